Source: an optimization exercise on an open RTL-to-GDS flow (aim: small area, a short achievable clock period and few clock cycles per item). Production flows keep margins and buffers that such runs may drop.
Function was checked by simulation only, so behaviour that the tests miss may differ from the original.
Runs are listed by start time; runs that overlapped did not see each other's results, and the first one shown may already differ from the original design.
Some runs may be left out. An edit can pass the tests and still lose a function that they never use.
Power is estimated from default activity; no workload was simulated.

===== config.mk =====
export PLATFORM = sky130hd
export DESIGN_NAME = pi_speed_controller_with_position_core
export DESIGN_NICKNAME = pi_speed_controller_with_position_core
export VERILOG_FILES = /design/flow/design.v
export SDC_FILE = /design/flow/constraint.sdc
export NUM_CORES = 4
export LEC_CHECK = 0
export CAP_MARGIN = 20
export CORE_MARGIN = 2
export CORE_UTILIZATION = 40
export SLEW_MARGIN = 20

===== design.v =====
`timescale 1ns / 1ps
package pisc_pkg;
    localparam int DELTA_W  = 16;
    localparam int TARGET_W = 8;
    localparam int DUTY_W   = 7;
    localparam int CMP_W    = 16;
    localparam int ERR_W    = 17;
    localparam int INTEG_W  = 12;
    localparam int COUNT_W  = 32;
    localparam int GEAR_W   = 14;
    localparam int IN_W     = 32;
    localparam int OUT_W    = 136;
    localparam int APB_AW = 4;
    localparam int APB_DW = 32;
    localparam int GAIN_W = 8;
    localparam int PER_W  = 16;
    localparam logic [GAIN_W-1:0] PROP_GAIN_RST  = 8'd1;
    localparam logic [GAIN_W-1:0] INTEG_GAIN_RST = 8'd1;
    localparam logic [PER_W-1:0]  PWM_PERIOD_RST = 16'd1200;
    localparam int GEAR_MODULUS_DEF   = 12800;
    localparam int INTEGRAL_LIMIT_DEF = 3200;
    localparam int DUTY_MAX   = 100;
    localparam int SUM_SHIFT  = 5;
    localparam int SUM_W      = 27;
    localparam int CMP_X_W   = 23;
    localparam int CMP_SHIFT = 30;
    localparam int CMP_RC_W  = 24;
    localparam logic [CMP_RC_W-1:0] CMP_RECIP =
        CMP_RC_W'(((1 << CMP_SHIFT) + DUTY_MAX - 1) / DUTY_MAX);
    localparam int GV_W = 17;
    localparam int MUL_W  = 25;
    localparam int PROD_W = 2 * MUL_W;
    localparam int STEP_W = 3;
    typedef enum logic [1:0] {
        REG_PROP_GAIN  = 2'd0,
        REG_INTEG_GAIN = 2'd1,
        REG_PWM_PERIOD = 2'd2
    } t_reg_idx;
    typedef enum logic [2:0] {
        MUL_NONE     = 3'd0,
        MUL_ERR_IG   = 3'd1,
        MUL_ERR_PG   = 3'd2,
        MUL_GV_RCP   = 3'd3,
        MUL_DUTY_PER = 3'd4,
        MUL_Q_MOD    = 3'd5,
        MUL_X_RCP    = 3'd6
    } t_mul_sel;
    typedef enum logic [2:0] {
        WB_NONE   = 3'd0,
        WB_LOAD   = 3'd1,
        WB_INTEG  = 3'd2,
        WB_DUTY   = 3'd3,
        WB_GQ     = 3'd4,
        WB_X      = 3'd5,
        WB_GREM   = 3'd6,
        WB_FINISH = 3'd7
    } t_wb_op;
    typedef enum logic [1:0] {
        CND_ALWAYS  = 2'd0,
        CND_IN_WORD = 2'd1,
        CND_OUT_FREE = 2'd2
    } t_cond;
    typedef struct packed {
        t_mul_sel          mul;
        t_wb_op            wb;
        t_cond             cond;
        logic [STEP_W-1:0] target;
    } t_uc_word;
    function automatic t_uc_word uc_rom(input logic [STEP_W-1:0] addr);
        case (addr)
            3'd0:    uc_rom = {pisc_pkg::MUL_NONE,     pisc_pkg::WB_LOAD,   pisc_pkg::CND_IN_WORD,  3'd1};
            3'd1:    uc_rom = {pisc_pkg::MUL_ERR_IG,   pisc_pkg::WB_NONE,   pisc_pkg::CND_ALWAYS,   3'd2};
            3'd2:    uc_rom = {pisc_pkg::MUL_ERR_PG,   pisc_pkg::WB_INTEG,  pisc_pkg::CND_ALWAYS,   3'd3};
            3'd3:    uc_rom = {pisc_pkg::MUL_GV_RCP,   pisc_pkg::WB_DUTY,   pisc_pkg::CND_ALWAYS,   3'd4};
            3'd4:    uc_rom = {pisc_pkg::MUL_DUTY_PER, pisc_pkg::WB_GQ,     pisc_pkg::CND_ALWAYS,   3'd5};
            3'd5:    uc_rom = {pisc_pkg::MUL_Q_MOD,    pisc_pkg::WB_X,      pisc_pkg::CND_ALWAYS,   3'd6};
            3'd6:    uc_rom = {pisc_pkg::MUL_X_RCP,    pisc_pkg::WB_GREM,   pisc_pkg::CND_ALWAYS,   3'd7};
            3'd7:    uc_rom = {pisc_pkg::MUL_NONE,     pisc_pkg::WB_FINISH, pisc_pkg::CND_OUT_FREE, 3'd0};
            default: uc_rom = {pisc_pkg::MUL_NONE,     pisc_pkg::WB_NONE,   pisc_pkg::CND_ALWAYS,   3'd0};
        endcase
    endfunction
endpackage
`timescale 1ns / 1ps
module pi_speed_controller_with_position_core #(
    parameter int GEAR_MODULUS   = pisc_pkg::GEAR_MODULUS_DEF,
    parameter int INTEGRAL_LIMIT = pisc_pkg::INTEGRAL_LIMIT_DEF
) (
    input  logic                          i_clk,
    input  logic                          i_rst_n,
    input  logic                          i_s_tvalid,
    output logic                          o_s_tready,
    input  logic [pisc_pkg::IN_W-1:0]     i_s_tdata,
    output logic                          o_m_tvalid,
    input  logic                          i_m_tready,
    output logic [pisc_pkg::OUT_W-1:0]    o_m_tdata,
    input  logic                          psel,
    input  logic                          penable,
    input  logic                          pwrite,
    input  logic [pisc_pkg::APB_AW-1:0]   paddr,
    input  logic [pisc_pkg::APB_DW-1:0]   pwdata,
    output logic [pisc_pkg::APB_DW-1:0]   prdata,
    output logic                          pready
);
    localparam int HALF_DELTA = 1 << (pisc_pkg::DELTA_W - 1);
    localparam int GEAR_OFS_I =
        ((HALF_DELTA + GEAR_MODULUS - 1) / GEAR_MODULUS) * GEAR_MODULUS;
    localparam int GEAR_RCP_I = (1 << pisc_pkg::GV_W) / GEAR_MODULUS;
    localparam logic [pisc_pkg::GV_W:0]   GEAR_OFS  = (pisc_pkg::GV_W + 1)'(GEAR_OFS_I);
    localparam logic [pisc_pkg::GV_W-1:0] GEAR_RCP  = pisc_pkg::GV_W'(GEAR_RCP_I);
    localparam logic [pisc_pkg::GV_W-1:0] GEAR_MODV = pisc_pkg::GV_W'(GEAR_MODULUS);
    localparam logic [pisc_pkg::SUM_W-1:0] ILIM_S = pisc_pkg::SUM_W'(INTEGRAL_LIMIT);
    localparam logic [pisc_pkg::INTEG_W-1:0] ILIM = pisc_pkg::INTEG_W'(INTEGRAL_LIMIT);
    localparam logic [pisc_pkg::SUM_W-pisc_pkg::SUM_SHIFT-1:0] DMAX_S =
        (pisc_pkg::SUM_W - pisc_pkg::SUM_SHIFT)'(pisc_pkg::DUTY_MAX);
    localparam logic [pisc_pkg::DUTY_W-1:0] DMAX = pisc_pkg::DUTY_W'(pisc_pkg::DUTY_MAX);
    logic [pisc_pkg::GAIN_W-1:0] r_prop_gain;
    logic [pisc_pkg::GAIN_W-1:0] r_integ_gain;
    logic [pisc_pkg::PER_W-1:0]  r_pwm_period;
    logic                        w_cfg_wr;
    pisc_pkg::t_reg_idx          w_reg_idx;
    assign pready    = 1'b1;
    assign w_cfg_wr  = psel && penable && pwrite;
    assign w_reg_idx = pisc_pkg::t_reg_idx'(paddr[3:2]);
    always_ff @(posedge i_clk) begin
        if (!i_rst_n) begin
            r_prop_gain  <= pisc_pkg::PROP_GAIN_RST;
            r_integ_gain <= pisc_pkg::INTEG_GAIN_RST;
            r_pwm_period <= pisc_pkg::PWM_PERIOD_RST;
        end else if (w_cfg_wr) begin
            case (w_reg_idx)
                pisc_pkg::REG_PROP_GAIN:  r_prop_gain  <= pwdata[pisc_pkg::GAIN_W-1:0];
                pisc_pkg::REG_INTEG_GAIN: r_integ_gain <= pwdata[pisc_pkg::GAIN_W-1:0];
                pisc_pkg::REG_PWM_PERIOD: r_pwm_period <= pwdata[pisc_pkg::PER_W-1:0];
                default: ;
            endcase
        end
    end
    always_comb begin
        case (w_reg_idx)
            pisc_pkg::REG_PROP_GAIN:  prdata = {24'd0, r_prop_gain};
            pisc_pkg::REG_INTEG_GAIN: prdata = {24'd0, r_integ_gain};
            pisc_pkg::REG_PWM_PERIOD: prdata = {16'd0, r_pwm_period};
            default:                  prdata = '0;
        endcase
    end
    logic [pisc_pkg::STEP_W-1:0] r_step;
    logic [pisc_pkg::STEP_W-1:0] n_step;
    pisc_pkg::t_uc_word          w_uc;
    logic                        w_go;
    logic                        r_out_valid;
    assign w_uc = pisc_pkg::uc_rom(r_step);
    always_comb begin
        case (w_uc.cond)
            pisc_pkg::CND_ALWAYS:   w_go = 1'b1;
            pisc_pkg::CND_IN_WORD:  w_go = i_s_tvalid;
            pisc_pkg::CND_OUT_FREE: w_go = !r_out_valid || i_m_tready;
            default:                w_go = 1'b0;
        endcase
    end
    assign n_step     = w_go ? w_uc.target : r_step;
    assign o_s_tready = (w_uc.cond == pisc_pkg::CND_IN_WORD);
    always_ff @(posedge i_clk) begin
        if (!i_rst_n) begin
            r_step <= '0;
        end else begin
            r_step <= n_step;
        end
    end
    logic signed [pisc_pkg::ERR_W-1:0]  r_err;
    logic [pisc_pkg::DUTY_W-1:0]        r_duty;
    logic [pisc_pkg::GV_W-1:0]          r_gv;
    logic [pisc_pkg::GV_W-1:0]          r_q;
    logic [pisc_pkg::CMP_X_W-1:0]       r_x;
    logic                               r_zero_pos;
    logic signed [pisc_pkg::PROD_W-1:0] r_prod;
    logic [pisc_pkg::INTEG_W-1:0]       r_integ;
    logic [pisc_pkg::COUNT_W-1:0]       r_travel;
    logic [pisc_pkg::COUNT_W-1:0]       r_segment;
    logic [pisc_pkg::GEAR_W-1:0]        r_gear;
    logic signed [pisc_pkg::DELTA_W-1:0] w_delta;
    logic [pisc_pkg::TARGET_W-1:0]       w_target;
    logic                                w_reverse;
    logic                                w_clr_travel;
    logic                                w_clr_segment;
    logic                                w_zero_pos;
    assign w_delta       = $signed(i_s_tdata[15:0]);
    assign w_target      = i_s_tdata[23:16];
    assign w_reverse     = i_s_tdata[24];
    assign w_clr_travel  = i_s_tdata[25];
    assign w_clr_segment = i_s_tdata[26];
    assign w_zero_pos    = i_s_tdata[27];
    logic signed [pisc_pkg::ERR_W-1:0] w_dbl;
    logic signed [pisc_pkg::ERR_W-1:0] w_d17;
    logic signed [pisc_pkg::ERR_W-1:0] w_err;
    logic [pisc_pkg::COUNT_W-1:0]      w_d32;
    logic [pisc_pkg::GV_W:0]           w_gv;
    assign w_dbl = $signed({8'd0, w_target, 1'b0});
    assign w_d17 = $signed({w_delta[15], w_delta});
    assign w_err = w_reverse ? (w_dbl + w_d17) : (w_dbl - w_d17);
    assign w_d32 = {{16{w_delta[15]}}, w_delta};
    assign w_gv  = {4'd0, r_gear} + {{2{w_delta[15]}}, w_delta} + GEAR_OFS;
    logic signed [pisc_pkg::MUL_W-1:0] w_mul_a;
    logic signed [pisc_pkg::MUL_W-1:0] w_mul_b;
    always_comb begin
        case (w_uc.mul)
            pisc_pkg::MUL_ERR_IG: begin
                w_mul_a = {{8{r_err[16]}}, r_err};
                w_mul_b = {17'd0, r_integ_gain};
            end
            pisc_pkg::MUL_ERR_PG: begin
                w_mul_a = {{8{r_err[16]}}, r_err};
                w_mul_b = {17'd0, r_prop_gain};
            end
            pisc_pkg::MUL_GV_RCP: begin
                w_mul_a = {8'd0, r_gv};
                w_mul_b = {8'd0, GEAR_RCP};
            end
            pisc_pkg::MUL_DUTY_PER: begin
                w_mul_a = {18'd0, r_duty};
                w_mul_b = {9'd0, r_pwm_period};
            end
            pisc_pkg::MUL_Q_MOD: begin
                w_mul_a = {8'd0, r_q};
                w_mul_b = {8'd0, GEAR_MODV};
            end
            pisc_pkg::MUL_X_RCP: begin
                w_mul_a = {2'd0, r_x};
                w_mul_b = {1'b0, pisc_pkg::CMP_RECIP};
            end
            default: begin
                w_mul_a = '0;
                w_mul_b = '0;
            end
        endcase
    end
    logic [pisc_pkg::SUM_W-1:0]   w_isum;
    logic [pisc_pkg::INTEG_W-1:0] w_integ;
    assign w_isum = r_prod[pisc_pkg::SUM_W-1:0] + {15'd0, r_integ};
    always_comb begin
        if (w_isum[pisc_pkg::SUM_W-1]) begin
            w_integ = '0;
        end else if (w_isum >= ILIM_S) begin
            w_integ = ILIM;
        end else begin
            w_integ = w_isum[pisc_pkg::INTEG_W-1:0];
        end
    end
    logic [pisc_pkg::SUM_W-1:0]                    w_dsum;
    logic [pisc_pkg::SUM_W-pisc_pkg::SUM_SHIFT-1:0] w_dshift;
    logic [pisc_pkg::DUTY_W-1:0]                   w_duty;
    assign w_dsum   = r_prod[pisc_pkg::SUM_W-1:0] + {15'd0, r_integ};
    assign w_dshift = w_dsum[pisc_pkg::SUM_W-1:pisc_pkg::SUM_SHIFT];
    always_comb begin
        if (w_dsum[pisc_pkg::SUM_W-1] || (w_dsum == '0)) begin
            w_duty = '0;
        end else if (w_dshift > DMAX_S) begin
            w_duty = DMAX;
        end else begin
            w_duty = w_dshift[pisc_pkg::DUTY_W-1:0];
        end
    end
    logic [pisc_pkg::GV_W-1:0]   w_grem;
    logic [pisc_pkg::GEAR_W-1:0] w_gear;
    logic [pisc_pkg::CMP_W-1:0]  w_cmp;
    assign w_grem = (r_gv >= GEAR_MODV) ? (r_gv - GEAR_MODV) : r_gv;
    assign w_gear = r_zero_pos ? '0 : w_grem[pisc_pkg::GEAR_W-1:0];
    assign w_cmp  = r_prod[pisc_pkg::CMP_SHIFT +: pisc_pkg::CMP_W];
    logic w_wb;
    assign w_wb = w_go;
    always_ff @(posedge i_clk) begin
        if (w_uc.mul != pisc_pkg::MUL_NONE) begin
            r_prod <= w_mul_a * w_mul_b;
        end
        if (w_wb) begin
            case (w_uc.wb)
                pisc_pkg::WB_LOAD: begin
                    r_err      <= w_err;
                    r_gv       <= w_gv[pisc_pkg::GV_W-1:0];
                    r_zero_pos <= w_zero_pos;
                end
                pisc_pkg::WB_DUTY: r_duty <= w_duty;
                pisc_pkg::WB_GQ:   r_q    <= r_prod[pisc_pkg::GV_W +: pisc_pkg::GV_W];
                pisc_pkg::WB_X:    r_x    <= r_prod[pisc_pkg::CMP_X_W-1:0];
                pisc_pkg::WB_GREM: r_gv   <= r_gv - r_prod[pisc_pkg::GV_W-1:0];
                default: ;
            endcase
        end
    end
    always_ff @(posedge i_clk) begin
        if (!i_rst_n) begin
            r_integ   <= '0;
            r_travel  <= '0;
            r_segment <= '0;
            r_gear    <= '0;
        end else if (w_wb) begin
            case (w_uc.wb)
                pisc_pkg::WB_LOAD: begin
                    if (w_clr_travel) begin
                        r_travel  <= w_d32;
                        r_segment <= w_d32;
                    end else begin
                        r_travel  <= r_travel + w_d32;
                        r_segment <= (w_clr_segment ? '0 : r_segment) + w_d32;
                    end
                end
                pisc_pkg::WB_INTEG:  r_integ <= w_integ;
                pisc_pkg::WB_FINISH: r_gear  <= w_gear;
                default: ;
            endcase
        end
    end
    logic                        w_finish;
    logic [pisc_pkg::OUT_W-1:0]  r_out_data;
    assign w_finish = w_wb && (w_uc.wb == pisc_pkg::WB_FINISH);
    always_ff @(posedge i_clk) begin
        if (!i_rst_n) begin
            r_out_valid <= 1'b0;
        end else if (w_finish) begin
            r_out_valid <= 1'b1;
        end else if (i_m_tready) begin
            r_out_valid <= 1'b0;
        end
    end
    always_ff @(posedge i_clk) begin
        if (w_finish) begin
            r_out_data <= {6'd0, w_gear, r_segment, r_travel, r_integ,
                           r_err, w_cmp, r_duty};
        end
    end
    assign o_m_tvalid = r_out_valid;
    assign o_m_tdata  = r_out_data;
endmodule

===== constraint.sdc =====
create_clock -name core_clock -period 10.0 [get_ports {i_clk}]
set_input_delay 2.0000 -clock core_clock [delete_from_list [all_inputs] [get_ports {i_clk}]]
set_output_delay 2.0000 -clock core_clock [all_outputs]
set_load 0.01 [all_outputs]

===== run.sh =====
#!/bin/bash
# synth_recipe.tcl (not shown) runs the flow's synth.tcl, then flattens the netlist and writes it again
# the make line also repeats each setting of config.mk as NAME=value (left out here)
make -C /OpenROAD-flow-scripts/flow DESIGN_CONFIG=/design/flow/config.mk WORK_HOME=/design/flow/orfs CLKGATE_MAP_FILE= SYNTH_SCRIPT=/design/flow/synth_recipe.tcl finish

==> notes.md, run 1 <==
Worst-path clk slew 0.07 ns; vias per std cell 5.18; Hold Crit Class register to register; core outline area 95000 µm²; fraction of registers with async set/reset 0; via count 28000; Period minus WS final 9.30 ns; GRT overflow 0; Pre-antenna DRT Iters 6; CTS-repair resized insts 0; share of the synthesized area in the top cell type 0.255; delay of the slowest cell on the worst path 0.66 ns; prevailing post-synth register cell sky130_fd_sc_hd__edfxtp_1; met2 Track Usage GR 0.369; met3 global-route usage 0.0352; Post-CTS Setup Bufs 0; Synthesis Warnings 1; net count of the finished layout 4980; proportion of power drawn by combinational gates 0.506; buffer levels on the longest clock path 3; overall global routing resource usage 0.216; share of layout cells above drive strength 1 0.0510; final WL 105000 µm; final-report setup violation count 0; count of standard-cell rows 113; Clk Latency, worst-skew pair 0.60 ns; # placed instances 5324; setup skew after layout 0.0238 ns; layout overhead on the synthesized area 14.0%; count of pins on the block boundary 246; synth cell count leaders sky130_fd_sc_hd__inv_1 (701), sky130_fd_sc_hd__fa_1 (488), sky130_fd_sc_hd__nand2_1 (314); number of I/O port buffers 200; Die Area 98400 µm²; number of antenna-violating nets in the routed design 0; count of final max-slew check failures 0; Leakage 20.3 nW; max capacitance violation total 0; number of antenna violations at the first check in global routing 5; CTS Sinks 395; Max Fanout on Critical Path 52; run status complete, no violations; initial cell density of the core 0.404; final RePlAce weighted congestion 0.909; non-filler cells in the finished layout 5405; most used cell, CP sky130_fd_sc_hd__fa_1; CP delay by family, top adder cells; clock group share of total power 0.197; post-synthesis cell type with the largest combined area sky130_fd_sc_hd__fa_1; flops & latches, synth 395; transition time of the tightest slew-check pin 1.08 ns; max frequency 108 MHz; critical path arrival 9.76 ns; wire length of the first global-routing pass 165000 µm; combined area of all synthesized cells 38400 µm²; register area share after synthesis 0.274; proportion of power drawn by flip-flops and latches 0.297; CP max stage cell sky130_fd_sc_hd__dfxtp_2; data required time at the worst endpoint 10.46 ns; number of global-route vias before repair 28900; Cell Int Power 0.00493 W; average wire per standard cell 19.3 µm; cell types with the largest area share after synthesis sky130_fd_sc_hd__fa_1 (25%), sky130_fd_sc_hd__edfxtp_1 (20%), sky130_fd_sc_hd__ha_1 (10%), sky130_fd_sc_hd__dfxtp_1 (7.2%), sky130_fd_sc_hd__inv_1 (6.9%); TritonCTS clock tree done; Die X 314 µm; vertical die dimension 314 µm; routing usage on met1 0.283; Slew Limit Headroom 0.280; Iter 0 DRT Violations 1780; busiest metal layer after global routing met2; fin crit share 0.930; distinct cell type count of the synthesized netlist 80; unrepaired setup endpoints after global routing no; top-count cell post-synth sky130_fd_sc_hd__inv_1; crit start category register; master cell of the clock root buffer sky130_fd_sc_hd__clkbuf_16; Post-synth EDFFs 258; hold-fix buffer count after cts 0; Antenna diodes 0; remaining design rule violation count 0; pin count of the biggest net entering global routing 99; peak supply drop 0.283 mV; final HPWL from detailed placement 82900 µm; depth of the CTS H-tree 2; accumulated negative setup slack 0 ns; final-report hold violation count 0; combined buffer and inverter count along the critical path 6; count of mapped cells out of synthesis 3851; power density over the cells 192 nW/µm²; Num CTS Buffers 44; critical path capture point type register; Mean Syn Cell Area 9.96 µm²; net switching share of the total power 0.412; classification of the worst setup path register to register; net switching power of the design 0.00346 W
worst register-to-register path, delay by kind of cell, from the launching register on:
family          cells  cell delay [ns]
fa+ha+maj           8             3.79
simple gates        8             1.91
compound gates      7             1.76
buf+inv             6             1.06
flops               1             0.66
per-layer routing:
metal,vias to the layer above,wire length (µm)
met5,-,43
met4,8,3230
li1,13200,-
met3,148,5550
met2,660,50500
met1,14000,45300
worst paths after layout:
kind | endpoint | cells after the start | startpoint | slack (ns)
max | r_prod[37] | 29 | w_uc[9] | 0.70
min | r_q[11] | 0 | r_prod[28] | 0.41
max reg2reg | r_prod[37] | 29 | w_uc[9] | 0.70
min reg2reg | r_q[11] | 0 | r_prod[28] | 0.41
cell families (layout without fill, tap and decap cells):
group | after synthesis | after routing | synth area share
AO/OA/AOI/OAI | 683 | 683 | 0.119
XOR/XNOR | 145 | 145 | 0.0331
adder cells (fa/ha/maj) | 800 | 800 | 0.357
buffers and inverters | 842 | 1068 | 0.0847
flip-flops | 395 | 395 | 0.274
multiplexers | 54 | 54 | 0.0142
other | 2 | 65 | 0.000196
AND/OR/NAND/NOR | 930 | 930 | 0.119
through the flow:
stage	hold WS (ns)	power, W	util	instance area [µm²]	setup WS [ns]
after CTS	0.417	0.00844	0.460	43700	0.777
after detailed placement	0.405	0.00673	0.445	42200	0.848
after global routing	0.426	0.00911	0.460	43700	0.298
after global placement	0.403	0.00670	0.445	42200	0.889
final	0.412	0.00839	0.460	43700	0.704
after floorplan	0.400	0.00559	-	38600	1.74
power groups by stage:
stage	Combinational, W	Clock (W)	Sequential (W)
after global routing	0.00483	0.00175	0.00252
after floorplan	0.00323	0	0.00235
after detailed placement	0.00421	0	0.00252
final	0.00424	0.00166	0.00249
after CTS	0.00425	0.00170	0.00249
after global placement	0.00418	0	0.00252
final cells by class:
cell class / count / area [µm²]
Fill cell: 9076 / 51300
Multi-Input combinational cell: 2677 / 24900
Sequential cell: 395 / 10500
Inverter: 703 / 2650
Timing Repair Buffer: 284 / 2630
Tap cell: 1265 / 1580
Clock buffer: 62 / 1240
Clock inverter: 19 / 216
cell usage in the layout (no fill, tap or decap), types with 20 or more instances in the layout:
master                            count
sky130_fd_sc_hd__inv_1              700
sky130_fd_sc_hd__fa_1               488
sky130_fd_sc_hd__nand2_1            314
sky130_fd_sc_hd__ha_1               312
sky130_fd_sc_hd__edfxtp_1           258
sky130_fd_sc_hd__clkdlybuf4s50_1    197
sky130_fd_sc_hd__nor2_1             186
sky130_fd_sc_hd__a21oi_1            165
sky130_fd_sc_hd__o21ai_0            147
sky130_fd_sc_hd__dfxtp_1            136
sky130_fd_sc_hd__nor2b_1            100
sky130_fd_sc_hd__xnor2_1             91
sky130_fd_sc_hd__buf_4               84
sky130_fd_sc_hd__and3_1              72
sky130_fd_sc_hd__conb_1              65
sky130_fd_sc_hd__xor2_1              54
sky130_fd_sc_hd__mux2i_1             51
sky130_fd_sc_hd__a21o_1              50
sky130_fd_sc_hd__nand3_1             46
sky130_fd_sc_hd__clkbuf_16           45
sky130_fd_sc_hd__nor3_1              40
sky130_fd_sc_hd__nand2b_1            29
sky130_fd_sc_hd__a21boi_0            29
sky130_fd_sc_hd__o211a_1             29
sky130_fd_sc_hd__and2_1              28
sky130_fd_sc_hd__o21bai_1            28
sky130_fd_sc_hd__o21a_1              25
sky130_fd_sc_hd__or2_2               23
sky130_fd_sc_hd__o211ai_1            23
sky130_fd_sc_hd__or3_1               20
state kept, by name, indices dropped and copies added, names as in the netlist, 12 cells and up:
signal	flops
r_integ	12
r_err	17
r_prod	46
r_gv	17
r_out_data	130
r_travel	32
r_segment	32
r_gear	14
r_x	23
r_pwm_period	16
r_q	17
Testbench counts, summed over its fixed seeds: cycles 16,392, items 2,048.
==> inputs of run 2 (changes only) <==
==> design.v (replaced) <==
`timescale 1ns / 1ps
package pisc_pkg;
    localparam int DELTA_W  = 16;
    localparam int TARGET_W = 8;
    localparam int DUTY_W   = 7;
    localparam int CMP_W    = 16;
    localparam int ERR_W    = 17;
    localparam int INTEG_W  = 12;
    localparam int COUNT_W  = 32;
    localparam int GEAR_W   = 14;
    localparam int IN_W     = 32;
    localparam int OUT_W    = 136;
    localparam int APB_AW = 4;
    localparam int APB_DW = 32;
    localparam int GAIN_W = 8;
    localparam int PER_W  = 16;
    localparam logic [GAIN_W-1:0] PROP_GAIN_RST  = 8'd1;
    localparam logic [GAIN_W-1:0] INTEG_GAIN_RST = 8'd1;
    localparam logic [PER_W-1:0]  PWM_PERIOD_RST = 16'd1200;
    localparam int GEAR_MODULUS_DEF   = 12800;
    localparam int INTEGRAL_LIMIT_DEF = 3200;
    localparam int DUTY_MAX   = 100;
    localparam int SUM_SHIFT  = 5;
    localparam int SUM_W      = 27;
    localparam int CMP_X_W   = 23;
    localparam int CMP_SHIFT = 30;
    localparam int CMP_RC_W  = 24;
    localparam logic [CMP_RC_W-1:0] CMP_RECIP =
        CMP_RC_W'(((1 << CMP_SHIFT) + DUTY_MAX - 1) / DUTY_MAX);
    localparam int GV_W = 17;
    localparam int MUL_W  = 25;
    localparam int PROD_W = 2 * MUL_W;
    localparam int STEP_W = 3;
    typedef enum logic [1:0] {
        REG_PROP_GAIN  = 2'd0,
        REG_INTEG_GAIN = 2'd1,
        REG_PWM_PERIOD = 2'd2
    } t_reg_idx;
    typedef enum logic [2:0] {
        MUL_NONE     = 3'd0,
        MUL_ERR_IG   = 3'd1,
        MUL_ERR_PG   = 3'd2,
        MUL_GV_RCP   = 3'd3,
        MUL_DUTY_PER = 3'd4,
        MUL_Q_MOD    = 3'd5,
        MUL_X_RCP    = 3'd6
    } t_mul_sel;
    typedef enum logic [2:0] {
        WB_NONE   = 3'd0,
        WB_LOAD   = 3'd1,
        WB_INTEG  = 3'd2,
        WB_DUTY   = 3'd3,
        WB_GQ     = 3'd4,
        WB_X      = 3'd5,
        WB_GREM   = 3'd6,
        WB_FINISH = 3'd7
    } t_wb_op;
    typedef enum logic [1:0] {
        CND_ALWAYS  = 2'd0,
        CND_IN_WORD = 2'd1,
        CND_OUT_FREE = 2'd2
    } t_cond;
    typedef struct packed {
        t_mul_sel          mul;
        t_wb_op            wb;
        t_cond             cond;
        logic [STEP_W-1:0] target;
    } t_uc_word;
    function automatic t_uc_word uc_rom(input logic [STEP_W-1:0] addr);
        case (addr)
            3'd0:    uc_rom = {pisc_pkg::MUL_NONE,     pisc_pkg::WB_LOAD,   pisc_pkg::CND_IN_WORD,  3'd1};
            3'd1:    uc_rom = {pisc_pkg::MUL_ERR_IG,   pisc_pkg::WB_NONE,   pisc_pkg::CND_ALWAYS,   3'd2};
            3'd2:    uc_rom = {pisc_pkg::MUL_ERR_PG,   pisc_pkg::WB_INTEG,  pisc_pkg::CND_ALWAYS,   3'd3};
            3'd3:    uc_rom = {pisc_pkg::MUL_GV_RCP,   pisc_pkg::WB_DUTY,   pisc_pkg::CND_ALWAYS,   3'd4};
            3'd4:    uc_rom = {pisc_pkg::MUL_DUTY_PER, pisc_pkg::WB_GQ,     pisc_pkg::CND_ALWAYS,   3'd5};
            3'd5:    uc_rom = {pisc_pkg::MUL_Q_MOD,    pisc_pkg::WB_X,      pisc_pkg::CND_ALWAYS,   3'd6};
            3'd6:    uc_rom = {pisc_pkg::MUL_X_RCP,    pisc_pkg::WB_GREM,   pisc_pkg::CND_ALWAYS,   3'd7};
            3'd7:    uc_rom = {pisc_pkg::MUL_NONE,     pisc_pkg::WB_FINISH, pisc_pkg::CND_OUT_FREE, 3'd0};
            default: uc_rom = {pisc_pkg::MUL_NONE,     pisc_pkg::WB_NONE,   pisc_pkg::CND_ALWAYS,   3'd0};
        endcase
    endfunction
endpackage
`timescale 1ns / 1ps
module pi_speed_controller_with_position_core #(
    parameter int GEAR_MODULUS   = pisc_pkg::GEAR_MODULUS_DEF,
    parameter int INTEGRAL_LIMIT = pisc_pkg::INTEGRAL_LIMIT_DEF
) (
    input  logic                          i_clk,
    input  logic                          i_rst_n,
    input  logic                          i_s_tvalid,
    output logic                          o_s_tready,
    input  logic [pisc_pkg::IN_W-1:0]     i_s_tdata,
    output logic                          o_m_tvalid,
    input  logic                          i_m_tready,
    output logic [pisc_pkg::OUT_W-1:0]    o_m_tdata,
    input  logic                          psel,
    input  logic                          penable,
    input  logic                          pwrite,
    input  logic [pisc_pkg::APB_AW-1:0]   paddr,
    input  logic [pisc_pkg::APB_DW-1:0]   pwdata,
    output logic [pisc_pkg::APB_DW-1:0]   prdata,
    output logic                          pready
);
    localparam logic [23:0] W_RST = 24'((pisc_pkg::PWM_PERIOD_RST * 4096 + 24) / 25);
    logic [7:0]  r_kp;
    logic [7:0]  r_ki;
    logic [15:0] r_per;
    logic        w_cfg_wr;
    assign pready   = 1'b1;
    assign w_cfg_wr = psel && penable && pwrite;
    always_ff @(posedge i_clk) begin
        if (!i_rst_n) begin
            r_kp  <= pisc_pkg::PROP_GAIN_RST;
            r_ki  <= pisc_pkg::INTEG_GAIN_RST;
            r_per <= pisc_pkg::PWM_PERIOD_RST;
        end else if (w_cfg_wr) begin
            case (paddr[3:2])
                2'd0: r_kp  <= pwdata[7:0];
                2'd1: r_ki  <= pwdata[7:0];
                2'd2: r_per <= pwdata[15:0];
                default: ;
            endcase
        end
    end
    always_comb begin
        case (paddr[3:2])
            2'd0:    prdata = {24'd0, r_kp};
            2'd1:    prdata = {24'd0, r_ki};
            2'd2:    prdata = {16'd0, r_per};
            default: prdata = '0;
        endcase
    end
    logic [23:0] r_w;
    logic [4:0]  r_rem;
    logic [2:0]  r_wcnt;
    logic        w_busy;
    logic [3:0]  w_nib;
    logic [8:0]  w_dv;
    logic [3:0]  w_qd;
    logic [4:0]  w_rd;
    assign w_busy = (r_wcnt != 3'd0);
    always_comb begin
        case (r_wcnt)
            3'd6:    w_nib = r_per[11:8];
            3'd5:    w_nib = r_per[7:4];
            3'd4:    w_nib = r_per[3:0];
            3'd3:    w_nib = 4'd0;
            3'd2:    w_nib = 4'd1;
            default: w_nib = 4'd8;
        endcase
    end
    assign w_dv = {r_rem, w_nib};
    assign w_qd = 4'(w_dv / 9'd25);
    assign w_rd = 5'(w_dv - 9'(w_qd) * 9'd25);
    always_ff @(posedge i_clk) begin
        if (!i_rst_n) begin
            r_wcnt <= 3'd0;
            r_w    <= W_RST;
        end else if (w_cfg_wr && paddr[3:2] == 2'd2) begin
            r_wcnt <= 3'd6;
        end else if (w_busy) begin
            r_wcnt <= r_wcnt - 3'd1;
            r_w    <= {r_w[19:0], w_qd};
        end
    end
    always_ff @(posedge i_clk) begin
        if (w_cfg_wr && paddr[3:2] == 2'd2) begin
            r_rem <= {1'b0, pwdata[15:12]};
        end else begin
            r_rem <= w_rd;
        end
    end
    logic r_v1, r_v2, r_v3, r_vo;
    logic w_adv;
    logic w_take;
    assign w_adv      = !r_vo || i_m_tready;
    assign o_s_tready = w_adv && !w_busy;
    assign w_take     = i_s_tvalid && o_s_tready;
    always_ff @(posedge i_clk) begin
        if (!i_rst_n) begin
            r_v1 <= 1'b0;
            r_v2 <= 1'b0;
            r_v3 <= 1'b0;
            r_vo <= 1'b0;
        end else if (w_adv) begin
            r_v1 <= w_take;
            r_v2 <= r_v1;
            r_v3 <= r_v2;
            r_vo <= r_v3;
        end
    end
    logic signed [15:0] w_delta;
    logic [16:0]        w_dbl;
    logic [16:0]        w_d17;
    logic [16:0]        w_err;
    assign w_delta = $signed(i_s_tdata[15:0]);
    assign w_dbl   = {8'd0, i_s_tdata[23:16], 1'b0};
    assign w_d17   = {i_s_tdata[15], i_s_tdata[15:0]};
    assign w_err   = i_s_tdata[24] ? (w_dbl + w_d17) : (w_dbl - w_d17);
    logic [16:0] r_err1, r_err2, r_err3;
    logic [15:0] r_d1, r_d2, r_d3;
    logic [2:0]  r_f1, r_f2, r_f3;        
    function automatic logic signed [12:0] sat13(input logic signed [21:0] x);
        if (x > 22'sd4095)       sat13 = 13'sd4095;
        else if (x < -22'sd4096) sat13 = -13'sd4096;
        else                     sat13 = x[12:0];
    endfunction
    logic signed [12:0] w_errc;
    logic signed [21:0] w_pi;
    logic signed [21:0] w_pp;
    logic signed [12:0] r_pi2, r_pp2;
    assign w_errc = sat13({{5{r_err1[16]}}, r_err1});
    assign w_pi   = w_errc * $signed({1'b0, r_ki});
    assign w_pp   = w_errc * $signed({1'b0, r_kp});
    logic [11:0]        r_integ;
    logic [6:0]         r_duty3;
    logic signed [13:0] w_s;
    logic signed [13:0] w_sa;
    logic signed [13:0] w_sum;
    logic [11:0]        w_integ;
    logic [6:0]         w_duty;
    logic signed [13:0] w_pi14, w_pp14;
    assign w_pi14 = {r_pi2[12], r_pi2};
    assign w_pp14 = {r_pp2[12], r_pp2};
    assign w_s    = $signed({2'b00, r_integ}) + w_pi14;
    assign w_sa   = $signed({2'b00, r_integ}) + w_pi14 + w_pp14;
    always_comb begin
        if (w_s < 0) begin
            w_integ = 12'd0;
            w_sum   = w_pp14;
        end else if (w_s >= 14'sd3200) begin
            w_integ = 12'd3200;
            w_sum   = w_pp14 + 14'sd3200;
        end else begin
            w_integ = w_s[11:0];
            w_sum   = w_sa;
        end
        if (w_sum < 0)              w_duty = 7'd0;
        else if (w_sum >= 14'sd3200) w_duty = 7'd100;
        else                        w_duty = w_sum[11:5];
    end
    logic [29:0] w_cmpx;
    logic [31:0] w_d32;
    logic [13:0] w_dmod;
    logic [14:0] w_g1;
    logic [13:0] w_gnew;
    assign w_cmpx = r_duty3 * r_w;
    assign w_d32  = {{16{r_d3[15]}}, r_d3};
    logic signed [16:0] d;
    assign d = {r_d3[15], r_d3};
    always_comb begin
        if (d >= 17'sd25600)       w_dmod = 14'(d - 17'sd25600);
        else if (d >= 17'sd12800)  w_dmod = 14'(d - 17'sd12800);
        else if (d >= 17'sd0)      w_dmod = 14'(d);
        else if (d >= -17'sd12800) w_dmod = 14'(d + 17'sd12800);
        else if (d >= -17'sd25600) w_dmod = 14'(d + 17'sd25600);
        else                       w_dmod = 14'(d + 17'sd38400);
    end
    assign w_g1   = {1'b0, r_gear} + {1'b0, w_dmod};
    assign w_gnew = (w_g1 >= 15'd12800) ? 14'(w_g1 - 15'd12800) : w_g1[13:0];
    logic [6:0]  r_duty;
    logic [15:0] r_cmp;
    logic [16:0] r_err;
    logic [11:0] r_integ_o;
    logic [31:0] r_travel;
    logic [31:0] r_segment;
    logic [13:0] r_gear;
    always_ff @(posedge i_clk) begin
        if (w_adv) begin
            r_err1 <= w_err;
            r_d1   <= i_s_tdata[15:0];
            r_f1   <= i_s_tdata[27:25];
            r_err2 <= r_err1;
            r_d2   <= r_d1;
            r_f2   <= r_f1;
            r_pi2  <= sat13(w_pi);
            r_pp2  <= sat13(w_pp);
            r_err3  <= r_err2;
            r_d3    <= r_d2;
            r_f3    <= r_f2;
            r_duty3 <= w_duty;
            r_err     <= r_err3;
            r_duty    <= r_duty3;
            r_cmp     <= w_cmpx[29:14];
            r_integ_o <= r_integ;
        end
    end
    always_ff @(posedge i_clk) begin
        if (!i_rst_n) begin
            r_integ <= '0;
        end else if (w_adv && r_v2) begin
            r_integ <= w_integ;
        end
    end
    always_ff @(posedge i_clk) begin
        if (!i_rst_n) begin
            r_travel  <= '0;
            r_segment <= '0;
            r_gear    <= '0;
        end else if (w_adv && r_v3) begin
            r_travel  <= (r_f3[0] ? 32'd0 : r_travel) + w_d32;
            r_segment <= ((r_f3[0] || r_f3[1]) ? 32'd0 : r_segment) + w_d32;
            r_gear    <= r_f3[2] ? 14'd0 : w_gnew;
        end
    end
    assign o_m_tvalid = r_vo;
    assign o_m_tdata  = {6'd0, r_gear, r_segment, r_travel, r_integ_o,
                         r_err, r_cmp, r_duty};
endmodule
==> notes.md, run 2 <==
run status complete, no violations; r2r startpoint r_err1[13]; Num CTS Buffers 42 (-4.5%); average wire per standard cell 16.2 µm (-16%); number of antenna-violating nets in the routed design 0 (unchanged); commonest cells after routing, fill and taps aside sky130_fd_sc_hd__nand2_1 (441), sky130_fd_sc_hd__inv_1 (421), sky130_fd_sc_hd__fa_1 (284), sky130_fd_sc_hd__and2_1 (271), sky130_fd_sc_hd__ha_1 (270); final-report setup violation count 0 (unchanged); CTS Sinks 348 (-12%); Final Power 0.00626 W (-25%); Synthesis Warnings 1 (unchanged); critical path capture point type register; number of fill cells 7601 (-16%); vertical die dimension 287 µm (-8.6%); worst-case register-to-register setup slack 2.09 ns (+1.38 ns); Reg-to-Reg End r_pp2[8]; setup skew after layout 0.0174 ns (-0.00640 ns); wire length of the first global-routing pass 125000 µm (-24%); count of final max-slew check failures 0 (unchanged); GRT overflow 0 (unchanged); remaining design rule violation count 0 (unchanged); share of the synthesized area in the top cell type 0.179 (-0.0762); register area share after synthesis 0.278 (+0.00401); transition time of the tightest slew-check pin 1.02 ns (-0.0604 ns); number of global-route vias before repair 23600 (-18%); Slew Limit Headroom 0.302 (+0.0227); post-synthesis cell type with the largest combined area sky130_fd_sc_hd__edfxtp_1; max frequency 126 MHz (+17%); number of antenna violations at the first check in global routing 2 (-3); via count 23700 (-15%); synth cell count leaders sky130_fd_sc_hd__nand2_1 (442), sky130_fd_sc_hd__inv_1 (422), sky130_fd_sc_hd__fa_1 (284); initial cell density of the core 0.404 (+0.000846); count of standard-cell rows 103 (-8.8%); master cell of the clock root buffer sky130_fd_sc_hd__clkbuf_16; leading cell type in the layout, fill and taps excluded sky130_fd_sc_hd__nand2_1; pin count of the biggest net entering global routing 83 (-16%); TritonCTS clock tree done; Clk Latency, worst-skew pair 0.59 ns (about the same); distinct cell type count of the synthesized netlist 96 (+20%); depth of the CTS H-tree 2 (unchanged); Hold Crit Start r_d1[9]; crit start category register; CTS-repair resized insts 0 (unchanged); Die X 287 µm (-8.6%); hold path depth 0 (unchanged); combined area of all synthesized cells 32000 µm² (-17%); Mean Syn Cell Area 9.26 µm² (-7.0%); core outline area 79000 µm² (-17%); top-count cell post-synth sky130_fd_sc_hd__nand2_1; Max Fanout on Critical Path 16 (-69%); Pre-antenna DRT Iters 7 (+1); Period minus WS final 7.91 ns (-1.38 ns); logic depth of the worst register-to-register path 26 (-10%); peak supply drop 0.253 mV (-11%); unrepaired setup endpoints after global routing no; count of pins on the block boundary 246 (unchanged); hold-fix buffer count after cts 0 (unchanged); Critical Path End r_pp2[8]; share of layout cells above drive strength 1 0.0371 (-0.0138); vias per std cell 5.08 (-2.0%); fin crit share 0.791 (-0.138); final-report hold violation count 0 (unchanged); max capacitance violation total 0 (unchanged); Leakage 16.5 nW (-19%); largest registers r_segment (32), r_travel (32), r_w (24); Worst-path clk slew 0.06 ns (about the same); Iter 0 DRT Violations 1200 (-33%); Post-CTS Setup Bufs 0 (unchanged); Worst Setup SP r_err1[13]; Post-synth EDFFs 190 (-26%); final WL 75600 µm (-28%); net count of the finished layout 4204 (-16%); classification of the worst setup path register to register; prevailing post-synth register cell sky130_fd_sc_hd__edfxtp_1; buffer levels on the longest clock path 3 (unchanged); critical path arrival 8.20 ns (-1.56 ns); final RePlAce weighted congestion 0.867 (-4.6%); overall global routing resource usage 0.187 (-0.0290); number of I/O port buffers 200 (unchanged); count of mapped cells out of synthesis 3452 (-10%); final HPWL from detailed placement 56000 µm (-32%); layout overhead on the synthesized area 13.3%; flops & latches, synth 348 (-12%); Die Area 82200 µm² (-16%); power density over the cells 173 nW/µm² (-9.9%); cell types with the largest area share after synthesis sky130_fd_sc_hd__edfxtp_1 (18%), sky130_fd_sc_hd__fa_1 (18%), sky130_fd_sc_hd__ha_1 (11%), sky130_fd_sc_hd__dfxtp_1 (9.9%), sky130_fd_sc_hd__and2_1 (5.3%); data required time at the worst endpoint 10.29 ns (-0.17 ns); fraction of registers with async set/reset 0 (unchanged); accumulated negative setup slack 0 ns (unchanged); Hold Crit Class register to register
==> run 2: cell types whose count changed in the layout (fill, tap and decap cells not counted), moves of 61 or more <==
cell / before / now
sky130_fd_sc_hd__buf_4: 84 / 23
sky130_fd_sc_hd__nand2_1: 314 / 441
sky130_fd_sc_hd__fa_1: 488 / 284
sky130_fd_sc_hd__inv_1: 700 / 421
sky130_fd_sc_hd__edfxtp_1: 258 / 190
sky130_fd_sc_hd__and2_1: 28 / 271
==> run 2: final cells by class <==
class                      count  area [µm²]  share of cell area
sequential                   348        8870               0.245
tap                         1050        1310              0.0363
antenna                        2        5.00            0.000138
clock buffer                  53        1150              0.0319
clock inverter                25         234             0.00646
timing repair buffer         222        2160              0.0598
multi-input combinational   2537       20900               0.576
inverter                     424        1600              0.0442
==> run 2: worst min path at each step <==
| stage | end | slack [ns] |
|---|---|---|
| floorplan | r_d2[10] | 0.40 |
| global placement | r_err3[16] | 0.40 |
| detailed placement | r_d2[7] | 0.40 |
| CTS | r_d3[3] | 0.41 |
| global route | r_err3[14] | 0.42 |
| finish | r_d2[9] | 0.41 |
==> run 2: cell families (layout without fill, tap and decap cells) <==
kind of cell             after synthesis  in the layout  synth area share
AND/OR/NAND/NOR                     1105           1105             0.171
AO/OA/AOI/OAI                        641            641             0.134
buffers and inverters                588            724            0.0723
adder cells (fa/ha/maj)              555            555             0.284
flip-flops                           348            348             0.278
XOR/XNOR                             162            162            0.0444
multiplexers                          51             51            0.0162
other                                  2             25          0.000235
==> run 2: metrics by stage <==
| step | hold WS [ns] | std cells | setup slack [ns] | instance area (µm²) | util |
|---|---|---|---|---|---|
| final | 0.415 | 4661 | 2.09 | 36200 | 0.458 |
| after global routing | 0.421 | 4661 | 1.56 | 36200 | 0.458 |
| after CTS | 0.414 | 4659 | 2.07 | 36200 | 0.458 |
| after detailed placement | 0.405 | 4581 | 2.10 | 34800 | 0.441 |
| after global placement | 0.401 | 4581 | 2.22 | 34800 | 0.441 |
| after floorplan | 0.400 | 3473 | 1.65 | 32000 | - |
==> run 2: where the power goes <==
part / internal [W] / switching (W)
logic: 0.00126 / 0.00152
registers: 0.00173 / 0.000207
clock network: 0.000883 / 0.000660
==> run 2: critical path, cell delays in order (launching register included) <==
cell and delay, ns:
sky130_fd_sc_hd__edfxtp_1 0.38, sky130_fd_sc_hd__nand4_1 0.12, sky130_fd_sc_hd__nand2_1 0.33, sky130_fd_sc_hd__o21a_1 0.66
sky130_fd_sc_hd__nand2_1 0.16, sky130_fd_sc_hd__fa_1 0.53, sky130_fd_sc_hd__fa_1 0.52, sky130_fd_sc_hd__inv_1 0.04
sky130_fd_sc_hd__ha_1 0.26, sky130_fd_sc_hd__inv_1 0.05, sky130_fd_sc_hd__fa_1 0.52, sky130_fd_sc_hd__inv_1 0.06
sky130_fd_sc_hd__ha_1 0.28, sky130_fd_sc_hd__a21o_1 0.15, sky130_fd_sc_hd__a21oi_1 0.21, sky130_fd_sc_hd__o21bai_1 0.10
sky130_fd_sc_hd__a21oi_1 0.24, sky130_fd_sc_hd__o21bai_1 0.10, sky130_fd_sc_hd__a21oi_1 0.22, sky130_fd_sc_hd__o21bai_1 0.14
sky130_fd_sc_hd__a2111o_1 0.44, sky130_fd_sc_hd__a31oi_1 0.26, sky130_fd_sc_hd__o21ai_0 0.19, sky130_fd_sc_hd__and4_1 0.24
sky130_fd_sc_hd__nor3_1 0.68, sky130_fd_sc_hd__o31a_1 0.60, sky130_fd_sc_hd__a21oi_1 0.12
==> run 2: layer usage <==
layer	global-route usage	vias to the layer above	routed length, µm
met5	0	-	0
met4	0.0510	0	1790
met3	0.0188	100	2230
met2	0.321	380	36600
met1	0.251	11500	35000
li1	-	11700	-
Testbench counts for the RTL of run 2, summed over its fixed seeds: cycles 2,080, items 2,048.
==> inputs of run 3 (changes only) <==
--- a/config.mk
+++ b/config.mk
@@ -7,2 +7,3 @@
 export LEC_CHECK = 0
+export ABC_CLOCK_PERIOD_IN_PS = 5000
 export CAP_MARGIN = 20
@@ -10,2 +11,3 @@
 export CORE_UTILIZATION = 40
+export SETUP_SLACK_MARGIN = 4.5
 export SLEW_MARGIN = 20
==> notes.md, run 3 <==
number of antenna violations at the first check in global routing 2 (unchanged); vias per std cell 5.05 (-0.53%); # placed instances 4578 (-0.065%); Period minus WS final 6.64 ns (-1.27 ns); count of mapped cells out of synthesis 3452 (unchanged); post-route cell area 38900 µm² (+7.4%); main combinational cell family by area after synthesis adder cells; share of the synthesized area in the top cell type 0.179 (unchanged); Mean Syn Cell Area 9.26 µm² (unchanged); combined area of all synthesized cells 32000 µm² (unchanged); FF+latch area 8890 µm² (+0.24%); accumulated negative setup slack 0 ns (unchanged); share of layout cells above drive strength 1 0.133 (+0.0963); prevailing post-synth register cell sky130_fd_sc_hd__edfxtp_1; Hold Crit Class register to register; average wire per standard cell 16.8 µm (+3.5%); final HPWL from detailed placement 56500 µm (+0.90%); final-report hold violation count 0 (unchanged); Worst-path clk slew 0.06 ns (about the same); CP max stage cell sky130_fd_sc_hd__fa_1; number of global-route vias before repair 24700 (+4.6%); setup skew after layout 0.0192 ns (+0.00179 ns); compound-cell area share of the yosys netlist 0.134 (unchanged); Die X 287 µm (unchanged); fin crit share 0.664 (-0.127); GRT overflow 0 (unchanged); depth of the CTS H-tree 2 (unchanged); max frequency 151 MHz (+19%); power density over the cells 183 nW/µm² (+5.5%); count of final max-slew check failures 0 (unchanged); Clk Latency, worst-skew pair 0.57 ns (-0.02 ns); hold-fix buffer count after cts 0 (unchanged); fraction of registers with async set/reset 0 (unchanged); largest registers r_segment (32), r_travel (32), r_w (24); net count of the finished layout 4353 (+3.5%); commonest cells after routing, fill and taps aside sky130_fd_sc_hd__nand2_1 (423), sky130_fd_sc_hd__inv_1 (397), sky130_fd_sc_hd__fa_1 (276), sky130_fd_sc_hd__and2_1 (263), sky130_fd_sc_hd__ha_1 (246); master cell of the clock root buffer sky130_fd_sc_hd__clkbuf_16; leading cell type in the layout, fill and taps excluded sky130_fd_sc_hd__nand2_1; Die Area 82200 µm² (unchanged); overall global routing resource usage 0.198 (+0.0105); unrepaired setup endpoints after global routing yes; Post-synth EDFFs 190 (unchanged); combined area of the multi-input logic cells 22300 µm² (+6.6%); flops & latches, synth 348 (unchanged); crit start category register; total placed instance area 35200 µm² (+1.1%); final RePlAce weighted congestion 0.853 (-1.6%); run status complete, no violations; initial cell density of the core 0.404 (unchanged); via count 24300 (+2.6%); number of fill cells 7338 (-3.5%); Slew Limit Headroom 0.344 (+0.0417); critical path capture point type register; area fraction in and, or, nand and nor cells after synthesis 0.171 (unchanged); data required time at the worst endpoint 10.30 ns (about the same); wire length of the first global-routing pass 131000 µm (+5.1%); layout overhead on the synthesized area 21.7%; final WL 80800 µm (+6.8%); vertical die dimension 287 µm (unchanged); Synthesis Warnings 1 (unchanged); pin count of the biggest net entering global routing 77 (-7.2%); worst-case register-to-register setup slack 3.36 ns (+1.27 ns); delay of the slowest cell on the worst path 0.51 ns (-0.17 ns); worst setup slack after layout 3.36 ns (+1.27 ns); peak supply drop 0.378 mV (+50%); classification of the worst setup path register to register; count of standard-cell rows 103 (unchanged); post-synthesis cell type with the largest combined area sky130_fd_sc_hd__edfxtp_1; cell types with the largest area share after synthesis sky130_fd_sc_hd__edfxtp_1 (18%), sky130_fd_sc_hd__fa_1 (18%), sky130_fd_sc_hd__ha_1 (11%), sky130_fd_sc_hd__dfxtp_1 (9.9%), sky130_fd_sc_hd__and2_1 (5.3%); max capacitance violation total 0 (unchanged); synth cell count leaders sky130_fd_sc_hd__nand2_1 (442), sky130_fd_sc_hd__inv_1 (422), sky130_fd_sc_hd__fa_1 (284); final-report setup violation count 0 (unchanged); share of the synthesized netlist area taken by xor and xnor gates 0.0444 (unchanged); proportion of synthesized area in mux cells 0.0162 (unchanged); core outline area 79000 µm² (unchanged); non-filler cells in the finished layout 4808 (+3.2%); TritonCTS clock tree done; transition time of the tightest slew-check pin 0.981 ns (-0.0391 ns); top-count cell post-synth sky130_fd_sc_hd__nand2_1; Max Fanout on Critical Path 6 (-10); buffer levels on the longest clock path 3 (unchanged); Num CTS Buffers 41 (-2.4%); Iter 0 DRT Violations 1063 (-11%); distinct cell type count of the synthesized netlist 96 (unchanged); adder-cell share of the synthesized area 0.284 (unchanged); number of I/O port buffers 200 (unchanged); most used cell, CP sky130_fd_sc_hd__a21oi_2; remaining design rule violation count 0 (unchanged); worst setup slack after placement 2.18 ns (+0.0879 ns); Pre-antenna DRT Iters 5 (-2); CTS Sinks 348 (unchanged); count of pins on the block boundary 246 (unchanged); core occupancy in the finished layout 0.492 (+0.0341); register area share after synthesis 0.278 (unchanged); number of antenna-violating nets in the routed design 0 (unchanged); critical path arrival 6.94 ns (-1.26 ns); Leakage 17.6 nW (+6.2%)
-- run 3: changes by cell type in the layout (fill, tap and decap cells not counted), moves of 20 or more --
cell / before / now
sky130_fd_sc_hd__a21oi_1: 152 / 103
sky130_fd_sc_hd__a21oi_2: 1 / 44
sky130_fd_sc_hd__buf_4: 23 / 130
sky130_fd_sc_hd__buf_6: 0 / 21
sky130_fd_sc_hd__ha_1: 270 / 246
sky130_fd_sc_hd__ha_4: 0 / 20
sky130_fd_sc_hd__inv_1: 421 / 397
sky130_fd_sc_hd__inv_2: 2 / 25
sky130_fd_sc_hd__o21ai_0: 143 / 95
sky130_fd_sc_hd__o21ai_1: 3 / 47
-- run 3: cell type report --
cell class,count,area share
flip-flops and latches,348,0.229
well taps,1050,0.0338
diodes,2,0.000129
clock buffers,61,0.0316
multi-input cells,2547,0.572
clock inverters,14,0.00389
repair buffers,361,0.0886
repair inverters,1,0.000129
inverters,424,0.0412
-- run 3: worst paths after layout --
kind,start,endpoint,cells after the start
worst max-delay path,r_err1[15],r_pi2[11],27
worst min-delay path,r_err2[5],r_err3[5],0
worst max register to register,r_err1[15],r_pi2[11],27
worst min register to register,r_err2[5],r_err3[5],0
-- run 3: critical path, delay by kind of cell (launching register included) --
family / cells / cell delay, ns
XOR/XNOR: 1 / 0.29
AO/OA/AOI/OAI: 13 / 2.62
AND/OR/NAND/NOR: 3 / 0.53
buffers and inverters: 5 / 0.49
adder cells (fa/ha/maj): 5 / 2.01
flip-flops: 1 / 0.44
-- run 3: what timing repair did --
item                       in CTS  in global routing
pin swaps                     103                 63
cloned                         13                  1
resized for setup             170                 62
setup buffers                 108                 31
setup endpoints to repair      57                 44
-- run 3: cells by family after synthesis --
logic type               after synthesis
other                                  2
multiplexers                          51
AO/OA/AOI/OAI                        641
flip-flops                           348
AND/OR/NAND/NOR                     1105
adder cells (fa/ha/maj)              555
buffers and inverters                588
XOR/XNOR                             162
-- run 3: per-stage QoR --
| step | total power, W | hold slack [ns] |
|---|---|---|
| floorplan | 0.00421 | 0.400 |
| global placement | 0.00486 | 0.400 |
| detailed placement | 0.00491 | 0.405 |
| CTS | 0.00699 | 0.412 |
| global route | 0.00762 | 0.418 |
| finish | 0.00710 | 0.414 |
-- run 3: report_power, final --
group / internal (W) / total (W) / switching [W]
Clock: 0.000928 / 0.00154 / 0.000607
Sequential: 0.00174 / 0.00188 / 0.000141
Combinational: 0.00180 / 0.00369 / 0.00189
-- run 3: per-layer routing --
metal / part of all wire / routed length, µm / up-vias / track usage
met5: 0 / 0 / - / 0
met2: 0.50 / 40500 / 380 / 0.349
met4: 0.023 / 1890 / 0 / 0.0539
met1: 0.44 / 35900 / 11800 / 0.256
li1: - / - / 12000 / -
met3: 0.031 / 2480 / 108 / 0.0200
==> inputs of run 4 (changes only) <==
--- a/design.v
+++ b/design.v
@@ -152,4 +152,10 @@
     assign w_dv = {r_rem, w_nib};
-    assign w_qd = 4'(w_dv / 9'd25);
-    assign w_rd = 5'(w_dv - 9'(w_qd) * 9'd25);
+    always_comb begin
+        logic [15:0] ge;
+        ge[0] = 1'b1;
+        for (int j = 1; j < 16; j++) ge[j] = (w_dv >= 9'(25 * j));
+        w_qd = '0;
+        for (int j = 1; j < 16; j++) if (ge[j]) w_qd = 4'(j);
+    end
+    assign w_rd = 5'(w_dv - {w_qd, 4'b0} - {w_qd, 3'b0} - {5'b0, w_qd});
     always_ff @(posedge i_clk) begin
@@ -202,14 +208,16 @@
     logic [2:0]  r_f1, r_f2, r_f3;        
-    function automatic logic signed [12:0] sat13(input logic signed [21:0] x);
-        if (x > 22'sd4095)       sat13 = 13'sd4095;
-        else if (x < -22'sd4096) sat13 = -13'sd4096;
-        else                     sat13 = x[12:0];
-    endfunction
-    logic signed [12:0] w_errc;
-    logic signed [21:0] w_pi;
-    logic signed [21:0] w_pp;
+    logic        w_err_ovf;
+    logic [21:0] w_pi;
+    logic [21:0] w_pp;
     logic signed [12:0] r_pi2, r_pp2;
-    assign w_errc = sat13({{5{r_err1[16]}}, r_err1});
-    assign w_pi   = w_errc * $signed({1'b0, r_ki});
-    assign w_pp   = w_errc * $signed({1'b0, r_kp});
+    assign w_err_ovf = !(&r_err1[16:12]) && (|r_err1[16:12]);
+    assign w_pi = $signed(r_err1[12:0]) * $signed({1'b0, r_ki});
+    assign w_pp = $signed(r_err1[12:0]) * $signed({1'b0, r_kp});
+    function automatic logic [12:0] sat13(input logic [21:0] p, input logic eovf,
+                                          input logic sgn);
+        if (eovf || (!(&p[21:12]) && (|p[21:12])))
+            sat13 = sgn ? 13'h1000 : 13'h0FFF;
+        else
+            sat13 = p[12:0];
+    endfunction
     logic [11:0]        r_integ;
@@ -275,4 +283,4 @@
             r_f2   <= r_f1;
-            r_pi2  <= sat13(w_pi);
-            r_pp2  <= sat13(w_pp);
+            r_pi2  <= sat13(w_pi, w_err_ovf && (r_ki != 8'd0), r_err1[16]);
+            r_pp2  <= sat13(w_pp, w_err_ovf && (r_kp != 8'd0), r_err1[16]);
             r_err3  <= r_err2;
--- a/config.mk
+++ b/config.mk
@@ -7,3 +7,3 @@
 export LEC_CHECK = 0
-export ABC_CLOCK_PERIOD_IN_PS = 5000
+export ABC_CLOCK_PERIOD_IN_PS = 4500
 export CAP_MARGIN = 20
@@ -11,3 +11,3 @@
 export CORE_UTILIZATION = 40
-export SETUP_SLACK_MARGIN = 4.5
+export SETUP_SLACK_MARGIN = 5
 export SLEW_MARGIN = 20
==> notes.md, run 4 <==
master cell of the clock root buffer sky130_fd_sc_hd__clkbuf_16; prevailing post-synth register cell sky130_fd_sc_hd__edfxtp_1; post-route cell area 38400 µm² (-1.3%); fin crit share 0.576 (-0.0881); number of I/O port buffers 200 (unchanged); number of antenna-violating nets in the routed design 0 (unchanged); chain of cells forming the critical path buf_12, buf_4, nand2_1, fa_1, fa_1, inv_1, fa_1, fa_1, ha_1, o21ai_2, a21o_1, a31oi_4, buf_4, a211oi_4, nor2_1, xnor2_1, nand2_1, or4_4, nand2_8, mux2_2; largest registers r_segment (32), r_travel (32), r_w (24); power density over the cells 146 nW/µm² (-20%); Die X 286 µm (about the same); worst-case register-to-register setup slack 4.24 ns (+0.88 ns); crit start category register; non-filler cells in the finished layout 4836 (+0.58%); max frequency 174 MHz (+15%); transition time of the tightest slew-check pin 1.09 ns (+0.111 ns); initial cell density of the core 0.404 (-0.000744); critical path arrival 6.08 ns (-0.86 ns); count of pins on the block boundary 246 (unchanged); Antenna diodes 0 (-2); worst hold slack 0.416 ns (+0.00168 ns); final RePlAce weighted congestion 0.868 (+1.8%); Iter 0 DRT Violations 1237 (+16%); final WL 83500 µm (+3.4%); # placed instances 4629 (+1.1%); count of mapped cells out of synthesis 3504 (+1.5%); Die Area 82000 µm² (-0.18%); flops & latches, synth 348 (unchanged); number of antenna violations at the first check in global routing 1 (-1); delay of the slowest cell on the worst path 0.59 ns (+0.08 ns); Leakage 17.1 nW (-2.7%); routing usage on met1 0.275 (+0.0189); classification of the worst setup path register to register; Num CTS Buffers 45 (+9.8%); data required time at the worst endpoint 10.32 ns (+0.02 ns); Clk Latency, worst-skew pair 0.58 ns (about the same); register area share after synthesis 0.278 (+0.000512); Max Fanout on Critical Path 7 (+1); count of standard-cell rows 103 (unchanged); final-report hold violation count 0 (unchanged); Worst Setup SP r_err1[5]; overall global routing resource usage 0.206 (+0.00809); buffer levels on the longest clock path 3 (unchanged); synth cell count leaders sky130_fd_sc_hd__nand2_1 (488), sky130_fd_sc_hd__inv_1 (405), sky130_fd_sc_hd__fa_1 (283); vias per std cell 5.16 (+2.2%); vertical die dimension 286 µm (about the same); total placed instance area 34900 µm² (-0.82%); r2r startpoint r_err1[5]; Hold Crit Start r_err2[16]; CP delay by family, top adder cells; TritonCTS clock tree done; peak supply drop 0.111 mV (-71%); Post-synth EDFFs 190 (unchanged); count of final max-slew check failures 0 (unchanged); Reg-to-Reg End r_pi2[2]; via count 25000 (+2.8%); final-report setup violation count 0 (unchanged); busiest metal layer after global routing met2; CP max stage cell sky130_fd_sc_hd__or4_4; Slew Limit Headroom 0.271 (-0.0728); Worst-path clk slew 0.06 ns (about the same); depth of the CTS H-tree 2 (unchanged); critical path capture point type register; max capacitance violation total 0 (unchanged); GRT overflow 0 (unchanged); setup skew after layout 0.0127 ns (-0.00655 ns); combined buffer and inverter count along the critical path 4 (-1); core occupancy in the finished layout 0.486 (-0.00635); combined area of all synthesized cells 31900 µm² (-0.18%); cell types with the largest area share after synthesis sky130_fd_sc_hd__edfxtp_1 (18%), sky130_fd_sc_hd__fa_1 (18%), sky130_fd_sc_hd__ha_1 (10%), sky130_fd_sc_hd__dfxtp_1 (9.9%), sky130_fd_sc_hd__nand2_1 (5.7%); share of layout cells above drive strength 1 0.110 (-0.0238); met3 global-route usage 0.0233 (+0.00334); top-count cell post-synth sky130_fd_sc_hd__nand2_1; net count of the finished layout 4373 (+0.46%); Mean Syn Cell Area 9.10 µm² (-1.7%); commonest cells after routing, fill and taps aside sky130_fd_sc_hd__nand2_1 (476), sky130_fd_sc_hd__inv_1 (395), sky130_fd_sc_hd__fa_1 (277), sky130_fd_sc_hd__ha_1 (241), sky130_fd_sc_hd__a21oi_1 (207); Hold Crit Class register to register; layout overhead on the synthesized area 20.4%; average wire per standard cell 17.3 µm (+2.8%); most used cell, CP sky130_fd_sc_hd__fa_1; leading cell type in the layout, fill and taps excluded sky130_fd_sc_hd__nand2_1; CTS Sinks 348 (unchanged); Pre-antenna DRT Iters 5 (unchanged); post-synthesis cell type with the largest combined area sky130_fd_sc_hd__edfxtp_1; pin count of the biggest net entering global routing 157 (+100%); number of global-route vias before repair 24900 (+0.86%); Critical Path End r_pi2[2]; Worst path depth 20 (-26%); Period minus WS final 5.76 ns (-0.881 ns); core outline area 79000 µm² (unchanged); unrepaired setup endpoints after global routing yes; accumulated negative setup slack 0 ns (unchanged); wire length of the first global-routing pass 135000 µm (+2.9%); Synthesis Warnings 1 (unchanged); final HPWL from detailed placement 57800 µm (+2.3%); logic depth of the worst register-to-register path 20 (-26%); distinct cell type count of the synthesized netlist 82 (-15%); run status complete, no violations; fraction of registers with async set/reset 0 (unchanged); remaining design rule violation count 0 (unchanged); share of the synthesized area in the top cell type 0.179 (+0.000329); met2 Track Usage GR 0.353 (+0.00375); hold path depth 0 (unchanged)
## run 4: per-layer routing
layer | share of wire | vias up
met5 | 0 | -
met4 | 0.025 | 0
met3 | 0.035 | 114
met2 | 0.48 | 430
met1 | 0.46 | 12200
li1 | - | 12200
## run 4: worst reg2reg max path: cells and delay by family, from the launching register on
| kind | cells | cell delay, ns |
|---|---|---|
| AO/OA/AOI/OAI | 4 | 0.70 |
| XOR/XNOR | 1 | 0.21 |
| adder cells (fa/ha/maj) | 5 | 2.32 |
| buffers and inverters | 4 | 0.55 |
| flip-flops | 1 | 0.42 |
| multiplexers | 1 | 0.33 |
| AND/OR/NAND/NOR | 5 | 0.97 |
## run 4: repair_timing
item,CTS,global route
setup buffers,100,14
setup endpoints to repair,61,51
hold buffers,0,0
resized for setup,165,65
pin swaps,64,39
cloned,8,0
## run 4: worst min path at each step
stage	to	slack, ns
2_1_floorplan	r_d2[10]	0.40
3_3_place_gp	r_f3[1]	0.40
3_5_place_dp	r_d2[1]	0.40
4_1_cts	r_err3[16]	0.42
5_1_grt	r_d2[11]	0.42
6_report	r_err3[16]	0.42
## run 4: metrics by stage
stage	power (W)	worst slack, ns
after global placement	0.00356	3.43
after floorplan	0.00309	4.44
after global routing	0.00597	3.97
after detailed placement	0.00358	3.41
final	0.00559	4.24
after CTS	0.00560	4.28
## run 4: final cells by class
class	count	area [µm²]
Fill cell	7479	40600
Multi-Input combinational cell	2606	21700
Sequential cell	348	8920
Timing Repair Buffer	338	3370
Inverter	408	1550
Tap cell	1050	1310
Clock buffer	56	1230
Clock inverter	28	337
Timing Repair inverter	2	17.5
## run 4: power by group
group | switching, W | internal [W]
clock network | 0.000683 | 0.00103
registers | 0.000132 | 0.00168
logic | 0.00111 | 0.000946
## run 4: cells by family (layout without fill, tap and decap cells)
kind of cell | Yosys count | count (layout) | synth area share
fa+ha+maj | 549 | 549 | 0.282
flops | 348 | 348 | 0.278
simple gates | 1150 | 1152 | 0.173
mux | 69 | 69 | 0.0222
xor+xnor | 157 | 157 | 0.0431
other cells | 2 | 23 | 0.000235
buf+inv | 573 | 832 | 0.0713
compound gates | 656 | 656 | 0.131
Testbench counts for the RTL of run 4, summed over its fixed seeds: cycles 2,080, items 2,048.
==> inputs of run 5 (changes only) <==
--- a/config.mk
+++ b/config.mk
@@ -7,3 +7,2 @@
 export LEC_CHECK = 0
-export ABC_CLOCK_PERIOD_IN_PS = 4500
 export CAP_MARGIN = 20
==> notes.md, run 5 <==
run status complete, no violations; final WL 83500 µm (unchanged); count of final max-slew check failures 0 (unchanged); count of standard-cell rows 103 (unchanged); Antenna diodes 0 (unchanged); vias per std cell 5.16 (unchanged); classification of the worst setup path register to register; count of pins on the block boundary 246 (unchanged); number of fill cells 7479 (unchanged); peak supply drop 0.111 mV (unchanged); flops & latches, synth 348 (unchanged); CP delay by family, top adder cells; fin crit share 0.576 (unchanged); total placed instance area 34900 µm² (unchanged); hold-fix buffer count after cts 0 (unchanged); Die X 286 µm (unchanged); logic depth of the worst register-to-register path 20 (unchanged); Pre-antenna DRT Iters 5 (unchanged); post-synthesis cell type with the largest combined area sky130_fd_sc_hd__edfxtp_1; largest registers r_segment (32), r_travel (32), r_w (24); count of mapped cells out of synthesis 3504 (unchanged); cell types with the largest area share after synthesis sky130_fd_sc_hd__edfxtp_1 (18%), sky130_fd_sc_hd__fa_1 (18%), sky130_fd_sc_hd__ha_1 (10%), sky130_fd_sc_hd__dfxtp_1 (9.9%), sky130_fd_sc_hd__nand2_1 (5.7%); pin count of the biggest net entering global routing 157 (unchanged); master cell of the clock root buffer sky130_fd_sc_hd__clkbuf_16; initial cell density of the core 0.404 (unchanged); share of the synthesized area in the top cell type 0.179 (unchanged); Iter 0 DRT Violations 1237 (unchanged); Clk Latency, worst-skew pair 0.58 ns (about the same); layout overhead on the synthesized area 20.4% (unchanged); Hold Crit Class register to register; worst-case register-to-register setup slack 4.24 ns (about the same); met3 global-route usage 0.0233 (unchanged); FF+latch area 8920 µm² (unchanged); Max Fanout on Critical Path 7 (unchanged); Worst-path clk slew 0.06 ns (about the same); Die Area 82000 µm² (unchanged); critical path arrival 6.08 ns (about the same); leading cell type in the layout, fill and taps excluded sky130_fd_sc_hd__nand2_1; Reg-to-Reg End r_pi2[2]; overall global routing resource usage 0.206 (unchanged); Period minus WS final 5.76 ns (unchanged); number of antenna violations at the first check in global routing 1 (unchanged); CTS Sinks 348 (unchanged); Leakage 17.1 nW (unchanged); TritonCTS clock tree done; wire length of the first global-routing pass 135000 µm (unchanged); vertical die dimension 286 µm (unchanged); Hold Crit Start r_err2[16]; critical path capture point type register; accumulated negative setup slack 0 ns (unchanged); Slew Limit Headroom 0.271 (unchanged); transition time of the tightest slew-check pin 1.09 ns (unchanged); hold path depth 0 (unchanged); setup skew after layout 0.0127 ns (unchanged); final-report setup violation count 0 (unchanged); data required time at the worst endpoint 10.32 ns (about the same); via count 25000 (unchanged); most used cell, CP sky130_fd_sc_hd__fa_1; number of antenna-violating nets in the routed design 0 (unchanged); combined area of all synthesized cells 31900 µm² (unchanged); power density over the cells 146 nW/µm² (unchanged); met2 Track Usage GR 0.353 (unchanged); number of I/O port buffers 200 (unchanged); register area share after synthesis 0.278 (unchanged); commonest cells after routing, fill and taps aside sky130_fd_sc_hd__nand2_1 (476), sky130_fd_sc_hd__inv_1 (395), sky130_fd_sc_hd__fa_1 (277), sky130_fd_sc_hd__ha_1 (241), sky130_fd_sc_hd__a21oi_1 (207); Synthesis Warnings 1 (unchanged); synth cell count leaders sky130_fd_sc_hd__nand2_1 (488), sky130_fd_sc_hd__inv_1 (405), sky130_fd_sc_hd__fa_1 (283); unrepaired setup endpoints after global routing yes; Num CTS Buffers 45 (unchanged); crit start category register; top-count cell post-synth sky130_fd_sc_hd__nand2_1; chain of cells forming the critical path buf_12, buf_4, nand2_1, fa_1, fa_1, inv_1, fa_1, fa_1, ha_1, o21ai_2, a21o_1, a31oi_4, buf_4, a211oi_4, nor2_1, xnor2_1, nand2_1, or4_4, nand2_8, mux2_2; average wire per standard cell 17.3 µm (unchanged); Post-synth EDFFs 190 (unchanged); buffer levels on the longest clock path 3 (unchanged); depth of the CTS H-tree 2 (unchanged); number of global-route vias before repair 24900 (unchanged); prevailing post-synth register cell sky130_fd_sc_hd__edfxtp_1; routing usage on met1 0.275 (unchanged); fraction of registers with async set/reset 0 (unchanged); core outline area 79000 µm² (unchanged); distinct cell type count of the synthesized netlist 82 (unchanged); GRT overflow 0 (unchanged); Mean Syn Cell Area 9.10 µm² (unchanged); remaining design rule violation count 0 (unchanged); net count of the finished layout 4373 (unchanged); r2r startpoint r_err1[5]; busiest metal layer after global routing met2; CP max stage cell sky130_fd_sc_hd__or4_4; share of layout cells above drive strength 1 0.110 (unchanged); delay of the slowest cell on the worst path 0.59 ns (about the same); combined buffer and inverter count along the critical path 4 (unchanged); post-route cell area 38400 µm² (unchanged); combined area of the multi-input logic cells 21700 µm² (unchanged); final-report hold violation count 0 (unchanged); final RePlAce weighted congestion 0.868 (unchanged); final HPWL from detailed placement 57800 µm (unchanged); max frequency 174 MHz (unchanged); max capacitance violation total 0 (unchanged); hold worst-path end r_err3[16]
==> run 5: through the flow <==
step | std cells | utilization | worst slack, ns | hold slack, ns | total power, W
6_report | 4836 | 0.486 | 4.24 | 0.416 | 0.00559
5_1_grt | 4836 | 0.486 | 3.97 | 0.420 | 0.00597
4_1_cts | 4821 | 0.482 | 4.28 | 0.417 | 0.00560
3_5_place_dp | 4629 | 0.442 | 3.41 | 0.405 | 0.00358
3_3_place_gp | 4629 | 0.442 | 3.43 | 0.401 | 0.00356
2_1_floorplan | 3525 | - | 4.44 | 0.400 | 0.00309
==> run 5: what timing repair did <==
action                     CTS  global route
pin swaps                   64            39
cloned                       8             0
setup buffers              100            14
setup endpoints to repair   61            51
gates resized for setup    165            65
==> run 5: logic make-up after synthesis <==
family          synth area share
simple gates               0.173
buf+inv                   0.0713
mux                       0.0222
compound gates             0.131
xor+xnor                  0.0431
flops                      0.278
other cells             0.000235
fa+ha+maj                  0.282
==> run 5: metal layers <==
| layer | part of all wire | up-vias |
|---|---|---|
| met5 | 0 | - |
| met4 | 0.025 | 0 |
| met3 | 0.035 | 114 |
| met2 | 0.48 | 430 |
| met1 | 0.46 | 12200 |
| li1 | - | 12200 |
==> run 5: worst max-delay path by stage <==
| stage | start | end | cells past startpoint |
|---|---|---|---|
| final | r_err1[5] | r_pi2[2] | 20 |
| after global routing | r_err1[12] | r_pi2[1] | 21 |
| after CTS | r_err1[8] | r_pi2[2] | 19 |
| after detailed placement | r_err1[6] | r_pi2[2] | 17 |
| after global placement | r_err1[6] | r_pi2[2] | 18 |
| after floorplan | r_err1[9] | r_pi2[3] | 21 |
==> run 5: cell type report <==
class,count,area share
multi-input cells,2606,0.564
flip-flops and latches,348,0.232
repair buffers,338,0.0878
inverters,408,0.0403
well taps,1050,0.0342
clock buffers,56,0.0320
clock inverters,28,0.00877
repair inverters,2,0.000456
==> run 5: power breakdown <==
group | switching [W] | internal (W) | total (W)
logic | 0.00111 | 0.000946 | 0.00206
registers | 0.000132 | 0.00168 | 0.00182
clock network | 0.000683 | 0.00103 | 0.00172
==> run 6: too many edits to list; what changed since run 5 <==
design.v: 317 -> 2814 lines; modules unchanged: 0
  pi_speed_controller_with_position_core: edited, 234 -> 239 lines
  pisc_mul_s13u8: new, 748 lines, not shown
  pisc_mul_u24u7: new, 1144 lines, shown in part
  pisc_bk32: new, 310 lines
  pisc_bk17: new, 160 lines
  pisc_bk14: new, 130 lines
==> module pi_speed_controller_with_position_core as of run 6 <==
module pi_speed_controller_with_position_core #(
    parameter int GEAR_MODULUS   = pisc_pkg::GEAR_MODULUS_DEF,
    parameter int INTEGRAL_LIMIT = pisc_pkg::INTEGRAL_LIMIT_DEF
) (
    input  logic                          i_clk,
    input  logic                          i_rst_n,
    input  logic                          i_s_tvalid,
    output logic                          o_s_tready,
    input  logic [pisc_pkg::IN_W-1:0]     i_s_tdata,
    output logic                          o_m_tvalid,
    input  logic                          i_m_tready,
    output logic [pisc_pkg::OUT_W-1:0]    o_m_tdata,
    input  logic                          psel,
    input  logic                          penable,
    input  logic                          pwrite,
    input  logic [pisc_pkg::APB_AW-1:0]   paddr,
    input  logic [pisc_pkg::APB_DW-1:0]   pwdata,
    output logic [pisc_pkg::APB_DW-1:0]   prdata,
    output logic                          pready
);
    localparam logic [23:0] W_RST = 24'((pisc_pkg::PWM_PERIOD_RST * 4096 + 24) / 25);
    logic [7:0]  r_kp;
    logic [7:0]  r_ki;
    logic [15:0] r_per;
    logic        w_cfg_wr;
    assign pready   = 1'b1;
    assign w_cfg_wr = psel && penable && pwrite;
    always_ff @(posedge i_clk) begin
        if (!i_rst_n) begin
            r_kp  <= pisc_pkg::PROP_GAIN_RST;
            r_ki  <= pisc_pkg::INTEG_GAIN_RST;
            r_per <= pisc_pkg::PWM_PERIOD_RST;
        end else if (w_cfg_wr) begin
            case (paddr[3:2])
                2'd0: r_kp  <= pwdata[7:0];
                2'd1: r_ki  <= pwdata[7:0];
                2'd2: r_per <= pwdata[15:0];
                default: ;
            endcase
        end
    end
    always_comb begin
        case (paddr[3:2])
            2'd0:    prdata = {24'd0, r_kp};
            2'd1:    prdata = {24'd0, r_ki};
            2'd2:    prdata = {16'd0, r_per};
            default: prdata = '0;
        endcase
    end
    logic [23:0] r_w;
    logic [4:0]  r_rem;
    logic [3:0]  r_wcnt;
    logic        w_per_wr;
    logic [2:0]  w_dig;
    logic [7:0]  w_dv;
    logic [2:0]  w_qd;
    logic [4:0]  w_rd;
    assign w_per_wr = w_cfg_wr && (paddr[3:2] == 2'd2);
    always_comb begin
        case (r_wcnt)
            4'd8:    w_dig = r_per[11:9];
            4'd7:    w_dig = r_per[8:6];
            4'd6:    w_dig = r_per[5:3];
            4'd5:    w_dig = r_per[2:0];
            4'd2:    w_dig = 3'd3;
            default: w_dig = 3'd0;
        endcase
    end
    assign w_dv = {r_rem, w_dig};
    always_comb begin
        w_qd = '0;
        for (int j = 1; j < 8; j++) if (w_dv >= 8'(25 * j)) w_qd = 3'(j);
    end
    assign w_rd = 5'(w_dv - {w_qd, 4'b0} - {w_qd, 3'b0} - {5'b0, w_qd});
    always_ff @(posedge i_clk) begin
        if (!i_rst_n) begin
            r_wcnt <= 4'd0;
            r_w    <= W_RST;
        end else if (w_per_wr) begin
            r_wcnt <= 4'd8;
        end else if (r_wcnt != 4'd0) begin
            r_wcnt <= r_wcnt - 4'd1;
            r_w    <= {r_w[20:0], w_qd};
        end
    end
    always_ff @(posedge i_clk) begin
        if (w_per_wr) begin
            r_rem <= {1'b0, pwdata[15:12]};
        end else begin
            r_rem <= w_rd;
        end
    end
    logic w_busy;
    assign w_busy = (r_wcnt > 4'd3);
    logic r_v1, r_v2, r_v3, r_vo;
    logic w_adv;
    logic w_take;
    assign w_adv      = !r_vo || i_m_tready;
    assign o_s_tready = w_adv && !w_busy;
    assign w_take     = i_s_tvalid && o_s_tready;
    always_ff @(posedge i_clk) begin
        if (!i_rst_n) begin
            r_v1 <= 1'b0;
            r_v2 <= 1'b0;
            r_v3 <= 1'b0;
            r_vo <= 1'b0;
        end else if (w_adv) begin
            r_v1 <= w_take;
            r_v2 <= r_v1;
            r_v3 <= r_v2;
            r_vo <= r_v3;
        end
    end
    logic signed [15:0] w_delta;
    logic [16:0]        w_dbl;
    logic [16:0]        w_d17;
    logic [16:0]        w_err;
    assign w_delta = $signed(i_s_tdata[15:0]);
    assign w_dbl   = {8'd0, i_s_tdata[23:16], 1'b0};
    assign w_d17   = {i_s_tdata[15], i_s_tdata[15:0]};
    pisc_bk17 u_add_err (.i_a(w_dbl), .i_b(w_d17 ^ {17{!i_s_tdata[24]}}),
                         .i_c(!i_s_tdata[24]), .o_s(w_err), .o_c());
    logic [16:0] r_err1, r_err2, r_err3;
    logic [15:0] r_d1, r_d2, r_d3;
    logic [2:0]  r_f1, r_f2, r_f3;        
    logic        w_err_ovf;
    logic [21:0] w_pi;
    logic [21:0] w_pp;
    logic signed [12:0] r_pi2, r_pp2;
    assign w_err_ovf = !(&r_err1[16:12]) && (|r_err1[16:12]);
    pisc_mul_s13u8 u_mul_pi (.i_a(r_err1[12:0]), .i_b(r_ki), .o_p(w_pi));
    pisc_mul_s13u8 u_mul_pp (.i_a(r_err1[12:0]), .i_b(r_kp), .o_p(w_pp));
    function automatic logic [12:0] sat13(input logic [21:0] p, input logic eovf,
                                          input logic sgn);
        if (eovf || (!(&p[21:12]) && (|p[21:12])))
            sat13 = sgn ? 13'h1000 : 13'h0FFF;
        else
            sat13 = p[12:0];
    endfunction
    logic [11:0]        r_integ;
    logic [6:0]         r_duty3;
    logic signed [13:0] w_s;
    logic signed [13:0] w_sum;
    logic [11:0]        w_integ;
    logic [6:0]         w_duty;
    logic [13:0] w_pi14, w_pp14, w_sum14;
    assign w_pi14 = {r_pi2[12], r_pi2};
    assign w_pp14 = {r_pp2[12], r_pp2};
    pisc_bk14 u_add_int (.i_a({2'b00, r_integ}), .i_b(w_pi14), .i_c(1'b0),
                         .o_s(w_s), .o_c());
    always_comb begin
        if (w_s[13])                   w_integ = 12'd0;
        else if (w_s >= 14'sd3200)     w_integ = 12'd3200;
        else                           w_integ = w_s[11:0];
    end
    pisc_bk14 u_add_sum (.i_a({2'b00, w_integ}), .i_b(w_pp14), .i_c(1'b0),
                         .o_s(w_sum14), .o_c());
    assign w_sum = w_sum14;
    always_comb begin
        if (w_sum[13])                 w_duty = 7'd0;
        else if (w_sum >= 14'sd3200)   w_duty = 7'd100;
        else                           w_duty = w_sum[11:5];
    end
    logic [29:0] w_cmpx;
    logic [31:0] w_d32;
    logic [13:0] w_gnew;
    pisc_mul_u24u7 u_mul_cmp (.i_a(r_w), .i_b(r_duty3), .o_p(w_cmpx));
    assign w_d32  = {{16{r_d3[15]}}, r_d3};
    logic [9:0]        w_glo;
    logic signed [7:0] w_ghs;
    logic [4:0]        w_ghi;
    assign w_glo = {1'b0, r_gear[8:0]} + {1'b0, r_d3[8:0]};
    assign w_ghs = $signed({3'b000, r_gear[13:9]}) + $signed(r_d3[15:9])
                 + $signed({7'd0, w_glo[9]});
    always_comb begin
        if (w_ghs >= 8'sd75)       w_ghi = 5'(w_ghs - 8'sd75);
        else if (w_ghs >= 8'sd50)  w_ghi = 5'(w_ghs - 8'sd50);
        else if (w_ghs >= 8'sd25)  w_ghi = 5'(w_ghs - 8'sd25);
        else if (w_ghs >= 8'sd0)   w_ghi = 5'(w_ghs);
        else if (w_ghs >= -8'sd25) w_ghi = 5'(w_ghs + 8'sd25);
        else if (w_ghs >= -8'sd50) w_ghi = 5'(w_ghs + 8'sd50);
        else                       w_ghi = 5'(w_ghs + 8'sd75);
    end
    assign w_gnew = {w_ghi, w_glo[8:0]};
    logic [6:0]  r_duty;
    logic [15:0] r_cmp;
    logic [16:0] r_err;
    logic [11:0] r_integ_o;
    logic [31:0] r_travel;
    logic [31:0] r_segment;
    logic [13:0] r_gear;
    logic [31:0] w_travel;
    logic [31:0] w_segment;
    pisc_bk32 u_add_trv (.i_a(r_f3[0] ? 32'd0 : r_travel), .i_b(w_d32), .i_c(1'b0),
                         .o_s(w_travel), .o_c());
    pisc_bk32 u_add_seg (.i_a((r_f3[0] || r_f3[1]) ? 32'd0 : r_segment), .i_b(w_d32),
                         .i_c(1'b0), .o_s(w_segment), .o_c());
    always_ff @(posedge i_clk) begin
        if (w_adv) begin
            r_err1 <= w_err;
            r_d1   <= i_s_tdata[15:0];
            r_f1   <= i_s_tdata[27:25];
            r_err2 <= r_err1;
            r_d2   <= r_d1;
            r_f2   <= r_f1;
            r_pi2  <= sat13(w_pi, w_err_ovf && (r_ki != 8'd0), r_err1[16]);
            r_pp2  <= sat13(w_pp, w_err_ovf && (r_kp != 8'd0), r_err1[16]);
            r_err3  <= r_err2;
            r_d3    <= r_d2;
            r_f3    <= r_f2;
            r_duty3 <= w_duty;
            r_err     <= r_err3;
            r_duty    <= r_duty3;
            r_cmp     <= w_cmpx[29:14];
            r_integ_o <= r_integ;
        end
    end
    always_ff @(posedge i_clk) begin
        if (!i_rst_n) begin
            r_integ <= '0;
        end else if (w_adv && r_v2) begin
            r_integ <= w_integ;
        end
    end
    always_ff @(posedge i_clk) begin
        if (!i_rst_n) begin
            r_travel  <= '0;
            r_segment <= '0;
            r_gear    <= '0;
        end else if (w_adv && r_v3) begin
            r_travel  <= w_travel;
            r_segment <= w_segment;
            r_gear    <= r_f3[2] ? 14'd0 : w_gnew;
        end
    end
    assign o_m_tvalid = r_vo;
    assign o_m_tdata  = {6'd0, r_gear, r_segment, r_travel, r_integ_o,
                         r_err, r_cmp, r_duty};
endmodule
==> module pisc_mul_u24u7 as of run 6, first 95 of 1144 lines <==
module pisc_mul_u24u7 (
    input  logic [23:0] i_a,
    input  logic [6:0] i_b,
    output logic [29:0] o_p
);
    logic pp_0_0;
    logic pp_0_1;
    logic pp_0_2;
    logic pp_0_3;
    logic pp_0_4;
    logic pp_0_5;
    logic pp_0_6;
    logic pp_0_7;
    logic pp_0_8;
    logic pp_0_9;
    logic pp_0_10;
    logic pp_0_11;
    logic pp_0_12;
    logic pp_0_13;
    logic pp_0_14;
    logic pp_0_15;
    logic pp_0_16;
    logic pp_0_17;
    logic pp_0_18;
    logic pp_0_19;
    logic pp_0_20;
    logic pp_0_21;
    logic pp_0_22;
    logic pp_0_23;
    logic pp_1_0;
    logic pp_1_1;
    logic pp_1_2;
    logic pp_1_3;
    logic pp_1_4;
    logic pp_1_5;
    logic pp_1_6;
    logic pp_1_7;
    logic pp_1_8;
    logic pp_1_9;
    logic pp_1_10;
    logic pp_1_11;
    logic pp_1_12;
    logic pp_1_13;
    logic pp_1_14;
    logic pp_1_15;
    logic pp_1_16;
    logic pp_1_17;
    logic pp_1_18;
    logic pp_1_19;
    logic pp_1_20;
    logic pp_1_21;
    logic pp_1_22;
    logic pp_1_23;
    logic pp_2_0;
    logic pp_2_1;
    logic pp_2_2;
    logic pp_2_3;
    logic pp_2_4;
    logic pp_2_5;
    logic pp_2_6;
    logic pp_2_7;
    logic pp_2_8;
    logic pp_2_9;
    logic pp_2_10;
    logic pp_2_11;
    logic pp_2_12;
    logic pp_2_13;
    logic pp_2_14;
    logic pp_2_15;
    logic pp_2_16;
    logic pp_2_17;
    logic pp_2_18;
    logic pp_2_19;
    logic pp_2_20;
    logic pp_2_21;
    logic pp_2_22;
    logic pp_2_23;
    logic pp_3_0;
    logic pp_3_1;
    logic pp_3_2;
    logic pp_3_3;
    logic pp_3_4;
    logic pp_3_5;
    logic pp_3_6;
    logic pp_3_7;
    logic pp_3_8;
    logic pp_3_9;
    logic pp_3_10;
    logic pp_3_11;
    logic pp_3_12;
    logic pp_3_13;
    logic pp_3_14;
    logic pp_3_15;
    logic pp_3_16;
    logic pp_3_17;
==> module pisc_bk32 as of run 6 <==
module pisc_bk32 (
    input  logic [31:0] i_a,
    input  logic [31:0] i_b,
    input  logic i_c,
    output logic [31:0] o_s,
    output logic o_c
);
    logic [31:0] p0;
    assign p0 = i_a ^ i_b;
    logic g_0_0, p_0_0;
    assign g_0_0 = (i_a[0] & i_b[0]) | (p0[0] & i_c);
    assign p_0_0 = 1'b0;
    logic g_1_0, p_1_0;
    assign g_1_0 = i_a[1] & i_b[1];
    assign p_1_0 = p0[1];
    logic g_2_0, p_2_0;
    assign g_2_0 = i_a[2] & i_b[2];
    assign p_2_0 = p0[2];
    logic g_3_0, p_3_0;
    assign g_3_0 = i_a[3] & i_b[3];
    assign p_3_0 = p0[3];
    logic g_4_0, p_4_0;
    assign g_4_0 = i_a[4] & i_b[4];
    assign p_4_0 = p0[4];
    logic g_5_0, p_5_0;
    assign g_5_0 = i_a[5] & i_b[5];
    assign p_5_0 = p0[5];
    logic g_6_0, p_6_0;
    assign g_6_0 = i_a[6] & i_b[6];
    assign p_6_0 = p0[6];
    logic g_7_0, p_7_0;
    assign g_7_0 = i_a[7] & i_b[7];
    assign p_7_0 = p0[7];
    logic g_8_0, p_8_0;
    assign g_8_0 = i_a[8] & i_b[8];
    assign p_8_0 = p0[8];
    logic g_9_0, p_9_0;
    assign g_9_0 = i_a[9] & i_b[9];
    assign p_9_0 = p0[9];
    logic g_10_0, p_10_0;
    assign g_10_0 = i_a[10] & i_b[10];
    assign p_10_0 = p0[10];
    logic g_11_0, p_11_0;
    assign g_11_0 = i_a[11] & i_b[11];
    assign p_11_0 = p0[11];
    logic g_12_0, p_12_0;
    assign g_12_0 = i_a[12] & i_b[12];
    assign p_12_0 = p0[12];
    logic g_13_0, p_13_0;
    assign g_13_0 = i_a[13] & i_b[13];
    assign p_13_0 = p0[13];
    logic g_14_0, p_14_0;
    assign g_14_0 = i_a[14] & i_b[14];
    assign p_14_0 = p0[14];
    logic g_15_0, p_15_0;
    assign g_15_0 = i_a[15] & i_b[15];
    assign p_15_0 = p0[15];
    logic g_16_0, p_16_0;
    assign g_16_0 = i_a[16] & i_b[16];
    assign p_16_0 = p0[16];
    logic g_17_0, p_17_0;
    assign g_17_0 = i_a[17] & i_b[17];
    assign p_17_0 = p0[17];
    logic g_18_0, p_18_0;
    assign g_18_0 = i_a[18] & i_b[18];
    assign p_18_0 = p0[18];
    logic g_19_0, p_19_0;
    assign g_19_0 = i_a[19] & i_b[19];
    assign p_19_0 = p0[19];
    logic g_20_0, p_20_0;
    assign g_20_0 = i_a[20] & i_b[20];
    assign p_20_0 = p0[20];
    logic g_21_0, p_21_0;
    assign g_21_0 = i_a[21] & i_b[21];
    assign p_21_0 = p0[21];
    logic g_22_0, p_22_0;
    assign g_22_0 = i_a[22] & i_b[22];
    assign p_22_0 = p0[22];
    logic g_23_0, p_23_0;
    assign g_23_0 = i_a[23] & i_b[23];
    assign p_23_0 = p0[23];
    logic g_24_0, p_24_0;
    assign g_24_0 = i_a[24] & i_b[24];
    assign p_24_0 = p0[24];
    logic g_25_0, p_25_0;
    assign g_25_0 = i_a[25] & i_b[25];
    assign p_25_0 = p0[25];
    logic g_26_0, p_26_0;
    assign g_26_0 = i_a[26] & i_b[26];
    assign p_26_0 = p0[26];
    logic g_27_0, p_27_0;
    assign g_27_0 = i_a[27] & i_b[27];
    assign p_27_0 = p0[27];
    logic g_28_0, p_28_0;
    assign g_28_0 = i_a[28] & i_b[28];
    assign p_28_0 = p0[28];
    logic g_29_0, p_29_0;
    assign g_29_0 = i_a[29] & i_b[29];
    assign p_29_0 = p0[29];
    logic g_30_0, p_30_0;
    assign g_30_0 = i_a[30] & i_b[30];
    assign p_30_0 = p0[30];
    logic g_31_0, p_31_0;
    assign g_31_0 = i_a[31] & i_b[31];
    assign p_31_0 = p0[31];
    logic g_1_1, p_1_1;
    assign g_1_1 = g_1_0 | (p_1_0 & g_0_0);
    assign p_1_1 = p_1_0 & p_0_0;
    logic g_3_1, p_3_1;
    assign g_3_1 = g_3_0 | (p_3_0 & g_2_0);
    assign p_3_1 = p_3_0 & p_2_0;
    logic g_5_1, p_5_1;
    assign g_5_1 = g_5_0 | (p_5_0 & g_4_0);
    assign p_5_1 = p_5_0 & p_4_0;
    logic g_7_1, p_7_1;
    assign g_7_1 = g_7_0 | (p_7_0 & g_6_0);
    assign p_7_1 = p_7_0 & p_6_0;
    logic g_9_1, p_9_1;
    assign g_9_1 = g_9_0 | (p_9_0 & g_8_0);
    assign p_9_1 = p_9_0 & p_8_0;
    logic g_11_1, p_11_1;
    assign g_11_1 = g_11_0 | (p_11_0 & g_10_0);
    assign p_11_1 = p_11_0 & p_10_0;
    logic g_13_1, p_13_1;
    assign g_13_1 = g_13_0 | (p_13_0 & g_12_0);
    assign p_13_1 = p_13_0 & p_12_0;
    logic g_15_1, p_15_1;
    assign g_15_1 = g_15_0 | (p_15_0 & g_14_0);
    assign p_15_1 = p_15_0 & p_14_0;
    logic g_17_1, p_17_1;
    assign g_17_1 = g_17_0 | (p_17_0 & g_16_0);
    assign p_17_1 = p_17_0 & p_16_0;
    logic g_19_1, p_19_1;
    assign g_19_1 = g_19_0 | (p_19_0 & g_18_0);
    assign p_19_1 = p_19_0 & p_18_0;
    logic g_21_1, p_21_1;
    assign g_21_1 = g_21_0 | (p_21_0 & g_20_0);
    assign p_21_1 = p_21_0 & p_20_0;
    logic g_23_1, p_23_1;
    assign g_23_1 = g_23_0 | (p_23_0 & g_22_0);
    assign p_23_1 = p_23_0 & p_22_0;
    logic g_25_1, p_25_1;
    assign g_25_1 = g_25_0 | (p_25_0 & g_24_0);
    assign p_25_1 = p_25_0 & p_24_0;
    logic g_27_1, p_27_1;
    assign g_27_1 = g_27_0 | (p_27_0 & g_26_0);
    assign p_27_1 = p_27_0 & p_26_0;
    logic g_29_1, p_29_1;
    assign g_29_1 = g_29_0 | (p_29_0 & g_28_0);
    assign p_29_1 = p_29_0 & p_28_0;
    logic g_31_1, p_31_1;
    assign g_31_1 = g_31_0 | (p_31_0 & g_30_0);
    assign p_31_1 = p_31_0 & p_30_0;
    logic g_3_2, p_3_2;
    assign g_3_2 = g_3_1 | (p_3_1 & g_1_1);
    assign p_3_2 = p_3_1 & p_1_1;
    logic g_7_2, p_7_2;
    assign g_7_2 = g_7_1 | (p_7_1 & g_5_1);
    assign p_7_2 = p_7_1 & p_5_1;
    logic g_11_2, p_11_2;
    assign g_11_2 = g_11_1 | (p_11_1 & g_9_1);
    assign p_11_2 = p_11_1 & p_9_1;
    logic g_15_2, p_15_2;
    assign g_15_2 = g_15_1 | (p_15_1 & g_13_1);
    assign p_15_2 = p_15_1 & p_13_1;
    logic g_19_2, p_19_2;
    assign g_19_2 = g_19_1 | (p_19_1 & g_17_1);
    assign p_19_2 = p_19_1 & p_17_1;
    logic g_23_2, p_23_2;
    assign g_23_2 = g_23_1 | (p_23_1 & g_21_1);
    assign p_23_2 = p_23_1 & p_21_1;
    logic g_27_2, p_27_2;
    assign g_27_2 = g_27_1 | (p_27_1 & g_25_1);
    assign p_27_2 = p_27_1 & p_25_1;
    logic g_31_2, p_31_2;
    assign g_31_2 = g_31_1 | (p_31_1 & g_29_1);
    assign p_31_2 = p_31_1 & p_29_1;
    logic g_7_3, p_7_3;
    assign g_7_3 = g_7_2 | (p_7_2 & g_3_2);
    assign p_7_3 = p_7_2 & p_3_2;
    logic g_15_3, p_15_3;
    assign g_15_3 = g_15_2 | (p_15_2 & g_11_2);
    assign p_15_3 = p_15_2 & p_11_2;
    logic g_23_3, p_23_3;
    assign g_23_3 = g_23_2 | (p_23_2 & g_19_2);
    assign p_23_3 = p_23_2 & p_19_2;
    logic g_31_3, p_31_3;
    assign g_31_3 = g_31_2 | (p_31_2 & g_27_2);
    assign p_31_3 = p_31_2 & p_27_2;
    logic g_15_4, p_15_4;
    assign g_15_4 = g_15_3 | (p_15_3 & g_7_3);
    assign p_15_4 = p_15_3 & p_7_3;
    logic g_31_4, p_31_4;
    assign g_31_4 = g_31_3 | (p_31_3 & g_23_3);
    assign p_31_4 = p_31_3 & p_23_3;
    logic g_31_5, p_31_5;
    assign g_31_5 = g_31_4 | (p_31_4 & g_15_4);
    assign p_31_5 = p_31_4 & p_15_4;
    logic g_23_4, p_23_4;
    assign g_23_4 = g_23_3 | (p_23_3 & g_15_4);
    assign p_23_4 = p_23_3 & p_15_4;
    logic g_11_3, p_11_3;
    assign g_11_3 = g_11_2 | (p_11_2 & g_7_3);
    assign p_11_3 = p_11_2 & p_7_3;
    logic g_19_3, p_19_3;
    assign g_19_3 = g_19_2 | (p_19_2 & g_15_4);
    assign p_19_3 = p_19_2 & p_15_4;
    logic g_27_3, p_27_3;
    assign g_27_3 = g_27_2 | (p_27_2 & g_23_4);
    assign p_27_3 = p_27_2 & p_23_4;
    logic g_5_2, p_5_2;
    assign g_5_2 = g_5_1 | (p_5_1 & g_3_2);
    assign p_5_2 = p_5_1 & p_3_2;
    logic g_9_2, p_9_2;
    assign g_9_2 = g_9_1 | (p_9_1 & g_7_3);
    assign p_9_2 = p_9_1 & p_7_3;
    logic g_13_2, p_13_2;
    assign g_13_2 = g_13_1 | (p_13_1 & g_11_3);
    assign p_13_2 = p_13_1 & p_11_3;
    logic g_17_2, p_17_2;
    assign g_17_2 = g_17_1 | (p_17_1 & g_15_4);
    assign p_17_2 = p_17_1 & p_15_4;
    logic g_21_2, p_21_2;
    assign g_21_2 = g_21_1 | (p_21_1 & g_19_3);
    assign p_21_2 = p_21_1 & p_19_3;
    logic g_25_2, p_25_2;
    assign g_25_2 = g_25_1 | (p_25_1 & g_23_4);
    assign p_25_2 = p_25_1 & p_23_4;
    logic g_29_2, p_29_2;
    assign g_29_2 = g_29_1 | (p_29_1 & g_27_3);
    assign p_29_2 = p_29_1 & p_27_3;
    logic g_2_1, p_2_1;
    assign g_2_1 = g_2_0 | (p_2_0 & g_1_1);
    assign p_2_1 = p_2_0 & p_1_1;
    logic g_4_1, p_4_1;
    assign g_4_1 = g_4_0 | (p_4_0 & g_3_2);
    assign p_4_1 = p_4_0 & p_3_2;
    logic g_6_1, p_6_1;
    assign g_6_1 = g_6_0 | (p_6_0 & g_5_2);
    assign p_6_1 = p_6_0 & p_5_2;
    logic g_8_1, p_8_1;
    assign g_8_1 = g_8_0 | (p_8_0 & g_7_3);
    assign p_8_1 = p_8_0 & p_7_3;
    logic g_10_1, p_10_1;
    assign g_10_1 = g_10_0 | (p_10_0 & g_9_2);
    assign p_10_1 = p_10_0 & p_9_2;
    logic g_12_1, p_12_1;
    assign g_12_1 = g_12_0 | (p_12_0 & g_11_3);
    assign p_12_1 = p_12_0 & p_11_3;
    logic g_14_1, p_14_1;
    assign g_14_1 = g_14_0 | (p_14_0 & g_13_2);
    assign p_14_1 = p_14_0 & p_13_2;
    logic g_16_1, p_16_1;
    assign g_16_1 = g_16_0 | (p_16_0 & g_15_4);
    assign p_16_1 = p_16_0 & p_15_4;
    logic g_18_1, p_18_1;
    assign g_18_1 = g_18_0 | (p_18_0 & g_17_2);
    assign p_18_1 = p_18_0 & p_17_2;
    logic g_20_1, p_20_1;
    assign g_20_1 = g_20_0 | (p_20_0 & g_19_3);
    assign p_20_1 = p_20_0 & p_19_3;
    logic g_22_1, p_22_1;
    assign g_22_1 = g_22_0 | (p_22_0 & g_21_2);
    assign p_22_1 = p_22_0 & p_21_2;
    logic g_24_1, p_24_1;
    assign g_24_1 = g_24_0 | (p_24_0 & g_23_4);
    assign p_24_1 = p_24_0 & p_23_4;
    logic g_26_1, p_26_1;
    assign g_26_1 = g_26_0 | (p_26_0 & g_25_2);
    assign p_26_1 = p_26_0 & p_25_2;
    logic g_28_1, p_28_1;
    assign g_28_1 = g_28_0 | (p_28_0 & g_27_3);
    assign p_28_1 = p_28_0 & p_27_3;
    logic g_30_1, p_30_1;
    assign g_30_1 = g_30_0 | (p_30_0 & g_29_2);
    assign p_30_1 = p_30_0 & p_29_2;
    assign o_s[0] = p0[0] ^ i_c;
    assign o_s[1] = p0[1] ^ g_0_0;
    assign o_s[2] = p0[2] ^ g_1_1;
    assign o_s[3] = p0[3] ^ g_2_1;
    assign o_s[4] = p0[4] ^ g_3_2;
    assign o_s[5] = p0[5] ^ g_4_1;
    assign o_s[6] = p0[6] ^ g_5_2;
    assign o_s[7] = p0[7] ^ g_6_1;
    assign o_s[8] = p0[8] ^ g_7_3;
    assign o_s[9] = p0[9] ^ g_8_1;
    assign o_s[10] = p0[10] ^ g_9_2;
    assign o_s[11] = p0[11] ^ g_10_1;
    assign o_s[12] = p0[12] ^ g_11_3;
    assign o_s[13] = p0[13] ^ g_12_1;
    assign o_s[14] = p0[14] ^ g_13_2;
    assign o_s[15] = p0[15] ^ g_14_1;
    assign o_s[16] = p0[16] ^ g_15_4;
    assign o_s[17] = p0[17] ^ g_16_1;
    assign o_s[18] = p0[18] ^ g_17_2;
    assign o_s[19] = p0[19] ^ g_18_1;
    assign o_s[20] = p0[20] ^ g_19_3;
    assign o_s[21] = p0[21] ^ g_20_1;
    assign o_s[22] = p0[22] ^ g_21_2;
    assign o_s[23] = p0[23] ^ g_22_1;
    assign o_s[24] = p0[24] ^ g_23_4;
    assign o_s[25] = p0[25] ^ g_24_1;
    assign o_s[26] = p0[26] ^ g_25_2;
    assign o_s[27] = p0[27] ^ g_26_1;
    assign o_s[28] = p0[28] ^ g_27_3;
    assign o_s[29] = p0[29] ^ g_28_1;
    assign o_s[30] = p0[30] ^ g_29_2;
    assign o_s[31] = p0[31] ^ g_30_1;
    assign o_c = g_31_5;
endmodule
==> module pisc_bk17 as of run 6 <==
module pisc_bk17 (
    input  logic [16:0] i_a,
    input  logic [16:0] i_b,
    input  logic i_c,
    output logic [16:0] o_s,
    output logic o_c
);
    logic [16:0] p0;
    assign p0 = i_a ^ i_b;
    logic g_0_0, p_0_0;
    assign g_0_0 = (i_a[0] & i_b[0]) | (p0[0] & i_c);
    assign p_0_0 = 1'b0;
    logic g_1_0, p_1_0;
    assign g_1_0 = i_a[1] & i_b[1];
    assign p_1_0 = p0[1];
    logic g_2_0, p_2_0;
    assign g_2_0 = i_a[2] & i_b[2];
    assign p_2_0 = p0[2];
    logic g_3_0, p_3_0;
    assign g_3_0 = i_a[3] & i_b[3];
    assign p_3_0 = p0[3];
    logic g_4_0, p_4_0;
    assign g_4_0 = i_a[4] & i_b[4];
    assign p_4_0 = p0[4];
    logic g_5_0, p_5_0;
    assign g_5_0 = i_a[5] & i_b[5];
    assign p_5_0 = p0[5];
    logic g_6_0, p_6_0;
    assign g_6_0 = i_a[6] & i_b[6];
    assign p_6_0 = p0[6];
    logic g_7_0, p_7_0;
    assign g_7_0 = i_a[7] & i_b[7];
    assign p_7_0 = p0[7];
    logic g_8_0, p_8_0;
    assign g_8_0 = i_a[8] & i_b[8];
    assign p_8_0 = p0[8];
    logic g_9_0, p_9_0;
    assign g_9_0 = i_a[9] & i_b[9];
    assign p_9_0 = p0[9];
    logic g_10_0, p_10_0;
    assign g_10_0 = i_a[10] & i_b[10];
    assign p_10_0 = p0[10];
    logic g_11_0, p_11_0;
    assign g_11_0 = i_a[11] & i_b[11];
    assign p_11_0 = p0[11];
    logic g_12_0, p_12_0;
    assign g_12_0 = i_a[12] & i_b[12];
    assign p_12_0 = p0[12];
    logic g_13_0, p_13_0;
    assign g_13_0 = i_a[13] & i_b[13];
    assign p_13_0 = p0[13];
    logic g_14_0, p_14_0;
    assign g_14_0 = i_a[14] & i_b[14];
    assign p_14_0 = p0[14];
    logic g_15_0, p_15_0;
    assign g_15_0 = i_a[15] & i_b[15];
    assign p_15_0 = p0[15];
    logic g_16_0, p_16_0;
    assign g_16_0 = i_a[16] & i_b[16];
    assign p_16_0 = p0[16];
    logic g_1_1, p_1_1;
    assign g_1_1 = g_1_0 | (p_1_0 & g_0_0);
    assign p_1_1 = p_1_0 & p_0_0;
    logic g_3_1, p_3_1;
    assign g_3_1 = g_3_0 | (p_3_0 & g_2_0);
    assign p_3_1 = p_3_0 & p_2_0;
    logic g_5_1, p_5_1;
    assign g_5_1 = g_5_0 | (p_5_0 & g_4_0);
    assign p_5_1 = p_5_0 & p_4_0;
    logic g_7_1, p_7_1;
    assign g_7_1 = g_7_0 | (p_7_0 & g_6_0);
    assign p_7_1 = p_7_0 & p_6_0;
    logic g_9_1, p_9_1;
    assign g_9_1 = g_9_0 | (p_9_0 & g_8_0);
    assign p_9_1 = p_9_0 & p_8_0;
    logic g_11_1, p_11_1;
    assign g_11_1 = g_11_0 | (p_11_0 & g_10_0);
    assign p_11_1 = p_11_0 & p_10_0;
    logic g_13_1, p_13_1;
    assign g_13_1 = g_13_0 | (p_13_0 & g_12_0);
    assign p_13_1 = p_13_0 & p_12_0;
    logic g_15_1, p_15_1;
    assign g_15_1 = g_15_0 | (p_15_0 & g_14_0);
    assign p_15_1 = p_15_0 & p_14_0;
    logic g_3_2, p_3_2;
    assign g_3_2 = g_3_1 | (p_3_1 & g_1_1);
    assign p_3_2 = p_3_1 & p_1_1;
    logic g_7_2, p_7_2;
    assign g_7_2 = g_7_1 | (p_7_1 & g_5_1);
    assign p_7_2 = p_7_1 & p_5_1;
    logic g_11_2, p_11_2;
    assign g_11_2 = g_11_1 | (p_11_1 & g_9_1);
    assign p_11_2 = p_11_1 & p_9_1;
    logic g_15_2, p_15_2;
    assign g_15_2 = g_15_1 | (p_15_1 & g_13_1);
    assign p_15_2 = p_15_1 & p_13_1;
    logic g_7_3, p_7_3;
    assign g_7_3 = g_7_2 | (p_7_2 & g_3_2);
    assign p_7_3 = p_7_2 & p_3_2;
    logic g_15_3, p_15_3;
    assign g_15_3 = g_15_2 | (p_15_2 & g_11_2);
    assign p_15_3 = p_15_2 & p_11_2;
    logic g_15_4, p_15_4;
    assign g_15_4 = g_15_3 | (p_15_3 & g_7_3);
    assign p_15_4 = p_15_3 & p_7_3;
    logic g_11_3, p_11_3;
    assign g_11_3 = g_11_2 | (p_11_2 & g_7_3);
    assign p_11_3 = p_11_2 & p_7_3;
    logic g_5_2, p_5_2;
    assign g_5_2 = g_5_1 | (p_5_1 & g_3_2);
    assign p_5_2 = p_5_1 & p_3_2;
    logic g_9_2, p_9_2;
    assign g_9_2 = g_9_1 | (p_9_1 & g_7_3);
    assign p_9_2 = p_9_1 & p_7_3;
    logic g_13_2, p_13_2;
    assign g_13_2 = g_13_1 | (p_13_1 & g_11_3);
    assign p_13_2 = p_13_1 & p_11_3;
    logic g_2_1, p_2_1;
    assign g_2_1 = g_2_0 | (p_2_0 & g_1_1);
    assign p_2_1 = p_2_0 & p_1_1;
    logic g_4_1, p_4_1;
    assign g_4_1 = g_4_0 | (p_4_0 & g_3_2);
    assign p_4_1 = p_4_0 & p_3_2;
    logic g_6_1, p_6_1;
    assign g_6_1 = g_6_0 | (p_6_0 & g_5_2);
    assign p_6_1 = p_6_0 & p_5_2;
    logic g_8_1, p_8_1;
    assign g_8_1 = g_8_0 | (p_8_0 & g_7_3);
    assign p_8_1 = p_8_0 & p_7_3;
    logic g_10_1, p_10_1;
    assign g_10_1 = g_10_0 | (p_10_0 & g_9_2);
    assign p_10_1 = p_10_0 & p_9_2;
    logic g_12_1, p_12_1;
    assign g_12_1 = g_12_0 | (p_12_0 & g_11_3);
    assign p_12_1 = p_12_0 & p_11_3;
    logic g_14_1, p_14_1;
    assign g_14_1 = g_14_0 | (p_14_0 & g_13_2);
    assign p_14_1 = p_14_0 & p_13_2;
    logic g_16_1, p_16_1;
    assign g_16_1 = g_16_0 | (p_16_0 & g_15_4);
    assign p_16_1 = p_16_0 & p_15_4;
    assign o_s[0] = p0[0] ^ i_c;
    assign o_s[1] = p0[1] ^ g_0_0;
    assign o_s[2] = p0[2] ^ g_1_1;
    assign o_s[3] = p0[3] ^ g_2_1;
    assign o_s[4] = p0[4] ^ g_3_2;
    assign o_s[5] = p0[5] ^ g_4_1;
    assign o_s[6] = p0[6] ^ g_5_2;
    assign o_s[7] = p0[7] ^ g_6_1;
    assign o_s[8] = p0[8] ^ g_7_3;
    assign o_s[9] = p0[9] ^ g_8_1;
    assign o_s[10] = p0[10] ^ g_9_2;
    assign o_s[11] = p0[11] ^ g_10_1;
    assign o_s[12] = p0[12] ^ g_11_3;
    assign o_s[13] = p0[13] ^ g_12_1;
    assign o_s[14] = p0[14] ^ g_13_2;
    assign o_s[15] = p0[15] ^ g_14_1;
    assign o_s[16] = p0[16] ^ g_15_4;
    assign o_c = g_16_1;
endmodule
==> module pisc_bk14 as of run 6 <==
module pisc_bk14 (
    input  logic [13:0] i_a,
    input  logic [13:0] i_b,
    input  logic i_c,
    output logic [13:0] o_s,
    output logic o_c
);
    logic [13:0] p0;
    assign p0 = i_a ^ i_b;
    logic g_0_0, p_0_0;
    assign g_0_0 = (i_a[0] & i_b[0]) | (p0[0] & i_c);
    assign p_0_0 = 1'b0;
    logic g_1_0, p_1_0;
    assign g_1_0 = i_a[1] & i_b[1];
    assign p_1_0 = p0[1];
    logic g_2_0, p_2_0;
    assign g_2_0 = i_a[2] & i_b[2];
    assign p_2_0 = p0[2];
    logic g_3_0, p_3_0;
    assign g_3_0 = i_a[3] & i_b[3];
    assign p_3_0 = p0[3];
    logic g_4_0, p_4_0;
    assign g_4_0 = i_a[4] & i_b[4];
    assign p_4_0 = p0[4];
    logic g_5_0, p_5_0;
    assign g_5_0 = i_a[5] & i_b[5];
    assign p_5_0 = p0[5];
    logic g_6_0, p_6_0;
    assign g_6_0 = i_a[6] & i_b[6];
    assign p_6_0 = p0[6];
    logic g_7_0, p_7_0;
    assign g_7_0 = i_a[7] & i_b[7];
    assign p_7_0 = p0[7];
    logic g_8_0, p_8_0;
    assign g_8_0 = i_a[8] & i_b[8];
    assign p_8_0 = p0[8];
    logic g_9_0, p_9_0;
    assign g_9_0 = i_a[9] & i_b[9];
    assign p_9_0 = p0[9];
    logic g_10_0, p_10_0;
    assign g_10_0 = i_a[10] & i_b[10];
    assign p_10_0 = p0[10];
    logic g_11_0, p_11_0;
    assign g_11_0 = i_a[11] & i_b[11];
    assign p_11_0 = p0[11];
    logic g_12_0, p_12_0;
    assign g_12_0 = i_a[12] & i_b[12];
    assign p_12_0 = p0[12];
    logic g_13_0, p_13_0;
    assign g_13_0 = i_a[13] & i_b[13];
    assign p_13_0 = p0[13];
    logic g_1_1, p_1_1;
    assign g_1_1 = g_1_0 | (p_1_0 & g_0_0);
    assign p_1_1 = p_1_0 & p_0_0;
    logic g_3_1, p_3_1;
    assign g_3_1 = g_3_0 | (p_3_0 & g_2_0);
    assign p_3_1 = p_3_0 & p_2_0;
    logic g_5_1, p_5_1;
    assign g_5_1 = g_5_0 | (p_5_0 & g_4_0);
    assign p_5_1 = p_5_0 & p_4_0;
    logic g_7_1, p_7_1;
    assign g_7_1 = g_7_0 | (p_7_0 & g_6_0);
    assign p_7_1 = p_7_0 & p_6_0;
    logic g_9_1, p_9_1;
    assign g_9_1 = g_9_0 | (p_9_0 & g_8_0);
    assign p_9_1 = p_9_0 & p_8_0;
    logic g_11_1, p_11_1;
    assign g_11_1 = g_11_0 | (p_11_0 & g_10_0);
    assign p_11_1 = p_11_0 & p_10_0;
    logic g_13_1, p_13_1;
    assign g_13_1 = g_13_0 | (p_13_0 & g_12_0);
    assign p_13_1 = p_13_0 & p_12_0;
    logic g_3_2, p_3_2;
    assign g_3_2 = g_3_1 | (p_3_1 & g_1_1);
    assign p_3_2 = p_3_1 & p_1_1;
    logic g_7_2, p_7_2;
    assign g_7_2 = g_7_1 | (p_7_1 & g_5_1);
    assign p_7_2 = p_7_1 & p_5_1;
    logic g_11_2, p_11_2;
    assign g_11_2 = g_11_1 | (p_11_1 & g_9_1);
    assign p_11_2 = p_11_1 & p_9_1;
    logic g_7_3, p_7_3;
    assign g_7_3 = g_7_2 | (p_7_2 & g_3_2);
    assign p_7_3 = p_7_2 & p_3_2;
    logic g_11_3, p_11_3;
    assign g_11_3 = g_11_2 | (p_11_2 & g_7_3);
    assign p_11_3 = p_11_2 & p_7_3;
    logic g_5_2, p_5_2;
    assign g_5_2 = g_5_1 | (p_5_1 & g_3_2);
    assign p_5_2 = p_5_1 & p_3_2;
    logic g_9_2, p_9_2;
    assign g_9_2 = g_9_1 | (p_9_1 & g_7_3);
    assign p_9_2 = p_9_1 & p_7_3;
    logic g_13_2, p_13_2;
    assign g_13_2 = g_13_1 | (p_13_1 & g_11_3);
    assign p_13_2 = p_13_1 & p_11_3;
    logic g_2_1, p_2_1;
    assign g_2_1 = g_2_0 | (p_2_0 & g_1_1);
    assign p_2_1 = p_2_0 & p_1_1;
    logic g_4_1, p_4_1;
    assign g_4_1 = g_4_0 | (p_4_0 & g_3_2);
    assign p_4_1 = p_4_0 & p_3_2;
    logic g_6_1, p_6_1;
    assign g_6_1 = g_6_0 | (p_6_0 & g_5_2);
    assign p_6_1 = p_6_0 & p_5_2;
    logic g_8_1, p_8_1;
    assign g_8_1 = g_8_0 | (p_8_0 & g_7_3);
    assign p_8_1 = p_8_0 & p_7_3;
    logic g_10_1, p_10_1;
    assign g_10_1 = g_10_0 | (p_10_0 & g_9_2);
    assign p_10_1 = p_10_0 & p_9_2;
    logic g_12_1, p_12_1;
    assign g_12_1 = g_12_0 | (p_12_0 & g_11_3);
    assign p_12_1 = p_12_0 & p_11_3;
    assign o_s[0] = p0[0] ^ i_c;
    assign o_s[1] = p0[1] ^ g_0_0;
    assign o_s[2] = p0[2] ^ g_1_1;
    assign o_s[3] = p0[3] ^ g_2_1;
    assign o_s[4] = p0[4] ^ g_3_2;
    assign o_s[5] = p0[5] ^ g_4_1;
    assign o_s[6] = p0[6] ^ g_5_2;
    assign o_s[7] = p0[7] ^ g_6_1;
    assign o_s[8] = p0[8] ^ g_7_3;
    assign o_s[9] = p0[9] ^ g_8_1;
    assign o_s[10] = p0[10] ^ g_9_2;
    assign o_s[11] = p0[11] ^ g_10_1;
    assign o_s[12] = p0[12] ^ g_11_3;
    assign o_s[13] = p0[13] ^ g_12_1;
    assign o_c = g_13_2;
endmodule
==> notes.md, run 6 <==
synth cell count leaders sky130_fd_sc_hd__inv_1 (339), sky130_fd_sc_hd__nand2_1 (325), sky130_fd_sc_hd__fa_1 (317); layout overhead on the synthesized area 24.3%; via count 21700 (-13%); flops & latches, synth 352 (+1.1%); classification of the worst setup path register to register; fin crit share 0.611 (+0.0355); Hold Crit Class register to register; Max Fanout on Critical Path 13 (+6); master cell of the clock root buffer sky130_fd_sc_hd__clkbuf_16; count of standard-cell rows 98 (-4.9%); combined area of all synthesized cells 28900 µm² (-9.3%); count of pins on the block boundary 246 (unchanged); adder-cell share of the synthesized area 0.310 (+0.0283); CP delay by family, top adder cells; Die X 273 µm (-4.7%); depth of the CTS H-tree 2 (unchanged); cell types with the largest area share after synthesis sky130_fd_sc_hd__fa_1 (22%), sky130_fd_sc_hd__edfxtp_1 (20%), sky130_fd_sc_hd__dfxtp_1 (11%), sky130_fd_sc_hd__ha_1 (9.1%), sky130_fd_sc_hd__and2_1 (6.7%); total placed instance area 32000 µm² (-8.4%); final RePlAce weighted congestion 0.844 (-2.7%); hold-fix buffer count after cts 0 (unchanged); final-report hold violation count 0 (unchanged); register area share after synthesis 0.310 (+0.0323); crit start category register; Num CTS Buffers 44 (-2.2%); share of the synthesized netlist area taken by xor and xnor gates 0.0342 (-0.00890); number of I/O port buffers 200 (unchanged); transition time of the tightest slew-check pin 1.07 ns (-0.0202 ns); Final Power 0.00626 W (+12%); critical path arrival 6.43 ns (+0.35 ns); commonest cells after routing, fill and taps aside sky130_fd_sc_hd__nand2_1 (322), sky130_fd_sc_hd__inv_1 (311), sky130_fd_sc_hd__and2_1 (288), sky130_fd_sc_hd__fa_1 (261), sky130_fd_sc_hd__edfxtp_1 (193); TritonCTS clock tree done; count of final max-slew check failures 0 (unchanged); final-report setup violation count 0 (unchanged); Cell Int Power 0.00397 W (+8.5%); final HPWL from detailed placement 54300 µm (-6.1%); Leakage 15.6 nW (-9.0%); final WL 78600 µm (-5.9%); average wire per standard cell 18.7 µm (+8.1%); CTS Sinks 352 (+1.1%); Synthesis Warnings 1 (unchanged); number of antenna violations at the first check in global routing 7 (+6); chain of cells forming the critical path buf_12, and2_4, fa_2, inv_2, fa_2, inv_2, fa_1, fa_2, ha_4, o21ai_2, o21bai_1, o211a_1, o21ai_1, nand2b_1, a21o_1, a21o_1, fa_2, nand4_1, or4_4, mux2i_4, buf_12, mux2_2; unrepaired setup endpoints after global routing yes; overall global routing resource usage 0.209 (+0.00374); most used cell, CP sky130_fd_sc_hd__fa_2; vias per std cell 5.14 (-0.39%); proportion of synthesized area in mux cells 0.0162 (-0.00599); main combinational cell family by area after synthesis adder cells; largest registers r_segment (32), r_travel (32), r_w (24); Mean Syn Cell Area 9.94 µm² (+9.2%); number of fill cells 6411 (-14%); number of antenna-violating nets in the routed design 0 (unchanged); wire length of the first global-routing pass 124000 µm (-8.6%); vertical die dimension 273 µm (-4.7%); power density over the cells 174 nW/µm² (+20%); initial cell density of the core 0.405 (+0.000901); net switching share of the total power 0.365 (+0.0209); count of mapped cells out of synthesis 2909 (-17%); buffer levels on the longest clock path 3 (unchanged); GRT overflow 0 (unchanged); core outline area 71500 µm² (-9.5%); run status complete, no violations; post-route cell area 35900 µm² (-6.4%); Slew Limit Headroom 0.285 (+0.0143); number of global-route vias before repair 22700 (-8.9%); proportion of power drawn by combinational gates 0.418 (+0.050); setup skew after layout 0.0433 ns (+0.0306 ns); post-synthesis cell type with the largest combined area sky130_fd_sc_hd__fa_1; combined area of the multi-input logic cells 19200 µm² (-11%); delay of the slowest cell on the worst path 0.64 ns (+0.05 ns); Iter 0 DRT Violations 1387 (+12%); peak supply drop 0.115 mV (+4.3%); CP max stage cell sky130_fd_sc_hd__fa_2; compound-cell area share of the yosys netlist 0.0929 (-0.0378); Pre-antenna DRT Iters 5 (unchanged); data required time at the worst endpoint 10.31 ns (about the same); remaining design rule violation count 0 (unchanged); Clk Latency, worst-skew pair 0.60 ns (+0.02 ns); Post-synth EDFFs 193 (+1.6%); Period minus WS final 6.11 ns (+0.355 ns); leading cell type in the layout, fill and taps excluded sky130_fd_sc_hd__nand2_1; share of layout cells above drive strength 1 0.167 (+0.0574); pin count of the biggest net entering global routing 98 (-38%); proportion of power drawn by flip-flops and latches 0.321 (-0.004); max capacitance violation total 0 (unchanged); clock group share of total power 0.262 (-0.045); FF+latch area 9000 µm² (+0.90%); net switching power of the design 0.00229 W (+19%); Worst-path clk slew 0.06 ns (about the same); max frequency 164 MHz (-5.8%); fraction of registers with async set/reset 0 (unchanged); combined buffer and inverter count along the critical path 4 (unchanged); Die Area 74500 µm² (-9.2%); worst hold slack 0.416 ns (+0.000608 ns); net count of the finished layout 3823 (-13%); area fraction in and, or, nand and nor cells after synthesis 0.170 (-0.00262); critical path capture point type register; prevailing post-synth register cell sky130_fd_sc_hd__edfxtp_1; share of the synthesized area in the top cell type 0.219 (+0.0405); distinct cell type count of the synthesized netlist 85 (+3.7%); top-count cell post-synth sky130_fd_sc_hd__inv_1; accumulated negative setup slack 0 ns (unchanged)
## run 6: cell types whose count changed after synthesis, sizes merged, moves of 28 or more
cell | previous run | this run
nand2 | 489 | 325
and2 | 215 | 309
o21ai | 132 | 58
inv | 407 | 340
a21oi | 221 | 158
ha | 266 | 210
fa | 283 | 317
nand3 | 55 | 27
## run 6: logic make-up after synthesis
family	after synthesis
buffers and inverters	476
XOR/XNOR	113
AND/OR/NAND/NOR	975
flip-flops	352
multiplexers	46
AO/OA/AOI/OAI	418
other	2
adder cells (fa/ha/maj)	527
## run 6: through the flow
stage           util  std cells  setup slack [ns]
2_1_floorplan      -       2930              4.17
3_3_place_gp   0.448       3961              3.34
3_5_place_dp   0.448       3961              3.31
4_1_cts        0.494       4174              3.96
5_1_grt        0.503       4212              3.69
6_report       0.503       4213              3.89
## run 6: final cells by class
class | instances | area share
flip-flops and latches | 352 | 0.250
inverters | 340 | 0.0359
clock buffers | 56 | 0.0327
diodes | 6 | 0.000418
well taps | 950 | 0.0331
repair buffers | 381 | 0.104
clock inverters | 26 | 0.00846
multi-input cells | 2102 | 0.535
## run 6: layer usage
metal | vias up | global-route usage | routed length, µm
met4 | 4 | 0.0745 | 2730
li1 | 10200 | - | -
met2 | 520 | 0.346 | 37600
met3 | 151 | 0.0276 | 3840
met1 | 10800 | 0.282 | 34400
met5 | - | 0 | 27
## run 6: power by group through the flow
stage	Sequential [W]	Clock (W)	Combinational (W)
floorplan	0.00197	0	0.00151
global placement	0.00216	0	0.00188
detailed placement	0.00217	0	0.00195
CTS	0.00201	0.00169	0.00249
global route	0.00204	0.00173	0.00291
finish	0.00201	0.00164	0.00262
## run 6: final timing paths
check	startpoint	end	slack [ns]	cells after the start
setup / recovery	r_err1[8]	r_pp2[1]	3.89	22
hold / removal	r_d2[11]	r_d3[11]	0.42	0
setup reg to reg	r_err1[8]	r_pp2[1]	3.89	22
hold reg to reg	r_d2[11]	r_d3[11]	0.42	0
## run 6: what timing repair did
action,in CTS,in global routing
setup buffers,125,31
resized for setup,255,100
cloned,6,2
setup endpoints to repair,69,67
pin swaps,107,74
## run 6: worst reg2reg max path, stage by stage, from the launching register on
cell and delay [ns]:
sky130_fd_sc_hd__edfxtp_1 0.41, sky130_fd_sc_hd__buf_12 0.17, sky130_fd_sc_hd__and2_4 0.17, sky130_fd_sc_hd__fa_2 0.56, sky130_fd_sc_hd__inv_2 0.04, sky130_fd_sc_hd__fa_2 0.33
sky130_fd_sc_hd__inv_2 0.06, sky130_fd_sc_hd__fa_1 0.44, sky130_fd_sc_hd__fa_2 0.64, sky130_fd_sc_hd__ha_4 0.22, sky130_fd_sc_hd__o21ai_2 0.12, sky130_fd_sc_hd__o21bai_1 0.08
sky130_fd_sc_hd__o211a_1 0.17, sky130_fd_sc_hd__o21ai_1 0.15, sky130_fd_sc_hd__nand2b_1 0.10, sky130_fd_sc_hd__a21o_1 0.16, sky130_fd_sc_hd__a21o_1 0.17, sky130_fd_sc_hd__fa_2 0.54
sky130_fd_sc_hd__nand4_1 0.09, sky130_fd_sc_hd__or4_4 0.51, sky130_fd_sc_hd__mux2i_4 0.21, sky130_fd_sc_hd__buf_12 0.16, sky130_fd_sc_hd__mux2_2 0.33
Testbench counts for the RTL of run 6, summed over its fixed seeds: cycles 2,080, items 2,048.
==> inputs of run 7 (changes only) <==
--- a/config.mk
+++ b/config.mk
@@ -10,3 +10,3 @@
 export CORE_UTILIZATION = 40
-export SETUP_SLACK_MARGIN = 5
+export SETUP_SLACK_MARGIN = 3.5
 export SLEW_MARGIN = 20
==> notes.md, run 7 <==
run status complete, no violations; classification of the worst setup path register to register; max capacitance violation total 0 (unchanged); peak supply drop 0.117 mV (+1.2%); routed wire length on met3 2240 µm (-42%); leading cell type in the layout, fill and taps excluded sky130_fd_sc_hd__inv_1; synth cell count leaders sky130_fd_sc_hd__inv_1 (339), sky130_fd_sc_hd__nand2_1 (325), sky130_fd_sc_hd__fa_1 (317); remaining design rule violation count 0 (unchanged); via count 20700 (-4.5%); Leakage 14.7 nW (-5.5%); distinct cell type count of the synthesized netlist 85 (unchanged); r2r startpoint r_err1[12]; critical path capture point type register; fin crit share 0.632 (+0.0204); initial cell density of the core 0.405 (unchanged); share of layout cells above drive strength 1 0.0665 (-0.101); max frequency 158 MHz (-3.2%); wire length of the first global-routing pass 113000 µm (-8.3%); Mean Syn Cell Area 9.94 µm² (unchanged); # placed instances 3964 (+0.076%); Slew Limit Headroom 0.298 (+0.0129); post-synthesis cell type with the largest combined area sky130_fd_sc_hd__fa_1; number of antenna violations at the first check in global routing 0 (-7); Post-synth EDFFs 193 (unchanged); top-count cell post-synth sky130_fd_sc_hd__inv_1; buffer levels on the longest clock path 3 (unchanged); Max Fanout on Critical Path 8 (-5); DR top layer met4; Synthesis Warnings 1 (unchanged); Reg-to-Reg End r_pp2[5]; critical path arrival 6.63 ns (+0.20 ns); transition time of the tightest slew-check pin 1.05 ns (-0.0193 ns); Hold Crit Class register to register; commonest cells after routing, fill and taps aside sky130_fd_sc_hd__inv_1 (338), sky130_fd_sc_hd__nand2_1 (323), sky130_fd_sc_hd__fa_1 (312), sky130_fd_sc_hd__and2_1 (305), sky130_fd_sc_hd__ha_1 (206); count of standard-cell rows 98 (unchanged); master cell of the clock root buffer sky130_fd_sc_hd__clkbuf_16; Worst-path clk slew 0.06 ns (about the same); Antenna diodes 0 (-6); CTS Sinks 352 (unchanged); Period minus WS final 6.32 ns (+0.204 ns); flops & latches, synth 352 (unchanged); Iter 0 DRT Violations 1096 (-21%); net count of the finished layout 3699 (-3.2%); Die Area 74500 µm² (unchanged); crit start category register; number of antenna-violating nets in the routed design 0 (unchanged); Die X 273 µm (unchanged); Num CTS Buffers 41 (-6.8%); hold path depth 0 (unchanged); vertical die dimension 273 µm (unchanged); number of global-route vias before repair 21600 (-5.0%); depth of the CTS H-tree 2 (unchanged); average wire per standard cell 17.2 µm (-7.9%); logic depth of the worst register-to-register path 19 (-14%); number of I/O port buffers 200 (unchanged); prevailing post-synth register cell sky130_fd_sc_hd__edfxtp_1; combined area of all synthesized cells 28900 µm² (unchanged); count of pins on the block boundary 246 (unchanged); overall global routing resource usage 0.189 (-0.0208); count of final max-slew check failures 0 (unchanged); largest registers r_segment (32), r_travel (32), r_w (24); cell types with the largest area share after synthesis sky130_fd_sc_hd__fa_1 (22%), sky130_fd_sc_hd__edfxtp_1 (20%), sky130_fd_sc_hd__dfxtp_1 (11%), sky130_fd_sc_hd__ha_1 (9.1%), sky130_fd_sc_hd__and2_1 (6.7%); final RePlAce weighted congestion 0.857 (+1.6%); data required time at the worst endpoint 10.31 ns (about the same); routed wl met2 35400 µm (-5.9%); Pre-antenna DRT Iters 5 (unchanged); final HPWL from detailed placement 50900 µm (-6.2%); worst-case register-to-register setup slack 3.68 ns (-0.20 ns); number of fill cells 6634 (+3.5%); fraction of registers with async set/reset 0 (unchanged); layout overhead on the synthesized area 16.3%; non-filler cells in the finished layout 4079 (-3.2%); hold-fix buffer count after cts 0 (unchanged); Hold Crit Start r_err2[11]; power density over the cells 168 nW/µm² (-3.8%); accumulated negative setup slack 0 ns (unchanged); final-report hold violation count 0 (unchanged); Clk Latency, worst-skew pair 0.58 ns (-0.02 ns); register area share after synthesis 0.310 (unchanged); core outline area 71500 µm² (unchanged); count of mapped cells out of synthesis 2909 (unchanged); pin count of the biggest net entering global routing 98 (unchanged); setup skew after layout 0.0140 ns (-0.0293 ns); final WL 70100 µm (-11%); Final Power 0.00564 W (-9.9%); unrepaired setup endpoints after global routing yes; share of the synthesized area in the top cell type 0.219 (unchanged); hold worst-path end r_err3[11]; GRT overflow 0 (unchanged); TritonCTS clock tree done; vias per std cell 5.07 (-1.4%); final-report setup violation count 0 (unchanged); core occupancy in the finished layout 0.471 (-0.0320); M1 WL 30400 µm (-12%)
run 7: critical path: stages, from the launching register on:
cell                       delay [ns]
sky130_fd_sc_hd__edfxtp_1        0.59
sky130_fd_sc_hd__and2_4          0.27
sky130_fd_sc_hd__fa_1            0.53
sky130_fd_sc_hd__inv_1           0.05
sky130_fd_sc_hd__fa_1            0.45
sky130_fd_sc_hd__fa_1            0.54
sky130_fd_sc_hd__fa_1            0.46
sky130_fd_sc_hd__ha_1            0.22
sky130_fd_sc_hd__a21o_1          0.19
sky130_fd_sc_hd__a21oi_2         0.14
sky130_fd_sc_hd__or3b_1          0.35
sky130_fd_sc_hd__a21oi_1         0.12
sky130_fd_sc_hd__o21bai_1        0.08
sky130_fd_sc_hd__a21o_1          0.22
sky130_fd_sc_hd__fa_1            0.52
sky130_fd_sc_hd__nand4_1         0.10
sky130_fd_sc_hd__or4_4           0.51
sky130_fd_sc_hd__mux2i_4         0.22
sky130_fd_sc_hd__buf_6           0.16
sky130_fd_sc_hd__mux2_2          0.34
run 7: cells by family (layout without fill, tap and decap cells):
family                     count (synthesis)  after routing  share of synthesized area
DFF                                      352            352                      0.310
buffers and inverters                    476            675                     0.0659
and+or+nand+nor                          975            975                      0.170
other                                      2             23                   0.000260
adders and majority gates                527            527                      0.310
xor gates and xnor gates                 113            113                     0.0342
AOI/OAI and AO/OA                        418            418                     0.0929
muxes                                     46             46                     0.0162
run 7: how the worst max path moves through the flow:
stage | from | end | slack, ns | depth (start not counted)
finish | r_err1[12] | r_pp2[5] | 3.68 | 19
global route | r_err1[6] | r_pi2[0] | 3.45 | 24
CTS | r_err1[6] | r_pp2[5] | 3.50 | 23
detailed placement | r_pi2[0] | r_duty3[0] | 2.83 | 32
global placement | r_pi2[0] | r_duty3[0] | 3.00 | 32
floorplan | r_err1[12] | r_pp2[11] | 3.69 | 22
run 7: final cells by class:
| class | instances | area [µm²] | share of cell area |
|---|---|---|---|
| Clock buffer | 56 | 1200 | 0.0356 |
| Clock inverter | 19 | 156 | 0.00465 |
| Inverter | 340 | 1290 | 0.0382 |
| Multi-Input combinational cell | 2102 | 18300 | 0.545 |
| Sequential cell | 352 | 8990 | 0.267 |
| Tap cell | 950 | 1190 | 0.0353 |
| Timing Repair Buffer | 260 | 2490 | 0.0741 |
run 7: routing by layer:
metal | global-route usage | vias to the layer above
met5 | 0 | -
met4 | 0.0609 | 0
met3 | 0.0216 | 101
met2 | 0.337 | 358
met1 | 0.237 | 10400
li1 | - | 9876
run 7: per-stage QoR:
| stage | setup slack (ns) | area, µm² | hold slack (ns) |
|---|---|---|---|
| floorplan | 3.69 | 29000 | 0.400 |
| global placement | 3.00 | 31700 | 0.402 |
| detailed placement | 2.83 | 31700 | 0.405 |
| CTS | 3.50 | 33400 | 0.415 |
| global route | 3.45 | 33700 | 0.415 |
| finish | 3.68 | 33700 | 0.412 |
run 7: power breakdown:
| group | internal, W | leakage, nW | switching [W] | total (W) |
|---|---|---|---|---|
| sequential | 0.00179 | 3.38 | 0.000275 | 0.00206 |
| clock | 0.000876 | 0.675 | 0.000629 | 0.00151 |
| combinational | 0.000930 | 10.7 | 0.00114 | 0.00207 |
run 7: what timing repair did:
item	in CTS	in global routing
cloned	0	2
pin swaps	6	12
setup buffers	26	12
resized for setup	21	37
endpoints found under the setup margin	41	31
==> inputs of run 8 (changes only) <==
--- a/design.v
+++ b/design.v
@@ -209,15 +209,7 @@
     logic        w_err_ovf;
-    logic [21:0] w_pi;
-    logic [21:0] w_pp;
-    logic signed [12:0] r_pi2, r_pp2;
+    logic [12:0] w_pim, w_ppm;
+    logic [12:0] r_pim2, r_ppm2;
     assign w_err_ovf = !(&r_err1[16:12]) && (|r_err1[16:12]);
-    pisc_mul_s13u8 u_mul_pi (.i_a(r_err1[12:0]), .i_b(r_ki), .o_p(w_pi));
-    pisc_mul_s13u8 u_mul_pp (.i_a(r_err1[12:0]), .i_b(r_kp), .o_p(w_pp));
-    function automatic logic [12:0] sat13(input logic [21:0] p, input logic eovf,
-                                          input logic sgn);
-        if (eovf || (!(&p[21:12]) && (|p[21:12])))
-            sat13 = sgn ? 13'h1000 : 13'h0FFF;
-        else
-            sat13 = p[12:0];
-    endfunction
+    pisc_mul_sat u_mul_pi (.i_e(r_err1[11:0]), .i_s(r_err1[16]), .i_k(r_ki), .o_m(w_pim));
+    pisc_mul_sat u_mul_pp (.i_e(r_err1[11:0]), .i_s(r_err1[16]), .i_k(r_kp), .o_m(w_ppm));
     logic [11:0]        r_integ;
@@ -229,5 +221,5 @@
     logic [13:0] w_pi14, w_pp14, w_sum14;
-    assign w_pi14 = {r_pi2[12], r_pi2};
-    assign w_pp14 = {r_pp2[12], r_pp2};
-    pisc_bk14 u_add_int (.i_a({2'b00, r_integ}), .i_b(w_pi14), .i_c(1'b0),
+    assign w_pi14 = {1'b0, r_pim2} ^ {14{r_err2[16]}};
+    assign w_pp14 = {1'b0, r_ppm2} ^ {14{r_err2[16]}};
+    pisc_bk14 u_add_int (.i_a({2'b00, r_integ}), .i_b(w_pi14), .i_c(r_err2[16]),
                          .o_s(w_s), .o_c());
@@ -238,3 +230,3 @@
     end
-    pisc_bk14 u_add_sum (.i_a({2'b00, w_integ}), .i_b(w_pp14), .i_c(1'b0),
+    pisc_bk14 u_add_sum (.i_a({2'b00, w_integ}), .i_b(w_pp14), .i_c(r_err2[16]),
                          .o_s(w_sum14), .o_c());
@@ -288,4 +280,4 @@
             r_f2   <= r_f1;
-            r_pi2  <= sat13(w_pi, w_err_ovf && (r_ki != 8'd0), r_err1[16]);
-            r_pp2  <= sat13(w_pp, w_err_ovf && (r_kp != 8'd0), r_err1[16]);
+            r_pim2 <= (w_err_ovf && (r_ki != 8'd0)) ? 13'd4096 : w_pim;
+            r_ppm2 <= (w_err_ovf && (r_kp != 8'd0)) ? 13'd4096 : w_ppm;
             r_err3  <= r_err2;
@@ -322,7 +314,20 @@
 endmodule
-module pisc_mul_s13u8 (
-    input  logic [12:0] i_a,
-    input  logic [7:0] i_b,
-    output logic [21:0] o_p
+module pisc_mul_sat (
+    input  logic [11:0] i_e,
+    input  logic i_s,
+    input  logic [7:0] i_k,
+    output logic [12:0] o_m
 );
+    logic ex_0;
+    logic ex_1;
+    logic ex_2;
+    logic ex_3;
+    logic ex_4;
+    logic ex_5;
+    logic ex_6;
+    logic ex_7;
+    logic ex_8;
+    logic ex_9;
+    logic ex_10;
+    logic ex_11;
     logic pp_0_0;
@@ -339,3 +344,3 @@
     logic pp_0_11;
-    logic pp_0_12;
+    logic ps_0;
     logic pp_1_0;
@@ -351,4 +356,3 @@
     logic pp_1_10;
-    logic pp_1_11;
-    logic pp_1_12;
+    logic ps_1;
     logic pp_2_0;
@@ -363,5 +367,3 @@
     logic pp_2_9;
-    logic pp_2_10;
-    logic pp_2_11;
-    logic pp_2_12;
+    logic ps_2;
     logic pp_3_0;
@@ -375,6 +377,3 @@
     logic pp_3_8;
-    logic pp_3_9;
-    logic pp_3_10;
-    logic pp_3_11;
-    logic pp_3_12;
+    logic ps_3;
     logic pp_4_0;
@@ -387,7 +386,3 @@
     logic pp_4_7;
-    logic pp_4_8;
-    logic pp_4_9;
-    logic pp_4_10;
-    logic pp_4_11;
-    logic pp_4_12;
+    logic ps_4;
     logic pp_5_0;
@@ -399,8 +394,3 @@
     logic pp_5_6;
-    logic pp_5_7;
-    logic pp_5_8;
-    logic pp_5_9;
-    logic pp_5_10;
-    logic pp_5_11;
-    logic pp_5_12;
+    logic ps_5;
     logic pp_6_0;
@@ -411,9 +401,3 @@
     logic pp_6_5;
-    logic pp_6_6;
-    logic pp_6_7;
-    logic pp_6_8;
-    logic pp_6_9;
-    logic pp_6_10;
-    logic pp_6_11;
-    logic pp_6_12;
+    logic ps_6;
     logic pp_7_0;
@@ -423,10 +407,3 @@
     logic pp_7_4;
-    logic pp_7_5;
-    logic pp_7_6;
-    logic pp_7_7;
-    logic pp_7_8;
-    logic pp_7_9;
-    logic pp_7_10;
-    logic pp_7_11;
-    logic pp_7_12;
+    logic ps_7;
     logic m1;
@@ -543,528 +520,267 @@
     logic m112;
-    logic m113;
-    logic m114;
-    logic m115;
-    logic m116;
-    logic m117;
-    logic m118;
-    logic m119;
-    logic m120;
-    logic m121;
-    logic m122;
-    logic m123;
-    logic m124;
-    logic m125;
-    logic m126;
-    logic m127;
-    logic m128;
-    logic m129;
-    logic m130;
-    logic m131;
-    logic m132;
-    logic m133;
-    logic m134;
-    logic m135;
-    logic m136;
-    logic m137;
-    logic m138;
-    logic m139;
-    logic m140;
-    logic m141;
-    logic m142;
-    logic m143;
-    logic m144;
-    logic m145;
-    logic m146;
-    logic m147;
-    logic m148;
-    logic m149;
-    logic m150;
-    logic m151;
-    logic m152;
-    logic m153;
-    logic m154;
-    logic m155;
-    logic m156;
-    logic m157;
-    logic m158;
-    logic m159;
-    logic m160;
-    logic m161;
-    logic m162;
-    logic m163;
-    logic m164;
-    logic m165;
-    logic m166;
-    logic m167;
-    logic m168;
-    logic m169;
-    logic m170;
-    logic m171;
-    logic m172;
-    logic m173;
-    logic m174;
-    logic m175;
-    logic m176;
-    logic m177;
-    logic m178;
-    logic m179;
-    logic m180;
-    logic m181;
-    logic m182;
-    logic m183;
-    logic m184;
-    logic m185;
-    logic m186;
-    logic m187;
-    logic m188;
-    logic m189;
-    logic m190;
-    logic m191;
-    logic m192;
-    logic m193;
-    logic m194;
-    logic m195;
-    logic m196;
-    logic m197;
-    logic m198;
-    logic m199;
-    logic m200;
-    logic m201;
-    logic m202;
-    logic m203;
-    logic m204;
-    logic m205;
-    logic m206;
-    logic m207;
-    logic m208;
-    logic m209;
-    logic m210;
-    logic m211;
-    logic m212;
-    logic m213;
-    logic m214;
-    logic m215;
-    logic m216;
-    logic m217;
-    logic m218;
-    logic m219;
-    logic m220;
-    logic m221;
-    logic m222;
-    logic m223;
-    logic m224;
-    logic m225;
-    logic m226;
-    logic m227;
-    logic m228;
-    logic m229;
-    logic m230;
-    logic m231;
-    logic m232;
-    logic m233;
-    logic m234;
-    logic m235;
-    logic m236;
-    logic m237;
-    logic m238;
-    logic m239;
-    logic m240;
-    logic m241;
-    logic m242;
-    logic m243;
-    logic m244;
-    logic m245;
-    logic m246;
-    logic m247;
-    logic m248;
-    logic m249;
-    logic m250;
-    logic m251;
-    logic m252;
-    logic m253;
-    logic m254;
-    logic m255;
-    logic m256;
-    assign pp_0_0 = i_a[0] & i_b[0];
-    assign pp_0_1 = i_a[1] & i_b[0];
-    assign pp_0_2 = i_a[2] & i_b[0];
-    assign pp_0_3 = i_a[3] & i_b[0];
-    assign pp_0_4 = i_a[4] & i_b[0];
-    assign pp_0_5 = i_a[5] & i_b[0];
-    assign pp_0_6 = i_a[6] & i_b[0];
-    assign pp_0_7 = i_a[7] & i_b[0];
-    assign pp_0_8 = i_a[8] & i_b[0];
-    assign pp_0_9 = i_a[9] & i_b[0];
-    assign pp_0_10 = i_a[10] & i_b[0];
-    assign pp_0_11 = i_a[11] & i_b[0];
-    assign pp_0_12 = ~(i_a[12] & i_b[0]);
-    assign pp_1_0 = i_a[0] & i_b[1];
-    assign pp_1_1 = i_a[1] & i_b[1];
-    assign pp_1_2 = i_a[2] & i_b[1];
-    assign pp_1_3 = i_a[3] & i_b[1];
-    assign pp_1_4 = i_a[4] & i_b[1];
-    assign pp_1_5 = i_a[5] & i_b[1];
-    assign pp_1_6 = i_a[6] & i_b[1];
-    assign pp_1_7 = i_a[7] & i_b[1];
-    assign pp_1_8 = i_a[8] & i_b[1];
-    assign pp_1_9 = i_a[9] & i_b[1];
-    assign pp_1_10 = i_a[10] & i_b[1];
-    assign pp_1_11 = i_a[11] & i_b[1];
-    assign pp_1_12 = ~(i_a[12] & i_b[1]);
-    assign pp_2_0 = i_a[0] & i_b[2];
-    assign pp_2_1 = i_a[1] & i_b[2];
-    assign pp_2_2 = i_a[2] & i_b[2];
-    assign pp_2_3 = i_a[3] & i_b[2];
-    assign pp_2_4 = i_a[4] & i_b[2];
-    assign pp_2_5 = i_a[5] & i_b[2];
-    assign pp_2_6 = i_a[6] & i_b[2];
-    assign pp_2_7 = i_a[7] & i_b[2];
-    assign pp_2_8 = i_a[8] & i_b[2];
-    assign pp_2_9 = i_a[9] & i_b[2];
-    assign pp_2_10 = i_a[10] & i_b[2];
-    assign pp_2_11 = i_a[11] & i_b[2];
-    assign pp_2_12 = ~(i_a[12] & i_b[2]);
-    assign pp_3_0 = i_a[0] & i_b[3];
-    assign pp_3_1 = i_a[1] & i_b[3];
-    assign pp_3_2 = i_a[2] & i_b[3];
-    assign pp_3_3 = i_a[3] & i_b[3];
-    assign pp_3_4 = i_a[4] & i_b[3];
-    assign pp_3_5 = i_a[5] & i_b[3];
-    assign pp_3_6 = i_a[6] & i_b[3];
-    assign pp_3_7 = i_a[7] & i_b[3];
-    assign pp_3_8 = i_a[8] & i_b[3];
-    assign pp_3_9 = i_a[9] & i_b[3];
-    assign pp_3_10 = i_a[10] & i_b[3];
-    assign pp_3_11 = i_a[11] & i_b[3];
-    assign pp_3_12 = ~(i_a[12] & i_b[3]);
-    assign pp_4_0 = i_a[0] & i_b[4];
-    assign pp_4_1 = i_a[1] & i_b[4];
-    assign pp_4_2 = i_a[2] & i_b[4];
-    assign pp_4_3 = i_a[3] & i_b[4];
-    assign pp_4_4 = i_a[4] & i_b[4];
-    assign pp_4_5 = i_a[5] & i_b[4];
-    assign pp_4_6 = i_a[6] & i_b[4];
-    assign pp_4_7 = i_a[7] & i_b[4];
-    assign pp_4_8 = i_a[8] & i_b[4];
-    assign pp_4_9 = i_a[9] & i_b[4];
-    assign pp_4_10 = i_a[10] & i_b[4];
-    assign pp_4_11 = i_a[11] & i_b[4];
-    assign pp_4_12 = ~(i_a[12] & i_b[4]);
-    assign pp_5_0 = i_a[0] & i_b[5];
-    assign pp_5_1 = i_a[1] & i_b[5];
-    assign pp_5_2 = i_a[2] & i_b[5];
-    assign pp_5_3 = i_a[3] & i_b[5];
-    assign pp_5_4 = i_a[4] & i_b[5];
-    assign pp_5_5 = i_a[5] & i_b[5];
-    assign pp_5_6 = i_a[6] & i_b[5];
-    assign pp_5_7 = i_a[7] & i_b[5];
-    assign pp_5_8 = i_a[8] & i_b[5];
-    assign pp_5_9 = i_a[9] & i_b[5];
-    assign pp_5_10 = i_a[10] & i_b[5];
-    assign pp_5_11 = i_a[11] & i_b[5];
-    assign pp_5_12 = ~(i_a[12] & i_b[5]);
-    assign pp_6_0 = i_a[0] & i_b[6];
-    assign pp_6_1 = i_a[1] & i_b[6];
-    assign pp_6_2 = i_a[2] & i_b[6];
-    assign pp_6_3 = i_a[3] & i_b[6];
-    assign pp_6_4 = i_a[4] & i_b[6];
-    assign pp_6_5 = i_a[5] & i_b[6];
-    assign pp_6_6 = i_a[6] & i_b[6];
-    assign pp_6_7 = i_a[7] & i_b[6];
-    assign pp_6_8 = i_a[8] & i_b[6];
-    assign pp_6_9 = i_a[9] & i_b[6];
-    assign pp_6_10 = i_a[10] & i_b[6];
-    assign pp_6_11 = i_a[11] & i_b[6];
-    assign pp_6_12 = ~(i_a[12] & i_b[6]);
-    assign pp_7_0 = i_a[0] & i_b[7];
-    assign pp_7_1 = i_a[1] & i_b[7];
-    assign pp_7_2 = i_a[2] & i_b[7];
-    assign pp_7_3 = i_a[3] & i_b[7];
-    assign pp_7_4 = i_a[4] & i_b[7];
-    assign pp_7_5 = i_a[5] & i_b[7];
-    assign pp_7_6 = i_a[6] & i_b[7];
-    assign pp_7_7 = i_a[7] & i_b[7];
-    assign pp_7_8 = i_a[8] & i_b[7];
-    assign pp_7_9 = i_a[9] & i_b[7];
-    assign pp_7_10 = i_a[10] & i_b[7];
-    assign pp_7_11 = i_a[11] & i_b[7];
-    assign pp_7_12 = ~(i_a[12] & i_b[7]);
-    assign m1 = pp_0_6 ^ pp_1_5;
-    assign m2 = pp_0_6 & pp_1_5;
-    assign m3 = pp_0_7 ^ pp_1_6 ^ pp_2_5;
-    assign m4 = (pp_0_7 & pp_1_6) | (pp_0_7 & pp_2_5) | (pp_1_6 & pp_2_5);
-    assign m5 = pp_3_4 ^ pp_4_3;
-    assign m6 = pp_3_4 & pp_4_3;
-    assign m7 = pp_0_8 ^ pp_1_7 ^ pp_2_6;
-    assign m8 = (pp_0_8 & pp_1_7) | (pp_0_8 & pp_2_6) | (pp_1_7 & pp_2_6);
-    assign m9 = pp_3_5 ^ pp_4_4 ^ pp_5_3;
-    assign m10 = (pp_3_5 & pp_4_4) | (pp_3_5 & pp_5_3) | (pp_4_4 & pp_5_3);
-    assign m11 = pp_0_9 ^ pp_1_8 ^ pp_2_7;
-    assign m12 = (pp_0_9 & pp_1_8) | (pp_0_9 & pp_2_7) | (pp_1_8 & pp_2_7);
-    assign m13 = pp_3_6 ^ pp_4_5 ^ pp_5_4;
-    assign m14 = (pp_3_6 & pp_4_5) | (pp_3_6 & pp_5_4) | (pp_4_5 & pp_5_4);
-    assign m15 = pp_0_10 ^ pp_1_9 ^ pp_2_8;
-    assign m16 = (pp_0_10 & pp_1_9) | (pp_0_10 & pp_2_8) | (pp_1_9 & pp_2_8);
-    assign m17 = pp_3_7 ^ pp_4_6 ^ pp_5_5;
-    assign m18 = (pp_3_7 & pp_4_6) | (pp_3_7 & pp_5_5) | (pp_4_6 & pp_5_5);
-    assign m19 = pp_0_11 ^ pp_1_10 ^ pp_2_9;
-    assign m20 = (pp_0_11 & pp_1_10) | (pp_0_11 & pp_2_9) | (pp_1_10 & pp_2_9);
-    assign m21 = pp_3_8 ^ pp_4_7 ^ pp_5_6;
-    assign m22 = (pp_3_8 & pp_4_7) | (pp_3_8 & pp_5_6) | (pp_4_7 & pp_5_6);
-    assign m23 = pp_0_12 ^ pp_1_11 ^ pp_2_10;
-    assign m24 = (pp_0_12 & pp_1_11) | (pp_0_12 & pp_2_10) | (pp_1_11 & pp_2_10);
-    assign m25 = pp_3_9 ^ pp_4_8 ^ pp_5_7;
-    assign m26 = (pp_3_9 & pp_4_8) | (pp_3_9 & pp_5_7) | (pp_4_8 & pp_5_7);
-    assign m27 = pp_6_6 ^ pp_7_5;
-    assign m28 = pp_6_6 & pp_7_5;
-    assign m29 = pp_1_12 ^ pp_2_11 ^ pp_3_10;
-    assign m30 = (pp_1_12 & pp_2_11) | (pp_1_12 & pp_3_10) | (pp_2_11 & pp_3_10);
-    assign m31 = pp_4_9 ^ pp_5_8 ^ pp_6_7;
-    assign m32 = (pp_4_9 & pp_5_8) | (pp_4_9 & pp_6_7) | (pp_5_8 & pp_6_7);
-    assign m33 = pp_2_12 ^ pp_3_11 ^ pp_4_10;
-    assign m34 = (pp_2_12 & pp_3_11) | (pp_2_12 & pp_4_10) | (pp_3_11 & pp_4_10);
-    assign m35 = pp_0_4 ^ pp_1_3;
-    assign m36 = pp_0_4 & pp_1_3;
-    assign m37 = pp_0_5 ^ pp_1_4 ^ pp_2_3;
-    assign m38 = (pp_0_5 & pp_1_4) | (pp_0_5 & pp_2_3) | (pp_1_4 & pp_2_3);
-    assign m39 = pp_3_2 ^ pp_4_1;
-    assign m40 = pp_3_2 & pp_4_1;
-    assign m41 = pp_2_4 ^ pp_3_3 ^ pp_4_2;
-    assign m42 = (pp_2_4 & pp_3_3) | (pp_2_4 & pp_4_2) | (pp_3_3 & pp_4_2);
-    assign m43 = pp_5_1 ^ pp_6_0 ^ m1;
-    assign m44 = (pp_5_1 & pp_6_0) | (pp_5_1 & m1) | (pp_6_0 & m1);
-    assign m45 = pp_5_2 ^ pp_6_1 ^ pp_7_0;
-    assign m46 = (pp_5_2 & pp_6_1) | (pp_5_2 & pp_7_0) | (pp_6_1 & pp_7_0);
-    assign m47 = m2 ^ m3 ^ m5;
-    assign m48 = (m2 & m3) | (m2 & m5) | (m3 & m5);
-    assign m49 = pp_6_2 ^ pp_7_1 ^ m4;
-    assign m50 = (pp_6_2 & pp_7_1) | (pp_6_2 & m4) | (pp_7_1 & m4);
-    assign m51 = m6 ^ m7 ^ m9;
-    assign m52 = (m6 & m7) | (m6 & m9) | (m7 & m9);
-    assign m53 = pp_6_3 ^ pp_7_2 ^ m8;
-    assign m54 = (pp_6_3 & pp_7_2) | (pp_6_3 & m8) | (pp_7_2 & m8);
-    assign m55 = m10 ^ m11 ^ m13;
-    assign m56 = (m10 & m11) | (m10 & m13) | (m11 & m13);
-    assign m57 = pp_6_4 ^ pp_7_3 ^ m12;
-    assign m58 = (pp_6_4 & pp_7_3) | (pp_6_4 & m12) | (pp_7_3 & m12);
-    assign m59 = m14 ^ m15 ^ m17;
-    assign m60 = (m14 & m15) | (m14 & m17) | (m15 & m17);
-    assign m61 = pp_6_5 ^ pp_7_4 ^ m16;
-    assign m62 = (pp_6_5 & pp_7_4) | (pp_6_5 & m16) | (pp_7_4 & m16);
-    assign m63 = m18 ^ m19 ^ m21;
-    assign m64 = (m18 & m19) | (m18 & m21) | (m19 & m21);
-    assign m65 = 1'b1 ^ m20 ^ m22;
-    assign m66 = (1'b1 & m20) | (1'b1 & m22) | (m20 & m22);
-    assign m67 = m23 ^ m25 ^ m27;
-    assign m68 = (m23 & m25) | (m23 & m27) | (m25 & m27);
-    assign m69 = pp_7_6 ^ m24 ^ m26;
-    assign m70 = (pp_7_6 & m24) | (pp_7_6 & m26) | (m24 & m26);
-    assign m71 = m28 ^ m29 ^ m31;
-    assign m72 = (m28 & m29) | (m28 & m31) | (m29 & m31);
-    assign m73 = pp_5_9 ^ pp_6_8 ^ pp_7_7;
-    assign m74 = (pp_5_9 & pp_6_8) | (pp_5_9 & pp_7_7) | (pp_6_8 & pp_7_7);
-    assign m75 = m30 ^ m32 ^ m33;
-    assign m76 = (m30 & m32) | (m30 & m33) | (m32 & m33);
-    assign m77 = pp_3_12 ^ pp_4_11 ^ pp_5_10;
-    assign m78 = (pp_3_12 & pp_4_11) | (pp_3_12 & pp_5_10) | (pp_4_11 & pp_5_10);
-    assign m79 = pp_6_9 ^ pp_7_8 ^ m34;
-    assign m80 = (pp_6_9 & pp_7_8) | (pp_6_9 & m34) | (pp_7_8 & m34);
-    assign m81 = pp_4_12 ^ pp_5_11 ^ pp_6_10;
-    assign m82 = (pp_4_12 & pp_5_11) | (pp_4_12 & pp_6_10) | (pp_5_11 & pp_6_10);
-    assign m83 = pp_0_3 ^ pp_1_2;
-    assign m84 = pp_0_3 & pp_1_2;
-    assign m85 = pp_2_2 ^ pp_3_1 ^ pp_4_0;
-    assign m86 = (pp_2_2 & pp_3_1) | (pp_2_2 & pp_4_0) | (pp_3_1 & pp_4_0);
-    assign m87 = pp_5_0 ^ m36 ^ m37;
-    assign m88 = (pp_5_0 & m36) | (pp_5_0 & m37) | (m36 & m37);
-    assign m89 = m38 ^ m40 ^ m41;
-    assign m90 = (m38 & m40) | (m38 & m41) | (m40 & m41);
-    assign m91 = m42 ^ m44 ^ m45;
-    assign m92 = (m42 & m44) | (m42 & m45) | (m44 & m45);
-    assign m93 = m46 ^ m48 ^ m49;
-    assign m94 = (m46 & m48) | (m46 & m49) | (m48 & m49);
-    assign m95 = m50 ^ m52 ^ m53;
-    assign m96 = (m50 & m52) | (m50 & m53) | (m52 & m53);
-    assign m97 = m54 ^ m56 ^ m57;
-    assign m98 = (m54 & m56) | (m54 & m57) | (m56 & m57);
-    assign m99 = m58 ^ m60 ^ m61;
-    assign m100 = (m58 & m60) | (m58 & m61) | (m60 & m61);
-    assign m101 = m62 ^ m64 ^ m65;
-    assign m102 = (m62 & m64) | (m62 & m65) | (m64 & m65);
-    assign m103 = m66 ^ m68 ^ m69;
-    assign m104 = (m66 & m68) | (m66 & m69) | (m68 & m69);
-    assign m105 = m70 ^ m72 ^ m73;
-    assign m106 = (m70 & m72) | (m70 & m73) | (m72 & m73);
-    assign m107 = m74 ^ m76 ^ m77;
-    assign m108 = (m74 & m76) | (m74 & m77) | (m76 & m77);
-    assign m109 = pp_7_9 ^ m78 ^ m80;
-    assign m110 = (pp_7_9 & m78) | (pp_7_9 & m80) | (m78 & m80);
-    assign m111 = pp_5_12 ^ pp_6_11 ^ pp_7_10;
-    assign m112 = (pp_5_12 & pp_6_11) | (pp_5_12 & pp_7_10) | (pp_6_11 & pp_7_10);
-    assign m113 = pp_0_2 ^ pp_1_1;
-    assign m114 = pp_0_2 & pp_1_1;
-    assign m115 = pp_2_1 ^ pp_3_0 ^ m83;
-    assign m116 = (pp_2_1 & pp_3_0) | (pp_2_1 & m83) | (pp_3_0 & m83);
-    assign m117 = m35 ^ m84 ^ m85;
-    assign m118 = (m35 & m84) | (m35 & m85) | (m84 & m85);
-    assign m119 = m39 ^ m86 ^ m87;
-    assign m120 = (m39 & m86) | (m39 & m87) | (m86 & m87);
-    assign m121 = m43 ^ m88 ^ m89;
-    assign m122 = (m43 & m88) | (m43 & m89) | (m88 & m89);
-    assign m123 = m47 ^ m90 ^ m91;
-    assign m124 = (m47 & m90) | (m47 & m91) | (m90 & m91);
-    assign m125 = m51 ^ m92 ^ m93;
-    assign m126 = (m51 & m92) | (m51 & m93) | (m92 & m93);
-    assign m127 = m55 ^ m94 ^ m95;
-    assign m128 = (m55 & m94) | (m55 & m95) | (m94 & m95);
-    assign m129 = m59 ^ m96 ^ m97;
-    assign m130 = (m59 & m96) | (m59 & m97) | (m96 & m97);
-    assign m131 = m63 ^ m98 ^ m99;
-    assign m132 = (m63 & m98) | (m63 & m99) | (m98 & m99);
-    assign m133 = m67 ^ m100 ^ m101;
-    assign m134 = (m67 & m100) | (m67 & m101) | (m100 & m101);
-    assign m135 = m71 ^ m102 ^ m103;
-    assign m136 = (m71 & m102) | (m71 & m103) | (m102 & m103);
-    assign m137 = m75 ^ m104 ^ m105;
-    assign m138 = (m75 & m104) | (m75 & m105) | (m104 & m105);
-    assign m139 = m79 ^ m106 ^ m107;
-    assign m140 = (m79 & m106) | (m79 & m107) | (m106 & m107);
-    assign m141 = m81 ^ m108 ^ m109;
-    assign m142 = (m81 & m108) | (m81 & m109) | (m108 & m109);
-    assign m143 = m82 ^ m110 ^ m111;
-    assign m144 = (m82 & m110) | (m82 & m111) | (m110 & m111);
-    assign m145 = pp_6_12 ^ pp_7_11 ^ m112;
-    assign m146 = (pp_6_12 & pp_7_11) | (pp_6_12 & m112) | (pp_7_11 & m112);
-    assign o_p[0] = pp_0_0;
-    assign m147 = pp_0_1 & pp_1_0;
-    assign m148 = pp_0_1 ^ pp_1_0;
-    assign m149 = pp_2_0 & m113;
-    assign m150 = pp_2_0 ^ m113;
-    assign m151 = m114 & m115;
-    assign m152 = m114 ^ m115;
-    assign m153 = m116 & m117;
-    assign m154 = m116 ^ m117;
-    assign m155 = m118 & m119;
-    assign m156 = m118 ^ m119;
-    assign m157 = m120 & m121;
-    assign m158 = m120 ^ m121;
-    assign m159 = m122 & m123;
-    assign m160 = m122 ^ m123;
-    assign m161 = m124 & m125;
-    assign m162 = m124 ^ m125;
-    assign m163 = m126 & m127;
-    assign m164 = m126 ^ m127;
-    assign m165 = m128 & m129;
-    assign m166 = m128 ^ m129;
-    assign m167 = m130 & m131;
-    assign m168 = m130 ^ m131;
-    assign m169 = m132 & m133;
-    assign m170 = m132 ^ m133;
-    assign m171 = m134 & m135;
-    assign m172 = m134 ^ m135;
-    assign m173 = m136 & m137;
-    assign m174 = m136 ^ m137;
-    assign m175 = m138 & m139;
-    assign m176 = m138 ^ m139;
-    assign m177 = m140 & m141;
-    assign m178 = m140 ^ m141;
-    assign m179 = m142 & m143;
-    assign m180 = m142 ^ m143;
-    assign m181 = m144 & m145;
-    assign m182 = m144 ^ m145;
-    assign m183 = pp_7_12 & m146;
-    assign m184 = pp_7_12 ^ m146;
-    assign m185 = 1'b1 & 1'b0;
-    assign m186 = 1'b1 ^ 1'b0;
-    assign m187 = 1'b1 & 1'b0;
-    assign m188 = 1'b1 ^ 1'b0;
-    assign m189 = m149 | (m150 & m147);
-    assign m190 = m150 & m148;
-    assign m191 = m153 | (m154 & m151);
-    assign m192 = m154 & m152;
-    assign m193 = m157 | (m158 & m155);
-    assign m194 = m158 & m156;
-    assign m195 = m161 | (m162 & m159);
-    assign m196 = m162 & m160;
-    assign m197 = m165 | (m166 & m163);
-    assign m198 = m166 & m164;
-    assign m199 = m169 | (m170 & m167);
-    assign m200 = m170 & m168;
-    assign m201 = m173 | (m174 & m171);
-    assign m202 = m174 & m172;
-    assign m203 = m177 | (m178 & m175);
-    assign m204 = m178 & m176;
-    assign m205 = m181 | (m182 & m179);
-    assign m206 = m182 & m180;
-    assign m207 = m185 | (m186 & m183);
-    assign m208 = m186 & m184;
-    assign m209 = m191 | (m192 & m189);
-    assign m210 = m192 & m190;
-    assign m211 = m195 | (m196 & m193);
-    assign m212 = m196 & m194;
-    assign m213 = m199 | (m200 & m197);
-    assign m214 = m200 & m198;
-    assign m215 = m203 | (m204 & m201);
-    assign m216 = m204 & m202;
-    assign m217 = m207 | (m208 & m205);
-    assign m218 = m208 & m206;
-    assign m219 = m211 | (m212 & m209);
-    assign m220 = m212 & m210;
-    assign m221 = m215 | (m216 & m213);
-    assign m222 = m216 & m214;
-    assign m223 = m221 | (m222 & m219);
-    assign m224 = m222 & m220;
-    assign m225 = m213 | (m214 & m219);
-    assign m226 = m214 & m220;
-    assign m227 = m217 | (m218 & m223);
-    assign m228 = m218 & m224;
-    assign m229 = m193 | (m194 & m209);
-    assign m230 = m194 & m210;
-    assign m231 = m197 | (m198 & m219);
-    assign m232 = m198 & m220;
-    assign m233 = m201 | (m202 & m225);
-    assign m234 = m202 & m226;
-    assign m235 = m205 | (m206 & m223);
-    assign m236 = m206 & m224;
-    assign m237 = m151 | (m152 & m189);
-    assign m238 = m152 & m190;
-    assign m239 = m155 | (m156 & m209);
-    assign m240 = m156 & m210;
-    assign m241 = m159 | (m160 & m229);
-    assign m242 = m160 & m230;
-    assign m243 = m163 | (m164 & m219);
-    assign m244 = m164 & m220;
-    assign m245 = m167 | (m168 & m231);
-    assign m246 = m168 & m232;
-    assign m247 = m171 | (m172 & m225);
-    assign m248 = m172 & m226;
-    assign m249 = m175 | (m176 & m233);
-    assign m250 = m176 & m234;
-    assign m251 = m179 | (m180 & m223);
-    assign m252 = m180 & m224;
-    assign m253 = m183 | (m184 & m235);
-    assign m254 = m184 & m236;
-    assign m255 = m187 | (m188 & m227);
-    assign m256 = m188 & m228;
-    assign o_p[1] = m148;
-    assign o_p[2] = m150 ^ m147;
-    assign o_p[3] = m152 ^ m189;
-    assign o_p[4] = m154 ^ m237;
-    assign o_p[5] = m156 ^ m209;
-    assign o_p[6] = m158 ^ m239;
-    assign o_p[7] = m160 ^ m229;
-    assign o_p[8] = m162 ^ m241;
-    assign o_p[9] = m164 ^ m219;
-    assign o_p[10] = m166 ^ m243;
-    assign o_p[11] = m168 ^ m231;
-    assign o_p[12] = m170 ^ m245;
-    assign o_p[13] = m172 ^ m225;
-    assign o_p[14] = m174 ^ m247;
-    assign o_p[15] = m176 ^ m233;
-    assign o_p[16] = m178 ^ m249;
-    assign o_p[17] = m180 ^ m223;
-    assign o_p[18] = m182 ^ m251;
-    assign o_p[19] = m184 ^ m235;
-    assign o_p[20] = m186 ^ m253;
-    assign o_p[21] = m188 ^ m227;
+    assign ex_0 = i_e[0] ^ i_s;
+    assign ex_1 = i_e[1] ^ i_s;
+    assign ex_2 = i_e[2] ^ i_s;
+    assign ex_3 = i_e[3] ^ i_s;
+    assign ex_4 = i_e[4] ^ i_s;
+    assign ex_5 = i_e[5] ^ i_s;
+    assign ex_6 = i_e[6] ^ i_s;
+    assign ex_7 = i_e[7] ^ i_s;
+    assign ex_8 = i_e[8] ^ i_s;
+    assign ex_9 = i_e[9] ^ i_s;
+    assign ex_10 = i_e[10] ^ i_s;
+    assign ex_11 = i_e[11] ^ i_s;
+    assign pp_0_0 = i_k[0] & ex_0;
+    assign pp_0_1 = i_k[0] & ex_1;
+    assign pp_0_2 = i_k[0] & ex_2;
+    assign pp_0_3 = i_k[0] & ex_3;
+    assign pp_0_4 = i_k[0] & ex_4;
+    assign pp_0_5 = i_k[0] & ex_5;
+    assign pp_0_6 = i_k[0] & ex_6;
+    assign pp_0_7 = i_k[0] & ex_7;
+    assign pp_0_8 = i_k[0] & ex_8;
+    assign pp_0_9 = i_k[0] & ex_9;
+    assign pp_0_10 = i_k[0] & ex_10;
+    assign pp_0_11 = i_k[0] & ex_11;
+    assign ps_0 = i_k[0] & i_s;
+    assign pp_1_0 = i_k[1] & ex_0;
+    assign pp_1_1 = i_k[1] & ex_1;
+    assign pp_1_2 = i_k[1] & ex_2;
+    assign pp_1_3 = i_k[1] & ex_3;
+    assign pp_1_4 = i_k[1] & ex_4;
+    assign pp_1_5 = i_k[1] & ex_5;
+    assign pp_1_6 = i_k[1] & ex_6;
+    assign pp_1_7 = i_k[1] & ex_7;
+    assign pp_1_8 = i_k[1] & ex_8;
+    assign pp_1_9 = i_k[1] & ex_9;
+    assign pp_1_10 = i_k[1] & ex_10;
+    assign ps_1 = i_k[1] & i_s;
+    assign pp_2_0 = i_k[2] & ex_0;
+    assign pp_2_1 = i_k[2] & ex_1;
+    assign pp_2_2 = i_k[2] & ex_2;
+    assign pp_2_3 = i_k[2] & ex_3;
+    assign pp_2_4 = i_k[2] & ex_4;
+    assign pp_2_5 = i_k[2] & ex_5;
+    assign pp_2_6 = i_k[2] & ex_6;
+    assign pp_2_7 = i_k[2] & ex_7;
+    assign pp_2_8 = i_k[2] & ex_8;
+    assign pp_2_9 = i_k[2] & ex_9;
+    assign ps_2 = i_k[2] & i_s;
+    assign pp_3_0 = i_k[3] & ex_0;
+    assign pp_3_1 = i_k[3] & ex_1;
+    assign pp_3_2 = i_k[3] & ex_2;
+    assign pp_3_3 = i_k[3] & ex_3;
+    assign pp_3_4 = i_k[3] & ex_4;
+    assign pp_3_5 = i_k[3] & ex_5;
+    assign pp_3_6 = i_k[3] & ex_6;
+    assign pp_3_7 = i_k[3] & ex_7;
+    assign pp_3_8 = i_k[3] & ex_8;
+    assign ps_3 = i_k[3] & i_s;
+    assign pp_4_0 = i_k[4] & ex_0;
+    assign pp_4_1 = i_k[4] & ex_1;
+    assign pp_4_2 = i_k[4] & ex_2;
+    assign pp_4_3 = i_k[4] & ex_3;
+    assign pp_4_4 = i_k[4] & ex_4;
+    assign pp_4_5 = i_k[4] & ex_5;
+    assign pp_4_6 = i_k[4] & ex_6;
+    assign pp_4_7 = i_k[4] & ex_7;
+    assign ps_4 = i_k[4] & i_s;
+    assign pp_5_0 = i_k[5] & ex_0;
+    assign pp_5_1 = i_k[5] & ex_1;
+    assign pp_5_2 = i_k[5] & ex_2;
+    assign pp_5_3 = i_k[5] & ex_3;
+    assign pp_5_4 = i_k[5] & ex_4;
+    assign pp_5_5 = i_k[5] & ex_5;
+    assign pp_5_6 = i_k[5] & ex_6;
+    assign ps_5 = i_k[5] & i_s;
+    assign pp_6_0 = i_k[6] & ex_0;
+    assign pp_6_1 = i_k[6] & ex_1;
+    assign pp_6_2 = i_k[6] & ex_2;
+    assign pp_6_3 = i_k[6] & ex_3;
+    assign pp_6_4 = i_k[6] & ex_4;
+    assign pp_6_5 = i_k[6] & ex_5;
+    assign ps_6 = i_k[6] & i_s;
+    assign pp_7_0 = i_k[7] & ex_0;
+    assign pp_7_1 = i_k[7] & ex_1;
+    assign pp_7_2 = i_k[7] & ex_2;
+    assign pp_7_3 = i_k[7] & ex_3;
+    assign pp_7_4 = i_k[7] & ex_4;
+    assign ps_7 = i_k[7] & i_s;
+    assign m1 = pp_0_5 ^ pp_1_4;
+    assign m2 = pp_0_5 & pp_1_4;
+    assign m3 = pp_0_6 ^ pp_1_5 ^ pp_2_4;
+    assign m4 = (pp_0_6 & pp_1_5) | (pp_0_6 & pp_2_4) | (pp_1_5 & pp_2_4);
+    assign m5 = pp_3_3 ^ pp_4_2;
+    assign m6 = pp_3_3 & pp_4_2;
+    assign m7 = pp_0_7 ^ pp_1_6 ^ pp_2_5;
+    assign m8 = (pp_0_7 & pp_1_6) | (pp_0_7 & pp_2_5) | (pp_1_6 & pp_2_5);
+    assign m9 = pp_3_4 ^ pp_4_3 ^ pp_5_2;
+    assign m10 = (pp_3_4 & pp_4_3) | (pp_3_4 & pp_5_2) | (pp_4_3 & pp_5_2);
+    assign m11 = pp_6_1 ^ pp_7_0;
+    assign m12 = pp_6_1 & pp_7_0;
+    assign m13 = pp_0_8 ^ pp_1_7 ^ pp_2_6;
+    assign m14 = (pp_0_8 & pp_1_7) | (pp_0_8 & pp_2_6) | (pp_1_7 & pp_2_6);
+    assign m15 = pp_3_5 ^ pp_4_4 ^ pp_5_3;
+    assign m16 = (pp_3_5 & pp_4_4) | (pp_3_5 & pp_5_3) | (pp_4_4 & pp_5_3);
+    assign m17 = pp_6_2 ^ pp_7_1;
+    assign m18 = pp_6_2 & pp_7_1;
+    assign m19 = pp_0_9 ^ pp_1_8 ^ pp_2_7;
+    assign m20 = (pp_0_9 & pp_1_8) | (pp_0_9 & pp_2_7) | (pp_1_8 & pp_2_7);
+    assign m21 = pp_3_6 ^ pp_4_5 ^ pp_5_4;
+    assign m22 = (pp_3_6 & pp_4_5) | (pp_3_6 & pp_5_4) | (pp_4_5 & pp_5_4);
+    assign m23 = pp_6_3 ^ pp_7_2;
+    assign m24 = pp_6_3 & pp_7_2;
+    assign m25 = pp_0_10 ^ pp_1_9 ^ pp_2_8;
+    assign m26 = (pp_0_10 & pp_1_9) | (pp_0_10 & pp_2_8) | (pp_1_9 & pp_2_8);
+    assign m27 = pp_3_7 ^ pp_4_6 ^ pp_5_5;
+    assign m28 = (pp_3_7 & pp_4_6) | (pp_3_7 & pp_5_5) | (pp_4_6 & pp_5_5);
+    assign m29 = pp_6_4 ^ pp_7_3;
+    assign m30 = pp_6_4 & pp_7_3;
+    assign m31 = pp_0_11 ^ pp_1_10 ^ pp_2_9;
+    assign m32 = (pp_0_11 & pp_1_10) | (pp_0_11 & pp_2_9) | (pp_1_10 & pp_2_9);
+    assign m33 = pp_3_8 ^ pp_4_7 ^ pp_5_6;
+    assign m34 = (pp_3_8 & pp_4_7) | (pp_3_8 & pp_5_6) | (pp_4_7 & pp_5_6);
+    assign m35 = pp_6_5 ^ pp_7_4;
+    assign m36 = pp_6_5 & pp_7_4;
+    assign m37 = pp_0_3 ^ pp_1_2;
+    assign m38 = pp_0_3 & pp_1_2;
+    assign m39 = pp_0_4 ^ pp_1_3 ^ pp_2_2;
+    assign m40 = (pp_0_4 & pp_1_3) | (pp_0_4 & pp_2_2) | (pp_1_3 & pp_2_2);
+    assign m41 = pp_3_1 ^ pp_4_0;
+    assign m42 = pp_3_1 & pp_4_0;
+    assign m43 = pp_2_3 ^ pp_3_2 ^ pp_4_1;
+    assign m44 = (pp_2_3 & pp_3_2) | (pp_2_3 & pp_4_1) | (pp_3_2 & pp_4_1);
+    assign m45 = pp_5_0 ^ ps_5 ^ m1;
+    assign m46 = (pp_5_0 & ps_5) | (pp_5_0 & m1) | (ps_5 & m1);
+    assign m47 = pp_5_1 ^ pp_6_0 ^ ps_6;
+    assign m48 = (pp_5_1 & pp_6_0) | (pp_5_1 & ps_6) | (pp_6_0 & ps_6);
+    assign m49 = m2 ^ m3 ^ m5;
+    assign m50 = (m2 & m3) | (m2 & m5) | (m3 & m5);
+    assign m51 = ps_7 ^ m4 ^ m6;
+    assign m52 = (ps_7 & m4) | (ps_7 & m6) | (m4 & m6);
+    assign m53 = m7 ^ m9 ^ m11;
+    assign m54 = (m7 & m9) | (m7 & m11) | (m9 & m11);
+    assign m55 = m8 ^ m10 ^ m12;
+    assign m56 = (m8 & m10) | (m8 & m12) | (m10 & m12);
+    assign m57 = m13 ^ m15 ^ m17;
+    assign m58 = (m13 & m15) | (m13 & m17) | (m15 & m17);
+    assign m59 = m14 ^ m16 ^ m18;
+    assign m60 = (m14 & m16) | (m14 & m18) | (m16 & m18);
+    assign m61 = m19 ^ m21 ^ m23;
+    assign m62 = (m19 & m21) | (m19 & m23) | (m21 & m23);
+    assign m63 = m20 ^ m22 ^ m24;
+    assign m64 = (m20 & m22) | (m20 & m24) | (m22 & m24);
+    assign m65 = m25 ^ m27 ^ m29;
+    assign m66 = (m25 & m27) | (m25 & m29) | (m27 & m29);
+    assign m67 = m26 ^ m28 ^ m30;
+    assign m68 = (m26 & m28) | (m26 & m30) | (m28 & m30);
+    assign m69 = m31 ^ m33 ^ m35;
+    assign m70 = (m31 & m33) | (m31 & m35) | (m33 & m35);
+    assign m71 = pp_0_2 ^ pp_1_1;
+    assign m72 = pp_0_2 & pp_1_1;
+    assign m73 = pp_2_1 ^ pp_3_0 ^ ps_3;
+    assign m74 = (pp_2_1 & pp_3_0) | (pp_2_1 & ps_3) | (pp_3_0 & ps_3);
+    assign m75 = ps_4 ^ m38 ^ m39;
+    assign m76 = (ps_4 & m38) | (ps_4 & m39) | (m38 & m39);
+    assign m77 = m40 ^ m42 ^ m43;
+    assign m78 = (m40 & m42) | (m40 & m43) | (m42 & m43);
+    assign m79 = m44 ^ m46 ^ m47;
+    assign m80 = (m44 & m46) | (m44 & m47) | (m46 & m47);
+    assign m81 = m48 ^ m50 ^ m51;
+    assign m82 = (m48 & m50) | (m48 & m51) | (m50 & m51);
+    assign m83 = m52 ^ m54 ^ m55;
+    assign m84 = (m52 & m54) | (m52 & m55) | (m54 & m55);
+    assign m85 = m56 ^ m58 ^ m59;
+    assign m86 = (m56 & m58) | (m56 & m59) | (m58 & m59);
+    assign m87 = m60 ^ m62 ^ m63;
+    assign m88 = (m60 & m62) | (m60 & m63) | (m62 & m63);
+    assign m89 = m64 ^ m66 ^ m67;
+    assign m90 = (m64 & m66) | (m64 & m67) | (m66 & m67);
+    assign m91 = pp_0_1 ^ pp_1_0;
+    assign m92 = pp_0_1 & pp_1_0;
+    assign m93 = pp_2_0 ^ ps_2 ^ m71;
+    assign m94 = (pp_2_0 & ps_2) | (pp_2_0 & m71) | (ps_2 & m71);
+    assign m95 = m37 ^ m72 ^ m73;
+    assign m96 = (m37 & m72) | (m37 & m73) | (m72 & m73);
+    assign m97 = m41 ^ m74 ^ m75;
+    assign m98 = (m41 & m74) | (m41 & m75) | (m74 & m75);
+    assign m99 = m45 ^ m76 ^ m77;
+    assign m100 = (m45 & m76) | (m45 & m77) | (m76 & m77);
+    assign m101 = m49 ^ m78 ^ m79;
+    assign m102 = (m49 & m78) | (m49 & m79) | (m78 & m79);
+    assign m103 = m53 ^ m80 ^ m81;
+    assign m104 = (m53 & m80) | (m53 & m81) | (m80 & m81);
+    assign m105 = m57 ^ m82 ^ m83;
+    assign m106 = (m57 & m82) | (m57 & m83) | (m82 & m83);
+    assign m107 = m61 ^ m84 ^ m85;
+    assign m108 = (m61 & m84) | (m61 & m85) | (m84 & m85);
+    assign m109 = m65 ^ m86 ^ m87;
+    assign m110 = (m65 & m86) | (m65 & m87) | (m86 & m87);
+    assign m111 = m69 ^ m88 ^ m89;
+    assign m112 = (m69 & m88) | (m69 & m89) | (m88 & m89);
+    logic [11:0] fa, fb, fs;
+    logic fc;
+    assign fa[0] = pp_0_0;
+    assign fb[0] = ps_0;
+    assign fa[1] = ps_1;
+    assign fb[1] = m91;
+    assign fa[2] = m92;
+    assign fb[2] = m93;
+    assign fa[3] = m94;
+    assign fb[3] = m95;
+    assign fa[4] = m96;
+    assign fb[4] = m97;
+    assign fa[5] = m98;
+    assign fb[5] = m99;
+    assign fa[6] = m100;
+    assign fb[6] = m101;
+    assign fa[7] = m102;
+    assign fb[7] = m103;
+    assign fa[8] = m104;
+    assign fb[8] = m105;
+    assign fa[9] = m106;
+    assign fb[9] = m107;
+    assign fa[10] = m108;
+    assign fb[10] = m109;
+    assign fa[11] = m110;
+    assign fb[11] = m111;
+    pisc_bk12 u_fin (.i_a(fa), .i_b(fb), .i_c(1'b0), .o_s(fs), .o_c(fc));
+    logic ovf;
+    assign ovf = (i_k[1] & ex_11) |
+                 (i_k[2] & ex_10) |
+                 (i_k[2] & ex_11) |
+                 (i_k[3] & ex_9) |
+                 (i_k[3] & ex_10) |
+                 (i_k[3] & ex_11) |
+                 (i_k[4] & ex_8) |
+                 (i_k[4] & ex_9) |
+                 (i_k[4] & ex_10) |
+                 (i_k[4] & ex_11) |
+                 (i_k[5] & ex_7) |
+                 (i_k[5] & ex_8) |
+                 (i_k[5] & ex_9) |
+                 (i_k[5] & ex_10) |
+                 (i_k[5] & ex_11) |
+                 (i_k[6] & ex_6) |
+                 (i_k[6] & ex_7) |
+                 (i_k[6] & ex_8) |
+                 (i_k[6] & ex_9) |
+                 (i_k[6] & ex_10) |
+                 (i_k[6] & ex_11) |
+                 (i_k[7] & ex_5) |
+                 (i_k[7] & ex_6) |
+                 (i_k[7] & ex_7) |
+                 (i_k[7] & ex_8) |
+                 (i_k[7] & ex_9) |
+                 (i_k[7] & ex_10) |
+                 (i_k[7] & ex_11) |
+                 m32 |
+                 m34 |
+                 m36 |
+                 m68 |
+                 m70 |
+                 m90 |
+                 m112 |
+                 fc;
+    assign o_m = ovf ? 13'd4096 : {1'b0, fs};
 endmodule
@@ -2814 +2530,114 @@
 endmodule
+module pisc_bk12 (
+    input  logic [11:0] i_a,
+    input  logic [11:0] i_b,
+    input  logic i_c,
+    output logic [11:0] o_s,
+    output logic o_c
+);
+    logic [11:0] p0;
+    assign p0 = i_a ^ i_b;
+    logic g_0_0, p_0_0;
+    assign g_0_0 = (i_a[0] & i_b[0]) | (p0[0] & i_c);
+    assign p_0_0 = 1'b0;
+    logic g_1_0, p_1_0;
+    assign g_1_0 = i_a[1] & i_b[1];
+    assign p_1_0 = p0[1];
+    logic g_2_0, p_2_0;
+    assign g_2_0 = i_a[2] & i_b[2];
+    assign p_2_0 = p0[2];
+    logic g_3_0, p_3_0;
+    assign g_3_0 = i_a[3] & i_b[3];
+    assign p_3_0 = p0[3];
+    logic g_4_0, p_4_0;
+    assign g_4_0 = i_a[4] & i_b[4];
+    assign p_4_0 = p0[4];
+    logic g_5_0, p_5_0;
+    assign g_5_0 = i_a[5] & i_b[5];
+    assign p_5_0 = p0[5];
+    logic g_6_0, p_6_0;
+    assign g_6_0 = i_a[6] & i_b[6];
+    assign p_6_0 = p0[6];
+    logic g_7_0, p_7_0;
+    assign g_7_0 = i_a[7] & i_b[7];
+    assign p_7_0 = p0[7];
+    logic g_8_0, p_8_0;
+    assign g_8_0 = i_a[8] & i_b[8];
+    assign p_8_0 = p0[8];
+    logic g_9_0, p_9_0;
+    assign g_9_0 = i_a[9] & i_b[9];
+    assign p_9_0 = p0[9];
+    logic g_10_0, p_10_0;
+    assign g_10_0 = i_a[10] & i_b[10];
+    assign p_10_0 = p0[10];
+    logic g_11_0, p_11_0;
+    assign g_11_0 = i_a[11] & i_b[11];
+    assign p_11_0 = p0[11];
+    logic g_1_1, p_1_1;
+    assign g_1_1 = g_1_0 | (p_1_0 & g_0_0);
+    assign p_1_1 = p_1_0 & p_0_0;
+    logic g_3_1, p_3_1;
+    assign g_3_1 = g_3_0 | (p_3_0 & g_2_0);
+    assign p_3_1 = p_3_0 & p_2_0;
+    logic g_5_1, p_5_1;
+    assign g_5_1 = g_5_0 | (p_5_0 & g_4_0);
+    assign p_5_1 = p_5_0 & p_4_0;
+    logic g_7_1, p_7_1;
+    assign g_7_1 = g_7_0 | (p_7_0 & g_6_0);
+    assign p_7_1 = p_7_0 & p_6_0;
+    logic g_9_1, p_9_1;
+    assign g_9_1 = g_9_0 | (p_9_0 & g_8_0);
+    assign p_9_1 = p_9_0 & p_8_0;
+    logic g_11_1, p_11_1;
+    assign g_11_1 = g_11_0 | (p_11_0 & g_10_0);
+    assign p_11_1 = p_11_0 & p_10_0;
+    logic g_3_2, p_3_2;
+    assign g_3_2 = g_3_1 | (p_3_1 & g_1_1);
+    assign p_3_2 = p_3_1 & p_1_1;
+    logic g_7_2, p_7_2;
+    assign g_7_2 = g_7_1 | (p_7_1 & g_5_1);
+    assign p_7_2 = p_7_1 & p_5_1;
+    logic g_11_2, p_11_2;
+    assign g_11_2 = g_11_1 | (p_11_1 & g_9_1);
+    assign p_11_2 = p_11_1 & p_9_1;
+    logic g_7_3, p_7_3;
+    assign g_7_3 = g_7_2 | (p_7_2 & g_3_2);
+    assign p_7_3 = p_7_2 & p_3_2;
+    logic g_11_3, p_11_3;
+    assign g_11_3 = g_11_2 | (p_11_2 & g_7_3);
+    assign p_11_3 = p_11_2 & p_7_3;
+    logic g_5_2, p_5_2;
+    assign g_5_2 = g_5_1 | (p_5_1 & g_3_2);
+    assign p_5_2 = p_5_1 & p_3_2;
+    logic g_9_2, p_9_2;
+    assign g_9_2 = g_9_1 | (p_9_1 & g_7_3);
+    assign p_9_2 = p_9_1 & p_7_3;
+    logic g_2_1, p_2_1;
+    assign g_2_1 = g_2_0 | (p_2_0 & g_1_1);
+    assign p_2_1 = p_2_0 & p_1_1;
+    logic g_4_1, p_4_1;
+    assign g_4_1 = g_4_0 | (p_4_0 & g_3_2);
+    assign p_4_1 = p_4_0 & p_3_2;
+    logic g_6_1, p_6_1;
+    assign g_6_1 = g_6_0 | (p_6_0 & g_5_2);
+    assign p_6_1 = p_6_0 & p_5_2;
+    logic g_8_1, p_8_1;
+    assign g_8_1 = g_8_0 | (p_8_0 & g_7_3);
+    assign p_8_1 = p_8_0 & p_7_3;
+    logic g_10_1, p_10_1;
+    assign g_10_1 = g_10_0 | (p_10_0 & g_9_2);
+    assign p_10_1 = p_10_0 & p_9_2;
+    assign o_s[0] = p0[0] ^ i_c;
+    assign o_s[1] = p0[1] ^ g_0_0;
+    assign o_s[2] = p0[2] ^ g_1_1;
+    assign o_s[3] = p0[3] ^ g_2_1;
+    assign o_s[4] = p0[4] ^ g_3_2;
+    assign o_s[5] = p0[5] ^ g_4_1;
+    assign o_s[6] = p0[6] ^ g_5_2;
+    assign o_s[7] = p0[7] ^ g_6_1;
+    assign o_s[8] = p0[8] ^ g_7_3;
+    assign o_s[9] = p0[9] ^ g_8_1;
+    assign o_s[10] = p0[10] ^ g_9_2;
+    assign o_s[11] = p0[11] ^ g_10_1;
+    assign o_c = g_11_3;
+endmodule
==> notes.md, run 8 <==
core outline area 67500 µm² (-5.6%); Die Area 70500 µm² (-5.3%); FF+latch area 8980 µm² (-0.15%); delay of the slowest cell on the worst path 0.42 ns (-0.17 ns); number of fill cells 6291 (-5.2%); CP max stage cell sky130_fd_sc_hd__edfxtp_1; Final Power 0.00542 W (-4.0%); critical path capture point type register; non-filler cells in the finished layout 3820 (-6.3%); Post-synth EDFFs 193 (unchanged); largest registers r_segment (32), r_travel (32), r_w (24); critical path arrival 6.59 ns (-0.04 ns); vias per std cell 5.13 (+1.1%); Iter 0 DRT Violations 1220 (+11%); hold path depth 0 (unchanged); net count of the finished layout 3455 (-6.6%); share of the synthesized area in the top cell type 0.212 (-0.00766); average wire per standard cell 18.3 µm (+6.6%); worst-case register-to-register setup slack 3.82 ns (+0.14 ns); peak supply drop 0.118 mV (+1.5%); CTS Sinks 352 (unchanged); flops & latches, synth 352 (unchanged); number of antenna violations at the first check in global routing 1 (+1); synth cell count leaders sky130_fd_sc_hd__nand2_1 (316), sky130_fd_sc_hd__inv_1 (311), sky130_fd_sc_hd__and2_1 (277); via count 19600 (-5.4%); Num CTS Buffers 43 (+4.9%); Reg-to-Reg End r_duty3[1]; power density over the cells 170 nW/µm² (+1.5%); hold-fix buffer count after cts 0 (unchanged); master cell of the clock root buffer sky130_fd_sc_hd__clkbuf_16; number of antenna-violating nets in the routed design 0 (unchanged); classification of the worst setup path register to register; max capacitance violation total 0 (unchanged); final WL 69900 µm (-0.18%); run status complete, no violations; layout overhead on the synthesized area 16.3% (about the same); number of global-route vias before repair 20600 (-4.8%); distinct cell type count of the synthesized netlist 80 (-5.9%); core occupancy in the finished layout 0.472 (+0.000839); Slew Limit Headroom 0.266 (-0.0320); Antenna diodes 0 (unchanged); Hold Crit Start r_d1[11]; Hold Crit Class register to register; depth of the CTS H-tree 2 (unchanged); overall global routing resource usage 0.200 (+0.0112); final-report setup violation count 0 (unchanged); # placed instances 3729 (-5.9%); wire length of the first global-routing pass 112000 µm (-1.1%); count of standard-cell rows 95 (-3.1%); commonest cells after routing, fill and taps aside sky130_fd_sc_hd__nand2_1 (314), sky130_fd_sc_hd__inv_1 (309), sky130_fd_sc_hd__and2_1 (276), sky130_fd_sc_hd__fa_1 (267), sky130_fd_sc_hd__clkdlybuf4s50_1 (199); transition time of the tightest slew-check pin 1.10 ns (+0.0480 ns); most used cell, CP sky130_fd_sc_hd__a21o_1; unrepaired setup endpoints after global routing yes; setup skew after layout 0.0301 ns (+0.0161 ns); Mean Syn Cell Area 9.98 µm² (+0.32%); Clk Latency, worst-skew pair 0.58 ns (about the same); accumulated negative setup slack 0 ns (unchanged); vertical die dimension 266 µm (-2.7%); TritonCTS clock tree done; GRT overflow 0 (unchanged); count of pins on the block boundary 246 (unchanged); r2r startpoint r_err2[16]; combined area of the multi-input logic cells 16800 µm² (-8.4%); share of layout cells above drive strength 1 0.0553 (-0.0112); Synthesis Warnings 1 (unchanged); Pre-antenna DRT Iters 7 (+2); Period minus WS final 6.18 ns (-0.140 ns); Max Fanout on Critical Path 6 (-2); final-report hold violation count 0 (unchanged); crit start category register; Die X 266 µm (-2.7%); post-synthesis cell type with the largest combined area sky130_fd_sc_hd__edfxtp_1; initial cell density of the core 0.405 (+0.000785); cell types with the largest area share after synthesis sky130_fd_sc_hd__edfxtp_1 (21%), sky130_fd_sc_hd__fa_1 (20%), sky130_fd_sc_hd__dfxtp_1 (12%), sky130_fd_sc_hd__ha_1 (9.1%), sky130_fd_sc_hd__and2_1 (6.3%); max frequency 162 MHz (+2.3%); prevailing post-synth register cell sky130_fd_sc_hd__edfxtp_1; fraction of registers with async set/reset 0 (unchanged); data required time at the worst endpoint 10.41 ns (+0.10 ns); final HPWL from detailed placement 52000 µm (+2.2%); number of I/O port buffers 200 (unchanged); hold worst-path end r_d2[11]; fin crit share 0.618 (-0.0140); register area share after synthesis 0.328 (+0.0176); top-count cell post-synth sky130_fd_sc_hd__nand2_1; leading cell type in the layout, fill and taps excluded sky130_fd_sc_hd__nand2_1; logic depth of the worst register-to-register path 28 (+9); buffer levels on the longest clock path 3 (unchanged); count of final max-slew check failures 0 (unchanged); remaining design rule violation count 0 (unchanged); final RePlAce weighted congestion 0.860 (+0.31%); pin count of the biggest net entering global routing 98 (unchanged); Leakage 14.0 nW (-4.5%); combined area of all synthesized cells 27400 µm² (-5.4%); count of mapped cells out of synthesis 2744 (-5.7%); Worst-path clk slew 0.06 ns (about the same)
[run 8: cell count changes in the layout (fill, tap and decap cells not counted), moves of 11 or more]
cell                       before  now
sky130_fd_sc_hd__inv_1        338  309
sky130_fd_sc_hd__dfxtp_2       11    0
sky130_fd_sc_hd__fa_1         312  267
sky130_fd_sc_hd__xor2_1        26   57
sky130_fd_sc_hd__a21boi_0       2   21
sky130_fd_sc_hd__a21o_1        54   35
sky130_fd_sc_hd__dfxtp_1      148  159
sky130_fd_sc_hd__buf_4         52   35
sky130_fd_sc_hd__and2_1       305  276
sky130_fd_sc_hd__a21oi_1      151  118
sky130_fd_sc_hd__nor2b_1       41   52
sky130_fd_sc_hd__nor2_1       136  122
[run 8: stage by stage]
stage	setup slack, ns	hold WS (ns)	area [µm²]
floorplan	3.51	0.400	27500
global placement	2.88	0.400	30100
detailed placement	2.89	0.405	30100
CTS	3.50	0.409	31700
global route	3.45	0.422	31800
finish	3.82	0.411	31800
[run 8: area by class of cell]
class | count | area share
Clock inverter | 33 | 0.0124
Tap cell | 873 | 0.0343
Multi-Input combinational cell | 1967 | 0.527
Clock buffer | 46 | 0.0342
Inverter | 312 | 0.0371
Timing Repair Buffer | 237 | 0.0726
Sequential cell | 352 | 0.282
[run 8: metal layers]
layer	track usage	routed length [µm]	vias up
li1	-	-	9316
met1	0.256	30300	9750
met2	0.346	34400	388
met3	0.0293	2780	128
met4	0.0668	2400	2
met5	0	10	-
[run 8: logic make-up after synthesis]
group / share of synthesized area
fa+ha+maj: 0.287
xor+xnor: 0.0451
mux: 0.0102
compound gates: 0.0959
simple gates: 0.168
buf+inv: 0.0651
other cells: 0.000274
flops: 0.328
[run 8: worst max path at each step]
stage,from,slack (ns),cells past startpoint,to
global placement,r_err2[16],2.88,28,r_duty3[0]
CTS,paddr[2],3.50,5,prdata[3]
detailed placement,r_err2[16],2.89,28,r_duty3[4]
finish,r_err2[16],3.82,28,r_duty3[1]
global route,r_err2[16],3.45,28,r_duty3[1]
floorplan,r_err2[16],3.51,28,r_duty3[0]
[run 8: report_power, final]
group          switching (W)  leakage, nW  internal (W)  total, W
registers           0.000228         3.42       0.00176   0.00199
clock network       0.000653        0.731       0.00100   0.00165
logic                0.00102         9.89      0.000757   0.00178
[run 8: worst max-delay path, delay by kind of cell, from the launching register on]
family          cells  cell delay (ns)
compound gates     13             2.53
xor+xnor            2             0.38
fa+ha+maj           4             1.56
buf+inv             2             0.25
flops               1             0.42
simple gates        7             0.89
[run 8: what timing repair did]
action                                  4_1_cts  5_1_grt
gates resized for setup                       9       13
pin swaps                                     6       12
endpoints found under the setup margin        7       23
gates cloned                                  1        0
setup buffers                                 5        6
Testbench counts for the RTL of run 8, summed over its fixed seeds: cycles 2,080, items 2,048.
==> inputs of run 9 (changes only) <==
==> flow/run.sh (new file) <==
#!/bin/bash
# The standard layout, with plain buf_2 cells as the port buffers (the
# standard flow's buffer_ports picks a slow delay cell for them).
set -euo pipefail
export BUFFER_PORTS_ARGS="-buffer_cell sky130_fd_sc_hd__buf_2"
bash standard.sh > standard.log 2>&1
==> standard.sh (new file) <==
#!/bin/bash
# synth_recipe.tcl (not shown) runs the flow's synth.tcl, then flattens the netlist and writes it again
# the make line also repeats each setting of config.mk as NAME=value (left out here)
make -C /OpenROAD-flow-scripts/flow DESIGN_CONFIG=/design/flow/config.mk WORK_HOME=/design/flow/orfs CLKGATE_MAP_FILE= SYNTH_SCRIPT=/design/flow/synth_recipe.tcl "${@:-finish}"
removed: run.sh
==> notes.md, run 9 <==
run status complete, no violations; layout overhead on the synthesized area 12.5%; depth of the CTS H-tree 2 (unchanged); vertical die dimension 266 µm (unchanged); Clk Latency, worst-skew pair 0.59 ns (about the same); share of layout cells above drive strength 1 0.118 (+0.0628); number of antenna-violating nets in the routed design 0 (unchanged); busiest metal layer after global routing met2; CP delay by family, top compound AO/OA/AOI/OAI gates; Period minus WS final 6.22 ns (+0.0452 ns); CP max stage cell sky130_fd_sc_hd__fa_2; # placed instances 3725 (-0.11%); Num CTS Buffers 42 (-2.3%); Max Fanout on Critical Path 5 (-1); number of antenna violations at the first check in global routing 3 (+2); setup skew after layout 0.0309 ns (+0.000826 ns); register area share after synthesis 0.328 (unchanged); count of pins on the block boundary 246 (unchanged); distinct cell type count of the synthesized netlist 80 (unchanged); flops & latches, synth 352 (unchanged); count of final max-slew check failures 0 (unchanged); max frequency 161 MHz (-0.73%); net count of the finished layout 3448 (-0.20%); share of the synthesized area in the top cell type 0.212 (unchanged); final HPWL from detailed placement 50200 µm (-3.4%); number of global-route vias before repair 20300 (-1.0%); final-report setup violation count 0 (unchanged); most used cell, CP sky130_fd_sc_hd__a21o_1; Synthesis Warnings 1 (unchanged); max capacitance violation total 0 (unchanged); remaining design rule violation count 0 (unchanged); combined buffer and inverter count along the critical path 2 (unchanged); met3 global-route usage 0.0281 (-0.00120); fraction of registers with async set/reset 0 (unchanged); cell types with the largest area share after synthesis sky130_fd_sc_hd__edfxtp_1 (21%), sky130_fd_sc_hd__fa_1 (20%), sky130_fd_sc_hd__dfxtp_1 (12%), sky130_fd_sc_hd__ha_1 (9.1%), sky130_fd_sc_hd__and2_1 (6.3%); buffer levels on the longest clock path 3 (unchanged); transition time of the tightest slew-check pin 1.05 ns (-0.0529 ns); final RePlAce weighted congestion 0.873 (+1.5%); routing usage on met1 0.249 (-0.00605); master cell of the clock root buffer sky130_fd_sc_hd__clkbuf_16; worst setup slack after placement 2.81 ns (-0.0865 ns); count of mapped cells out of synthesis 2744 (unchanged); post-synthesis cell type with the largest combined area sky130_fd_sc_hd__edfxtp_1; fin crit share 0.622 (+0.00452); initial cell density of the core 0.405 (unchanged); Worst-path clk slew 0.06 ns (about the same); Pre-antenna DRT Iters 5 (-2); Slew Limit Headroom 0.294 (+0.0279); TritonCTS clock tree done; Final Power 0.00533 W (-1.7%); critical path arrival 6.53 ns (-0.06 ns); non-filler cells in the finished layout 3813 (-0.18%); unrepaired setup endpoints after global routing no; number of I/O port buffers 200 (unchanged); Hold Crit Class register to register; core outline area 67500 µm² (unchanged); crit start category register; average wire per standard cell 17.8 µm (-2.7%); via count 19600 (+0.22%); accumulated negative setup slack 0 ns (unchanged); hold-fix buffer count after cts 0 (unchanged); delay of the slowest cell on the worst path 0.54 ns (+0.12 ns); largest registers r_segment (32), r_travel (32), r_w (24); Leakage 14.3 nW (+1.5%); core occupancy in the finished layout 0.456 (-0.0154); CTS Sinks 352 (unchanged); commonest cells after routing, fill and taps aside sky130_fd_sc_hd__nand2_1 (314), sky130_fd_sc_hd__inv_1 (309), sky130_fd_sc_hd__and2_1 (276), sky130_fd_sc_hd__fa_1 (266), sky130_fd_sc_hd__buf_2 (200); wire length of the first global-routing pass 109000 µm (-2.4%); peak supply drop 0.101 mV (-15%); Mean Syn Cell Area 9.98 µm² (unchanged); count of standard-cell rows 95 (unchanged); GRT overflow 0 (unchanged); pin count of the biggest net entering global routing 188 (+92%); met2 Track Usage GR 0.336 (-0.0101); power density over the cells 173 nW/µm² (+1.6%); combined area of all synthesized cells 27400 µm² (unchanged); critical path capture point type register; Post-synth EDFFs 193 (unchanged); final WL 67900 µm (-2.9%); Die X 266 µm (unchanged); worst setup slack after layout 3.78 ns (-0.0452 ns); classification of the worst setup path register to register; data required time at the worst endpoint 10.30 ns (-0.11 ns); leading cell type in the layout, fill and taps excluded sky130_fd_sc_hd__nand2_1; overall global routing resource usage 0.195 (-0.00512); final-report hold violation count 0 (unchanged); top-count cell post-synth sky130_fd_sc_hd__nand2_1; Die Area 70500 µm² (unchanged); synth cell count leaders sky130_fd_sc_hd__nand2_1 (316), sky130_fd_sc_hd__inv_1 (311), sky130_fd_sc_hd__and2_1 (277); prevailing post-synth register cell sky130_fd_sc_hd__edfxtp_1; vias per std cell 5.15 (+0.40%); Iter 0 DRT Violations 1215 (-0.41%)
## run 9: cell families (layout without fill, tap and decap cells)
kind of cell / count (synthesis) / in the layout / share of synthesized area
AOI/OAI and AO/OA: 394 / 394 / 0.0959
adders and majority gates: 467 / 467 / 0.287
other: 2 / 24 / 0.000274
buffers and inverters: 446 / 620 / 0.0651
muxes: 28 / 28 / 0.0102
xor gates and xnor gates: 141 / 141 / 0.0451
DFF: 352 / 352 / 0.328
and+or+nand+nor: 914 / 914 / 0.168
## run 9: area by class of cell
class	count	area, µm²
Clock inverter	29	395
Clock buffer	48	1090
Multi-Input combinational cell	1967	16800
Inverter	312	1180
Sequential cell	352	8980
Antenna cell	1	2.50
Timing Repair Buffer	231	1280
Tap cell	873	1090
Fill cell	6415	36700
## run 9: worst paths after layout
check,slack (ns),cells past startpoint,end,start
setup / recovery,3.78,26,r_duty3[2],r_err2[16]
hold / removal,0.40,0,r_err3[9],r_err2[9]
setup reg to reg,3.78,26,r_duty3[2],r_err2[16]
hold reg to reg,0.40,0,r_err3[9],r_err2[9]
## run 9: timing repair
action | CTS | global route
endpoints found under the setup margin | 7 | 7
setup buffers | 5 | 3
gates cloned | 1 | 0
resized for setup | 9 | 8
pin swaps | 6 | 11
## run 9: metal layers
layer	up-vias	share of wire
met2	417	0.50
met1	9763	0.43
met5	-	0.00019
li1	9309	-
met4	2	0.033
met3	136	0.042
## run 9: per-stage QoR
step / hold WS, ns / area [µm²]
3_5_place_dp: 0.405 / 29100
4_1_cts: 0.392 / 30700
6_report: 0.397 / 30800
3_3_place_gp: 0.401 / 29100
2_1_floorplan: 0.400 / 27500
5_1_grt: 0.413 / 30800
## run 9: worst register-to-register path, cell delays in order (launching register included)
cell and delay [ns]:
sky130_fd_sc_hd__edfxtp_1 0.42, sky130_fd_sc_hd__buf_12 0.16, sky130_fd_sc_hd__clkinvlp_4 0.08, sky130_fd_sc_hd__o21ai_1 0.10, sky130_fd_sc_hd__fa_2 0.42, sky130_fd_sc_hd__a21o_1 0.17, sky130_fd_sc_hd__a21o_1 0.16, sky130_fd_sc_hd__a2111o_1 0.40
sky130_fd_sc_hd__a31o_2 0.26, sky130_fd_sc_hd__fa_2 0.54, sky130_fd_sc_hd__nor3_1 0.07, sky130_fd_sc_hd__o31ai_2 0.40, sky130_fd_sc_hd__nor3_4 0.10, sky130_fd_sc_hd__nand3_1 0.10, sky130_fd_sc_hd__o21ai_1 0.08, sky130_fd_sc_hd__fa_1 0.41
sky130_fd_sc_hd__a21o_1 0.16, sky130_fd_sc_hd__a21o_1 0.19, sky130_fd_sc_hd__a21oi_2 0.16, sky130_fd_sc_hd__o21ai_2 0.10, sky130_fd_sc_hd__a31oi_1 0.19, sky130_fd_sc_hd__nor2_1 0.08, sky130_fd_sc_hd__or2_2 0.29, sky130_fd_sc_hd__fa_2 0.36
sky130_fd_sc_hd__xor2_2 0.17, sky130_fd_sc_hd__a31oi_2 0.25, sky130_fd_sc_hd__a311oi_1 0.12
## run 9: report_power, final
| part | internal, W | total, W | leakage (nW) | switching (W) |
|---|---|---|---|---|
| logic | 0.000677 | 0.00170 | 10.1 | 0.00102 |
| registers | 0.00176 | 0.00198 | 3.42 | 0.000217 |
| clock network | 0.00100 | 0.00166 | 0.721 | 0.000652 |
==> inputs of run 10 (changes only) <==
--- a/design.v
+++ b/design.v
@@ -214,26 +214,38 @@
     pisc_mul_sat u_mul_pp (.i_e(r_err1[11:0]), .i_s(r_err1[16]), .i_k(r_kp), .o_m(w_ppm));
-    logic [11:0]        r_integ;
-    logic [6:0]         r_duty3;
-    logic signed [13:0] w_s;
-    logic signed [13:0] w_sum;
-    logic [11:0]        w_integ;
-    logic [6:0]         w_duty;
-    logic [13:0] w_pi14, w_pp14, w_sum14;
-    assign w_pi14 = {1'b0, r_pim2} ^ {14{r_err2[16]}};
-    assign w_pp14 = {1'b0, r_ppm2} ^ {14{r_err2[16]}};
-    pisc_bk14 u_add_int (.i_a({2'b00, r_integ}), .i_b(w_pi14), .i_c(r_err2[16]),
+    logic [11:0] r_integ;
+    logic [6:0]  r_duty3;
+    logic        w_sgn2;
+    logic [13:0] w_pi14, w_pp14;
+    logic [13:0] w_s;
+    logic        w_s_neg, w_s_big;
+    logic [11:0] w_integ;
+    logic [13:0] w_ca_s, w_ca_m, w_ca_c, w_suma, w_sumb;
+    logic [6:0]  w_duty_a, w_duty_b, w_duty_c, w_duty;
+    function automatic logic [6:0] duty_of(input logic [13:0] sum);
+        if (sum[13])                     duty_of = 7'd0;
+        else if (sum >= 14'd3200)        duty_of = 7'd100;
+        else                             duty_of = sum[11:5];
+    endfunction
+    assign w_sgn2 = r_err2[16];
+    assign w_pi14 = {1'b0, r_pim2} ^ {14{w_sgn2}};
+    assign w_pp14 = {1'b0, r_ppm2} ^ {14{w_sgn2}};
+    pisc_sk14 u_add_int (.i_a({2'b00, r_integ}), .i_b(w_pi14), .i_c(w_sgn2),
                          .o_s(w_s), .o_c());
+    assign w_s_neg = w_s[13];
+    assign w_s_big = !w_s[13] && (w_s >= 14'd3200);
     always_comb begin
-        if (w_s[13])                   w_integ = 12'd0;
-        else if (w_s >= 14'sd3200)     w_integ = 12'd3200;
-        else                           w_integ = w_s[11:0];
-    end
-    pisc_bk14 u_add_sum (.i_a({2'b00, w_integ}), .i_b(w_pp14), .i_c(r_err2[16]),
-                         .o_s(w_sum14), .o_c());
-    assign w_sum = w_sum14;
-    always_comb begin
-        if (w_sum[13])                 w_duty = 7'd0;
-        else if (w_sum >= 14'sd3200)   w_duty = 7'd100;
-        else                           w_duty = w_sum[11:5];
+        if (w_s_neg)      w_integ = 12'd0;
+        else if (w_s_big) w_integ = 12'd3200;
+        else              w_integ = w_s[11:0];
     end
+    assign w_ca_s = {2'b00, r_integ} ^ w_pi14 ^ w_pp14;
+    assign w_ca_m = ({2'b00, r_integ} & w_pi14) | ({2'b00, r_integ} & w_pp14)
+                  | (w_pi14 & w_pp14);
+    assign w_ca_c = {w_ca_m[12:0], w_sgn2};
+    pisc_sk14 u_add_sa (.i_a(w_ca_s), .i_b(w_ca_c), .i_c(w_sgn2), .o_s(w_suma), .o_c());
+    assign w_duty_a = duty_of(w_suma);
+    assign w_sumb   = 14'd3200 - {1'b0, r_ppm2};
+    assign w_duty_b = w_sgn2 ? duty_of(w_sumb) : 7'd100;
+    assign w_duty_c = w_sgn2 ? 7'd0 : ((r_ppm2 >= 13'd3200) ? 7'd100 : r_ppm2[11:5]);
+    assign w_duty = w_s_neg ? w_duty_c : (w_s_big ? w_duty_b : w_duty_a);
     logic [29:0] w_cmpx;
@@ -274,3 +286,3 @@
         if (w_adv) begin
-            r_err1 <= w_err;
+            r_err1 <= {w_err[16:12], w_err[11:0] ^ {12{w_err[16]}}};
             r_d1   <= i_s_tdata[15:0];
@@ -286,3 +298,3 @@
             r_duty3 <= w_duty;
-            r_err     <= r_err3;
+            r_err     <= {r_err3[16:12], r_err3[11:0] ^ {12{r_err3[16]}}};
             r_duty    <= r_duty3;
@@ -520,14 +532,14 @@
     logic m112;
-    assign ex_0 = i_e[0] ^ i_s;
-    assign ex_1 = i_e[1] ^ i_s;
-    assign ex_2 = i_e[2] ^ i_s;
-    assign ex_3 = i_e[3] ^ i_s;
-    assign ex_4 = i_e[4] ^ i_s;
-    assign ex_5 = i_e[5] ^ i_s;
-    assign ex_6 = i_e[6] ^ i_s;
-    assign ex_7 = i_e[7] ^ i_s;
-    assign ex_8 = i_e[8] ^ i_s;
-    assign ex_9 = i_e[9] ^ i_s;
-    assign ex_10 = i_e[10] ^ i_s;
-    assign ex_11 = i_e[11] ^ i_s;
+    assign ex_0 = i_e[0];
+    assign ex_1 = i_e[1];
+    assign ex_2 = i_e[2];
+    assign ex_3 = i_e[3];
+    assign ex_4 = i_e[4];
+    assign ex_5 = i_e[5];
+    assign ex_6 = i_e[6];
+    assign ex_7 = i_e[7];
+    assign ex_8 = i_e[8];
+    assign ex_9 = i_e[9];
+    assign ex_10 = i_e[10];
+    assign ex_11 = i_e[11];
     assign pp_0_0 = i_k[0] & ex_0;
@@ -746,3 +758,3 @@
     assign fb[11] = m111;
-    pisc_bk12 u_fin (.i_a(fa), .i_b(fb), .i_c(1'b0), .o_s(fs), .o_c(fc));
+    pisc_sk12 u_fin (.i_a(fa), .i_b(fb), .i_c(1'b0), .o_s(fs), .o_c(fc));
     logic ovf;
@@ -1345,2 +1357,38 @@
     logic m386;
+    logic m387;
+    logic m388;
+    logic m389;
+    logic m390;
+    logic m391;
+    logic m392;
+    logic m393;
+    logic m394;
+    logic m395;
+    logic m396;
+    logic m397;
+    logic m398;
+    logic m399;
+    logic m400;
+    logic m401;
+    logic m402;
+    logic m403;
+    logic m404;
+    logic m405;
+    logic m406;
+    logic m407;
+    logic m408;
+    logic m409;
+    logic m410;
+    logic m411;
+    logic m412;
+    logic m413;
+    logic m414;
+    logic m415;
+    logic m416;
+    logic m417;
+    logic m418;
+    logic m419;
+    logic m420;
+    logic m421;
+    logic m422;
     assign pp_0_0 = i_a[0] & i_b[0];
@@ -1830,72 +1878,108 @@
     assign m316 = m286 & m284;
-    assign m317 = m291 | (m292 & m289);
-    assign m318 = m292 & m290;
-    assign m319 = m295 | (m296 & m293);
-    assign m320 = m296 & m294;
-    assign m321 = m299 | (m300 & m297);
-    assign m322 = m300 & m298;
-    assign m323 = m303 | (m304 & m301);
-    assign m324 = m304 & m302;
-    assign m325 = m307 | (m308 & m305);
-    assign m326 = m308 & m306;
-    assign m327 = m311 | (m312 & m309);
-    assign m328 = m312 & m310;
-    assign m329 = m315 | (m316 & m313);
-    assign m330 = m316 & m314;
-    assign m331 = m319 | (m320 & m317);
-    assign m332 = m320 & m318;
-    assign m333 = m323 | (m324 & m321);
-    assign m334 = m324 & m322;
-    assign m335 = m327 | (m328 & m325);
-    assign m336 = m328 & m326;
-    assign m337 = m333 | (m334 & m331);
-    assign m338 = m334 & m332;
-    assign m339 = m335 | (m336 & m337);
-    assign m340 = m336 & m338;
-    assign m341 = m321 | (m322 & m331);
-    assign m342 = m322 & m332;
-    assign m343 = m325 | (m326 & m337);
-    assign m344 = m326 & m338;
-    assign m345 = m329 | (m330 & m339);
-    assign m346 = m330 & m340;
-    assign m347 = m293 | (m294 & m317);
-    assign m348 = m294 & m318;
-    assign m349 = m297 | (m298 & m331);
-    assign m350 = m298 & m332;
-    assign m351 = m301 | (m302 & m341);
-    assign m352 = m302 & m342;
-    assign m353 = m305 | (m306 & m337);
-    assign m354 = m306 & m338;
-    assign m355 = m309 | (m310 & m343);
-    assign m356 = m310 & m344;
-    assign m357 = m313 | (m314 & m339);
-    assign m358 = m314 & m340;
-    assign m359 = m235 | (m236 & m289);
-    assign m360 = m236 & m290;
-    assign m361 = m239 | (m240 & m317);
-    assign m362 = m240 & m318;
-    assign m363 = m243 | (m244 & m347);
-    assign m364 = m244 & m348;
-    assign m365 = m247 | (m248 & m331);
-    assign m366 = m248 & m332;
-    assign m367 = m251 | (m252 & m349);
-    assign m368 = m252 & m350;
-    assign m369 = m255 | (m256 & m341);
-    assign m370 = m256 & m342;
-    assign m371 = m259 | (m260 & m351);
-    assign m372 = m260 & m352;
-    assign m373 = m263 | (m264 & m337);
-    assign m374 = m264 & m338;
-    assign m375 = m267 | (m268 & m353);
-    assign m376 = m268 & m354;
-    assign m377 = m271 | (m272 & m343);
-    assign m378 = m272 & m344;
-    assign m379 = m275 | (m276 & m355);
-    assign m380 = m276 & m356;
-    assign m381 = m279 | (m280 & m339);
-    assign m382 = m280 & m340;
-    assign m383 = m283 | (m284 & m357);
-    assign m384 = m284 & m358;
-    assign m385 = m287 | (m288 & m345);
-    assign m386 = m288 & m346;
+    assign m317 = m235 | (m236 & m289);
+    assign m318 = m236 & m290;
+    assign m319 = m291 | (m292 & m289);
+    assign m320 = m292 & m290;
+    assign m321 = m243 | (m244 & m293);
+    assign m322 = m244 & m294;
+    assign m323 = m295 | (m296 & m293);
+    assign m324 = m296 & m294;
+    assign m325 = m251 | (m252 & m297);
+    assign m326 = m252 & m298;
+    assign m327 = m299 | (m300 & m297);
+    assign m328 = m300 & m298;
+    assign m329 = m259 | (m260 & m301);
+    assign m330 = m260 & m302;
+    assign m331 = m303 | (m304 & m301);
+    assign m332 = m304 & m302;
+    assign m333 = m267 | (m268 & m305);
+    assign m334 = m268 & m306;
+    assign m335 = m307 | (m308 & m305);
+    assign m336 = m308 & m306;
+    assign m337 = m275 | (m276 & m309);
+    assign m338 = m276 & m310;
+    assign m339 = m311 | (m312 & m309);
+    assign m340 = m312 & m310;
+    assign m341 = m283 | (m284 & m313);
+    assign m342 = m284 & m314;
+    assign m343 = m315 | (m316 & m313);
+    assign m344 = m316 & m314;
+    assign m345 = m239 | (m240 & m319);
+    assign m346 = m240 & m320;
+    assign m347 = m293 | (m294 & m319);
+    assign m348 = m294 & m320;
+    assign m349 = m321 | (m322 & m319);
+    assign m350 = m322 & m320;
+    assign m351 = m323 | (m324 & m319);
+    assign m352 = m324 & m320;
+    assign m353 = m255 | (m256 & m327);
+    assign m354 = m256 & m328;
+    assign m355 = m301 | (m302 & m327);
+    assign m356 = m302 & m328;
+    assign m357 = m329 | (m330 & m327);
+    assign m358 = m330 & m328;
+    assign m359 = m331 | (m332 & m327);
+    assign m360 = m332 & m328;
+    assign m361 = m271 | (m272 & m335);
+    assign m362 = m272 & m336;
+    assign m363 = m309 | (m310 & m335);
+    assign m364 = m310 & m336;
+    assign m365 = m337 | (m338 & m335);
+    assign m366 = m338 & m336;
+    assign m367 = m339 | (m340 & m335);
+    assign m368 = m340 & m336;
+    assign m369 = m287 | (m288 & m343);
+    assign m370 = m288 & m344;
+    assign m371 = m247 | (m248 & m351);
+    assign m372 = m248 & m352;
+    assign m373 = m297 | (m298 & m351);
+    assign m374 = m298 & m352;
+    assign m375 = m325 | (m326 & m351);
+    assign m376 = m326 & m352;
+    assign m377 = m327 | (m328 & m351);
+    assign m378 = m328 & m352;
+    assign m379 = m353 | (m354 & m351);
+    assign m380 = m354 & m352;
+    assign m381 = m355 | (m356 & m351);
+    assign m382 = m356 & m352;
+    assign m383 = m357 | (m358 & m351);
+    assign m384 = m358 & m352;
+    assign m385 = m359 | (m360 & m351);
+    assign m386 = m360 & m352;
+    assign m387 = m279 | (m280 & m367);
+    assign m388 = m280 & m368;
+    assign m389 = m313 | (m314 & m367);
+    assign m390 = m314 & m368;
+    assign m391 = m341 | (m342 & m367);
+    assign m392 = m342 & m368;
+    assign m393 = m343 | (m344 & m367);
+    assign m394 = m344 & m368;
+    assign m395 = m369 | (m370 & m367);
+    assign m396 = m370 & m368;
+    assign m397 = m263 | (m264 & m385);
+    assign m398 = m264 & m386;
+    assign m399 = m305 | (m306 & m385);
+    assign m400 = m306 & m386;
+    assign m401 = m333 | (m334 & m385);
+    assign m402 = m334 & m386;
+    assign m403 = m335 | (m336 & m385);
+    assign m404 = m336 & m386;
+    assign m405 = m361 | (m362 & m385);
+    assign m406 = m362 & m386;
+    assign m407 = m363 | (m364 & m385);
+    assign m408 = m364 & m386;
+    assign m409 = m365 | (m366 & m385);
+    assign m410 = m366 & m386;
+    assign m411 = m367 | (m368 & m385);
+    assign m412 = m368 & m386;
+    assign m413 = m387 | (m388 & m385);
+    assign m414 = m388 & m386;
+    assign m415 = m389 | (m390 & m385);
+    assign m416 = m390 & m386;
+    assign m417 = m391 | (m392 & m385);
+    assign m418 = m392 & m386;
+    assign m419 = m393 | (m394 & m385);
+    assign m420 = m394 & m386;
+    assign m421 = m395 | (m396 & m385);
+    assign m422 = m396 & m386;
     assign o_p[1] = m232;
@@ -1903,28 +1987,28 @@
     assign o_p[3] = m236 ^ m289;
-    assign o_p[4] = m238 ^ m359;
-    assign o_p[5] = m240 ^ m317;
-    assign o_p[6] = m242 ^ m361;
+    assign o_p[4] = m238 ^ m317;
+    assign o_p[5] = m240 ^ m319;
+    assign o_p[6] = m242 ^ m345;
     assign o_p[7] = m244 ^ m347;
-    assign o_p[8] = m246 ^ m363;
-    assign o_p[9] = m248 ^ m331;
-    assign o_p[10] = m250 ^ m365;
-    assign o_p[11] = m252 ^ m349;
-    assign o_p[12] = m254 ^ m367;
-    assign o_p[13] = m256 ^ m341;
-    assign o_p[14] = m258 ^ m369;
-    assign o_p[15] = m260 ^ m351;
-    assign o_p[16] = m262 ^ m371;
-    assign o_p[17] = m264 ^ m337;
-    assign o_p[18] = m266 ^ m373;
-    assign o_p[19] = m268 ^ m353;
-    assign o_p[20] = m270 ^ m375;
-    assign o_p[21] = m272 ^ m343;
-    assign o_p[22] = m274 ^ m377;
-    assign o_p[23] = m276 ^ m355;
-    assign o_p[24] = m278 ^ m379;
-    assign o_p[25] = m280 ^ m339;
-    assign o_p[26] = m282 ^ m381;
-    assign o_p[27] = m284 ^ m357;
-    assign o_p[28] = m286 ^ m383;
-    assign o_p[29] = m288 ^ m345;
+    assign o_p[8] = m246 ^ m349;
+    assign o_p[9] = m248 ^ m351;
+    assign o_p[10] = m250 ^ m371;
+    assign o_p[11] = m252 ^ m373;
+    assign o_p[12] = m254 ^ m375;
+    assign o_p[13] = m256 ^ m377;
+    assign o_p[14] = m258 ^ m379;
+    assign o_p[15] = m260 ^ m381;
+    assign o_p[16] = m262 ^ m383;
+    assign o_p[17] = m264 ^ m385;
+    assign o_p[18] = m266 ^ m397;
+    assign o_p[19] = m268 ^ m399;
+    assign o_p[20] = m270 ^ m401;
+    assign o_p[21] = m272 ^ m403;
+    assign o_p[22] = m274 ^ m405;
+    assign o_p[23] = m276 ^ m407;
+    assign o_p[24] = m278 ^ m409;
+    assign o_p[25] = m280 ^ m411;
+    assign o_p[26] = m282 ^ m413;
+    assign o_p[27] = m284 ^ m415;
+    assign o_p[28] = m286 ^ m417;
+    assign o_p[29] = m288 ^ m419;
 endmodule
@@ -2400,3 +2484,3 @@
 endmodule
-module pisc_bk14 (
+module pisc_sk14 (
     input  logic [13:0] i_a,
@@ -2472,2 +2556,5 @@
     assign p_13_1 = p_13_0 & p_12_0;
+    logic g_2_1, p_2_1;
+    assign g_2_1 = g_2_0 | (p_2_0 & g_1_1);
+    assign p_2_1 = p_2_0 & p_1_1;
     logic g_3_2, p_3_2;
@@ -2475,2 +2562,5 @@
     assign p_3_2 = p_3_1 & p_1_1;
+    logic g_6_1, p_6_1;
+    assign g_6_1 = g_6_0 | (p_6_0 & g_5_1);
+    assign p_6_1 = p_6_0 & p_5_1;
     logic g_7_2, p_7_2;
@@ -2478,2 +2568,5 @@
     assign p_7_2 = p_7_1 & p_5_1;
+    logic g_10_1, p_10_1;
+    assign g_10_1 = g_10_0 | (p_10_0 & g_9_1);
+    assign p_10_1 = p_10_0 & p_9_1;
     logic g_11_2, p_11_2;
@@ -2481,8 +2574,5 @@
     assign p_11_2 = p_11_1 & p_9_1;
-    logic g_7_3, p_7_3;
-    assign g_7_3 = g_7_2 | (p_7_2 & g_3_2);
-    assign p_7_3 = p_7_2 & p_3_2;
-    logic g_11_3, p_11_3;
-    assign g_11_3 = g_11_2 | (p_11_2 & g_7_3);
-    assign p_11_3 = p_11_2 & p_7_3;
+    logic g_4_1, p_4_1;
+    assign g_4_1 = g_4_0 | (p_4_0 & g_3_2);
+    assign p_4_1 = p_4_0 & p_3_2;
     logic g_5_2, p_5_2;
@@ -2490,17 +2580,14 @@
     assign p_5_2 = p_5_1 & p_3_2;
-    logic g_9_2, p_9_2;
-    assign g_9_2 = g_9_1 | (p_9_1 & g_7_3);
-    assign p_9_2 = p_9_1 & p_7_3;
+    logic g_6_2, p_6_2;
+    assign g_6_2 = g_6_1 | (p_6_1 & g_3_2);
+    assign p_6_2 = p_6_1 & p_3_2;
+    logic g_7_3, p_7_3;
+    assign g_7_3 = g_7_2 | (p_7_2 & g_3_2);
+    assign p_7_3 = p_7_2 & p_3_2;
+    logic g_12_1, p_12_1;
+    assign g_12_1 = g_12_0 | (p_12_0 & g_11_2);
+    assign p_12_1 = p_12_0 & p_11_2;
     logic g_13_2, p_13_2;
-    assign g_13_2 = g_13_1 | (p_13_1 & g_11_3);
-    assign p_13_2 = p_13_1 & p_11_3;
-    logic g_2_1, p_2_1;
-    assign g_2_1 = g_2_0 | (p_2_0 & g_1_1);
-    assign p_2_1 = p_2_0 & p_1_1;
-    logic g_4_1, p_4_1;
-    assign g_4_1 = g_4_0 | (p_4_0 & g_3_2);
-    assign p_4_1 = p_4_0 & p_3_2;
-    logic g_6_1, p_6_1;
-    assign g_6_1 = g_6_0 | (p_6_0 & g_5_2);
-    assign p_6_1 = p_6_0 & p_5_2;
+    assign g_13_2 = g_13_1 | (p_13_1 & g_11_2);
+    assign p_13_2 = p_13_1 & p_11_2;
     logic g_8_1, p_8_1;
@@ -2508,8 +2595,17 @@
     assign p_8_1 = p_8_0 & p_7_3;
-    logic g_10_1, p_10_1;
-    assign g_10_1 = g_10_0 | (p_10_0 & g_9_2);
-    assign p_10_1 = p_10_0 & p_9_2;
-    logic g_12_1, p_12_1;
-    assign g_12_1 = g_12_0 | (p_12_0 & g_11_3);
-    assign p_12_1 = p_12_0 & p_11_3;
+    logic g_9_2, p_9_2;
+    assign g_9_2 = g_9_1 | (p_9_1 & g_7_3);
+    assign p_9_2 = p_9_1 & p_7_3;
+    logic g_10_2, p_10_2;
+    assign g_10_2 = g_10_1 | (p_10_1 & g_7_3);
+    assign p_10_2 = p_10_1 & p_7_3;
+    logic g_11_3, p_11_3;
+    assign g_11_3 = g_11_2 | (p_11_2 & g_7_3);
+    assign p_11_3 = p_11_2 & p_7_3;
+    logic g_12_2, p_12_2;
+    assign g_12_2 = g_12_1 | (p_12_1 & g_7_3);
+    assign p_12_2 = p_12_1 & p_7_3;
+    logic g_13_3, p_13_3;
+    assign g_13_3 = g_13_2 | (p_13_2 & g_7_3);
+    assign p_13_3 = p_13_2 & p_7_3;
     assign o_s[0] = p0[0] ^ i_c;
@@ -2521,3 +2617,3 @@
     assign o_s[6] = p0[6] ^ g_5_2;
-    assign o_s[7] = p0[7] ^ g_6_1;
+    assign o_s[7] = p0[7] ^ g_6_2;
     assign o_s[8] = p0[8] ^ g_7_3;
@@ -2525,8 +2621,8 @@
     assign o_s[10] = p0[10] ^ g_9_2;
-    assign o_s[11] = p0[11] ^ g_10_1;
+    assign o_s[11] = p0[11] ^ g_10_2;
     assign o_s[12] = p0[12] ^ g_11_3;
-    assign o_s[13] = p0[13] ^ g_12_1;
-    assign o_c = g_13_2;
+    assign o_s[13] = p0[13] ^ g_12_2;
+    assign o_c = g_13_3;
 endmodule
-module pisc_bk12 (
+module pisc_sk12 (
     input  logic [11:0] i_a,
@@ -2593,2 +2689,5 @@
     assign p_11_1 = p_11_0 & p_10_0;
+    logic g_2_1, p_2_1;
+    assign g_2_1 = g_2_0 | (p_2_0 & g_1_1);
+    assign p_2_1 = p_2_0 & p_1_1;
     logic g_3_2, p_3_2;
@@ -2596,2 +2695,5 @@
     assign p_3_2 = p_3_1 & p_1_1;
+    logic g_6_1, p_6_1;
+    assign g_6_1 = g_6_0 | (p_6_0 & g_5_1);
+    assign p_6_1 = p_6_0 & p_5_1;
     logic g_7_2, p_7_2;
@@ -2599,2 +2701,5 @@
     assign p_7_2 = p_7_1 & p_5_1;
+    logic g_10_1, p_10_1;
+    assign g_10_1 = g_10_0 | (p_10_0 & g_9_1);
+    assign p_10_1 = p_10_0 & p_9_1;
     logic g_11_2, p_11_2;
@@ -2602,17 +2707,2 @@
     assign p_11_2 = p_11_1 & p_9_1;
-    logic g_7_3, p_7_3;
-    assign g_7_3 = g_7_2 | (p_7_2 & g_3_2);
-    assign p_7_3 = p_7_2 & p_3_2;
-    logic g_11_3, p_11_3;
-    assign g_11_3 = g_11_2 | (p_11_2 & g_7_3);
-    assign p_11_3 = p_11_2 & p_7_3;
-    logic g_5_2, p_5_2;
-    assign g_5_2 = g_5_1 | (p_5_1 & g_3_2);
-    assign p_5_2 = p_5_1 & p_3_2;
-    logic g_9_2, p_9_2;
-    assign g_9_2 = g_9_1 | (p_9_1 & g_7_3);
-    assign p_9_2 = p_9_1 & p_7_3;
-    logic g_2_1, p_2_1;
-    assign g_2_1 = g_2_0 | (p_2_0 & g_1_1);
-    assign p_2_1 = p_2_0 & p_1_1;
     logic g_4_1, p_4_1;
@@ -2620,5 +2710,11 @@
     assign p_4_1 = p_4_0 & p_3_2;
-    logic g_6_1, p_6_1;
-    assign g_6_1 = g_6_0 | (p_6_0 & g_5_2);
-    assign p_6_1 = p_6_0 & p_5_2;
+    logic g_5_2, p_5_2;
+    assign g_5_2 = g_5_1 | (p_5_1 & g_3_2);
+    assign p_5_2 = p_5_1 & p_3_2;
+    logic g_6_2, p_6_2;
+    assign g_6_2 = g_6_1 | (p_6_1 & g_3_2);
+    assign p_6_2 = p_6_1 & p_3_2;
+    logic g_7_3, p_7_3;
+    assign g_7_3 = g_7_2 | (p_7_2 & g_3_2);
+    assign p_7_3 = p_7_2 & p_3_2;
     logic g_8_1, p_8_1;
@@ -2626,5 +2722,11 @@
     assign p_8_1 = p_8_0 & p_7_3;
-    logic g_10_1, p_10_1;
-    assign g_10_1 = g_10_0 | (p_10_0 & g_9_2);
-    assign p_10_1 = p_10_0 & p_9_2;
+    logic g_9_2, p_9_2;
+    assign g_9_2 = g_9_1 | (p_9_1 & g_7_3);
+    assign p_9_2 = p_9_1 & p_7_3;
+    logic g_10_2, p_10_2;
+    assign g_10_2 = g_10_1 | (p_10_1 & g_7_3);
+    assign p_10_2 = p_10_1 & p_7_3;
+    logic g_11_3, p_11_3;
+    assign g_11_3 = g_11_2 | (p_11_2 & g_7_3);
+    assign p_11_3 = p_11_2 & p_7_3;
     assign o_s[0] = p0[0] ^ i_c;
@@ -2636,3 +2738,3 @@
     assign o_s[6] = p0[6] ^ g_5_2;
-    assign o_s[7] = p0[7] ^ g_6_1;
+    assign o_s[7] = p0[7] ^ g_6_2;
     assign o_s[8] = p0[8] ^ g_7_3;
@@ -2640,3 +2742,3 @@
     assign o_s[10] = p0[10] ^ g_9_2;
-    assign o_s[11] = p0[11] ^ g_10_1;
+    assign o_s[11] = p0[11] ^ g_10_2;
     assign o_c = g_11_3;
==> notes.md, run 10 <==
master cell of the clock root buffer sky130_fd_sc_hd__clkbuf_16; via count 20400 (+3.9%); Slew Limit Headroom 0.290 (-0.00403); vertical die dimension 270 µm (+1.6%); fin crit share 0.587 (-0.0354); pin count of the biggest net entering global routing 97 (-48%); Max Fanout on Critical Path 25 (+20); CTS-repair resized insts 0 (-9); classification of the worst setup path register to register; final HPWL from detailed placement 50500 µm (+0.69%); synth cell count leaders sky130_fd_sc_hd__nand2_1 (342), sky130_fd_sc_hd__inv_1 (291), sky130_fd_sc_hd__and2_1 (277); max capacitance violation total 0 (unchanged); buffer levels on the longest clock path 3 (unchanged); count of mapped cells out of synthesis 2843 (+3.6%); prevailing post-synth register cell sky130_fd_sc_hd__edfxtp_1; Worst Setup SP r_duty3[1]; run status complete, no violations; logic depth of the worst register-to-register path 16 (-38%); power density over the cells 175 nW/µm² (+1.4%); CTS Sinks 352 (unchanged); Iter 0 DRT Violations 1127 (-7.2%); Synthesis Warnings 1 (unchanged); proportion of power drawn by combinational gates 0.325 (+0.006); final WL 68400 µm (+0.78%); top-count cell post-synth sky130_fd_sc_hd__nand2_1; GRT overflow 0 (unchanged); final-report setup violation count 0 (unchanged); Mean Syn Cell Area 9.95 µm² (-0.27%); count of standard-cell rows 97 (+2.1%); most used cell, CP sky130_fd_sc_hd__fa_1; net switching share of the total power 0.364 (+0.00941); unrepaired setup endpoints after global routing no; layout overhead on the synthesized area 11.7%; setup skew after layout 0.0242 ns (-0.00670 ns); delay of the slowest cell on the worst path 0.87 ns (+0.33 ns); CP max stage cell sky130_fd_sc_hd__edfxtp_1; hold-fix buffer count after cts 0 (unchanged); combined area of all synthesized cells 28300 µm² (+3.3%); critical path arrival 6.21 ns (-0.32 ns); worst setup slack after placement 4.07 ns (+1.26 ns); clock group share of total power 0.302 (-0.009); accumulated negative setup slack 0 ns (unchanged); Clk Latency, worst-skew pair 0.61 ns (+0.02 ns); Leakage 14.8 nW (+4.1%); overall global routing resource usage 0.187 (-0.00761); Reg-to-Reg End r_cmp[14]; count of pins on the block boundary 246 (unchanged); hold path depth 0 (unchanged); Post-synth EDFFs 193 (unchanged); cell types with the largest area share after synthesis sky130_fd_sc_hd__edfxtp_1 (20%), sky130_fd_sc_hd__fa_1 (19%), sky130_fd_sc_hd__dfxtp_1 (11%), sky130_fd_sc_hd__ha_1 (8.8%), sky130_fd_sc_hd__and2_1 (6.1%); vias per std cell 5.14 (about the same); TritonCTS clock tree done; remaining design rule violation count 0 (unchanged); Pre-antenna DRT Iters 5 (unchanged); share of the synthesized area in the top cell type 0.205 (-0.00682); number of antenna violations at the first check in global routing 4 (+1); share of layout cells above drive strength 1 0.106 (-0.0124); transition time of the tightest slew-check pin 1.06 ns (+0.0171 ns); wire length of the first global-routing pass 111000 µm (+1.4%); peak supply drop 0.160 mV (+58%); Die Area 72900 µm² (+3.3%); worst-case register-to-register setup slack 4.13 ns (+0.35 ns); fraction of registers with async set/reset 0 (unchanged); number of antenna-violating nets in the routed design 0 (unchanged); Hold Crit Start r_err2[1]; Die X 270 µm (+1.6%); proportion of power drawn by flip-flops and latches 0.373 (+0.002); average wire per standard cell 17.3 µm (-3.0%); chain of cells forming the critical path and2_1, fa_1, fa_1, fa_1, fa_1, ha_1, a211oi_1, nand2_1, o221a_2, o31ai_1, a211o_1, o21ai_0, a41oi_1, nand2b_1, a21oi_1, xnor2_1; Final Power 0.00554 W (+4.0%); worst setup slack after layout 4.13 ns (+0.354 ns); number of global-route vias before repair 21100 (+3.8%); critical path capture point type register; Period minus WS final 5.87 ns (-0.354 ns); r2r startpoint r_duty3[1]; final-report hold violation count 0 (unchanged); number of fill cells 6629 (+3.3%); data required time at the worst endpoint 10.34 ns (+0.04 ns); Cell Int Power 0.00352 W (+2.5%); distinct cell type count of the synthesized netlist 81 (+1.3%); leading cell type in the layout, fill and taps excluded sky130_fd_sc_hd__nand2_1; core outline area 70000 µm² (+3.7%); net count of the finished layout 3526 (+2.3%); total placed instance area 30000 µm² (+3.0%); max frequency 170 MHz (+6.0%); number of I/O port buffers 200 (unchanged); Post-CTS Setup Bufs 0 (-5); register area share after synthesis 0.317 (-0.0106); commonest cells after routing, fill and taps aside sky130_fd_sc_hd__nand2_1 (341), sky130_fd_sc_hd__inv_1 (290), sky130_fd_sc_hd__and2_1 (276), sky130_fd_sc_hd__fa_1 (268), sky130_fd_sc_hd__ha_1 (200); count of final max-slew check failures 0 (unchanged); post-synthesis cell type with the largest combined area sky130_fd_sc_hd__edfxtp_1; flops & latches, synth 352 (unchanged); hold worst-path end r_err3[1]; crit start category register; Num CTS Buffers 45 (+7.1%); Hold Crit Class register to register; depth of the CTS H-tree 2 (unchanged); net switching power of the design 0.00202 W (+6.8%); post-route cell area 31600 µm² (+2.6%); Worst-path clk slew 0.06 ns (about the same); initial cell density of the core 0.404 (-0.00155); largest registers r_segment (32), r_travel (32), r_w (24); final RePlAce weighted congestion 0.841 (-3.7%)
run 10: cell types whose count changed after synthesis, sizes merged, moves of 26 or more:
cell	before	now
a21boi	26	74
nand2	316	342
a211oi	41	11
o211a	0	33
nor2	126	82
a21oi	121	79
run 10: routing by layer:
layer | wire (µm) | GRT usage
met1 | 29500 | 0.238
met2 | 33400 | 0.322
met3 | 3200 | 0.0271
met4 | 2280 | 0.0705
met5 | 13 | 0
run 10: kinds of logic (layout without fill, tap and decap cells):
family,Yosys count,in the layout,share of synthesized area
AOI/OAI and AO/OA,427,427,0.108
xor gates and xnor gates,164,164,0.0508
adders and majority gates,468,468,0.278
buffers and inverters,438,594,0.0619
DFF,352,352,0.317
muxes,27,27,0.00956
other,2,26,0.000266
and+or+nand+nor,965,965,0.174
run 10: critical path, delay by kind of cell, from the launching register on:
family | cells | cell delay (ns)
xor+xnor | 1 | 0.08
flops | 1 | 0.87
simple gates | 3 | 0.45
fa+ha+maj | 5 | 2.08
compound gates | 7 | 2.12
run 10: worst max path at each step:
stage	endpoint	slack (ns)	cells past startpoint
finish	r_cmp[14]	4.13	16
global route	r_cmp[14]	3.59	16
CTS	r_cmp[14]	4.03	16
detailed placement	r_cmp[14]	4.07	16
global placement	r_cmp[14]	4.17	16
floorplan	r_segment[16]	3.50	7
run 10: power by group through the flow:
stage / combinational (W) / sequential (W) / clock [W]
2_1_floorplan: 0.00142 / 0.00196 / 0
3_3_place_gp: 0.00174 / 0.00209 / 0
3_5_place_dp: 0.00180 / 0.00210 / 0
4_1_cts: 0.00182 / 0.00207 / 0.00173
5_1_grt: 0.00205 / 0.00210 / 0.00178
6_report: 0.00180 / 0.00207 / 0.00168
run 10: cell type report:
class | instances | area (µm²) | share of cell area
multi-input combinational | 2074 | 17600 | 0.558
sequential | 352 | 8980 | 0.284
clock buffer | 55 | 1210 | 0.0385
tap | 940 | 1180 | 0.0372
timing repair buffer | 216 | 1120 | 0.0356
inverter | 294 | 1110 | 0.0351
clock inverter | 29 | 339 | 0.0107
antenna | 3 | 7.51 | 0.000238
run 10: per-stage QoR:
step,hold WS [ns],utilization,instances
floorplan,0.400,-,2864
global placement,0.401,0.429,3876
detailed placement,0.405,0.429,3876
CTS,0.408,0.451,3960
global route,0.416,0.451,3963
finish,0.398,0.451,3963
Testbench counts for the RTL of run 10, summed over its fixed seeds: cycles 2,080, items 2,048.
==> inputs of run 11 (changes only) <==
--- a/config.mk
+++ b/config.mk
@@ -9,4 +9,4 @@
 export CORE_MARGIN = 2
-export CORE_UTILIZATION = 40
-export SETUP_SLACK_MARGIN = 3.5
+export CORE_UTILIZATION = 60
+export SETUP_SLACK_MARGIN = 4.0
 export SLEW_MARGIN = 20
==> notes.md, run 11 <==
run status complete, no violations; buffer levels on the longest clock path 3 (unchanged); CTS Sinks 352 (unchanged); Period minus WS final 5.67 ns (-0.199 ns); peak supply drop 0.176 mV (+10%); TritonCTS clock tree done; GRT overflow 0 (unchanged); remaining design rule violation count 0 (unchanged); fraction of registers with async set/reset 0 (unchanged); master cell of the clock root buffer sky130_fd_sc_hd__clkbuf_16; max capacitance violation total 0 (unchanged); share of layout cells above drive strength 1 0.102 (-0.00360); Pre-antenna DRT Iters 5 (unchanged); number of antenna violations at the first check in global routing 0 (-4); wire length of the first global-routing pass 105000 µm (-5.0%); Worst-path clk slew 0.06 ns (about the same); count of mapped cells out of synthesis 2843 (unchanged); pin count of the biggest net entering global routing 157 (+62%); number of I/O port buffers 200 (unchanged); chain of cells forming the critical path and2_1, fa_1, fa_1, fa_1, fa_1, ha_1, a211oi_1, nand2_1, o221a_2, o31ai_1, a211o_1, o21ai_0, a41oi_1, nand2b_1, a21oi_1, xnor2_1; power density over the cells 172 nW/µm² (-1.7%); Post-synth EDFFs 193 (unchanged); vias per std cell 5.57 (+8.2%); post-route cell area 31000 µm² (-2.0%); critical path arrival 6.01 ns (-0.20 ns); CP max stage cell sky130_fd_sc_hd__edfxtp_1; total placed instance area 29600 µm² (-1.3%); setup skew after layout 0.0361 ns (+0.0119 ns); Max Fanout on Critical Path 14 (-44%); count of pins on the block boundary 246 (unchanged); Clk Latency, worst-skew pair 0.58 ns (-0.03 ns); largest registers r_segment (32), r_travel (32), r_w (24); overall global routing resource usage 0.263 (+0.0762); final-report setup violation count 0 (unchanged); worst setup slack after placement 4.13 ns (+0.0624 ns); accumulated negative setup slack 0 ns (unchanged); flops & latches, synth 352 (unchanged); vertical die dimension 221 µm (-18%); synth cell count leaders sky130_fd_sc_hd__nand2_1 (342), sky130_fd_sc_hd__inv_1 (291), sky130_fd_sc_hd__and2_1 (277); Die X 221 µm (-18%); distinct cell type count of the synthesized netlist 81 (unchanged); Iter 0 DRT Violations 1192 (+5.8%); depth of the CTS H-tree 2 (unchanged); share of the synthesized area in the top cell type 0.205 (unchanged); combined area of all synthesized cells 28300 µm² (unchanged); layout overhead on the synthesized area 9.47%; number of antenna-violating nets in the routed design 0 (unchanged); count of standard-cell rows 79 (-19%); crit start category register; via count 20100 (-1.3%); commonest cells after routing, fill and taps aside sky130_fd_sc_hd__nand2_1 (341), sky130_fd_sc_hd__inv_1 (290), sky130_fd_sc_hd__and2_1 (276), sky130_fd_sc_hd__fa_1 (268), sky130_fd_sc_hd__ha_1 (200); Slew Limit Headroom 0.340 (+0.0499); # placed instances 3542 (-8.6%); cell types with the largest area share after synthesis sky130_fd_sc_hd__edfxtp_1 (20%), sky130_fd_sc_hd__fa_1 (19%), sky130_fd_sc_hd__dfxtp_1 (11%), sky130_fd_sc_hd__ha_1 (8.8%), sky130_fd_sc_hd__and2_1 (6.1%); delay of the slowest cell on the worst path 0.62 ns (-0.25 ns); Mean Syn Cell Area 9.95 µm² (unchanged); unrepaired setup endpoints after global routing no; net count of the finished layout 3522 (-0.11%); count of final max-slew check failures 0 (unchanged); final WL 63800 µm (-6.7%); Final Power 0.00534 W (-3.7%); final HPWL from detailed placement 46700 µm (-7.5%); average wire per standard cell 17.7 µm (+2.2%); top-count cell post-synth sky130_fd_sc_hd__nand2_1; final RePlAce weighted congestion 0.887 (+5.5%); leading cell type in the layout, fill and taps excluded sky130_fd_sc_hd__nand2_1; initial cell density of the core 0.608 (+0.204); worst setup slack after layout 4.33 ns (+0.199 ns); Hold Crit Class register to register; number of global-route vias before repair 20500 (-2.9%); transition time of the tightest slew-check pin 0.988 ns (-0.0769 ns); core outline area 46600 µm² (-34%); Num CTS Buffers 40 (-11%); non-filler cells in the finished layout 3616 (-8.8%); most used cell, CP sky130_fd_sc_hd__fa_1; Synthesis Warnings 1 (unchanged); register area share after synthesis 0.317 (unchanged); critical path capture point type register; final-report hold violation count 0 (unchanged); hold-fix buffer count after cts 0 (unchanged); classification of the worst setup path register to register; Leakage 14.7 nW (-0.61%); prevailing post-synth register cell sky130_fd_sc_hd__edfxtp_1; Die Area 48900 µm² (-33%); post-synthesis cell type with the largest combined area sky130_fd_sc_hd__edfxtp_1; fin crit share 0.567 (-0.0199); Antenna diodes 0 (-3); max frequency 176 MHz (+3.5%); data required time at the worst endpoint 10.34 ns (about the same)
[run 11: cell counts after synthesis]
No cell type changed its count.
[run 11: cells by family (layout without fill, tap and decap cells)]
family | after synthesis | after routing | synth area share
simple gates | 965 | 965 | 0.174
fa+ha+maj | 468 | 468 | 0.278
buf+inv | 438 | 583 | 0.0619
compound gates | 427 | 427 | 0.108
flops | 352 | 352 | 0.317
xor+xnor | 164 | 164 | 0.0508
mux | 27 | 27 | 0.00956
other cells | 2 | 23 | 0.000266
[run 11: report_power, final]
group          switching, W  internal (W)  total, W
registers          0.000273       0.00178   0.00206
clock network      0.000621      0.000850   0.00147
logic               0.00105      0.000765   0.00181
total               0.00194       0.00340   0.00534
[run 11: stage by stage]
step | hold slack [ns] | util
after floorplan | 0.400 | -
after global placement | 0.401 | 0.636
after detailed placement | 0.405 | 0.636
after CTS | 0.414 | 0.665
after global routing | 0.423 | 0.665
final | 0.413 | 0.665
[run 11: worst max-delay path: cells and delay by family, from the launching register on]
kind	cells	cell delay, ns
fa+ha+maj	5	2.15
compound gates	7	2.07
flops	1	0.62
simple gates	3	0.49
xor+xnor	1	0.08
[run 11: repair_timing]
| item | in CTS | in global routing |
|---|---|---|
| setup buffers | 0 | 2 |
| setup endpoints to repair | 0 | 1 |
| gates resized for setup | 0 | 0 |
[run 11: per-layer routing]
metal  global-route usage  vias to the layer above  wire length [µm]
met5                    0                        -                 0
li1                     -                     9623                 -
met3               0.0381                      102              3100
met2                0.445                      453             30900
met1                0.358                     9949             28300
met4               0.0675                        0              1580
[run 11: area by class of cell]
class	count	area (µm²)
Inverter	294	1110
Tap cell	607	759
Fill cell	3759	15600
Sequential cell	352	8980
Clock buffer	53	1080
Clock inverter	19	235
Timing Repair Buffer	217	1140
Multi-Input combinational cell	2074	17700
[run 11: path summary, 6_finish.rpt]
path / startpoint / to / slack [ns] / cells after the start
setup / recovery: r_duty3[2] / r_cmp[14] / 4.33 / 16
hold / removal: r_d2[14] / r_d3[14] / 0.41 / 0
setup reg to reg: r_duty3[2] / r_cmp[14] / 4.33 / 16
hold reg to reg: r_d2[14] / r_d3[14] / 0.41 / 0
==> inputs of run 12 (changes only) <==
--- a/design.v
+++ b/design.v
@@ -258,5 +258,7 @@
     logic [4:0]        w_ghi;
-    assign w_glo = {1'b0, r_gear[8:0]} + {1'b0, r_d3[8:0]};
-    assign w_ghs = $signed({3'b000, r_gear[13:9]}) + $signed(r_d3[15:9])
-                 + $signed({7'd0, w_glo[9]});
+    logic [16:0] w_gsum;
+    pisc_sk17 u_add_gear (.i_a({3'b000, r_gear}), .i_b({r_d3[15], r_d3}), .i_c(1'b0),
+                          .o_s(w_gsum), .o_c());
+    assign w_glo = {1'b0, w_gsum[8:0]};
+    assign w_ghs = $signed(w_gsum[16:9]);
     always_comb begin
@@ -2482,2 +2484,180 @@
     assign o_s[16] = p0[16] ^ g_15_4;
+    assign o_c = g_16_1;
+endmodule
+module pisc_sk17 (
+    input  logic [16:0] i_a,
+    input  logic [16:0] i_b,
+    input  logic i_c,
+    output logic [16:0] o_s,
+    output logic o_c
+);
+    logic [16:0] p0;
+    assign p0 = i_a ^ i_b;
+    logic g_0_0, p_0_0;
+    assign g_0_0 = (i_a[0] & i_b[0]) | (p0[0] & i_c);
+    assign p_0_0 = 1'b0;
+    logic g_1_0, p_1_0;
+    assign g_1_0 = i_a[1] & i_b[1];
+    assign p_1_0 = p0[1];
+    logic g_2_0, p_2_0;
+    assign g_2_0 = i_a[2] & i_b[2];
+    assign p_2_0 = p0[2];
+    logic g_3_0, p_3_0;
+    assign g_3_0 = i_a[3] & i_b[3];
+    assign p_3_0 = p0[3];
+    logic g_4_0, p_4_0;
+    assign g_4_0 = i_a[4] & i_b[4];
+    assign p_4_0 = p0[4];
+    logic g_5_0, p_5_0;
+    assign g_5_0 = i_a[5] & i_b[5];
+    assign p_5_0 = p0[5];
+    logic g_6_0, p_6_0;
+    assign g_6_0 = i_a[6] & i_b[6];
+    assign p_6_0 = p0[6];
+    logic g_7_0, p_7_0;
+    assign g_7_0 = i_a[7] & i_b[7];
+    assign p_7_0 = p0[7];
+    logic g_8_0, p_8_0;
+    assign g_8_0 = i_a[8] & i_b[8];
+    assign p_8_0 = p0[8];
+    logic g_9_0, p_9_0;
+    assign g_9_0 = i_a[9] & i_b[9];
+    assign p_9_0 = p0[9];
+    logic g_10_0, p_10_0;
+    assign g_10_0 = i_a[10] & i_b[10];
+    assign p_10_0 = p0[10];
+    logic g_11_0, p_11_0;
+    assign g_11_0 = i_a[11] & i_b[11];
+    assign p_11_0 = p0[11];
+    logic g_12_0, p_12_0;
+    assign g_12_0 = i_a[12] & i_b[12];
+    assign p_12_0 = p0[12];
+    logic g_13_0, p_13_0;
+    assign g_13_0 = i_a[13] & i_b[13];
+    assign p_13_0 = p0[13];
+    logic g_14_0, p_14_0;
+    assign g_14_0 = i_a[14] & i_b[14];
+    assign p_14_0 = p0[14];
+    logic g_15_0, p_15_0;
+    assign g_15_0 = i_a[15] & i_b[15];
+    assign p_15_0 = p0[15];
+    logic g_16_0, p_16_0;
+    assign g_16_0 = i_a[16] & i_b[16];
+    assign p_16_0 = p0[16];
+    logic g_1_1, p_1_1;
+    assign g_1_1 = g_1_0 | (p_1_0 & g_0_0);
+    assign p_1_1 = p_1_0 & p_0_0;
+    logic g_3_1, p_3_1;
+    assign g_3_1 = g_3_0 | (p_3_0 & g_2_0);
+    assign p_3_1 = p_3_0 & p_2_0;
+    logic g_5_1, p_5_1;
+    assign g_5_1 = g_5_0 | (p_5_0 & g_4_0);
+    assign p_5_1 = p_5_0 & p_4_0;
+    logic g_7_1, p_7_1;
+    assign g_7_1 = g_7_0 | (p_7_0 & g_6_0);
+    assign p_7_1 = p_7_0 & p_6_0;
+    logic g_9_1, p_9_1;
+    assign g_9_1 = g_9_0 | (p_9_0 & g_8_0);
+    assign p_9_1 = p_9_0 & p_8_0;
+    logic g_11_1, p_11_1;
+    assign g_11_1 = g_11_0 | (p_11_0 & g_10_0);
+    assign p_11_1 = p_11_0 & p_10_0;
+    logic g_13_1, p_13_1;
+    assign g_13_1 = g_13_0 | (p_13_0 & g_12_0);
+    assign p_13_1 = p_13_0 & p_12_0;
+    logic g_15_1, p_15_1;
+    assign g_15_1 = g_15_0 | (p_15_0 & g_14_0);
+    assign p_15_1 = p_15_0 & p_14_0;
+    logic g_2_1, p_2_1;
+    assign g_2_1 = g_2_0 | (p_2_0 & g_1_1);
+    assign p_2_1 = p_2_0 & p_1_1;
+    logic g_3_2, p_3_2;
+    assign g_3_2 = g_3_1 | (p_3_1 & g_1_1);
+    assign p_3_2 = p_3_1 & p_1_1;
+    logic g_6_1, p_6_1;
+    assign g_6_1 = g_6_0 | (p_6_0 & g_5_1);
+    assign p_6_1 = p_6_0 & p_5_1;
+    logic g_7_2, p_7_2;
+    assign g_7_2 = g_7_1 | (p_7_1 & g_5_1);
+    assign p_7_2 = p_7_1 & p_5_1;
+    logic g_10_1, p_10_1;
+    assign g_10_1 = g_10_0 | (p_10_0 & g_9_1);
+    assign p_10_1 = p_10_0 & p_9_1;
+    logic g_11_2, p_11_2;
+    assign g_11_2 = g_11_1 | (p_11_1 & g_9_1);
+    assign p_11_2 = p_11_1 & p_9_1;
+    logic g_14_1, p_14_1;
+    assign g_14_1 = g_14_0 | (p_14_0 & g_13_1);
+    assign p_14_1 = p_14_0 & p_13_1;
+    logic g_15_2, p_15_2;
+    assign g_15_2 = g_15_1 | (p_15_1 & g_13_1);
+    assign p_15_2 = p_15_1 & p_13_1;
+    logic g_4_1, p_4_1;
+    assign g_4_1 = g_4_0 | (p_4_0 & g_3_2);
+    assign p_4_1 = p_4_0 & p_3_2;
+    logic g_5_2, p_5_2;
+    assign g_5_2 = g_5_1 | (p_5_1 & g_3_2);
+    assign p_5_2 = p_5_1 & p_3_2;
+    logic g_6_2, p_6_2;
+    assign g_6_2 = g_6_1 | (p_6_1 & g_3_2);
+    assign p_6_2 = p_6_1 & p_3_2;
+    logic g_7_3, p_7_3;
+    assign g_7_3 = g_7_2 | (p_7_2 & g_3_2);
+    assign p_7_3 = p_7_2 & p_3_2;
+    logic g_12_1, p_12_1;
+    assign g_12_1 = g_12_0 | (p_12_0 & g_11_2);
+    assign p_12_1 = p_12_0 & p_11_2;
+    logic g_13_2, p_13_2;
+    assign g_13_2 = g_13_1 | (p_13_1 & g_11_2);
+    assign p_13_2 = p_13_1 & p_11_2;
+    logic g_14_2, p_14_2;
+    assign g_14_2 = g_14_1 | (p_14_1 & g_11_2);
+    assign p_14_2 = p_14_1 & p_11_2;
+    logic g_15_3, p_15_3;
+    assign g_15_3 = g_15_2 | (p_15_2 & g_11_2);
+    assign p_15_3 = p_15_2 & p_11_2;
+    logic g_8_1, p_8_1;
+    assign g_8_1 = g_8_0 | (p_8_0 & g_7_3);
+    assign p_8_1 = p_8_0 & p_7_3;
+    logic g_9_2, p_9_2;
+    assign g_9_2 = g_9_1 | (p_9_1 & g_7_3);
+    assign p_9_2 = p_9_1 & p_7_3;
+    logic g_10_2, p_10_2;
+    assign g_10_2 = g_10_1 | (p_10_1 & g_7_3);
+    assign p_10_2 = p_10_1 & p_7_3;
+    logic g_11_3, p_11_3;
+    assign g_11_3 = g_11_2 | (p_11_2 & g_7_3);
+    assign p_11_3 = p_11_2 & p_7_3;
+    logic g_12_2, p_12_2;
+    assign g_12_2 = g_12_1 | (p_12_1 & g_7_3);
+    assign p_12_2 = p_12_1 & p_7_3;
+    logic g_13_3, p_13_3;
+    assign g_13_3 = g_13_2 | (p_13_2 & g_7_3);
+    assign p_13_3 = p_13_2 & p_7_3;
+    logic g_14_3, p_14_3;
+    assign g_14_3 = g_14_2 | (p_14_2 & g_7_3);
+    assign p_14_3 = p_14_2 & p_7_3;
+    logic g_15_4, p_15_4;
+    assign g_15_4 = g_15_3 | (p_15_3 & g_7_3);
+    assign p_15_4 = p_15_3 & p_7_3;
+    logic g_16_1, p_16_1;
+    assign g_16_1 = g_16_0 | (p_16_0 & g_15_4);
+    assign p_16_1 = p_16_0 & p_15_4;
+    assign o_s[0] = p0[0] ^ i_c;
+    assign o_s[1] = p0[1] ^ g_0_0;
+    assign o_s[2] = p0[2] ^ g_1_1;
+    assign o_s[3] = p0[3] ^ g_2_1;
+    assign o_s[4] = p0[4] ^ g_3_2;
+    assign o_s[5] = p0[5] ^ g_4_1;
+    assign o_s[6] = p0[6] ^ g_5_2;
+    assign o_s[7] = p0[7] ^ g_6_2;
+    assign o_s[8] = p0[8] ^ g_7_3;
+    assign o_s[9] = p0[9] ^ g_8_1;
+    assign o_s[10] = p0[10] ^ g_9_2;
+    assign o_s[11] = p0[11] ^ g_10_2;
+    assign o_s[12] = p0[12] ^ g_11_3;
+    assign o_s[13] = p0[13] ^ g_12_2;
+    assign o_s[14] = p0[14] ^ g_13_3;
+    assign o_s[15] = p0[15] ^ g_14_3;
+    assign o_s[16] = p0[16] ^ g_15_4;
     assign o_c = g_16_1;
--- a/config.mk
+++ b/config.mk
@@ -10,3 +10,3 @@
 export CORE_UTILIZATION = 60
-export SETUP_SLACK_MARGIN = 4.0
+export SETUP_SLACK_MARGIN = 4.5
 export SLEW_MARGIN = 20
==> notes.md, run 12 <==
pin count of the biggest net entering global routing 115 (-27%); vias per std cell 5.67 (+1.8%); transition time of the tightest slew-check pin 1.10 ns (+0.111 ns); data required time at the worst endpoint 10.35 ns (about the same); number of antenna violations at the first check in global routing 6 (+6); number of antenna-violating nets in the routed design 0 (unchanged); share of the synthesized area in the top cell type 0.203 (-0.00155); Pre-antenna DRT Iters 6 (+1); critical path arrival 5.73 ns (-0.28 ns); register area share after synthesis 0.315 (-0.00240); count of standard-cell rows 79 (unchanged); Die X 222 µm (+0.37%); top-count cell post-synth sky130_fd_sc_hd__nand2_1; total placed instance area 29900 µm² (+0.89%); met3 global-route usage 0.0416 (+0.00350); # placed instances 3593 (+1.4%); synth cell count leaders sky130_fd_sc_hd__nand2_1 (359), sky130_fd_sc_hd__inv_1 (312), sky130_fd_sc_hd__and2_1 (282); max frequency 186 MHz (+5.3%); post-route cell area 31500 µm² (+1.9%); prevailing post-synth register cell sky130_fd_sc_hd__edfxtp_1; combined area of all synthesized cells 28500 µm² (+0.76%); depth of the CTS H-tree 2 (unchanged); non-filler cells in the finished layout 3689 (+2.0%); fraction of registers with async set/reset 0 (unchanged); master cell of the clock root buffer sky130_fd_sc_hd__clkbuf_16; overall global routing resource usage 0.279 (+0.0155); flops & latches, synth 352 (unchanged); TritonCTS clock tree done; vertical die dimension 222 µm (+0.37%); number of global-route vias before repair 21300 (+3.9%); hold-fix buffer count after cts 0 (unchanged); post-synthesis cell type with the largest combined area sky130_fd_sc_hd__edfxtp_1; distinct cell type count of the synthesized netlist 85 (+4.9%); net count of the finished layout 3585 (+1.8%); Mean Syn Cell Area 9.88 µm² (-0.67%); number of I/O port buffers 200 (unchanged); final-report setup violation count 0 (unchanged); unrepaired setup endpoints after global routing yes; cell types with the largest area share after synthesis sky130_fd_sc_hd__edfxtp_1 (20%), sky130_fd_sc_hd__fa_1 (19%), sky130_fd_sc_hd__dfxtp_1 (11%), sky130_fd_sc_hd__ha_1 (8.8%), sky130_fd_sc_hd__and2_1 (6.2%); combined area of the multi-input logic cells 17900 µm² (+1.2%); largest registers r_segment (32), r_travel (32), r_w (24); count of pins on the block boundary 246 (unchanged); worst setup slack after placement 4.12 ns (-0.0107 ns); buffer levels on the longest clock path 3 (unchanged); Max Fanout on Critical Path 10 (-4); core outline area 46800 µm² (+0.42%); final HPWL from detailed placement 50100 µm (+7.2%); fin crit share 0.538 (-0.0286); critical path capture point type register; average wire per standard cell 18.3 µm (+3.9%); routing usage on met1 0.369 (+0.0110); classification of the worst setup path register to register; max capacitance violation total 0 (unchanged); logic depth of the worst register-to-register path 18 (+2); remaining design rule violation count 0 (unchanged); peak supply drop 0.174 mV (-1.4%); initial cell density of the core 0.610 (+0.00203); Slew Limit Headroom 0.258 (-0.0820); count of mapped cells out of synthesis 2884 (+1.4%); Leakage 15.0 nW (+2.0%); Worst-path clk slew 0.06 ns (about the same); power density over the cells 173 nW/µm² (+0.53%); final RePlAce weighted congestion 0.869 (-2.1%); busiest metal layer after global routing met2; share of layout cells above drive strength 1 0.111 (+0.00883); CTS Sinks 352 (unchanged); Period minus WS final 5.38 ns (-0.286 ns); FF+latch area 8980 µm² (unchanged); crit start category register; hold path depth 0 (unchanged); layout overhead on the synthesized area 10.7%; count of final max-slew check failures 0 (unchanged); wire length of the first global-routing pass 110000 µm (+4.2%); leading cell type in the layout, fill and taps excluded sky130_fd_sc_hd__nand2_1; final-report hold violation count 0 (unchanged); Clk Latency, worst-skew pair 0.60 ns (+0.02 ns); worst setup slack after layout 4.62 ns (+0.286 ns); run status complete, no violations; Hold Crit Class register to register; accumulated negative setup slack 0 ns (unchanged); core occupancy in the finished layout 0.675 (+0.00961); Synthesis Warnings 1 (unchanged); Num CTS Buffers 43 (+7.5%); number of fill cells 3712 (-1.3%); worst-case register-to-register setup slack 4.62 ns (+0.29 ns); setup skew after layout 0.0171 ns (-0.0190 ns); Iter 0 DRT Violations 1225 (+2.8%); Post-synth EDFFs 193 (unchanged); Die Area 49300 µm² (+0.75%); final WL 67600 µm (+6.0%); via count 20900 (+3.9%); GRT overflow 0 (unchanged); commonest cells after routing, fill and taps aside sky130_fd_sc_hd__nand2_1 (358), sky130_fd_sc_hd__inv_1 (311), sky130_fd_sc_hd__and2_1 (281), sky130_fd_sc_hd__fa_1 (269); met2 Track Usage GR 0.464 (+0.0189)
==> run 12: cell count changes in the layout (fill, tap and decap cells not counted), moves of 9 or more <==
cell and change:
sky130_fd_sc_hd__inv_1 +21, sky130_fd_sc_hd__a21boi_1 +17, sky130_fd_sc_hd__nor2b_1 -9, sky130_fd_sc_hd__nand2_1 +17, sky130_fd_sc_hd__a21boi_0 -12, sky130_fd_sc_hd__buf_4 +10
==> run 12: routing by layer <==
layer,wire (µm),vias up,share of wire
met5,0,-,0
met4,2300,0,0.034
met3,3900,122,0.058
met2,32400,577,0.48
met1,29100,10400,0.43
li1,-,9849,-
==> run 12: worst paths after layout <==
| kind | from | to |
|---|---|---|
| setup / recovery | r_duty3[1] | r_cmp[15] |
| hold reg to reg | r_d1[4] | r_d2[4] |
| setup reg to reg | r_duty3[1] | r_cmp[15] |
| hold / removal | r_d1[4] | r_d2[4] |
==> run 12: cell type report <==
| class | count | area share |
|---|---|---|
| multi-input cells | 2103 | 0.566 |
| flip-flops and latches | 352 | 0.285 |
| clock buffers | 57 | 0.0390 |
| repair buffers | 228 | 0.0385 |
| inverters | 313 | 0.0374 |
| well taps | 607 | 0.0241 |
| clock inverters | 23 | 0.00952 |
| diodes | 6 | 0.000476 |
==> run 12: metrics by stage <==
| step | hold WS [ns] | power (W) |
|---|---|---|
| floorplan | 0.400 | 0.00331 |
| global placement | 0.402 | 0.00375 |
| detailed placement | 0.405 | 0.00382 |
| CTS | 0.417 | 0.00550 |
| global route | 0.420 | 0.00582 |
| finish | 0.418 | 0.00547 |
==> run 12: power by group <==
part | internal, W | leakage [nW] | total [W] | switching (W)
clock network | 0.000985 | 0.735 | 0.00165 | 0.000668
logic | 0.000754 | 10.9 | 0.00178 | 0.00103
registers | 0.00177 | 3.42 | 0.00203 | 0.000261
==> run 12: timing repair <==
| item | CTS | global route |
|---|---|---|
| resized for setup | 2 | 4 |
| setup buffers | 8 | 2 |
| endpoints found under the setup margin | 4 | 8 |
| endpoints found under the hold margin | 0 | 0 |
==> run 12: critical path: stages (launching register included) <==
cell	delay [ns]
sky130_fd_sc_hd__edfxtp_1	0.54
sky130_fd_sc_hd__and2_1	0.25
sky130_fd_sc_hd__fa_1	0.52
sky130_fd_sc_hd__inv_1	0.06
sky130_fd_sc_hd__fa_1	0.37
sky130_fd_sc_hd__inv_1	0.09
sky130_fd_sc_hd__fa_1	0.43
sky130_fd_sc_hd__fa_1	0.44
sky130_fd_sc_hd__ha_1	0.30
sky130_fd_sc_hd__a41o_1	0.23
sky130_fd_sc_hd__a221oi_2	0.33
sky130_fd_sc_hd__a31oi_1	0.13
sky130_fd_sc_hd__o22a_1	0.30
sky130_fd_sc_hd__a41o_1	0.34
sky130_fd_sc_hd__a31oi_2	0.23
sky130_fd_sc_hd__o21ai_1	0.17
sky130_fd_sc_hd__o21a_1	0.20
sky130_fd_sc_hd__nor2_1	0.12
sky130_fd_sc_hd__xnor2_1	0.08
==> run 12: kinds of logic (layout without fill, tap and decap cells) <==
group	Yosys count	in the layout	synth area share
and+or+nand+nor	971	971	0.173
adders and majority gates	469	469	0.277
AOI/OAI and AO/OA	451	451	0.113
buffers and inverters	450	621	0.0628
DFF	352	352	0.315
xor gates and xnor gates	161	161	0.0495
muxes	28	28	0.00997
other	2	29	0.000264
Testbench counts for the RTL of run 12, summed over its fixed seeds: cycles 2,080, items 2,048.
==> inputs of run 13 (changes only) <==
--- a/config.mk
+++ b/config.mk
@@ -9,4 +9,5 @@
 export CORE_MARGIN = 2
-export CORE_UTILIZATION = 60
-export SETUP_SLACK_MARGIN = 4.5
+export CORE_UTILIZATION = 70
+export PLACE_DENSITY = 0.75
+export SETUP_SLACK_MARGIN = 4.0
 export SLEW_MARGIN = 20
==> notes.md, run 13 <==
power density over the cells 173 nW/µm² (-0.35%); CTS Sinks 352 (unchanged); count of final max-slew check failures 0 (unchanged); CP max stage cell sky130_fd_sc_hd__edfxtp_1; accumulated negative setup slack 0 ns (unchanged); fin crit share 0.563 (+0.0246); area fraction in and, or, nand and nor cells after synthesis 0.173 (unchanged); peak supply drop 0.181 mV (+4.1%); buffer levels on the longest clock path 3 (unchanged); layout overhead on the synthesized area 9.72%; final WL 67700 µm (about the same); number of antenna-violating nets in the routed design 0 (unchanged); crit start category register; average wire per standard cell 18.8 µm (+2.8%); number of antenna violations at the first check in global routing 4 (-2); via count 21100 (+0.88%); max capacitance violation total 0 (unchanged); distinct cell type count of the synthesized netlist 85 (unchanged); proportion of synthesized area in mux cells 0.00997 (unchanged); final HPWL from detailed placement 48800 µm (-2.5%); CP delay by family, top compound AO/OA/AOI/OAI gates; logic depth of the worst register-to-register path 18 (unchanged); overall global routing resource usage 0.329 (+0.0499); Clk Latency, worst-skew pair 0.59 ns (about the same); Hold Crit Start r_f2[2]; Num CTS Buffers 41 (-4.7%); adder-cell share of the synthesized area 0.277 (unchanged); classification of the worst setup path register to register; run status complete, no violations; max frequency 178 MHz (-4.4%); share of the synthesized area in the top cell type 0.203 (unchanged); share of the synthesized netlist area taken by xor and xnor gates 0.0495 (unchanged); number of fill cells 2625 (-29%); r2r startpoint r_duty3[0]; share of layout cells above drive strength 1 0.106 (-0.00439); hold path depth 0 (unchanged); hold worst-path end r_f3[2]; depth of the CTS H-tree 2 (unchanged); number of global-route vias before repair 21900 (+2.9%); Worst Setup SP r_duty3[0]; final-report setup violation count 0 (unchanged); remaining design rule violation count 0 (unchanged); chain of cells forming the critical path and2_1, fa_1, inv_1, fa_1, inv_1, fa_1, fa_1, ha_1, a41o_1, a221oi_1, a31oi_1, o22a_1, a41o_1, a31oi_2, o21ai_0, o21a_1, nor2_1, xnor2_1; worst setup slack after placement 4.12 ns (+0.00413 ns); final-report hold violation count 0 (unchanged); vertical die dimension 206 µm (-7.3%); combined area of all synthesized cells 28500 µm² (unchanged); most used cell, CP sky130_fd_sc_hd__fa_1; pin count of the biggest net entering global routing 197 (+71%); transition time of the tightest slew-check pin 1.11 ns (+0.00658 ns); master cell of the clock root buffer sky130_fd_sc_hd__clkbuf_16; cell types with the largest area share after synthesis sky130_fd_sc_hd__edfxtp_1 (20%), sky130_fd_sc_hd__fa_1 (19%), sky130_fd_sc_hd__dfxtp_1 (11%), sky130_fd_sc_hd__ha_1 (8.8%), sky130_fd_sc_hd__and2_1 (6.2%); Leakage 15.0 nW (-0.48%); combined buffer and inverter count along the critical path 2 (unchanged); synth cell count leaders sky130_fd_sc_hd__nand2_1 (359), sky130_fd_sc_hd__inv_1 (312), sky130_fd_sc_hd__and2_1 (282); unrepaired setup endpoints after global routing no; setup skew after layout 0.0233 ns (+0.00620 ns); commonest cells after routing, fill and taps aside sky130_fd_sc_hd__nand2_1 (358), sky130_fd_sc_hd__inv_1 (311), sky130_fd_sc_hd__and2_1 (281), sky130_fd_sc_hd__fa_1 (269), sky130_fd_sc_hd__ha_1 (200); leading cell type in the layout, fill and taps excluded sky130_fd_sc_hd__nand2_1; data required time at the worst endpoint 10.31 ns (-0.04 ns); Reg-to-Reg End r_cmp[15]; Die X 206 µm (-7.3%); Mean Syn Cell Area 9.88 µm² (unchanged); Post-synth EDFFs 193 (unchanged); worst-case register-to-register setup slack 4.37 ns (-0.25 ns); flops & latches, synth 352 (unchanged); worst hold slack 0.412 ns (-0.00538 ns); fraction of registers with async set/reset 0 (unchanged); Max Fanout on Critical Path 13 (+3); Slew Limit Headroom 0.253 (-0.00473); compound-cell area share of the yosys netlist 0.113 (unchanged); critical path capture point type register; post-synthesis cell type with the largest combined area sky130_fd_sc_hd__edfxtp_1; number of I/O port buffers 200 (unchanged); register area share after synthesis 0.315 (unchanged); largest registers r_segment (32), r_travel (32), r_w (24); wire length of the first global-routing pass 110000 µm (+0.14%); count of standard-cell rows 73 (-7.6%); final RePlAce weighted congestion 0.924 (+6.3%); non-filler cells in the finished layout 3591 (-2.7%); worst setup slack after layout 4.37 ns (-0.246 ns); prevailing post-synth register cell sky130_fd_sc_hd__edfxtp_1; initial cell density of the core 0.714 (+0.104); GRT overflow 0 (unchanged); core occupancy in the finished layout 0.783 (+0.109); hold-fix buffer count after cts 0 (unchanged); Synthesis Warnings 1 (unchanged); TritonCTS clock tree done; Iter 0 DRT Violations 1463 (+19%); Die Area 42300 µm² (-14%); delay of the slowest cell on the worst path 0.57 ns (+0.03 ns); top-count cell post-synth sky130_fd_sc_hd__nand2_1; count of pins on the block boundary 246 (unchanged); Hold Crit Class register to register; main combinational cell family by area after synthesis adder cells; critical path arrival 5.94 ns (+0.21 ns); count of mapped cells out of synthesis 2884 (unchanged); net count of the finished layout 3573 (-0.33%); core outline area 39900 µm² (-15%); Period minus WS final 5.63 ns (+0.246 ns); # placed instances 3508 (-2.4%); Worst-path clk slew 0.06 ns (about the same); Pre-antenna DRT Iters 5 (-1); vias per std cell 5.87 (+3.6%)
==> run 13: how the worst max path moves through the flow <==
stage	slack [ns]	endpoint	cells past startpoint
after floorplan	3.86	r_gear[4]	7
after global placement	4.28	r_cmp[15]	18
after detailed placement	4.12	r_cmp[15]	18
after CTS	4.12	r_cmp[15]	18
after global routing	4.02	r_cmp[15]	18
final	4.37	r_cmp[15]	18
==> run 13: area by class of cell <==
cell class | count | area (µm²) | area share
Antenna cell | 4 | 10.0 | 0.000320
Clock buffer | 55 | 1190 | 0.0381
Clock inverter | 21 | 254 | 0.00812
Inverter | 313 | 1180 | 0.0377
Multi-Input combinational cell | 2103 | 17800 | 0.571
Sequential cell | 352 | 8980 | 0.287
Tap cell | 525 | 657 | 0.0210
Timing Repair Buffer | 218 | 1150 | 0.0368
==> run 13: what timing repair did <==
item	in CTS	in global routing
resized for setup	0	1
endpoints found under the setup margin	0	3
setup buffers	0	3
endpoints found under the hold margin	0	0
==> run 13: cells by family after synthesis <==
| kind of cell | after synthesis |
|---|---|
| flip-flops | 352 |
| adder cells (fa/ha/maj) | 469 |
| AO/OA/AOI/OAI | 451 |
| multiplexers | 28 |
| XOR/XNOR | 161 |
| AND/OR/NAND/NOR | 971 |
| buffers and inverters | 450 |
| other | 2 |
==> run 13: routing by layer <==
metal  GRT usage  share of wire  vias to the layer above
li1            -              -                     9811
met5           0              0                        -
met3      0.0534          0.068                      180
met1       0.429           0.41                    10400
met4       0.153          0.044                        0
met2       0.541           0.48                      719
==> run 13: worst register-to-register path, cell delays in order (launching register included) <==
cell and delay, ns:
sky130_fd_sc_hd__edfxtp_1 0.57, sky130_fd_sc_hd__and2_1 0.27, sky130_fd_sc_hd__fa_1 0.53, sky130_fd_sc_hd__inv_1 0.05
sky130_fd_sc_hd__fa_1 0.36, sky130_fd_sc_hd__inv_1 0.08, sky130_fd_sc_hd__fa_1 0.42, sky130_fd_sc_hd__fa_1 0.46
sky130_fd_sc_hd__ha_1 0.30, sky130_fd_sc_hd__a41o_1 0.24, sky130_fd_sc_hd__a221oi_1 0.45, sky130_fd_sc_hd__a31oi_1 0.15
sky130_fd_sc_hd__o22a_1 0.31, sky130_fd_sc_hd__a41o_1 0.33, sky130_fd_sc_hd__a31oi_2 0.25, sky130_fd_sc_hd__o21ai_0 0.22
sky130_fd_sc_hd__o21a_1 0.21, sky130_fd_sc_hd__nor2_1 0.11, sky130_fd_sc_hd__xnor2_1 0.08
==> run 13: power breakdown <==
part / total, W / leakage, nW / switching (W) / internal (W)
clock network: 0.00158 / 0.711 / 0.000652 / 0.000930
logic: 0.00178 / 10.8 / 0.00103 / 0.000750
registers: 0.00204 / 3.42 / 0.000267 / 0.00177
total: 0.00540 / 15.0 / 0.00195 / 0.00345
==> run 13: stage by stage <==
step	cell area [µm²]	power (W)
final	31300	0.00540
after global routing	31300	0.00574
after CTS	31200	0.00541
after detailed placement	29800	0.00381
after global placement	29800	0.00372
after floorplan	28600	0.00331
==> inputs of run 14 (changes only) <==
--- a/config.mk
+++ b/config.mk
@@ -9,5 +9,4 @@
 export CORE_MARGIN = 2
-export CORE_UTILIZATION = 70
-export PLACE_DENSITY = 0.75
-export SETUP_SLACK_MARGIN = 4.0
+export CORE_UTILIZATION = 60
+export SETUP_SLACK_MARGIN = 5.0
 export SLEW_MARGIN = 20
==> notes.md, run 14 <==
CP max stage cell sky130_fd_sc_hd__fa_2; Worst-path clk slew 0.06 ns (about the same); Num CTS Buffers 42 (+2.4%); wire length of the first global-routing pass 110000 µm (-0.32%); setup skew after layout 0.0316 ns (+0.00830 ns); crit start category register; critical path capture point type register; Reg-to-Reg End r_cmp[15]; largest registers r_segment (32), r_travel (32), r_w (24); count of final max-slew check failures 0 (unchanged); non-filler cells in the finished layout 3721 (+3.6%); count of pins on the block boundary 246 (unchanged); fraction of registers with async set/reset 0 (unchanged); master cell of the clock root buffer sky130_fd_sc_hd__clkbuf_16; total placed instance area 29900 µm² (+0.35%); power density over the cells 171 nW/µm² (-0.97%); share of layout cells above drive strength 1 0.136 (+0.0291); synth cell count leaders sky130_fd_sc_hd__nand2_1 (359), sky130_fd_sc_hd__inv_1 (312), sky130_fd_sc_hd__and2_1 (282); compound-cell area share of the yosys netlist 0.113 (unchanged); worst setup slack after layout 4.94 ns (+0.574 ns); register area share after synthesis 0.315 (unchanged); depth of the CTS H-tree 2 (unchanged); worst setup slack after placement 4.29 ns (+0.163 ns); Hold Crit Start r_f1[1]; Slew Limit Headroom 0.302 (+0.0482); layout overhead on the synthesized area 12.3%; leading cell type in the layout, fill and taps excluded sky130_fd_sc_hd__nand2_1; top-count cell post-synth sky130_fd_sc_hd__nand2_1; CP delay by family, top adder cells; peak supply drop 0.199 mV (+10%); cell types with the largest area share after synthesis sky130_fd_sc_hd__edfxtp_1 (20%), sky130_fd_sc_hd__fa_1 (19%), sky130_fd_sc_hd__dfxtp_1 (11%), sky130_fd_sc_hd__ha_1 (8.8%), sky130_fd_sc_hd__and2_1 (6.2%); max frequency 198 MHz (+11%); logic depth of the worst register-to-register path 19 (+1); run status complete, no violations; proportion of synthesized area in mux cells 0.00997 (unchanged); flops & latches, synth 352 (unchanged); number of I/O port buffers 200 (unchanged); CTS Sinks 352 (unchanged); share of the synthesized netlist area taken by xor and xnor gates 0.0495 (unchanged); Mean Syn Cell Area 9.88 µm² (unchanged); Hold Crit Class register to register; data required time at the worst endpoint 10.34 ns (+0.03 ns); combined buffer and inverter count along the critical path 3 (+1); critical path arrival 5.40 ns (-0.54 ns); transition time of the tightest slew-check pin 1.03 ns (-0.0710 ns); accumulated negative setup slack 0 ns (unchanged); count of mapped cells out of synthesis 2884 (unchanged); prevailing post-synth register cell sky130_fd_sc_hd__edfxtp_1; average wire per standard cell 18.3 µm (-2.6%); Critical Path End r_cmp[15]; vias per std cell 5.62 (-4.2%); count of standard-cell rows 79 (+8.2%); buffer levels on the longest clock path 3 (unchanged); number of global-route vias before repair 21000 (-3.9%); Clk Latency, worst-skew pair 0.59 ns (about the same); post-synthesis cell type with the largest combined area sky130_fd_sc_hd__edfxtp_1; # placed instances 3589 (+2.3%); worst hold slack 0.410 ns (-0.00200 ns); remaining design rule violation count 0 (unchanged); Die Area 49300 µm² (+16%); Max Fanout on Critical Path 4 (-9); share of the synthesized area in the top cell type 0.203 (unchanged); combined area of all synthesized cells 28500 µm² (unchanged); net count of the finished layout 3622 (+1.4%); area fraction in and, or, nand and nor cells after synthesis 0.173 (unchanged); final RePlAce weighted congestion 0.866 (-6.3%); post-route cell area 32000 µm² (+2.4%); fin crit share 0.506 (-0.0574); distinct cell type count of the synthesized netlist 85 (unchanged); final HPWL from detailed placement 49400 µm (+1.3%); classification of the worst setup path register to register; r2r startpoint r_duty3[2]; final-report hold violation count 0 (unchanged); Post-synth EDFFs 193 (unchanged); delay of the slowest cell on the worst path 0.61 ns (+0.04 ns); final WL 68300 µm (+0.91%); Pre-antenna DRT Iters 5 (unchanged); commonest cells after routing, fill and taps aside sky130_fd_sc_hd__nand2_1 (358), sky130_fd_sc_hd__inv_1 (309), sky130_fd_sc_hd__and2_1 (273), sky130_fd_sc_hd__fa_1 (262), sky130_fd_sc_hd__buf_2 (198); number of antenna-violating nets in the routed design 0 (unchanged); worst-case register-to-register setup slack 4.94 ns (+0.57 ns); overall global routing resource usage 0.278 (-0.0509); initial cell density of the core 0.610 (-0.104); max capacitance violation total 0 (unchanged); Leakage 15.2 nW (+1.7%); Iter 0 DRT Violations 1312 (-10%); TritonCTS clock tree done; via count 20900 (-0.78%); number of antenna violations at the first check in global routing 2 (-2); Worst path depth 19 (+1); GRT overflow 0 (unchanged); Synthesis Warnings 1 (unchanged); chain of cells forming the critical path buf_6, and2_4, fa_1, inv_1, fa_2, inv_2, fa_1, fa_2, ha_4, a41o_1, a221oi_4, a31oi_1, o22a_2, a41o_4, a31oi_4, o21ai_2, o21a_1, nor2_2, xnor2_1; final-report setup violation count 0 (unchanged); Period minus WS final 5.06 ns (-0.574 ns); core outline area 46800 µm² (+17%); hold-fix buffer count after cts 0 (unchanged); unrepaired setup endpoints after global routing yes; Die X 222 µm (+7.9%); Worst Setup SP r_duty3[2]; adder-cell share of the synthesized area 0.277 (unchanged); main combinational cell family by area after synthesis adder cells; pin count of the biggest net entering global routing 86 (-56%); vertical die dimension 222 µm (+7.9%)
[run 14: changes by cell type in the layout (fill, tap and decap cells not counted), sizes merged]
cell,before,now
buf,218,265
inv,314,317
clkbuf,55,57
clkinvlp,3,1
diode,4,2
[run 14: layer usage]
layer | GRT usage | vias to the layer above | wire length [µm]
met2 | 0.464 | 517 | 32900
met4 | 0.0902 | 0 | 2030
li1 | - | 9920 | -
met3 | 0.0402 | 120 | 3260
met1 | 0.374 | 10400 | 30100
met5 | 0 | - | 0
[run 14: cell families (layout without fill, tap and decap cells)]
| group | after synthesis | after routing |
|---|---|---|
| simple gates | 971 | 971 |
| fa+ha+maj | 469 | 469 |
| compound gates | 451 | 451 |
| buf+inv | 450 | 657 |
| flops | 352 | 352 |
| xor+xnor | 161 | 161 |
| mux | 28 | 28 |
| other cells | 2 | 25 |
[run 14: area by class of cell]
type,count,area (µm²)
multi-input combinational,2103,18100
fill,3704,14700
sequential,352,8990
timing repair buffer,266,1580
inverter,313,1180
clock buffer,56,1150
tap,607,759
clock inverter,22,267
antenna,2,5.00
[run 14: worst min path at each step]
stage / end / slack [ns] / cells past startpoint
floorplan: r_d2[0] / 0.40 / 0
global placement: r_d3[2] / 0.40 / 0
detailed placement: r_d2[15] / 0.40 / 0
CTS: r_d3[3] / 0.41 / 0
global route: r_d3[6] / 0.41 / 0
finish: r_f2[1] / 0.41 / 0
[run 14: stage by stage]
| stage | total power [W] | util |
|---|---|---|
| finish | 0.00548 | 0.685 |
| floorplan | 0.00331 | - |
| global route | 0.00582 | 0.685 |
| detailed placement | 0.00381 | 0.639 |
| global placement | 0.00375 | 0.639 |
| CTS | 0.00547 | 0.679 |
[run 14: worst reg2reg max path, delay by kind of cell (launching register included)]
kind	cells	cell delay (ns)
adders and majority gates	5	2.06
and+or+nand+nor	2	0.22
AOI/OAI and AO/OA	8	1.68
buffers and inverters	3	0.29
DFF	1	0.49
xor gates and xnor gates	1	0.07
[run 14: power breakdown]
part | total [W] | switching [W] | internal (W)
combinational | 0.00194 | 0.00112 | 0.000825
sequential | 0.00198 | 0.000203 | 0.00177
clock | 0.00156 | 0.000653 | 0.000906
total | 0.00548 | 0.00197 | 0.00350
[run 14: timing repair]
| action | 4_1_cts | 5_1_grt |
|---|---|---|
| setup buffers | 45 | 7 |
| pin swaps | 18 | 18 |
| endpoints found under the setup margin | 48 | 60 |
| gates resized for setup | 31 | 49 |
==> inputs of run 15 (changes only) <==
--- a/design.v
+++ b/design.v
@@ -209,4 +209,4 @@
     logic        w_err_ovf;
-    logic [12:0] w_pim, w_ppm;
-    logic [12:0] r_pim2, r_ppm2;
+    logic [11:0] w_pim, w_ppm;
+    logic [11:0] r_pim2, r_ppm2;
     assign w_err_ovf = !(&r_err1[16:12]) && (|r_err1[16:12]);
@@ -229,4 +229,4 @@
     assign w_sgn2 = r_err2[16];
-    assign w_pi14 = {1'b0, r_pim2} ^ {14{w_sgn2}};
-    assign w_pp14 = {1'b0, r_ppm2} ^ {14{w_sgn2}};
+    assign w_pi14 = {2'b00, r_pim2} ^ {14{w_sgn2}};
+    assign w_pp14 = {2'b00, r_ppm2} ^ {14{w_sgn2}};
     pisc_sk14 u_add_int (.i_a({2'b00, r_integ}), .i_b(w_pi14), .i_c(w_sgn2),
@@ -246,5 +246,5 @@
     assign w_duty_a = duty_of(w_suma);
-    assign w_sumb   = 14'd3200 - {1'b0, r_ppm2};
+    assign w_sumb   = 14'd3200 - {2'b00, r_ppm2};
     assign w_duty_b = w_sgn2 ? duty_of(w_sumb) : 7'd100;
-    assign w_duty_c = w_sgn2 ? 7'd0 : ((r_ppm2 >= 13'd3200) ? 7'd100 : r_ppm2[11:5]);
+    assign w_duty_c = w_sgn2 ? 7'd0 : ((r_ppm2 >= 12'd3200) ? 7'd100 : r_ppm2[11:5]);
     assign w_duty = w_s_neg ? w_duty_c : (w_s_big ? w_duty_b : w_duty_a);
@@ -294,4 +294,4 @@
             r_f2   <= r_f1;
-            r_pim2 <= (w_err_ovf && (r_ki != 8'd0)) ? 13'd4096 : w_pim;
-            r_ppm2 <= (w_err_ovf && (r_kp != 8'd0)) ? 13'd4096 : w_ppm;
+            r_pim2 <= (w_err_ovf && (r_ki != 8'd0)) ? 12'd4095 : w_pim;
+            r_ppm2 <= (w_err_ovf && (r_kp != 8'd0)) ? 12'd4095 : w_ppm;
             r_err3  <= r_err2;
@@ -332,3 +332,3 @@
     input  logic [7:0] i_k,
-    output logic [12:0] o_m
+    output logic [11:0] o_m
 );
@@ -798,3 +798,3 @@
                  fc;
-    assign o_m = ovf ? 13'd4096 : {1'b0, fs};
+    assign o_m = ovf ? 12'd4095 : fs;
 endmodule
==> notes.md, run 15 <==
Leakage 15.1 nW (-1.1%); Synthesis Warnings 1 (unchanged); count of standard-cell rows 79 (unchanged); largest registers r_segment (32), r_travel (32), r_w (24); CTS Sinks 350 (-0.57%); combined buffer and inverter count along the critical path 3 (unchanged); final-report hold violation count 0 (unchanged); core occupancy in the finished layout 0.695 (+0.0107); share of layout cells above drive strength 1 0.164 (+0.0281); compound-cell area share of the yosys netlist 0.112 (-0.000400); Clk Latency, worst-skew pair 0.59 ns (about the same); share of the synthesized netlist area taken by xor and xnor gates 0.0496 (+0.000165); vias per std cell 5.59 (-0.58%); Period minus WS final 5.37 ns (+0.317 ns); core outline area 46500 µm² (-0.63%); overall global routing resource usage 0.285 (+0.00764); Max Fanout on Critical Path 4 (unchanged); adder-cell share of the synthesized area 0.279 (+0.00263); average wire per standard cell 18.5 µm (+1.1%); buffer levels on the longest clock path 3 (unchanged); setup skew after layout 0.0406 ns (+0.00907 ns); synth cell count leaders sky130_fd_sc_hd__nand2_1 (360), sky130_fd_sc_hd__inv_1 (300), sky130_fd_sc_hd__and2_1 (278); peak supply drop 0.167 mV (-16%); number of global-route vias before repair 20800 (-1.0%); data required time at the worst endpoint 10.33 ns (about the same); max frequency 186 MHz (-5.9%); CP max stage cell sky130_fd_sc_hd__fa_2; distinct cell type count of the synthesized netlist 95 (+12%); top-count cell post-synth sky130_fd_sc_hd__nand2_1; TritonCTS clock tree done; max capacitance violation total 0 (unchanged); Worst-path clk slew 0.06 ns (about the same); Hold Crit Class register to register; depth of the CTS H-tree 2 (unchanged); Post-synth EDFFs 191 (-1.0%); count of pins on the block boundary 246 (unchanged); count of mapped cells out of synthesis 2815 (-2.4%); final HPWL from detailed placement 47700 µm (-3.5%); transition time of the tightest slew-check pin 1.05 ns (+0.0107 ns); delay of the slowest cell on the worst path 0.54 ns (-0.07 ns); wire length of the first global-routing pass 109000 µm (-0.47%); via count 20600 (-1.8%); # placed instances 3513 (-2.1%); cell types with the largest area share after synthesis sky130_fd_sc_hd__edfxtp_1 (20%), sky130_fd_sc_hd__fa_1 (19%), sky130_fd_sc_hd__dfxtp_1 (11%), sky130_fd_sc_hd__ha_1 (8.8%), sky130_fd_sc_hd__and2_1 (6.2%); remaining design rule violation count 0 (unchanged); leading cell type in the layout, fill and taps excluded sky130_fd_sc_hd__nand2_1; net count of the finished layout 3574 (-1.3%); number of antenna-violating nets in the routed design 0 (unchanged); critical path capture point type register; chain of cells forming the critical path buf_4, and2_1, fa_1, inv_1, fa_2, fa_2, fa_1, inv_2, ha_4, a21o_1, o41ai_4, o2111ai_4, a31o_4, o41a_1, and2_4, o21a_1, o21a_1, nor2_2, xnor2_1; Iter 0 DRT Violations 1260 (-4.0%); Die X 221 µm (-0.56%); Die Area 48700 µm² (-1.1%); combined area of all synthesized cells 28200 µm² (-1.1%); main combinational cell family by area after synthesis adder cells; area fraction in and, or, nand and nor cells after synthesis 0.169 (-0.00424); Mean Syn Cell Area 10.0 µm² (+1.3%); post-synthesis cell type with the largest combined area sky130_fd_sc_hd__edfxtp_1; power density over the cells 175 nW/µm² (+2.4%); GRT overflow 0 (unchanged); Pre-antenna DRT Iters 6 (+1); count of final max-slew check failures 0 (unchanged); commonest cells after routing, fill and taps aside sky130_fd_sc_hd__nand2_1 (358), sky130_fd_sc_hd__inv_1 (287), sky130_fd_sc_hd__and2_1 (272), sky130_fd_sc_hd__fa_1 (254), sky130_fd_sc_hd__buf_2 (197); final-report setup violation count 0 (unchanged); flops & latches, synth 350 (-0.57%); pin count of the biggest net entering global routing 102 (+19%); Final Power 0.00566 W (+3.3%); CP delay by family, top adder cells; fraction of registers with async set/reset 0 (unchanged); fin crit share 0.537 (+0.0317); Num CTS Buffers 42 (unchanged); final RePlAce weighted congestion 0.859 (-0.75%); proportion of synthesized area in mux cells 0.00999 (+0.0000249); worst setup slack after placement 4.05 ns (-0.233 ns); critical path arrival 5.71 ns (+0.31 ns); classification of the worst setup path register to register; number of antenna violations at the first check in global routing 5 (+3); run status complete, no violations; vertical die dimension 221 µm (-0.56%); prevailing post-synth register cell sky130_fd_sc_hd__edfxtp_1; non-filler cells in the finished layout 3677 (-1.2%); accumulated negative setup slack 0 ns (unchanged); unrepaired setup endpoints after global routing yes; number of I/O port buffers 200 (unchanged); initial cell density of the core 0.607 (-0.00303); crit start category register; worst setup slack after layout 4.63 ns (-0.317 ns); share of the synthesized area in the top cell type 0.204 (about the same); register area share after synthesis 0.317 (+0.00146); layout overhead on the synthesized area 14.6%; master cell of the clock root buffer sky130_fd_sc_hd__clkbuf_16; final WL 68200 µm (-0.12%); Slew Limit Headroom 0.296 (-0.00571)
## run 15: changes by cell type in the layout (fill, tap and decap cells not counted), moves of 11 or more
cell                      delta
sky130_fd_sc_hd__nor3_1     -18
sky130_fd_sc_hd__nand3_1    -11
sky130_fd_sc_hd__nor2_1     -19
sky130_fd_sc_hd__buf_4      +28
sky130_fd_sc_hd__inv_1      -22
## run 15: routing by layer
layer  track usage  wire (µm)  vias up
met1         0.386      29600    10200
met3        0.0395       3050      135
met4         0.113       2780        0
met2         0.467      32700      475
li1              -          -     9710
met5             0          0        -
## run 15: cell type report
class,count,area [µm²]
sequential,350,8930
timing repair buffer,295,1810
clock inverter,22,317
inverter,301,1130
antenna,4,10.0
tap,607,759
multi-input combinational,2042,18100
fill,3614,14200
clock buffer,56,1220
## run 15: final timing paths
path	slack [ns]	end	cells after the start	startpoint
setup reg to reg	4.63	r_cmp[15]	19	r_duty3[1]
hold reg to reg	0.41	r_d2[7]	0	r_d1[7]
setup / recovery	4.63	r_cmp[15]	19	r_duty3[1]
hold / removal	0.41	r_d2[7]	0	r_d1[7]
## run 15: cell families (layout without fill, tap and decap cells)
| family | Yosys count | count (layout) |
|---|---|---|
| flops | 350 | 350 |
| compound gates | 435 | 435 |
| buf+inv | 444 | 674 |
| mux | 28 | 28 |
| other cells | 2 | 27 |
| fa+ha+maj | 468 | 468 |
| simple gates | 930 | 930 |
| xor+xnor | 158 | 158 |
## run 15: where the power goes
group          internal (W)  switching, W
Sequential          0.00178      0.000241
Clock               0.00100      0.000666
Combinational      0.000849       0.00112
Total               0.00363       0.00203
## run 15: timing repair
| item | CTS | global route |
|---|---|---|
| gates resized for setup | 63 | 57 |
| setup endpoints to repair | 70 | 57 |
| pin swaps | 28 | 29 |
| setup buffers | 59 | 21 |
| hold buffers | 0 | 0 |
| endpoints found under the hold margin | 0 | 0 |
| cloned | 1 | 1 |
## run 15: through the flow
| step | cell area [µm²] | hold WS (ns) |
|---|---|---|
| 3_3_place_gp | 29600 | 0.401 |
| 4_1_cts | 31900 | 0.414 |
| 5_1_grt | 32300 | 0.418 |
| 2_1_floorplan | 28500 | 0.400 |
| 6_report | 32300 | 0.410 |
| 3_5_place_dp | 29600 | 0.405 |
## run 15: worst reg2reg max path, cell delays in order, from the launching register on
cell and delay (ns):
sky130_fd_sc_hd__edfxtp_1 0.45, sky130_fd_sc_hd__buf_4 0.19, sky130_fd_sc_hd__and2_1 0.17, sky130_fd_sc_hd__fa_1 0.51
sky130_fd_sc_hd__inv_1 0.05, sky130_fd_sc_hd__fa_2 0.34, sky130_fd_sc_hd__fa_2 0.54, sky130_fd_sc_hd__fa_1 0.42
sky130_fd_sc_hd__inv_2 0.08, sky130_fd_sc_hd__ha_4 0.21, sky130_fd_sc_hd__a21o_1 0.21, sky130_fd_sc_hd__o41ai_4 0.38
sky130_fd_sc_hd__o2111ai_4 0.23, sky130_fd_sc_hd__a31o_4 0.30, sky130_fd_sc_hd__o41a_1 0.33, sky130_fd_sc_hd__and2_4 0.15
sky130_fd_sc_hd__o21a_1 0.19, sky130_fd_sc_hd__o21a_1 0.20, sky130_fd_sc_hd__nor2_2 0.10, sky130_fd_sc_hd__xnor2_1 0.07
Testbench counts for the RTL of run 15, summed over its fixed seeds: cycles 2,080, items 2,048.
==> inputs of run 16 (changes only) <==
==> flow/run.sh (replaced) <==
#!/bin/bash
# The standard layout, with plain buf_1 cells as the port buffers (the
# standard flow's buffer_ports picks a slow delay cell for them).
set -euo pipefail
export BUFFER_PORTS_ARGS="-buffer_cell sky130_fd_sc_hd__buf_1"
bash standard.sh > standard.log 2>&1
--- a/config.mk
+++ b/config.mk
@@ -10,2 +10,5 @@
 export CORE_UTILIZATION = 60
+export CTS_BUF_LIST = sky130_fd_sc_hd__clkbuf_16
+export CTS_CLUSTER_DIAMETER = 80
+export CTS_CLUSTER_SIZE = 20
 export SETUP_SLACK_MARGIN = 5.0
==> notes.md, run 16 <==
master cell of the clock root buffer sky130_fd_sc_hd__clkbuf_16; worst setup slack after placement 4.00 ns (-0.0520 ns); wire length of the first global-routing pass 105000 µm (-3.6%); top-count cell post-synth sky130_fd_sc_hd__nand2_1; proportion of power drawn by combinational gates 0.384 (+0.036); run status complete, no violations; vias per std cell 5.58 (-0.14%); Worst Setup SP r_duty3[2]; setup skew after layout 0.0294 ns (-0.0113 ns); Slew Limit Headroom 0.288 (-0.00782); remaining design rule violation count 0 (unchanged); Num CTS Buffers 27 (-36%); post-route cell area 31200 µm² (-3.5%); delay of the slowest cell on the worst path 0.49 ns (-0.05 ns); Cell Int Power 0.00314 W (-13%); net switching power of the design 0.00192 W (-5.2%); final-report setup violation count 0 (unchanged); max frequency 186 MHz (+0.18%); power density over the cells 162 nW/µm² (-7.2%); Mean Syn Cell Area 10.0 µm² (unchanged); Period minus WS final 5.36 ns (-0.00957 ns); most used cell, CP sky130_fd_sc_hd__fa_1; final HPWL from detailed placement 47400 µm (-0.72%); share of layout cells above drive strength 1 0.0779 (-0.0859); crit start category register; overall global routing resource usage 0.272 (-0.0138); layout overhead on the synthesized area 10.6%; Reg-to-Reg End r_cmp[15]; depth of the CTS H-tree 1 (-1); count of final max-slew check failures 0 (unchanged); net count of the finished layout 3552 (-0.62%); net switching share of the total power 0.380 (+0.0213); Die X 221 µm (unchanged); r2r startpoint r_duty3[2]; buffer levels on the longest clock path 3 (unchanged); final RePlAce weighted congestion 0.866 (+0.76%); hold path depth 0 (unchanged); clock group share of total power 0.220 (-0.075); combined buffer and inverter count along the critical path 3 (unchanged); count of pins on the block boundary 246 (unchanged); average wire per standard cell 18.3 µm (-1.4%); fin crit share 0.536 (-0.000957); via count 20300 (-1.1%); max capacitance violation total 0 (unchanged); combined area of all synthesized cells 28200 µm² (unchanged); count of mapped cells out of synthesis 2815 (unchanged); peak supply drop 0.162 mV (-3.5%); largest registers r_segment (32), r_travel (32), r_w (24); count of standard-cell rows 79 (unchanged); Hold Crit Class register to register; Max Fanout on Critical Path 9 (+5); worst hold slack 0.422 ns (+0.0120 ns); hold-fix buffer count after cts 0 (unchanged); CTS Sinks 350 (unchanged); critical path arrival 5.70 ns (about the same); share of the synthesized area in the top cell type 0.204 (unchanged); post-synthesis cell type with the largest combined area sky130_fd_sc_hd__edfxtp_1; Hold Crit Start r_d1[7]; cell types with the largest area share after synthesis sky130_fd_sc_hd__edfxtp_1 (20%), sky130_fd_sc_hd__fa_1 (19%), sky130_fd_sc_hd__dfxtp_1 (11%), sky130_fd_sc_hd__ha_1 (8.8%), sky130_fd_sc_hd__and2_1 (6.2%); pin count of the biggest net entering global routing 196 (+92%); vertical die dimension 221 µm (unchanged); Post-synth EDFFs 191 (unchanged); Clk Latency, worst-skew pair 0.61 ns (+0.02 ns); transition time of the tightest slew-check pin 1.07 ns (+0.0228 ns); # placed instances 3513 (unchanged); register area share after synthesis 0.317 (unchanged); fraction of registers with async set/reset 0 (unchanged); chain of cells forming the critical path buf_6, and2_1, fa_1, fa_2, inv_1, fa_1, fa_1, inv_1, ha_2, o41ai_2, a21oi_2, o41ai_2, o2111ai_4, a31o_2, o41a_1, and2_4, o21a_1, o21a_1, nor2_2, xnor2_1; critical path capture point type register; number of I/O port buffers 200 (unchanged); GRT overflow 0 (unchanged); TritonCTS clock tree done; CP delay by family, top adder cells; Worst-path clk slew 0.08 ns (+0.02 ns); total placed instance area 29400 µm² (-0.81%); prevailing post-synth register cell sky130_fd_sc_hd__edfxtp_1; initial cell density of the core 0.607 (unchanged); non-filler cells in the finished layout 3641 (-0.98%); worst setup slack after layout 4.64 ns (+0.00957 ns); leading cell type in the layout, fill and taps excluded sky130_fd_sc_hd__nand2_1; logic depth of the worst register-to-register path 20 (+1); data required time at the worst endpoint 10.33 ns (about the same); hold worst-path end r_d2[7]; final WL 66600 µm (-2.4%); Die Area 48700 µm² (unchanged); number of antenna-violating nets in the routed design 0 (unchanged); worst-case register-to-register setup slack 4.64 ns (about the same); distinct cell type count of the synthesized netlist 95 (unchanged); Pre-antenna DRT Iters 5 (-1); unrepaired setup endpoints after global routing yes; number of global-route vias before repair 20300 (-2.8%); Synthesis Warnings 1 (unchanged); Leakage 14.0 nW (-7.2%); classification of the worst setup path register to register; commonest cells after routing, fill and taps aside sky130_fd_sc_hd__nand2_1 (358), sky130_fd_sc_hd__inv_1 (303), sky130_fd_sc_hd__and2_1 (275), sky130_fd_sc_hd__fa_1 (263), sky130_fd_sc_hd__buf_1 (197); proportion of power drawn by flip-flops and latches 0.396 (+0.039); synth cell count leaders sky130_fd_sc_hd__nand2_1 (360), sky130_fd_sc_hd__inv_1 (300), sky130_fd_sc_hd__and2_1 (278); final-report hold violation count 0 (unchanged); accumulated negative setup slack 0 ns (unchanged); core outline area 46500 µm² (unchanged); CP max stage cell sky130_fd_sc_hd__fa_1; flops & latches, synth 350 (unchanged); Iter 0 DRT Violations 1369 (+8.7%); number of antenna violations at the first check in global routing 1 (-4)
run 16: cell counts after synthesis:
Identical to the previous run, type by type.
run 16: per-stage QoR:
step                      power, W  utilization
final                      0.00506        0.671
after global routing       0.00543        0.671
after CTS                  0.00504        0.661
after detailed placement   0.00380        0.632
after global placement     0.00374        0.632
after floorplan            0.00332            -
run 16: worst max-delay path by stage:
| stage | cells after the start | slack, ns | end |
|---|---|---|---|
| after floorplan | 6 | 3.81 | r_gear[10] |
| after global placement | 17 | 4.08 | r_cmp[15] |
| after detailed placement | 17 | 4.00 | r_cmp[15] |
| after CTS | 20 | 4.62 | r_cmp[15] |
| after global routing | 20 | 4.44 | r_cmp[15] |
| final | 20 | 4.64 | r_cmp[15] |
run 16: kinds of logic after synthesis:
group           count (synthesis)  share of synthesized area
other cells                     2                   0.000267
buf+inv                       444                     0.0631
xor+xnor                      158                     0.0496
mux                            28                    0.00999
compound gates                435                      0.112
fa+ha+maj                     468                      0.279
simple gates                  930                      0.169
flops                         350                      0.317
run 16: area by class of cell:
| class | count | area (µm²) |
|---|---|---|
| inverter | 301 | 1130 |
| clock buffer | 27 | 676 |
| antenna | 3 | 7.51 |
| tap | 607 | 759 |
| multi-input combinational | 2045 | 18000 |
| fill | 3695 | 15300 |
| sequential | 350 | 8930 |
| clock inverter | 23 | 201 |
| timing repair buffer | 285 | 1510 |
run 16: power groups by stage:
stage	Combinational, W	Clock [W]	Sequential [W]
after global placement	0.00161	0	0.00213
after global routing	0.00220	0.00120	0.00203
after floorplan	0.00137	0	0.00195
after CTS	0.00187	0.00114	0.00203
final	0.00195	0.00112	0.00200
after detailed placement	0.00167	0	0.00214
run 16: routing by layer:
metal	routed length, µm	GRT usage	up-vias	share of wire
li1	-	-	9655	-
met1	29300	0.371	10100	0.44
met2	32600	0.459	447	0.49
met3	2830	0.0265	96	0.043
met4	1820	0.0844	0	0.027
met5	0	0	-	0
run 16: worst register-to-register path, delay by kind of cell (launching register included):
kind                     cells  cell delay (ns)
adder cells (fa/ha/maj)      5             2.03
buffers and inverters        3             0.29
AO/OA/AOI/OAI                8             1.81
flip-flops                   1             0.44
AND/OR/NAND/NOR              3             0.44
XOR/XNOR                     1             0.08
run 16: timing repair:
item,CTS,global route
setup buffers,38,33
hold endpoints to repair,0,0
endpoints found under the setup margin,73,48
resized for setup,39,30
pin swaps,8,11
cloned,2,2
==> inputs of run 17 (changes only) <==
--- a/design.v
+++ b/design.v
@@ -250,2 +250,15 @@
     assign w_duty = w_s_neg ? w_duty_c : (w_s_big ? w_duty_b : w_duty_a);
+    logic [3:0] w_bone, w_btwo, r_bone3, r_btwo3;
+    logic [2:0] w_bneg, r_bneg3;
+    always_comb begin
+        for (int i = 0; i < 4; i++) begin
+            logic bh, bm, bl;
+            bh = (i < 3) ? w_duty[2 * i + 1] : 1'b0;
+            bm = w_duty[2 * i];
+            bl = (i == 0) ? 1'b0 : w_duty[2 * i - 1];
+            w_bone[i] = bm ^ bl;
+            w_btwo[i] = (bh && !bm && !bl) || (!bh && bm && bl);
+            if (i < 3) w_bneg[i] = bh;
+        end
+    end
     logic [29:0] w_cmpx;
@@ -253,3 +266,4 @@
     logic [13:0] w_gnew;
-    pisc_mul_u24u7 u_mul_cmp (.i_a(r_w), .i_b(r_duty3), .o_p(w_cmpx));
+    pisc_mul_cmp u_mul_cmp (.i_x(r_w), .i_one(r_bone3), .i_two(r_btwo3), .i_neg(r_bneg3),
+                            .o_p(w_cmpx));
     assign w_d32  = {{16{r_d3[15]}}, r_d3};
@@ -300,2 +314,5 @@
             r_duty3 <= w_duty;
+            r_bone3 <= w_bone;
+            r_btwo3 <= w_btwo;
+            r_bneg3 <= w_bneg;
             r_err     <= {r_err3[16:12], r_err3[11:0] ^ {12{r_err3[16]}}};
@@ -800,175 +817,112 @@
 endmodule
-module pisc_mul_u24u7 (
-    input  logic [23:0] i_a,
-    input  logic [6:0] i_b,
+module pisc_mul_cmp (
+    input  logic [23:0] i_x,
+    input  logic [3:0] i_one,
+    input  logic [3:0] i_two,
+    input  logic [2:0] i_neg,
     output logic [29:0] o_p
 );
-    logic pp_0_0;
-    logic pp_0_1;
-    logic pp_0_2;
-    logic pp_0_3;
-    logic pp_0_4;
-    logic pp_0_5;
-    logic pp_0_6;
-    logic pp_0_7;
-    logic pp_0_8;
-    logic pp_0_9;
-    logic pp_0_10;
-    logic pp_0_11;
-    logic pp_0_12;
-    logic pp_0_13;
-    logic pp_0_14;
-    logic pp_0_15;
-    logic pp_0_16;
-    logic pp_0_17;
-    logic pp_0_18;
-    logic pp_0_19;
-    logic pp_0_20;
-    logic pp_0_21;
-    logic pp_0_22;
-    logic pp_0_23;
-    logic pp_1_0;
-    logic pp_1_1;
-    logic pp_1_2;
-    logic pp_1_3;
-    logic pp_1_4;
-    logic pp_1_5;
-    logic pp_1_6;
-    logic pp_1_7;
-    logic pp_1_8;
-    logic pp_1_9;
-    logic pp_1_10;
-    logic pp_1_11;
-    logic pp_1_12;
-    logic pp_1_13;
-    logic pp_1_14;
-    logic pp_1_15;
-    logic pp_1_16;
-    logic pp_1_17;
-    logic pp_1_18;
-    logic pp_1_19;
-    logic pp_1_20;
-    logic pp_1_21;
-    logic pp_1_22;
-    logic pp_1_23;
-    logic pp_2_0;
-    logic pp_2_1;
-    logic pp_2_2;
-    logic pp_2_3;
-    logic pp_2_4;
-    logic pp_2_5;
-    logic pp_2_6;
-    logic pp_2_7;
-    logic pp_2_8;
-    logic pp_2_9;
-    logic pp_2_10;
-    logic pp_2_11;
-    logic pp_2_12;
-    logic pp_2_13;
-    logic pp_2_14;
-    logic pp_2_15;
-    logic pp_2_16;
-    logic pp_2_17;
-    logic pp_2_18;
-    logic pp_2_19;
-    logic pp_2_20;
-    logic pp_2_21;
-    logic pp_2_22;
-    logic pp_2_23;
-    logic pp_3_0;
-    logic pp_3_1;
-    logic pp_3_2;
-    logic pp_3_3;
-    logic pp_3_4;
-    logic pp_3_5;
-    logic pp_3_6;
-    logic pp_3_7;
-    logic pp_3_8;
-    logic pp_3_9;
-    logic pp_3_10;
-    logic pp_3_11;
-    logic pp_3_12;
-    logic pp_3_13;
-    logic pp_3_14;
-    logic pp_3_15;
-    logic pp_3_16;
-    logic pp_3_17;
-    logic pp_3_18;
-    logic pp_3_19;
-    logic pp_3_20;
-    logic pp_3_21;
-    logic pp_3_22;
-    logic pp_3_23;
-    logic pp_4_0;
-    logic pp_4_1;
-    logic pp_4_2;
-    logic pp_4_3;
-    logic pp_4_4;
-    logic pp_4_5;
-    logic pp_4_6;
-    logic pp_4_7;
-    logic pp_4_8;
-    logic pp_4_9;
-    logic pp_4_10;
-    logic pp_4_11;
-    logic pp_4_12;
-    logic pp_4_13;
-    logic pp_4_14;
-    logic pp_4_15;
-    logic pp_4_16;
-    logic pp_4_17;
-    logic pp_4_18;
-    logic pp_4_19;
-    logic pp_4_20;
-    logic pp_4_21;
-    logic pp_4_22;
-    logic pp_4_23;
-    logic pp_5_0;
-    logic pp_5_1;
-    logic pp_5_2;
-    logic pp_5_3;
-    logic pp_5_4;
-    logic pp_5_5;
-    logic pp_5_6;
-    logic pp_5_7;
-    logic pp_5_8;
-    logic pp_5_9;
-    logic pp_5_10;
-    logic pp_5_11;
-    logic pp_5_12;
-    logic pp_5_13;
-    logic pp_5_14;
-    logic pp_5_15;
-    logic pp_5_16;
-    logic pp_5_17;
-    logic pp_5_18;
-    logic pp_5_19;
-    logic pp_5_20;
-    logic pp_5_21;
-    logic pp_5_22;
-    logic pp_5_23;
-    logic pp_6_0;
-    logic pp_6_1;
-    logic pp_6_2;
-    logic pp_6_3;
-    logic pp_6_4;
-    logic pp_6_5;
-    logic pp_6_6;
-    logic pp_6_7;
-    logic pp_6_8;
-    logic pp_6_9;
-    logic pp_6_10;
-    logic pp_6_11;
-    logic pp_6_12;
-    logic pp_6_13;
-    logic pp_6_14;
-    logic pp_6_15;
-    logic pp_6_16;
-    logic pp_6_17;
-    logic pp_6_18;
-    logic pp_6_19;
-    logic pp_6_20;
-    logic pp_6_21;
-    logic pp_6_22;
-    logic pp_6_23;
+    logic r_0_0;
+    logic r_0_1;
+    logic r_0_2;
+    logic r_0_3;
+    logic r_0_4;
+    logic r_0_5;
+    logic r_0_6;
+    logic r_0_7;
+    logic r_0_8;
+    logic r_0_9;
+    logic r_0_10;
+    logic r_0_11;
+    logic r_0_12;
+    logic r_0_13;
+    logic r_0_14;
+    logic r_0_15;
+    logic r_0_16;
+    logic r_0_17;
+    logic r_0_18;
+    logic r_0_19;
+    logic r_0_20;
+    logic r_0_21;
+    logic r_0_22;
+    logic r_0_23;
+    logic r_0_24;
+    logic rs_0;
+    logic r_1_0;
+    logic r_1_1;
+    logic r_1_2;
+    logic r_1_3;
+    logic r_1_4;
+    logic r_1_5;
+    logic r_1_6;
+    logic r_1_7;
+    logic r_1_8;
+    logic r_1_9;
+    logic r_1_10;
+    logic r_1_11;
+    logic r_1_12;
+    logic r_1_13;
+    logic r_1_14;
+    logic r_1_15;
+    logic r_1_16;
+    logic r_1_17;
+    logic r_1_18;
+    logic r_1_19;
+    logic r_1_20;
+    logic r_1_21;
+    logic r_1_22;
+    logic r_1_23;
+    logic r_1_24;
+    logic rs_1;
+    logic r_2_0;
+    logic r_2_1;
+    logic r_2_2;
+    logic r_2_3;
+    logic r_2_4;
+    logic r_2_5;
+    logic r_2_6;
+    logic r_2_7;
+    logic r_2_8;
+    logic r_2_9;
+    logic r_2_10;
+    logic r_2_11;
+    logic r_2_12;
+    logic r_2_13;
+    logic r_2_14;
+    logic r_2_15;
+    logic r_2_16;
+    logic r_2_17;
+    logic r_2_18;
+    logic r_2_19;
+    logic r_2_20;
+    logic r_2_21;
+    logic r_2_22;
+    logic r_2_23;
+    logic r_2_24;
+    logic rs_2;
+    logic r_3_0;
+    logic r_3_1;
+    logic r_3_2;
+    logic r_3_3;
+    logic r_3_4;
+    logic r_3_5;
+    logic r_3_6;
+    logic r_3_7;
+    logic r_3_8;
+    logic r_3_9;
+    logic r_3_10;
+    logic r_3_11;
+    logic r_3_12;
+    logic r_3_13;
+    logic r_3_14;
+    logic r_3_15;
+    logic r_3_16;
+    logic r_3_17;
+    logic r_3_18;
+    logic r_3_19;
+    logic r_3_20;
+    logic r_3_21;
+    logic r_3_22;
+    logic r_3_23;
+    logic r_3_24;
     logic m1;
@@ -1285,732 +1239,447 @@
     logic m312;
-    logic m313;
-    logic m314;
-    logic m315;
-    logic m316;
-    logic m317;
-    logic m318;
-    logic m319;
-    logic m320;
-    logic m321;
-    logic m322;
-    logic m323;
-    logic m324;
-    logic m325;
-    logic m326;
-    logic m327;
-    logic m328;
-    logic m329;
-    logic m330;
-    logic m331;
-    logic m332;
-    logic m333;
-    logic m334;
-    logic m335;
-    logic m336;
-    logic m337;
-    logic m338;
-    logic m339;
-    logic m340;
-    logic m341;
-    logic m342;
-    logic m343;
-    logic m344;
-    logic m345;
-    logic m346;
-    logic m347;
-    logic m348;
-    logic m349;
-    logic m350;
-    logic m351;
-    logic m352;
-    logic m353;
-    logic m354;
-    logic m355;
-    logic m356;
-    logic m357;
-    logic m358;
-    logic m359;
-    logic m360;
-    logic m361;
-    logic m362;
-    logic m363;
-    logic m364;
-    logic m365;
-    logic m366;
-    logic m367;
-    logic m368;
-    logic m369;
-    logic m370;
-    logic m371;
-    logic m372;
-    logic m373;
-    logic m374;
-    logic m375;
-    logic m376;
-    logic m377;
-    logic m378;
-    logic m379;
-    logic m380;
-    logic m381;
-    logic m382;
-    logic m383;
-    logic m384;
-    logic m385;
-    logic m386;
-    logic m387;
-    logic m388;
-    logic m389;
-    logic m390;
-    logic m391;
-    logic m392;
-    logic m393;
-    logic m394;
-    logic m395;
-    logic m396;
-    logic m397;
-    logic m398;
-    logic m399;
-    logic m400;
-    logic m401;
-    logic m402;
-    logic m403;
-    logic m404;
-    logic m405;
-    logic m406;
-    logic m407;
-    logic m408;
-    logic m409;
-    logic m410;
-    logic m411;
-    logic m412;
-    logic m413;
-    logic m414;
-    logic m415;
-    logic m416;
-    logic m417;
-    logic m418;
-    logic m419;
-    logic m420;
-    logic m421;
-    logic m422;
-    assign pp_0_0 = i_a[0] & i_b[0];
-    assign pp_0_1 = i_a[1] & i_b[0];
-    assign pp_0_2 = i_a[2] & i_b[0];
-    assign pp_0_3 = i_a[3] & i_b[0];
-    assign pp_0_4 = i_a[4] & i_b[0];
-    assign pp_0_5 = i_a[5] & i_b[0];
-    assign pp_0_6 = i_a[6] & i_b[0];
-    assign pp_0_7 = i_a[7] & i_b[0];
-    assign pp_0_8 = i_a[8] & i_b[0];
-    assign pp_0_9 = i_a[9] & i_b[0];
-    assign pp_0_10 = i_a[10] & i_b[0];
-    assign pp_0_11 = i_a[11] & i_b[0];
-    assign pp_0_12 = i_a[12] & i_b[0];
-    assign pp_0_13 = i_a[13] & i_b[0];
-    assign pp_0_14 = i_a[14] & i_b[0];
-    assign pp_0_15 = i_a[15] & i_b[0];
-    assign pp_0_16 = i_a[16] & i_b[0];
-    assign pp_0_17 = i_a[17] & i_b[0];
-    assign pp_0_18 = i_a[18] & i_b[0];
-    assign pp_0_19 = i_a[19] & i_b[0];
-    assign pp_0_20 = i_a[20] & i_b[0];
-    assign pp_0_21 = i_a[21] & i_b[0];
-    assign pp_0_22 = i_a[22] & i_b[0];
-    assign pp_0_23 = i_a[23] & i_b[0];
-    assign pp_1_0 = i_a[0] & i_b[1];
-    assign pp_1_1 = i_a[1] & i_b[1];
-    assign pp_1_2 = i_a[2] & i_b[1];
-    assign pp_1_3 = i_a[3] & i_b[1];
-    assign pp_1_4 = i_a[4] & i_b[1];
-    assign pp_1_5 = i_a[5] & i_b[1];
-    assign pp_1_6 = i_a[6] & i_b[1];
-    assign pp_1_7 = i_a[7] & i_b[1];
-    assign pp_1_8 = i_a[8] & i_b[1];
-    assign pp_1_9 = i_a[9] & i_b[1];
-    assign pp_1_10 = i_a[10] & i_b[1];
-    assign pp_1_11 = i_a[11] & i_b[1];
-    assign pp_1_12 = i_a[12] & i_b[1];
-    assign pp_1_13 = i_a[13] & i_b[1];
-    assign pp_1_14 = i_a[14] & i_b[1];
-    assign pp_1_15 = i_a[15] & i_b[1];
-    assign pp_1_16 = i_a[16] & i_b[1];
-    assign pp_1_17 = i_a[17] & i_b[1];
-    assign pp_1_18 = i_a[18] & i_b[1];
-    assign pp_1_19 = i_a[19] & i_b[1];
-    assign pp_1_20 = i_a[20] & i_b[1];
-    assign pp_1_21 = i_a[21] & i_b[1];
-    assign pp_1_22 = i_a[22] & i_b[1];
-    assign pp_1_23 = i_a[23] & i_b[1];
-    assign pp_2_0 = i_a[0] & i_b[2];
-    assign pp_2_1 = i_a[1] & i_b[2];
-    assign pp_2_2 = i_a[2] & i_b[2];
-    assign pp_2_3 = i_a[3] & i_b[2];
-    assign pp_2_4 = i_a[4] & i_b[2];
-    assign pp_2_5 = i_a[5] & i_b[2];
-    assign pp_2_6 = i_a[6] & i_b[2];
-    assign pp_2_7 = i_a[7] & i_b[2];
-    assign pp_2_8 = i_a[8] & i_b[2];
-    assign pp_2_9 = i_a[9] & i_b[2];
-    assign pp_2_10 = i_a[10] & i_b[2];
-    assign pp_2_11 = i_a[11] & i_b[2];
-    assign pp_2_12 = i_a[12] & i_b[2];
-    assign pp_2_13 = i_a[13] & i_b[2];
-    assign pp_2_14 = i_a[14] & i_b[2];
-    assign pp_2_15 = i_a[15] & i_b[2];
-    assign pp_2_16 = i_a[16] & i_b[2];
-    assign pp_2_17 = i_a[17] & i_b[2];
-    assign pp_2_18 = i_a[18] & i_b[2];
-    assign pp_2_19 = i_a[19] & i_b[2];
-    assign pp_2_20 = i_a[20] & i_b[2];
-    assign pp_2_21 = i_a[21] & i_b[2];
-    assign pp_2_22 = i_a[22] & i_b[2];
-    assign pp_2_23 = i_a[23] & i_b[2];
-    assign pp_3_0 = i_a[0] & i_b[3];
-    assign pp_3_1 = i_a[1] & i_b[3];
-    assign pp_3_2 = i_a[2] & i_b[3];
-    assign pp_3_3 = i_a[3] & i_b[3];
-    assign pp_3_4 = i_a[4] & i_b[3];
-    assign pp_3_5 = i_a[5] & i_b[3];
-    assign pp_3_6 = i_a[6] & i_b[3];
-    assign pp_3_7 = i_a[7] & i_b[3];
-    assign pp_3_8 = i_a[8] & i_b[3];
-    assign pp_3_9 = i_a[9] & i_b[3];
-    assign pp_3_10 = i_a[10] & i_b[3];
-    assign pp_3_11 = i_a[11] & i_b[3];
-    assign pp_3_12 = i_a[12] & i_b[3];
-    assign pp_3_13 = i_a[13] & i_b[3];
-    assign pp_3_14 = i_a[14] & i_b[3];
-    assign pp_3_15 = i_a[15] & i_b[3];
-    assign pp_3_16 = i_a[16] & i_b[3];
-    assign pp_3_17 = i_a[17] & i_b[3];
-    assign pp_3_18 = i_a[18] & i_b[3];
-    assign pp_3_19 = i_a[19] & i_b[3];
-    assign pp_3_20 = i_a[20] & i_b[3];
-    assign pp_3_21 = i_a[21] & i_b[3];
-    assign pp_3_22 = i_a[22] & i_b[3];
-    assign pp_3_23 = i_a[23] & i_b[3];
-    assign pp_4_0 = i_a[0] & i_b[4];
-    assign pp_4_1 = i_a[1] & i_b[4];
-    assign pp_4_2 = i_a[2] & i_b[4];
-    assign pp_4_3 = i_a[3] & i_b[4];
-    assign pp_4_4 = i_a[4] & i_b[4];
-    assign pp_4_5 = i_a[5] & i_b[4];
-    assign pp_4_6 = i_a[6] & i_b[4];
-    assign pp_4_7 = i_a[7] & i_b[4];
-    assign pp_4_8 = i_a[8] & i_b[4];
-    assign pp_4_9 = i_a[9] & i_b[4];
-    assign pp_4_10 = i_a[10] & i_b[4];
-    assign pp_4_11 = i_a[11] & i_b[4];
-    assign pp_4_12 = i_a[12] & i_b[4];
-    assign pp_4_13 = i_a[13] & i_b[4];
-    assign pp_4_14 = i_a[14] & i_b[4];
-    assign pp_4_15 = i_a[15] & i_b[4];
-    assign pp_4_16 = i_a[16] & i_b[4];
-    assign pp_4_17 = i_a[17] & i_b[4];
-    assign pp_4_18 = i_a[18] & i_b[4];
-    assign pp_4_19 = i_a[19] & i_b[4];
-    assign pp_4_20 = i_a[20] & i_b[4];
-    assign pp_4_21 = i_a[21] & i_b[4];
-    assign pp_4_22 = i_a[22] & i_b[4];
-    assign pp_4_23 = i_a[23] & i_b[4];
-    assign pp_5_0 = i_a[0] & i_b[5];
-    assign pp_5_1 = i_a[1] & i_b[5];
-    assign pp_5_2 = i_a[2] & i_b[5];
-    assign pp_5_3 = i_a[3] & i_b[5];
-    assign pp_5_4 = i_a[4] & i_b[5];
-    assign pp_5_5 = i_a[5] & i_b[5];
-    assign pp_5_6 = i_a[6] & i_b[5];
-    assign pp_5_7 = i_a[7] & i_b[5];
-    assign pp_5_8 = i_a[8] & i_b[5];
-    assign pp_5_9 = i_a[9] & i_b[5];
-    assign pp_5_10 = i_a[10] & i_b[5];
-    assign pp_5_11 = i_a[11] & i_b[5];
-    assign pp_5_12 = i_a[12] & i_b[5];
-    assign pp_5_13 = i_a[13] & i_b[5];
-    assign pp_5_14 = i_a[14] & i_b[5];
-    assign pp_5_15 = i_a[15] & i_b[5];
-    assign pp_5_16 = i_a[16] & i_b[5];
-    assign pp_5_17 = i_a[17] & i_b[5];
-    assign pp_5_18 = i_a[18] & i_b[5];
-    assign pp_5_19 = i_a[19] & i_b[5];
-    assign pp_5_20 = i_a[20] & i_b[5];
-    assign pp_5_21 = i_a[21] & i_b[5];
-    assign pp_5_22 = i_a[22] & i_b[5];
-    assign pp_5_23 = i_a[23] & i_b[5];
-    assign pp_6_0 = i_a[0] & i_b[6];
-    assign pp_6_1 = i_a[1] & i_b[6];
-    assign pp_6_2 = i_a[2] & i_b[6];
-    assign pp_6_3 = i_a[3] & i_b[6];
-    assign pp_6_4 = i_a[4] & i_b[6];
-    assign pp_6_5 = i_a[5] & i_b[6];
-    assign pp_6_6 = i_a[6] & i_b[6];
-    assign pp_6_7 = i_a[7] & i_b[6];
-    assign pp_6_8 = i_a[8] & i_b[6];
-    assign pp_6_9 = i_a[9] & i_b[6];
-    assign pp_6_10 = i_a[10] & i_b[6];
-    assign pp_6_11 = i_a[11] & i_b[6];
-    assign pp_6_12 = i_a[12] & i_b[6];
-    assign pp_6_13 = i_a[13] & i_b[6];
-    assign pp_6_14 = i_a[14] & i_b[6];
-    assign pp_6_15 = i_a[15] & i_b[6];
-    assign pp_6_16 = i_a[16] & i_b[6];
-    assign pp_6_17 = i_a[17] & i_b[6];
-    assign pp_6_18 = i_a[18] & i_b[6];
-    assign pp_6_19 = i_a[19] & i_b[6];
-    assign pp_6_20 = i_a[20] & i_b[6];
-    assign pp_6_21 = i_a[21] & i_b[6];
-    assign pp_6_22 = i_a[22] & i_b[6];
-    assign pp_6_23 = i_a[23] & i_b[6];
-    assign m1 = pp_0_6 ^ pp_1_5;
-    assign m2 = pp_0_6 & pp_1_5;
-    assign m3 = pp_0_7 ^ pp_1_6 ^ pp_2_5;
-    assign m4 = (pp_0_7 & pp_1_6) | (pp_0_7 & pp_2_5) | (pp_1_6 & pp_2_5);
-    assign m5 = pp_0_8 ^ pp_1_7 ^ pp_2_6;
-    assign m6 = (pp_0_8 & pp_1_7) | (pp_0_8 & pp_2_6) | (pp_1_7 & pp_2_6);
-    assign m7 = pp_0_9 ^ pp_1_8 ^ pp_2_7;
-    assign m8 = (pp_0_9 & pp_1_8) | (pp_0_9 & pp_2_7) | (pp_1_8 & pp_2_7);
-    assign m9 = pp_0_10 ^ pp_1_9 ^ pp_2_8;
-    assign m10 = (pp_0_10 & pp_1_9) | (pp_0_10 & pp_2_8) | (pp_1_9 & pp_2_8);
-    assign m11 = pp_0_11 ^ pp_1_10 ^ pp_2_9;
-    assign m12 = (pp_0_11 & pp_1_10) | (pp_0_11 & pp_2_9) | (pp_1_10 & pp_2_9);
-    assign m13 = pp_0_12 ^ pp_1_11 ^ pp_2_10;
-    assign m14 = (pp_0_12 & pp_1_11) | (pp_0_12 & pp_2_10) | (pp_1_11 & pp_2_10);
-    assign m15 = pp_0_13 ^ pp_1_12 ^ pp_2_11;
-    assign m16 = (pp_0_13 & pp_1_12) | (pp_0_13 & pp_2_11) | (pp_1_12 & pp_2_11);
-    assign m17 = pp_0_14 ^ pp_1_13 ^ pp_2_12;
-    assign m18 = (pp_0_14 & pp_1_13) | (pp_0_14 & pp_2_12) | (pp_1_13 & pp_2_12);
-    assign m19 = pp_0_15 ^ pp_1_14 ^ pp_2_13;
-    assign m20 = (pp_0_15 & pp_1_14) | (pp_0_15 & pp_2_13) | (pp_1_14 & pp_2_13);
-    assign m21 = pp_0_16 ^ pp_1_15 ^ pp_2_14;
-    assign m22 = (pp_0_16 & pp_1_15) | (pp_0_16 & pp_2_14) | (pp_1_15 & pp_2_14);
-    assign m23 = pp_0_17 ^ pp_1_16 ^ pp_2_15;
-    assign m24 = (pp_0_17 & pp_1_16) | (pp_0_17 & pp_2_15) | (pp_1_16 & pp_2_15);
-    assign m25 = pp_0_18 ^ pp_1_17 ^ pp_2_16;
-    assign m26 = (pp_0_18 & pp_1_17) | (pp_0_18 & pp_2_16) | (pp_1_17 & pp_2_16);
-    assign m27 = pp_0_19 ^ pp_1_18 ^ pp_2_17;
-    assign m28 = (pp_0_19 & pp_1_18) | (pp_0_19 & pp_2_17) | (pp_1_18 & pp_2_17);
-    assign m29 = pp_0_20 ^ pp_1_19 ^ pp_2_18;
-    assign m30 = (pp_0_20 & pp_1_19) | (pp_0_20 & pp_2_18) | (pp_1_19 & pp_2_18);
-    assign m31 = pp_0_21 ^ pp_1_20 ^ pp_2_19;
-    assign m32 = (pp_0_21 & pp_1_20) | (pp_0_21 & pp_2_19) | (pp_1_20 & pp_2_19);
-    assign m33 = pp_0_22 ^ pp_1_21 ^ pp_2_20;
-    assign m34 = (pp_0_22 & pp_1_21) | (pp_0_22 & pp_2_20) | (pp_1_21 & pp_2_20);
-    assign m35 = pp_0_23 ^ pp_1_22 ^ pp_2_21;
-    assign m36 = (pp_0_23 & pp_1_22) | (pp_0_23 & pp_2_21) | (pp_1_22 & pp_2_21);
-    assign m37 = pp_1_23 ^ pp_2_22;
-    assign m38 = pp_1_23 & pp_2_22;
-    assign m39 = pp_0_4 ^ pp_1_3;
-    assign m40 = pp_0_4 & pp_1_3;
-    assign m41 = pp_0_5 ^ pp_1_4 ^ pp_2_3;
-    assign m42 = (pp_0_5 & pp_1_4) | (pp_0_5 & pp_2_3) | (pp_1_4 & pp_2_3);
-    assign m43 = pp_3_2 ^ pp_4_1;
-    assign m44 = pp_3_2 & pp_4_1;
-    assign m45 = pp_2_4 ^ pp_3_3 ^ pp_4_2;
-    assign m46 = (pp_2_4 & pp_3_3) | (pp_2_4 & pp_4_2) | (pp_3_3 & pp_4_2);
-    assign m47 = pp_5_1 ^ pp_6_0 ^ m1;
-    assign m48 = (pp_5_1 & pp_6_0) | (pp_5_1 & m1) | (pp_6_0 & m1);
-    assign m49 = pp_3_4 ^ pp_4_3 ^ pp_5_2;
-    assign m50 = (pp_3_4 & pp_4_3) | (pp_3_4 & pp_5_2) | (pp_4_3 & pp_5_2);
-    assign m51 = pp_6_1 ^ m2 ^ m3;
-    assign m52 = (pp_6_1 & m2) | (pp_6_1 & m3) | (m2 & m3);
-    assign m53 = pp_3_5 ^ pp_4_4 ^ pp_5_3;
-    assign m54 = (pp_3_5 & pp_4_4) | (pp_3_5 & pp_5_3) | (pp_4_4 & pp_5_3);
-    assign m55 = pp_6_2 ^ m4 ^ m5;
-    assign m56 = (pp_6_2 & m4) | (pp_6_2 & m5) | (m4 & m5);
-    assign m57 = pp_3_6 ^ pp_4_5 ^ pp_5_4;
-    assign m58 = (pp_3_6 & pp_4_5) | (pp_3_6 & pp_5_4) | (pp_4_5 & pp_5_4);
-    assign m59 = pp_6_3 ^ m6 ^ m7;
-    assign m60 = (pp_6_3 & m6) | (pp_6_3 & m7) | (m6 & m7);
-    assign m61 = pp_3_7 ^ pp_4_6 ^ pp_5_5;
-    assign m62 = (pp_3_7 & pp_4_6) | (pp_3_7 & pp_5_5) | (pp_4_6 & pp_5_5);
-    assign m63 = pp_6_4 ^ m8 ^ m9;
-    assign m64 = (pp_6_4 & m8) | (pp_6_4 & m9) | (m8 & m9);
-    assign m65 = pp_3_8 ^ pp_4_7 ^ pp_5_6;
-    assign m66 = (pp_3_8 & pp_4_7) | (pp_3_8 & pp_5_6) | (pp_4_7 & pp_5_6);
-    assign m67 = pp_6_5 ^ m10 ^ m11;
-    assign m68 = (pp_6_5 & m10) | (pp_6_5 & m11) | (m10 & m11);
-    assign m69 = pp_3_9 ^ pp_4_8 ^ pp_5_7;
-    assign m70 = (pp_3_9 & pp_4_8) | (pp_3_9 & pp_5_7) | (pp_4_8 & pp_5_7);
-    assign m71 = pp_6_6 ^ m12 ^ m13;
-    assign m72 = (pp_6_6 & m12) | (pp_6_6 & m13) | (m12 & m13);
-    assign m73 = pp_3_10 ^ pp_4_9 ^ pp_5_8;
-    assign m74 = (pp_3_10 & pp_4_9) | (pp_3_10 & pp_5_8) | (pp_4_9 & pp_5_8);
-    assign m75 = pp_6_7 ^ m14 ^ m15;
-    assign m76 = (pp_6_7 & m14) | (pp_6_7 & m15) | (m14 & m15);
-    assign m77 = pp_3_11 ^ pp_4_10 ^ pp_5_9;
-    assign m78 = (pp_3_11 & pp_4_10) | (pp_3_11 & pp_5_9) | (pp_4_10 & pp_5_9);
-    assign m79 = pp_6_8 ^ m16 ^ m17;
-    assign m80 = (pp_6_8 & m16) | (pp_6_8 & m17) | (m16 & m17);
-    assign m81 = pp_3_12 ^ pp_4_11 ^ pp_5_10;
-    assign m82 = (pp_3_12 & pp_4_11) | (pp_3_12 & pp_5_10) | (pp_4_11 & pp_5_10);
-    assign m83 = pp_6_9 ^ m18 ^ m19;
-    assign m84 = (pp_6_9 & m18) | (pp_6_9 & m19) | (m18 & m19);
-    assign m85 = pp_3_13 ^ pp_4_12 ^ pp_5_11;
-    assign m86 = (pp_3_13 & pp_4_12) | (pp_3_13 & pp_5_11) | (pp_4_12 & pp_5_11);
-    assign m87 = pp_6_10 ^ m20 ^ m21;
-    assign m88 = (pp_6_10 & m20) | (pp_6_10 & m21) | (m20 & m21);
-    assign m89 = pp_3_14 ^ pp_4_13 ^ pp_5_12;
-    assign m90 = (pp_3_14 & pp_4_13) | (pp_3_14 & pp_5_12) | (pp_4_13 & pp_5_12);
-    assign m91 = pp_6_11 ^ m22 ^ m23;
-    assign m92 = (pp_6_11 & m22) | (pp_6_11 & m23) | (m22 & m23);
-    assign m93 = pp_3_15 ^ pp_4_14 ^ pp_5_13;
-    assign m94 = (pp_3_15 & pp_4_14) | (pp_3_15 & pp_5_13) | (pp_4_14 & pp_5_13);
-    assign m95 = pp_6_12 ^ m24 ^ m25;
-    assign m96 = (pp_6_12 & m24) | (pp_6_12 & m25) | (m24 & m25);
-    assign m97 = pp_3_16 ^ pp_4_15 ^ pp_5_14;
-    assign m98 = (pp_3_16 & pp_4_15) | (pp_3_16 & pp_5_14) | (pp_4_15 & pp_5_14);
-    assign m99 = pp_6_13 ^ m26 ^ m27;
-    assign m100 = (pp_6_13 & m26) | (pp_6_13 & m27) | (m26 & m27);
-    assign m101 = pp_3_17 ^ pp_4_16 ^ pp_5_15;
-    assign m102 = (pp_3_17 & pp_4_16) | (pp_3_17 & pp_5_15) | (pp_4_16 & pp_5_15);
-    assign m103 = pp_6_14 ^ m28 ^ m29;
-    assign m104 = (pp_6_14 & m28) | (pp_6_14 & m29) | (m28 & m29);
-    assign m105 = pp_3_18 ^ pp_4_17 ^ pp_5_16;
-    assign m106 = (pp_3_18 & pp_4_17) | (pp_3_18 & pp_5_16) | (pp_4_17 & pp_5_16);
-    assign m107 = pp_6_15 ^ m30 ^ m31;
-    assign m108 = (pp_6_15 & m30) | (pp_6_15 & m31) | (m30 & m31);
-    assign m109 = pp_3_19 ^ pp_4_18 ^ pp_5_17;
-    assign m110 = (pp_3_19 & pp_4_18) | (pp_3_19 & pp_5_17) | (pp_4_18 & pp_5_17);
-    assign m111 = pp_6_16 ^ m32 ^ m33;
-    assign m112 = (pp_6_16 & m32) | (pp_6_16 & m33) | (m32 & m33);
-    assign m113 = pp_3_20 ^ pp_4_19 ^ pp_5_18;
-    assign m114 = (pp_3_20 & pp_4_19) | (pp_3_20 & pp_5_18) | (pp_4_19 & pp_5_18);
-    assign m115 = pp_6_17 ^ m34 ^ m35;
-    assign m116 = (pp_6_17 & m34) | (pp_6_17 & m35) | (m34 & m35);
-    assign m117 = pp_3_21 ^ pp_4_20 ^ pp_5_19;
-    assign m118 = (pp_3_21 & pp_4_20) | (pp_3_21 & pp_5_19) | (pp_4_20 & pp_5_19);
-    assign m119 = pp_6_18 ^ m36 ^ m37;
-    assign m120 = (pp_6_18 & m36) | (pp_6_18 & m37) | (m36 & m37);
-    assign m121 = pp_2_23 ^ pp_3_22 ^ pp_4_21;
-    assign m122 = (pp_2_23 & pp_3_22) | (pp_2_23 & pp_4_21) | (pp_3_22 & pp_4_21);
-    assign m123 = pp_5_20 ^ pp_6_19 ^ m38;
-    assign m124 = (pp_5_20 & pp_6_19) | (pp_5_20 & m38) | (pp_6_19 & m38);
-    assign m125 = pp_3_23 ^ pp_4_22 ^ pp_5_21;
-    assign m126 = (pp_3_23 & pp_4_22) | (pp_3_23 & pp_5_21) | (pp_4_22 & pp_5_21);
-    assign m127 = pp_0_3 ^ pp_1_2;
-    assign m128 = pp_0_3 & pp_1_2;
-    assign m129 = pp_2_2 ^ pp_3_1 ^ pp_4_0;
-    assign m130 = (pp_2_2 & pp_3_1) | (pp_2_2 & pp_4_0) | (pp_3_1 & pp_4_0);
-    assign m131 = pp_5_0 ^ m40 ^ m41;
-    assign m132 = (pp_5_0 & m40) | (pp_5_0 & m41) | (m40 & m41);
-    assign m133 = m42 ^ m44 ^ m45;
-    assign m134 = (m42 & m44) | (m42 & m45) | (m44 & m45);
-    assign m135 = m46 ^ m48 ^ m49;
-    assign m136 = (m46 & m48) | (m46 & m49) | (m48 & m49);
-    assign m137 = m50 ^ m52 ^ m53;
-    assign m138 = (m50 & m52) | (m50 & m53) | (m52 & m53);
-    assign m139 = m54 ^ m56 ^ m57;
-    assign m140 = (m54 & m56) | (m54 & m57) | (m56 & m57);
-    assign m141 = m58 ^ m60 ^ m61;
-    assign m142 = (m58 & m60) | (m58 & m61) | (m60 & m61);
-    assign m143 = m62 ^ m64 ^ m65;
-    assign m144 = (m62 & m64) | (m62 & m65) | (m64 & m65);
-    assign m145 = m66 ^ m68 ^ m69;
-    assign m146 = (m66 & m68) | (m66 & m69) | (m68 & m69);
-    assign m147 = m70 ^ m72 ^ m73;
-    assign m148 = (m70 & m72) | (m70 & m73) | (m72 & m73);
-    assign m149 = m74 ^ m76 ^ m77;
-    assign m150 = (m74 & m76) | (m74 & m77) | (m76 & m77);
-    assign m151 = m78 ^ m80 ^ m81;
-    assign m152 = (m78 & m80) | (m78 & m81) | (m80 & m81);
-    assign m153 = m82 ^ m84 ^ m85;
-    assign m154 = (m82 & m84) | (m82 & m85) | (m84 & m85);
-    assign m155 = m86 ^ m88 ^ m89;
-    assign m156 = (m86 & m88) | (m86 & m89) | (m88 & m89);
-    assign m157 = m90 ^ m92 ^ m93;
-    assign m158 = (m90 & m92) | (m90 & m93) | (m92 & m93);
-    assign m159 = m94 ^ m96 ^ m97;
-    assign m160 = (m94 & m96) | (m94 & m97) | (m96 & m97);
-    assign m161 = m98 ^ m100 ^ m101;
-    assign m162 = (m98 & m100) | (m98 & m101) | (m100 & m101);
-    assign m163 = m102 ^ m104 ^ m105;
-    assign m164 = (m102 & m104) | (m102 & m105) | (m104 & m105);
-    assign m165 = m106 ^ m108 ^ m109;
-    assign m166 = (m106 & m108) | (m106 & m109) | (m108 & m109);
-    assign m167 = m110 ^ m112 ^ m113;
-    assign m168 = (m110 & m112) | (m110 & m113) | (m112 & m113);
-    assign m169 = m114 ^ m116 ^ m117;
-    assign m170 = (m114 & m116) | (m114 & m117) | (m116 & m117);
-    assign m171 = m118 ^ m120 ^ m121;
-    assign m172 = (m118 & m120) | (m118 & m121) | (m120 & m121);
-    assign m173 = pp_6_20 ^ m122 ^ m124;
-    assign m174 = (pp_6_20 & m122) | (pp_6_20 & m124) | (m122 & m124);
-    assign m175 = pp_4_23 ^ pp_5_22 ^ pp_6_21;
-    assign m176 = (pp_4_23 & pp_5_22) | (pp_4_23 & pp_6_21) | (pp_5_22 & pp_6_21);
-    assign m177 = pp_0_2 ^ pp_1_1;
-    assign m178 = pp_0_2 & pp_1_1;
-    assign m179 = pp_2_1 ^ pp_3_0 ^ m127;
-    assign m180 = (pp_2_1 & pp_3_0) | (pp_2_1 & m127) | (pp_3_0 & m127);
-    assign m181 = m39 ^ m128 ^ m129;
-    assign m182 = (m39 & m128) | (m39 & m129) | (m128 & m129);
-    assign m183 = m43 ^ m130 ^ m131;
-    assign m184 = (m43 & m130) | (m43 & m131) | (m130 & m131);
-    assign m185 = m47 ^ m132 ^ m133;
-    assign m186 = (m47 & m132) | (m47 & m133) | (m132 & m133);
-    assign m187 = m51 ^ m134 ^ m135;
-    assign m188 = (m51 & m134) | (m51 & m135) | (m134 & m135);
-    assign m189 = m55 ^ m136 ^ m137;
-    assign m190 = (m55 & m136) | (m55 & m137) | (m136 & m137);
-    assign m191 = m59 ^ m138 ^ m139;
-    assign m192 = (m59 & m138) | (m59 & m139) | (m138 & m139);
-    assign m193 = m63 ^ m140 ^ m141;
-    assign m194 = (m63 & m140) | (m63 & m141) | (m140 & m141);
-    assign m195 = m67 ^ m142 ^ m143;
-    assign m196 = (m67 & m142) | (m67 & m143) | (m142 & m143);
-    assign m197 = m71 ^ m144 ^ m145;
-    assign m198 = (m71 & m144) | (m71 & m145) | (m144 & m145);
-    assign m199 = m75 ^ m146 ^ m147;
-    assign m200 = (m75 & m146) | (m75 & m147) | (m146 & m147);
-    assign m201 = m79 ^ m148 ^ m149;
-    assign m202 = (m79 & m148) | (m79 & m149) | (m148 & m149);
-    assign m203 = m83 ^ m150 ^ m151;
-    assign m204 = (m83 & m150) | (m83 & m151) | (m150 & m151);
-    assign m205 = m87 ^ m152 ^ m153;
-    assign m206 = (m87 & m152) | (m87 & m153) | (m152 & m153);
-    assign m207 = m91 ^ m154 ^ m155;
-    assign m208 = (m91 & m154) | (m91 & m155) | (m154 & m155);
-    assign m209 = m95 ^ m156 ^ m157;
-    assign m210 = (m95 & m156) | (m95 & m157) | (m156 & m157);
-    assign m211 = m99 ^ m158 ^ m159;
-    assign m212 = (m99 & m158) | (m99 & m159) | (m158 & m159);
-    assign m213 = m103 ^ m160 ^ m161;
-    assign m214 = (m103 & m160) | (m103 & m161) | (m160 & m161);
-    assign m215 = m107 ^ m162 ^ m163;
-    assign m216 = (m107 & m162) | (m107 & m163) | (m162 & m163);
-    assign m217 = m111 ^ m164 ^ m165;
-    assign m218 = (m111 & m164) | (m111 & m165) | (m164 & m165);
-    assign m219 = m115 ^ m166 ^ m167;
-    assign m220 = (m115 & m166) | (m115 & m167) | (m166 & m167);
-    assign m221 = m119 ^ m168 ^ m169;
-    assign m222 = (m119 & m168) | (m119 & m169) | (m168 & m169);
-    assign m223 = m123 ^ m170 ^ m171;
-    assign m224 = (m123 & m170) | (m123 & m171) | (m170 & m171);
-    assign m225 = m125 ^ m172 ^ m173;
-    assign m226 = (m125 & m172) | (m125 & m173) | (m172 & m173);
-    assign m227 = m126 ^ m174 ^ m175;
-    assign m228 = (m126 & m174) | (m126 & m175) | (m174 & m175);
-    assign m229 = pp_5_23 ^ pp_6_22 ^ m176;
-    assign m230 = (pp_5_23 & pp_6_22) | (pp_5_23 & m176) | (pp_6_22 & m176);
-    assign o_p[0] = pp_0_0;
-    assign m231 = pp_0_1 & pp_1_0;
-    assign m232 = pp_0_1 ^ pp_1_0;
-    assign m233 = pp_2_0 & m177;
-    assign m234 = pp_2_0 ^ m177;
-    assign m235 = m178 & m179;
-    assign m236 = m178 ^ m179;
-    assign m237 = m180 & m181;
-    assign m238 = m180 ^ m181;
-    assign m239 = m182 & m183;
-    assign m240 = m182 ^ m183;
-    assign m241 = m184 & m185;
-    assign m242 = m184 ^ m185;
-    assign m243 = m186 & m187;
-    assign m244 = m186 ^ m187;
-    assign m245 = m188 & m189;
-    assign m246 = m188 ^ m189;
-    assign m247 = m190 & m191;
-    assign m248 = m190 ^ m191;
-    assign m249 = m192 & m193;
-    assign m250 = m192 ^ m193;
-    assign m251 = m194 & m195;
-    assign m252 = m194 ^ m195;
-    assign m253 = m196 & m197;
-    assign m254 = m196 ^ m197;
-    assign m255 = m198 & m199;
-    assign m256 = m198 ^ m199;
-    assign m257 = m200 & m201;
-    assign m258 = m200 ^ m201;
-    assign m259 = m202 & m203;
-    assign m260 = m202 ^ m203;
-    assign m261 = m204 & m205;
-    assign m262 = m204 ^ m205;
-    assign m263 = m206 & m207;
-    assign m264 = m206 ^ m207;
-    assign m265 = m208 & m209;
-    assign m266 = m208 ^ m209;
-    assign m267 = m210 & m211;
-    assign m268 = m210 ^ m211;
-    assign m269 = m212 & m213;
-    assign m270 = m212 ^ m213;
-    assign m271 = m214 & m215;
-    assign m272 = m214 ^ m215;
-    assign m273 = m216 & m217;
-    assign m274 = m216 ^ m217;
-    assign m275 = m218 & m219;
-    assign m276 = m218 ^ m219;
-    assign m277 = m220 & m221;
-    assign m278 = m220 ^ m221;
-    assign m279 = m222 & m223;
-    assign m280 = m222 ^ m223;
-    assign m281 = m224 & m225;
-    assign m282 = m224 ^ m225;
-    assign m283 = m226 & m227;
-    assign m284 = m226 ^ m227;
-    assign m285 = m228 & m229;
-    assign m286 = m228 ^ m229;
-    assign m287 = pp_6_23 & m230;
-    assign m288 = pp_6_23 ^ m230;
-    assign m289 = m233 | (m234 & m231);
-    assign m290 = m234 & m232;
-    assign m291 = m237 | (m238 & m235);
-    assign m292 = m238 & m236;
-    assign m293 = m241 | (m242 & m239);
-    assign m294 = m242 & m240;
-    assign m295 = m245 | (m246 & m243);
-    assign m296 = m246 & m244;
-    assign m297 = m249 | (m250 & m247);
-    assign m298 = m250 & m248;
-    assign m299 = m253 | (m254 & m251);
-    assign m300 = m254 & m252;
-    assign m301 = m257 | (m258 & m255);
-    assign m302 = m258 & m256;
-    assign m303 = m261 | (m262 & m259);
-    assign m304 = m262 & m260;
-    assign m305 = m265 | (m266 & m263);
-    assign m306 = m266 & m264;
-    assign m307 = m269 | (m270 & m267);
-    assign m308 = m270 & m268;
-    assign m309 = m273 | (m274 & m271);
-    assign m310 = m274 & m272;
-    assign m311 = m277 | (m278 & m275);
-    assign m312 = m278 & m276;
-    assign m313 = m281 | (m282 & m279);
-    assign m314 = m282 & m280;
-    assign m315 = m285 | (m286 & m283);
-    assign m316 = m286 & m284;
-    assign m317 = m235 | (m236 & m289);
-    assign m318 = m236 & m290;
-    assign m319 = m291 | (m292 & m289);
-    assign m320 = m292 & m290;
-    assign m321 = m243 | (m244 & m293);
-    assign m322 = m244 & m294;
-    assign m323 = m295 | (m296 & m293);
-    assign m324 = m296 & m294;
-    assign m325 = m251 | (m252 & m297);
-    assign m326 = m252 & m298;
-    assign m327 = m299 | (m300 & m297);
-    assign m328 = m300 & m298;
-    assign m329 = m259 | (m260 & m301);
-    assign m330 = m260 & m302;
-    assign m331 = m303 | (m304 & m301);
-    assign m332 = m304 & m302;
-    assign m333 = m267 | (m268 & m305);
-    assign m334 = m268 & m306;
-    assign m335 = m307 | (m308 & m305);
-    assign m336 = m308 & m306;
-    assign m337 = m275 | (m276 & m309);
-    assign m338 = m276 & m310;
-    assign m339 = m311 | (m312 & m309);
-    assign m340 = m312 & m310;
-    assign m341 = m283 | (m284 & m313);
-    assign m342 = m284 & m314;
-    assign m343 = m315 | (m316 & m313);
-    assign m344 = m316 & m314;
-    assign m345 = m239 | (m240 & m319);
-    assign m346 = m240 & m320;
-    assign m347 = m293 | (m294 & m319);
-    assign m348 = m294 & m320;
-    assign m349 = m321 | (m322 & m319);
-    assign m350 = m322 & m320;
-    assign m351 = m323 | (m324 & m319);
-    assign m352 = m324 & m320;
-    assign m353 = m255 | (m256 & m327);
-    assign m354 = m256 & m328;
-    assign m355 = m301 | (m302 & m327);
-    assign m356 = m302 & m328;
-    assign m357 = m329 | (m330 & m327);
-    assign m358 = m330 & m328;
-    assign m359 = m331 | (m332 & m327);
-    assign m360 = m332 & m328;
-    assign m361 = m271 | (m272 & m335);
-    assign m362 = m272 & m336;
-    assign m363 = m309 | (m310 & m335);
-    assign m364 = m310 & m336;
-    assign m365 = m337 | (m338 & m335);
-    assign m366 = m338 & m336;
-    assign m367 = m339 | (m340 & m335);
-    assign m368 = m340 & m336;
-    assign m369 = m287 | (m288 & m343);
-    assign m370 = m288 & m344;
-    assign m371 = m247 | (m248 & m351);
-    assign m372 = m248 & m352;
-    assign m373 = m297 | (m298 & m351);
-    assign m374 = m298 & m352;
-    assign m375 = m325 | (m326 & m351);
-    assign m376 = m326 & m352;
-    assign m377 = m327 | (m328 & m351);
-    assign m378 = m328 & m352;
-    assign m379 = m353 | (m354 & m351);
-    assign m380 = m354 & m352;
-    assign m381 = m355 | (m356 & m351);
-    assign m382 = m356 & m352;
-    assign m383 = m357 | (m358 & m351);
-    assign m384 = m358 & m352;
-    assign m385 = m359 | (m360 & m351);
-    assign m386 = m360 & m352;
-    assign m387 = m279 | (m280 & m367);
-    assign m388 = m280 & m368;
-    assign m389 = m313 | (m314 & m367);
-    assign m390 = m314 & m368;
-    assign m391 = m341 | (m342 & m367);
-    assign m392 = m342 & m368;
-    assign m393 = m343 | (m344 & m367);
-    assign m394 = m344 & m368;
-    assign m395 = m369 | (m370 & m367);
-    assign m396 = m370 & m368;
-    assign m397 = m263 | (m264 & m385);
-    assign m398 = m264 & m386;
-    assign m399 = m305 | (m306 & m385);
-    assign m400 = m306 & m386;
-    assign m401 = m333 | (m334 & m385);
-    assign m402 = m334 & m386;
-    assign m403 = m335 | (m336 & m385);
-    assign m404 = m336 & m386;
-    assign m405 = m361 | (m362 & m385);
-    assign m406 = m362 & m386;
-    assign m407 = m363 | (m364 & m385);
-    assign m408 = m364 & m386;
-    assign m409 = m365 | (m366 & m385);
-    assign m410 = m366 & m386;
-    assign m411 = m367 | (m368 & m385);
-    assign m412 = m368 & m386;
-    assign m413 = m387 | (m388 & m385);
-    assign m414 = m388 & m386;
-    assign m415 = m389 | (m390 & m385);
-    assign m416 = m390 & m386;
-    assign m417 = m391 | (m392 & m385);
-    assign m418 = m392 & m386;
-    assign m419 = m393 | (m394 & m385);
-    assign m420 = m394 & m386;
-    assign m421 = m395 | (m396 & m385);
-    assign m422 = m396 & m386;
-    assign o_p[1] = m232;
-    assign o_p[2] = m234 ^ m231;
-    assign o_p[3] = m236 ^ m289;
-    assign o_p[4] = m238 ^ m317;
-    assign o_p[5] = m240 ^ m319;
-    assign o_p[6] = m242 ^ m345;
-    assign o_p[7] = m244 ^ m347;
-    assign o_p[8] = m246 ^ m349;
-    assign o_p[9] = m248 ^ m351;
-    assign o_p[10] = m250 ^ m371;
-    assign o_p[11] = m252 ^ m373;
-    assign o_p[12] = m254 ^ m375;
-    assign o_p[13] = m256 ^ m377;
-    assign o_p[14] = m258 ^ m379;
-    assign o_p[15] = m260 ^ m381;
-    assign o_p[16] = m262 ^ m383;
-    assign o_p[17] = m264 ^ m385;
-    assign o_p[18] = m266 ^ m397;
-    assign o_p[19] = m268 ^ m399;
-    assign o_p[20] = m270 ^ m401;
-    assign o_p[21] = m272 ^ m403;
-    assign o_p[22] = m274 ^ m405;
-    assign o_p[23] = m276 ^ m407;
-    assign o_p[24] = m278 ^ m409;
-    assign o_p[25] = m280 ^ m411;
-    assign o_p[26] = m282 ^ m413;
-    assign o_p[27] = m284 ^ m415;
-    assign o_p[28] = m286 ^ m417;
-    assign o_p[29] = m288 ^ m419;
+    assign r_0_0 = ((i_one[0] & i_x[0]) | (i_two[0] & 1'b0)) ^ i_neg[0];
+    assign r_0_1 = ((i_one[0] & i_x[1]) | (i_two[0] & i_x[0])) ^ i_neg[0];
+    assign r_0_2 = ((i_one[0] & i_x[2]) | (i_two[0] & i_x[1])) ^ i_neg[0];
+    assign r_0_3 = ((i_one[0] & i_x[3]) | (i_two[0] & i_x[2])) ^ i_neg[0];
+    assign r_0_4 = ((i_one[0] & i_x[4]) | (i_two[0] & i_x[3])) ^ i_neg[0];
+    assign r_0_5 = ((i_one[0] & i_x[5]) | (i_two[0] & i_x[4])) ^ i_neg[0];
+    assign r_0_6 = ((i_one[0] & i_x[6]) | (i_two[0] & i_x[5])) ^ i_neg[0];
+    assign r_0_7 = ((i_one[0] & i_x[7]) | (i_two[0] & i_x[6])) ^ i_neg[0];
+    assign r_0_8 = ((i_one[0] & i_x[8]) | (i_two[0] & i_x[7])) ^ i_neg[0];
+    assign r_0_9 = ((i_one[0] & i_x[9]) | (i_two[0] & i_x[8])) ^ i_neg[0];
+    assign r_0_10 = ((i_one[0] & i_x[10]) | (i_two[0] & i_x[9])) ^ i_neg[0];
+    assign r_0_11 = ((i_one[0] & i_x[11]) | (i_two[0] & i_x[10])) ^ i_neg[0];
+    assign r_0_12 = ((i_one[0] & i_x[12]) | (i_two[0] & i_x[11])) ^ i_neg[0];
+    assign r_0_13 = ((i_one[0] & i_x[13]) | (i_two[0] & i_x[12])) ^ i_neg[0];
+    assign r_0_14 = ((i_one[0] & i_x[14]) | (i_two[0] & i_x[13])) ^ i_neg[0];
+    assign r_0_15 = ((i_one[0] & i_x[15]) | (i_two[0] & i_x[14])) ^ i_neg[0];
+    assign r_0_16 = ((i_one[0] & i_x[16]) | (i_two[0] & i_x[15])) ^ i_neg[0];
+    assign r_0_17 = ((i_one[0] & i_x[17]) | (i_two[0] & i_x[16])) ^ i_neg[0];
+    assign r_0_18 = ((i_one[0] & i_x[18]) | (i_two[0] & i_x[17])) ^ i_neg[0];
+    assign r_0_19 = ((i_one[0] & i_x[19]) | (i_two[0] & i_x[18])) ^ i_neg[0];
+    assign r_0_20 = ((i_one[0] & i_x[20]) | (i_two[0] & i_x[19])) ^ i_neg[0];
+    assign r_0_21 = ((i_one[0] & i_x[21]) | (i_two[0] & i_x[20])) ^ i_neg[0];
+    assign r_0_22 = ((i_one[0] & i_x[22]) | (i_two[0] & i_x[21])) ^ i_neg[0];
+    assign r_0_23 = ((i_one[0] & i_x[23]) | (i_two[0] & i_x[22])) ^ i_neg[0];
+    assign r_0_24 = ((i_one[0] & 1'b0) | (i_two[0] & i_x[23])) ^ i_neg[0];
+    assign rs_0 = ~i_neg[0];
+    assign r_1_0 = ((i_one[1] & i_x[0]) | (i_two[1] & 1'b0)) ^ i_neg[1];
+    assign r_1_1 = ((i_one[1] & i_x[1]) | (i_two[1] & i_x[0])) ^ i_neg[1];
+    assign r_1_2 = ((i_one[1] & i_x[2]) | (i_two[1] & i_x[1])) ^ i_neg[1];
+    assign r_1_3 = ((i_one[1] & i_x[3]) | (i_two[1] & i_x[2])) ^ i_neg[1];
+    assign r_1_4 = ((i_one[1] & i_x[4]) | (i_two[1] & i_x[3])) ^ i_neg[1];
+    assign r_1_5 = ((i_one[1] & i_x[5]) | (i_two[1] & i_x[4])) ^ i_neg[1];
+    assign r_1_6 = ((i_one[1] & i_x[6]) | (i_two[1] & i_x[5])) ^ i_neg[1];
+    assign r_1_7 = ((i_one[1] & i_x[7]) | (i_two[1] & i_x[6])) ^ i_neg[1];
+    assign r_1_8 = ((i_one[1] & i_x[8]) | (i_two[1] & i_x[7])) ^ i_neg[1];
+    assign r_1_9 = ((i_one[1] & i_x[9]) | (i_two[1] & i_x[8])) ^ i_neg[1];
+    assign r_1_10 = ((i_one[1] & i_x[10]) | (i_two[1] & i_x[9])) ^ i_neg[1];
+    assign r_1_11 = ((i_one[1] & i_x[11]) | (i_two[1] & i_x[10])) ^ i_neg[1];
+    assign r_1_12 = ((i_one[1] & i_x[12]) | (i_two[1] & i_x[11])) ^ i_neg[1];
+    assign r_1_13 = ((i_one[1] & i_x[13]) | (i_two[1] & i_x[12])) ^ i_neg[1];
+    assign r_1_14 = ((i_one[1] & i_x[14]) | (i_two[1] & i_x[13])) ^ i_neg[1];
+    assign r_1_15 = ((i_one[1] & i_x[15]) | (i_two[1] & i_x[14])) ^ i_neg[1];
+    assign r_1_16 = ((i_one[1] & i_x[16]) | (i_two[1] & i_x[15])) ^ i_neg[1];
+    assign r_1_17 = ((i_one[1] & i_x[17]) | (i_two[1] & i_x[16])) ^ i_neg[1];
+    assign r_1_18 = ((i_one[1] & i_x[18]) | (i_two[1] & i_x[17])) ^ i_neg[1];
+    assign r_1_19 = ((i_one[1] & i_x[19]) | (i_two[1] & i_x[18])) ^ i_neg[1];
+    assign r_1_20 = ((i_one[1] & i_x[20]) | (i_two[1] & i_x[19])) ^ i_neg[1];
+    assign r_1_21 = ((i_one[1] & i_x[21]) | (i_two[1] & i_x[20])) ^ i_neg[1];
+    assign r_1_22 = ((i_one[1] & i_x[22]) | (i_two[1] & i_x[21])) ^ i_neg[1];
+    assign r_1_23 = ((i_one[1] & i_x[23]) | (i_two[1] & i_x[22])) ^ i_neg[1];
+    assign r_1_24 = ((i_one[1] & 1'b0) | (i_two[1] & i_x[23])) ^ i_neg[1];
+    assign rs_1 = ~i_neg[1];
+    assign r_2_0 = ((i_one[2] & i_x[0]) | (i_two[2] & 1'b0)) ^ i_neg[2];
+    assign r_2_1 = ((i_one[2] & i_x[1]) | (i_two[2] & i_x[0])) ^ i_neg[2];
+    assign r_2_2 = ((i_one[2] & i_x[2]) | (i_two[2] & i_x[1])) ^ i_neg[2];
+    assign r_2_3 = ((i_one[2] & i_x[3]) | (i_two[2] & i_x[2])) ^ i_neg[2];
+    assign r_2_4 = ((i_one[2] & i_x[4]) | (i_two[2] & i_x[3])) ^ i_neg[2];
+    assign r_2_5 = ((i_one[2] & i_x[5]) | (i_two[2] & i_x[4])) ^ i_neg[2];
+    assign r_2_6 = ((i_one[2] & i_x[6]) | (i_two[2] & i_x[5])) ^ i_neg[2];
+    assign r_2_7 = ((i_one[2] & i_x[7]) | (i_two[2] & i_x[6])) ^ i_neg[2];
+    assign r_2_8 = ((i_one[2] & i_x[8]) | (i_two[2] & i_x[7])) ^ i_neg[2];
+    assign r_2_9 = ((i_one[2] & i_x[9]) | (i_two[2] & i_x[8])) ^ i_neg[2];
+    assign r_2_10 = ((i_one[2] & i_x[10]) | (i_two[2] & i_x[9])) ^ i_neg[2];
+    assign r_2_11 = ((i_one[2] & i_x[11]) | (i_two[2] & i_x[10])) ^ i_neg[2];
+    assign r_2_12 = ((i_one[2] & i_x[12]) | (i_two[2] & i_x[11])) ^ i_neg[2];
+    assign r_2_13 = ((i_one[2] & i_x[13]) | (i_two[2] & i_x[12])) ^ i_neg[2];
+    assign r_2_14 = ((i_one[2] & i_x[14]) | (i_two[2] & i_x[13])) ^ i_neg[2];
+    assign r_2_15 = ((i_one[2] & i_x[15]) | (i_two[2] & i_x[14])) ^ i_neg[2];
+    assign r_2_16 = ((i_one[2] & i_x[16]) | (i_two[2] & i_x[15])) ^ i_neg[2];
+    assign r_2_17 = ((i_one[2] & i_x[17]) | (i_two[2] & i_x[16])) ^ i_neg[2];
+    assign r_2_18 = ((i_one[2] & i_x[18]) | (i_two[2] & i_x[17])) ^ i_neg[2];
+    assign r_2_19 = ((i_one[2] & i_x[19]) | (i_two[2] & i_x[18])) ^ i_neg[2];
+    assign r_2_20 = ((i_one[2] & i_x[20]) | (i_two[2] & i_x[19])) ^ i_neg[2];
+    assign r_2_21 = ((i_one[2] & i_x[21]) | (i_two[2] & i_x[20])) ^ i_neg[2];
+    assign r_2_22 = ((i_one[2] & i_x[22]) | (i_two[2] & i_x[21])) ^ i_neg[2];
+    assign r_2_23 = ((i_one[2] & i_x[23]) | (i_two[2] & i_x[22])) ^ i_neg[2];
+    assign r_2_24 = ((i_one[2] & 1'b0) | (i_two[2] & i_x[23])) ^ i_neg[2];
+    assign rs_2 = ~i_neg[2];
+    assign r_3_0 = (i_one[3] & i_x[0]) | (i_two[3] & 1'b0);
+    assign r_3_1 = (i_one[3] & i_x[1]) | (i_two[3] & i_x[0]);
+    assign r_3_2 = (i_one[3] & i_x[2]) | (i_two[3] & i_x[1]);
+    assign r_3_3 = (i_one[3] & i_x[3]) | (i_two[3] & i_x[2]);
+    assign r_3_4 = (i_one[3] & i_x[4]) | (i_two[3] & i_x[3]);
+    assign r_3_5 = (i_one[3] & i_x[5]) | (i_two[3] & i_x[4]);
+    assign r_3_6 = (i_one[3] & i_x[6]) | (i_two[3] & i_x[5]);
+    assign r_3_7 = (i_one[3] & i_x[7]) | (i_two[3] & i_x[6]);
+    assign r_3_8 = (i_one[3] & i_x[8]) | (i_two[3] & i_x[7]);
+    assign r_3_9 = (i_one[3] & i_x[9]) | (i_two[3] & i_x[8]);
+    assign r_3_10 = (i_one[3] & i_x[10]) | (i_two[3] & i_x[9]);
+    assign r_3_11 = (i_one[3] & i_x[11]) | (i_two[3] & i_x[10]);
+    assign r_3_12 = (i_one[3] & i_x[12]) | (i_two[3] & i_x[11]);
+    assign r_3_13 = (i_one[3] & i_x[13]) | (i_two[3] & i_x[12]);
+    assign r_3_14 = (i_one[3] & i_x[14]) | (i_two[3] & i_x[13]);
+    assign r_3_15 = (i_one[3] & i_x[15]) | (i_two[3] & i_x[14]);
+    assign r_3_16 = (i_one[3] & i_x[16]) | (i_two[3] & i_x[15]);
+    assign r_3_17 = (i_one[3] & i_x[17]) | (i_two[3] & i_x[16]);
+    assign r_3_18 = (i_one[3] & i_x[18]) | (i_two[3] & i_x[17]);
+    assign r_3_19 = (i_one[3] & i_x[19]) | (i_two[3] & i_x[18]);
+    assign r_3_20 = (i_one[3] & i_x[20]) | (i_two[3] & i_x[19]);
+    assign r_3_21 = (i_one[3] & i_x[21]) | (i_two[3] & i_x[20]);
+    assign r_3_22 = (i_one[3] & i_x[22]) | (i_two[3] & i_x[21]);
+    assign r_3_23 = (i_one[3] & i_x[23]) | (i_two[3] & i_x[22]);
+    assign r_3_24 = (i_one[3] & 1'b0) | (i_two[3] & i_x[23]);
+    assign m1 = rs_0 ^ r_1_23;
+    assign m2 = rs_0 & r_1_23;
+    assign m3 = r_1_24 ^ r_2_22;
+    assign m4 = r_1_24 & r_2_22;
+    assign m5 = r_0_4 ^ r_1_2;
+    assign m6 = r_0_4 & r_1_2;
+    assign m7 = r_0_5 ^ r_1_3;
+    assign m8 = r_0_5 & r_1_3;
+    assign m9 = r_0_6 ^ r_1_4 ^ r_2_2;
+    assign m10 = (r_0_6 & r_1_4) | (r_0_6 & r_2_2) | (r_1_4 & r_2_2);
+    assign m11 = r_0_7 ^ r_1_5 ^ r_2_3;
+    assign m12 = (r_0_7 & r_1_5) | (r_0_7 & r_2_3) | (r_1_5 & r_2_3);
+    assign m13 = r_0_8 ^ r_1_6 ^ r_2_4;
+    assign m14 = (r_0_8 & r_1_6) | (r_0_8 & r_2_4) | (r_1_6 & r_2_4);
+    assign m15 = r_0_9 ^ r_1_7 ^ r_2_5;
+    assign m16 = (r_0_9 & r_1_7) | (r_0_9 & r_2_5) | (r_1_7 & r_2_5);
+    assign m17 = r_0_10 ^ r_1_8 ^ r_2_6;
+    assign m18 = (r_0_10 & r_1_8) | (r_0_10 & r_2_6) | (r_1_8 & r_2_6);
+    assign m19 = r_0_11 ^ r_1_9 ^ r_2_7;
+    assign m20 = (r_0_11 & r_1_9) | (r_0_11 & r_2_7) | (r_1_9 & r_2_7);
+    assign m21 = r_0_12 ^ r_1_10 ^ r_2_8;
+    assign m22 = (r_0_12 & r_1_10) | (r_0_12 & r_2_8) | (r_1_10 & r_2_8);
+    assign m23 = r_0_13 ^ r_1_11 ^ r_2_9;
+    assign m24 = (r_0_13 & r_1_11) | (r_0_13 & r_2_9) | (r_1_11 & r_2_9);
+    assign m25 = r_0_14 ^ r_1_12 ^ r_2_10;
+    assign m26 = (r_0_14 & r_1_12) | (r_0_14 & r_2_10) | (r_1_12 & r_2_10);
+    assign m27 = r_0_15 ^ r_1_13 ^ r_2_11;
+    assign m28 = (r_0_15 & r_1_13) | (r_0_15 & r_2_11) | (r_1_13 & r_2_11);
+    assign m29 = r_0_16 ^ r_1_14 ^ r_2_12;
+    assign m30 = (r_0_16 & r_1_14) | (r_0_16 & r_2_12) | (r_1_14 & r_2_12);
+    assign m31 = r_0_17 ^ r_1_15 ^ r_2_13;
+    assign m32 = (r_0_17 & r_1_15) | (r_0_17 & r_2_13) | (r_1_15 & r_2_13);
+    assign m33 = r_0_18 ^ r_1_16 ^ r_2_14;
+    assign m34 = (r_0_18 & r_1_16) | (r_0_18 & r_2_14) | (r_1_16 & r_2_14);
+    assign m35 = r_0_19 ^ r_1_17 ^ r_2_15;
+    assign m36 = (r_0_19 & r_1_17) | (r_0_19 & r_2_15) | (r_1_17 & r_2_15);
+    assign m37 = r_0_20 ^ r_1_18 ^ r_2_16;
+    assign m38 = (r_0_20 & r_1_18) | (r_0_20 & r_2_16) | (r_1_18 & r_2_16);
+    assign m39 = r_0_21 ^ r_1_19 ^ r_2_17;
+    assign m40 = (r_0_21 & r_1_19) | (r_0_21 & r_2_17) | (r_1_19 & r_2_17);
+    assign m41 = r_0_22 ^ r_1_20 ^ r_2_18;
+    assign m42 = (r_0_22 & r_1_20) | (r_0_22 & r_2_18) | (r_1_20 & r_2_18);
+    assign m43 = r_0_23 ^ r_1_21 ^ r_2_19;
+    assign m44 = (r_0_23 & r_1_21) | (r_0_23 & r_2_19) | (r_1_21 & r_2_19);
+    assign m45 = r_0_24 ^ r_1_22 ^ r_2_20;
+    assign m46 = (r_0_24 & r_1_22) | (r_0_24 & r_2_20) | (r_1_22 & r_2_20);
+    assign m47 = r_2_21 ^ r_3_19 ^ 1'b1;
+    assign m48 = (r_2_21 & r_3_19) | (r_2_21 & 1'b1) | (r_3_19 & 1'b1);
+    assign m49 = r_3_20 ^ 1'b1 ^ m2;
+    assign m50 = (r_3_20 & 1'b1) | (r_3_20 & m2) | (1'b1 & m2);
+    assign m51 = rs_1 ^ r_2_23 ^ r_3_21;
+    assign m52 = (rs_1 & r_2_23) | (rs_1 & r_3_21) | (r_2_23 & r_3_21);
+    assign m53 = r_2_24 ^ r_3_22;
+    assign m54 = r_2_24 & r_3_22;
+    assign m55 = r_0_2 ^ r_1_0;
+    assign m56 = r_0_2 & r_1_0;
+    assign m57 = r_0_3 ^ r_1_1;
+    assign m58 = r_0_3 & r_1_1;
+    assign m59 = r_2_0 ^ i_neg[2] ^ m5;
+    assign m60 = (r_2_0 & i_neg[2]) | (r_2_0 & m5) | (i_neg[2] & m5);
+    assign m61 = r_2_1 ^ m6 ^ m7;
+    assign m62 = (r_2_1 & m6) | (r_2_1 & m7) | (m6 & m7);
+    assign m63 = r_3_0 ^ m8 ^ m9;
+    assign m64 = (r_3_0 & m8) | (r_3_0 & m9) | (m8 & m9);
+    assign m65 = r_3_1 ^ m10 ^ m11;
+    assign m66 = (r_3_1 & m10) | (r_3_1 & m11) | (m10 & m11);
+    assign m67 = r_3_2 ^ m12 ^ m13;
+    assign m68 = (r_3_2 & m12) | (r_3_2 & m13) | (m12 & m13);
+    assign m69 = r_3_3 ^ m14 ^ m15;
+    assign m70 = (r_3_3 & m14) | (r_3_3 & m15) | (m14 & m15);
+    assign m71 = r_3_4 ^ m16 ^ m17;
+    assign m72 = (r_3_4 & m16) | (r_3_4 & m17) | (m16 & m17);
+    assign m73 = r_3_5 ^ m18 ^ m19;
+    assign m74 = (r_3_5 & m18) | (r_3_5 & m19) | (m18 & m19);
+    assign m75 = r_3_6 ^ m20 ^ m21;
+    assign m76 = (r_3_6 & m20) | (r_3_6 & m21) | (m20 & m21);
+    assign m77 = r_3_7 ^ m22 ^ m23;
+    assign m78 = (r_3_7 & m22) | (r_3_7 & m23) | (m22 & m23);
+    assign m79 = r_3_8 ^ m24 ^ m25;
+    assign m80 = (r_3_8 & m24) | (r_3_8 & m25) | (m24 & m25);
+    assign m81 = r_3_9 ^ m26 ^ m27;
+    assign m82 = (r_3_9 & m26) | (r_3_9 & m27) | (m26 & m27);
+    assign m83 = r_3_10 ^ m28 ^ m29;
+    assign m84 = (r_3_10 & m28) | (r_3_10 & m29) | (m28 & m29);
+    assign m85 = r_3_11 ^ m30 ^ m31;
+    assign m86 = (r_3_11 & m30) | (r_3_11 & m31) | (m30 & m31);
+    assign m87 = r_3_12 ^ m32 ^ m33;
+    assign m88 = (r_3_12 & m32) | (r_3_12 & m33) | (m32 & m33);
+    assign m89 = r_3_13 ^ m34 ^ m35;
+    assign m90 = (r_3_13 & m34) | (r_3_13 & m35) | (m34 & m35);
+    assign m91 = r_3_14 ^ m36 ^ m37;
+    assign m92 = (r_3_14 & m36) | (r_3_14 & m37) | (m36 & m37);
+    assign m93 = r_3_15 ^ m38 ^ m39;
+    assign m94 = (r_3_15 & m38) | (r_3_15 & m39) | (m38 & m39);
+    assign m95 = r_3_16 ^ m40 ^ m41;
+    assign m96 = (r_3_16 & m40) | (r_3_16 & m41) | (m40 & m41);
+    assign m97 = r_3_17 ^ m42 ^ m43;
+    assign m98 = (r_3_17 & m42) | (r_3_17 & m43) | (m42 & m43);
+    assign m99 = r_3_18 ^ m44 ^ m45;
+    assign m100 = (r_3_18 & m44) | (r_3_18 & m45) | (m44 & m45);
+    assign m101 = m1 ^ m46 ^ m47;
+    assign m102 = (m1 & m46) | (m1 & m47) | (m46 & m47);
+    assign m103 = m3 ^ m48 ^ m49;
+    assign m104 = (m3 & m48) | (m3 & m49) | (m48 & m49);
+    assign m105 = m4 ^ m50 ^ m51;
+    assign m106 = (m4 & m50) | (m4 & m51) | (m50 & m51);
+    assign m107 = 1'b1 ^ m52 ^ m53;
+    assign m108 = (1'b1 & m52) | (1'b1 & m53) | (m52 & m53);
+    assign m109 = rs_2 ^ r_3_23 ^ m54;
+    assign m110 = (rs_2 & r_3_23) | (rs_2 & m54) | (r_3_23 & m54);
+    assign m111 = r_0_0 & i_neg[0];
+    assign m112 = r_0_0 ^ i_neg[0];
+    assign m113 = r_0_1 & 1'b0;
+    assign m114 = r_0_1 ^ 1'b0;
+    assign m115 = i_neg[1] & m55;
+    assign m116 = i_neg[1] ^ m55;
+    assign m117 = m56 & m57;
+    assign m118 = m56 ^ m57;
+    assign m119 = m58 & m59;
+    assign m120 = m58 ^ m59;
+    assign m121 = m60 & m61;
+    assign m122 = m60 ^ m61;
+    assign m123 = m62 & m63;
+    assign m124 = m62 ^ m63;
+    assign m125 = m64 & m65;
+    assign m126 = m64 ^ m65;
+    assign m127 = m66 & m67;
+    assign m128 = m66 ^ m67;
+    assign m129 = m68 & m69;
+    assign m130 = m68 ^ m69;
+    assign m131 = m70 & m71;
+    assign m132 = m70 ^ m71;
+    assign m133 = m72 & m73;
+    assign m134 = m72 ^ m73;
+    assign m135 = m74 & m75;
+    assign m136 = m74 ^ m75;
+    assign m137 = m76 & m77;
+    assign m138 = m76 ^ m77;
+    assign m139 = m78 & m79;
+    assign m140 = m78 ^ m79;
+    assign m141 = m80 & m81;
+    assign m142 = m80 ^ m81;
+    assign m143 = m82 & m83;
+    assign m144 = m82 ^ m83;
+    assign m145 = m84 & m85;
+    assign m146 = m84 ^ m85;
+    assign m147 = m86 & m87;
+    assign m148 = m86 ^ m87;
+    assign m149 = m88 & m89;
+    assign m150 = m88 ^ m89;
+    assign m151 = m90 & m91;
+    assign m152 = m90 ^ m91;
+    assign m153 = m92 & m93;
+    assign m154 = m92 ^ m93;
+    assign m155 = m94 & m95;
+    assign m156 = m94 ^ m95;
+    assign m157 = m96 & m97;
+    assign m158 = m96 ^ m97;
+    assign m159 = m98 & m99;
+    assign m160 = m98 ^ m99;
+    assign m161 = m100 & m101;
+    assign m162 = m100 ^ m101;
+    assign m163 = m102 & m103;
+    assign m164 = m102 ^ m103;
+    assign m165 = m104 & m105;
+    assign m166 = m104 ^ m105;
+    assign m167 = m106 & m107;
+    assign m168 = m106 ^ m107;
+    assign m169 = m108 & m109;
+    assign m170 = m108 ^ m109;
+    assign m171 = m113 | (m114 & m111);
+    assign m172 = m114 & m112;
+    assign m173 = m117 | (m118 & m115);
+    assign m174 = m118 & m116;
+    assign m175 = m121 | (m122 & m119);
+    assign m176 = m122 & m120;
+    assign m177 = m125 | (m126 & m123);
+    assign m178 = m126 & m124;
+    assign m179 = m129 | (m130 & m127);
+    assign m180 = m130 & m128;
+    assign m181 = m133 | (m134 & m131);
+    assign m182 = m134 & m132;
+    assign m183 = m137 | (m138 & m135);
+    assign m184 = m138 & m136;
+    assign m185 = m141 | (m142 & m139);
+    assign m186 = m142 & m140;
+    assign m187 = m145 | (m146 & m143);
+    assign m188 = m146 & m144;
+    assign m189 = m149 | (m150 & m147);
+    assign m190 = m150 & m148;
+    assign m191 = m153 | (m154 & m151);
+    assign m192 = m154 & m152;
+    assign m193 = m157 | (m158 & m155);
+    assign m194 = m158 & m156;
+    assign m195 = m161 | (m162 & m159);
+    assign m196 = m162 & m160;
+    assign m197 = m165 | (m166 & m163);
+    assign m198 = m166 & m164;
+    assign m199 = m169 | (m170 & m167);
+    assign m200 = m170 & m168;
+    assign m201 = m115 | (m116 & m171);
+    assign m202 = m116 & m172;
+    assign m203 = m173 | (m174 & m171);
+    assign m204 = m174 & m172;
+    assign m205 = m123 | (m124 & m175);
+    assign m206 = m124 & m176;
+    assign m207 = m177 | (m178 & m175);
+    assign m208 = m178 & m176;
+    assign m209 = m131 | (m132 & m179);
+    assign m210 = m132 & m180;
+    assign m211 = m181 | (m182 & m179);
+    assign m212 = m182 & m180;
+    assign m213 = m139 | (m140 & m183);
+    assign m214 = m140 & m184;
+    assign m215 = m185 | (m186 & m183);
+    assign m216 = m186 & m184;
+    assign m217 = m147 | (m148 & m187);
+    assign m218 = m148 & m188;
+    assign m219 = m189 | (m190 & m187);
+    assign m220 = m190 & m188;
+    assign m221 = m155 | (m156 & m191);
+    assign m222 = m156 & m192;
+    assign m223 = m193 | (m194 & m191);
+    assign m224 = m194 & m192;
+    assign m225 = m163 | (m164 & m195);
+    assign m226 = m164 & m196;
+    assign m227 = m197 | (m198 & m195);
+    assign m228 = m198 & m196;
+    assign m229 = m119 | (m120 & m203);
+    assign m230 = m120 & m204;
+    assign m231 = m175 | (m176 & m203);
+    assign m232 = m176 & m204;
+    assign m233 = m205 | (m206 & m203);
+    assign m234 = m206 & m204;
+    assign m235 = m207 | (m208 & m203);
+    assign m236 = m208 & m204;
+    assign m237 = m135 | (m136 & m211);
+    assign m238 = m136 & m212;
+    assign m239 = m183 | (m184 & m211);
+    assign m240 = m184 & m212;
+    assign m241 = m213 | (m214 & m211);
+    assign m242 = m214 & m212;
+    assign m243 = m215 | (m216 & m211);
+    assign m244 = m216 & m212;
+    assign m245 = m151 | (m152 & m219);
+    assign m246 = m152 & m220;
+    assign m247 = m191 | (m192 & m219);
+    assign m248 = m192 & m220;
+    assign m249 = m221 | (m222 & m219);
+    assign m250 = m222 & m220;
+    assign m251 = m223 | (m224 & m219);
+    assign m252 = m224 & m220;
+    assign m253 = m167 | (m168 & m227);
+    assign m254 = m168 & m228;
+    assign m255 = m199 | (m200 & m227);
+    assign m256 = m200 & m228;
+    assign m257 = m127 | (m128 & m235);
+    assign m258 = m128 & m236;
+    assign m259 = m179 | (m180 & m235);
+    assign m260 = m180 & m236;
+    assign m261 = m209 | (m210 & m235);
+    assign m262 = m210 & m236;
+    assign m263 = m211 | (m212 & m235);
+    assign m264 = m212 & m236;
+    assign m265 = m237 | (m238 & m235);
+    assign m266 = m238 & m236;
+    assign m267 = m239 | (m240 & m235);
+    assign m268 = m240 & m236;
+    assign m269 = m241 | (m242 & m235);
+    assign m270 = m242 & m236;
+    assign m271 = m243 | (m244 & m235);
+    assign m272 = m244 & m236;
+    assign m273 = m159 | (m160 & m251);
+    assign m274 = m160 & m252;
+    assign m275 = m195 | (m196 & m251);
+    assign m276 = m196 & m252;
+    assign m277 = m225 | (m226 & m251);
+    assign m278 = m226 & m252;
+    assign m279 = m227 | (m228 & m251);
+    assign m280 = m228 & m252;
+    assign m281 = m253 | (m254 & m251);
+    assign m282 = m254 & m252;
+    assign m283 = m255 | (m256 & m251);
+    assign m284 = m256 & m252;
+    assign m285 = m143 | (m144 & m271);
+    assign m286 = m144 & m272;
+    assign m287 = m187 | (m188 & m271);
+    assign m288 = m188 & m272;
+    assign m289 = m217 | (m218 & m271);
+    assign m290 = m218 & m272;
+    assign m291 = m219 | (m220 & m271);
+    assign m292 = m220 & m272;
+    assign m293 = m245 | (m246 & m271);
+    assign m294 = m246 & m272;
+    assign m295 = m247 | (m248 & m271);
+    assign m296 = m248 & m272;
+    assign m297 = m249 | (m250 & m271);
+    assign m298 = m250 & m272;
+    assign m299 = m251 | (m252 & m271);
+    assign m300 = m252 & m272;
+    assign m301 = m273 | (m274 & m271);
+    assign m302 = m274 & m272;
+    assign m303 = m275 | (m276 & m271);
+    assign m304 = m276 & m272;
+    assign m305 = m277 | (m278 & m271);
+    assign m306 = m278 & m272;
+    assign m307 = m279 | (m280 & m271);
+    assign m308 = m280 & m272;
+    assign m309 = m281 | (m282 & m271);
+    assign m310 = m282 & m272;
+    assign m311 = m283 | (m284 & m271);
+    assign m312 = m284 & m272;
+    assign o_p[0] = m112;
+    assign o_p[1] = m114 ^ m111;
+    assign o_p[2] = m116 ^ m171;
+    assign o_p[3] = m118 ^ m201;
+    assign o_p[4] = m120 ^ m203;
+    assign o_p[5] = m122 ^ m229;
+    assign o_p[6] = m124 ^ m231;
+    assign o_p[7] = m126 ^ m233;
+    assign o_p[8] = m128 ^ m235;
+    assign o_p[9] = m130 ^ m257;
+    assign o_p[10] = m132 ^ m259;
+    assign o_p[11] = m134 ^ m261;
+    assign o_p[12] = m136 ^ m263;
+    assign o_p[13] = m138 ^ m265;
+    assign o_p[14] = m140 ^ m267;
+    assign o_p[15] = m142 ^ m269;
+    assign o_p[16] = m144 ^ m271;
+    assign o_p[17] = m146 ^ m285;
+    assign o_p[18] = m148 ^ m287;
+    assign o_p[19] = m150 ^ m289;
+    assign o_p[20] = m152 ^ m291;
+    assign o_p[21] = m154 ^ m293;
+    assign o_p[22] = m156 ^ m295;
+    assign o_p[23] = m158 ^ m297;
+    assign o_p[24] = m160 ^ m299;
+    assign o_p[25] = m162 ^ m301;
+    assign o_p[26] = m164 ^ m303;
+    assign o_p[27] = m166 ^ m305;
+    assign o_p[28] = m168 ^ m307;
+    assign o_p[29] = m170 ^ m309;
 endmodule
==> notes.md, run 17 <==
transition time of the tightest slew-check pin 1.07 ns (+0.00473 ns); top-count cell post-synth sky130_fd_sc_hd__nand2_1; data required time at the worst endpoint 8.00 ns (-2.33 ns); via count 20800 (+2.2%); fraction of registers with async set/reset 0 (unchanged); initial cell density of the core 0.606 (about the same); vertical die dimension 218 µm (-1.4%); classification of the worst setup path primary input to primary output; non-filler cells in the finished layout 3579 (-1.7%); register area share after synthesis 0.333 (+0.0167); GRT overflow 0 (unchanged); CTS Sinks 357 (+2.0%); Leakage 12.8 nW (-8.6%); Antenna diodes 0 (-3); max capacitance violation total 0 (unchanged); pin count of the biggest net entering global routing 85 (-57%); depth of the CTS H-tree 1 (unchanged); number of antenna-violating nets in the routed design 0 (unchanged); vias per std cell 5.81 (+4.0%); Iter 0 DRT Violations 1399 (+2.2%); setup skew after layout 0.0205 ns (-0.00884 ns); number of antenna violations at the first check in global routing 0 (-1); flops & latches, synth 357 (+2.0%); number of I/O port buffers 200 (unchanged); count of standard-cell rows 78 (-1.3%); count of mapped cells out of synthesis 2784 (-1.1%); overall global routing resource usage 0.274 (+0.00261); power density over the cells 222 nW/µm² (+36%); wire length of the first global-routing pass 105000 µm (+0.20%); fin crit share 0.491 (-0.0450); Die Area 47400 µm² (-2.7%); final RePlAce weighted congestion 0.891 (+2.9%); Max Fanout on Critical Path 12 (+3); share of the synthesized area in the top cell type 0.217 (+0.0135); buffer levels on the longest clock path 3 (unchanged); Post-synth EDFFs 198 (+3.7%); prevailing post-synth register cell sky130_fd_sc_hd__edfxtp_1; final HPWL from detailed placement 46800 µm (-1.3%); # placed instances 3463 (-1.4%); synth cell count leaders sky130_fd_sc_hd__nand2_1 (296), sky130_fd_sc_hd__inv_1 (230), sky130_fd_sc_hd__fa_1 (203), sky130_fd_sc_hd__ha_1 (203), sky130_fd_sc_hd__edfxtp_1 (198); number of global-route vias before repair 20600 (+1.8%); post-synthesis cell type with the largest combined area sky130_fd_sc_hd__edfxtp_1; Synthesis Warnings 1 (unchanged); commonest cells after routing, fill and taps aside sky130_fd_sc_hd__nand2_1 (294), sky130_fd_sc_hd__inv_1 (229), sky130_fd_sc_hd__ha_1 (201), sky130_fd_sc_hd__fa_1 (200); average wire per standard cell 18.4 µm (+0.54%); Period minus WS final 4.91 ns (-0.450 ns); leading cell type in the layout, fill and taps excluded sky130_fd_sc_hd__nand2_1; Slew Limit Headroom 0.277 (-0.0107); worst hold slack 0.407 ns (-0.0152 ns); hold-fix buffer count after cts 0 (unchanged); number of fill cells 3567 (-3.5%); crit start category primary input; final WL 65800 µm (-1.2%); run status complete, no violations; unrepaired setup endpoints after global routing yes; count of final max-slew check failures 0 (unchanged); Die X 218 µm (-1.4%); Num CTS Buffers 27 (unchanged); net count of the finished layout 3439 (-3.2%); count of pins on the block boundary 246 (unchanged); critical path capture point type primary output; combined area of all synthesized cells 27400 µm² (-2.8%); Clk Latency, worst-skew pair 0.58 ns (-0.03 ns); layout overhead on the synthesized area 11.0%; core outline area 45200 µm² (-2.7%); Mean Syn Cell Area 9.84 µm² (-1.7%); distinct cell type count of the synthesized netlist 87 (-8.4%); Hold Crit Class register to register; peak supply drop 0.230 mV (+42%); largest registers r_segment (32), r_travel (32), r_w (24); final-report hold violation count 0 (unchanged); master cell of the clock root buffer sky130_fd_sc_hd__clkbuf_16; max frequency 203 MHz (+9.2%); Worst-path clk slew 0.08 ns (about the same); cell types with the largest area share after synthesis sky130_fd_sc_hd__edfxtp_1 (22%), sky130_fd_sc_hd__fa_1 (15%), sky130_fd_sc_hd__dfxtp_1 (12%), sky130_fd_sc_hd__ha_1 (9.3%), sky130_fd_sc_hd__nand2_1 (4.1%); share of layout cells above drive strength 1 0.0846 (+0.00673); core occupancy in the finished layout 0.673 (+0.00210); final-report setup violation count 0 (unchanged); critical path arrival 2.91 ns (-2.79 ns); Pre-antenna DRT Iters 6 (+1); TritonCTS clock tree done; remaining design rule violation count 0 (unchanged); accumulated negative setup slack 0 ns (unchanged)
run 17: cell count changes after synthesis, moves of 35 or more:
cell | before | now
sky130_fd_sc_hd__and2_1 | 278 | 146
sky130_fd_sc_hd__a22oi_1 | 12 | 97
sky130_fd_sc_hd__inv_1 | 300 | 230
sky130_fd_sc_hd__a21boi_0 | 76 | 9
sky130_fd_sc_hd__fa_1 | 269 | 203
sky130_fd_sc_hd__a21oi_1 | 73 | 138
sky130_fd_sc_hd__nand2_1 | 360 | 296
sky130_fd_sc_hd__nor2_1 | 66 | 127
sky130_fd_sc_hd__xor2_1 | 66 | 109
sky130_fd_sc_hd__xnor2_1 | 90 | 125
run 17: final cells by class:
cell class / instances / area [µm²] / area share
well taps: 600 / 751 / 0.0247
clock inverters: 23 / 203 / 0.00667
repair buffers: 294 / 1540 / 0.0506
inverters: 230 / 881 / 0.0290
clock buffers: 27 / 676 / 0.0222
flip-flops and latches: 357 / 9130 / 0.300
repair inverters: 1 / 5.00 / 0.000165
multi-input cells: 2047 / 17200 / 0.566
run 17: logic make-up (layout without fill, tap and decap cells):
logic type,count (synthesis),count (layout),synth area share
DFF,357,357,0.333
AOI/OAI and AO/OA,537,538,0.135
buffers and inverters,402,575,0.0586
other,2,23,0.000274
muxes,29,29,0.0107
xor gates and xnor gates,234,234,0.0748
and+or+nand+nor,817,817,0.146
adders and majority gates,406,406,0.241
run 17: what timing repair did:
item,in CTS,in global routing
setup buffers,18,42
gates cloned,1,5
resized for setup,20,43
setup endpoints to repair,73,35
pin swaps,3,16
run 17: through the flow:
| stage | power (W) | area, µm² | setup slack, ns |
|---|---|---|---|
| CTS | 0.00659 | 29800 | 5.03 |
| global placement | 0.00529 | 28700 | 4.43 |
| floorplan | 0.00465 | 27900 | 3.77 |
| global route | 0.00729 | 30400 | 4.91 |
| finish | 0.00674 | 30400 | 5.09 |
| detailed placement | 0.00542 | 28700 | 4.35 |
run 17: power breakdown:
part           switching (W)  internal (W)
Sequential          0.000273       0.00191
Combinational        0.00195       0.00151
Clock               0.000565      0.000533
Total                0.00279       0.00395
run 17: routing by layer:
metal,share of wire,GRT usage,wire length (µm)
met3,0.048,0.0335,3190
met1,0.44,0.375,29000
met2,0.48,0.456,31600
met5,0,0,0
met4,0.029,0.0865,1920
run 17: final timing paths:
| path | to | from | cells after the start | slack [ns] |
|---|---|---|---|---|
| worst min register to register | r_d2[7] | r_d1[7] | 0 | 0.41 |
| worst max register to register | r_btwo3[1] | r_err2[16] | 21 | 5.10 |
| worst max-delay path | prdata[1] | paddr[2] | 4 | 5.09 |
| worst min-delay path | r_d2[7] | r_d1[7] | 0 | 0.41 |
run 17: worst max-delay path, stage by stage:
cell and delay, ns:
sky130_fd_sc_hd__buf_2 0.32, sky130_fd_sc_hd__mux2i_1 0.15, sky130_fd_sc_hd__o21ai_0 0.25, sky130_fd_sc_hd__buf_1 0.18
Testbench counts for the RTL of run 17, summed over its fixed seeds: cycles 2,080, items 2,048.
==> inputs of run 18 (changes only) <==
==> flow/run.sh (replaced) <==
#!/bin/bash
# The standard layout, with plain buf_1 cells as the port buffers (the
# standard flow's buffer_ports picks a slow delay cell for them) and timing
# repair aiming 5.6 ns past the clock constraint.
set -euo pipefail
export BUFFER_PORTS_ARGS="-buffer_cell sky130_fd_sc_hd__buf_1"
export SETUP_SLACK_MARGIN=5.6
bash standard.sh > standard.log 2>&1
--- a/config.mk
+++ b/config.mk
@@ -13,3 +13,2 @@
 export CTS_CLUSTER_SIZE = 20
-export SETUP_SLACK_MARGIN = 5.0
 export SLEW_MARGIN = 20
==> notes.md, run 18 <==
critical path capture point type register; cell types with the largest area share after synthesis sky130_fd_sc_hd__edfxtp_1 (22%), sky130_fd_sc_hd__fa_1 (15%), sky130_fd_sc_hd__dfxtp_1 (12%), sky130_fd_sc_hd__ha_1 (9.3%), sky130_fd_sc_hd__nand2_1 (4.1%); initial cell density of the core 0.606 (unchanged); synth cell count leaders sky130_fd_sc_hd__nand2_1 (296), sky130_fd_sc_hd__inv_1 (230), sky130_fd_sc_hd__fa_1 (203), sky130_fd_sc_hd__ha_1 (203), sky130_fd_sc_hd__edfxtp_1 (198); vertical die dimension 218 µm (unchanged); Mean Syn Cell Area 9.84 µm² (unchanged); Num CTS Buffers 29 (+7.4%); number of antenna violations at the first check in global routing 3 (+3); Leakage 13.7 nW (+7.1%); post-synthesis cell type with the largest combined area sky130_fd_sc_hd__edfxtp_1; Synthesis Warnings 1 (unchanged); Slew Limit Headroom 0.246 (-0.0309); depth of the CTS H-tree 1 (unchanged); via count 21800 (+4.9%); Clk Latency, worst-skew pair 0.62 ns (+0.04 ns); master cell of the clock root buffer sky130_fd_sc_hd__clkbuf_16; count of pins on the block boundary 246 (unchanged); Max Fanout on Critical Path 6 (-6); r2r startpoint r_err2[16]; power density over the cells 229 nW/µm² (+3.2%); count of standard-cell rows 78 (unchanged); accumulated negative setup slack 0 ns (unchanged); peak supply drop 0.202 mV (-12%); Iter 0 DRT Violations 1416 (+1.2%); Die Area 47400 µm² (unchanged); max capacitance violation total 0 (unchanged); buffer levels on the longest clock path 3 (unchanged); Worst Setup SP r_err2[16]; Worst-path clk slew 0.08 ns (about the same); Post-synth EDFFs 198 (unchanged); overall global routing resource usage 0.298 (+0.0235); run status complete, no violations; number of global-route vias before repair 21400 (+3.6%); count of final max-slew check failures 0 (unchanged); net count of the finished layout 3554 (+3.3%); Pre-antenna DRT Iters 6 (unchanged); Period minus WS final 4.95 ns (+0.0335 ns); data required time at the worst endpoint 10.47 ns (+2.47 ns); layout overhead on the synthesized area 19.0%; crit start category register; leading cell type in the layout, fill and taps excluded sky130_fd_sc_hd__nand2_1; worst setup slack after placement 4.21 ns (-0.135 ns); number of I/O port buffers 200 (unchanged); share of the synthesized area in the top cell type 0.217 (unchanged); wire length of the first global-routing pass 112000 µm (+6.7%); final-report hold violation count 0 (unchanged); prevailing post-synth register cell sky130_fd_sc_hd__edfxtp_1; final HPWL from detailed placement 48200 µm (+3.0%); TritonCTS clock tree done; flops & latches, synth 357 (unchanged); commonest cells after routing, fill and taps aside sky130_fd_sc_hd__nand2_1 (282), sky130_fd_sc_hd__inv_1 (216), sky130_fd_sc_hd__edfxtp_1 (198), sky130_fd_sc_hd__ha_1 (189), sky130_fd_sc_hd__fa_1 (186); combined area of all synthesized cells 27400 µm² (unchanged); setup skew after layout 0.0177 ns (-0.00285 ns); fin crit share 0.495 (+0.00335); pin count of the biggest net entering global routing 79 (-7.1%); transition time of the tightest slew-check pin 1.13 ns (+0.0577 ns); count of mapped cells out of synthesis 2784 (unchanged); Hold Crit Class register to register; vias per std cell 5.90 (+1.5%); final WL 73100 µm (+11%); largest registers r_segment (32), r_travel (32), r_w (24); register area share after synthesis 0.333 (unchanged); remaining design rule violation count 0 (unchanged); classification of the worst setup path register to register; hold-fix buffer count after cts 0 (unchanged); core outline area 45200 µm² (unchanged); top-count cell post-synth sky130_fd_sc_hd__nand2_1; Die X 218 µm (unchanged); GRT overflow 0 (unchanged); distinct cell type count of the synthesized netlist 87 (unchanged); critical path arrival 5.42 ns (+2.51 ns); unrepaired setup endpoints after global routing yes; Hold Crit Start r_err2[7]; average wire per standard cell 19.8 µm (+7.5%); final RePlAce weighted congestion 0.876 (-1.7%); fraction of registers with async set/reset 0 (unchanged); CTS Sinks 357 (unchanged); worst setup slack after layout 5.05 ns (-0.0335 ns); max frequency 202 MHz (-0.68%); number of antenna-violating nets in the routed design 0 (unchanged); final-report setup violation count 0 (unchanged); share of layout cells above drive strength 1 0.176 (+0.0918)
-- run 18: cell counts after synthesis --
Identical to the previous run, type by type.
-- run 18: cell families after synthesis --
logic type	after synthesis	synth area share
and+or+nand+nor	817	0.146
AOI/OAI and AO/OA	537	0.135
adders and majority gates	406	0.241
buffers and inverters	402	0.0586
DFF	357	0.333
xor gates and xnor gates	234	0.0748
muxes	29	0.0107
other	2	0.000274
-- run 18: path summary, 6_finish.rpt --
| path | end | slack [ns] | depth (start not counted) |
|---|---|---|---|
| worst max-delay path | r_btwo3[2] | 5.05 | 21 |
| worst min-delay path | r_err3[7] | 0.42 | 0 |
| worst max register to register | r_btwo3[2] | 5.05 | 21 |
| worst min register to register | r_err3[7] | 0.42 | 0 |
-- run 18: area by class of cell --
cell class	count	area [µm²]
clock inverters	24	259
repair inverters	1	7.51
multi-input cells	2046	18000
diodes	3	7.51
fillers	3335	12600
inverters	230	890
repair buffers	408	2810
clock buffers	29	726
well taps	600	751
flip-flops and latches	357	9160
-- run 18: timing repair --
item | CTS | global route
endpoints found under the setup margin | 178 | 92
pin swaps | 43 | 82
setup buffers | 118 | 56
gates cloned | 7 | 3
endpoints found under the hold margin | 0 | 0
gates resized for setup | 142 | 149
-- run 18: report_power, final --
| part | internal, W | switching [W] | total, W |
|---|---|---|---|
| registers | 0.00191 | 0.000257 | 0.00217 |
| logic | 0.00186 | 0.00220 | 0.00406 |
| clock network | 0.000591 | 0.000630 | 0.00122 |
| total | 0.00437 | 0.00309 | 0.00745 |
-- run 18: routing by layer --
metal	vias to the layer above	global-route usage	wire, µm
met4	0	0.123	2690
met3	177	0.0498	5110
met2	799	0.483	34800
li1	10100	-	-
met5	-	0	0
met1	10700	0.398	30500
-- run 18: critical path, cell delays in order (launching register included) --
cell and delay, ns:
sky130_fd_sc_hd__edfxtp_1 0.45, sky130_fd_sc_hd__buf_12 0.18, sky130_fd_sc_hd__buf_12 0.14, sky130_fd_sc_hd__xor2_4 0.19, sky130_fd_sc_hd__fa_1 0.53, sky130_fd_sc_hd__ha_4 0.20
sky130_fd_sc_hd__or4_4 0.52, sky130_fd_sc_hd__o21ai_2 0.09, sky130_fd_sc_hd__a21o_1 0.14, sky130_fd_sc_hd__inv_2 0.05, sky130_fd_sc_hd__fa_2 0.53, sky130_fd_sc_hd__inv_2 0.04
sky130_fd_sc_hd__and2_4 0.15, sky130_fd_sc_hd__nand2_2 0.08, sky130_fd_sc_hd__a21oi_2 0.05, sky130_fd_sc_hd__nand3b_1 0.20, sky130_fd_sc_hd__o211ai_1 0.39, sky130_fd_sc_hd__buf_4 0.22
sky130_fd_sc_hd__o32ai_4 0.10, sky130_fd_sc_hd__buf_4 0.17, sky130_fd_sc_hd__a211o_1 0.25, sky130_fd_sc_hd__a21oi_2 0.13
-- run 18: through the flow --
step / power [W] / area [µm²] / util / std cells / hold slack (ns)
2_1_floorplan: 0.00471 / 28300 / - / 2805 / 0.400
3_3_place_gp: 0.00532 / 28900 / 0.639 / 3457 / 0.400
3_5_place_dp: 0.00543 / 28900 / 0.639 / 3457 / 0.405
4_1_cts: 0.00709 / 31500 / 0.696 / 3635 / 0.420
5_1_grt: 0.00798 / 32600 / 0.721 / 3697 / 0.417
6_report: 0.00745 / 32600 / 0.721 / 3698 / 0.417
==> inputs of run 19 (changes only) <==
==> flow/run.sh (replaced) <==
#!/bin/bash
# The standard layout, with plain buf_1 cells as the port buffers (the
# standard flow's buffer_ports picks a slow delay cell for them).
set -euo pipefail
export BUFFER_PORTS_ARGS="-buffer_cell sky130_fd_sc_hd__buf_1"
bash standard.sh > standard.log 2>&1
--- a/config.mk
+++ b/config.mk
@@ -13,2 +13,4 @@
 export CTS_CLUSTER_SIZE = 20
+export SETUP_SLACK_MARGIN = 5.0
 export SLEW_MARGIN = 20
+export TNS_END_PERCENT = 20
==> notes.md, run 19 <==
area fraction in and, or, nand and nor cells after synthesis 0.146 (unchanged); buffer levels on the longest clock path 3 (unchanged); count of standard-cell rows 78 (unchanged); count of mapped cells out of synthesis 2784 (unchanged); final HPWL from detailed placement 46500 µm (-3.5%); number of I/O port buffers 200 (unchanged); Clk Latency, worst-skew pair 0.59 ns (-0.03 ns); leading cell type in the layout, fill and taps excluded sky130_fd_sc_hd__nand2_1; commonest cells after routing, fill and taps aside sky130_fd_sc_hd__nand2_1 (295), sky130_fd_sc_hd__inv_1 (232), sky130_fd_sc_hd__fa_1 (203), sky130_fd_sc_hd__ha_1 (203); register area share after synthesis 0.333 (unchanged); adder-cell share of the synthesized area 0.241 (unchanged); final-report setup violation count 0 (unchanged); distinct cell type count of the synthesized netlist 87 (unchanged); Mean Syn Cell Area 9.84 µm² (unchanged); critical path arrival 5.25 ns (-0.17 ns); data required time at the worst endpoint 10.35 ns (-0.12 ns); classification of the worst setup path register to register; combined area of the multi-input logic cells 16900 µm² (-5.9%); transition time of the tightest slew-check pin 1.06 ns (-0.0672 ns); worst setup slack after layout 5.10 ns (+0.0500 ns); remaining design rule violation count 0 (unchanged); largest registers r_segment (32), r_travel (32), r_w (24); setup skew after layout 0.0276 ns (+0.00994 ns); via count 20600 (-5.5%); critical path capture point type register; fin crit share 0.490 (-0.00500); Period minus WS final 4.90 ns (-0.0500 ns); net count of the finished layout 3418 (-3.8%); flops & latches, synth 357 (unchanged); master cell of the clock root buffer sky130_fd_sc_hd__clkbuf_16; Slew Limit Headroom 0.291 (+0.0448); main combinational cell family by area after synthesis adder cells; post-synthesis cell type with the largest combined area sky130_fd_sc_hd__edfxtp_1; chain of cells forming the critical path buf_12, xor2_2, fa_1, ha_1, or4_1, o21ai_2, a21o_1, inv_1, fa_1, xnor2_2, and2_1, nand2_1, a21oi_1, nand3b_1, o211ai_1, buf_4, o32ai_4, buf_4, and2_4, a22o_1; Synthesis Warnings 1 (unchanged); top-count cell post-synth sky130_fd_sc_hd__nand2_1; vertical die dimension 218 µm (unchanged); TritonCTS clock tree done; accumulated negative setup slack 0 ns (unchanged); # placed instances 3459 (+0.058%); CTS Sinks 357 (unchanged); worst-case register-to-register setup slack 5.10 ns (+0.05 ns); number of fill cells 3695 (+11%); share of the synthesized area in the top cell type 0.217 (unchanged); synth cell count leaders sky130_fd_sc_hd__nand2_1 (296), sky130_fd_sc_hd__inv_1 (230), sky130_fd_sc_hd__fa_1 (203), sky130_fd_sc_hd__ha_1 (203), sky130_fd_sc_hd__edfxtp_1 (198); worst setup slack after placement 4.36 ns (+0.151 ns); overall global routing resource usage 0.273 (-0.0247); hold worst-path end r_d3[9]; number of global-route vias before repair 20100 (-5.8%); power density over the cells 223 nW/µm² (-2.7%); combined area of all synthesized cells 27400 µm² (unchanged); Post-synth EDFFs 198 (unchanged); vias per std cell 5.79 (-1.8%); cell types with the largest area share after synthesis sky130_fd_sc_hd__edfxtp_1 (22%), sky130_fd_sc_hd__fa_1 (15%), sky130_fd_sc_hd__dfxtp_1 (12%), sky130_fd_sc_hd__ha_1 (9.3%), sky130_fd_sc_hd__nand2_1 (4.1%); compound-cell area share of the yosys netlist 0.135 (unchanged); share of the synthesized netlist area taken by xor and xnor gates 0.0748 (unchanged); max frequency 204 MHz (+1.0%); peak supply drop 0.226 mV (+12%); final WL 64900 µm (-11%); wire length of the first global-routing pass 105000 µm (-6.5%); worst hold slack 0.415 ns (-0.00210 ns); final-report hold violation count 0 (unchanged); final RePlAce weighted congestion 0.879 (+0.33%); delay of the slowest cell on the worst path 0.50 ns (-0.03 ns); count of pins on the block boundary 246 (unchanged); GRT overflow 0 (unchanged); pin count of the biggest net entering global routing 99 (+25%); share of layout cells above drive strength 1 0.0605 (-0.116); FF+latch area 9130 µm² (-0.34%); depth of the CTS H-tree 1 (unchanged); unrepaired setup endpoints after global routing yes; Die X 218 µm (unchanged); core outline area 45200 µm² (unchanged); crit start category register; run status complete, no violations; initial cell density of the core 0.606 (unchanged); logic depth of the worst register-to-register path 20 (-4.8%); hold path depth 0 (unchanged); number of antenna-violating nets in the routed design 0 (unchanged); fraction of registers with async set/reset 0 (unchanged); Hold Crit Start r_d2[9]; prevailing post-synth register cell sky130_fd_sc_hd__edfxtp_1; max capacitance violation total 0 (unchanged); Antenna diodes 0 (-3); Hold Crit Class register to register; r2r startpoint r_err2[16]; Iter 0 DRT Violations 1440 (+1.7%); layout overhead on the synthesized area 9.63%; Num CTS Buffers 27 (-6.9%); Max Fanout on Critical Path 19 (+13); Reg-to-Reg End r_btwo3[1]; non-filler cells in the finished layout 3558 (-3.8%); number of antenna violations at the first check in global routing 1 (-2); Worst-path clk slew 0.09 ns (about the same); Pre-antenna DRT Iters 7 (+1); core occupancy in the finished layout 0.665 (-0.0567); count of final max-slew check failures 0 (unchanged); CP max stage cell sky130_fd_sc_hd__or4_1; average wire per standard cell 18.2 µm (-7.7%); Die Area 47400 µm² (unchanged); Leakage 12.6 nW (-7.6%); proportion of synthesized area in mux cells 0.0107 (unchanged)
[run 19: cell counts after synthesis]
No cell type changed its count.
[run 19: critical path, delay by kind of cell, from the launching register on]
family / cells / cell delay [ns]
AO/OA/AOI/OAI: 6 / 0.86
adder cells (fa/ha/maj): 3 / 1.27
buffers and inverters: 4 / 0.63
XOR/XNOR: 2 / 0.36
AND/OR/NAND/NOR: 5 / 1.08
flip-flops: 1 / 0.44
[run 19: kinds of logic after synthesis]
family / Yosys count
XOR/XNOR: 234
multiplexers: 29
flip-flops: 357
other: 2
AO/OA/AOI/OAI: 537
AND/OR/NAND/NOR: 817
buffers and inverters: 402
adder cells (fa/ha/maj): 406
[run 19: area by class of cell]
type,instances,share of cell area
multi-input combinational,2046,0.563
timing repair buffer,274,0.0485
clock buffer,27,0.0225
inverter,230,0.0292
clock inverter,23,0.00725
tap,600,0.0250
timing repair inverter,1,0.000167
sequential,357,0.304
[run 19: worst max-delay path by stage]
stage | start | endpoint | slack [ns] | cells past startpoint
detailed placement | r_duty3[1] | r_cmp[15] | 4.36 | 16
CTS | r_err2[16] | r_bone3[3] | 4.67 | 16
floorplan | i_m_tready | r_gear[11] | 3.77 | 6
global route | r_err2[16] | r_btwo3[1] | 4.89 | 20
finish | r_err2[16] | r_btwo3[1] | 5.10 | 20
global placement | r_duty3[1] | r_cmp[15] | 4.41 | 16
[run 19: repair_timing]
action / 4_1_cts / 5_1_grt
setup buffers: 23 / 23
hold buffers: 0 / 0
resized for setup: 6 / 32
setup endpoints to repair: 75 / 60
gates cloned: 1 / 1
pin swaps: 1 / 5
[run 19: where the power goes]
part / internal (W) / total, W / leakage [nW] / switching [W]
sequential: 0.00191 / 0.00217 / 3.38 / 0.000260
clock: 0.000544 / 0.00111 / 0.460 / 0.000570
combinational: 0.00147 / 0.00340 / 8.80 / 0.00193
total: 0.00393 / 0.00668 / 12.6 / 0.00276
[run 19: per-stage QoR]
step	instance area, µm²	power [W]
2_1_floorplan	27500	0.00463
3_5_place_dp	28500	0.00539
3_3_place_gp	28500	0.00527
5_1_grt	30000	0.00724
4_1_cts	29600	0.00660
6_report	30000	0.00668
[run 19: routing by layer]
layer,global-route usage,share of wire,vias to the layer above
li1,-,-,9797
met4,0.0758,0.028,2
met3,0.0271,0.050,99
met5,0,0.00020,-
met1,0.381,0.44,10100
met2,0.455,0.48,589
==> inputs of run 20 (changes only) <==
--- a/config.mk
+++ b/config.mk
@@ -7,3 +7,3 @@
 export LEC_CHECK = 0
-export CAP_MARGIN = 20
+export CAP_MARGIN = 10
 export CORE_MARGIN = 2
@@ -11,6 +11,5 @@
 export CTS_BUF_LIST = sky130_fd_sc_hd__clkbuf_16
-export CTS_CLUSTER_DIAMETER = 80
-export CTS_CLUSTER_SIZE = 20
+export CTS_CLUSTER_DIAMETER = 100
+export CTS_CLUSTER_SIZE = 26
 export SETUP_SLACK_MARGIN = 5.0
-export SLEW_MARGIN = 20
-export TNS_END_PERCENT = 20
+export SLEW_MARGIN = 10
==> notes.md, run 20 <==
Num CTS Buffers 20 (-26%); delay of the slowest cell on the worst path 0.57 ns (+0.07 ns); power density over the cells 218 nW/µm² (-1.9%); initial cell density of the core 0.606 (unchanged); hold worst-path end r_d2[14]; setup skew after layout 0.0381 ns (+0.0105 ns); Synthesis Warnings 1 (unchanged); master cell of the clock root buffer sky130_fd_sc_hd__clkbuf_16; fraction of registers with async set/reset 0 (unchanged); Hold Crit Start r_d1[14]; net count of the finished layout 3434 (+0.47%); leading cell type in the layout, fill and taps excluded sky130_fd_sc_hd__nand2_1; final RePlAce weighted congestion 0.891 (+1.4%); accumulated negative setup slack 0 ns (unchanged); Worst-path clk slew 0.10 ns (about the same); depth of the CTS H-tree 1 (unchanged); synth cell count leaders sky130_fd_sc_hd__nand2_1 (296), sky130_fd_sc_hd__inv_1 (230), sky130_fd_sc_hd__fa_1 (203), sky130_fd_sc_hd__ha_1 (203), sky130_fd_sc_hd__edfxtp_1 (198); run status complete, no violations; Pre-antenna DRT Iters 5 (-2); busiest metal layer after global routing met2; met2 Track Usage GR 0.462 (+0.00637); Leakage 12.7 nW (+0.25%); combined area of the multi-input logic cells 17200 µm² (+1.8%); largest registers r_segment (32), r_travel (32), r_w (24); combined area of all synthesized cells 27400 µm² (unchanged); crit start category register; count of final max-slew check failures 0 (unchanged); Hold Crit Class register to register; distinct cell type count of the synthesized netlist 87 (unchanged); core outline area 45200 µm² (unchanged); data required time at the worst endpoint 10.31 ns (-0.04 ns); average wire per standard cell 18.5 µm (+1.6%); logic depth of the worst register-to-register path 21 (+5.0%); Antenna diodes 0 (unchanged); chain of cells forming the critical path buf_12, xor2_4, fa_1, ha_1, nor2b_4, o21a_1, o21ai_2, a21o_1, inv_2, fa_2, inv_2, and2_4, nand2_2, a21oi_1, nand3b_1, o211ai_1, buf_4, o32ai_4, buf_4, and2_4, a22o_1; TritonCTS clock tree done; cell types with the largest area share after synthesis sky130_fd_sc_hd__edfxtp_1 (22%), sky130_fd_sc_hd__fa_1 (15%), sky130_fd_sc_hd__dfxtp_1 (12%), sky130_fd_sc_hd__ha_1 (9.3%), sky130_fd_sc_hd__nand2_1 (4.1%); final HPWL from detailed placement 46800 µm (+0.61%); commonest cells after routing, fill and taps aside sky130_fd_sc_hd__nand2_1 (294), sky130_fd_sc_hd__inv_1 (232), sky130_fd_sc_hd__ha_1 (201), sky130_fd_sc_hd__fa_1 (200); GRT overflow 0 (unchanged); post-synthesis cell type with the largest combined area sky130_fd_sc_hd__edfxtp_1; prevailing post-synth register cell sky130_fd_sc_hd__edfxtp_1; vias per std cell 5.83 (+0.76%); via count 20800 (+1.0%); share of layout cells above drive strength 1 0.0802 (+0.0197); post-route cell area 30200 µm² (+0.55%); number of antenna-violating nets in the routed design 0 (unchanged); final-report hold violation count 0 (unchanged); r2r startpoint r_err2[16]; Die Area 47400 µm² (unchanged); Final Power 0.00659 W (-1.4%); hold path depth 0 (unchanged); non-filler cells in the finished layout 3567 (+0.25%); CTS Sinks 357 (unchanged); final WL 66100 µm (+1.9%); worst hold slack 0.409 ns (-0.00620 ns); Clk Latency, worst-skew pair 0.58 ns (about the same); # placed instances 3463 (+0.12%); count of pins on the block boundary 246 (unchanged); worst-case register-to-register setup slack 5.02 ns (-0.08 ns); overall global routing resource usage 0.275 (+0.00219); count of mapped cells out of synthesis 2784 (unchanged); Slew Limit Headroom 0.285 (-0.00657); classification of the worst setup path register to register; hold-fix buffer count after cts 0 (unchanged); critical path arrival 5.29 ns (+0.04 ns); unrepaired setup endpoints after global routing yes; met3 global-route usage 0.0321 (+0.00502); number of fill cells 3607 (-2.4%); fin crit share 0.498 (+0.00836); number of I/O port buffers 200 (unchanged); number of antenna violations at the first check in global routing 0 (-1); count of standard-cell rows 78 (unchanged); top-count cell post-synth sky130_fd_sc_hd__nand2_1; total placed instance area 28700 µm² (+0.73%); Reg-to-Reg End r_btwo3[1]; peak supply drop 0.193 mV (-15%); pin count of the biggest net entering global routing 85 (-14%); share of the synthesized area in the top cell type 0.217 (unchanged); critical path capture point type register; remaining design rule violation count 0 (unchanged); max frequency 201 MHz (-1.7%); final-report setup violation count 0 (unchanged); wire length of the first global-routing pass 106000 µm (+0.79%); Mean Syn Cell Area 9.84 µm² (unchanged); flops & latches, synth 357 (unchanged); FF+latch area 9130 µm² (about the same); vertical die dimension 218 µm (unchanged); layout overhead on the synthesized area 10.2%; CP max stage cell sky130_fd_sc_hd__edfxtp_1; Max Fanout on Critical Path 5 (-14); register area share after synthesis 0.333 (unchanged); Period minus WS final 4.98 ns (+0.0836 ns); buffer levels on the longest clock path 3 (unchanged); Post-synth EDFFs 198 (unchanged); max capacitance violation total 0 (unchanged); transition time of the tightest slew-check pin 1.07 ns (+0.00986 ns); Iter 0 DRT Violations 1356 (-5.8%); routing usage on met1 0.380 (-0.000740); Die X 218 µm (unchanged); number of global-route vias before repair 20600 (+2.3%)
[run 20: what timing repair did]
action                     CTS  global route
pin swaps                    3            19
setup endpoints to repair   70            33
setup buffers               18            45
gates cloned                 1             4
resized for setup           20            42
hold endpoints to repair     0             0
[run 20: per-stage QoR]
step,util,setup slack [ns]
floorplan,-,3.77
global placement,0.635,4.43
detailed placement,0.635,4.35
CTS,0.654,5.02
global route,0.668,4.82
finish,0.668,5.02
[run 20: cell type report]
class / count / area share
clock buffer: 20 / 0.0166
clock inverter: 16 / 0.00518
inverter: 230 / 0.0292
multi-input combinational: 2047 / 0.570
sequential: 357 / 0.302
tap: 600 / 0.0249
timing repair buffer: 296 / 0.0513
timing repair inverter: 1 / 0.000166
[run 20: routing by layer]
metal  share of wire  wire [µm]  vias to the layer above
met3           0.052       3450                       93
met1            0.44      28800                    10300
li1                -          -                     9833
met5               0          0                        -
met4           0.023       1520                        0
met2            0.49      32300                      580
[run 20: kinds of logic (layout without fill, tap and decap cells)]
kind of cell,after synthesis,count (layout),share of synthesized area
AO/OA/AOI/OAI,537,538,0.135
XOR/XNOR,234,234,0.0748
adder cells (fa/ha/maj),406,406,0.241
buffers and inverters,402,563,0.0586
flip-flops,357,357,0.333
multiplexers,29,29,0.0107
other,2,23,0.000274
AND/OR/NAND/NOR,817,817,0.146
[run 20: worst max-delay path: cells and delay by family, from the launching register on]
family / cells / cell delay (ns)
AO/OA/AOI/OAI: 7 / 1.22
XOR/XNOR: 1 / 0.19
adder cells (fa/ha/maj): 3 / 1.35
buffers and inverters: 5 / 0.71
flip-flops: 1 / 0.57
AND/OR/NAND/NOR: 5 / 0.67
[run 20: worst max path at each step]
stage | startpoint | to | slack, ns | depth (start not counted)
after CTS | r_btwo3[0] | r_cmp[15] | 5.02 | 16
after global placement | paddr[2] | prdata[0] | 4.43 | 5
after global routing | r_err2[16] | r_btwo3[1] | 4.82 | 21
after floorplan | i_m_tready | r_gear[11] | 3.77 | 6
after detailed placement | r_duty3[1] | r_cmp[15] | 4.35 | 16
final | r_err2[16] | r_btwo3[1] | 5.02 | 21
[run 20: power breakdown]
group	switching, W	total, W	internal (W)
Sequential	0.000271	0.00218	0.00191
Combinational	0.00196	0.00348	0.00152
Clock	0.000537	0.000931	0.000394
Total	0.00276	0.00659	0.00383
==> inputs of run 21 (changes only) <==
--- a/config.mk
+++ b/config.mk
@@ -11,5 +11,6 @@
 export CTS_BUF_LIST = sky130_fd_sc_hd__clkbuf_16
-export CTS_CLUSTER_DIAMETER = 100
-export CTS_CLUSTER_SIZE = 26
+export CTS_CLUSTER_DIAMETER = 80
+export CTS_CLUSTER_SIZE = 20
 export SETUP_SLACK_MARGIN = 5.0
 export SLEW_MARGIN = 10
+export TNS_END_PERCENT = 5
==> notes.md, run 21 <==
Max Fanout on Critical Path 12 (+7); hold-fix buffer count after cts 0 (unchanged); Cell Int Power 0.00389 W (+1.5%); fin crit share 0.493 (-0.00474); count of standard-cell rows 78 (unchanged); distinct cell type count of the synthesized netlist 87 (unchanged); Antenna diodes 0 (unchanged); CP max stage cell sky130_fd_sc_hd__buf_2; Worst Setup SP paddr[2]; master cell of the clock root buffer sky130_fd_sc_hd__clkbuf_16; max capacitance violation total 0 (unchanged); number of antenna-violating nets in the routed design 0 (unchanged); crit start category primary input; run status complete, no violations; count of pins on the block boundary 246 (unchanged); fraction of registers with async set/reset 0 (unchanged); Mean Syn Cell Area 9.84 µm² (unchanged); logic depth of the worst register-to-register path 19 (-9.5%); flops & latches, synth 357 (unchanged); Reg-to-Reg End r_btwo3[1]; overall global routing resource usage 0.273 (-0.00198); CTS Sinks 357 (unchanged); Die Area 47400 µm² (unchanged); layout overhead on the synthesized area 9.08%; accumulated negative setup slack 0 ns (unchanged); Leakage 12.6 nW (-0.81%); share of the synthesized area in the top cell type 0.217 (unchanged); via count 20400 (-2.1%); Slew Limit Headroom 0.291 (+0.00613); critical path arrival 2.93 ns (-2.36 ns); classification of the worst setup path primary input to primary output; Final Power 0.00663 W (+0.54%); max frequency 203 MHz (+0.96%); power density over the cells 222 nW/µm² (+1.6%); core outline area 45200 µm² (unchanged); count of mapped cells out of synthesis 2784 (unchanged); final-report hold violation count 0 (unchanged); vias per std cell 5.75 (-1.5%); final-report setup violation count 0 (unchanged); r2r startpoint r_err2[16]; number of I/O port buffers 200 (unchanged); Synthesis Warnings 1 (unchanged); proportion of power drawn by flip-flops and latches 0.333 (+0.002); leading cell type in the layout, fill and taps excluded sky130_fd_sc_hd__nand2_1; number of global-route vias before repair 19900 (-3.1%); initial cell density of the core 0.606 (unchanged); Clk Latency, worst-skew pair 0.58 ns (about the same); wire length of the first global-routing pass 104000 µm (-1.3%); Num CTS Buffers 27 (+35%); final HPWL from detailed placement 46300 µm (-1.1%); pin count of the biggest net entering global routing 99 (+16%); post-synthesis cell type with the largest combined area sky130_fd_sc_hd__edfxtp_1; Period minus WS final 4.93 ns (-0.0474 ns); TritonCTS clock tree done; net count of the finished layout 3407 (-0.79%); final WL 64500 µm (-2.4%); GRT overflow 0 (unchanged); Pre-antenna DRT Iters 5 (unchanged); register area share after synthesis 0.333 (unchanged); final RePlAce weighted congestion 0.902 (+1.3%); chain of cells forming the critical path buf_2, mux2i_1, o21ai_0, buf_1; Die X 218 µm (unchanged); net switching share of the total power 0.414 (-0.00563); largest registers r_segment (32), r_travel (32), r_w (24); prevailing post-synth register cell sky130_fd_sc_hd__edfxtp_1; data required time at the worst endpoint 8.00 ns (-2.31 ns); worst-case register-to-register setup slack 5.13 ns (+0.11 ns); share of layout cells above drive strength 1 0.0553 (-0.0249); Worst-path clk slew 0.07 ns (-0.03 ns); net switching power of the design 0.00274 W (-0.81%); commonest cells after routing, fill and taps aside sky130_fd_sc_hd__nand2_1 (295), sky130_fd_sc_hd__inv_1 (232), sky130_fd_sc_hd__fa_1 (203), sky130_fd_sc_hd__ha_1 (202); number of antenna violations at the first check in global routing 1 (+1); Post-synth EDFFs 198 (unchanged); Iter 0 DRT Violations 1245 (-8.2%); delay of the slowest cell on the worst path 0.33 ns (-0.24 ns); vertical die dimension 218 µm (unchanged); proportion of power drawn by combinational gates 0.499 (-0.029); transition time of the tightest slew-check pin 1.05 ns (-0.0203 ns); combined area of all synthesized cells 27400 µm² (unchanged); hold path depth 0 (unchanged); peak supply drop 0.261 mV (+35%); critical path capture point type primary output; hold worst-path end r_err3[11]; cell types with the largest area share after synthesis sky130_fd_sc_hd__edfxtp_1 (22%), sky130_fd_sc_hd__fa_1 (15%), sky130_fd_sc_hd__dfxtp_1 (12%), sky130_fd_sc_hd__ha_1 (9.3%), sky130_fd_sc_hd__nand2_1 (4.1%); unrepaired setup endpoints after global routing yes; setup skew after layout 0.0206 ns (-0.0175 ns); average wire per standard cell 18.2 µm (-1.8%); clock group share of total power 0.168 (+0.027); top-count cell post-synth sky130_fd_sc_hd__nand2_1; buffer levels on the longest clock path 3 (unchanged); depth of the CTS H-tree 1 (unchanged); worst hold slack 0.409 ns (+0.000151 ns); synth cell count leaders sky130_fd_sc_hd__nand2_1 (296), sky130_fd_sc_hd__inv_1 (230), sky130_fd_sc_hd__fa_1 (203), sky130_fd_sc_hd__ha_1 (203), sky130_fd_sc_hd__edfxtp_1 (198); remaining design rule violation count 0 (unchanged); count of final max-slew check failures 0 (unchanged); Hold Crit Start r_err2[11]; Hold Crit Class register to register
run 21: cell counts after synthesis:
Identical to the previous run, type by type.
run 21: cell families (layout without fill, tap and decap cells):
kind of cell | count (synthesis) | in the layout | synth area share
xor+xnor | 234 | 234 | 0.0748
simple gates | 817 | 817 | 0.146
mux | 29 | 29 | 0.0107
compound gates | 537 | 537 | 0.135
other cells | 2 | 23 | 0.000274
buf+inv | 402 | 544 | 0.0586
flops | 357 | 357 | 0.333
fa+ha+maj | 406 | 406 | 0.241
run 21: metrics by stage:
| step | cells | area (µm²) | worst slack [ns] | utilization |
|---|---|---|---|---|
| after global placement | 3457 | 28400 | 4.41 | 0.630 |
| after global routing | 3547 | 29900 | 4.88 | 0.661 |
| after detailed placement | 3457 | 28400 | 4.38 | 0.630 |
| final | 3547 | 29900 | 5.07 | 0.661 |
| after CTS | 3518 | 29500 | 4.76 | 0.652 |
| after floorplan | 2805 | 27500 | 3.77 | - |
run 21: worst max-delay path: cells and delay by family:
kind,cells,cell delay (ns)
buffers and inverters,2,0.51
AOI/OAI and AO/OA,1,0.24
muxes,1,0.17
run 21: timing repair:
action | in CTS | in global routing
resized for setup | 13 | 25
setup endpoints to repair | 75 | 69
pin swaps | 1 | 5
cloned | 1 | 1
setup buffers | 10 | 28
run 21: how the worst max path moves through the flow:
stage | to | slack (ns) | cells after the start
after global routing | r_ppm2[9] | 4.88 | 16
after floorplan | r_gear[11] | 3.77 | 6
after detailed placement | prdata[3] | 4.38 | 5
after CTS | r_bone3[1] | 4.76 | 19
final | prdata[2] | 5.07 | 4
after global placement | prdata[0] | 4.41 | 5
run 21: cell type report:
cell class | count | area, µm²
flip-flops and latches | 357 | 9130
well taps | 600 | 751
repair inverters | 1 | 5.00
inverters | 230 | 877
fillers | 3690 | 15300
repair buffers | 263 | 1320
multi-input cells | 2046 | 16900
clock inverters | 22 | 196
clock buffers | 28 | 701
run 21: power groups by stage:
| stage | Clock [W] | Sequential [W] | Combinational (W) |
|---|---|---|---|
| after global routing | 0.00119 | 0.00225 | 0.00375 |
| after CTS | 0.00114 | 0.00224 | 0.00318 |
| final | 0.00111 | 0.00221 | 0.00331 |
| after global placement | 0 | 0.00228 | 0.00300 |
| after floorplan | 0 | 0.00211 | 0.00252 |
| after detailed placement | 0 | 0.00229 | 0.00310 |
run 21: metal layers:
layer,track usage,vias to the layer above,share of wire,routed length (µm)
li1,-,9785,-,-
met1,0.378,9967,0.44,28200
met4,0.0689,2,0.025,1610
met2,0.458,542,0.48,31000
met3,0.0328,86,0.057,3670
met5,0,-,0.00017,11
==> inputs of run 22 (changes only) <==
--- a/config.mk
+++ b/config.mk
@@ -7,5 +7,5 @@
 export LEC_CHECK = 0
-export CAP_MARGIN = 10
+export CAP_MARGIN = 20
 export CORE_MARGIN = 2
-export CORE_UTILIZATION = 60
+export CORE_UTILIZATION = 65
 export CTS_BUF_LIST = sky130_fd_sc_hd__clkbuf_16
@@ -13,4 +13,5 @@
 export CTS_CLUSTER_SIZE = 20
+export PLACE_DENSITY = 0.7
 export SETUP_SLACK_MARGIN = 5.0
-export SLEW_MARGIN = 10
-export TNS_END_PERCENT = 5
+export SLEW_MARGIN = 20
+export TNS_END_PERCENT = 20
==> notes.md, run 22 <==
run status complete, no violations; TritonCTS clock tree done; Antenna diodes 0 (unchanged); non-filler cells in the finished layout 3487 (-1.7%); remaining design rule violation count 0 (unchanged); layout overhead on the synthesized area 8.74%; r2r startpoint r_err2[16]; share of layout cells above drive strength 1 0.0546 (-0.000697); Die X 209 µm (-3.9%); buffer levels on the longest clock path 3 (unchanged); combined area of all synthesized cells 27400 µm² (unchanged); Worst-path clk slew 0.09 ns (+0.02 ns); Post-synth EDFFs 198 (unchanged); data required time at the worst endpoint 10.43 ns (+2.43 ns); distinct cell type count of the synthesized netlist 87 (unchanged); # placed instances 3400 (-1.6%); final WL 63400 µm (-1.8%); final-report hold violation count 0 (unchanged); number of antenna-violating nets in the routed design 0 (unchanged); critical path arrival 5.38 ns (+2.45 ns); peak supply drop 0.185 mV (-29%); Leakage 12.6 nW (about the same); master cell of the clock root buffer sky130_fd_sc_hd__clkbuf_16; Hold Crit Start r_d1[11]; vias per std cell 5.89 (+2.4%); Period minus WS final 4.95 ns (+0.0122 ns); cell types with the largest area share after synthesis sky130_fd_sc_hd__edfxtp_1 (22%), sky130_fd_sc_hd__fa_1 (15%), sky130_fd_sc_hd__dfxtp_1 (12%), sky130_fd_sc_hd__ha_1 (9.3%), sky130_fd_sc_hd__nand2_1 (4.1%); register area share after synthesis 0.333 (unchanged); final-report setup violation count 0 (unchanged); power density over the cells 224 nW/µm² (+0.83%); prevailing post-synth register cell sky130_fd_sc_hd__edfxtp_1; pin count of the biggest net entering global routing 99 (unchanged); post-route cell area 29800 µm² (-0.31%); Worst Setup SP r_err2[16]; Hold Crit Class register to register; flops & latches, synth 357 (unchanged); CTS Sinks 357 (unchanged); Iter 0 DRT Violations 1478 (+19%); critical path capture point type register; total placed instance area 28400 µm² (-0.12%); count of pins on the block boundary 246 (unchanged); synth cell count leaders sky130_fd_sc_hd__nand2_1 (296), sky130_fd_sc_hd__inv_1 (230), sky130_fd_sc_hd__fa_1 (203), sky130_fd_sc_hd__ha_1 (203), sky130_fd_sc_hd__edfxtp_1 (198); max capacitance violation total 0 (unchanged); fin crit share 0.495 (+0.00122); classification of the worst setup path register to register; hold-fix buffer count after cts 0 (unchanged); Mean Syn Cell Area 9.84 µm² (unchanged); fraction of registers with async set/reset 0 (unchanged); count of final max-slew check failures 0 (unchanged); commonest cells after routing, fill and taps aside sky130_fd_sc_hd__nand2_1 (295), sky130_fd_sc_hd__inv_1 (234), sky130_fd_sc_hd__fa_1 (203), sky130_fd_sc_hd__ha_1 (203); Num CTS Buffers 27 (unchanged); accumulated negative setup slack 0 ns (unchanged); via count 20500 (+0.71%); number of I/O port buffers 200 (unchanged); wire length of the first global-routing pass 103000 µm (-1.8%); transition time of the tightest slew-check pin 1.09 ns (+0.0334 ns); count of standard-cell rows 75 (-3.8%); unrepaired setup endpoints after global routing yes; setup skew after layout 0.0282 ns (+0.00759 ns); Clk Latency, worst-skew pair 0.58 ns (about the same); depth of the CTS H-tree 1 (unchanged); Slew Limit Headroom 0.276 (-0.0149); number of global-route vias before repair 20200 (+1.1%); initial cell density of the core 0.656 (+0.0498); leading cell type in the layout, fill and taps excluded sky130_fd_sc_hd__nand2_1; Max Fanout on Critical Path 19 (+7); count of mapped cells out of synthesis 2784 (unchanged); overall global routing resource usage 0.287 (+0.0135); max frequency 202 MHz (-0.25%); final HPWL from detailed placement 45500 µm (-1.6%); number of antenna violations at the first check in global routing 0 (-1); final RePlAce weighted congestion 0.916 (+1.5%); share of the synthesized area in the top cell type 0.217 (unchanged); Die Area 43800 µm² (-7.6%); core outline area 41800 µm² (-7.6%); average wire per standard cell 18.2 µm (-0.11%); top-count cell post-synth sky130_fd_sc_hd__nand2_1; Synthesis Warnings 1 (unchanged); post-synthesis cell type with the largest combined area sky130_fd_sc_hd__edfxtp_1; GRT overflow 0 (unchanged); largest registers r_segment (32), r_travel (32), r_w (24); net count of the finished layout 3408 (+0.029%); vertical die dimension 209 µm (-3.9%); crit start category register; Pre-antenna DRT Iters 5 (unchanged)
## run 22: critical path, cell delays in order (launching register included)
cell and delay, ns:
sky130_fd_sc_hd__edfxtp_1 0.44, sky130_fd_sc_hd__buf_12 0.20, sky130_fd_sc_hd__xor2_2 0.24, sky130_fd_sc_hd__fa_1 0.45, sky130_fd_sc_hd__ha_1 0.37, sky130_fd_sc_hd__or4_1 0.49
sky130_fd_sc_hd__o21ai_0 0.15, sky130_fd_sc_hd__a21o_1 0.14, sky130_fd_sc_hd__inv_1 0.06, sky130_fd_sc_hd__fa_1 0.46, sky130_fd_sc_hd__xnor2_2 0.15, sky130_fd_sc_hd__and2_1 0.17
sky130_fd_sc_hd__nand2_1 0.07, sky130_fd_sc_hd__a21oi_1 0.03, sky130_fd_sc_hd__nand3b_1 0.17, sky130_fd_sc_hd__o211ai_1 0.44, sky130_fd_sc_hd__buf_4 0.22, sky130_fd_sc_hd__o32ai_4 0.09
sky130_fd_sc_hd__a211o_1 0.29, sky130_fd_sc_hd__a21oi_1 0.15
## run 22: area by class of cell
type / instances / area (µm²)
inverters: 230 / 877
clock buffers: 28 / 701
flip-flops and latches: 357 / 9130
repair inverters: 1 / 5.00
clock inverters: 22 / 214
well taps: 539 / 674
fillers: 3175 / 12000
multi-input cells: 2046 / 16900
repair buffers: 264 / 1330
## run 22: path summary, 6_finish.rpt
| check | to | slack (ns) | depth (start not counted) |
|---|---|---|---|
| max | r_btwo3[2] | 5.05 | 19 |
| min | r_d2[11] | 0.40 | 0 |
| max reg2reg | r_btwo3[2] | 5.05 | 19 |
| min reg2reg | r_d2[11] | 0.40 | 0 |
## run 22: what timing repair did
| item | 4_1_cts | 5_1_grt |
|---|---|---|
| pin swaps | 1 | 4 |
| setup endpoints to repair | 72 | 53 |
| gates resized for setup | 11 | 21 |
| setup buffers | 4 | 30 |
| gates cloned | 1 | 1 |
## run 22: metrics by stage
| step | total power [W] | setup slack (ns) | util | hold WS [ns] |
|---|---|---|---|---|
| global route | 0.00721 | 4.91 | 0.713 | 0.409 |
| detailed placement | 0.00539 | 4.37 | 0.680 | 0.405 |
| CTS | 0.00655 | 4.67 | 0.704 | 0.403 |
| finish | 0.00666 | 5.05 | 0.713 | 0.402 |
| floorplan | 0.00463 | 3.77 | - | 0.400 |
| global placement | 0.00526 | 4.42 | 0.680 | 0.400 |
## run 22: where the power goes
part	leakage (nW)	internal (W)	switching [W]	total [W]
clock network	0.481	0.000562	0.000570	0.00113
logic	8.72	0.00145	0.00191	0.00336
registers	3.38	0.00191	0.000263	0.00218
## run 22: cell families (layout without fill, tap and decap cells)
logic type | after synthesis | after routing | synth area share
AOI/OAI and AO/OA | 537 | 537 | 0.135
xor gates and xnor gates | 234 | 234 | 0.0748
adders and majority gates | 406 | 406 | 0.241
buffers and inverters | 402 | 545 | 0.0586
DFF | 357 | 357 | 0.333
muxes | 29 | 29 | 0.0107
other | 2 | 23 | 0.000274
and+or+nand+nor | 817 | 817 | 0.146
## run 22: metal layers
metal  share of wire  GRT usage  up-vias  wire length, µm
met5               0          0        -                0
met4           0.027     0.0840        0             1690
met3           0.057     0.0320      103             3630
met2            0.48      0.485      628            30300
met1            0.44      0.393    10000            27800
li1                -          -     9775                -
==> inputs of run 23 (changes only) <==
--- a/config.mk
+++ b/config.mk
@@ -7,5 +7,5 @@
 export LEC_CHECK = 0
-export CAP_MARGIN = 20
+export CAP_MARGIN = 5
 export CORE_MARGIN = 2
-export CORE_UTILIZATION = 65
+export CORE_UTILIZATION = 60
 export CTS_BUF_LIST = sky130_fd_sc_hd__clkbuf_16
@@ -13,5 +13,4 @@
 export CTS_CLUSTER_SIZE = 20
-export PLACE_DENSITY = 0.7
 export SETUP_SLACK_MARGIN = 5.0
-export SLEW_MARGIN = 20
-export TNS_END_PERCENT = 20
+export SLEW_MARGIN = 5
+export TNS_END_PERCENT = 0
==> notes.md, run 23 <==
run status complete, no violations; transition time of the tightest slew-check pin 1.09 ns (+0.00339 ns); Slew Limit Headroom 0.274 (-0.00226); TritonCTS clock tree done; pin count of the biggest net entering global routing 99 (unchanged); prevailing post-synth register cell sky130_fd_sc_hd__edfxtp_1; initial cell density of the core 0.606 (-0.0498); share of layout cells above drive strength 1 0.0610 (+0.00641); worst hold slack 0.409 ns (+0.00658 ns); Critical Path End prdata[7]; number of antenna-violating nets in the routed design 0 (unchanged); share of the synthesized area in the top cell type 0.217 (unchanged); wire length of the first global-routing pass 104000 µm (+1.0%); fin crit share 0.497 (+0.00285); synth cell count leaders sky130_fd_sc_hd__nand2_1 (296), sky130_fd_sc_hd__inv_1 (230), sky130_fd_sc_hd__fa_1 (203), sky130_fd_sc_hd__ha_1 (203), sky130_fd_sc_hd__edfxtp_1 (198); flops & latches, synth 357 (unchanged); net count of the finished layout 3426 (+0.53%); Period minus WS final 4.97 ns (+0.0285 ns); clock group share of total power 0.171 (about the same); Hold Crit Class register to register; Worst Setup SP paddr[2]; GRT overflow 0 (unchanged); number of I/O port buffers 200 (unchanged); core outline area 45200 µm² (+8.2%); Worst-path clk slew 0.08 ns (about the same); Reg-to-Reg End r_btwo3[1]; Max Fanout on Critical Path 12 (-7); power density over the cells 224 nW/µm² (+0.13%); data required time at the worst endpoint 8.00 ns (-2.43 ns); final WL 65300 µm (+3.1%); crit start category primary input; unrepaired setup endpoints after global routing yes; count of pins on the block boundary 246 (unchanged); vertical die dimension 218 µm (+4.0%); count of mapped cells out of synthesis 2784 (unchanged); peak supply drop 0.244 mV (+32%); largest registers r_segment (32), r_travel (32), r_w (24); classification of the worst setup path primary input to primary output; vias per std cell 5.78 (-1.7%); Cell Int Power 0.00395 W (+0.61%); chain of cells forming the critical path clkbuf_2, mux2i_1, o21ai_0, buf_1; Leakage 12.7 nW (+0.66%); max capacitance violation total 0 (unchanged); proportion of power drawn by combinational gates 0.505 (about the same); critical path arrival 2.97 ns (-2.41 ns); proportion of power drawn by flip-flops and latches 0.324 (-0.002); Antenna diodes 0 (unchanged); setup skew after layout 0.0282 ns (+0.0000196 ns); max frequency 201 MHz (-0.57%); final RePlAce weighted congestion 0.901 (-1.6%); depth of the CTS H-tree 1 (unchanged); overall global routing resource usage 0.271 (-0.0161); Die Area 47400 µm² (+8.2%); layout overhead on the synthesized area 9.58%; register area share after synthesis 0.333 (unchanged); Synthesis Warnings 1 (unchanged); post-synthesis cell type with the largest combined area sky130_fd_sc_hd__edfxtp_1; distinct cell type count of the synthesized netlist 87 (unchanged); Iter 0 DRT Violations 1413 (-4.4%); FF+latch area 9130 µm² (about the same); Num CTS Buffers 27 (unchanged); buffer levels on the longest clock path 3 (unchanged); Clk Latency, worst-skew pair 0.59 ns (about the same); cell types with the largest area share after synthesis sky130_fd_sc_hd__edfxtp_1 (22%), sky130_fd_sc_hd__fa_1 (15%), sky130_fd_sc_hd__dfxtp_1 (12%), sky130_fd_sc_hd__ha_1 (9.3%), sky130_fd_sc_hd__nand2_1 (4.1%); remaining design rule violation count 0 (unchanged); worst setup slack after placement 4.40 ns (+0.0223 ns); net switching share of the total power 0.413 (+0.00167); number of global-route vias before repair 20200 (+0.42%); delay of the slowest cell on the worst path 0.37 ns (-0.12 ns); number of fill cells 3663 (+15%); logic depth of the worst register-to-register path 20 (+1); Post-synth EDFFs 198 (unchanged); final HPWL from detailed placement 46700 µm (+2.6%); master cell of the clock root buffer sky130_fd_sc_hd__clkbuf_16; leading cell type in the layout, fill and taps excluded sky130_fd_sc_hd__nand2_1; number of antenna violations at the first check in global routing 1 (+1); final-report hold violation count 0 (unchanged); Die X 218 µm (+4.0%); final-report setup violation count 0 (unchanged); r2r startpoint r_err2[16]; top-count cell post-synth sky130_fd_sc_hd__nand2_1; combined area of all synthesized cells 27400 µm² (unchanged); CTS Sinks 357 (unchanged); combined area of the multi-input logic cells 16900 µm² (+0.21%); fraction of registers with async set/reset 0 (unchanged); Mean Syn Cell Area 9.84 µm² (unchanged); count of final max-slew check failures 0 (unchanged); Pre-antenna DRT Iters 5 (unchanged); accumulated negative setup slack 0 ns (unchanged); hold path depth 0 (unchanged); CP max stage cell sky130_fd_sc_hd__mux2i_1; worst setup slack after layout 5.03 ns (-0.0285 ns); via count 20600 (+0.49%); worst-case register-to-register setup slack 5.12 ns (+0.07 ns); critical path capture point type primary output; commonest cells after routing, fill and taps aside sky130_fd_sc_hd__nand2_1 (295), sky130_fd_sc_hd__inv_1 (233), sky130_fd_sc_hd__fa_1 (203), sky130_fd_sc_hd__ha_1 (202); average wire per standard cell 18.3 µm (+0.82%); net switching power of the design 0.00277 W (+1.3%); count of standard-cell rows 78 (+4.0%)
[run 23: cell count changes in the layout (fill, tap and decap cells not counted), moves of 2 or more]
| cell | previous run | this run |
|---|---|---|
| sky130_fd_sc_hd__inv_6 | 2 | 4 |
| sky130_fd_sc_hd__xor2_4 | 0 | 2 |
| sky130_fd_sc_hd__dfxtp_1 | 159 | 156 |
| sky130_fd_sc_hd__buf_12 | 5 | 3 |
| sky130_fd_sc_hd__buf_6 | 2 | 5 |
| sky130_fd_sc_hd__buf_4 | 54 | 70 |
| sky130_fd_sc_hd__a211oi_1 | 39 | 42 |
| sky130_fd_sc_hd__dfxtp_2 | 0 | 3 |
| sky130_fd_sc_hd__a211oi_2 | 4 | 1 |
[run 23: logic make-up (layout without fill, tap and decap cells)]
logic type	after synthesis	after routing	synth area share
AOI/OAI and AO/OA	537	538	0.135
and+or+nand+nor	817	817	0.146
buffers and inverters	402	562	0.0586
adders and majority gates	406	406	0.241
other	2	23	0.000274
muxes	29	29	0.0107
xor gates and xnor gates	234	234	0.0748
DFF	357	357	0.333
[run 23: per-layer routing]
metal | up-vias | share of wire | global-route usage
met2 | 576 | 0.48 | 0.453
met1 | 10100 | 0.43 | 0.365
li1 | 9819 | - | -
met4 | 2 | 0.031 | 0.0801
met5 | - | 0.00020 | 0
met3 | 120 | 0.056 | 0.0400
[run 23: worst min-delay path by stage]
stage / startpoint / end / slack [ns]
after floorplan: r_d1[0] / r_d2[0] / 0.40
after global placement: r_err3[12] / r_err[12] / 0.40
after detailed placement: r_d1[10] / r_d2[10] / 0.40
after CTS: r_err2[5] / r_err3[5] / 0.41
after global routing: r_err2[5] / r_err3[5] / 0.42
final: r_err2[5] / r_err3[5] / 0.41
[run 23: timing repair]
action,CTS,global route
endpoints found under the setup margin,74,85
cloned,1,2
gates resized for setup,4,32
setup buffers,5,50
hold buffers,0,0
pin swaps,1,5
[run 23: per-stage QoR]
step / power (W) / instances / utilization / area, µm²
floorplan: 0.00462 / 2805 / - / 27500
global placement: 0.00528 / 3458 / 0.630 / 28500
detailed placement: 0.00541 / 3458 / 0.630 / 28500
CTS: 0.00659 / 3514 / 0.651 / 29400
global route: 0.00729 / 3566 / 0.664 / 30000
finish: 0.00672 / 3566 / 0.664 / 30000
[run 23: power by group through the flow]
stage,registers (W),clock network [W],logic [W]
finish,0.00218,0.00115,0.00339
global route,0.00221,0.00122,0.00385
CTS,0.00225,0.00117,0.00316
detailed placement,0.00228,0,0.00313
global placement,0.00227,0,0.00300
floorplan,0.00211,0,0.00252
[run 23: final cells by class]
type                       count  share of cell area
timing repair inverter         1            0.000167
clock inverter                23             0.00796
sequential                   357               0.304
multi-input combinational   2047               0.563
timing repair buffer         281              0.0479
clock buffer                  27              0.0225
tap                          600              0.0250
inverter                     230              0.0292
[run 23: critical path: cells and delay by family]
family                 cells  cell delay (ns)
buffers and inverters      2             0.48
multiplexers               1             0.37
AO/OA/AOI/OAI              1             0.12
==> inputs of run 24 (changes only) <==
--- a/config.mk
+++ b/config.mk
@@ -7,3 +7,3 @@
 export LEC_CHECK = 0
-export CAP_MARGIN = 5
+export CAP_MARGIN = 10
 export CORE_MARGIN = 2
@@ -11,6 +11,6 @@
 export CTS_BUF_LIST = sky130_fd_sc_hd__clkbuf_16
-export CTS_CLUSTER_DIAMETER = 80
-export CTS_CLUSTER_SIZE = 20
+export CTS_CLUSTER_DIAMETER = 90
+export CTS_CLUSTER_SIZE = 24
 export SETUP_SLACK_MARGIN = 5.0
-export SLEW_MARGIN = 5
-export TNS_END_PERCENT = 0
+export SLEW_MARGIN = 10
+export TNS_END_PERCENT = 5
==> notes.md, run 24 <==
worst hold slack 0.418 ns (+0.00879 ns); CTS Sinks 357 (unchanged); critical path capture point type register; master cell of the clock root buffer sky130_fd_sc_hd__clkbuf_16; top-count cell post-synth sky130_fd_sc_hd__nand2_1; area fraction in and, or, nand and nor cells after synthesis 0.146 (unchanged); share of the synthesized netlist area taken by xor and xnor gates 0.0748 (unchanged); Synthesis Warnings 1 (unchanged); power density over the cells 219 nW/µm² (-2.1%); fin crit share 0.495 (-0.00289); Antenna diodes 0 (unchanged); count of standard-cell rows 78 (unchanged); Clk Latency, worst-skew pair 0.57 ns (-0.02 ns); number of antenna-violating nets in the routed design 0 (unchanged); commonest cells after routing, fill and taps aside sky130_fd_sc_hd__nand2_1 (295), sky130_fd_sc_hd__inv_1 (231), sky130_fd_sc_hd__fa_1 (203), sky130_fd_sc_hd__ha_1 (202); crit start category register; vias per std cell 5.77 (-0.19%); setup skew after layout 0.0192 ns (-0.00904 ns); number of global-route vias before repair 20000 (-1.0%); final HPWL from detailed placement 46300 µm (-0.95%); Num CTS Buffers 22 (-19%); depth of the CTS H-tree 1 (unchanged); Die Area 47400 µm² (unchanged); Iter 0 DRT Violations 1211 (-14%); number of I/O port buffers 200 (unchanged); Hold Crit Class register to register; core outline area 45200 µm² (unchanged); number of antenna violations at the first check in global routing 1 (unchanged); synth cell count leaders sky130_fd_sc_hd__nand2_1 (296), sky130_fd_sc_hd__inv_1 (230), sky130_fd_sc_hd__fa_1 (203), sky130_fd_sc_hd__ha_1 (203), sky130_fd_sc_hd__edfxtp_1 (198); adder-cell share of the synthesized area 0.241 (unchanged); post-synthesis cell type with the largest combined area sky130_fd_sc_hd__edfxtp_1; Final Power 0.00652 W (-2.9%); pin count of the biggest net entering global routing 99 (unchanged); overall global routing resource usage 0.272 (+0.00162); accumulated negative setup slack 0 ns (unchanged); final-report hold violation count 0 (unchanged); count of pins on the block boundary 246 (unchanged); data required time at the worst endpoint 10.33 ns (+2.33 ns); GRT overflow 0 (unchanged); share of the synthesized area in the top cell type 0.217 (unchanged); worst setup slack after placement 4.38 ns (-0.0126 ns); worst setup slack after layout 5.05 ns (+0.0289 ns); register area share after synthesis 0.333 (unchanged); # placed instances 3457 (-0.029%); max capacitance violation total 0 (unchanged); compound-cell area share of the yosys netlist 0.135 (unchanged); fraction of registers with async set/reset 0 (unchanged); Post-synth EDFFs 198 (unchanged); prevailing post-synth register cell sky130_fd_sc_hd__edfxtp_1; Slew Limit Headroom 0.247 (-0.0263); unrepaired setup endpoints after global routing yes; count of final max-slew check failures 0 (unchanged); distinct cell type count of the synthesized netlist 87 (unchanged); final WL 64600 µm (-1.1%); cell types with the largest area share after synthesis sky130_fd_sc_hd__edfxtp_1 (22%), sky130_fd_sc_hd__fa_1 (15%), sky130_fd_sc_hd__dfxtp_1 (12%), sky130_fd_sc_hd__ha_1 (9.3%), sky130_fd_sc_hd__nand2_1 (4.1%); count of mapped cells out of synthesis 2784 (unchanged); average wire per standard cell 18.3 µm (-0.29%); classification of the worst setup path register to register; Max Fanout on Critical Path 19 (+7); Die X 218 µm (unchanged); run status complete, no violations; TritonCTS clock tree done; flops & latches, synth 357 (unchanged); vertical die dimension 218 µm (unchanged); critical path arrival 5.27 ns (+2.30 ns); main combinational cell family by area after synthesis adder cells; share of layout cells above drive strength 1 0.0525 (-0.00857); net count of the finished layout 3401 (-0.73%); hold-fix buffer count after cts 0 (unchanged); proportion of synthesized area in mux cells 0.0107 (unchanged); largest registers r_segment (32), r_travel (32), r_w (24); combined area of all synthesized cells 27400 µm² (unchanged); leading cell type in the layout, fill and taps excluded sky130_fd_sc_hd__nand2_1; transition time of the tightest slew-check pin 1.12 ns (+0.0277 ns); Period minus WS final 4.95 ns (-0.0289 ns); layout overhead on the synthesized area 8.62%; Pre-antenna DRT Iters 5 (unchanged); wire length of the first global-routing pass 104000 µm (+0.64%); Leakage 12.5 nW (-1.4%); Mean Syn Cell Area 9.84 µm² (unchanged); remaining design rule violation count 0 (unchanged); final-report setup violation count 0 (unchanged); initial cell density of the core 0.606 (unchanged); via count 20400 (-1.0%); peak supply drop 0.207 mV (-15%); non-filler cells in the finished layout 3536 (-0.84%); buffer levels on the longest clock path 3 (unchanged); final RePlAce weighted congestion 0.902 (+0.11%); max frequency 202 MHz (+0.58%); Worst-path clk slew 0.10 ns (+0.02 ns)
run 24: critical path, stage by stage (launching register included):
cell and delay, ns:
sky130_fd_sc_hd__edfxtp_1 0.45, sky130_fd_sc_hd__buf_12 0.21, sky130_fd_sc_hd__xor2_2 0.20, sky130_fd_sc_hd__fa_1 0.58, sky130_fd_sc_hd__ha_4 0.23, sky130_fd_sc_hd__or4_1 0.49
sky130_fd_sc_hd__o21ai_2 0.09, sky130_fd_sc_hd__a21o_1 0.12, sky130_fd_sc_hd__inv_1 0.06, sky130_fd_sc_hd__fa_1 0.47, sky130_fd_sc_hd__xnor2_2 0.21, sky130_fd_sc_hd__and2_1 0.20
sky130_fd_sc_hd__nand2_1 0.08, sky130_fd_sc_hd__a21oi_1 0.12, sky130_fd_sc_hd__nand3b_1 0.14, sky130_fd_sc_hd__o211ai_1 0.18, sky130_fd_sc_hd__buf_4 0.21, sky130_fd_sc_hd__o32ai_4 0.33
sky130_fd_sc_hd__nor2_1 0.09, sky130_fd_sc_hd__a22o_1 0.23
run 24: where the power goes:
part | switching [W] | total [W] | leakage (nW) | internal, W
Combinational | 0.00187 | 0.00332 | 8.73 | 0.00144
Clock | 0.000543 | 0.000998 | 0.381 | 0.000455
Sequential | 0.000297 | 0.00221 | 3.38 | 0.00191
Total | 0.00271 | 0.00652 | 12.5 | 0.00381
run 24: path summary, 6_finish.rpt:
| kind | startpoint | endpoint | slack (ns) | cells after the start |
|---|---|---|---|---|
| max | r_err2[16] | r_btwo3[1] | 5.05 | 19 |
| min reg2reg | r_d2[3] | r_d3[3] | 0.42 | 0 |
| max reg2reg | r_err2[16] | r_btwo3[1] | 5.05 | 19 |
| min | r_d2[3] | r_d3[3] | 0.42 | 0 |
run 24: logic make-up after synthesis:
family | count (synthesis)
compound gates | 537
xor+xnor | 234
fa+ha+maj | 406
buf+inv | 402
flops | 357
mux | 29
other cells | 2
simple gates | 817
run 24: layout make-up:
type	count	area (µm²)
inverters	230	877
clock buffers	22	551
repair inverters	1	5.00
flip-flops and latches	357	9130
repair buffers	261	1320
multi-input cells	2047	16900
fillers	3674	15400
well taps	600	751
clock inverters	18	189
run 24: repair_timing:
item	4_1_cts	5_1_grt
pin swaps	1	6
endpoints found under the setup margin	74	68
gates cloned	1	2
resized for setup	13	28
hold endpoints to repair	0	0
setup buffers	11	25
run 24: through the flow:
stage	instance area, µm²	util
detailed placement	28400	0.630
CTS	29300	0.649
finish	29800	0.658
global placement	28400	0.630
global route	29800	0.658
floorplan	27500	-
run 24: routing by layer:
metal,track usage,part of all wire
met2,0.457,0.48
met1,0.375,0.44
met3,0.0349,0.054
met5,0,0.00023
met4,0.0692,0.024

## separate check: timing with driven ports
Ports are ideal in the flow. The routed layouts listed here were re-timed in OpenROAD.
Step 1 (the two cells are an assumption about what drives the block):
set clk [get_ports {i_clk}]
set_driving_cell -lib_cell sky130_fd_sc_hd__clkbuf_16 $clk
set_driving_cell -lib_cell sky130_fd_sc_hd__buf_2 [delete_from_list [all_inputs] $clk]
Step 2 also shifts input and output timing later by t, the mid clock arrival at the registers, as if the neighbouring blocks saw the same clock.
a / b / c = ideal ports / drivers / drivers and shift; a / b = the first two.
run | t, ns | slack for setup (ns) | cell pins on the clock port's net
run 1 | 0.645 | 0.704 / 0.704 / 0.704 | 1
run 2 | 0.643 | 2.085 / 2.085 / 2.085 | 1
run 3 | 0.621 | 3.360 / 3.360 / 3.360 | 1
run 4 | 0.633 | 4.240 / 4.240 / 4.240 | 1
run 5 | 0.633 | 4.240 / 4.240 / 4.240 | 1
run 6 | 0.645 | 3.885 / 3.885 / 3.885 | 1
run 7 | 0.627 | 3.681 / 3.675 / 3.675 | 1
run 8 | 0.635 | 3.822 / 3.792 / 3.792 | 1
run 9 | 0.638 | 3.777 / 3.777 / 3.777 | 1
run 10 | 0.657 | 4.131 / 4.131 / 4.131 | 1
run 11 | 0.628 | 4.330 / 4.330 / 4.330 | 1
run 12 | 0.647 | 4.616 / 4.616 / 4.388 | 1
run 13 | 0.629 | 4.369 / 4.352 / 4.224 | 1
run 14 | 0.637 | 4.943 / 4.943 / 4.632 | 1
run 15 | 0.627 | 4.626 / 4.626 / 4.601 | 1
run 16 | 0.652 | 4.635 / 4.635 / 4.631 | 1
run 17 | 0.621 | 5.086 / 5.061 / 4.782 | 1
run 18 | 0.669 | 5.052 / 5.052 / 5.052 | 1
run 19 | 0.633 | 5.102 / 5.077 / 4.671 | 1
run 20 | 0.617 | 5.019 / 5.019 / 4.782 | 1
run 21 | 0.635 | 5.066 / 5.041 / 4.761 | 1
run 22 | 0.627 | 5.054 / 5.045 / 4.729 | 1
run 23 | 0.635 | 5.025 / 4.991 / 4.674 | 1
run 24 | 0.617 | 5.054 / 5.042 / 4.765 | 1
After both steps setup and hold are still met in every run listed. The setup slack of run 19, which loses most, moves by -0.025 ns with the drivers and by -0.431 ns with both steps.
